Background: an optimization exercise with open tools, aiming at small area. Do not read the settings as production practice. At most, simulation tests tie the RTL to the original design; equivalence was not proved. The runs stand in the order in which they began. Some may have run side by side, so a run need not build on the results above it, and the first need not be the original design. The series may have gaps, and a smaller design here may also do less where the tests do not look. For runs 1 to 4, only the layout was checked, not whether the RTL still works. The clock port is modelled as an ideal driver; clocking choices that lean on that would not hold on a real chip. No activity file was given, so power comes from the tool's default toggle rates.

File: flow/run.sh
#!/bin/bash
# synth_recipe.tcl (not shown) runs the flow's synth.tcl, then flattens the netlist and writes it again
# the make line also repeats each setting of config.mk as NAME=value (left out here)
make -C /OpenROAD-flow-scripts/flow DESIGN_CONFIG=/design/flow/config.mk WORK_HOME=/design/flow/orfs CLKGATE_MAP_FILE= SYNTH_SCRIPT=/design/flow/synth_recipe.tcl finish
File: flow/config.mk
export PLATFORM = sky130hd
export DESIGN_NAME = pd_controller
export DESIGN_NICKNAME = pd_controller
export VERILOG_FILES = /design/flow/design.v
export SDC_FILE = /design/flow/constraint.sdc
export NUM_CORES = 4
export LEC_CHECK = 0
export CAP_MARGIN = 20
export CORE_MARGIN = 2
export CORE_UTILIZATION = 40
export PLACE_DENSITY = 0.6
export SLEW_MARGIN = 20
File: flow/constraint.sdc
create_clock -name core_clock -period 10.0 [get_ports {clk}]
set_input_delay 2.0000 -clock core_clock [delete_from_list [all_inputs] [get_ports {clk}]]
set_output_delay 2.0000 -clock core_clock [all_outputs]
set_load 0.01 [all_outputs]
File: flow/design.v
package pd_pkg;
  typedef enum logic [1:0] {
    IDLE,
    RUN,
    HOLD
  } pd_state_t;
  localparam int PD_PIPE_LATENCY = 4;
  localparam int OVR_W = 16;
endpackage
module pd_pipeline (
  input  logic [25:0] r_q,
  input  logic [18:0] e_q,
  input  logic [2:0]  da0, da1, db0, db1,    
  input  logic [27:0] s_q,
  input  logic [1:0]  cf_q,
  input  logic        cut_q,
  output logic [3:0]  res,
  output logic [27:0] s_n,
  output logic [1:0]  cf_n,
  output logic [25:0] isum,
  output logic        cut_d,
  output logic [27:0] s_init
);
  assign s_init = 28'h1580000;
  logic [27:0] ix;
  logic [20:0] ex;
  assign ix = {{2{r_q[25]}}, r_q};
  assign ex = {{2{e_q[18]}}, e_q};
  logic [26:0] a0_p;
  logic a0_neg;
  assign a0_neg = da0[2];
  assign a0_p = (({27{da0[0]}} & ix[26:0]) | ({27{da0[1]}} & {ix[25:0], 1'b0})) ^ {27{da0[2]}};
  logic [26:0] a1_p;
  logic a1_neg;
  assign a1_neg = da1[2];
  assign a1_p = (({27{da1[0]}} & ix[26:0]) | ({27{da1[1]}} & {ix[25:0], 1'b0})) ^ {27{da1[2]}};
  logic [19:0] b0_p;
  logic b0_neg;
  assign b0_neg = db0[2];
  assign b0_p = (({20{db0[0]}} & ex[19:0]) | ({20{db0[1]}} & {ex[18:0], 1'b0})) ^ {20{db0[2]}};
  logic [19:0] b1_p;
  logic b1_neg;
  assign b1_neg = db1[2];
  assign b1_p = (({20{db1[0]}} & ex[19:0]) | ({20{db1[1]}} & {ex[18:0], 1'b0})) ^ {20{db1[2]}};
  logic s1, c2, s3, c4, s5, c6, s7, c8, s9, c10, s11, c12;
  logic s13, c14, s15, c16, s17, c18, s19, c20, s21, c22, s23, c24;
  logic s25, c26, s27, c28, s29, c30, s31, c32, s33, c34, s35, c36;
  logic s37, c38, s39, c40, s41, c42, s43, c44, s45, c46, s47, c48;
  logic s49, c50, s51, c52, s53, c54, s55, c56, s57, c58, s59, c60;
  logic s61, c62, s63, c64, s65, c66, s67, c68, s69, c70, s71, c72;
  logic s73, c74, s75, c76, s77, c78, s79, c80, s81, c82, s83, c84;
  logic s85, c86, s87, c88, s89, c90, s91, c92, s93, c94, s95, c96;
  logic s97, c98, s99, c100, s101, c102, s103, c104, s105, c106, s107, c108;
  logic s109, c110, s111, c112, s113, c114, s115, c116, s117, c118, s119, c120;
  logic s121, c122, s123, c124, s125, c126, s127, c128, o129, s130, c131, s132;
  logic c133, s134, c135, s136, c137, s138, c139, m140, m141, m142, m143, m144;
  logic m145, m146, s147, c148, s149, c150, s151, c152, s153, c154, s155, c156;
  logic s157, c158, s159, c160, s161, c162, s163, c164, s165, c166, s167, c168;
  logic s169, c170, s171, c172, s173, c174, s175, c176, s177, c178, s179, c180;
  logic s181, c182, s183, c184, s185, c186, s187, c188, s189, c190, s191, c192;
  logic s193, c194, s195, c196, s197, c198, s199, c200, s201, c202, s203, c204;
  logic s205, c206, s207, c208, s209, c210, s211, c212, s213, c214, s215, c216;
  logic s217, c218, s219, c220, s221, c222, s223, c224, s225, c226, s227, c228;
  logic s229, c230, s231, c232, s233, c234, s235, c236, s237, c238, s239, c240;
  logic s241, c242, s243, c244, s245, c246, s247, c248, s249, c250, s251, c252;
  logic s253, c254, s255, c256, s257, c258, s259, c260, s261, c262, s263, c264;
  logic s265, c266, s267, c268, s269, c270, s271, c272, s273, c274, s275, c276;
  assign s1 = a0_neg ^ b0_neg ^ s_q[0];
  assign c2 = (a0_neg & b0_neg) | (a0_neg & s_q[0]) | (b0_neg & s_q[0]);
  assign s3 = a0_p[0] ^ b0_p[0] ^ s1;
  assign c4 = (a0_p[0] & b0_p[0]) | (a0_p[0] & s1) | (b0_p[0] & s1);
  assign s5 = a0_p[1] ^ c2 ^ s_q[1];
  assign c6 = (a0_p[1] & c2) | (a0_p[1] & s_q[1]) | (c2 & s_q[1]);
  assign s7 = b0_p[1] ^ c4 ^ s5;
  assign c8 = (b0_p[1] & c4) | (b0_p[1] & s5) | (c4 & s5);
  assign s9 = a1_neg ^ b1_neg ^ s_q[2];
  assign c10 = (a1_neg & b1_neg) | (a1_neg & s_q[2]) | (b1_neg & s_q[2]);
  assign s11 = a0_p[2] ^ a1_p[0] ^ b0_p[2];
  assign c12 = (a0_p[2] & a1_p[0]) | (a0_p[2] & b0_p[2]) | (a1_p[0] & b0_p[2]);
  assign s13 = b1_p[0] ^ c6 ^ s9;
  assign c14 = (b1_p[0] & c6) | (b1_p[0] & s9) | (c6 & s9);
  assign s15 = c8 ^ s11 ^ s13;
  assign c16 = (c8 & s11) | (c8 & s13) | (s11 & s13);
  assign s17 = a0_p[3] ^ c10 ^ s_q[3];
  assign c18 = (a0_p[3] & c10) | (a0_p[3] & s_q[3]) | (c10 & s_q[3]);
  assign s19 = a1_p[1] ^ b0_p[3] ^ b1_p[1];
  assign c20 = (a1_p[1] & b0_p[3]) | (a1_p[1] & b1_p[1]) | (b0_p[3] & b1_p[1]);
  assign s21 = c12 ^ s17 ^ s19;
  assign c22 = (c12 & s17) | (c12 & s19) | (s17 & s19);
  assign s23 = c14 ^ c16 ^ s21;
  assign c24 = (c14 & c16) | (c14 & s21) | (c16 & s21);
  assign s25 = a0_p[4] ^ a1_p[2] ^ s_q[4];
  assign c26 = (a0_p[4] & a1_p[2]) | (a0_p[4] & s_q[4]) | (a1_p[2] & s_q[4]);
  assign s27 = b0_p[4] ^ b1_p[2] ^ c18;
  assign c28 = (b0_p[4] & b1_p[2]) | (b0_p[4] & c18) | (b1_p[2] & c18);
  assign s29 = c20 ^ c22 ^ s25;
  assign c30 = (c20 & c22) | (c20 & s25) | (c22 & s25);
  assign s31 = c24 ^ s27 ^ s29;
  assign c32 = (c24 & s27) | (c24 & s29) | (s27 & s29);
  assign s33 = a0_p[5] ^ a1_p[3] ^ s_q[5];
  assign c34 = (a0_p[5] & a1_p[3]) | (a0_p[5] & s_q[5]) | (a1_p[3] & s_q[5]);
  assign s35 = b0_p[5] ^ b1_p[3] ^ c26;
  assign c36 = (b0_p[5] & b1_p[3]) | (b0_p[5] & c26) | (b1_p[3] & c26);
  assign s37 = c28 ^ s33 ^ s35;
  assign c38 = (c28 & s33) | (c28 & s35) | (s33 & s35);
  assign s39 = c30 ^ c32 ^ s37;
  assign c40 = (c30 & c32) | (c30 & s37) | (c32 & s37);
  assign s41 = a0_p[6] ^ a1_p[4] ^ s_q[6];
  assign c42 = (a0_p[6] & a1_p[4]) | (a0_p[6] & s_q[6]) | (a1_p[4] & s_q[6]);
  assign s43 = b0_p[6] ^ b1_p[4] ^ c34;
  assign c44 = (b0_p[6] & b1_p[4]) | (b0_p[6] & c34) | (b1_p[4] & c34);
  assign s45 = c36 ^ s41 ^ s43;
  assign c46 = (c36 & s41) | (c36 & s43) | (s41 & s43);
  assign s47 = c38 ^ c40 ^ s45;
  assign c48 = (c38 & c40) | (c38 & s45) | (c40 & s45);
  assign s49 = a0_p[7] ^ a1_p[5] ^ s_q[7];
  assign c50 = (a0_p[7] & a1_p[5]) | (a0_p[7] & s_q[7]) | (a1_p[5] & s_q[7]);
  assign s51 = b0_p[7] ^ b1_p[5] ^ c42;
  assign c52 = (b0_p[7] & b1_p[5]) | (b0_p[7] & c42) | (b1_p[5] & c42);
  assign s53 = c44 ^ s49 ^ s51;
  assign c54 = (c44 & s49) | (c44 & s51) | (s49 & s51);
  assign s55 = c46 ^ c48 ^ s53;
  assign c56 = (c46 & c48) | (c46 & s53) | (c48 & s53);
  assign s57 = a0_p[8] ^ a1_p[6] ^ s_q[8];
  assign c58 = (a0_p[8] & a1_p[6]) | (a0_p[8] & s_q[8]) | (a1_p[6] & s_q[8]);
  assign s59 = b0_p[8] ^ b1_p[6] ^ c50;
  assign c60 = (b0_p[8] & b1_p[6]) | (b0_p[8] & c50) | (b1_p[6] & c50);
  assign s61 = c52 ^ s57 ^ s59;
  assign c62 = (c52 & s57) | (c52 & s59) | (s57 & s59);
  assign s63 = c54 ^ c56 ^ s61;
  assign c64 = (c54 & c56) | (c54 & s61) | (c56 & s61);
  assign s65 = a0_p[9] ^ a1_p[7] ^ s_q[9];
  assign c66 = (a0_p[9] & a1_p[7]) | (a0_p[9] & s_q[9]) | (a1_p[7] & s_q[9]);
  assign s67 = b0_p[9] ^ b1_p[7] ^ c58;
  assign c68 = (b0_p[9] & b1_p[7]) | (b0_p[9] & c58) | (b1_p[7] & c58);
  assign s69 = c60 ^ s65 ^ s67;
  assign c70 = (c60 & s65) | (c60 & s67) | (s65 & s67);
  assign s71 = c62 ^ c64 ^ s69;
  assign c72 = (c62 & c64) | (c62 & s69) | (c64 & s69);
  assign s73 = a0_p[10] ^ a1_p[8] ^ s_q[10];
  assign c74 = (a0_p[10] & a1_p[8]) | (a0_p[10] & s_q[10]) | (a1_p[8] & s_q[10]);
  assign s75 = b0_p[10] ^ b1_p[8] ^ c66;
  assign c76 = (b0_p[10] & b1_p[8]) | (b0_p[10] & c66) | (b1_p[8] & c66);
  assign s77 = c68 ^ s73 ^ s75;
  assign c78 = (c68 & s73) | (c68 & s75) | (s73 & s75);
  assign s79 = c70 ^ s77;
  assign c80 = c70 & s77;
  assign s81 = a0_p[11] ^ a1_p[9] ^ s_q[11];
  assign c82 = (a0_p[11] & a1_p[9]) | (a0_p[11] & s_q[11]) | (a1_p[9] & s_q[11]);
  assign s83 = b0_p[11] ^ b1_p[9] ^ c74;
  assign c84 = (b0_p[11] & b1_p[9]) | (b0_p[11] & c74) | (b1_p[9] & c74);
  assign s85 = c76 ^ s81 ^ s83;
  assign c86 = (c76 & s81) | (c76 & s83) | (s81 & s83);
  assign s87 = c78 ^ c80 ^ s85;
  assign c88 = (c78 & c80) | (c78 & s85) | (c80 & s85);
  assign s89 = a0_p[12] ^ cf_q[0] ^ s_q[12];
  assign c90 = (a0_p[12] & cf_q[0]) | (a0_p[12] & s_q[12]) | (cf_q[0] & s_q[12]);
  assign s91 = a1_p[10] ^ b0_p[12] ^ b1_p[10];
  assign c92 = (a1_p[10] & b0_p[12]) | (a1_p[10] & b1_p[10]) | (b0_p[12] & b1_p[10]);
  assign s93 = c82 ^ s89 ^ s91;
  assign c94 = (c82 & s89) | (c82 & s91) | (s89 & s91);
  assign s95 = c84 ^ c86 ^ s93;
  assign c96 = (c84 & c86) | (c84 & s93) | (c86 & s93);
  assign s97 = c88 ^ s95;
  assign c98 = c88 & s95;
  assign s99 = a0_p[13] ^ a1_p[11] ^ s_q[13];
  assign c100 = (a0_p[13] & a1_p[11]) | (a0_p[13] & s_q[13]) | (a1_p[11] & s_q[13]);
  assign s101 = b0_p[13] ^ b1_p[11] ^ c90;
  assign c102 = (b0_p[13] & b1_p[11]) | (b0_p[13] & c90) | (b1_p[11] & c90);
  assign s103 = c92 ^ c94 ^ s99;
  assign c104 = (c92 & c94) | (c92 & s99) | (c94 & s99);
  assign s105 = c96 ^ s101 ^ s103;
  assign c106 = (c96 & s101) | (c96 & s103) | (s101 & s103);
  assign s107 = c98 ^ s105;
  assign c108 = c98 & s105;
  assign s109 = a0_p[14] ^ a1_p[12] ^ s_q[14];
  assign c110 = (a0_p[14] & a1_p[12]) | (a0_p[14] & s_q[14]) | (a1_p[12] & s_q[14]);
  assign s111 = b0_p[14] ^ b1_p[12] ^ c100;
  assign c112 = (b0_p[14] & b1_p[12]) | (b0_p[14] & c100) | (b1_p[12] & c100);
  assign s113 = c102 ^ s109 ^ s111;
  assign c114 = (c102 & s109) | (c102 & s111) | (s109 & s111);
  assign s115 = c104 ^ c106 ^ s113;
  assign c116 = (c104 & c106) | (c104 & s113) | (c106 & s113);
  assign s117 = c108 ^ s115;
  assign c118 = c108 & s115;
  assign s119 = a0_p[15] ^ a1_p[13] ^ s_q[15];
  assign c120 = (a0_p[15] & a1_p[13]) | (a0_p[15] & s_q[15]) | (a1_p[13] & s_q[15]);
  assign s121 = b0_p[15] ^ b1_p[13] ^ c110;
  assign c122 = (b0_p[15] & b1_p[13]) | (b0_p[15] & c110) | (b1_p[13] & c110);
  assign s123 = c112 ^ s119 ^ s121;
  assign c124 = (c112 & s119) | (c112 & s121) | (s119 & s121);
  assign s125 = c114 ^ c116 ^ s123;
  assign c126 = (c114 & c116) | (c114 & s123) | (c116 & s123);
  assign s127 = c118 ^ s125;
  assign c128 = c118 & s125;
  assign o129 = c70 | s77;
  assign s130 = c78 ^ o129 ^ s85;
  assign c131 = (c78 & o129) | (c78 & s85) | (o129 & s85);
  assign s132 = c131 ^ s95;
  assign c133 = c131 & s95;
  assign s134 = c133 ^ s105;
  assign c135 = c133 & s105;
  assign s136 = c135 ^ s115;
  assign c137 = c135 & s115;
  assign s138 = c137 ^ s125;
  assign c139 = c137 & s125;
  assign m140 = c72 ? ~s79 : s79;
  assign m141 = c72 ? s130 : s87;
  assign m142 = c72 ? s132 : s97;
  assign m143 = c72 ? s134 : s107;
  assign m144 = c72 ? s136 : s117;
  assign m145 = c72 ? s138 : s127;
  assign m146 = c72 ? c139 : c128;
  assign s147 = a0_p[16] ^ a1_p[14] ^ s_q[16];
  assign c148 = (a0_p[16] & a1_p[14]) | (a0_p[16] & s_q[16]) | (a1_p[14] & s_q[16]);
  assign s149 = b0_p[16] ^ b1_p[14] ^ c120;
  assign c150 = (b0_p[16] & b1_p[14]) | (b0_p[16] & c120) | (b1_p[14] & c120);
  assign s151 = c122 ^ s147 ^ s149;
  assign c152 = (c122 & s147) | (c122 & s149) | (s147 & s149);
  assign s153 = c124 ^ c126 ^ s151;
  assign c154 = (c124 & c126) | (c124 & s151) | (c126 & s151);
  assign s155 = a0_p[17] ^ a1_p[15] ^ s_q[17];
  assign c156 = (a0_p[17] & a1_p[15]) | (a0_p[17] & s_q[17]) | (a1_p[15] & s_q[17]);
  assign s157 = b0_p[17] ^ b1_p[15] ^ c148;
  assign c158 = (b0_p[17] & b1_p[15]) | (b0_p[17] & c148) | (b1_p[15] & c148);
  assign s159 = c150 ^ s155 ^ s157;
  assign c160 = (c150 & s155) | (c150 & s157) | (s155 & s157);
  assign s161 = c152 ^ c154 ^ s159;
  assign c162 = (c152 & c154) | (c152 & s159) | (c154 & s159);
  assign s163 = a0_p[18] ^ a1_p[16] ^ s_q[18];
  assign c164 = (a0_p[18] & a1_p[16]) | (a0_p[18] & s_q[18]) | (a1_p[16] & s_q[18]);
  assign s165 = b0_p[18] ^ b1_p[16] ^ c156;
  assign c166 = (b0_p[18] & b1_p[16]) | (b0_p[18] & c156) | (b1_p[16] & c156);
  assign s167 = c158 ^ s163 ^ s165;
  assign c168 = (c158 & s163) | (c158 & s165) | (s163 & s165);
  assign s169 = c160 ^ c162 ^ s167;
  assign c170 = (c160 & c162) | (c160 & s167) | (c162 & s167);
  assign s171 = a0_p[19] ^ a1_p[17] ^ s_q[19];
  assign c172 = (a0_p[19] & a1_p[17]) | (a0_p[19] & s_q[19]) | (a1_p[17] & s_q[19]);
  assign s173 = b1_p[17] ^ c164 ^ ~b0_p[19];
  assign c174 = (b1_p[17] & c164) | (b1_p[17] & ~b0_p[19]) | (c164 & ~b0_p[19]);
  assign s175 = c166 ^ s171 ^ s173;
  assign c176 = (c166 & s171) | (c166 & s173) | (s171 & s173);
  assign s177 = c168 ^ c170 ^ s175;
  assign c178 = (c168 & c170) | (c168 & s175) | (c170 & s175);
  assign s179 = a0_p[20] ^ cf_q[1] ^ s_q[20];
  assign c180 = (a0_p[20] & cf_q[1]) | (a0_p[20] & s_q[20]) | (cf_q[1] & s_q[20]);
  assign s181 = a1_p[18] ^ b1_p[18] ^ c172;
  assign c182 = (a1_p[18] & b1_p[18]) | (a1_p[18] & c172) | (b1_p[18] & c172);
  assign s183 = c174 ^ s179 ^ s181;
  assign c184 = (c174 & s179) | (c174 & s181) | (s179 & s181);
  assign s185 = c176 ^ c178 ^ s183;
  assign c186 = (c176 & c178) | (c176 & s183) | (c178 & s183);
  assign s187 = a0_p[21] ^ a1_p[19] ^ s_q[21];
  assign c188 = (a0_p[21] & a1_p[19]) | (a0_p[21] & s_q[21]) | (a1_p[19] & s_q[21]);
  assign s189 = c180 ^ s187 ^ ~b1_p[19];
  assign c190 = (c180 & s187) | (c180 & ~b1_p[19]) | (s187 & ~b1_p[19]);
  assign s191 = c182 ^ c184 ^ s189;
  assign c192 = (c182 & c184) | (c182 & s189) | (c184 & s189);
  assign s193 = c186 ^ s191;
  assign c194 = c186 & s191;
  assign s195 = a0_p[22] ^ a1_p[20] ^ s_q[22];
  assign c196 = (a0_p[22] & a1_p[20]) | (a0_p[22] & s_q[22]) | (a1_p[20] & s_q[22]);
  assign s197 = c188 ^ c190 ^ s195;
  assign c198 = (c188 & c190) | (c188 & s195) | (c190 & s195);
  assign s199 = c192 ^ c194 ^ s197;
  assign c200 = (c192 & c194) | (c192 & s197) | (c194 & s197);
  assign s201 = a0_p[23] ^ a1_p[21] ^ s_q[23];
  assign c202 = (a0_p[23] & a1_p[21]) | (a0_p[23] & s_q[23]) | (a1_p[21] & s_q[23]);
  assign s203 = c196 ^ c198 ^ s201;
  assign c204 = (c196 & c198) | (c196 & s201) | (c198 & s201);
  assign s205 = c200 ^ s203;
  assign c206 = c200 & s203;
  assign s207 = a0_p[24] ^ a1_p[22] ^ s_q[24];
  assign c208 = (a0_p[24] & a1_p[22]) | (a0_p[24] & s_q[24]) | (a1_p[22] & s_q[24]);
  assign s209 = c202 ^ c204 ^ s207;
  assign c210 = (c202 & c204) | (c202 & s207) | (c204 & s207);
  assign s211 = a0_p[25] ^ a1_p[23] ^ s_q[25];
  assign c212 = (a0_p[25] & a1_p[23]) | (a0_p[25] & s_q[25]) | (a1_p[23] & s_q[25]);
  assign s213 = c208 ^ c210 ^ s211;
  assign c214 = (c208 & c210) | (c208 & s211) | (c210 & s211);
  assign s215 = a1_p[24] ^ s_q[26] ^ ~a0_p[26];
  assign c216 = (a1_p[24] & s_q[26]) | (a1_p[24] & ~a0_p[26]) | (s_q[26] & ~a0_p[26]);
  assign s217 = c212 ^ c214 ^ s215;
  assign c218 = (c212 & c214) | (c212 & s215) | (c214 & s215);
  assign s219 = a1_p[25] ^ c216 ^ s_q[27];
  assign c220 = (a1_p[25] & c216) | (a1_p[25] & s_q[27]) | (c216 & s_q[27]);
  assign s221 = c218 ^ s219;
  assign c222 = c218 & s219;
  assign s223 = c220 ^ c222 ^ ~a1_p[26];
  assign c224 = (c220 & c222) | (c220 & ~a1_p[26]) | (c222 & ~a1_p[26]);
  assign res[0] = s3;
  assign res[1] = s7;
  assign res[2] = s15;
  assign res[3] = s23;
  assign s_n[0] = s31;
  assign s_n[1] = s39;
  assign s_n[2] = s47;
  assign s_n[3] = s55;
  assign s_n[4] = s63;
  assign s_n[5] = s71;
  assign s_n[6] = m140;
  assign s_n[7] = m141;
  assign s_n[8] = m142;
  assign s_n[9] = m143;
  assign s_n[10] = m144;
  assign s_n[11] = m145;
  assign s_n[12] = s153;
  assign s_n[13] = s161;
  assign s_n[14] = s169;
  assign s_n[15] = s177;
  assign s_n[16] = s185;
  assign s_n[17] = s193;
  assign s_n[18] = s199;
  assign s_n[19] = s205;
  assign s_n[20] = s209;
  assign s_n[21] = s213;
  assign s_n[22] = s217;
  assign s_n[23] = s221;
  assign s_n[24] = s223;
  assign s_n[25] = c224;
  assign s_n[26] = 1'b0;
  assign s_n[27] = 1'b0;
  assign cf_n[0] = m146;
  assign cf_n[1] = c206;
  assign s225 = e_q[0] ^ r_q[0];
  assign c226 = e_q[0] & r_q[0];
  assign s227 = c226 ^ e_q[1] ^ r_q[1];
  assign c228 = (c226 & e_q[1]) | (c226 & r_q[1]) | (e_q[1] & r_q[1]);
  assign s229 = c228 ^ e_q[2] ^ r_q[2];
  assign c230 = (c228 & e_q[2]) | (c228 & r_q[2]) | (e_q[2] & r_q[2]);
  assign s231 = c230 ^ e_q[3] ^ r_q[3];
  assign c232 = (c230 & e_q[3]) | (c230 & r_q[3]) | (e_q[3] & r_q[3]);
  assign s233 = c232 ^ e_q[4] ^ r_q[4];
  assign c234 = (c232 & e_q[4]) | (c232 & r_q[4]) | (e_q[4] & r_q[4]);
  assign s235 = c234 ^ e_q[5] ^ r_q[5];
  assign c236 = (c234 & e_q[5]) | (c234 & r_q[5]) | (e_q[5] & r_q[5]);
  assign s237 = c236 ^ e_q[6] ^ r_q[6];
  assign c238 = (c236 & e_q[6]) | (c236 & r_q[6]) | (e_q[6] & r_q[6]);
  assign s239 = c238 ^ e_q[7] ^ r_q[7];
  assign c240 = (c238 & e_q[7]) | (c238 & r_q[7]) | (e_q[7] & r_q[7]);
  assign s241 = c240 ^ e_q[8] ^ r_q[8];
  assign c242 = (c240 & e_q[8]) | (c240 & r_q[8]) | (e_q[8] & r_q[8]);
  assign s243 = c242 ^ e_q[9] ^ r_q[9];
  assign c244 = (c242 & e_q[9]) | (c242 & r_q[9]) | (e_q[9] & r_q[9]);
  assign s245 = c244 ^ e_q[10] ^ r_q[10];
  assign c246 = (c244 & e_q[10]) | (c244 & r_q[10]) | (e_q[10] & r_q[10]);
  assign s247 = c246 ^ e_q[11] ^ r_q[11];
  assign c248 = (c246 & e_q[11]) | (c246 & r_q[11]) | (e_q[11] & r_q[11]);
  assign s249 = c248 ^ e_q[12] ^ r_q[12];
  assign c250 = (c248 & e_q[12]) | (c248 & r_q[12]) | (e_q[12] & r_q[12]);
  assign s251 = cut_q ^ e_q[13] ^ r_q[13];
  assign c252 = (cut_q & e_q[13]) | (cut_q & r_q[13]) | (e_q[13] & r_q[13]);
  assign s253 = c252 ^ e_q[14] ^ r_q[14];
  assign c254 = (c252 & e_q[14]) | (c252 & r_q[14]) | (e_q[14] & r_q[14]);
  assign s255 = c254 ^ e_q[15] ^ r_q[15];
  assign c256 = (c254 & e_q[15]) | (c254 & r_q[15]) | (e_q[15] & r_q[15]);
  assign s257 = c256 ^ e_q[16] ^ r_q[16];
  assign c258 = (c256 & e_q[16]) | (c256 & r_q[16]) | (e_q[16] & r_q[16]);
  assign s259 = c258 ^ e_q[17] ^ r_q[17];
  assign c260 = (c258 & e_q[17]) | (c258 & r_q[17]) | (e_q[17] & r_q[17]);
  assign s261 = c260 ^ e_q[18] ^ r_q[18];
  assign c262 = (c260 & e_q[18]) | (c260 & r_q[18]) | (e_q[18] & r_q[18]);
  assign s263 = c262 ^ e_q[18] ^ r_q[19];
  assign c264 = (c262 & e_q[18]) | (c262 & r_q[19]) | (e_q[18] & r_q[19]);
  assign s265 = c264 ^ e_q[18] ^ r_q[20];
  assign c266 = (c264 & e_q[18]) | (c264 & r_q[20]) | (e_q[18] & r_q[20]);
  assign s267 = c266 ^ e_q[18] ^ r_q[21];
  assign c268 = (c266 & e_q[18]) | (c266 & r_q[21]) | (e_q[18] & r_q[21]);
  assign s269 = c268 ^ e_q[18] ^ r_q[22];
  assign c270 = (c268 & e_q[18]) | (c268 & r_q[22]) | (e_q[18] & r_q[22]);
  assign s271 = c270 ^ e_q[18] ^ r_q[23];
  assign c272 = (c270 & e_q[18]) | (c270 & r_q[23]) | (e_q[18] & r_q[23]);
  assign s273 = c272 ^ e_q[18] ^ r_q[24];
  assign c274 = (c272 & e_q[18]) | (c272 & r_q[24]) | (e_q[18] & r_q[24]);
  assign s275 = c274 ^ e_q[18] ^ r_q[25];
  assign c276 = (c274 & e_q[18]) | (c274 & r_q[25]) | (e_q[18] & r_q[25]);
  assign isum[0] = s225;
  assign isum[1] = s227;
  assign isum[2] = s229;
  assign isum[3] = s231;
  assign isum[4] = s233;
  assign isum[5] = s235;
  assign isum[6] = s237;
  assign isum[7] = s239;
  assign isum[8] = s241;
  assign isum[9] = s243;
  assign isum[10] = s245;
  assign isum[11] = s247;
  assign isum[12] = s249;
  assign isum[13] = s251;
  assign isum[14] = s253;
  assign isum[15] = s255;
  assign isum[16] = s257;
  assign isum[17] = s259;
  assign isum[18] = s261;
  assign isum[19] = s263;
  assign isum[20] = s265;
  assign isum[21] = s267;
  assign isum[22] = s269;
  assign isum[23] = s271;
  assign isum[24] = s273;
  assign isum[25] = s275;
  assign cut_d = c250;
endmodule
module pd_controller #(
  parameter int INPUT_WIDTH    = 18,
  parameter int OUTPUT_WIDTH   = 32,
  parameter int INTEGRAL_LIMIT = 2**24
) (
  input  logic                    clk,
  input  logic                    rst_n,
  input  logic                    enable,
  input  logic                    clear_integral,
  input  logic [INPUT_WIDTH-1:0]  kp_in,
  input  logic [INPUT_WIDTH-1:0]  ki_in,
  input  logic [INPUT_WIDTH-1:0]  setpoint_in,
  input  logic                    sample_valid,
  input  logic [INPUT_WIDTH-1:0]  sample,
  output logic                    sample_ready,
  output logic                    out_valid,
  input  logic                    out_ready,
  output logic [OUTPUT_WIDTH-1:0] out_data,
  output logic [OUTPUT_WIDTH-1:0] integral_out,
  output logic                    integral_sat,
  output logic                    busy,
  output logic [pd_pkg::OVR_W-1:0] overrun_count
);
  logic [2:0] st;
  logic       idle, hold, running, cyc3, cyc4, en_ok, capture;
  assign idle    = (st == 3'd0);
  assign hold    = (st == 3'd6);
  assign running = !idle && !hold;
  assign cyc3    = (st == 3'd4);
  assign cyc4    = (st == 3'd5);
  assign en_ok   = rst_n && enable;
  assign capture = en_ok && cyc4;
  assign sample_ready = idle && enable;
  assign busy         = !idle;
  assign out_valid    = hold;
  always_ff @(posedge clk) begin
    if (!en_ok)                st <= 3'd0;
    else if (idle)             st <= sample_valid ? 3'd1 : 3'd0;
    else if (hold)             st <= out_ready ? 3'd0 : 3'd6;
    else                       st <= st + 3'd1;
  end
  logic [25:0] r_q;
  logic        zf;
  assign integral_out = zf ? '0 : {{6{r_q[25]}}, r_q};
  logic [17:0] ki_q;      
  logic [17:0] kp_q;      
  logic        kc_q;      
  logic        ip_q, kq_q;   
  logic [18:0] e_q;
  logic [27:0] s_q;
  logic [1:0]  cf_q;
  logic        cut_q;
  logic [3:0]  res;
  logic [27:0] s_n;
  logic [1:0]  cf_n;
  logic [25:0] isum;
  logic        cut_d;
  logic [27:0] s_init;
  logic [4:0] kib, kb;
  logic [2:0] da0, da1, db0, db1;
  function automatic logic [2:0] benc(input logic [2:0] b);
    benc[0] = b[1] ^ b[0];
    benc[1] = (b[2] & ~b[1] & ~b[0]) | (~b[2] & b[1] & b[0]);
    benc[2] = b[2];
  endfunction
  assign kib = {cyc4 ? {2{ki_q[1]}} : ki_q[3:2], ki_q[1:0], ip_q};
  assign kb  = {kp_q[3:0], kq_q};
  assign da0 = benc(kib[2:0]);
  assign da1 = benc(kib[4:2]);
  assign db0 = benc(kb[2:0]);
  assign db1 = benc(kb[4:2]);
  logic [3:0] ki_nx;
  logic [4:0] kn;    
  logic [3:0] kn_s;
  assign ki_nx = {cyc3 ? {2{ki_q[5]}} : ki_q[7:6], ki_q[5:4]};
  assign kn[0] = kc_q;
  for (genvar i = 0; i < 4; i++) begin : g_kn
    assign kn_s[i]  = ki_nx[i] ^ kp_q[4+i] ^ kn[i];
    assign kn[i+1]  = (ki_nx[i] & kp_q[4+i]) | (ki_nx[i] & kn[i]) | (kp_q[4+i] & kn[i]);
  end
  logic [4:0]  k0;
  logic [18:0] e_in;
  logic [3:0]  k0_s;
  logic [18:0] ex_a, ex_b;
  logic [19:0] e_c;
  assign k0[0] = 1'b0;
  for (genvar i = 0; i < 4; i++) begin : g_k0
    assign k0_s[i] = ki_in[i] ^ kp_in[i] ^ k0[i];
    assign k0[i+1] = (ki_in[i] & kp_in[i]) | (ki_in[i] & k0[i]) | (kp_in[i] & k0[i]);
  end
  assign ex_a   = {sample[17], sample};
  assign ex_b   = ~{setpoint_in[17], setpoint_in};
  assign e_c[0] = 1'b1;
  for (genvar i = 0; i < 19; i++) begin : g_e
    assign e_in[i]   = ex_a[i] ^ ex_b[i] ^ e_c[i];
    assign e_c[i+1]  = (ex_a[i] & ex_b[i]) | (ex_a[i] & e_c[i]) | (ex_b[i] & e_c[i]);
  end
  pd_pipeline u_pipe (
    .r_q   (r_q),
    .e_q   (e_q),
    .da0   (da0),
    .da1   (da1),
    .db0   (db0),
    .db1   (db1),
    .s_q   (s_q),
    .cf_q  (cf_q),
    .cut_q (cut_q),
    .res   (res),
    .s_n   (s_n),
    .cf_n  (cf_n),
    .isum  (isum),
    .cut_d (cut_d),
    .s_init(s_init)
  );
  always_ff @(posedge clk) begin
    if (idle) begin
      ki_q <= ki_in;
      kp_q <= {kp_in[17:4], k0_s};
      kc_q <= k0[4];
      ip_q <= 1'b0;
      kq_q <= 1'b0;
      e_q  <= e_in;
      s_q  <= s_init;
      cf_q <= '0;
    end else begin
      ki_q <= {res, ki_q[17:4]};
      kp_q <= {{4{kp_q[17]}}, kp_q[17:8], kn_s};
      kc_q <= kn[4];
      ip_q <= ki_q[3];
      kq_q <= kp_q[3];
      s_q  <= s_n;
      cf_q <= cf_n;
    end
    cut_q <= cut_d;
  end
  logic sat, pos_ovf, neg_ovf;
  logic [25:0] clamped;
  assign pos_ovf = !isum[25] && isum[24] && (|isum[23:0]);
  assign neg_ovf = isum[25] && !isum[24];
  assign sat     = pos_ovf || neg_ovf;
  assign clamped = {isum[25], isum[24] | sat, isum[23:0] & {24{!sat}}};
  always_ff @(posedge clk) begin
    if (capture)               r_q <= clamped;
    else if (zf && !running)   r_q <= '0;
  end
  always_ff @(posedge clk) begin
    if (!en_ok || clear_integral) zf <= 1'b1;
    else if (cyc4)                zf <= 1'b0;
  end
  always_ff @(posedge clk) begin
    if (!en_ok)     integral_sat <= 1'b0;
    else if (cyc4)  integral_sat <= sat;
  end
  always_ff @(posedge clk) begin
    if (!rst_n)        out_data <= '0;
    else if (capture)  out_data <= {s_n[11:0], res, ki_q[17:2]};
  end
  logic [16:0] ov_c;
  logic [15:0] ov_s;
  assign ov_c[0] = enable && sample_valid && !idle && !(&overrun_count);
  for (genvar i = 0; i < 16; i++) begin : g_ov
    assign ov_s[i]   = overrun_count[i] ^ ov_c[i];
    assign ov_c[i+1] = overrun_count[i] & ov_c[i];
  end
  always_ff @(posedge clk) begin
    if (!rst_n) overrun_count <= '0;
    else        overrun_count <= ov_s;
  end
endmodule
==> metrics.md, run 1 <==
| Metric | Value |
|---|---|
| Fmax | `0.107 GHz` |
| Die Width | `180 um` |
| Post-synth top flop | `dfxtp_1` |
| Antenna Cells | `0` |
| Status | `finished clean` |
| Flop and latch count out of synthesis | `166` |
| Crit end category | `register` |
| Final wirelength | `32,200 um` |
| Syn Area/Cell | `9.55 um2` |
| HPWL after DPL | `23,700 um` |
| Post_cts resized | `0` |
| Async SR Flop Fraction | `0%` |
| Clock transition at path regs | `0.08 ns` |
| Yosys Warn Count | `1` |
| Seq/Total Area, Yosys | `30.6%` |
| Psw | `0.00152 W` |
| Routability congestion estimate from global placement | `0.847` |
| Setup Fix Bufs, Post-CTS | `0` |
| First DRT Iteration DRCs | `709` |
| Crit path launch type | `primary input` |
| TritonRoute pass-1 iters | `5` |
| Int Pwr | `0.00202 W` |
| Total power | `0.00354 W` |
| Simple-Gate Fraction of Synth Area | `14.8%` |
| Mux share of post-synthesis cell area | `2.41%` |
| CTS tree | `done` |
| Worst Path Max Fanout | `1` |
| WP data arrival | `9.54 ns` |
| # DRC | `0` |
| Least-Margin Pin Slew | `0.962 ns` |
| Clk_skew | `0.0179 ns` |
| R2R Path Start | `st[0]` |
| Mapped Nets | `1,545` |
| Unrepaired setup endpoints after global routing | `false` |
| Final TNS setup | `0 ns` |
| Vias in the first global route | `9,389` |
| Post-DRT Antenna Nets | `0` |
| IO Count | `162` |
| Final period util | `93.3%` |
| Clock Latency Late Sink | `0.44 ns` |
| Leakage Power | `6.25 nW` |
| Clk buf depth | `2` |
| Largest family of logic cells by synthesized area | `adder cells` |
| Routing usage on met2 | `32.2%` |
| Worst vdd ir | `0.221 mV` |
| Syn Inst Count | `1,293` |
| Core Area | `0.0305 mm2` |
| WP data required | `10.21 ns` |
| DR vias/cell | `5.23` |
| Initial antenna violation count | `0` |
| Post-synthesis compound-gate area fraction | `12.8%` |
| Grt peak-use layer | `met2` |
| Fin. max-slew vios | `0` |
| Adder-Cell Fraction of Synth Area | `27.3%` |
| H-tree depth | `4` |
| GRT Total Usage | `20.4%` |
| Post-route cell area | `0.0147 mm2` |
| Setup-failing EPs final | `0` |
| Port Buf Inserts | `161` |
| Distinct cells, synth | `63` |
| Largest net degree at the start of global routing | `74` |
| Clock Power Share | `19.2%` |
| # hold bufs at CTS | `0` |
| Worst hold slack | `0.422 ns` |
| Area Overhead vs Synth | `19.0%` |
| Vias | `9,365` |
| Sw frac | `43.0%` |
| Grt met1 use | `29.6%` |
| Drt wl/cell | `18.0 um` |
| Number of max-cap violations | `0` |
| Commonest non-fill, non-tap cell in the layout | `nand2_1` |
| Most frequent cells in the layout | `nand2_1 (171), clkdlybuf4s50_1 (160), fa_1 (141)` |
| Dpl cell area | `0.0141 mm2` |
| Hold Path Origin | `kp_q[14]` |
| Seq pwr share | `24.0%` |
| Number of flops mapped to enable cells by yosys | `46` |
| Worst setup path start | `sample[0]` |
| Die H | `180 um` |
| Row count | `64` |
| Root buffer cell | `clkbuf_16` |
| Total grt overflow | `0` |
| Fin nets | `1,634` |
| Share of layout cells above drive strength 1 | `6.95%` |
| Area of the mapped netlist | `0.0123 mm2` |
| Final Hold Viols | `0` |
| CTS buffer count | `17` |
| Initial Util | `40.5%` |
| Slew headroom | `35.7%` |
| PwrDens | `241 mW/mm2` |
| Worst Hold Class | `register to register` |
| Met3 usage | `3.20%` |
| Sink Count | `166` |
| Post-route minimum period | `9.33 ns` |
| Power share of the combinational group | `56.8%` |
| Post-synthesis xor/xnor area fraction | `3.75%` |
| Die ar. | `0.0323 mm2` |
| Worst Path Class, Setup | `primary input to register` |
| First-pass GRT wire length | `52,500 um` |
[sequential cells by signal (all words and copies together), names as in the netlist, 3 cells and up]
name	cells
e_q	19
ki_q	18
kp_q	18
out_data	32
overrun_count	16
r_q	26
s_q	26
st	3
[power groups by stage]
stage	registers, W	clock network [W]	logic, W
2_1_floorplan	0.000809	0	0.00146
3_3_place_gp	0.000861	0	0.00202
3_5_place_dp	0.000863	0	0.00203
4_1_cts	0.000848	0.000698	0.00206
5_1_grt	0.000860	0.000720	0.00230
6_report	0.000849	0.000681	0.00201
[Yosys cell counts, drive strengths merged (35+ instances only)]
cell type | n | share of area, %
fa | 141 | 23
buf | 41 | 2.1
and2 | 35 | 1.8
nand2 | 172 | 5.2
inv | 139 | 4.2
dfxtp | 120 | 19
a21oi | 52 | 2.2
xnor2 | 35 | 3.2
clkbuf | 67 | 2.0
a22oi | 44 | 2.7
o21ai | 56 | 2.3
nor2 | 61 | 1.9
edfxtp | 46 | 11
[metrics by stage]
stage	utilization [%]	worst slack [ns]	cells
final	48.2	0.672	1791
after global routing	48.2	0.428	1791
after detailed placement	46.2	0.188	1759
after CTS	48.1	0.650	1791
after floorplan	-	0.981	1293
after global placement	46.2	0.188	1759
[critical path, stage by stage]
cell,delay (ns)
clkdlybuf4s50_1,0.45
inv_1,0.04
ha_1,0.18
fa_1,0.38
fa_1,0.39
fa_1,0.39
fa_1,0.40
fa_1,0.39
fa_1,0.39
fa_1,0.39
fa_1,0.39
fa_1,0.39
fa_1,0.44
fa_1,0.40
fa_1,0.39
fa_1,0.41
fa_1,0.40
fa_1,0.41
fa_1,0.39
fa_1,0.49
inv_1,0.03
[area by class of cell]
type	instances	area (um2)
fillers	2866	15800
multi-input cells	880	7550
flip-flops and latches	166	3790
repair buffers	178	1730
inverters	139	524
well taps	396	495
clock buffers	20	479
clock inverters	12	123
[per-layer routing]
metal	routed length [um]	part of all wire, %	up-vias
li1	-	-	4470
met1	15000	47	4590
met2	15000	47	285
met3	1750	5.4	20
met4	374	1.2	0
met5	0	0	-
[kinds of logic (layout without fill, tap and decap cells)]
group                      count (synthesis)  after routing
AOI/OAI and AO/OA                        234            234
and+or+nand+nor                          392            392
buffers and inverters                    247            349
DFF                                      166            166
xor gates and xnor gates                  41             41
muxes                                     26             26
adders and majority gates                187            187
[final timing paths]
path                    to  slack, ns  cells after the start
hold / removal    kp_q[10]       0.42                      2
setup reg to reg   s_q[19]       1.87                     25
hold reg to reg   kp_q[10]       0.42                      2
setup / recovery   e_q[17]       0.67                     21
==> run 2, diff against run 1 <==
==> flow/flow/run.sh (new file) <==
#!/bin/bash
# Standard layout, with the port buffers made from the smallest buffer cell.
cp standard.sh standard_sh.txt
export BUFFER_PORTS_ARGS="-buffer_cell sky130_fd_sc_hd__buf_1"
bash standard.sh > standard.log 2>&1
==> flow/standard.sh (new file) <==
#!/bin/bash
# synth_recipe.tcl (not shown) runs the flow's synth.tcl, then flattens the netlist and writes it again
# the make line also repeats each setting of config.mk as NAME=value (left out here)
make -C /OpenROAD-flow-scripts/flow DESIGN_CONFIG=/design/flow/config.mk WORK_HOME=/design/flow/orfs CLKGATE_MAP_FILE= SYNTH_SCRIPT=/design/flow/synth_recipe.tcl "${@:-finish}"
--- a/flow/config.mk
+++ b/flow/config.mk
@@ -6,7 +6,9 @@
 export NUM_CORES = 4
 export LEC_CHECK = 0
+export ABC_AREA = 1
 export CAP_MARGIN = 20
 export CORE_MARGIN = 2
 export CORE_UTILIZATION = 40
+export CTS_BUF_LIST = sky130_fd_sc_hd__clkbuf_4 sky130_fd_sc_hd__clkbuf_8
 export PLACE_DENSITY = 0.6
 export SLEW_MARGIN = 20
removed: flow/run.sh
==> run 2 against run 1 <==
Against the previous run:
- critical path type unchanged
- synthesized area shrank 5.8%
- global-route usage down 1.8 points
- highest routed layer unchanged
- combinational power increased by 12%
- register-to-register slack improved by 0.28 ns
- cell count rose by 2.3%
- via count fell by 8.3%
- critical endpoint unchanged
==> metrics.md, run 2 <==
| Metric | Value |
|---|---|
| Synth top area cells | `fa_1 (24%), dfxtp_1 (21%), edfxtp_1 (12%), nand2_1 (9.2%), inv_1 (8.3%)` |
| CTS tree | `done` |
| Status | `finished clean` |
| Clk buf depth | `2` |
| CP endpoint | `e_q[17]` |
| Clk_skew | `0.0214 ns` |
| Uppermost layer routed | `met4` |
| Wl on met1 | `12,500 um` |
| Mapped Nets | `1,557` |
| Worst path max stage delay | `0.49 ns` |
| Row count | `62` |
| Post-Place Cells | `1,801` |
| Syn Inst Count | `1,305` |
| Biggest register | `out_data` |
| Fillers | `2,956` |
| Final period util | `88.3%` |
| Share of the synthesized area in the top cell type | `24.3%` |
| Share of layout cells above drive strength 1 | `7.18%` |
| Async SR Flop Fraction | `0%` |
| Area of the multi-input gates | `0.00653 mm2` |
| TritonRoute pass-1 iters | `5` |
| Commonest non-fill, non-tap cell in the layout | `nand2_1` |
| First-pass GRT wire length | `44,600 um` |
| Final wirelength | `27,100 um` |
| Fin nets | `1,688` |
| # DRC | `0` |
| DR vias/cell | `4.68` |
| Count leader, synth | `nand2_1` |
| First DRT Iteration DRCs | `506` |
| Flop and latch count out of synthesis | `166` |
| Vias | `8,586` |
| Area Overhead vs Synth | `10.8%` |
| Largest register FFs | `32` |
| Post_cts resized | `0` |
| Die Width | `175 um` |
| Worst Path Class, Setup | `primary input to register` |
| Routability congestion estimate from global placement | `0.837` |
| CTS buffer count | `17` |
| Layout Cells excl Fill | `1,833` |
| Seq pwr share | `22.3%` |
| Worst vdd ir | `0.174 mV` |
| Worst Hold Class | `register to register` |
| GRT Total Usage | `18.6%` |
| Die H | `175 um` |
| Slowest-stage cell, CP | `fa_1` |
| Worst setup path start | `sample[0]` |
| Total grt overflow | `0` |
| Sink Count | `166` |
| Sequence of cells on the critical path | `buf_1 -> inv_1 -> ha_1 -> fa_1 -> fa_1 -> fa_1 -> fa_1 -> fa_1 -> fa_1 -> fa_1 -> fa_1 -> fa_1 -> fa_1 -> fa_1 -> fa_1 -> fa_1 -> fa_1 -> fa_1 -> fa_1 -> fa_1 -> inv_1` |
| Post-synth top flop | `dfxtp_1` |
| Most common cell on crit path | `fa_1` |
| R2R Path Start | `ki_q[1]` |
| Final TNS setup | `0 ns` |
| Initial Util | `40.5%` |
| Distinct cells, synth | `31` |
| Clock Latency Late Sink | `0.48 ns` |
| HPWL after DPL | `20,200 um` |
| Number of flops mapped to enable cells by yosys | `46` |
| Initial antenna violation count | `0` |
| FF+latch area | `0.00378 mm2` |
| Die ar. | `0.0305 mm2` |
| Post-route minimum period | `8.83 ns` |
| Fmax | `0.113 GHz` |
| Area of the mapped netlist | `0.0116 mm2` |
| Leakage Power | `6.02 nW` |
| Clock Power Share | `15.0%` |
| Yosys Warn Count | `1` |
| Fin. max-slew vios | `0` |
| Worst r2r dst | `s_q[19]` |
| Least-Margin Pin Slew | `1.06 ns` |
| Setup-failing EPs final | `0` |
| Port Buf Inserts | `161` |
| Total power | `0.00360 W` |
| Slew headroom | `29.2%` |
| Core Area | `0.0287 mm2` |
| Drt wl/cell | `14.8 um` |
| Post-DRT Antenna Nets | `0` |
| Syn Area/Cell | `8.91 um2` |
| IO Count | `162` |
| Crit end category | `register` |
| PwrDens | `280 mW/mm2` |
| Largest net degree at the start of global routing | `55` |
| Power share of the combinational group | `62.8%` |
| H-tree depth | `4` |
| WP data arrival | `9.08 ns` |
| Met2 wire length | `12,600 um` |
| Final Hold Viols | `0` |
| Worst Path Max Fanout | `1` |
| WP data required | `10.25 ns` |
| Largest regs | `out_data (32), r_q (26), s_q (26)` |
| Crit path launch type | `primary input` |
| Met3 wire length | `1440 um` |
| Seq/Total Area, Yosys | `32.5%` |
| Antenna Cells | `0` |
| Top post-synthesis cells by count | `nand2_1 (285), inv_1 (257), fa_1 (141)` |
| Sw frac | `48.0%` |
| # hold bufs at CTS | `0` |
| Vias in the first global route | `8,681` |
| Most frequent cells in the layout | `nand2_1 (285), inv_1 (257), buf_1 (160)` |
| Clock transition at path regs | `0.12 ns` |
| Int Pwr | `0.00187 W` |
| Root buffer cell | `clkbuf_8` |
| Psw | `0.00173 W` |
| Unrepaired setup endpoints after global routing | `false` |
| Setup Fix Bufs, Post-CTS | `0` |
| Number of max-cap violations | `0` |
| Cells on worst reg2reg path | `25` |
| Reg-to-reg slack, setup | `2.15 ns` |
| Synth area leader | `fa_1` |
==> run 2: critical path, delay by kind of cell <==
kind | cells | cell delay [ns]
fa+ha+maj | 18 | 6.92
buf+inv | 3 | 0.13
==> run 2: per-stage QoR <==
step                cell area, um2  utilization (%)  setup WS (ns)  hold WS, ns
floorplan                    11600                -          0.981        0.396
global placement             12400             43.4          0.648        0.400
detailed placement           12400             43.4          0.584        0.404
CTS                          12900             44.9           1.12        0.426
global route                 12900             44.9          0.932        0.435
finish                       12900             44.9           1.17        0.425
==> run 2: worst min-delay path by stage <==
stage / depth (start not counted) / start / slack, ns / to
2_1_floorplan: 2 / kp_q[14] / 0.40 / kp_q[10]
3_3_place_gp: 2 / kp_q[12] / 0.40 / kp_q[8]
3_5_place_dp: 2 / kp_q[10] / 0.40 / kp_q[6]
4_1_cts: 2 / kp_q[10] / 0.43 / kp_q[6]
5_1_grt: 2 / kp_q[10] / 0.44 / kp_q[6]
6_report: 2 / kp_q[10] / 0.42 / kp_q[6]
==> run 2: area by class of cell <==
type                            count  area share [%]
Multi-Input combinational cell    818            50.6
Sequential cell                   166            29.4
Inverter                          264            7.69
Timing Repair Buffer              169            5.16
Tap cell                          384            3.73
Clock buffer                       17            1.82
Clock inverter                     15            1.64
==> run 2: power by group through the flow <==
stage          clock network [W]  logic [W]  registers [W]
2_1_floorplan                  0    0.00168       0.000802
3_3_place_gp                   0    0.00227       0.000819
3_5_place_dp                   0    0.00229       0.000820
4_1_cts                 0.000554    0.00230       0.000805
5_1_grt                 0.000577    0.00261       0.000813
6_report                0.000539    0.00226       0.000804
==> run 2: per-layer routing <==
metal	GRT usage [%]	vias to the layer above
met5	0	-
met4	5.49	0
met3	3.43	28
met2	30.3	253
met1	25.4	4091
li1	-	4214
==> run 2: logic make-up (layout without fill, tap and decap cells) <==
logic type / count (synthesis) / after routing / synth area share [%]
and+or+nand+nor: 425 / 425 / 15.0
AOI/OAI and AO/OA: 146 / 146 / 7.68
DFF: 166 / 166 / 32.5
adders and majority gates: 174 / 174 / 27.8
xor gates and xnor gates: 71 / 71 / 5.35
buffers and inverters: 321 / 465 / 11.5
muxes: 2 / 2 / 0.172
==> run 3, diff against run 2 <==
==> flow/flow/run.sh (replaced) <==
#!/bin/bash
# Standard layout, with the port buffers made from the smallest buffer cell
# and a clock tree without dummy loads.
export BUFFER_PORTS_ARGS="-buffer_cell sky130_fd_sc_hd__buf_1"
export CTS_ARGS="-sink_clustering_enable -repair_clock_nets -dont_use_dummy_load -buf_list {sky130_fd_sc_hd__clkbuf_8 sky130_fd_sc_hd__clkbuf_16}"
bash standard.sh > standard.log 2>&1
==> run 3 against run 2 <==
Against the previous run:
- via count shrank 0.82%
- largest power group unchanged
- critical endpoint unchanged
- sequential power is essentially flat
- first-iteration DRC count shrank 7.9%
- synthesized cell count is the same
==> metrics.md, run 3 <==
| Metric | Value |
|---|---|
| Status | `finished clean` |
| Clk buf depth | `2` |
| Slew headroom | `28.4%` |
| Syn Inst Count | `1,305` |
| Final wirelength | `26,900 um` |
| Biggest register | `out_data` |
| Synth top area cells | `fa_1 (24%), dfxtp_1 (21%), edfxtp_1 (12%), nand2_1 (9.2%), inv_1 (8.3%)` |
| Fin nets | `1,688` |
| Crit path launch type | `primary input` |
| CTS buffer count | `17` |
| Async SR Flop Fraction | `0%` |
| # DRC | `0` |
| Unrepaired setup endpoints after global routing | `false` |
| Post-route minimum period | `8.91 ns` |
| Synth area leader | `fa_1` |
| Crit end category | `register` |
| Largest net degree at the start of global routing | `55` |
| Largest regs | `out_data (32), r_q (26), s_q (26)` |
| # hold bufs at CTS | `0` |
| Worst vdd ir | `0.168 mV` |
| H-tree depth | `4` |
| Fillers | `2,942` |
| CTS tree | `done` |
| Final Hold Viols | `0` |
| Mapped Nets | `1,557` |
| Setup Fix Bufs, Post-CTS | `0` |
| Root buffer cell | `clkbuf_16` |
| Setup-failing EPs final | `0` |
| Vias | `8,516` |
| Share of layout cells above drive strength 1 | `6.21%` |
| IO Count | `162` |
| Drt wl/cell | `14.8 um` |
| TritonRoute pass-1 iters | `5` |
| First DRT Iteration DRCs | `466` |
| Area Overhead vs Synth | `10.6%` |
| Clk_skew | `0.0357 ns` |
| Most frequent cells in the layout | `nand2_1 (285), inv_1 (257), buf_1 (160)` |
| Port Buf Inserts | `161` |
| Share of the synthesized area in the top cell type | `24.3%` |
| Number of flops mapped to enable cells by yosys | `46` |
| DR vias/cell | `4.68` |
| Worst Path Class, Setup | `primary input to register` |
| Fmax | `0.112 GHz` |
| Post-synth top flop | `dfxtp_1` |
| Sink Count | `166` |
| Worst Path Max Fanout | `1` |
| Die H | `175 um` |
| Flop and latch count out of synthesis | `166` |
| Clock Latency Late Sink | `0.44 ns` |
| Leakage Power | `6.01 nW` |
| Dpl cell area | `0.0124 mm2` |
| Count leader, synth | `nand2_1` |
| Post-DRT Antenna Nets | `0` |
| Die ar. | `0.0305 mm2` |
| Distinct cells, synth | `31` |
| Fin. max-slew vios | `0` |
| Syn Area/Cell | `8.91 um2` |
| Row count | `62` |
| First-pass GRT wire length | `44,400 um` |
| Largest register FFs | `32` |
| Commonest non-fill, non-tap cell in the layout | `nand2_1` |
| WP data arrival | `9.08 ns` |
| Total power | `0.00362 W` |
| Die Width | `175 um` |
| Least-Margin Pin Slew | `1.07 ns` |
| Worst Hold Class | `register to register` |
| Number of max-cap violations | `0` |
| Final TNS setup | `0 ns` |
| Post_cts resized | `0` |
| Area of the mapped netlist | `0.0116 mm2` |
| Core Area | `0.0287 mm2` |
| Total grt overflow | `0` |
| Post-route cell area | `0.0129 mm2` |
| Initial Util | `40.5%` |
| Clock transition at path regs | `0.07 ns` |
| GRT Total Usage | `18.5%` |
| Initial antenna violation count | `0` |
| WP data required | `10.18 ns` |
| Final period util | `89.1%` |
| Worst hold slack | `0.408 ns` |
| PwrDens | `282 mW/mm2` |
| Yosys Warn Count | `1` |
| HPWL after DPL | `20,200 um` |
| Util after Layout | `44.8%` |
| Vias in the first global route | `8,616` |
| Seq/Total Area, Yosys | `32.5%` |
| Antenna Cells | `0` |
| Top post-synthesis cells by count | `nand2_1 (285), inv_1 (257), fa_1 (141)` |
| Routability congestion estimate from global placement | `0.837` |
run 3: cell counts after synthesis:
Identical to the previous run, type by type.
run 3: cells by family (layout without fill, tap and decap cells):
logic type	after synthesis	count (layout)	share of synthesized area, %
and+or+nand+nor	425	425	15.0
buffers and inverters	321	450	11.5
adders and majority gates	174	174	27.8
DFF	166	166	32.5
AOI/OAI and AO/OA	146	146	7.68
xor gates and xnor gates	71	71	5.35
muxes	2	2	0.172
run 3: per-stage QoR:
step,worst slack [ns],std cells
after floorplan,0.981,1305
after global placement,0.648,1801
after detailed placement,0.584,1801
after CTS,1.03,1818
after global routing,0.844,1818
final,1.09,1818
run 3: path summary, 6_finish.rpt:
kind | startpoint | end | slack [ns] | depth (start not counted)
setup / recovery | sample[0] | e_q[17] | 1.09 | 21
setup reg to reg | ki_q[1] | s_q[19] | 2.14 | 25
hold reg to reg | kp_q[10] | kp_q[6] | 0.41 | 2
hold / removal | kp_q[10] | kp_q[6] | 0.41 | 2
run 3: worst max-delay path, cell delays in order:
cell   delay, ns
buf_1       0.06
inv_1       0.04
ha_1        0.19
fa_1        0.40
fa_1        0.40
fa_1        0.39
fa_1        0.38
fa_1        0.38
fa_1        0.38
fa_1        0.40
fa_1        0.39
fa_1        0.39
fa_1        0.39
fa_1        0.39
fa_1        0.40
fa_1        0.39
fa_1        0.39
fa_1        0.39
fa_1        0.40
fa_1        0.49
inv_1       0.03
run 3: per-layer routing:
layer / global-route usage, % / wire (um)
met5: 0 / 0
met1: 25.3 / 12400
met3: 3.48 / 1360
met2: 30.0 / 12500
met4: 5.56 / 601
run 3: power by group:
group | switching (W) | leakage, nW | internal, W
combinational | 0.00135 | 4.31 | 0.000918
clock | 0.000250 | 0.209 | 0.000296
sequential | 0.0000461 | 1.49 | 0.000759
total | 0.00165 | 6.01 | 0.00197
run 3: area by class of cell:
| type | count | area [um2] | share of cell area, % |
|---|---|---|---|
| Multi-Input combinational cell | 818 | 6530 | 50.7 |
| Inverter | 264 | 991 | 7.70 |
| Clock buffer | 17 | 425 | 3.31 |
| Timing Repair Buffer | 169 | 666 | 5.17 |
| Sequential cell | 166 | 3780 | 29.4 |
| Tap cell | 384 | 480 | 3.73 |
==> run 4, diff against run 3 <==
==> flow/flow/run.sh (replaced) <==
#!/bin/bash
# Standard layout, with the port buffers made from the smallest buffer cell
# and a clock tree without dummy loads.
export BUFFER_PORTS_ARGS="-buffer_cell sky130_fd_sc_hd__buf_1"
export CTS_ARGS="-sink_clustering_enable -repair_clock_nets -dont_use_dummy_load -sink_clustering_size 8 -buf_list {sky130_fd_sc_hd__clkbuf_4 sky130_fd_sc_hd__clkbuf_8}"
bash standard.sh > standard.log 2>&1
==> run 4 against run 3 <==
Against the previous run:
- maximum frequency grew 0.33%
- clock-buffer cell count unchanged
- non-clock buffer count is the same
- sequential power about the same
- global-route usage hardly changed
- routed wire length decreased by 0.65%
- synthesized cell count stayed put
- critical path depth is the same
- total power is 5.0% lower
- cell count unchanged
- synthesized area did not move
- via count is 0.39% lower
- critical path type unchanged
- critical endpoint unchanged
==> metrics.md, run 4 <==
| Metric | Value |
|---|---|
| Fillers | `2,976` |
| DR vias/cell | `4.67` |
| CTS buffer count | `17` |
| Setup-failing EPs final | `0` |
| Sink Count | `166` |
| Worst hold slack | `0.405 ns` |
| Clk buf depth | `2` |
| Post-synth top flop | `dfxtp_1` |
| Synth area leader | `fa_1` |
| Post_cts resized | `0` |
| Clock transition at path regs | `0.10 ns` |
| WP data required | `10.20 ns` |
| Seq pwr share | `23.4%` |
| Die Width | `175 um` |
| Initial Util | `40.5%` |
| HPWL after DPL | `20,200 um` |
| Worst Path Class, Setup | `primary input to register` |
| IO Count | `162` |
| Yosys Warn Count | `1` |
| Mapped Nets | `1,557` |
| Worst Path Max Fanout | `1` |
| Post-Place Cells | `1,801` |
| Total grt overflow | `0` |
| Async SR Flop Fraction | `0%` |
| Port Buf Inserts | `161` |
| Flop and latch count out of synthesis | `166` |
| Routability congestion estimate from global placement | `0.837` |
| Slew headroom | `28.4%` |
| TritonRoute pass-1 iters | `5` |
| Initial antenna violation count | `0` |
| FF+latch area | `0.00378 mm2` |
| Fin. max-slew vios | `0` |
| Clk_skew | `0.0529 ns` |
| Least-Margin Pin Slew | `1.07 ns` |
| Int Pwr | `0.00182 W` |
| Clock Power Share | `11.1%` |
| Crit end category | `register` |
| Worst Hold Class | `register to register` |
| Area Overhead vs Synth | `8.99%` |
| Synth top area cells | `fa_1 (24%), dfxtp_1 (21%), edfxtp_1 (12%), nand2_1 (9.2%), inv_1 (8.3%)` |
| Most frequent cells in the layout | `nand2_1 (285), inv_1 (257), buf_1 (160)` |
| Share of layout cells above drive strength 1 | `6.21%` |
| Post-DRT Antenna Nets | `0` |
| CTS tree | `done` |
| First DRT Iteration DRCs | `442` |
| Syn Inst Count | `1,305` |
| Share of the synthesized area in the top cell type | `24.3%` |
| # DRC | `0` |
| WP data arrival | `9.08 ns` |
| Final period util | `88.8%` |
| Number of flops mapped to enable cells by yosys | `46` |
| PwrDens | `271 mW/mm2` |
| Unrepaired setup endpoints after global routing | `false` |
| Number of max-cap violations | `0` |
| Sequence of cells on the critical path | `buf_1 -> inv_1 -> ha_1 -> fa_1 -> fa_1 -> fa_1 -> fa_1 -> fa_1 -> fa_1 -> fa_1 -> fa_1 -> fa_1 -> fa_1 -> fa_1 -> fa_1 -> fa_1 -> fa_1 -> fa_1 -> fa_1 -> fa_1 -> inv_1` |
| Count leader, synth | `nand2_1` |
| Clock Latency Late Sink | `0.48 ns` |
| Worst vdd ir | `0.169 mV` |
| Row count | `62` |
| Largest net degree at the start of global routing | `55` |
| Distinct cells, synth | `31` |
| Top post-synthesis cells by count | `nand2_1 (285), inv_1 (257), fa_1 (141)` |
| Vias | `8,483` |
| Final Hold Viols | `0` |
| Setup Fix Bufs, Post-CTS | `0` |
| Post-route minimum period | `8.88 ns` |
| Largest register FFs | `32` |
| Number of buffers and inverters on the critical path | `3` |
| Seq/Total Area, Yosys | `32.5%` |
| Reg-to-reg slack, setup | `2.10 ns` |
| Leakage Power | `5.93 nW` |
| # hold bufs at CTS | `0` |
| Biggest register | `out_data` |
| Most common cell on crit path | `fa_1` |
| Fmax | `0.113 GHz` |
| Area of the multi-input gates | `0.00653 mm2` |
| Antenna Cells | `0` |
| Largest delay contributor family on the critical path | `adder cells` |
| Fin nets | `1,688` |
| Layout Cells excl Fill | `1,818` |
| Area of the mapped netlist | `0.0116 mm2` |
| Core Area | `0.0287 mm2` |
| Sw frac | `47.0%` |
| H-tree depth | `4` |
| Vias in the first global route | `8,611` |
| Drt wl/cell | `14.7 um` |
| Commonest non-fill, non-tap cell in the layout | `nand2_1` |
| Die ar. | `0.0305 mm2` |
| Die H | `175 um` |
| Worst path max stage delay | `0.49 ns` |
| Root buffer cell | `clkbuf_8` |
| GRT Total Usage | `18.5%` |
| First-pass GRT wire length | `44,400 um` |
| Final TNS setup | `0 ns` |
| Psw | `0.00162 W` |
| Slowest-stage cell, CP | `fa_1` |
| Power share of the combinational group | `65.6%` |
| Status | `finished clean` |
| Crit path launch type | `primary input` |
| Largest regs | `out_data (32), r_q (26), s_q (26)` |
| Final wirelength | `26,800 um` |
| Syn Area/Cell | `8.91 um2` |
run 4: worst reg2reg max path: stages, from the launching register on:
cell and delay (ns):
dfxtp_1 0.37, buf_4 0.45, nand2_1 0.14, nand2_2 0.47
o22ai_1 0.17, xor2_1 0.21, fa_1 0.41, inv_1 0.08
fa_1 0.40, inv_1 0.08, fa_1 0.16, inv_1 0.05
fa_1 0.42, fa_1 0.46, fa_1 0.43, fa_1 0.44
fa_1 0.43, fa_1 0.43, fa_1 0.42, fa_1 0.44
fa_1 0.40, inv_1 0.06, ha_1 0.17, fa_1 0.17
ha_1 0.22, or2_2 0.29
run 4: power by group through the flow:
stage / clock network [W] / registers (W) / logic (W)
finish: 0.000381 / 0.000804 / 0.00226
global route: 0.000416 / 0.000813 / 0.00261
CTS: 0.000396 / 0.000805 / 0.00230
detailed placement: 0 / 0.000820 / 0.00229
global placement: 0 / 0.000819 / 0.00227
floorplan: 0 / 0.000802 / 0.00168
run 4: layer usage:
| layer | track usage [%] | vias to the layer above | wire length (um) |
|---|---|---|---|
| met3 | 3.15 | 39 | 1470 |
| met2 | 30.0 | 235 | 12400 |
| met1 | 25.4 | 4012 | 12300 |
| met5 | 0 | - | 0 |
| li1 | - | 4197 | - |
| met4 | 5.59 | 0 | 599 |
run 4: area by class of cell:
| cell class | count | share of cell area [%] |
|---|---|---|
| multi-input cells | 818 | 51.5 |
| repair buffers | 169 | 5.25 |
| flip-flops and latches | 166 | 29.8 |
| inverters | 264 | 7.82 |
| well taps | 384 | 3.79 |
| clock buffers | 17 | 1.85 |
run 4: cell families (layout without fill, tap and decap cells):
kind of cell / Yosys count / count (layout) / share of synthesized area (%)
adder cells (fa/ha/maj): 174 / 174 / 27.8
XOR/XNOR: 71 / 71 / 5.35
AND/OR/NAND/NOR: 425 / 425 / 15.0
AO/OA/AOI/OAI: 146 / 146 / 7.68
multiplexers: 2 / 2 / 0.172
buffers and inverters: 321 / 450 / 11.5
flip-flops: 166 / 166 / 32.5
run 4: metrics by stage:
stage | instance area (um2) | util, % | setup WS, ns | total power [W]
2_1_floorplan | 11600 | - | 0.981 | 0.00248
3_3_place_gp | 12400 | 43.4 | 0.648 | 0.00309
3_5_place_dp | 12400 | 43.4 | 0.584 | 0.00311
4_1_cts | 12700 | 44.2 | 1.06 | 0.00350
5_1_grt | 12700 | 44.2 | 0.876 | 0.00383
6_report | 12700 | 44.2 | 1.12 | 0.00344
run 4: worst paths after layout:
path	start	end	cells after the start
worst min register to register	kp_q[10]	kp_q[6]	2
worst max-delay path	sample[0]	e_q[17]	21
worst max register to register	ki_q[1]	s_q[19]	25
worst min-delay path	kp_q[10]	kp_q[6]	2
==> run 5, diff against run 4 <==
--- a/flow/design.v
+++ b/flow/design.v
@@ -445,6 +445,7 @@
     else                       st <= st + 3'd1;
   end
-  logic [25:0] r_q;
+  logic [25:0] rn_q, r_q;    
   logic        zf;
+  assign r_q = ~rn_q;
   assign integral_out = zf ? '0 : {{6{r_q[25]}}, r_q};
   logic [17:0] ki_q;      
@@ -452,5 +453,6 @@
   logic        kc_q;      
   logic        ip_q, kq_q;   
-  logic [18:0] e_q;
+  logic [18:0] en_q, e_q;   
+  assign e_q = ~en_q;
   logic [27:0] s_q;
   logic [1:0]  cf_q;
@@ -525,5 +527,5 @@
       ip_q <= 1'b0;
       kq_q <= 1'b0;
-      e_q  <= e_in;
+      en_q <= ~e_in;
       s_q  <= s_init;
       cf_q <= '0;
@@ -546,6 +548,6 @@
   assign clamped = {isum[25], isum[24] | sat, isum[23:0] & {24{!sat}}};
   always_ff @(posedge clk) begin
-    if (capture)               r_q <= clamped;
-    else if (zf && !running)   r_q <= '0;
+    if (capture)               rn_q <= ~clamped;
+    else if (zf && !running)   rn_q <= '1;
   end
   always_ff @(posedge clk) begin
==> flow/flow/run.sh (replaced) <==
#!/bin/bash
# Standard layout, with the port buffers made from the smallest buffer cell
# and a clock tree without dummy loads.
export BUFFER_PORTS_ARGS="-buffer_cell sky130_fd_sc_hd__buf_1"
export CTS_ARGS="-sink_clustering_enable -repair_clock_nets -dont_use_dummy_load -buf_list {sky130_fd_sc_hd__clkbuf_8 sky130_fd_sc_hd__clkbuf_16}"
bash standard.sh > standard.log 2>&1
--- a/flow/config.mk
+++ b/flow/config.mk
@@ -10,5 +10,5 @@
 export CORE_MARGIN = 2
 export CORE_UTILIZATION = 40
-export CTS_BUF_LIST = sky130_fd_sc_hd__clkbuf_4 sky130_fd_sc_hd__clkbuf_8
+export CTS_BUF_LIST = sky130_fd_sc_hd__clkbuf_8 sky130_fd_sc_hd__clkbuf_16
 export PLACE_DENSITY = 0.6
 export SLEW_MARGIN = 20
==> run 5 against run 4 <==
Against the previous run:
- synthesized cell count decreased by 0.77%
- utilization rose by 0.58 points
- final area up 0.77%
- critical endpoint is now en_q[17]
- largest power group unchanged
==> metrics.md, run 5 <==
| Metric | Value |
|---|---|
| Leakage Power | `6.04 nW` |
| IO Count | `162` |
| # hold bufs at CTS | `0` |
| Most frequent cells in the layout | `nand2_1 (331), inv_1 (218), buf_1 (160)` |
| Yosys Warn Count | `1` |
| Crit end category | `register` |
| Vias | `8,497` |
| Fmax | `0.113 GHz` |
| Largest net degree at the start of global routing | `90` |
| Post_cts resized | `0` |
| Clk buf depth | `2` |
| Count leader, synth | `nand2_1` |
| Dpl cell area | `0.0124 mm2` |
| Worst vdd ir | `0.133 mV` |
| WP data required | `10.16 ns` |
| Seq/Total Area, Yosys | `32.9%` |
| Initial antenna violation count | `0` |
| First DRT Iteration DRCs | `484` |
| Number of max-cap violations | `0` |
| Setup-failing EPs final | `0` |
| Uppermost layer routed | `met4` |
| TritonRoute pass-1 iters | `4` |
| Post-synth top flop | `dfxtp_1` |
| Area of the mapped netlist | `0.0115 mm2` |
| Die Width | `174 um` |
| Routability congestion estimate from global placement | `0.826` |
| Total grt overflow | `0` |
| Post-route cell area | `0.0128 mm2` |
| H-tree depth | `4` |
| # DRC | `0` |
| Top post-synthesis cells by count | `nand2_1 (331), inv_1 (218), fa_1 (141)` |
| Number of flops mapped to enable cells by yosys | `46` |
| Final TNS setup | `0 ns` |
| Commonest non-fill, non-tap cell in the layout | `nand2_1` |
| Root buffer cell | `clkbuf_16` |
| Post-route minimum period | `8.85 ns` |
| Mapped Nets | `1,547` |
| Met3 wire length | `1200 um` |
| Slew headroom | `25.3%` |
| Clock transition at path regs | `0.06 ns` |
| Die H | `174 um` |
| Vias in the first global route | `8,550` |
| Sink Count | `166` |
| WP data arrival | `9.01 ns` |
| Drt wl/cell | `14.7 um` |
| First-pass GRT wire length | `44,000 um` |
| Met2 wire length | `12,800 um` |
| PwrDens | `253 mW/mm2` |
| Wl on met1 | `12,100 um` |
| Syn Inst Count | `1,295` |
| Fin nets | `1,680` |
| Setup Fix Bufs, Post-CTS | `0` |
| Worst hold slack | `0.405 ns` |
| Largest regs | `out_data (32), rn_q (26), s_q (26)` |
| Least-Margin Pin Slew | `1.12 ns` |
| Antenna Cells | `0` |
| CTS tree | `done` |
| Final wirelength | `26,700 um` |
| Final Hold Viols | `0` |
| Synth top area cells | `fa_1 (25%), dfxtp_1 (21%), edfxtp_1 (12%), nand2_1 (11%), inv_1 (7.1%)` |
| Synth area leader | `fa_1` |
| Share of layout cells above drive strength 1 | `4.77%` |
| Row count | `62` |
| Unrepaired setup endpoints after global routing | `false` |
| Port Buf Inserts | `161` |
| Status | `finished clean` |
| Area Overhead vs Synth | `10.9%` |
| CTS buffer count | `17` |
| Biggest register | `out_data` |
| Core Area | `0.0285 mm2` |
| GRT Total Usage | `18.4%` |
| Fin. max-slew vios | `0` |
| Initial Util | `40.3%` |
| Clk_skew | `0.0298 ns` |
| Flop and latch count out of synthesis | `166` |
| Post-DRT Antenna Nets | `0` |
| Distinct cells, synth | `37` |
| Syn Area/Cell | `8.89 um2` |
| Worst Path Max Fanout | `1` |
| Die ar. | `0.0302 mm2` |
| Clock Latency Late Sink | `0.44 ns` |
| Largest register FFs | `32` |
| Final period util | `88.5%` |
| DR vias/cell | `4.69` |
| Worst Hold Class | `register to register` |
| Async SR Flop Fraction | `0%` |
| Worst Path Class, Setup | `primary input to register` |
| Crit path launch type | `primary input` |
| Share of the synthesized area in the top cell type | `24.5%` |
| HPWL after DPL | `19,900 um` |
## run 5: power breakdown
group / leakage [nW] / internal, W / switching (W)
sequential: 1.39 / 0.000753 / 0.0000634
combinational: 4.44 / 0.000822 / 0.00106
clock: 0.209 / 0.000295 / 0.000242
## run 5: routing by layer
metal / GRT usage [%] / vias to the layer above
li1: - / 4216
met1: 24.4 / 4029
met2: 30.9 / 215
met3: 3.03 / 37
met4: 5.74 / 0
met5: 0 / -
## run 5: final timing paths
check,from,endpoint,slack (ns),depth (start not counted)
max,sample[0],en_q[17],1.15,22
min,kp_q[10],kp_q[6],0.41,2
max reg2reg,ki_q[1],s_q[19],1.72,26
min reg2reg,kp_q[10],kp_q[6],0.41,2
## run 5: critical path: stages
cell and delay (ns):
buf_1 0.07, inv_1 0.04, ha_1 0.13, inv_1 0.05
fa_1 0.39, fa_1 0.39, fa_1 0.39, fa_1 0.39
fa_1 0.39, fa_1 0.40, fa_1 0.39, fa_1 0.40
fa_1 0.38, fa_1 0.41, fa_1 0.40, fa_1 0.38
fa_1 0.39, fa_1 0.39, fa_1 0.39, fa_1 0.38
inv_1 0.08, fa_1 0.40
## run 5: cell type report
class                           count  area (um2)
Multi-Input combinational cell    847        6560
Inverter                          225         847
Sequential cell                   166        3780
Tap cell                          384         480
Fill cell                        2882       15800
Timing Repair Buffer              171         681
Clock buffer                       17         425
## run 5: cell families (layout without fill, tap and decap cells)
kind of cell	Yosys count	after routing	synth area share (%)
AO/OA/AOI/OAI	122	122	6.26
XOR/XNOR	68	68	5.17
adder cells (fa/ha/maj)	174	174	28.1
buffers and inverters	282	413	10.3
flip-flops	166	166	32.9
multiplexers	2	2	0.174
AND/OR/NAND/NOR	481	481	17.2
## run 5: metrics by stage
step                util (%)  setup WS (ns)  power (W)  instances
finish                  44.8           1.15    0.00324       1810
floorplan                  -           1.04    0.00230       1295
CTS                     44.8           1.05    0.00331       1810
global placement        43.3          0.732    0.00273       1793
detailed placement      43.3          0.603    0.00275       1793
global route            44.8          0.930    0.00363       1810
==> run 6, diff against run 5 <==
==> flow/flow/run.sh (replaced) <==
#!/bin/bash
# Standard layout, with the port buffers made from the smallest buffer cell
# and a clock tree without dummy loads.
export BUFFER_PORTS_ARGS="-buffer_cell sky130_fd_sc_hd__buf_1"
export CTS_ARGS="-sink_clustering_enable -repair_clock_nets -dont_use_dummy_load -sink_clustering_size 20 -sink_clustering_max_diameter 60 -root_buf sky130_fd_sc_hd__clkbuf_16 -buf_list {sky130_fd_sc_hd__clkbuf_8}"
bash standard.sh > standard.log 2>&1
==> run 6 against run 5 <==
Against the previous run:
- still clean
- final area fell by 1.4%
- sequential share of layout area rose by 0.42 points
- hold slack got worse by 0.00053 ns
- die area did not move
- routed wire length fell by 0.25%
- clock power fell by 29%
- maximum frequency fell by 0.54%
- worst setup slack got worse by 0.048 ns
- clock-buffer cell count did not move
- sequential power barely moved
- flip-flop and latch count did not move
- critical endpoint unchanged
- largest power group unchanged
- highest routed layer unchanged
==> metrics.md, run 6 <==
| Metric | Value |
|---|---|
| First DRT Iteration DRCs | `472` |
| Number of flops mapped to enable cells by yosys | `46` |
| Post-route minimum period | `8.90 ns` |
| WHS Path Cells | `2` |
| Crit end category | `register` |
| Slowest-stage cell, CP | `fa_1` |
| WP data arrival | `9.01 ns` |
| Clk_skew | `0.0489 ns` |
| Final TNS setup | `0 ns` |
| Syn Area/Cell | `8.89 um2` |
| Largest register FFs | `32` |
| Hold Path End | `ki_q[10]` |
| Flop and latch count out of synthesis | `166` |
| Number of max-cap violations | `0` |
| Mapped Nets | `1,547` |
| Vias | `8,519` |
| Setup Fix Bufs, Post-CTS | `0` |
| Clock transition at path regs | `0.12 ns` |
| # hold bufs at CTS | `0` |
| Unrepaired setup endpoints after global routing | `false` |
| Final period util | `89.0%` |
| Clock Latency Late Sink | `0.40 ns` |
| Post-route cell area | `0.0126 mm2` |
| IO Count | `162` |
| Routability congestion estimate from global placement | `0.826` |
| Largest regs | `out_data (32), rn_q (26), s_q (26)` |
| Top post-synthesis cells by count | `nand2_1 (331), inv_1 (218), fa_1 (141)` |
| Grt peak-use layer | `met2` |
| Crit path launch type | `primary input` |
| Hold Path Origin | `ki_q[14]` |
| Most frequent cells in the layout | `nand2_1 (331), inv_1 (218), buf_1 (160)` |
| R2R Path Start | `ki_q[1]` |
| Async SR Flop Fraction | `0%` |
| Commonest non-fill, non-tap cell in the layout | `nand2_1` |
| Distinct cells, synth | `37` |
| H-tree depth | `4` |
| Root buffer cell | `clkbuf_16` |
| Biggest register | `out_data` |
| Total power | `0.00308 W` |
| Met3 usage | `3.14%` |
| Largest net degree at the start of global routing | `90` |
| Drt wl/cell | `14.7 um` |
| Area Overhead vs Synth | `9.38%` |
| Grt met1 use | `24.3%` |
| Fin nets | `1,680` |
| Worst vdd ir | `0.133 mV` |
| Number of buffers and inverters on the critical path | `4` |
| Reg-to-reg slack, setup | `1.73 ns` |
| Cells on worst reg2reg path | `26` |
| Clk buf depth | `2` |
| Synth top area cells | `fa_1 (25%), dfxtp_1 (21%), edfxtp_1 (12%), nand2_1 (11%), inv_1 (7.1%)` |
| Post-synth top flop | `dfxtp_1` |
| Die H | `174 um` |
| Count leader, synth | `nand2_1` |
| Leakage Power | `5.96 nW` |
| Row count | `62` |
| Final wirelength | `26,600 um` |
| Worst Hold Class | `register to register` |
| WP data required | `10.11 ns` |
| Routing usage on met2 | `31.0%` |
| Status | `finished clean` |
| Total grt overflow | `0` |
| Largest delay contributor family on the critical path | `adder cells` |
| Initial Util | `40.3%` |
| Least-Margin Pin Slew | `1.13 ns` |
| TritonRoute pass-1 iters | `5` |
| Slew headroom | `24.8%` |
| PwrDens | `245 mW/mm2` |
| CTS tree | `done` |
| Final Hold Viols | `0` |
| Worst Path Class, Setup | `primary input to register` |
| Post_cts resized | `0` |
| Worst r2r dst | `s_q[19]` |
| GRT Total Usage | `18.3%` |
| Setup-failing EPs final | `0` |
| Area of the mapped netlist | `0.0115 mm2` |
| Dpl cell area | `0.0124 mm2` |
| Share of layout cells above drive strength 1 | `4.77%` |
| Port Buf Inserts | `161` |
| Fin. max-slew vios | `0` |
| # DRC | `0` |
| Seq/Total Area, Yosys | `32.9%` |
| Syn Inst Count | `1,295` |
| Post-DRT Antenna Nets | `0` |
| First-pass GRT wire length | `43,900 um` |
| HPWL after DPL | `19,900 um` |
| Sequence of cells on the critical path | `buf_1 -> inv_1 -> ha_1 -> inv_1 -> fa_1 -> fa_1 -> fa_1 -> fa_1 -> fa_1 -> fa_1 -> fa_1 -> fa_1 -> fa_1 -> fa_1 -> fa_1 -> fa_1 -> fa_1 -> fa_1 -> fa_1 -> fa_1 -> inv_1 -> fa_1` |
| DR vias/cell | `4.71` |
| Share of the synthesized area in the top cell type | `24.5%` |
| Core Area | `0.0285 mm2` |
| Worst Path Max Fanout | `1` |
| Vias in the first global route | `8,531` |
| Antenna Cells | `0` |
| Fmax | `0.112 GHz` |
| Worst path max stage delay | `0.41 ns` |
| CTS buffer count | `17` |
| Initial antenna violation count | `0` |
| Most common cell on crit path | `fa_1` |
| Yosys Warn Count | `1` |
| Die Width | `174 um` |
| Sink Count | `166` |
| Die ar. | `0.0302 mm2` |
| Synth area leader | `fa_1` |
[run 6: stage by stage]
| step | cells | hold slack [ns] | util (%) | setup WS, ns |
|---|---|---|---|---|
| after floorplan | 1295 | 0.396 | - | 1.04 |
| after global placement | 1793 | 0.400 | 43.3 | 0.732 |
| after detailed placement | 1793 | 0.404 | 43.3 | 0.603 |
| after CTS | 1810 | 0.407 | 44.1 | 0.998 |
| after global routing | 1810 | 0.420 | 44.1 | 0.883 |
| final | 1810 | 0.405 | 44.1 | 1.10 |
[run 6: per-layer routing]
layer  vias up  share of wire, %
met5         -                 0
met4         0               2.0
met3        36               4.7
met2       229                48
met1      4034                45
li1       4220                 -
[run 6: layout make-up]
type | count | area [um2]
Multi-Input combinational cell | 847 | 6560
Inverter | 225 | 847
Clock buffer | 17 | 245
Fill cell | 2898 | 16000
Sequential cell | 166 | 3780
Timing Repair Buffer | 171 | 681
Tap cell | 384 | 480
[run 6: worst max-delay path by stage]
stage	from	endpoint	depth (start not counted)
after global routing	sample[0]	en_q[17]	22
after CTS	sample[0]	en_q[17]	22
final	sample[0]	en_q[17]	22
after detailed placement	sample[0]	en_q[17]	22
after floorplan	sample[0]	en_q[17]	21
after global placement	sample[0]	en_q[17]	22
[run 6: where the power goes]
part / leakage [nW] / internal [W] / switching, W
clock: 0.127 / 0.000161 / 0.000222
combinational: 4.44 / 0.000823 / 0.00106
sequential: 1.39 / 0.000752 / 0.0000634
total: 5.96 / 0.00174 / 0.00135
[run 6: cells by family (layout without fill, tap and decap cells)]
group                      count (synthesis)  after routing  share of synthesized area (%)
AOI/OAI and AO/OA                        122            122                           6.26
xor gates and xnor gates                  68             68                           5.17
adders and majority gates                174            174                           28.1
buffers and inverters                    282            413                           10.3
DFF                                      166            166                           32.9
muxes                                      2              2                          0.174
and+or+nand+nor                          481            481                           17.2
[run 6: worst register-to-register path, delay by kind of cell, from the launching register on]
kind / cells / cell delay, ns
xor gates and xnor gates: 1 / 0.14
adders and majority gates: 15 / 5.37
buffers and inverters: 6 / 0.89
and+or+nand+nor: 3 / 1.04
DFF: 1 / 0.32
AOI/OAI and AO/OA: 1 / 0.40
==> run 7, diff against run 6 <==
==> flow/flow/run.sh (replaced) <==
#!/bin/bash
# Standard layout, with the port buffers made from the smallest buffer cell
# and a clock tree without dummy loads (clkbuf_16 root, clkbuf_8 leaves).
export BUFFER_PORTS_ARGS="-buffer_cell sky130_fd_sc_hd__buf_1"
export CTS_ARGS="-sink_clustering_enable -repair_clock_nets -dont_use_dummy_load -sink_clustering_size 12 -sink_clustering_max_diameter 60 -root_buf sky130_fd_sc_hd__clkbuf_16 -buf_list {sky130_fd_sc_hd__clkbuf_8}"
bash standard.sh > standard.log 2>&1
==> run 7 against run 6 <==
Against the previous run:
- still clean
- clock-buffer cell count unchanged
- total power unchanged
- global-route usage did not move
- first-iteration DRC count stayed put
- cell count unchanged
- via count stayed put
- synthesized cell count is the same
- final area did not move
- maximum frequency did not move
- non-clock buffer count unchanged
- synthesized area unchanged
- critical path type unchanged
- critical endpoint unchanged
- largest cell class unchanged
- highest routed layer unchanged
==> metrics.md, run 7 <==
| Metric | Value |
|---|---|
| HPWL after DPL | `19,900 um` |
| Mapped Nets | `1,547` |
| Clk_skew | `0.0489 ns` |
| GRT Total Usage | `18.3%` |
| # hold bufs at CTS | `0` |
| Crit end category | `register` |
| CTS buffer count | `17` |
| Fmax | `0.112 GHz` |
| Util after Layout | `44.1%` |
| Clock transition at path regs | `0.12 ns` |
| Vias in the first global route | `8,531` |
| Worst Hold Class | `register to register` |
| Post-route cell area | `0.0126 mm2` |
| Clock Power Share | `12.4%` |
| Clk buf depth | `2` |
| Status | `finished clean` |
| Fin. max-slew vios | `0` |
| Largest net degree at the start of global routing | `90` |
| Post-Place Cells | `1,793` |
| Worst path max stage delay | `0.41 ns` |
| Cell count along the critical path | `22` |
| Syn Inst Count | `1,295` |
| # DRC | `0` |
| R2R Path Start | `ki_q[1]` |
| Async SR Flop Fraction | `0%` |
| Post_cts resized | `0` |
| Clock Latency Late Sink | `0.40 ns` |
| First-pass GRT wire length | `43,900 um` |
| Cells on worst reg2reg path | `26` |
| Fillers | `2,898` |
| Power share of the combinational group | `61.1%` |
| Total grt overflow | `0` |
| Flop and latch count out of synthesis | `166` |
| Least-Margin Pin Slew | `1.13 ns` |
| Biggest register | `out_data` |
| Seq/Total Area, Yosys | `32.9%` |
| Final Hold Viols | `0` |
| Final wirelength | `26,600 um` |
| Worst setup path start | `sample[0]` |
| CP endpoint | `en_q[17]` |
| Syn Area/Cell | `8.89 um2` |
| Port Buf Inserts | `161` |
| IO Count | `162` |
| Largest regs | `out_data (32), rn_q (26), s_q (26)` |
| Worst r2r dst | `s_q[19]` |
| Total power | `0.00308 W` |
| TritonRoute pass-1 iters | `5` |
| PwrDens | `245 mW/mm2` |
| Adder-Cell Fraction of Synth Area | `28.1%` |
| Row count | `62` |
| First DRT Iteration DRCs | `472` |
| Post-route minimum period | `8.90 ns` |
| Initial Util | `40.3%` |
| Post-synthesis xor/xnor area fraction | `5.17%` |
| Synth top area cells | `fa_1 (25%), dfxtp_1 (21%), edfxtp_1 (12%), nand2_1 (11%), inv_1 (7.1%)` |
| Share of layout cells above drive strength 1 | `4.77%` |
| Die Width | `174 um` |
| Worst Path Class, Setup | `primary input to register` |
| Die ar. | `0.0302 mm2` |
| Die H | `174 um` |
| Slew headroom | `24.8%` |
| Routability congestion estimate from global placement | `0.826` |
| Core Area | `0.0285 mm2` |
| Sequence of cells on the critical path | `buf_1 -> inv_1 -> ha_1 -> inv_1 -> fa_1 -> fa_1 -> fa_1 -> fa_1 -> fa_1 -> fa_1 -> fa_1 -> fa_1 -> fa_1 -> fa_1 -> fa_1 -> fa_1 -> fa_1 -> fa_1 -> fa_1 -> fa_1 -> inv_1 -> fa_1` |
| Commonest non-fill, non-tap cell in the layout | `nand2_1` |
| Number of flops mapped to enable cells by yosys | `46` |
| Slowest-stage cell, CP | `fa_1` |
| Post-synth top flop | `dfxtp_1` |
| Number of buffers and inverters on the critical path | `4` |
| Root buffer cell | `clkbuf_16` |
| Top post-synthesis cells by count | `nand2_1 (331), inv_1 (218), fa_1 (141)` |
| Share of the synthesized area in the top cell type | `24.5%` |
| Final TNS setup | `0 ns` |
| Area Overhead vs Synth | `9.38%` |
| Unrepaired setup endpoints after global routing | `false` |
| Worst vdd ir | `0.133 mV` |
| WP data required | `10.11 ns` |
| Vias | `8,519` |
| Sink Count | `166` |
| Post-synthesis compound-gate area fraction | `6.26%` |
| Layout Cells excl Fill | `1,810` |
| Dpl cell area | `0.0124 mm2` |
| Largest delay contributor family on the critical path | `adder cells` |
| Seq pwr share | `26.5%` |
| Largest register FFs | `32` |
| Final period util | `89.0%` |
| Antenna Cells | `0` |
| Fin nets | `1,680` |
| H-tree depth | `4` |
| Int Pwr | `0.00174 W` |
| Most common cell on crit path | `fa_1` |
| Largest family of logic cells by synthesized area | `adder cells` |
| Setup Fix Bufs, Post-CTS | `0` |
| Count leader, synth | `nand2_1` |
| Initial antenna violation count | `0` |
| Simple-Gate Fraction of Synth Area | `17.2%` |
| Yosys Warn Count | `1` |
| WP data arrival | `9.01 ns` |
| Most frequent cells in the layout | `nand2_1 (331), inv_1 (218), buf_1 (160)` |
| Post-DRT Antenna Nets | `0` |
| Area of the mapped netlist | `0.0115 mm2` |
| Number of max-cap violations | `0` |
| Reg-to-reg slack, setup | `1.73 ns` |
| Leakage Power | `5.96 nW` |
| Psw | `0.00135 W` |
| Worst Path Max Fanout | `1` |
| CTS tree | `done` |
| Distinct cells, synth | `37` |
| Drt wl/cell | `14.7 um` |
| Synth area leader | `fa_1` |
| Setup-failing EPs final | `0` |
| Crit path launch type | `primary input` |
| Mux share of post-synthesis cell area | `0.174%` |
| DR vias/cell | `4.71` |
| Sw frac | `43.7%` |
run 7: cell counts after synthesis:
No cell type changed its count.
run 7: metal layers:
metal / vias up / track usage, % / part of all wire (%)
met4: 0 / 5.22 / 2.0
li1: 4220 / - / -
met2: 229 / 31.0 / 48
met1: 4034 / 24.3 / 45
met5: - / 0 / 0
met3: 36 / 3.14 / 4.7
run 7: cell type report:
class                      instances  area [um2]  share of cell area [%]
tap                              384         480                    3.81
timing repair buffer             171         681                    5.40
inverter                         225         847                    6.72
clock buffer                      17         245                    1.95
sequential                       166        3780                    30.0
multi-input combinational        847        6560                    52.1
run 7: worst reg2reg max path, delay by kind of cell, from the launching register on:
family | cells | cell delay [ns]
buf+inv | 6 | 0.89
compound gates | 1 | 0.40
flops | 1 | 0.32
simple gates | 3 | 1.04
xor+xnor | 1 | 0.14
fa+ha+maj | 15 | 5.37
run 7: per-stage QoR:
step / hold WS, ns / worst slack, ns
6_report: 0.405 / 1.10
5_1_grt: 0.420 / 0.883
4_1_cts: 0.407 / 0.998
3_5_place_dp: 0.404 / 0.603
3_3_place_gp: 0.400 / 0.732
2_1_floorplan: 0.396 / 1.04
run 7: how the worst min path moves through the flow:
stage,start,endpoint,slack (ns),cells after the start
after floorplan,kp_q[14],kp_q[10],0.40,2
after global placement,kp_q[12],kp_q[8],0.40,2
after detailed placement,kp_q[10],kp_q[6],0.40,2
after CTS,kp_q[10],kp_q[6],0.41,2
after global routing,kp_q[13],kp_q[9],0.42,2
final,ki_q[14],ki_q[10],0.40,2
run 7: power groups by stage:
stage / Sequential, W / Combinational, W / Clock [W]
floorplan: 0.000800 / 0.00150 / 0
global placement: 0.000831 / 0.00190 / 0
detailed placement: 0.000830 / 0.00192 / 0
CTS: 0.000816 / 0.00195 / 0.000393
global route: 0.000824 / 0.00222 / 0.000418
finish: 0.000816 / 0.00188 / 0.000383
run 7: cell families (layout without fill, tap and decap cells):
logic type               Yosys count  count (layout)
AO/OA/AOI/OAI                    122             122
AND/OR/NAND/NOR                  481             481
multiplexers                       2               2
adder cells (fa/ha/maj)          174             174
buffers and inverters            282             413
flip-flops                       166             166
XOR/XNOR                          68              68
==> run 8, diff against run 7 <==
==> flow/flow/run.sh (replaced) <==
#!/bin/bash
# Standard layout, with the port buffers made from the smallest buffer cell
# and a clock tree without dummy loads (clkbuf_16 root, clkbuf_8 leaves).
export BUFFER_PORTS_ARGS="-buffer_cell sky130_fd_sc_hd__buf_1"
export CTS_ARGS="-sink_clustering_enable -repair_clock_nets -dont_use_dummy_load -sink_buffer_max_cap_derate 0.5 -root_buf sky130_fd_sc_hd__clkbuf_16 -buf_list {sky130_fd_sc_hd__clkbuf_8}"
bash standard.sh > standard.log 2>&1
==> run 8 against run 7 <==
Against the previous run:
- highest routed layer unchanged
- register-to-register slack about the same
- final area unchanged
- synthesized cell count unchanged
- maximum frequency unchanged
- hold slack unchanged
- critical path depth unchanged
- largest cell class unchanged
==> metrics.md, run 8 <==
| Metric | Value |
|---|---|
| Clock transition at path regs | `0.12 ns` |
| Sink Count | `166` |
| Post-DRT Antenna Nets | `0` |
| Share of layout cells above drive strength 1 | `4.77%` |
| TritonRoute pass-1 iters | `5` |
| Clk buf depth | `2` |
| Synth top area cells | `fa_1 (25%), dfxtp_1 (21%), edfxtp_1 (12%), nand2_1 (11%), inv_1 (7.1%)` |
| # DRC | `0` |
| Vias | `8,519` |
| PwrDens | `245 mW/mm2` |
| Port Buf Inserts | `161` |
| Clk_skew | `0.0489 ns` |
| Largest regs | `out_data (32), rn_q (26), s_q (26)` |
| Final period util | `89.0%` |
| Util after Layout | `44.1%` |
| Synth area leader | `fa_1` |
| Syn Area/Cell | `8.89 um2` |
| Met3 wire length | `1260 um` |
| Flop and latch count out of synthesis | `166` |
| Area of the mapped netlist | `0.0115 mm2` |
| Worst Path Class, Setup | `primary input to register` |
| Count leader, synth | `nand2_1` |
| Post-route minimum period | `8.90 ns` |
| Root buffer cell | `clkbuf_16` |
| Largest delay contributor family on the critical path | `adder cells` |
| Leakage Power | `5.96 nW` |
| Worst Hold Class | `register to register` |
| Crit end category | `register` |
| Syn Inst Count | `1,295` |
| Post_cts resized | `0` |
| Routability congestion estimate from global placement | `0.826` |
| Slowest-stage cell, CP | `fa_1` |
| Number of buffers and inverters on the critical path | `4` |
| Clock Latency Late Sink | `0.40 ns` |
| HPWL after DPL | `19,900 um` |
| Die H | `174 um` |
| First DRT Iteration DRCs | `472` |
| Most frequent cells in the layout | `nand2_1 (331), inv_1 (218), buf_1 (160)` |
| Number of max-cap violations | `0` |
| Die Width | `174 um` |
| WP data required | `10.11 ns` |
| Mapped Nets | `1,547` |
| Worst vdd ir | `0.133 mV` |
| Core Area | `0.0285 mm2` |
| Top post-synthesis cells by count | `nand2_1 (331), inv_1 (218), fa_1 (141)` |
| # hold bufs at CTS | `0` |
| Crit path launch type | `primary input` |
| Distinct cells, synth | `37` |
| CTS tree | `done` |
| Unrepaired setup endpoints after global routing | `false` |
| Fin nets | `1,680` |
| Final Hold Viols | `0` |
| Uppermost layer routed | `met4` |
| GRT Total Usage | `18.3%` |
| Fmax | `0.112 GHz` |
| Async SR Flop Fraction | `0%` |
| Worst path max stage delay | `0.41 ns` |
| Initial antenna violation count | `0` |
| Seq/Total Area, Yosys | `32.9%` |
| Initial Util | `40.3%` |
| WP data arrival | `9.01 ns` |
| Commonest non-fill, non-tap cell in the layout | `nand2_1` |
| Setup Fix Bufs, Post-CTS | `0` |
| Status | `finished clean` |
| Area Overhead vs Synth | `9.38%` |
| Number of flops mapped to enable cells by yosys | `46` |
| Final wirelength | `26,600 um` |
| CTS buffer count | `17` |
| Met2 wire length | `12,700 um` |
| Final TNS setup | `0 ns` |
| DR vias/cell | `4.71` |
| Wl on met1 | `12,100 um` |
| Setup-failing EPs final | `0` |
| Largest net degree at the start of global routing | `90` |
| Fin. max-slew vios | `0` |
| First-pass GRT wire length | `43,900 um` |
| H-tree depth | `4` |
| Slew headroom | `24.8%` |
| Row count | `62` |
| Die ar. | `0.0302 mm2` |
| Antenna Cells | `0` |
| Worst Path Max Fanout | `1` |
| Share of the synthesized area in the top cell type | `24.5%` |
| Largest register FFs | `32` |
| Most common cell on crit path | `fa_1` |
| Post-synth top flop | `dfxtp_1` |
| Least-Margin Pin Slew | `1.13 ns` |
| IO Count | `162` |
| Vias in the first global route | `8,531` |
| Biggest register | `out_data` |
| Drt wl/cell | `14.7 um` |
| Sequence of cells on the critical path | `buf_1 -> inv_1 -> ha_1 -> inv_1 -> fa_1 -> fa_1 -> fa_1 -> fa_1 -> fa_1 -> fa_1 -> fa_1 -> fa_1 -> fa_1 -> fa_1 -> fa_1 -> fa_1 -> fa_1 -> fa_1 -> fa_1 -> fa_1 -> inv_1 -> fa_1` |
| Total grt overflow | `0` |
| Yosys Warn Count | `1` |
## run 8: final timing paths
check | startpoint | end | slack [ns] | cells after the start
setup reg to reg | ki_q[1] | s_q[19] | 1.73 | 26
setup / recovery | sample[0] | en_q[17] | 1.10 | 22
hold / removal | ki_q[14] | ki_q[10] | 0.40 | 2
hold reg to reg | ki_q[14] | ki_q[10] | 0.40 | 2
## run 8: metal layers
layer  GRT usage, %  up-vias
met2           31.0      229
met5              0        -
met1           24.3     4034
met4           5.22        0
li1               -     4220
met3           3.14       36
## run 8: worst min-delay path: cells and delay by family, from the launching register on
family,cells,cell delay (ns)
flops,1,0.31
simple gates,2,0.10
## run 8: per-stage QoR
step	hold WS, ns	instance area [um2]	power, W	cells	setup WS [ns]
after floorplan	0.396	11500	0.00230	1295	1.04
after global placement	0.400	12400	0.00273	1793	0.732
after detailed placement	0.404	12400	0.00275	1793	0.603
after CTS	0.407	12600	0.00315	1810	0.998
after global routing	0.420	12600	0.00347	1810	0.883
final	0.405	12600	0.00308	1810	1.10
## run 8: where the power goes
group | leakage, nW | switching, W | internal [W]
clock network | 0.127 | 0.000222 | 0.000161
registers | 1.39 | 0.0000634 | 0.000752
logic | 4.44 | 0.00106 | 0.000823
total | 5.96 | 0.00135 | 0.00174
## run 8: kinds of logic after synthesis
logic type                 after synthesis  synth area share, %
AOI/OAI and AO/OA                      122                 6.26
xor gates and xnor gates                68                 5.17
adders and majority gates              174                 28.1
buffers and inverters                  282                 10.3
DFF                                    166                 32.9
muxes                                    2                0.174
and+or+nand+nor                        481                 17.2
## run 8: cell type report
type	count	area, um2
Sequential cell	166	3780
Tap cell	384	480
Timing Repair Buffer	171	681
Clock buffer	17	245
Inverter	225	847
Multi-Input combinational cell	847	6560
Fill cell	2898	16000
==> run 9, diff against run 8 <==
==> flow/flow/run.sh (replaced) <==
#!/bin/bash
# Standard layout, with the port buffers made from the smallest buffer cell
# and a clock tree without dummy loads (clkbuf_16 root, clkbuf_8 leaves).
export BUFFER_PORTS_ARGS="-buffer_cell sky130_fd_sc_hd__buf_1"
export CTS_ARGS="-sink_clustering_enable -repair_clock_nets -dont_use_dummy_load -sink_clustering_size 12 -sink_clustering_max_diameter 60 -root_buf sky130_fd_sc_hd__clkbuf_16 -buf_list {sky130_fd_sc_hd__clkbuf_8}"
bash standard.sh > standard.log 2>&1
--- a/flow/config.mk
+++ b/flow/config.mk
@@ -9,6 +9,6 @@
 export CAP_MARGIN = 20
 export CORE_MARGIN = 2
-export CORE_UTILIZATION = 40
+export CORE_UTILIZATION = 55
 export CTS_BUF_LIST = sky130_fd_sc_hd__clkbuf_8 sky130_fd_sc_hd__clkbuf_16
-export PLACE_DENSITY = 0.6
+export PLACE_DENSITY = 0.7
 export SLEW_MARGIN = 20
==> run 9 against run 8 <==
Against the previous run:
- largest power group unchanged
- sequential share of layout area increased by 0.36 points
- first-iteration DRC count is 7.4% higher
- critical path depth did not move
- synthesized area unchanged
- sequential power shrank 0.5%
- critical endpoint unchanged
- largest cell class unchanged
- flip-flop and latch count unchanged
- still clean on timing, DRC and antenna
- combinational power grew 5%
- hold slack gained 0.0062 ns
- clock power about the same
- worst setup slack got worse by 0.0091 ns
- total power rose by 2.5%
==> metrics.md, run 9 <==
| Metric | Value |
|---|---|
| Fin nets | `1,680` |
| Setup-failing EPs final | `0` |
| Row count | `52` |
| Port Buf Inserts | `161` |
| Grt met1 use | `32.0%` |
| Post-DRT Antenna Nets | `0` |
| # DRC | `0` |
| Drt wl/cell | `14.8 um` |
| Post-route cell area | `0.0124 mm2` |
| Mapped Nets | `1,547` |
| Int Pwr | `0.00176 W` |
| Routing usage on met2 | `41.7%` |
| Fin. max-slew vios | `0` |
| Leakage Power | `5.96 nW` |
| Area of the multi-input gates | `0.00656 mm2` |
| Final period util | `89.1%` |
| CTS buffer count | `17` |
| Share of the synthesized area in the top cell type | `24.5%` |
| Seq/Total Area, Yosys | `32.9%` |
| Async SR Flop Fraction | `0%` |
| Synth top area cells | `fa_1 (25%), dfxtp_1 (21%), edfxtp_1 (12%), nand2_1 (11%), inv_1 (7.1%)` |
| Biggest register | `out_data` |
| Largest regs | `out_data (32), rn_q (26), s_q (26)` |
| Area Overhead vs Synth | `8.09%` |
| Root buffer cell | `clkbuf_16` |
| Vias | `8,549` |
| Crit end category | `register` |
| Crit path launch type | `primary input` |
| Share of layout cells above drive strength 1 | `4.77%` |
| Area of the mapped netlist | `0.0115 mm2` |
| Worst path max stage delay | `0.42 ns` |
| Final Hold Viols | `0` |
| PwrDens | `254 mW/mm2` |
| Largest register FFs | `32` |
| Worst hold slack | `0.411 ns` |
| Dpl cell area | `0.0122 mm2` |
| FF+latch area | `0.00378 mm2` |
| Post_cts resized | `0` |
| Sink Count | `166` |
| Core Area | `0.0204 mm2` |
| Sequence of cells on the critical path | `buf_1 -> inv_1 -> ha_1 -> inv_1 -> fa_1 -> fa_1 -> fa_1 -> fa_1 -> fa_1 -> fa_1 -> fa_1 -> fa_1 -> fa_1 -> fa_1 -> fa_1 -> fa_1 -> fa_1 -> fa_1 -> fa_1 -> fa_1 -> inv_1 -> fa_1` |
| Fmax | `0.112 GHz` |
| Final wirelength | `25,100 um` |
| IO Count | `162` |
| Most frequent cells in the layout | `nand2_1 (331), inv_1 (218), buf_1 (160)` |
| Vias in the first global route | `8,519` |
| Commonest non-fill, non-tap cell in the layout | `nand2_1` |
| Met3 usage | `3.59%` |
| Initial Util | `56.6%` |
| H-tree depth | `4` |
| Synth area leader | `fa_1` |
| Post-route minimum period | `8.91 ns` |
| Count leader, synth | `nand2_1` |
| Status | `finished clean` |
| Initial antenna violation count | `0` |
| Clk buf depth | `2` |
| Clock transition at path regs | `0.11 ns` |
| Worst vdd ir | `0.180 mV` |
| Routability congestion estimate from global placement | `0.896` |
| Syn Inst Count | `1,295` |
| Grt peak-use layer | `met2` |
| Most common cell on crit path | `fa_1` |
| Yosys Warn Count | `1` |
| Seq pwr share | `25.7%` |
| Unrepaired setup endpoints after global routing | `false` |
| Post-synth top flop | `dfxtp_1` |
| # hold bufs at CTS | `0` |
| Antenna Cells | `0` |
| Clk_skew | `0.0433 ns` |
| First DRT Iteration DRCs | `507` |
| Worst Path Class, Setup | `primary input to register` |
| Number of flops mapped to enable cells by yosys | `46` |
| Worst Path Max Fanout | `1` |
| Total grt overflow | `0` |
| Fillers | `1,800` |
| Sw frac | `44.4%` |
| First-pass GRT wire length | `41,600 um` |
| Top post-synthesis cells by count | `nand2_1 (331), inv_1 (218), fa_1 (141)` |
| Final TNS setup | `0 ns` |
| Number of max-cap violations | `0` |
| Clock Power Share | `12.1%` |
| Distinct cells, synth | `37` |
| Total power | `0.00316 W` |
| GRT Total Usage | `24.3%` |
| Syn Area/Cell | `8.89 um2` |
| Slew headroom | `30.7%` |
| CTS tree | `done` |
| Flop and latch count out of synthesis | `166` |
| Setup Fix Bufs, Post-CTS | `0` |
| HPWL after DPL | `18,800 um` |
| Die Width | `149 um` |
| WP data arrival | `9.03 ns` |
| Clock Latency Late Sink | `0.41 ns` |
| Power share of the combinational group | `62.2%` |
| DR vias/cell | `5.04` |
| Slowest-stage cell, CP | `fa_1` |
| Die H | `149 um` |
| Die ar. | `0.0221 mm2` |
| WP data required | `10.12 ns` |
| Worst Hold Class | `register to register` |
| TritonRoute pass-1 iters | `5` |
| Largest net degree at the start of global routing | `90` |
| Least-Margin Pin Slew | `1.03 ns` |
| Psw | `0.00140 W` |
| Util after Layout | `61.1%` |
-- run 9: cells by family (layout without fill, tap and decap cells) --
group                    count (synthesis)  count (layout)  synth area share (%)
AO/OA/AOI/OAI                          122             122                  6.26
XOR/XNOR                                68              68                  5.17
adder cells (fa/ha/maj)                174             174                  28.1
buffers and inverters                  282             413                  10.3
flip-flops                             166             166                  32.9
multiplexers                             2               2                 0.174
AND/OR/NAND/NOR                        481             481                  17.2
-- run 9: path summary, 6_finish.rpt --
kind	from	end	slack, ns	cells past startpoint
setup / recovery	sample[0]	en_q[17]	1.09	22
hold reg to reg	ki_q[16]	ki_q[12]	0.41	2
hold / removal	ki_q[16]	ki_q[12]	0.41	2
setup reg to reg	st[1]	s_q[19]	1.96	24
-- run 9: through the flow --
step	instances	setup WS (ns)
6_report	1696	1.09
5_1_grt	1696	0.788
4_1_cts	1696	0.987
3_5_place_dp	1679	0.580
3_3_place_gp	1679	0.680
2_1_floorplan	1295	1.04
-- run 9: layout make-up --
| cell class | instances | share of cell area [%] |
|---|---|---|
| clock buffers | 17 | 1.97 |
| inverters | 225 | 6.80 |
| multi-input cells | 847 | 52.7 |
| flip-flops and latches | 166 | 30.4 |
| well taps | 270 | 2.71 |
| repair buffers | 171 | 5.47 |
-- run 9: power by group through the flow --
stage | Combinational [W] | Sequential (W) | Clock, W
6_report | 0.00197 | 0.000812 | 0.000381
2_1_floorplan | 0.00150 | 0.000800 | 0
4_1_cts | 0.00201 | 0.000812 | 0.000391
3_3_place_gp | 0.00194 | 0.000826 | 0
5_1_grt | 0.00230 | 0.000819 | 0.000414
3_5_place_dp | 0.00200 | 0.000826 | 0
-- run 9: critical path, delay by kind of cell --
| kind | cells | cell delay [ns] |
|---|---|---|
| buf+inv | 4 | 0.22 |
| fa+ha+maj | 18 | 6.82 |
-- run 9: layer usage --
metal / vias to the layer above / share of wire (%)
li1: 4210 / -
met1: 4065 / 43
met2: 239 / 50
met3: 35 / 5.7
met4: 0 / 2.0
met5: - / 0
==> run 10, diff against run 9 <==
==> flow/design.v (replaced) <==
package pd_pkg;
  typedef enum logic [1:0] {
    IDLE,
    RUN,
    HOLD
  } pd_state_t;
  localparam int PD_PIPE_LATENCY = 4;
  localparam int OVR_W = 16;
endpackage
module pd_pipeline (
  input  logic [25:0] r_q,
  input  logic [18:0] e_q,
  input  logic [2:0]  da0, da1, db0, db1,    
  input  logic [27:0] s_q,
  input  logic [1:0]  cf_q,
  input  logic        cut_q,
  output logic [3:0]  res,
  output logic [27:0] s_n,
  output logic [1:0]  cf_n,
  output logic [25:0] isum,
  output logic        cut_d,
  output logic [27:0] s_init
);
  assign s_init = 28'h1580000;
  logic [27:0] ix;
  logic [20:0] ex;
  assign ix = {{2{r_q[25]}}, r_q};
  assign ex = {{2{e_q[18]}}, e_q};
  logic [26:0] a0_p;
  logic a0_neg;
  assign a0_neg = da0[2];
  assign a0_p = (({27{da0[0]}} & ix[26:0]) | ({27{da0[1]}} & {ix[25:0], 1'b0})) ^ {27{da0[2]}};
  logic [26:0] a1_p;
  logic a1_neg;
  assign a1_neg = da1[2];
  assign a1_p = (({27{da1[0]}} & ix[26:0]) | ({27{da1[1]}} & {ix[25:0], 1'b0})) ^ {27{da1[2]}};
  logic [19:0] b0_p;
  logic b0_neg;
  assign b0_neg = db0[2];
  assign b0_p = (({20{db0[0]}} & ex[19:0]) | ({20{db0[1]}} & {ex[18:0], 1'b0})) ^ {20{db0[2]}};
  logic [19:0] b1_p;
  logic b1_neg;
  assign b1_neg = db1[2];
  assign b1_p = (({20{db1[0]}} & ex[19:0]) | ({20{db1[1]}} & {ex[18:0], 1'b0})) ^ {20{db1[2]}};
  logic s1, c2, s3, c4, s5, c6, s7, c8, s9, c10, s11, c12;
  logic s13, c14, s15, c16, s17, c18, s19, c20, s21, c22, s23, c24;
  logic s25, c26, s27, c28, s29, c30, s31, c32, s33, c34, s35, c36;
  logic s37, c38, s39, c40, s41, c42, s43, c44, s45, c46, s47, c48;
  logic s49, c50, s51, c52, s53, c54, s55, c56, s57, c58, s59, c60;
  logic s61, c62, s63, c64, s65, c66, s67, c68, s69, c70, s71, c72;
  logic s73, c74, s75, c76, s77, c78, s79, c80, s81, c82, s83, c84;
  logic s85, c86, s87, c88, s89, c90, s91, c92, s93, c94, s95, c96;
  logic s97, c98, s99, c100, s101, c102, s103, c104, s105, c106, s107, c108;
  logic s109, c110, s111, c112, s113, c114, s115, c116, s117, c118, s119, c120;
  logic s121, c122, s123, c124, s125, c126, m127, m128, m129, m130, m131, s132;
  logic c133, s134, c135, s136, c137, s138, c139, s140, c141, s142, c143, s144;
  logic c145, s146, c147, s148, c149, s150, c151, s152, c153, s154, c155, s156;
  logic c157, s158, c159, s160, c161, s162, c163, s164, c165, s166, c167, s168;
  logic c169, s170, c171, s172, c173, s174, c175, s176, c177, s178, c179, s180;
  logic c181, s182, c183, s184, c185, s186, c187, s188, c189, s190, c191, s192;
  logic c193, s194, c195, s196, c197, s198, c199, s200, c201, s202, c203, s204;
  logic c205, s206, c207, s208, c209, s210, c211, s212, c213, s214, c215, s216;
  logic c217, s218, c219, s220, c221, s222, c223, s224, c225, s226, c227, s228;
  logic c229, s230, c231, s232, c233, s234, c235, s236, c237, s238, c239, s240;
  logic c241, s242, c243, s244, c245, s246, c247, s248, c249, s250, c251, s252;
  logic c253, s254, c255, s256, c257, s258, c259, s260, c261;
  assign s1 = a0_neg ^ b0_neg ^ s_q[0];
  assign c2 = (a0_neg & b0_neg) | (a0_neg & s_q[0]) | (b0_neg & s_q[0]);
  assign s3 = a0_p[0] ^ b0_p[0] ^ s1;
  assign c4 = (a0_p[0] & b0_p[0]) | (a0_p[0] & s1) | (b0_p[0] & s1);
  assign s5 = a0_p[1] ^ c2 ^ s_q[1];
  assign c6 = (a0_p[1] & c2) | (a0_p[1] & s_q[1]) | (c2 & s_q[1]);
  assign s7 = b0_p[1] ^ c4 ^ s5;
  assign c8 = (b0_p[1] & c4) | (b0_p[1] & s5) | (c4 & s5);
  assign s9 = a1_neg ^ b1_neg ^ s_q[2];
  assign c10 = (a1_neg & b1_neg) | (a1_neg & s_q[2]) | (b1_neg & s_q[2]);
  assign s11 = a0_p[2] ^ a1_p[0] ^ b0_p[2];
  assign c12 = (a0_p[2] & a1_p[0]) | (a0_p[2] & b0_p[2]) | (a1_p[0] & b0_p[2]);
  assign s13 = b1_p[0] ^ c6 ^ s9;
  assign c14 = (b1_p[0] & c6) | (b1_p[0] & s9) | (c6 & s9);
  assign s15 = c8 ^ s11 ^ s13;
  assign c16 = (c8 & s11) | (c8 & s13) | (s11 & s13);
  assign s17 = a0_p[3] ^ c10 ^ s_q[3];
  assign c18 = (a0_p[3] & c10) | (a0_p[3] & s_q[3]) | (c10 & s_q[3]);
  assign s19 = a1_p[1] ^ b0_p[3] ^ b1_p[1];
  assign c20 = (a1_p[1] & b0_p[3]) | (a1_p[1] & b1_p[1]) | (b0_p[3] & b1_p[1]);
  assign s21 = c12 ^ s17 ^ s19;
  assign c22 = (c12 & s17) | (c12 & s19) | (s17 & s19);
  assign s23 = c14 ^ c16 ^ s21;
  assign c24 = (c14 & c16) | (c14 & s21) | (c16 & s21);
  assign s25 = a0_p[4] ^ a1_p[2] ^ s_q[4];
  assign c26 = (a0_p[4] & a1_p[2]) | (a0_p[4] & s_q[4]) | (a1_p[2] & s_q[4]);
  assign s27 = b0_p[4] ^ b1_p[2] ^ c18;
  assign c28 = (b0_p[4] & b1_p[2]) | (b0_p[4] & c18) | (b1_p[2] & c18);
  assign s29 = c20 ^ c22 ^ s25;
  assign c30 = (c20 & c22) | (c20 & s25) | (c22 & s25);
  assign s31 = c24 ^ s27 ^ s29;
  assign c32 = (c24 & s27) | (c24 & s29) | (s27 & s29);
  assign s33 = a0_p[5] ^ a1_p[3] ^ s_q[5];
  assign c34 = (a0_p[5] & a1_p[3]) | (a0_p[5] & s_q[5]) | (a1_p[3] & s_q[5]);
  assign s35 = b0_p[5] ^ b1_p[3] ^ c26;
  assign c36 = (b0_p[5] & b1_p[3]) | (b0_p[5] & c26) | (b1_p[3] & c26);
  assign s37 = c28 ^ s33 ^ s35;
  assign c38 = (c28 & s33) | (c28 & s35) | (s33 & s35);
  assign s39 = c30 ^ c32 ^ s37;
  assign c40 = (c30 & c32) | (c30 & s37) | (c32 & s37);
  assign s41 = a0_p[6] ^ a1_p[4] ^ s_q[6];
  assign c42 = (a0_p[6] & a1_p[4]) | (a0_p[6] & s_q[6]) | (a1_p[4] & s_q[6]);
  assign s43 = b0_p[6] ^ b1_p[4] ^ c34;
  assign c44 = (b0_p[6] & b1_p[4]) | (b0_p[6] & c34) | (b1_p[4] & c34);
  assign s45 = c36 ^ s41 ^ s43;
  assign c46 = (c36 & s41) | (c36 & s43) | (s41 & s43);
  assign s47 = c38 ^ c40 ^ s45;
  assign c48 = (c38 & c40) | (c38 & s45) | (c40 & s45);
  assign s49 = a0_p[7] ^ a1_p[5] ^ s_q[7];
  assign c50 = (a0_p[7] & a1_p[5]) | (a0_p[7] & s_q[7]) | (a1_p[5] & s_q[7]);
  assign s51 = b0_p[7] ^ b1_p[5] ^ c42;
  assign c52 = (b0_p[7] & b1_p[5]) | (b0_p[7] & c42) | (b1_p[5] & c42);
  assign s53 = c44 ^ s49 ^ s51;
  assign c54 = (c44 & s49) | (c44 & s51) | (s49 & s51);
  assign s55 = c46 ^ c48 ^ s53;
  assign c56 = (c46 & c48) | (c46 & s53) | (c48 & s53);
  assign s57 = a0_p[8] ^ a1_p[6] ^ s_q[8];
  assign c58 = (a0_p[8] & a1_p[6]) | (a0_p[8] & s_q[8]) | (a1_p[6] & s_q[8]);
  assign s59 = b0_p[8] ^ b1_p[6] ^ c50;
  assign c60 = (b0_p[8] & b1_p[6]) | (b0_p[8] & c50) | (b1_p[6] & c50);
  assign s61 = c52 ^ s57 ^ s59;
  assign c62 = (c52 & s57) | (c52 & s59) | (s57 & s59);
  assign s63 = c54 ^ c56 ^ s61;
  assign c64 = (c54 & c56) | (c54 & s61) | (c56 & s61);
  assign s65 = a0_p[9] ^ a1_p[7] ^ s_q[9];
  assign c66 = (a0_p[9] & a1_p[7]) | (a0_p[9] & s_q[9]) | (a1_p[7] & s_q[9]);
  assign s67 = b0_p[9] ^ b1_p[7] ^ c58;
  assign c68 = (b0_p[9] & b1_p[7]) | (b0_p[9] & c58) | (b1_p[7] & c58);
  assign s69 = c60 ^ s65 ^ s67;
  assign c70 = (c60 & s65) | (c60 & s67) | (s65 & s67);
  assign s71 = c62 ^ c64 ^ s69;
  assign c72 = (c62 & c64) | (c62 & s69) | (c64 & s69);
  assign s73 = a0_p[10] ^ a1_p[8] ^ s_q[10];
  assign c74 = (a0_p[10] & a1_p[8]) | (a0_p[10] & s_q[10]) | (a1_p[8] & s_q[10]);
  assign s75 = b0_p[10] ^ b1_p[8] ^ c66;
  assign c76 = (b0_p[10] & b1_p[8]) | (b0_p[10] & c66) | (b1_p[8] & c66);
  assign s77 = c68 ^ s73 ^ s75;
  assign c78 = (c68 & s73) | (c68 & s75) | (s73 & s75);
  assign s79 = c70 ^ c72 ^ s77;
  assign c80 = (c70 & c72) | (c70 & s77) | (c72 & s77);
  assign s81 = a0_p[11] ^ a1_p[9] ^ s_q[11];
  assign c82 = (a0_p[11] & a1_p[9]) | (a0_p[11] & s_q[11]) | (a1_p[9] & s_q[11]);
  assign s83 = b0_p[11] ^ b1_p[9] ^ c74;
  assign c84 = (b0_p[11] & b1_p[9]) | (b0_p[11] & c74) | (b1_p[9] & c74);
  assign s85 = c76 ^ s81 ^ s83;
  assign c86 = (c76 & s81) | (c76 & s83) | (s81 & s83);
  assign s87 = c78 ^ c80 ^ s85;
  assign c88 = (c78 & c80) | (c78 & s85) | (c80 & s85);
  assign s89 = a0_p[12] ^ cf_q[0] ^ s_q[12];
  assign c90 = (a0_p[12] & cf_q[0]) | (a0_p[12] & s_q[12]) | (cf_q[0] & s_q[12]);
  assign s91 = a1_p[10] ^ b0_p[12] ^ b1_p[10];
  assign c92 = (a1_p[10] & b0_p[12]) | (a1_p[10] & b1_p[10]) | (b0_p[12] & b1_p[10]);
  assign s93 = c82 ^ s89 ^ s91;
  assign c94 = (c82 & s89) | (c82 & s91) | (s89 & s91);
  assign s95 = c84 ^ c86 ^ s93;
  assign c96 = (c84 & c86) | (c84 & s93) | (c86 & s93);
  assign s97 = a0_p[13] ^ a1_p[11] ^ s_q[13];
  assign c98 = (a0_p[13] & a1_p[11]) | (a0_p[13] & s_q[13]) | (a1_p[11] & s_q[13]);
  assign s99 = b0_p[13] ^ b1_p[11] ^ c90;
  assign c100 = (b0_p[13] & b1_p[11]) | (b0_p[13] & c90) | (b1_p[11] & c90);
  assign s101 = c92 ^ c94 ^ s97;
  assign c102 = (c92 & c94) | (c92 & s97) | (c94 & s97);
  assign s103 = c96 ^ s101 ^ s99;
  assign c104 = (c96 & s101) | (c96 & s99) | (s101 & s99);
  assign s105 = a0_p[14] ^ a1_p[12] ^ s_q[14];
  assign c106 = (a0_p[14] & a1_p[12]) | (a0_p[14] & s_q[14]) | (a1_p[12] & s_q[14]);
  assign s107 = b0_p[14] ^ b1_p[12] ^ c98;
  assign c108 = (b0_p[14] & b1_p[12]) | (b0_p[14] & c98) | (b1_p[12] & c98);
  assign s109 = c100 ^ s105 ^ s107;
  assign c110 = (c100 & s105) | (c100 & s107) | (s105 & s107);
  assign s111 = c102 ^ c104 ^ s109;
  assign c112 = (c102 & c104) | (c102 & s109) | (c104 & s109);
  assign s113 = a0_p[15] ^ a1_p[13] ^ s_q[15];
  assign c114 = (a0_p[15] & a1_p[13]) | (a0_p[15] & s_q[15]) | (a1_p[13] & s_q[15]);
  assign s115 = b0_p[15] ^ b1_p[13] ^ c106;
  assign c116 = (b0_p[15] & b1_p[13]) | (b0_p[15] & c106) | (b1_p[13] & c106);
  assign s117 = c108 ^ s113 ^ s115;
  assign c118 = (c108 & s113) | (c108 & s115) | (s113 & s115);
  assign s119 = c110 ^ c112 ^ s117;
  assign c120 = (c110 & c112) | (c110 & s117) | (c112 & s117);
  assign s121 = s103 ^ s95;
  assign c122 = s103 & s95;
  assign s123 = c122 ^ s111;
  assign c124 = c122 & s111;
  assign s125 = c124 ^ s119;
  assign c126 = c124 & s119;
  assign m127 = c88 ? ~s95 : s95;
  assign m128 = c88 ? s121 : s103;
  assign m129 = c88 ? s123 : s111;
  assign m130 = c88 ? s125 : s119;
  assign m131 = c88 ? c126 : 1'b0;
  assign s132 = a0_p[16] ^ a1_p[14] ^ s_q[16];
  assign c133 = (a0_p[16] & a1_p[14]) | (a0_p[16] & s_q[16]) | (a1_p[14] & s_q[16]);
  assign s134 = b0_p[16] ^ b1_p[14] ^ c114;
  assign c135 = (b0_p[16] & b1_p[14]) | (b0_p[16] & c114) | (b1_p[14] & c114);
  assign s136 = c116 ^ s132 ^ s134;
  assign c137 = (c116 & s132) | (c116 & s134) | (s132 & s134);
  assign s138 = c118 ^ c120 ^ s136;
  assign c139 = (c118 & c120) | (c118 & s136) | (c120 & s136);
  assign s140 = a0_p[17] ^ a1_p[15] ^ s_q[17];
  assign c141 = (a0_p[17] & a1_p[15]) | (a0_p[17] & s_q[17]) | (a1_p[15] & s_q[17]);
  assign s142 = b0_p[17] ^ b1_p[15] ^ c133;
  assign c143 = (b0_p[17] & b1_p[15]) | (b0_p[17] & c133) | (b1_p[15] & c133);
  assign s144 = c135 ^ s140 ^ s142;
  assign c145 = (c135 & s140) | (c135 & s142) | (s140 & s142);
  assign s146 = c137 ^ c139 ^ s144;
  assign c147 = (c137 & c139) | (c137 & s144) | (c139 & s144);
  assign s148 = a0_p[18] ^ a1_p[16] ^ s_q[18];
  assign c149 = (a0_p[18] & a1_p[16]) | (a0_p[18] & s_q[18]) | (a1_p[16] & s_q[18]);
  assign s150 = b0_p[18] ^ b1_p[16] ^ c141;
  assign c151 = (b0_p[18] & b1_p[16]) | (b0_p[18] & c141) | (b1_p[16] & c141);
  assign s152 = c143 ^ s148 ^ s150;
  assign c153 = (c143 & s148) | (c143 & s150) | (s148 & s150);
  assign s154 = c145 ^ c147 ^ s152;
  assign c155 = (c145 & c147) | (c145 & s152) | (c147 & s152);
  assign s156 = a0_p[19] ^ a1_p[17] ^ s_q[19];
  assign c157 = (a0_p[19] & a1_p[17]) | (a0_p[19] & s_q[19]) | (a1_p[17] & s_q[19]);
  assign s158 = b1_p[17] ^ c149 ^ ~b0_p[19];
  assign c159 = (b1_p[17] & c149) | (b1_p[17] & ~b0_p[19]) | (c149 & ~b0_p[19]);
  assign s160 = c151 ^ s156 ^ s158;
  assign c161 = (c151 & s156) | (c151 & s158) | (s156 & s158);
  assign s162 = c153 ^ c155 ^ s160;
  assign c163 = (c153 & c155) | (c153 & s160) | (c155 & s160);
  assign s164 = a0_p[20] ^ cf_q[1] ^ s_q[20];
  assign c165 = (a0_p[20] & cf_q[1]) | (a0_p[20] & s_q[20]) | (cf_q[1] & s_q[20]);
  assign s166 = a1_p[18] ^ b1_p[18] ^ c157;
  assign c167 = (a1_p[18] & b1_p[18]) | (a1_p[18] & c157) | (b1_p[18] & c157);
  assign s168 = c159 ^ s164 ^ s166;
  assign c169 = (c159 & s164) | (c159 & s166) | (s164 & s166);
  assign s170 = c161 ^ c163 ^ s168;
  assign c171 = (c161 & c163) | (c161 & s168) | (c163 & s168);
  assign s172 = a0_p[21] ^ a1_p[19] ^ s_q[21];
  assign c173 = (a0_p[21] & a1_p[19]) | (a0_p[21] & s_q[21]) | (a1_p[19] & s_q[21]);
  assign s174 = c165 ^ s172 ^ ~b1_p[19];
  assign c175 = (c165 & s172) | (c165 & ~b1_p[19]) | (s172 & ~b1_p[19]);
  assign s176 = c167 ^ c169 ^ s174;
  assign c177 = (c167 & c169) | (c167 & s174) | (c169 & s174);
  assign s178 = c171 ^ s176;
  assign c179 = c171 & s176;
  assign s180 = a0_p[22] ^ a1_p[20] ^ s_q[22];
  assign c181 = (a0_p[22] & a1_p[20]) | (a0_p[22] & s_q[22]) | (a1_p[20] & s_q[22]);
  assign s182 = c173 ^ c175 ^ s180;
  assign c183 = (c173 & c175) | (c173 & s180) | (c175 & s180);
  assign s184 = c177 ^ c179 ^ s182;
  assign c185 = (c177 & c179) | (c177 & s182) | (c179 & s182);
  assign s186 = a0_p[23] ^ a1_p[21] ^ s_q[23];
  assign c187 = (a0_p[23] & a1_p[21]) | (a0_p[23] & s_q[23]) | (a1_p[21] & s_q[23]);
  assign s188 = c181 ^ c183 ^ s186;
  assign c189 = (c181 & c183) | (c181 & s186) | (c183 & s186);
  assign s190 = c185 ^ s188;
  assign c191 = c185 & s188;
  assign s192 = a0_p[24] ^ a1_p[22] ^ s_q[24];
  assign c193 = (a0_p[24] & a1_p[22]) | (a0_p[24] & s_q[24]) | (a1_p[22] & s_q[24]);
  assign s194 = c187 ^ c189 ^ s192;
  assign c195 = (c187 & c189) | (c187 & s192) | (c189 & s192);
  assign s196 = a0_p[25] ^ a1_p[23] ^ s_q[25];
  assign c197 = (a0_p[25] & a1_p[23]) | (a0_p[25] & s_q[25]) | (a1_p[23] & s_q[25]);
  assign s198 = c193 ^ c195 ^ s196;
  assign c199 = (c193 & c195) | (c193 & s196) | (c195 & s196);
  assign s200 = a1_p[24] ^ s_q[26] ^ ~a0_p[26];
  assign c201 = (a1_p[24] & s_q[26]) | (a1_p[24] & ~a0_p[26]) | (s_q[26] & ~a0_p[26]);
  assign s202 = c197 ^ c199 ^ s200;
  assign c203 = (c197 & c199) | (c197 & s200) | (c199 & s200);
  assign s204 = a1_p[25] ^ c201 ^ s_q[27];
  assign c205 = (a1_p[25] & c201) | (a1_p[25] & s_q[27]) | (c201 & s_q[27]);
  assign s206 = c203 ^ s204;
  assign c207 = c203 & s204;
  assign s208 = c205 ^ c207 ^ ~a1_p[26];
  assign c209 = (c205 & c207) | (c205 & ~a1_p[26]) | (c207 & ~a1_p[26]);
  assign res[0] = s3;
  assign res[1] = s7;
  assign res[2] = s15;
  assign res[3] = s23;
  assign s_n[0] = s31;
  assign s_n[1] = s39;
  assign s_n[2] = s47;
  assign s_n[3] = s55;
  assign s_n[4] = s63;
  assign s_n[5] = s71;
  assign s_n[6] = s79;
  assign s_n[7] = s87;
  assign s_n[8] = m127;
  assign s_n[9] = m128;
  assign s_n[10] = m129;
  assign s_n[11] = m130;
  assign s_n[12] = s138;
  assign s_n[13] = s146;
  assign s_n[14] = s154;
  assign s_n[15] = s162;
  assign s_n[16] = s170;
  assign s_n[17] = s178;
  assign s_n[18] = s184;
  assign s_n[19] = s190;
  assign s_n[20] = s194;
  assign s_n[21] = s198;
  assign s_n[22] = s202;
  assign s_n[23] = s206;
  assign s_n[24] = s208;
  assign s_n[25] = c209;
  assign s_n[26] = 1'b0;
  assign s_n[27] = 1'b0;
  assign cf_n[0] = m131;
  assign cf_n[1] = c191;
  assign s210 = e_q[0] ^ r_q[0];
  assign c211 = e_q[0] & r_q[0];
  assign s212 = c211 ^ e_q[1] ^ r_q[1];
  assign c213 = (c211 & e_q[1]) | (c211 & r_q[1]) | (e_q[1] & r_q[1]);
  assign s214 = c213 ^ e_q[2] ^ r_q[2];
  assign c215 = (c213 & e_q[2]) | (c213 & r_q[2]) | (e_q[2] & r_q[2]);
  assign s216 = c215 ^ e_q[3] ^ r_q[3];
  assign c217 = (c215 & e_q[3]) | (c215 & r_q[3]) | (e_q[3] & r_q[3]);
  assign s218 = c217 ^ e_q[4] ^ r_q[4];
  assign c219 = (c217 & e_q[4]) | (c217 & r_q[4]) | (e_q[4] & r_q[4]);
  assign s220 = c219 ^ e_q[5] ^ r_q[5];
  assign c221 = (c219 & e_q[5]) | (c219 & r_q[5]) | (e_q[5] & r_q[5]);
  assign s222 = c221 ^ e_q[6] ^ r_q[6];
  assign c223 = (c221 & e_q[6]) | (c221 & r_q[6]) | (e_q[6] & r_q[6]);
  assign s224 = c223 ^ e_q[7] ^ r_q[7];
  assign c225 = (c223 & e_q[7]) | (c223 & r_q[7]) | (e_q[7] & r_q[7]);
  assign s226 = c225 ^ e_q[8] ^ r_q[8];
  assign c227 = (c225 & e_q[8]) | (c225 & r_q[8]) | (e_q[8] & r_q[8]);
  assign s228 = c227 ^ e_q[9] ^ r_q[9];
  assign c229 = (c227 & e_q[9]) | (c227 & r_q[9]) | (e_q[9] & r_q[9]);
  assign s230 = c229 ^ e_q[10] ^ r_q[10];
  assign c231 = (c229 & e_q[10]) | (c229 & r_q[10]) | (e_q[10] & r_q[10]);
  assign s232 = c231 ^ e_q[11] ^ r_q[11];
  assign c233 = (c231 & e_q[11]) | (c231 & r_q[11]) | (e_q[11] & r_q[11]);
  assign s234 = c233 ^ e_q[12] ^ r_q[12];
  assign c235 = (c233 & e_q[12]) | (c233 & r_q[12]) | (e_q[12] & r_q[12]);
  assign s236 = cut_q ^ e_q[13] ^ r_q[13];
  assign c237 = (cut_q & e_q[13]) | (cut_q & r_q[13]) | (e_q[13] & r_q[13]);
  assign s238 = c237 ^ e_q[14] ^ r_q[14];
  assign c239 = (c237 & e_q[14]) | (c237 & r_q[14]) | (e_q[14] & r_q[14]);
  assign s240 = c239 ^ e_q[15] ^ r_q[15];
  assign c241 = (c239 & e_q[15]) | (c239 & r_q[15]) | (e_q[15] & r_q[15]);
  assign s242 = c241 ^ e_q[16] ^ r_q[16];
  assign c243 = (c241 & e_q[16]) | (c241 & r_q[16]) | (e_q[16] & r_q[16]);
  assign s244 = c243 ^ e_q[17] ^ r_q[17];
  assign c245 = (c243 & e_q[17]) | (c243 & r_q[17]) | (e_q[17] & r_q[17]);
  assign s246 = c245 ^ e_q[18] ^ r_q[18];
  assign c247 = (c245 & e_q[18]) | (c245 & r_q[18]) | (e_q[18] & r_q[18]);
  assign s248 = c247 ^ e_q[18] ^ r_q[19];
  assign c249 = (c247 & e_q[18]) | (c247 & r_q[19]) | (e_q[18] & r_q[19]);
  assign s250 = c249 ^ e_q[18] ^ r_q[20];
  assign c251 = (c249 & e_q[18]) | (c249 & r_q[20]) | (e_q[18] & r_q[20]);
  assign s252 = c251 ^ e_q[18] ^ r_q[21];
  assign c253 = (c251 & e_q[18]) | (c251 & r_q[21]) | (e_q[18] & r_q[21]);
  assign s254 = c253 ^ e_q[18] ^ r_q[22];
  assign c255 = (c253 & e_q[18]) | (c253 & r_q[22]) | (e_q[18] & r_q[22]);
  assign s256 = c255 ^ e_q[18] ^ r_q[23];
  assign c257 = (c255 & e_q[18]) | (c255 & r_q[23]) | (e_q[18] & r_q[23]);
  assign s258 = c257 ^ e_q[18] ^ r_q[24];
  assign c259 = (c257 & e_q[18]) | (c257 & r_q[24]) | (e_q[18] & r_q[24]);
  assign s260 = c259 ^ e_q[18] ^ r_q[25];
  assign c261 = (c259 & e_q[18]) | (c259 & r_q[25]) | (e_q[18] & r_q[25]);
  assign isum[0] = s210;
  assign isum[1] = s212;
  assign isum[2] = s214;
  assign isum[3] = s216;
  assign isum[4] = s218;
  assign isum[5] = s220;
  assign isum[6] = s222;
  assign isum[7] = s224;
  assign isum[8] = s226;
  assign isum[9] = s228;
  assign isum[10] = s230;
  assign isum[11] = s232;
  assign isum[12] = s234;
  assign isum[13] = s236;
  assign isum[14] = s238;
  assign isum[15] = s240;
  assign isum[16] = s242;
  assign isum[17] = s244;
  assign isum[18] = s246;
  assign isum[19] = s248;
  assign isum[20] = s250;
  assign isum[21] = s252;
  assign isum[22] = s254;
  assign isum[23] = s256;
  assign isum[24] = s258;
  assign isum[25] = s260;
  assign cut_d = c235;
endmodule
module pd_controller #(
  parameter int INPUT_WIDTH    = 18,
  parameter int OUTPUT_WIDTH   = 32,
  parameter int INTEGRAL_LIMIT = 2**24
) (
  input  logic                    clk,
  input  logic                    rst_n,
  input  logic                    enable,
  input  logic                    clear_integral,
  input  logic [INPUT_WIDTH-1:0]  kp_in,
  input  logic [INPUT_WIDTH-1:0]  ki_in,
  input  logic [INPUT_WIDTH-1:0]  setpoint_in,
  input  logic                    sample_valid,
  input  logic [INPUT_WIDTH-1:0]  sample,
  output logic                    sample_ready,
  output logic                    out_valid,
  input  logic                    out_ready,
  output logic [OUTPUT_WIDTH-1:0] out_data,
  output logic [OUTPUT_WIDTH-1:0] integral_out,
  output logic                    integral_sat,
  output logic                    busy,
  output logic [pd_pkg::OVR_W-1:0] overrun_count
);
  logic [2:0] st;
  logic       idle, hold, running, cyc3, cyc4, en_ok, capture;
  assign idle    = (st == 3'd0);
  assign hold    = (st == 3'd6);
  assign running = !idle && !hold;
  assign cyc3    = (st == 3'd4);
  assign cyc4    = (st == 3'd5);
  assign en_ok   = rst_n && enable;
  assign capture = en_ok && cyc4;
  assign sample_ready = idle && enable;
  assign busy         = !idle;
  assign out_valid    = hold;
  always_ff @(posedge clk) begin
    if (!en_ok)                st <= 3'd0;
    else if (idle)             st <= sample_valid ? 3'd1 : 3'd0;
    else if (hold)             st <= out_ready ? 3'd0 : 3'd6;
    else                       st <= st + 3'd1;
  end
  logic [25:0] rn_q, r_q;    
  logic        zf;
  assign r_q = ~rn_q;
  assign integral_out = zf ? '0 : {{6{r_q[25]}}, r_q};
  logic [17:0] ki_q;      
  logic [17:0] kp_q;      
  logic        kc_q;      
  logic        ip_q, kq_q;   
  logic [18:0] en_q, e_q;   
  assign e_q = ~en_q;
  logic [27:0] s_q;
  logic [1:0]  cf_q;
  logic        cut_q;
  logic [3:0]  res;
  logic [27:0] s_n;
  logic [1:0]  cf_n;
  logic [25:0] isum;
  logic        cut_d;
  logic [27:0] s_init;
  logic [4:0] kib, kb;
  logic [2:0] da0, da1, db0, db1;
  function automatic logic [2:0] benc(input logic [2:0] b);
    benc[0] = b[1] ^ b[0];
    benc[1] = (b[2] & ~b[1] & ~b[0]) | (~b[2] & b[1] & b[0]);
    benc[2] = b[2];
  endfunction
  assign kib = {cyc4 ? {2{ki_q[1]}} : ki_q[3:2], ki_q[1:0], ip_q};
  assign kb  = {kp_q[3:0], kq_q};
  assign da0 = benc(kib[2:0]);
  assign da1 = benc(kib[4:2]);
  assign db0 = benc(kb[2:0]);
  assign db1 = benc(kb[4:2]);
  logic [3:0] ki_nx;
  logic [4:0] kn;    
  logic [3:0] kn_s;
  assign ki_nx = {cyc3 ? {2{ki_q[5]}} : ki_q[7:6], ki_q[5:4]};
  assign kn[0] = kc_q;
  for (genvar i = 0; i < 4; i++) begin : g_kn
    assign kn_s[i]  = ki_nx[i] ^ kp_q[4+i] ^ kn[i];
    assign kn[i+1]  = (ki_nx[i] & kp_q[4+i]) | (ki_nx[i] & kn[i]) | (kp_q[4+i] & kn[i]);
  end
  logic [4:0]  k0;
  logic [18:0] e_in;
  logic [3:0]  k0_s;
  logic [18:0] ex_a, ex_b;
  logic [19:0] e_c;
  assign k0[0] = 1'b0;
  for (genvar i = 0; i < 4; i++) begin : g_k0
    assign k0_s[i] = ki_in[i] ^ kp_in[i] ^ k0[i];
    assign k0[i+1] = (ki_in[i] & kp_in[i]) | (ki_in[i] & k0[i]) | (kp_in[i] & k0[i]);
  end
  assign ex_a   = {sample[17], sample};
  assign ex_b   = ~{setpoint_in[17], setpoint_in};
  assign e_c[0] = 1'b1;
  for (genvar i = 0; i < 19; i++) begin : g_e
    assign e_in[i]   = ex_a[i] ^ ex_b[i] ^ e_c[i];
    assign e_c[i+1]  = (ex_a[i] & ex_b[i]) | (ex_a[i] & e_c[i]) | (ex_b[i] & e_c[i]);
  end
  pd_pipeline u_pipe (
    .r_q   (r_q),
    .e_q   (e_q),
    .da0   (da0),
    .da1   (da1),
    .db0   (db0),
    .db1   (db1),
    .s_q   (s_q),
    .cf_q  (cf_q),
    .cut_q (cut_q),
    .res   (res),
    .s_n   (s_n),
    .cf_n  (cf_n),
    .isum  (isum),
    .cut_d (cut_d),
    .s_init(s_init)
  );
  always_ff @(posedge clk) begin
    if (idle) begin
      ki_q <= ki_in;
      kp_q <= {kp_in[17:4], k0_s};
      kc_q <= k0[4];
      ip_q <= 1'b0;
      kq_q <= 1'b0;
      en_q <= ~e_in;
      s_q  <= s_init;
      cf_q <= '0;
    end else begin
      ki_q <= {res, ki_q[17:4]};
      kp_q <= {{4{kp_q[17]}}, kp_q[17:8], kn_s};
      kc_q <= kn[4];
      ip_q <= ki_q[3];
      kq_q <= kp_q[3];
      s_q  <= s_n;
      cf_q <= cf_n;
    end
    cut_q <= cut_d;
  end
  logic sat, pos_ovf, neg_ovf;
  logic [25:0] clamped;
  assign pos_ovf = !isum[25] && isum[24] && (|isum[23:0]);
  assign neg_ovf = isum[25] && !isum[24];
  assign sat     = pos_ovf || neg_ovf;
  assign clamped = {isum[25], isum[24] | sat, isum[23:0] & {24{!sat}}};
  always_ff @(posedge clk) begin
    if (capture)               rn_q <= ~clamped;
    else if (zf && !running)   rn_q <= '1;
  end
  always_ff @(posedge clk) begin
    if (!en_ok || clear_integral) zf <= 1'b1;
    else if (cyc4)                zf <= 1'b0;
  end
  always_ff @(posedge clk) begin
    if (!en_ok)     integral_sat <= 1'b0;
    else if (cyc4)  integral_sat <= sat;
  end
  always_ff @(posedge clk) begin
    if (!rst_n)        out_data <= '0;
    else if (capture)  out_data <= {s_n[11:0], res, ki_q[17:2]};
  end
  logic [16:0] ov_c;
  logic [15:0] ov_s;
  assign ov_c[0] = enable && sample_valid && !idle && !(&overrun_count);
  for (genvar i = 0; i < 16; i++) begin : g_ov
    assign ov_s[i]   = overrun_count[i] ^ ov_c[i];
    assign ov_c[i+1] = overrun_count[i] & ov_c[i];
  end
  always_ff @(posedge clk) begin
    if (!rst_n) overrun_count <= '0;
    else        overrun_count <= ov_s;
  end
endmodule
==> flow/flow/run.sh (replaced) <==
#!/bin/bash
# Standard layout, with the port buffers made from the smallest buffer cell
# and a clock tree without dummy loads.
export BUFFER_PORTS_ARGS="-buffer_cell sky130_fd_sc_hd__buf_1"
export CTS_ARGS="-sink_clustering_enable -repair_clock_nets -dont_use_dummy_load -buf_list {sky130_fd_sc_hd__clkbuf_8 sky130_fd_sc_hd__clkbuf_16}"
bash standard.sh > standard.log 2>&1
--- a/flow/config.mk
+++ b/flow/config.mk
@@ -9,6 +9,6 @@
 export CAP_MARGIN = 20
 export CORE_MARGIN = 2
-export CORE_UTILIZATION = 55
+export CORE_UTILIZATION = 40
 export CTS_BUF_LIST = sky130_fd_sc_hd__clkbuf_8 sky130_fd_sc_hd__clkbuf_16
-export PLACE_DENSITY = 0.7
+export PLACE_DENSITY = 0.6
 export SLEW_MARGIN = 20
==> run 10 against run 9 <==
Against the previous run:
- clock power rose by 41%
- synthesized cell count fell by 0.85%
- sequential power barely moved
- synthesized area fell by 0.80%
- maximum frequency rose by 0.62%
- worst setup slack improved by 0.055 ns
- via count fell by 0.35%
- hold slack got worse by 0.0046 ns
- sequential share of layout area fell by 0.69 points
- critical path depth did not move
- clock-buffer cell count did not move
- highest routed layer unchanged
==> metrics.md, run 10 <==
| Metric | Value |
|---|---|
| Final Hold Viols | `0` |
| Fmax | `0.113 GHz` |
| Final wirelength | `26,600 um` |
| Routability congestion estimate from global placement | `0.818` |
| First-pass GRT wire length | `44,200 um` |
| Fillers | `2,796` |
| Die H | `173 um` |
| Post-DRT Antenna Nets | `0` |
| DR vias/cell | `4.74` |
| Clk_skew | `0.0295 ns` |
| Worst path max stage delay | `0.41 ns` |
| Vias | `8,519` |
| Post-Place Cells | `1,779` |
| CTS tree | `done` |
| Setup WS pre-CTS | `0.597 ns` |
| Slew headroom | `34.1%` |
| Setup Fix Bufs, Post-CTS | `0` |
| GRT Total Usage | `18.6%` |
| Synth area leader | `fa_1` |
| H-tree depth | `4` |
| Largest family of logic cells by synthesized area | `adder cells` |
| Async SR Flop Fraction | `0%` |
| Clock Latency Late Sink | `0.44 ns` |
| Antenna Cells | `0` |
| CTS buffer count | `17` |
| Vias in the first global route | `8,525` |
| Post-route minimum period | `8.86 ns` |
| Commonest non-fill, non-tap cell in the layout | `nand2_1` |
| Worst hold slack | `0.406 ns` |
| Adder-Cell Fraction of Synth Area | `28.3%` |
| Port Buf Inserts | `161` |
| Sink Count | `166` |
| Total grt overflow | `0` |
| TritonRoute pass-1 iters | `5` |
| Post-synthesis compound-gate area fraction | `6.31%` |
| Final period util | `88.6%` |
| Setup ws final | `1.14 ns` |
| Clock transition at path regs | `0.08 ns` |
| Root buffer cell | `clkbuf_16` |
| Die Width | `173 um` |
| Least-Margin Pin Slew | `0.988 ns` |
| Clk buf depth | `2` |
| Unrepaired setup endpoints after global routing | `false` |
| Most frequent cells in the layout | `nand2_1 (333), inv_1 (211), buf_1 (160)` |
| Number of flops mapped to enable cells by yosys | `46` |
| Fin. max-slew vios | `0` |
| Largest net degree at the start of global routing | `88` |
| Mux share of post-synthesis cell area | `0.438%` |
| Post-synth top flop | `dfxtp_1` |
| # DRC | `0` |
| Sequence of cells on the critical path | `buf_1 -> inv_1 -> ha_1 -> inv_1 -> fa_1 -> fa_1 -> fa_1 -> fa_1 -> fa_1 -> fa_1 -> fa_1 -> fa_1 -> fa_1 -> fa_1 -> fa_1 -> fa_1 -> fa_1 -> fa_1 -> fa_1 -> fa_1 -> inv_1 -> fa_1` |
| WP data required | `10.17 ns` |
| Worst vdd ir | `0.216 mV` |
| Share of the synthesized area in the top cell type | `25.1%` |
| Worst Hold Class | `register to register` |
| Share of layout cells above drive strength 1 | `4.37%` |
| Yosys Warn Count | `1` |
| Synth top area cells | `fa_1 (25%), dfxtp_1 (21%), edfxtp_1 (12%), nand2_1 (11%), inv_1 (6.9%)` |
| Largest register FFs | `32` |
| Mapped Nets | `1,535` |
| Row count | `61` |
| Most common cell on crit path | `fa_1` |
| Util after Layout | `45.6%` |
| Largest delay contributor family on the critical path | `adder cells` |
| Slowest-stage cell, CP | `fa_1` |
| Worst Path Class, Setup | `primary input to register` |
| Seq/Total Area, Yosys | `33.1%` |
| IO Count | `162` |
| Syn Inst Count | `1,284` |
| Post-synthesis xor/xnor area fraction | `5.14%` |
| Area of the mapped netlist | `0.0114 mm2` |
| Largest regs | `out_data (32), rn_q (26), s_q (26)` |
| Final TNS setup | `0 ns` |
| WP data arrival | `9.02 ns` |
| Distinct cells, synth | `34` |
| Status | `finished clean` |
| Drt wl/cell | `14.8 um` |
| Simple-Gate Fraction of Synth Area | `16.9%` |
| Initial antenna violation count | `0` |
| Core Area | `0.0279 mm2` |
| # hold bufs at CTS | `0` |
| Biggest register | `out_data` |
| Area of the multi-input gates | `0.00654 mm2` |
| Number of buffers and inverters on the critical path | `4` |
| Layout Cells excl Fill | `1,796` |
| Fin nets | `1,671` |
| PwrDens | `263 mW/mm2` |
| First DRT Iteration DRCs | `535` |
| HPWL after DPL | `19,800 um` |
| Setup-failing EPs final | `0` |
| FF+latch area | `0.00378 mm2` |
| Area Overhead vs Synth | `11.5%` |
| Leakage Power | `6.00 nW` |
| Worst Path Max Fanout | `1` |
| Die ar. | `0.0299 mm2` |
| Post_cts resized | `0` |
| Crit end category | `register` |
| Count leader, synth | `nand2_1` |
| Initial Util | `40.9%` |
| Syn Area/Cell | `8.90 um2` |
| Top post-synthesis cells by count | `nand2_1 (334), inv_1 (211), fa_1 (143)` |
| Flop and latch count out of synthesis | `166` |
| Number of max-cap violations | `0` |
| Crit path launch type | `primary input` |
run 10: changes by cell type in the layout (fill, tap and decap cells not counted), sizes merged, moves of 3 or more:
cell,before,now
inv,223,216
nand2,353,348
buf,170,173
ha,33,30
mux2i,2,5
run 10: per-layer routing:
layer / global-route usage [%] / up-vias / routed length [um]
met5: 0 / - / 0
met4: 4.38 / 0 / 356
met3: 3.30 / 28 / 1240
met2: 31.3 / 190 / 12600
met1: 24.9 / 4111 / 12400
li1: - / 4190 / -
run 10: kinds of logic after synthesis:
group	after synthesis
multiplexers	5
AND/OR/NAND/NOR	476
AO/OA/AOI/OAI	122
buffers and inverters	275
adder cells (fa/ha/maj)	173
flip-flops	166
XOR/XNOR	67
run 10: final timing paths:
| kind | from | endpoint | slack [ns] | cells after the start |
|---|---|---|---|---|
| worst max-delay path | sample[0] | en_q[17] | 1.14 | 22 |
| worst min register to register | kp_q[8] | kp_q[4] | 0.41 | 2 |
| worst max register to register | kp_q[1] | out_data[31] | 2.40 | 19 |
| worst min-delay path | kp_q[8] | kp_q[4] | 0.41 | 2 |
run 10: layout make-up:
cell class,count,area share (%)
well taps,378,3.71
flip-flops and latches,166,29.7
repair buffers,174,5.52
inverters,218,6.42
clock buffers,17,3.34
multi-input cells,843,51.3
run 10: worst register-to-register path, delay by kind of cell (launching register included):
kind | cells | cell delay (ns)
adders and majority gates | 11 | 4.84
AOI/OAI and AO/OA | 2 | 0.52
buffers and inverters | 2 | 0.13
muxes | 1 | 0.35
xor gates and xnor gates | 1 | 0.12
and+or+nand+nor | 2 | 0.74
DFF | 1 | 0.76
run 10: stage by stage:
step                instance area [um2]  power, W
global placement                  12300   0.00278
global route                      12700   0.00373
detailed placement                12300   0.00282
finish                            12700   0.00335
CTS                               12700   0.00339
floorplan                         11400   0.00231
run 10: power breakdown:
group	internal (W)	switching [W]	total (W)
Clock	0.000295	0.000241	0.000536
Sequential	0.000753	0.0000576	0.000811
Combinational	0.000865	0.00114	0.00200
==> run 11, diff against run 10 <==
==> flow/flow/run.sh (replaced) <==
#!/bin/bash
# Standard layout, with the port buffers made from the smallest buffer cell
# and a clock tree without dummy loads (clkbuf_16 root, clkbuf_8 below).
export BUFFER_PORTS_ARGS="-buffer_cell sky130_fd_sc_hd__buf_1"
export CTS_ARGS="-sink_clustering_enable -repair_clock_nets -dont_use_dummy_load -sink_clustering_size 10 -sink_clustering_max_diameter 40 -sink_clustering_levels 1 -root_buf sky130_fd_sc_hd__clkbuf_16 -buf_list {sky130_fd_sc_hd__clkbuf_8}"
bash standard.sh > standard.log 2>&1
==> run 11 against run 10 <==
Against the previous run:
- cell count unchanged
- combinational power about the same
- maximum frequency down 0.49%
- clock skew increased by 0.014 ns
- non-clock buffer count is the same
- global-route usage is 0.13 points lower
- utilization decreased by 0.65 points
- register-to-register slack improved by 0.06 ns
- critical path depth did not move
- critical endpoint unchanged
- highest routed layer unchanged
==> metrics.md, run 11 <==
| Metric | Value |
|---|---|
| Status | `finished clean` |
| Least-Margin Pin Slew | `0.992 ns` |
| TritonRoute pass-1 iters | `5` |
| Antenna Cells | `0` |
| Area of the mapped netlist | `0.0114 mm2` |
| Crit end category | `register` |
| Async SR Flop Fraction | `0%` |
| WP data required | `10.12 ns` |
| Clock transition at path regs | `0.12 ns` |
| First DRT Iteration DRCs | `487` |
| HPWL after DPL | `19,800 um` |
| Hold Path Origin | `kp_q[8]` |
| WHS Path Cells | `2` |
| Initial Util | `40.9%` |
| Die Width | `173 um` |
| Post-synth top flop | `dfxtp_1` |
| Setup WS pre-CTS | `0.597 ns` |
| Port Buf Inserts | `161` |
| Util after Layout | `45.0%` |
| Worst path max stage delay | `0.41 ns` |
| Sequence of cells on the critical path | `buf_1 -> inv_1 -> ha_1 -> inv_1 -> fa_1 -> fa_1 -> fa_1 -> fa_1 -> fa_1 -> fa_1 -> fa_1 -> fa_1 -> fa_1 -> fa_1 -> fa_1 -> fa_1 -> fa_1 -> fa_1 -> fa_1 -> fa_1 -> inv_1 -> fa_1` |
| Die ar. | `0.0299 mm2` |
| Area Overhead vs Synth | `9.93%` |
| Clk_skew | `0.0432 ns` |
| Crit path launch type | `primary input` |
| Flop and latch count out of synthesis | `166` |
| Seq pwr share | `25.5%` |
| Number of buffers and inverters on the critical path | `4` |
| Worst Path Class, Setup | `primary input to register` |
| Post-Place Cells | `1,779` |
| GRT Total Usage | `18.4%` |
| Post-route minimum period | `8.90 ns` |
| Cell count along the critical path | `22` |
| Reg-to-reg slack, setup | `2.46 ns` |
| Initial antenna violation count | `0` |
| Fin nets | `1,671` |
| Worst setup path start | `sample[0]` |
| Seq/Total Area, Yosys | `33.1%` |
| Largest net degree at the start of global routing | `88` |
| Row count | `61` |
| CTS buffer count | `17` |
| Leakage Power | `5.92 nW` |
| Final wirelength | `26,500 um` |
| Synth top area cells | `fa_1 (25%), dfxtp_1 (21%), edfxtp_1 (12%), nand2_1 (11%), inv_1 (6.9%)` |
| Commonest non-fill, non-tap cell in the layout | `nand2_1` |
| Die H | `173 um` |
| Largest delay contributor family on the critical path | `adder cells` |
| Post-DRT Antenna Nets | `0` |
| Unrepaired setup endpoints after global routing | `false` |
| CTS tree | `done` |
| Routability congestion estimate from global placement | `0.818` |
| IO Count | `162` |
| Total power | `0.00318 W` |
| Syn Inst Count | `1,284` |
| Vias | `8,508` |
| H-tree depth | `4` |
| # DRC | `0` |
| Setup-failing EPs final | `0` |
| Worst Path Max Fanout | `1` |
| Worst r2r dst | `out_data[31]` |
| Largest register FFs | `32` |
| Root buffer cell | `clkbuf_16` |
| Power share of the combinational group | `62.5%` |
| Drt wl/cell | `14.7 um` |
| Share of the synthesized area in the top cell type | `25.1%` |
| Distinct cells, synth | `34` |
| Worst vdd ir | `0.219 mV` |
| Number of max-cap violations | `0` |
| R2R Path Start | `kp_q[1]` |
| DR vias/cell | `4.74` |
| Clock Latency Late Sink | `0.41 ns` |
| Hold Path End | `kp_q[4]` |
| Largest regs | `out_data (32), rn_q (26), s_q (26)` |
| Most frequent cells in the layout | `nand2_1 (333), inv_1 (211), buf_1 (160)` |
| Number of flops mapped to enable cells by yosys | `46` |
| Slowest-stage cell, CP | `fa_1` |
| Synth area leader | `fa_1` |
| Sw frac | `44.1%` |
| Final Hold Viols | `0` |
| # hold bufs at CTS | `0` |
| Setup Fix Bufs, Post-CTS | `0` |
| Count leader, synth | `nand2_1` |
| Fmax | `0.112 GHz` |
| Vias in the first global route | `8,506` |
| Psw | `0.00140 W` |
| Layout Cells excl Fill | `1,796` |
| PwrDens | `253 mW/mm2` |
| Clk buf depth | `2` |
| Share of layout cells above drive strength 1 | `4.37%` |
| Int Pwr | `0.00178 W` |
| Clock Power Share | `12.0%` |
| Total grt overflow | `0` |
| Worst Hold Class | `register to register` |
| Post_cts resized | `0` |
| Most common cell on crit path | `fa_1` |
| WP data arrival | `9.02 ns` |
| First-pass GRT wire length | `43,900 um` |
| Biggest register | `out_data` |
| Mapped Nets | `1,535` |
| Final period util | `89.0%` |
| Syn Area/Cell | `8.90 um2` |
| Yosys Warn Count | `1` |
| Sink Count | `166` |
| Final TNS setup | `0 ns` |
| Fin. max-slew vios | `0` |
| Cells on worst reg2reg path | `19` |
| Setup ws final | `1.10 ns` |
| Core Area | `0.0279 mm2` |
| Slew headroom | `33.9%` |
| Top post-synthesis cells by count | `nand2_1 (334), inv_1 (211), fa_1 (143)` |
==> run 11: cell count changes in the layout (fill, tap and decap cells not counted) <==
cell,delta
clkbuf_16,-16
clkbuf_8,+16
==> run 11: cell families after synthesis <==
kind of cell / share of synthesized area [%]
AO/OA/AOI/OAI: 6.31
XOR/XNOR: 5.14
adder cells (fa/ha/maj): 28.3
flip-flops: 33.1
buffers and inverters: 9.80
AND/OR/NAND/NOR: 16.9
multiplexers: 0.438
==> run 11: layout make-up <==
class | count | area [um2]
sequential | 166 | 3780
fill | 2808 | 15400
clock buffer | 17 | 245
tap | 378 | 473
inverter | 218 | 818
timing repair buffer | 174 | 703
multi-input combinational | 843 | 6540
==> run 11: power by group through the flow <==
stage	logic [W]	clock network (W)	registers, W
after global placement	0.00195	0	0.000826
after CTS	0.00202	0.000396	0.000811
after global routing	0.00233	0.000421	0.000818
final	0.00199	0.000381	0.000810
after floorplan	0.00151	0	0.000800
after detailed placement	0.00200	0	0.000825
==> run 11: layer usage <==
layer | up-vias | track usage [%] | wire length, um
li1 | 4189 | - | -
met3 | 25 | 3.25 | 1160
met4 | 0 | 4.70 | 377
met5 | - | 0 | 0
met2 | 198 | 31.1 | 12600
met1 | 4096 | 24.6 | 12300
==> run 11: how the worst max path moves through the flow <==
stage / slack, ns / end
6_report: 1.10 / en_q[17]
5_1_grt: 0.80 / en_q[17]
4_1_cts: 1.01 / en_q[17]
3_5_place_dp: 0.60 / en_q[17]
3_3_place_gp: 0.73 / en_q[17]
2_1_floorplan: 1.04 / en_q[17]
==> run 11: per-stage QoR <==
step                      instance area (um2)  hold WS [ns]
final                                   12600         0.399
after global routing                    12600         0.398
after CTS                               12600         0.399
after detailed placement                12300         0.403
after global placement                  12300         0.399
after floorplan                         11400         0.396
==> run 11: worst reg2reg max path: stages, from the launching register on <==
cell and delay [ns]:
dfxtp_1 0.77, or2_2 0.26, nand2_1 0.48, o22ai_1 0.41, xor2_1 0.12, fa_1 0.51
inv_1 0.05, fa_1 0.35, inv_1 0.08, fa_1 0.43, fa_1 0.40, fa_1 0.43
fa_1 0.43, fa_1 0.43, fa_1 0.44, fa_1 0.43, fa_1 0.42, fa_1 0.53
mux2i_1 0.32, o21ai_0 0.11
==> run 12, diff against run 11 <==
==> flow/flow/run.sh (replaced) <==
#!/bin/bash
# Standard layout with three changes: the port buffers use the smallest
# buffer cell; the clock tree has a clkbuf_16 root, clkbuf_8 leaves and no
# dummy loads; after CTS, leaves that drive many flip-flops become clkbuf_16.
export BUFFER_PORTS_ARGS="-buffer_cell sky130_fd_sc_hd__buf_1"
export CTS_ARGS="-sink_clustering_enable -repair_clock_nets -dont_use_dummy_load -root_buf sky130_fd_sc_hd__clkbuf_16 -buf_list {sky130_fd_sc_hd__clkbuf_8}"
export POST_CTS_TCL="$PWD/flow/clk_fix.tcl"
bash standard.sh > standard.log 2>&1
==> flow/flow/clk_fix.tcl (new file) <==
# Upsize clock leaf buffers that drive many flip-flops (or see a slow edge)
# so that every flip-flop clock pin keeps a sharp edge.
estimate_parasitics -placement
set changed 0
foreach inst [get_cells -filter "ref_name == sky130_fd_sc_hd__clkbuf_8"] {
  set out [get_pins -of_objects $inst -filter "direction == output"]
  set net [get_nets -of_objects $out]
  set n [llength [get_pins -of_objects $net -filter "direction == input"]]
  set slew [get_property $out slew_max_rise]
  puts "clk_fix: [get_full_name $inst] fanout $n slew $slew"
  if {$n > 14 || $slew > 0.09} {
    replace_cell $inst sky130_fd_sc_hd__clkbuf_16
    incr changed
  }
}
puts "clk_fix: upsized $changed clock buffers"
if {$changed} {
  detailed_placement
  check_placement -verbose
  estimate_parasitics -placement
}
==> run 12 against run 11 <==
Against the previous run:
- still clean
- die area unchanged
- critical path depth is the same
- clock power is 5% higher
- hold slack gained 0.021 ns
- sequential share of layout area is 0.054 points lower
- via count stayed put
- worst setup slack improved by 0.0056 ns
- critical endpoint unchanged
- largest power group unchanged
- highest routed layer unchanged
==> metrics.md, run 12 <==
| Metric | Value |
|---|---|
| Status | `finished clean` |
| Total grt overflow | `0` |
| Post-synth top flop | `dfxtp_1` |
| HPWL after DPL | `19,800 um` |
| Sink Count | `166` |
| First DRT Iteration DRCs | `503` |
| Area of the multi-input gates | `0.00654 mm2` |
| DR vias/cell | `4.74` |
| Syn Area/Cell | `8.90 um2` |
| Antenna Cells | `0` |
| Worst Path Class, Setup | `primary input to register` |
| Final wirelength | `26,400 um` |
| Port Buf Inserts | `161` |
| Post-synthesis xor/xnor area fraction | `5.14%` |
| WHS Path Cells | `2` |
| Largest net degree at the start of global routing | `88` |
| First-pass GRT wire length | `44,000 um` |
| Worst Path Max Fanout | `1` |
| Adder-Cell Fraction of Synth Area | `28.3%` |
| CTS tree | `done` |
| # DRC | `0` |
| WP data required | `10.13 ns` |
| Slowest-stage cell, CP | `fa_1` |
| Share of the synthesized area in the top cell type | `25.1%` |
| Clock Latency Late Sink | `0.39 ns` |
| Worst hold slack | `0.419 ns` |
| Mapped Nets | `1,535` |
| Final Hold Viols | `0` |
| Initial Util | `40.9%` |
| Flop and latch count out of synthesis | `166` |
| Sequence of cells on the critical path | `buf_1 -> inv_1 -> ha_1 -> inv_1 -> fa_1 -> fa_1 -> fa_1 -> fa_1 -> fa_1 -> fa_1 -> fa_1 -> fa_1 -> fa_1 -> fa_1 -> fa_1 -> fa_1 -> fa_1 -> fa_1 -> fa_1 -> fa_1 -> inv_1 -> fa_1` |
| Number of flops mapped to enable cells by yosys | `46` |
| Cells on worst reg2reg path | `19` |
| Unrepaired setup endpoints after global routing | `false` |
| Worst path max stage delay | `0.41 ns` |
| Syn Inst Count | `1,284` |
| Async SR Flop Fraction | `0%` |
| Largest family of logic cells by synthesized area | `adder cells` |
| Worst Hold Class | `register to register` |
| Core Area | `0.0279 mm2` |
| Worst vdd ir | `0.218 mV` |
| Largest register FFs | `32` |
| IO Count | `162` |
| Distinct cells, synth | `34` |
| Post-synthesis compound-gate area fraction | `6.31%` |
| Post-route minimum period | `8.89 ns` |
| Least-Margin Pin Slew | `0.994 ns` |
| Commonest non-fill, non-tap cell in the layout | `nand2_1` |
| Mux share of post-synthesis cell area | `0.438%` |
| Seq/Total Area, Yosys | `33.1%` |
| Yosys Warn Count | `1` |
| Row count | `61` |
| Crit path launch type | `primary input` |
| Area of the mapped netlist | `0.0114 mm2` |
| Area Overhead vs Synth | `10.1%` |
| Die H | `173 um` |
| Initial antenna violation count | `0` |
| FF+latch area | `0.00378 mm2` |
| Die Width | `173 um` |
| Leakage Power | `5.93 nW` |
| Largest regs | `out_data (32), rn_q (26), s_q (26)` |
| Count leader, synth | `nand2_1` |
| PwrDens | `255 mW/mm2` |
| Biggest register | `out_data` |
| Crit end category | `register` |
| Vias in the first global route | `8,529` |
| Fmax | `0.112 GHz` |
| Synth top area cells | `fa_1 (25%), dfxtp_1 (21%), edfxtp_1 (12%), nand2_1 (11%), inv_1 (6.9%)` |
| Most common cell on crit path | `fa_1` |
| Final period util | `88.9%` |
| Fin. max-slew vios | `0` |
| Top post-synthesis cells by count | `nand2_1 (334), inv_1 (211), fa_1 (143)` |
| Routability congestion estimate from global placement | `0.818` |
| Drt wl/cell | `14.7 um` |
| TritonRoute pass-1 iters | `5` |
| Die ar. | `0.0299 mm2` |
| Clock transition at path regs | `0.09 ns` |
| Most frequent cells in the layout | `nand2_1 (333), inv_1 (211), buf_1 (160)` |
| Simple-Gate Fraction of Synth Area | `16.9%` |
| Post-DRT Antenna Nets | `0` |
| Slew headroom | `33.7%` |
| Vias | `8,508` |
| Synth area leader | `fa_1` |
| GRT Total Usage | `18.5%` |
| Number of max-cap violations | `0` |
| Fillers | `2,807` |
| Share of layout cells above drive strength 1 | `4.37%` |
| Clk_skew | `0.0191 ns` |
| Final TNS setup | `0 ns` |
| WP data arrival | `9.02 ns` |
| Setup-failing EPs final | `0` |
| Fin nets | `1,671` |
## run 12: cell types whose count changed in the layout (fill, tap and decap cells not counted)
cell       delta
clkbuf_16     +2
clkbuf_8      -2
## run 12: routing by layer
metal	GRT usage (%)	routed length, um	share of wire [%]	up-vias
li1	-	-	-	4192
met1	24.6	12300	47	4088
met2	31.1	12600	48	202
met3	3.32	1150	4.4	26
met4	4.70	393	1.5	0
met5	0	0	0	-
## run 12: logic make-up after synthesis
logic type / count (synthesis)
adders and majority gates: 173
and+or+nand+nor: 476
xor gates and xnor gates: 67
AOI/OAI and AO/OA: 122
buffers and inverters: 275
DFF: 166
muxes: 5
## run 12: critical path, delay by kind of cell
| family | cells | cell delay, ns |
|---|---|---|
| buffers and inverters | 4 | 0.24 |
| adder cells (fa/ha/maj) | 18 | 6.79 |
## run 12: cell type report
| class | count | share of cell area, % |
|---|---|---|
| Multi-Input combinational cell | 843 | 51.9 |
| Timing Repair Buffer | 174 | 5.59 |
| Inverter | 218 | 6.50 |
| Clock buffer | 17 | 2.13 |
| Tap cell | 378 | 3.76 |
| Sequential cell | 166 | 30.1 |
## run 12: power breakdown
| part | total, W | internal, W | switching (W) |
|---|---|---|---|
| sequential | 0.000810 | 0.000752 | 0.0000581 |
| clock | 0.000400 | 0.000178 | 0.000222 |
| combinational | 0.00199 | 0.000865 | 0.00113 |
## run 12: worst paths after layout
kind / startpoint / to / slack, ns
hold / removal: kp_q[15] / kp_q[11] / 0.42
setup reg to reg: kp_q[1] / out_data[31] / 2.47
setup / recovery: sample[0] / en_q[17] / 1.11
hold reg to reg: kp_q[15] / kp_q[11] / 0.42
## run 12: through the flow
stage	cell area, um2	power, W	instances	utilization [%]	setup WS [ns]
after floorplan	11400	0.00231	1284	-	1.04
after global placement	12300	0.00278	1779	44.1	0.732
after detailed placement	12300	0.00282	1779	44.1	0.597
after global routing	12600	0.00359	1796	45.0	0.804
final	12600	0.00320	1796	45.0	1.11
==> run 13, diff against run 12 <==
--- a/flow/design.v
+++ b/flow/design.v
@@ -53,16 +53,16 @@
   logic s97, c98, s99, c100, s101, c102, s103, c104, s105, c106, s107, c108;
   logic s109, c110, s111, c112, s113, c114, s115, c116, s117, c118, s119, c120;
-  logic s121, c122, s123, c124, s125, c126, m127, m128, m129, m130, m131, s132;
-  logic c133, s134, c135, s136, c137, s138, c139, s140, c141, s142, c143, s144;
-  logic c145, s146, c147, s148, c149, s150, c151, s152, c153, s154, c155, s156;
-  logic c157, s158, c159, s160, c161, s162, c163, s164, c165, s166, c167, s168;
-  logic c169, s170, c171, s172, c173, s174, c175, s176, c177, s178, c179, s180;
-  logic c181, s182, c183, s184, c185, s186, c187, s188, c189, s190, c191, s192;
-  logic c193, s194, c195, s196, c197, s198, c199, s200, c201, s202, c203, s204;
-  logic c205, s206, c207, s208, c209, s210, c211, s212, c213, s214, c215, s216;
-  logic c217, s218, c219, s220, c221, s222, c223, s224, c225, s226, c227, s228;
-  logic c229, s230, c231, s232, c233, s234, c235, s236, c237, s238, c239, s240;
-  logic c241, s242, c243, s244, c245, s246, c247, s248, c249, s250, c251, s252;
-  logic c253, s254, c255, s256, c257, s258, c259, s260, c261;
+  logic s121, c122, s123, c124, s125, c126, s127, c128, s129, c130, s131, c132;
+  logic s133, c134, s135, c136, s137, c138, s139, c140, s141, c142, s143, c144;
+  logic s145, c146, s147, c148, s149, c150, s151, c152, s153, c154, s155, c156;
+  logic s157, c158, s159, c160, s161, c162, s163, c164, s165, c166, s167, c168;
+  logic s169, c170, s171, c172, s173, c174, s175, c176, s177, c178, s179, c180;
+  logic s181, c182, s183, c184, s185, c186, s187, c188, s189, c190, s191, c192;
+  logic s193, c194, s195, c196, s197, c198, s199, c200, s201, c202, s203, c204;
+  logic s205, c206, s207, c208, s209, c210, s211, c212, s213, c214, s215, c216;
+  logic s217, c218, s219, c220, s221, c222, s223, c224, s225, c226, s227, c228;
+  logic s229, c230, s231, c232, s233, c234, s235, c236, s237, c238, s239, c240;
+  logic s241, c242, s243, c244, s245, c246, s247, c248, s249, c250, s251, c252;
+  logic s253, c254, s255, c256, s257, c258;
   assign s1 = a0_neg ^ b0_neg ^ s_q[0];
   assign c2 = (a0_neg & b0_neg) | (a0_neg & s_q[0]) | (b0_neg & s_q[0]);
@@ -161,117 +161,114 @@
   assign s95 = c84 ^ c86 ^ s93;
   assign c96 = (c84 & c86) | (c84 & s93) | (c86 & s93);
-  assign s97 = a0_p[13] ^ a1_p[11] ^ s_q[13];
-  assign c98 = (a0_p[13] & a1_p[11]) | (a0_p[13] & s_q[13]) | (a1_p[11] & s_q[13]);
-  assign s99 = b0_p[13] ^ b1_p[11] ^ c90;
-  assign c100 = (b0_p[13] & b1_p[11]) | (b0_p[13] & c90) | (b1_p[11] & c90);
-  assign s101 = c92 ^ c94 ^ s97;
-  assign c102 = (c92 & c94) | (c92 & s97) | (c94 & s97);
-  assign s103 = c96 ^ s101 ^ s99;
-  assign c104 = (c96 & s101) | (c96 & s99) | (s101 & s99);
-  assign s105 = a0_p[14] ^ a1_p[12] ^ s_q[14];
-  assign c106 = (a0_p[14] & a1_p[12]) | (a0_p[14] & s_q[14]) | (a1_p[12] & s_q[14]);
-  assign s107 = b0_p[14] ^ b1_p[12] ^ c98;
-  assign c108 = (b0_p[14] & b1_p[12]) | (b0_p[14] & c98) | (b1_p[12] & c98);
-  assign s109 = c100 ^ s105 ^ s107;
-  assign c110 = (c100 & s105) | (c100 & s107) | (s105 & s107);
-  assign s111 = c102 ^ c104 ^ s109;
-  assign c112 = (c102 & c104) | (c102 & s109) | (c104 & s109);
-  assign s113 = a0_p[15] ^ a1_p[13] ^ s_q[15];
-  assign c114 = (a0_p[15] & a1_p[13]) | (a0_p[15] & s_q[15]) | (a1_p[13] & s_q[15]);
-  assign s115 = b0_p[15] ^ b1_p[13] ^ c106;
-  assign c116 = (b0_p[15] & b1_p[13]) | (b0_p[15] & c106) | (b1_p[13] & c106);
-  assign s117 = c108 ^ s113 ^ s115;
-  assign c118 = (c108 & s113) | (c108 & s115) | (s113 & s115);
-  assign s119 = c110 ^ c112 ^ s117;
-  assign c120 = (c110 & c112) | (c110 & s117) | (c112 & s117);
-  assign s121 = s103 ^ s95;
-  assign c122 = s103 & s95;
-  assign s123 = c122 ^ s111;
-  assign c124 = c122 & s111;
-  assign s125 = c124 ^ s119;
-  assign c126 = c124 & s119;
-  assign m127 = c88 ? ~s95 : s95;
-  assign m128 = c88 ? s121 : s103;
-  assign m129 = c88 ? s123 : s111;
-  assign m130 = c88 ? s125 : s119;
-  assign m131 = c88 ? c126 : 1'b0;
-  assign s132 = a0_p[16] ^ a1_p[14] ^ s_q[16];
-  assign c133 = (a0_p[16] & a1_p[14]) | (a0_p[16] & s_q[16]) | (a1_p[14] & s_q[16]);
-  assign s134 = b0_p[16] ^ b1_p[14] ^ c114;
-  assign c135 = (b0_p[16] & b1_p[14]) | (b0_p[16] & c114) | (b1_p[14] & c114);
-  assign s136 = c116 ^ s132 ^ s134;
-  assign c137 = (c116 & s132) | (c116 & s134) | (s132 & s134);
-  assign s138 = c118 ^ c120 ^ s136;
-  assign c139 = (c118 & c120) | (c118 & s136) | (c120 & s136);
-  assign s140 = a0_p[17] ^ a1_p[15] ^ s_q[17];
-  assign c141 = (a0_p[17] & a1_p[15]) | (a0_p[17] & s_q[17]) | (a1_p[15] & s_q[17]);
-  assign s142 = b0_p[17] ^ b1_p[15] ^ c133;
-  assign c143 = (b0_p[17] & b1_p[15]) | (b0_p[17] & c133) | (b1_p[15] & c133);
-  assign s144 = c135 ^ s140 ^ s142;
-  assign c145 = (c135 & s140) | (c135 & s142) | (s140 & s142);
-  assign s146 = c137 ^ c139 ^ s144;
-  assign c147 = (c137 & c139) | (c137 & s144) | (c139 & s144);
-  assign s148 = a0_p[18] ^ a1_p[16] ^ s_q[18];
-  assign c149 = (a0_p[18] & a1_p[16]) | (a0_p[18] & s_q[18]) | (a1_p[16] & s_q[18]);
-  assign s150 = b0_p[18] ^ b1_p[16] ^ c141;
-  assign c151 = (b0_p[18] & b1_p[16]) | (b0_p[18] & c141) | (b1_p[16] & c141);
-  assign s152 = c143 ^ s148 ^ s150;
-  assign c153 = (c143 & s148) | (c143 & s150) | (s148 & s150);
-  assign s154 = c145 ^ c147 ^ s152;
-  assign c155 = (c145 & c147) | (c145 & s152) | (c147 & s152);
-  assign s156 = a0_p[19] ^ a1_p[17] ^ s_q[19];
-  assign c157 = (a0_p[19] & a1_p[17]) | (a0_p[19] & s_q[19]) | (a1_p[17] & s_q[19]);
-  assign s158 = b1_p[17] ^ c149 ^ ~b0_p[19];
-  assign c159 = (b1_p[17] & c149) | (b1_p[17] & ~b0_p[19]) | (c149 & ~b0_p[19]);
-  assign s160 = c151 ^ s156 ^ s158;
-  assign c161 = (c151 & s156) | (c151 & s158) | (s156 & s158);
-  assign s162 = c153 ^ c155 ^ s160;
-  assign c163 = (c153 & c155) | (c153 & s160) | (c155 & s160);
-  assign s164 = a0_p[20] ^ cf_q[1] ^ s_q[20];
-  assign c165 = (a0_p[20] & cf_q[1]) | (a0_p[20] & s_q[20]) | (cf_q[1] & s_q[20]);
-  assign s166 = a1_p[18] ^ b1_p[18] ^ c157;
-  assign c167 = (a1_p[18] & b1_p[18]) | (a1_p[18] & c157) | (b1_p[18] & c157);
-  assign s168 = c159 ^ s164 ^ s166;
-  assign c169 = (c159 & s164) | (c159 & s166) | (s164 & s166);
-  assign s170 = c161 ^ c163 ^ s168;
-  assign c171 = (c161 & c163) | (c161 & s168) | (c163 & s168);
-  assign s172 = a0_p[21] ^ a1_p[19] ^ s_q[21];
-  assign c173 = (a0_p[21] & a1_p[19]) | (a0_p[21] & s_q[21]) | (a1_p[19] & s_q[21]);
-  assign s174 = c165 ^ s172 ^ ~b1_p[19];
-  assign c175 = (c165 & s172) | (c165 & ~b1_p[19]) | (s172 & ~b1_p[19]);
-  assign s176 = c167 ^ c169 ^ s174;
-  assign c177 = (c167 & c169) | (c167 & s174) | (c169 & s174);
-  assign s178 = c171 ^ s176;
-  assign c179 = c171 & s176;
-  assign s180 = a0_p[22] ^ a1_p[20] ^ s_q[22];
-  assign c181 = (a0_p[22] & a1_p[20]) | (a0_p[22] & s_q[22]) | (a1_p[20] & s_q[22]);
-  assign s182 = c173 ^ c175 ^ s180;
-  assign c183 = (c173 & c175) | (c173 & s180) | (c175 & s180);
-  assign s184 = c177 ^ c179 ^ s182;
-  assign c185 = (c177 & c179) | (c177 & s182) | (c179 & s182);
-  assign s186 = a0_p[23] ^ a1_p[21] ^ s_q[23];
-  assign c187 = (a0_p[23] & a1_p[21]) | (a0_p[23] & s_q[23]) | (a1_p[21] & s_q[23]);
-  assign s188 = c181 ^ c183 ^ s186;
-  assign c189 = (c181 & c183) | (c181 & s186) | (c183 & s186);
-  assign s190 = c185 ^ s188;
-  assign c191 = c185 & s188;
-  assign s192 = a0_p[24] ^ a1_p[22] ^ s_q[24];
-  assign c193 = (a0_p[24] & a1_p[22]) | (a0_p[24] & s_q[24]) | (a1_p[22] & s_q[24]);
-  assign s194 = c187 ^ c189 ^ s192;
-  assign c195 = (c187 & c189) | (c187 & s192) | (c189 & s192);
-  assign s196 = a0_p[25] ^ a1_p[23] ^ s_q[25];
-  assign c197 = (a0_p[25] & a1_p[23]) | (a0_p[25] & s_q[25]) | (a1_p[23] & s_q[25]);
-  assign s198 = c193 ^ c195 ^ s196;
-  assign c199 = (c193 & c195) | (c193 & s196) | (c195 & s196);
-  assign s200 = a1_p[24] ^ s_q[26] ^ ~a0_p[26];
-  assign c201 = (a1_p[24] & s_q[26]) | (a1_p[24] & ~a0_p[26]) | (s_q[26] & ~a0_p[26]);
-  assign s202 = c197 ^ c199 ^ s200;
-  assign c203 = (c197 & c199) | (c197 & s200) | (c199 & s200);
-  assign s204 = a1_p[25] ^ c201 ^ s_q[27];
-  assign c205 = (a1_p[25] & c201) | (a1_p[25] & s_q[27]) | (c201 & s_q[27]);
-  assign s206 = c203 ^ s204;
-  assign c207 = c203 & s204;
-  assign s208 = c205 ^ c207 ^ ~a1_p[26];
-  assign c209 = (c205 & c207) | (c205 & ~a1_p[26]) | (c207 & ~a1_p[26]);
+  assign s97 = c88 ^ s95;
+  assign c98 = c88 & s95;
+  assign s99 = a0_p[13] ^ a1_p[11] ^ s_q[13];
+  assign c100 = (a0_p[13] & a1_p[11]) | (a0_p[13] & s_q[13]) | (a1_p[11] & s_q[13]);
+  assign s101 = b0_p[13] ^ b1_p[11] ^ c90;
+  assign c102 = (b0_p[13] & b1_p[11]) | (b0_p[13] & c90) | (b1_p[11] & c90);
+  assign s103 = c92 ^ c94 ^ s99;
+  assign c104 = (c92 & c94) | (c92 & s99) | (c94 & s99);
+  assign s105 = c96 ^ s101 ^ s103;
+  assign c106 = (c96 & s101) | (c96 & s103) | (s101 & s103);
+  assign s107 = c98 ^ s105;
+  assign c108 = c98 & s105;
+  assign s109 = a0_p[14] ^ a1_p[12] ^ s_q[14];
+  assign c110 = (a0_p[14] & a1_p[12]) | (a0_p[14] & s_q[14]) | (a1_p[12] & s_q[14]);
+  assign s111 = b0_p[14] ^ b1_p[12] ^ c100;
+  assign c112 = (b0_p[14] & b1_p[12]) | (b0_p[14] & c100) | (b1_p[12] & c100);
+  assign s113 = c102 ^ s109 ^ s111;
+  assign c114 = (c102 & s109) | (c102 & s111) | (s109 & s111);
+  assign s115 = c104 ^ c106 ^ s113;
+  assign c116 = (c104 & c106) | (c104 & s113) | (c106 & s113);
+  assign s117 = c108 ^ s115;
+  assign c118 = c108 & s115;
+  assign s119 = a0_p[15] ^ a1_p[13] ^ s_q[15];
+  assign c120 = (a0_p[15] & a1_p[13]) | (a0_p[15] & s_q[15]) | (a1_p[13] & s_q[15]);
+  assign s121 = b0_p[15] ^ b1_p[13] ^ c110;
+  assign c122 = (b0_p[15] & b1_p[13]) | (b0_p[15] & c110) | (b1_p[13] & c110);
+  assign s123 = c112 ^ s119 ^ s121;
+  assign c124 = (c112 & s119) | (c112 & s121) | (s119 & s121);
+  assign s125 = c114 ^ c116 ^ s123;
+  assign c126 = (c114 & c116) | (c114 & s123) | (c116 & s123);
+  assign s127 = c118 ^ s125;
+  assign c128 = c118 & s125;
+  assign s129 = a0_p[16] ^ a1_p[14] ^ s_q[16];
+  assign c130 = (a0_p[16] & a1_p[14]) | (a0_p[16] & s_q[16]) | (a1_p[14] & s_q[16]);
+  assign s131 = b0_p[16] ^ b1_p[14] ^ c120;
+  assign c132 = (b0_p[16] & b1_p[14]) | (b0_p[16] & c120) | (b1_p[14] & c120);
+  assign s133 = c122 ^ s129 ^ s131;
+  assign c134 = (c122 & s129) | (c122 & s131) | (s129 & s131);
+  assign s135 = c124 ^ c126 ^ s133;
+  assign c136 = (c124 & c126) | (c124 & s133) | (c126 & s133);
+  assign s137 = a0_p[17] ^ a1_p[15] ^ s_q[17];
+  assign c138 = (a0_p[17] & a1_p[15]) | (a0_p[17] & s_q[17]) | (a1_p[15] & s_q[17]);
+  assign s139 = b0_p[17] ^ b1_p[15] ^ c130;
+  assign c140 = (b0_p[17] & b1_p[15]) | (b0_p[17] & c130) | (b1_p[15] & c130);
+  assign s141 = c132 ^ s137 ^ s139;
+  assign c142 = (c132 & s137) | (c132 & s139) | (s137 & s139);
+  assign s143 = c134 ^ c136 ^ s141;
+  assign c144 = (c134 & c136) | (c134 & s141) | (c136 & s141);
+  assign s145 = a0_p[18] ^ a1_p[16] ^ s_q[18];
+  assign c146 = (a0_p[18] & a1_p[16]) | (a0_p[18] & s_q[18]) | (a1_p[16] & s_q[18]);
+  assign s147 = b0_p[18] ^ b1_p[16] ^ c138;
+  assign c148 = (b0_p[18] & b1_p[16]) | (b0_p[18] & c138) | (b1_p[16] & c138);
+  assign s149 = c140 ^ s145 ^ s147;
+  assign c150 = (c140 & s145) | (c140 & s147) | (s145 & s147);
+  assign s151 = c142 ^ c144 ^ s149;
+  assign c152 = (c142 & c144) | (c142 & s149) | (c144 & s149);
+  assign s153 = a0_p[19] ^ a1_p[17] ^ s_q[19];
+  assign c154 = (a0_p[19] & a1_p[17]) | (a0_p[19] & s_q[19]) | (a1_p[17] & s_q[19]);
+  assign s155 = b1_p[17] ^ c146 ^ ~b0_p[19];
+  assign c156 = (b1_p[17] & c146) | (b1_p[17] & ~b0_p[19]) | (c146 & ~b0_p[19]);
+  assign s157 = c148 ^ s153 ^ s155;
+  assign c158 = (c148 & s153) | (c148 & s155) | (s153 & s155);
+  assign s159 = c150 ^ c152 ^ s157;
+  assign c160 = (c150 & c152) | (c150 & s157) | (c152 & s157);
+  assign s161 = a0_p[20] ^ cf_q[1] ^ s_q[20];
+  assign c162 = (a0_p[20] & cf_q[1]) | (a0_p[20] & s_q[20]) | (cf_q[1] & s_q[20]);
+  assign s163 = a1_p[18] ^ b1_p[18] ^ c154;
+  assign c164 = (a1_p[18] & b1_p[18]) | (a1_p[18] & c154) | (b1_p[18] & c154);
+  assign s165 = c156 ^ s161 ^ s163;
+  assign c166 = (c156 & s161) | (c156 & s163) | (s161 & s163);
+  assign s167 = c158 ^ c160 ^ s165;
+  assign c168 = (c158 & c160) | (c158 & s165) | (c160 & s165);
+  assign s169 = a0_p[21] ^ a1_p[19] ^ s_q[21];
+  assign c170 = (a0_p[21] & a1_p[19]) | (a0_p[21] & s_q[21]) | (a1_p[19] & s_q[21]);
+  assign s171 = c162 ^ s169 ^ ~b1_p[19];
+  assign c172 = (c162 & s169) | (c162 & ~b1_p[19]) | (s169 & ~b1_p[19]);
+  assign s173 = c164 ^ c166 ^ s171;
+  assign c174 = (c164 & c166) | (c164 & s171) | (c166 & s171);
+  assign s175 = c168 ^ s173;
+  assign c176 = c168 & s173;
+  assign s177 = a0_p[22] ^ a1_p[20] ^ s_q[22];
+  assign c178 = (a0_p[22] & a1_p[20]) | (a0_p[22] & s_q[22]) | (a1_p[20] & s_q[22]);
+  assign s179 = c170 ^ c172 ^ s177;
+  assign c180 = (c170 & c172) | (c170 & s177) | (c172 & s177);
+  assign s181 = c174 ^ c176 ^ s179;
+  assign c182 = (c174 & c176) | (c174 & s179) | (c176 & s179);
+  assign s183 = a0_p[23] ^ a1_p[21] ^ s_q[23];
+  assign c184 = (a0_p[23] & a1_p[21]) | (a0_p[23] & s_q[23]) | (a1_p[21] & s_q[23]);
+  assign s185 = c178 ^ c180 ^ s183;
+  assign c186 = (c178 & c180) | (c178 & s183) | (c180 & s183);
+  assign s187 = c182 ^ s185;
+  assign c188 = c182 & s185;
+  assign s189 = a0_p[24] ^ a1_p[22] ^ s_q[24];
+  assign c190 = (a0_p[24] & a1_p[22]) | (a0_p[24] & s_q[24]) | (a1_p[22] & s_q[24]);
+  assign s191 = c184 ^ c186 ^ s189;
+  assign c192 = (c184 & c186) | (c184 & s189) | (c186 & s189);
+  assign s193 = a0_p[25] ^ a1_p[23] ^ s_q[25];
+  assign c194 = (a0_p[25] & a1_p[23]) | (a0_p[25] & s_q[25]) | (a1_p[23] & s_q[25]);
+  assign s195 = c190 ^ c192 ^ s193;
+  assign c196 = (c190 & c192) | (c190 & s193) | (c192 & s193);
+  assign s197 = a1_p[24] ^ s_q[26] ^ ~a0_p[26];
+  assign c198 = (a1_p[24] & s_q[26]) | (a1_p[24] & ~a0_p[26]) | (s_q[26] & ~a0_p[26]);
+  assign s199 = c194 ^ c196 ^ s197;
+  assign c200 = (c194 & c196) | (c194 & s197) | (c196 & s197);
+  assign s201 = a1_p[25] ^ c198 ^ s_q[27];
+  assign c202 = (a1_p[25] & c198) | (a1_p[25] & s_q[27]) | (c198 & s_q[27]);
+  assign s203 = c200 ^ s201;
+  assign c204 = c200 & s201;
+  assign s205 = c202 ^ c204 ^ ~a1_p[26];
+  assign c206 = (c202 & c204) | (c202 & ~a1_p[26]) | (c204 & ~a1_p[26]);
   assign res[0] = s3;
   assign res[1] = s7;
@@ -286,105 +283,105 @@
   assign s_n[6] = s79;
   assign s_n[7] = s87;
-  assign s_n[8] = m127;
-  assign s_n[9] = m128;
-  assign s_n[10] = m129;
-  assign s_n[11] = m130;
-  assign s_n[12] = s138;
-  assign s_n[13] = s146;
-  assign s_n[14] = s154;
-  assign s_n[15] = s162;
-  assign s_n[16] = s170;
-  assign s_n[17] = s178;
-  assign s_n[18] = s184;
-  assign s_n[19] = s190;
-  assign s_n[20] = s194;
-  assign s_n[21] = s198;
-  assign s_n[22] = s202;
-  assign s_n[23] = s206;
-  assign s_n[24] = s208;
-  assign s_n[25] = c209;
+  assign s_n[8] = s97;
+  assign s_n[9] = s107;
+  assign s_n[10] = s117;
+  assign s_n[11] = s127;
+  assign s_n[12] = s135;
+  assign s_n[13] = s143;
+  assign s_n[14] = s151;
+  assign s_n[15] = s159;
+  assign s_n[16] = s167;
+  assign s_n[17] = s175;
+  assign s_n[18] = s181;
+  assign s_n[19] = s187;
+  assign s_n[20] = s191;
+  assign s_n[21] = s195;
+  assign s_n[22] = s199;
+  assign s_n[23] = s203;
+  assign s_n[24] = s205;
+  assign s_n[25] = c206;
   assign s_n[26] = 1'b0;
   assign s_n[27] = 1'b0;
-  assign cf_n[0] = m131;
-  assign cf_n[1] = c191;
-  assign s210 = e_q[0] ^ r_q[0];
-  assign c211 = e_q[0] & r_q[0];
-  assign s212 = c211 ^ e_q[1] ^ r_q[1];
-  assign c213 = (c211 & e_q[1]) | (c211 & r_q[1]) | (e_q[1] & r_q[1]);
-  assign s214 = c213 ^ e_q[2] ^ r_q[2];
-  assign c215 = (c213 & e_q[2]) | (c213 & r_q[2]) | (e_q[2] & r_q[2]);
-  assign s216 = c215 ^ e_q[3] ^ r_q[3];
-  assign c217 = (c215 & e_q[3]) | (c215 & r_q[3]) | (e_q[3] & r_q[3]);
-  assign s218 = c217 ^ e_q[4] ^ r_q[4];
-  assign c219 = (c217 & e_q[4]) | (c217 & r_q[4]) | (e_q[4] & r_q[4]);
-  assign s220 = c219 ^ e_q[5] ^ r_q[5];
-  assign c221 = (c219 & e_q[5]) | (c219 & r_q[5]) | (e_q[5] & r_q[5]);
-  assign s222 = c221 ^ e_q[6] ^ r_q[6];
-  assign c223 = (c221 & e_q[6]) | (c221 & r_q[6]) | (e_q[6] & r_q[6]);
-  assign s224 = c223 ^ e_q[7] ^ r_q[7];
-  assign c225 = (c223 & e_q[7]) | (c223 & r_q[7]) | (e_q[7] & r_q[7]);
-  assign s226 = c225 ^ e_q[8] ^ r_q[8];
-  assign c227 = (c225 & e_q[8]) | (c225 & r_q[8]) | (e_q[8] & r_q[8]);
-  assign s228 = c227 ^ e_q[9] ^ r_q[9];
-  assign c229 = (c227 & e_q[9]) | (c227 & r_q[9]) | (e_q[9] & r_q[9]);
-  assign s230 = c229 ^ e_q[10] ^ r_q[10];
-  assign c231 = (c229 & e_q[10]) | (c229 & r_q[10]) | (e_q[10] & r_q[10]);
-  assign s232 = c231 ^ e_q[11] ^ r_q[11];
-  assign c233 = (c231 & e_q[11]) | (c231 & r_q[11]) | (e_q[11] & r_q[11]);
-  assign s234 = c233 ^ e_q[12] ^ r_q[12];
-  assign c235 = (c233 & e_q[12]) | (c233 & r_q[12]) | (e_q[12] & r_q[12]);
-  assign s236 = cut_q ^ e_q[13] ^ r_q[13];
-  assign c237 = (cut_q & e_q[13]) | (cut_q & r_q[13]) | (e_q[13] & r_q[13]);
-  assign s238 = c237 ^ e_q[14] ^ r_q[14];
-  assign c239 = (c237 & e_q[14]) | (c237 & r_q[14]) | (e_q[14] & r_q[14]);
-  assign s240 = c239 ^ e_q[15] ^ r_q[15];
-  assign c241 = (c239 & e_q[15]) | (c239 & r_q[15]) | (e_q[15] & r_q[15]);
-  assign s242 = c241 ^ e_q[16] ^ r_q[16];
-  assign c243 = (c241 & e_q[16]) | (c241 & r_q[16]) | (e_q[16] & r_q[16]);
-  assign s244 = c243 ^ e_q[17] ^ r_q[17];
-  assign c245 = (c243 & e_q[17]) | (c243 & r_q[17]) | (e_q[17] & r_q[17]);
-  assign s246 = c245 ^ e_q[18] ^ r_q[18];
-  assign c247 = (c245 & e_q[18]) | (c245 & r_q[18]) | (e_q[18] & r_q[18]);
-  assign s248 = c247 ^ e_q[18] ^ r_q[19];
-  assign c249 = (c247 & e_q[18]) | (c247 & r_q[19]) | (e_q[18] & r_q[19]);
-  assign s250 = c249 ^ e_q[18] ^ r_q[20];
-  assign c251 = (c249 & e_q[18]) | (c249 & r_q[20]) | (e_q[18] & r_q[20]);
-  assign s252 = c251 ^ e_q[18] ^ r_q[21];
-  assign c253 = (c251 & e_q[18]) | (c251 & r_q[21]) | (e_q[18] & r_q[21]);
-  assign s254 = c253 ^ e_q[18] ^ r_q[22];
-  assign c255 = (c253 & e_q[18]) | (c253 & r_q[22]) | (e_q[18] & r_q[22]);
-  assign s256 = c255 ^ e_q[18] ^ r_q[23];
-  assign c257 = (c255 & e_q[18]) | (c255 & r_q[23]) | (e_q[18] & r_q[23]);
-  assign s258 = c257 ^ e_q[18] ^ r_q[24];
-  assign c259 = (c257 & e_q[18]) | (c257 & r_q[24]) | (e_q[18] & r_q[24]);
-  assign s260 = c259 ^ e_q[18] ^ r_q[25];
-  assign c261 = (c259 & e_q[18]) | (c259 & r_q[25]) | (e_q[18] & r_q[25]);
-  assign isum[0] = s210;
-  assign isum[1] = s212;
-  assign isum[2] = s214;
-  assign isum[3] = s216;
-  assign isum[4] = s218;
-  assign isum[5] = s220;
-  assign isum[6] = s222;
-  assign isum[7] = s224;
-  assign isum[8] = s226;
-  assign isum[9] = s228;
-  assign isum[10] = s230;
-  assign isum[11] = s232;
-  assign isum[12] = s234;
-  assign isum[13] = s236;
-  assign isum[14] = s238;
-  assign isum[15] = s240;
-  assign isum[16] = s242;
-  assign isum[17] = s244;
-  assign isum[18] = s246;
-  assign isum[19] = s248;
-  assign isum[20] = s250;
-  assign isum[21] = s252;
-  assign isum[22] = s254;
-  assign isum[23] = s256;
-  assign isum[24] = s258;
-  assign isum[25] = s260;
-  assign cut_d = c235;
+  assign cf_n[0] = c128;
+  assign cf_n[1] = c188;
+  assign s207 = e_q[0] ^ r_q[0];
+  assign c208 = e_q[0] & r_q[0];
+  assign s209 = c208 ^ e_q[1] ^ r_q[1];
+  assign c210 = (c208 & e_q[1]) | (c208 & r_q[1]) | (e_q[1] & r_q[1]);
+  assign s211 = c210 ^ e_q[2] ^ r_q[2];
+  assign c212 = (c210 & e_q[2]) | (c210 & r_q[2]) | (e_q[2] & r_q[2]);
+  assign s213 = c212 ^ e_q[3] ^ r_q[3];
+  assign c214 = (c212 & e_q[3]) | (c212 & r_q[3]) | (e_q[3] & r_q[3]);
+  assign s215 = c214 ^ e_q[4] ^ r_q[4];
+  assign c216 = (c214 & e_q[4]) | (c214 & r_q[4]) | (e_q[4] & r_q[4]);
+  assign s217 = c216 ^ e_q[5] ^ r_q[5];
+  assign c218 = (c216 & e_q[5]) | (c216 & r_q[5]) | (e_q[5] & r_q[5]);
+  assign s219 = c218 ^ e_q[6] ^ r_q[6];
+  assign c220 = (c218 & e_q[6]) | (c218 & r_q[6]) | (e_q[6] & r_q[6]);
+  assign s221 = c220 ^ e_q[7] ^ r_q[7];
+  assign c222 = (c220 & e_q[7]) | (c220 & r_q[7]) | (e_q[7] & r_q[7]);
+  assign s223 = c222 ^ e_q[8] ^ r_q[8];
+  assign c224 = (c222 & e_q[8]) | (c222 & r_q[8]) | (e_q[8] & r_q[8]);
+  assign s225 = c224 ^ e_q[9] ^ r_q[9];
+  assign c226 = (c224 & e_q[9]) | (c224 & r_q[9]) | (e_q[9] & r_q[9]);
+  assign s227 = c226 ^ e_q[10] ^ r_q[10];
+  assign c228 = (c226 & e_q[10]) | (c226 & r_q[10]) | (e_q[10] & r_q[10]);
+  assign s229 = c228 ^ e_q[11] ^ r_q[11];
+  assign c230 = (c228 & e_q[11]) | (c228 & r_q[11]) | (e_q[11] & r_q[11]);
+  assign s231 = c230 ^ e_q[12] ^ r_q[12];
+  assign c232 = (c230 & e_q[12]) | (c230 & r_q[12]) | (e_q[12] & r_q[12]);
+  assign s233 = cut_q ^ e_q[13] ^ r_q[13];
+  assign c234 = (cut_q & e_q[13]) | (cut_q & r_q[13]) | (e_q[13] & r_q[13]);
+  assign s235 = c234 ^ e_q[14] ^ r_q[14];
+  assign c236 = (c234 & e_q[14]) | (c234 & r_q[14]) | (e_q[14] & r_q[14]);
+  assign s237 = c236 ^ e_q[15] ^ r_q[15];
+  assign c238 = (c236 & e_q[15]) | (c236 & r_q[15]) | (e_q[15] & r_q[15]);
+  assign s239 = c238 ^ e_q[16] ^ r_q[16];
+  assign c240 = (c238 & e_q[16]) | (c238 & r_q[16]) | (e_q[16] & r_q[16]);
+  assign s241 = c240 ^ e_q[17] ^ r_q[17];
+  assign c242 = (c240 & e_q[17]) | (c240 & r_q[17]) | (e_q[17] & r_q[17]);
+  assign s243 = c242 ^ e_q[18] ^ r_q[18];
+  assign c244 = (c242 & e_q[18]) | (c242 & r_q[18]) | (e_q[18] & r_q[18]);
+  assign s245 = c244 ^ e_q[18] ^ r_q[19];
+  assign c246 = (c244 & e_q[18]) | (c244 & r_q[19]) | (e_q[18] & r_q[19]);
+  assign s247 = c246 ^ e_q[18] ^ r_q[20];
+  assign c248 = (c246 & e_q[18]) | (c246 & r_q[20]) | (e_q[18] & r_q[20]);
+  assign s249 = c248 ^ e_q[18] ^ r_q[21];
+  assign c250 = (c248 & e_q[18]) | (c248 & r_q[21]) | (e_q[18] & r_q[21]);
+  assign s251 = c250 ^ e_q[18] ^ r_q[22];
+  assign c252 = (c250 & e_q[18]) | (c250 & r_q[22]) | (e_q[18] & r_q[22]);
+  assign s253 = c252 ^ e_q[18] ^ r_q[23];
+  assign c254 = (c252 & e_q[18]) | (c252 & r_q[23]) | (e_q[18] & r_q[23]);
+  assign s255 = c254 ^ e_q[18] ^ r_q[24];
+  assign c256 = (c254 & e_q[18]) | (c254 & r_q[24]) | (e_q[18] & r_q[24]);
+  assign s257 = c256 ^ e_q[18] ^ r_q[25];
+  assign c258 = (c256 & e_q[18]) | (c256 & r_q[25]) | (e_q[18] & r_q[25]);
+  assign isum[0] = s207;
+  assign isum[1] = s209;
+  assign isum[2] = s211;
+  assign isum[3] = s213;
+  assign isum[4] = s215;
+  assign isum[5] = s217;
+  assign isum[6] = s219;
+  assign isum[7] = s221;
+  assign isum[8] = s223;
+  assign isum[9] = s225;
+  assign isum[10] = s227;
+  assign isum[11] = s229;
+  assign isum[12] = s231;
+  assign isum[13] = s233;
+  assign isum[14] = s235;
+  assign isum[15] = s237;
+  assign isum[16] = s239;
+  assign isum[17] = s241;
+  assign isum[18] = s243;
+  assign isum[19] = s245;
+  assign isum[20] = s247;
+  assign isum[21] = s249;
+  assign isum[22] = s251;
+  assign isum[23] = s253;
+  assign isum[24] = s255;
+  assign isum[25] = s257;
+  assign cut_d = c232;
 endmodule
 module pd_controller #(
==> run 13 against run 12 <==
Against the previous run:
- maximum frequency rose by 0.45%
- worst setup slack better by 0.040 ns
- flip-flop and latch count did not move
- clock skew shrank 0.0021 ns
- combinational power is 7% lower
- critical path depth is the same
- global-route usage rose by 0.44 points
- die area fell by 0.63%
- synthesized area shrank 0.65%
- total power down 4.6%
- routed wire length grew 1.4%
- largest cell class unchanged
==> metrics.md, run 13 <==
| Metric | Value |
|---|---|
| Status | `finished clean` |
| Distinct cells, synth | `35` |
| Fin. max-slew vios | `0` |
| Setup WS pre-CTS | `0.647 ns` |
| Final wirelength | `26,800 um` |
| Final TNS setup | `0 ns` |
| Clock Latency Late Sink | `0.38 ns` |
| Share of the synthesized area in the top cell type | `25.2%` |
| Unrepaired setup endpoints after global routing | `false` |
| Port Buf Inserts | `161` |
| Largest delay contributor family on the critical path | `adder cells` |
| Clock transition at path regs | `0.08 ns` |
| Fmax | `0.113 GHz` |
| Worst vdd ir | `0.213 mV` |
| Initial Util | `40.7%` |
| Clk_skew | `0.0170 ns` |
| HPWL after DPL | `19,800 um` |
| Fillers | `2,812` |
| Die ar. | `0.0297 mm2` |
| Fin nets | `1,664` |
| Largest net degree at the start of global routing | `89` |
| WHS Path Cells | `2` |
| Least-Margin Pin Slew | `1.02 ns` |
| TritonRoute pass-1 iters | `5` |
| Vias in the first global route | `8,413` |
| Largest register FFs | `32` |
| Die Width | `172 um` |
| Worst Path Max Fanout | `1` |
| Post-route minimum period | `8.85 ns` |
| Yosys Warn Count | `1` |
| Vias | `8,465` |
| Setup-failing EPs final | `0` |
| # DRC | `0` |
| CTS tree | `done` |
| R2R Path Start | `ki_q[1]` |
| Top post-synthesis cells by count | `nand2_1 (345), inv_1 (209), fa_1 (143)` |
| Cells on worst reg2reg path | `24` |
| Number of max-cap violations | `0` |
| Util after Layout | `44.8%` |
| Most common cell on crit path | `fa_1` |
| Final Hold Viols | `0` |
| Largest regs | `out_data (32), rn_q (26), s_q (26)` |
| Routability congestion estimate from global placement | `0.806` |
| Setup ws final | `1.15 ns` |
| Synth top area cells | `fa_1 (25%), dfxtp_1 (21%), edfxtp_1 (12%), nand2_1 (11%), inv_1 (6.9%)` |
| Number of buffers and inverters on the critical path | `4` |
| Seq/Total Area, Yosys | `33.3%` |
| DR vias/cell | `4.73` |
| Syn Inst Count | `1,277` |
| Async SR Flop Fraction | `0%` |
| Worst r2r dst | `s_q[19]` |
| Crit path launch type | `primary input` |
| Biggest register | `out_data` |
| Die H | `172 um` |
| Row count | `61` |
| Post-route cell area | `0.0125 mm2` |
| IO Count | `162` |
| Hold Path End | `kp_q[7]` |
| First DRT Iteration DRCs | `463` |
| Drt wl/cell | `15.0 um` |
| GRT Total Usage | `18.9%` |
| Initial antenna violation count | `0` |
| Final period util | `88.5%` |
| Post-synth top flop | `dfxtp_1` |
| Leakage Power | `5.87 nW` |
| Sink Count | `166` |
| Reg-to-reg slack, setup | `1.83 ns` |
| Crit end category | `register` |
| Sequence of cells on the critical path | `buf_1 -> inv_1 -> ha_1 -> inv_1 -> fa_1 -> fa_1 -> fa_1 -> fa_1 -> fa_1 -> fa_1 -> fa_1 -> fa_1 -> fa_1 -> fa_1 -> fa_1 -> fa_1 -> fa_1 -> fa_1 -> fa_1 -> fa_1 -> inv_1 -> fa_1` |
| Antenna Cells | `0` |
| PwrDens | `245 mW/mm2` |
| Worst hold slack | `0.418 ns` |
| Worst path max stage delay | `0.40 ns` |
| Slowest-stage cell, CP | `fa_1` |
| Number of flops mapped to enable cells by yosys | `46` |
| Flop and latch count out of synthesis | `166` |
| Commonest non-fill, non-tap cell in the layout | `nand2_1` |
| Area Overhead vs Synth | `10.0%` |
| Area of the mapped netlist | `0.0114 mm2` |
| First-pass GRT wire length | `43,400 um` |
| Worst Path Class, Setup | `primary input to register` |
| Most frequent cells in the layout | `nand2_1 (345), inv_1 (209), buf_1 (160)` |
| Syn Area/Cell | `8.89 um2` |
| Count leader, synth | `nand2_1` |
| Total grt overflow | `0` |
| Mapped Nets | `1,529` |
| Core Area | `0.0279 mm2` |
| Slew headroom | `31.8%` |
| Share of layout cells above drive strength 1 | `3.33%` |
| Hold Path Origin | `kp_q[11]` |
| WP data required | `10.13 ns` |
| Dpl cell area | `0.0122 mm2` |
| Synth area leader | `fa_1` |
| Post-DRT Antenna Nets | `0` |
| WP data arrival | `8.98 ns` |
| Worst Hold Class | `register to register` |
[run 13: cell count changes in the layout (fill, tap and decap cells not counted), sizes merged]
cell	before	now
mux2i	5	2
buf	173	171
inv	216	214
ha	30	31
nand2	348	347
xor2	67	66
[run 13: metrics by stage]
stage | std cells | total power, W
3_3_place_gp | 1771 | 0.00265
3_5_place_dp | 1771 | 0.00270
2_1_floorplan | 1277 | 0.00222
5_1_grt | 1788 | 0.00344
6_report | 1788 | 0.00306
[run 13: cell families after synthesis]
kind of cell             share of synthesized area, %
AND/OR/NAND/NOR                                  16.6
adder cells (fa/ha/maj)                          28.6
buffers and inverters                            9.79
AO/OA/AOI/OAI                                    6.35
flip-flops                                       33.3
multiplexers                                    0.176
XOR/XNOR                                         5.09
[run 13: area by class of cell]
class                      instances  area [um2]  share of cell area, %
sequential                       166        3780                   30.3
inverter                         216         813                   6.51
multi-input combinational        839        6470                   51.8
tap                              378         473                   3.79
clock buffer                      17         256                   2.05
timing repair buffer             172         688                   5.51
[run 13: power breakdown]
group	internal [W]	switching, W
clock network	0.000170	0.000223
logic	0.000799	0.00105
registers	0.000752	0.0000619
total	0.00172	0.00134
[run 13: per-layer routing]
layer  vias up  share of wire (%)  track usage [%]
li1       4168                  -                -
met3        23                5.3             3.14
met1      4064                 47             26.1
met4         0                1.4             5.26
met5         -                  0                0
met2       210                 47             30.7
[run 13: tightest hold or removal path, delay by kind of cell (launching register included)]
| family | cells | cell delay [ns] |
|---|---|---|
| flops | 1 | 0.31 |
| simple gates | 2 | 0.08 |
[run 13: how the worst max path moves through the flow]
stage,startpoint,to,slack (ns),depth (start not counted)
finish,sample[0],en_q[17],1.15,22
global route,sample[0],en_q[17],0.90,22
detailed placement,sample[0],en_q[17],0.65,22
global placement,sample[0],en_q[17],0.72,22
floorplan,sample[0],en_q[17],1.04,21
==> run 14, diff against run 13 <==
==> flow/flow/run.sh (replaced) <==
#!/bin/bash
# Standard layout with four changes: after floorplan, full adders are flipped
# to their dual form where that removes inverters (fa_flip.tcl, fa_flip.py);
# the port buffers use the smallest buffer cell; the clock tree has a
# clkbuf_16 root, clkbuf_8 leaves and no dummy loads; after CTS, leaves that
# drive many flip-flops become clkbuf_16 (clk_fix.tcl).
export FA_FLIP_DIR="$PWD/flow"
export FA_FLIP_WORK="$PWD"
export POST_FLOORPLAN_TCL="$PWD/flow/fa_flip.tcl"
export BUFFER_PORTS_ARGS="-buffer_cell sky130_fd_sc_hd__buf_1"
export CTS_ARGS="-sink_clustering_enable -repair_clock_nets -dont_use_dummy_load -root_buf sky130_fd_sc_hd__clkbuf_16 -buf_list {sky130_fd_sc_hd__clkbuf_8}"
export POST_CTS_TCL="$PWD/flow/clk_fix.tcl"
bash standard.sh > standard.log 2>&1
==> flow/flow/fa_flip.py (new file) <==
#!/usr/bin/env python3
"""Choose full-adder cells to flip to their dual form.

A full adder is self-dual: FA(~a, ~b, ~c) = (~sum, ~carry). Synthesis leaves
inverters on many adder pins; flipping an adder (taking the complement of each
input and producing the complement of each output) can remove them. This
reads a gate-level Verilog netlist and prints, one per line, the adder
instances whose flip lowers the number of inverters needed (greedy search).
"""
import re
import sys
import collections

src = open(sys.argv[1]).read()
insts = re.findall(r'^\s*(sky130_fd_sc_hd__\w+)\s+(\S+)\s*\((.*?)\);', src, re.S | re.M)
OUTP = ('X', 'Y', 'Q', 'SUM', 'COUT', 'Q_N', 'HI', 'LO')
cells = {}
drv = {}
for typ, name, body in insts:
    pins = dict((p, n.strip()) for p, n in re.findall(r'\.(\w+)\(([^()]*)\)', body))
    cells[name] = (typ, pins)
    for p, n in pins.items():
        if p in OUTP:
            drv[n] = (name, p)


def isinv(t):
    return re.match(r'sky130_fd_sc_hd__(clk)?inv_\d+$', t) is not None


def isfa(t):
    return t.startswith('sky130_fd_sc_hd__fa_')


def root(n):
    pol = 0
    seen = 0
    while n in drv and isinv(cells[drv[n][0]][0]) and seen < 10:
        n = cells[drv[n][0]][1]['A']
        pol ^= 1
        seen += 1
    return n, pol


# output ports: any net named in the port list counts as a load needing its polarity
ports = set()
m = re.search(r'module\s+\w+\s*\((.*?)\);', src, re.S)
for line in re.findall(r'^\s*output\s+(?:\[[^\]]*\]\s*)?([^;]+);', src, re.M):
    for p in line.split(','):
        ports.add(p.strip())

loads = []
for name, (t, p) in cells.items():
    if isinv(t):
        continue
    for pin, n in p.items():
        if pin in OUTP:
            continue
        s, pol = root(n)
        loads.append((s, pol, name if isfa(t) else None))
for n in list(drv):
    base = re.sub(r'\s', '', n)
    if base.lstrip('\\') in ports or re.sub(r'\[\d+\]$', '', base.lstrip('\\')) in ports:
        s, pol = root(n)
        loads.append((s, pol, None))

fas = [n for n, (t, p) in cells.items() if isfa(t)]
faout = {}
for f in fas:
    for pin in ('SUM', 'COUT'):
        n = cells[f][1].get(pin)
        if n:
            faout[n] = f
# adders with an unconnected pin are left alone
skip = set()
for f in fas:
    for pin in ('A', 'B', 'CIN', 'SUM', 'COUT'):
        if not cells[f][1].get(pin):
            skip.add(f)

by_sig = collections.defaultdict(list)
for i, (s, pol, f) in enumerate(loads):
    by_sig[s].append(i)
sig_of_fa = collections.defaultdict(set)
for s, pol, f in loads:
    if f:
        sig_of_fa[f].add(s)
for f in fas:
    for pin in ('SUM', 'COUT'):
        n = cells[f][1].get(pin)
        if n:
            sig_of_fa[f].add(n)

flip = {}


def sig_cost(s):
    rs = set()
    for i in by_sig.get(s, []):
        _, pol, f = loads[i]
        rs.add(pol ^ (flip.get(f, 0) if f else 0))
    avail = flip.get(faout[s], 0) if s in faout else 0
    return 1 if (1 - avail) in rs else 0


def total():
    return sum(sig_cost(s) for s in set(by_sig) | set(faout))


before = total()
improved = True
while improved:
    improved = False
    for f in fas:
        if f in skip:
            continue
        sigs = sig_of_fa[f]
        c0 = sum(sig_cost(s) for s in sigs)
        flip[f] = 1 - flip.get(f, 0)
        c1 = sum(sig_cost(s) for s in sigs)
        if c1 < c0:
            improved = True
        else:
            flip[f] = 1 - flip[f]
after = total()
sys.stderr.write("fa_flip: inverters needed %d -> %d, %d adders flipped\n"
                 % (before, after, sum(flip.values())))
for f in fas:
    if flip.get(f):
        print(f.lstrip('\\'))
==> flow/flow/fa_flip.tcl (new file) <==
# Flip full adders to their dual form where that removes inverters
# (FA(~a, ~b, ~c) = (~sum, ~carry)); fa_flip.py chooses the adders.
set ff_block [ord::get_db_block]
set ff_inv [[ord::get_db] findMaster sky130_fd_sc_hd__inv_1]
set ff_n 0

proc ff_is_inv {inst} {
  return [regexp {^sky130_fd_sc_hd__(clk)?inv_[0-9]+$} [[$inst getMaster] getName]]
}
proc ff_driver {net} {
  foreach it [$net getITerms] {
    if {[$it isOutputSignal]} { return [$it getInst] }
  }
  return ""
}
proc ff_new_net {} {
  global ff_block ff_n
  incr ff_n
  return [odb::dbNet_create $ff_block "fa_flip_net_$ff_n"]
}
proc ff_new_inv {in_net out_net} {
  global ff_block ff_inv ff_n
  incr ff_n
  set inst [odb::dbInst_create $ff_block $ff_inv "fa_flip_inv_$ff_n"]
  [$inst findITerm A] connect $in_net
  [$inst findITerm Y] connect $out_net
  return $inst
}
# a net that carries the complement of net
proc ff_complement {net} {
  set d [ff_driver $net]
  if {$d ne "" && [ff_is_inv $d]} { return [[$d findITerm A] getNet] }
  foreach it [$net getITerms] {
    if {[$it isInputSignal] && [ff_is_inv [$it getInst]]} {
      set y [[[$it getInst] findITerm Y] getNet]
      if {$y ne "NULL"} { return $y }
    }
  }
  set out [ff_new_net]
  ff_new_inv $net $out
  return $out
}
proc ff_flip {fa} {
  foreach p {A B CIN} {
    set it [$fa findITerm $p]
    set m [ff_complement [$it getNet]]
    $it disconnect
    $it connect $m
  }
  foreach p {SUM COUT} {
    set it [$fa findITerm $p]
    set y [$it getNet]
    if {$y eq "NULL"} { continue }
    set y2 [ff_new_net]
    $it disconnect
    $it connect $y2
    # inverters on y now see y2 directly
    foreach lit [$y getITerms] {
      set inst [$lit getInst]
      if {![$lit isInputSignal] || ![ff_is_inv $inst]} { continue }
      set z [[$inst findITerm Y] getNet]
      if {$z eq "NULL" || [llength [$z getBTerms]] > 0} { continue }
      foreach zit [$z getITerms] {
        if {[$zit getInst] ne $inst} {
          $zit disconnect
          $zit connect $y2
        }
      }
      odb::dbInst_destroy $inst
      odb::dbNet_destroy $z
    }
    if {[llength [$y getITerms]] > 0 || [llength [$y getBTerms]] > 0} {
      ff_new_inv $y2 $y
    } else {
      odb::dbNet_destroy $y
    }
  }
}
# remove inverters whose output drives nothing, and inverter pairs
proc ff_cleanup {} {
  global ff_block
  set changed 1
  while {$changed} {
    set changed 0
    foreach inst [$ff_block getInsts] {
      if {![ff_is_inv $inst]} { continue }
      set y [[$inst findITerm Y] getNet]
      set a [[$inst findITerm A] getNet]
      if {$y eq "NULL"} { continue }
      if {[llength [$y getITerms]] == 1 && [llength [$y getBTerms]] == 0} {
        odb::dbInst_destroy $inst
        odb::dbNet_destroy $y
        set changed 1
        continue
      }
      set d [ff_driver $a]
      if {$d ne "" && [ff_is_inv $d] && [llength [$y getBTerms]] == 0} {
        set src [[$d findITerm A] getNet]
        foreach it [$y getITerms] {
          if {[$it getInst] ne $inst} {
            $it disconnect
            $it connect $src
          }
        }
        odb::dbInst_destroy $inst
        odb::dbNet_destroy $y
        set changed 1
      }
    }
  }
}

set ff_count_before 0
foreach inst [$ff_block getInsts] { if {[ff_is_inv $inst]} { incr ff_count_before } }
set ff_netlist $::env(FA_FLIP_WORK)/fa_flip_netlist.v
write_verilog $ff_netlist
set ff_list [exec python3 $::env(FA_FLIP_DIR)/fa_flip.py $ff_netlist 2> $::env(FA_FLIP_WORK)/fa_flip_py.log]
foreach name $ff_list {
  set fa [$ff_block findInst $name]
  if {$fa eq "NULL"} { puts "fa_flip: no instance $name"; continue }
  ff_flip $fa
}
ff_cleanup
set ff_count_after 0
foreach inst [$ff_block getInsts] { if {[ff_is_inv $inst]} { incr ff_count_after } }
puts "fa_flip: flipped [llength $ff_list] adders, inverters $ff_count_before -> $ff_count_after"
==> run 14 against run 13 <==
Against the previous run:
- the flow now stops in floorplan
- synthesized cell count unchanged
- synthesized area stayed put
==> metrics.md, run 14 <==
| Metric | Value |
|---|---|
| Async SR Flop Fraction | `0%` |
| Failed at | `floorplan` |
| Syn Inst Count | `1,277` |
| Post-synth top flop | `dfxtp_1` |
| Top post-synthesis cells by count | `nand2_1 (345), inv_1 (209), fa_1 (143)` |
| Synth top area cells | `fa_1 (25%), dfxtp_1 (21%), edfxtp_1 (12%), nand2_1 (11%), inv_1 (6.9%)` |
| Seq/Total Area, Yosys | `33.3%` |
| Row count | `61` |
| Initial Util | `40.7%` |
| Status | `did not finish` |
| Share of the synthesized area in the top cell type | `25.2%` |
| Count leader, synth | `nand2_1` |
| Syn Area/Cell | `8.89 um2` |
| Error msg | `Error: floorplan.tcl, 161 can't read "ff_block": no such variable` |
| Flop and latch count out of synthesis | `166` |
| Die Width | `172 um` |
| Synth area leader | `fa_1` |
| Number of flops mapped to enable cells by yosys | `46` |
| Mapped Nets | `1,529` |
| Die H | `172 um` |
| Distinct cells, synth | `35` |
| Area of the mapped netlist | `0.0114 mm2` |
| Yosys Warn Count | `1` |
run 14: cell counts after synthesis:
No cell type changed its count.
run 14: logic make-up after synthesis:
| kind of cell | after synthesis | synth area share [%] |
|---|---|---|
| simple gates | 475 | 16.6 |
| buf+inv | 272 | 9.79 |
| fa+ha+maj | 174 | 28.6 |
| flops | 166 | 33.3 |
| compound gates | 122 | 6.35 |
| xor+xnor | 66 | 5.09 |
| mux | 2 | 0.176 |
==> run 15, diff against run 14 <==
--- a/flow/flow/fa_flip.tcl
+++ b/flow/flow/fa_flip.tcl
@@ -1,7 +1,7 @@
 # Flip full adders to their dual form where that removes inverters
 # (FA(~a, ~b, ~c) = (~sum, ~carry)); fa_flip.py chooses the adders.
-set ff_block [ord::get_db_block]
-set ff_inv [[ord::get_db] findMaster sky130_fd_sc_hd__inv_1]
-set ff_n 0
+set ::ff_block [ord::get_db_block]
+set ::ff_inv [[ord::get_db] findMaster sky130_fd_sc_hd__inv_1]
+set ::ff_n 0
 
 proc ff_is_inv {inst} {
@@ -15,12 +15,10 @@
 }
 proc ff_new_net {} {
-  global ff_block ff_n
-  incr ff_n
-  return [odb::dbNet_create $ff_block "fa_flip_net_$ff_n"]
+  incr ::ff_n
+  return [odb::dbNet_create $::ff_block "fa_flip_net_$::ff_n"]
 }
 proc ff_new_inv {in_net out_net} {
-  global ff_block ff_inv ff_n
-  incr ff_n
-  set inst [odb::dbInst_create $ff_block $ff_inv "fa_flip_inv_$ff_n"]
+  incr ::ff_n
+  set inst [odb::dbInst_create $::ff_block $::ff_inv "fa_flip_inv_$::ff_n"]
   [$inst findITerm A] connect $in_net
   [$inst findITerm Y] connect $out_net
@@ -79,9 +77,8 @@
 # remove inverters whose output drives nothing, and inverter pairs
 proc ff_cleanup {} {
-  global ff_block
   set changed 1
   while {$changed} {
     set changed 0
-    foreach inst [$ff_block getInsts] {
+    foreach inst [$::ff_block getInsts] {
       if {![ff_is_inv $inst]} { continue }
       set y [[$inst findITerm Y] getNet]
@@ -112,10 +109,10 @@
 
 set ff_count_before 0
-foreach inst [$ff_block getInsts] { if {[ff_is_inv $inst]} { incr ff_count_before } }
+foreach inst [$::ff_block getInsts] { if {[ff_is_inv $inst]} { incr ff_count_before } }
 set ff_netlist $::env(FA_FLIP_WORK)/fa_flip_netlist.v
 write_verilog $ff_netlist
 set ff_list [exec python3 $::env(FA_FLIP_DIR)/fa_flip.py $ff_netlist 2> $::env(FA_FLIP_WORK)/fa_flip_py.log]
 foreach name $ff_list {
-  set fa [$ff_block findInst $name]
+  set fa [$::ff_block findInst $name]
   if {$fa eq "NULL"} { puts "fa_flip: no instance $name"; continue }
   ff_flip $fa
@@ -123,4 +120,4 @@
 ff_cleanup
 set ff_count_after 0
-foreach inst [$ff_block getInsts] { if {[ff_is_inv $inst]} { incr ff_count_after } }
+foreach inst [$::ff_block getInsts] { if {[ff_is_inv $inst]} { incr ff_count_after } }
 puts "fa_flip: flipped [llength $ff_list] adders, inverters $ff_count_before -> $ff_count_after"
==> run 15 against run 14 <==
Against the previous run:
- the run now finishes clean
- synthesized cell count unchanged
- synthesized area unchanged
==> metrics.md, run 15 <==
| Metric | Value |
|---|---|
| Hold Path End | `kp_q[11]` |
| Initial antenna violation count | `0` |
| Slew headroom | `31.5%` |
| Share of the synthesized area in the top cell type | `25.2%` |
| Most frequent cells in the layout | `nand2_1 (345), inv_1 (175), buf_1 (160)` |
| Leakage Power | `5.70 nW` |
| Number of flops mapped to enable cells by yosys | `46` |
| Unrepaired setup endpoints after global routing | `false` |
| Largest regs | `out_data (32), rn_q (26), s_q (26)` |
| Crit path launch type | `primary input` |
| Die Width | `172 um` |
| Largest delay contributor family on the critical path | `adder cells` |
| Worst Path Class, Setup | `primary input to register` |
| HPWL after DPL | `19,700 um` |
| Synth top area cells | `fa_1 (25%), dfxtp_1 (21%), edfxtp_1 (12%), nand2_1 (11%), inv_1 (6.9%)` |
| Number of max-cap violations | `0` |
| Largest net degree at the start of global routing | `52` |
| Post-route minimum period | `8.90 ns` |
| WP data arrival | `9.02 ns` |
| Top post-synthesis cells by count | `nand2_1 (345), inv_1 (209), fa_1 (143)` |
| Crit end category | `register` |
| Fmax | `0.112 GHz` |
| Async SR Flop Fraction | `0%` |
| Distinct cells, synth | `35` |
| Syn Inst Count | `1,277` |
| Area of the multi-input gates | `0.00647 mm2` |
| # DRC | `0` |
| Worst r2r dst | `s_q[19]` |
| Sink Count | `166` |
| Total grt overflow | `0` |
| Least-Margin Pin Slew | `1.03 ns` |
| TritonRoute pass-1 iters | `5` |
| Routability congestion estimate from global placement | `0.821` |
| Int Pwr | `0.00174 W` |
| Clock Power Share | `13.9%` |
| Synth area leader | `fa_1` |
| Count leader, synth | `nand2_1` |
| Area of the mapped netlist | `0.0114 mm2` |
| Final Hold Viols | `0` |
| Fillers | `2,764` |
| Row count | `61` |
| Core Area | `0.0279 mm2` |
| Worst vdd ir | `0.177 mV` |
| Worst Path Max Fanout | `1` |
| Fin. max-slew vios | `0` |
| Share of layout cells above drive strength 1 | `3.35%` |
| Final TNS setup | `0 ns` |
| Final wirelength | `26,600 um` |
| Worst path max stage delay | `0.43 ns` |
| Number of buffers and inverters on the critical path | `2` |
| Drt wl/cell | `15.2 um` |
| Fin nets | `1,629` |
| Psw | `0.00131 W` |
| Die H | `172 um` |
| Power share of the combinational group | `59.5%` |
| Flop and latch count out of synthesis | `166` |
| R2R Path Start | `ki_q[1]` |
| Post-DRT Antenna Nets | `0` |
| Area Overhead vs Synth | `9.14%` |
| Commonest non-fill, non-tap cell in the layout | `nand2_1` |
| GRT Total Usage | `18.9%` |
| Yosys Warn Count | `1` |
| Initial Util | `40.7%` |
| CTS tree | `done` |
| Mapped Nets | `1,529` |
| Util after Layout | `44.5%` |
| Clock Latency Late Sink | `0.39 ns` |
| Biggest register | `out_data` |
| Clock transition at path regs | `0.07 ns` |
| First DRT Iteration DRCs | `457` |
| Setup-failing EPs final | `0` |
| FF+latch area | `0.00378 mm2` |
| Slowest-stage cell, CP | `fa_1` |
| WHS Path Cells | `2` |
| Syn Area/Cell | `8.89 um2` |
| WP data required | `10.12 ns` |
| Post-synth top flop | `dfxtp_1` |
| Setup WS pre-CTS | `0.583 ns` |
| Cells on worst reg2reg path | `24` |
| Most common cell on crit path | `fa_1` |
| Reg-to-reg slack, setup | `1.52 ns` |
| Vias in the first global route | `8,356` |
| Sequence of cells on the critical path | `buf_1 -> inv_1 -> ha_1 -> fa_1 -> fa_1 -> fa_1 -> fa_1 -> fa_1 -> fa_1 -> fa_1 -> fa_1 -> fa_1 -> fa_1 -> fa_1 -> fa_1 -> fa_1 -> fa_1 -> fa_1 -> fa_1 -> fa_1` |
| Final period util | `89.0%` |
| Antenna Cells | `0` |
| Vias | `8,408` |
| Port Buf Inserts | `161` |
| Status | `finished clean` |
| Seq/Total Area, Yosys | `33.3%` |
| Clk_skew | `0.0190 ns` |
| IO Count | `162` |
| Worst Hold Class | `register to register` |
| Die ar. | `0.0297 mm2` |
| First-pass GRT wire length | `43,300 um` |
| Largest register FFs | `32` |
| Worst hold slack | `0.419 ns` |
| DR vias/cell | `4.80` |
| Seq pwr share | `26.7%` |
| Hold Path Origin | `kp_q[15]` |
| Setup ws final | `1.10 ns` |
| Sw frac | `43.0%` |
| PwrDens | `246 mW/mm2` |
[run 15: how the worst max path moves through the flow]
stage / from / to / slack [ns] / cells after the start
final: sample[0] / en_q[17] / 1.10 / 20
after global routing: sample[0] / en_q[17] / 0.82 / 20
after detailed placement: sample[0] / en_q[17] / 0.58 / 20
after global placement: sample[0] / en_q[17] / 0.74 / 20
after floorplan: sample[0] / en_q[17] / 1.04 / 21
[run 15: power by group through the flow]
stage / Sequential (W) / Clock (W) / Combinational (W)
2_1_floorplan: 0.000800 / 0 / 0.00142
3_3_place_gp: 0.000829 / 0 / 0.00181
3_5_place_dp: 0.000829 / 0 / 0.00183
5_1_grt: 0.000822 / 0.000463 / 0.00216
6_report: 0.000814 / 0.000424 / 0.00181
[run 15: logic make-up after synthesis]
group / Yosys count / share of synthesized area, %
flops: 166 / 33.3
buf+inv: 272 / 9.79
mux: 2 / 0.176
fa+ha+maj: 174 / 28.6
xor+xnor: 66 / 5.09
compound gates: 122 / 6.35
simple gates: 475 / 16.6
[run 15: layout make-up, without the clock buffers]
cell class,instances,area share [%]
multi-input cells,839,52.3
repair buffers,171,5.49
well taps,378,3.82
inverters,182,5.53
flip-flops and latches,166,30.6
[run 15: routing by layer]
| layer | up-vias | part of all wire (%) | GRT usage (%) | routed length (um) |
|---|---|---|---|---|
| li1 | 4114 | - | - | - |
| met1 | 4025 | 46 | 25.5 | 12200 |
| met2 | 250 | 48 | 31.4 | 12700 |
| met3 | 19 | 5.3 | 3.04 | 1420 |
| met4 | 0 | 1.5 | 5.19 | 388 |
| met5 | - | 0 | 0 | 0 |
[run 15: tightest hold or removal path: cells and delay by family (launching register included)]
kind / cells / cell delay (ns)
flops: 1 / 0.31
simple gates: 2 / 0.08
[run 15: per-stage QoR]
step,cell area [um2],power (W),instances
after floorplan,11400,0.00222,1277
after global placement,12100,0.00264,1736
after detailed placement,12100,0.00266,1736
after global routing,12400,0.00345,1753
final,12400,0.00305,1753
==> run 16, diff against run 15 <==
--- a/flow/flow/fa_flip.tcl
+++ b/flow/flow/fa_flip.tcl
@@ -108,4 +108,63 @@
 }
 
+# An inverter fed by a gate that drives nothing else: use the gate's
+# complement cell instead (nand2 -> and2, a21oi -> a21o, ...) where smaller.
+set ::ff_pairs {
+  nand2_1 and2_1  nor2_1 or2_1  nand3_1 and3_1  nor3_1 or3_1  nand4_1 and4_1
+  nor4_1 or4_1  xor2_1 xnor2_1  a21oi_1 a21o_1  o21ai_0 o21a_1  o21ai_1 o21a_1
+  a22oi_1 a22o_1  o22ai_1 o22a_1  mux2i_1 mux2_1  a211oi_1 a211o_1
+  o211ai_1 o211a_1  a31oi_1 a31o_1  o31ai_1 o31a_1  a221oi_1 a221o_1
+  o221ai_1 o221a_1  a32oi_1 a32o_1  a2bb2oi_1 a2bb2o_1  o2bb2ai_1 o2bb2a_1
+}
+array set ::ff_comp {}
+foreach {x y} $::ff_pairs {
+  set ::ff_comp(sky130_fd_sc_hd__$x) sky130_fd_sc_hd__$y
+  if {![info exists ::ff_comp(sky130_fd_sc_hd__$y)]} { set ::ff_comp(sky130_fd_sc_hd__$y) sky130_fd_sc_hd__$x }
+}
+proc ff_area {m} { return [expr {[$m getWidth] * [$m getHeight]}] }
+proc ff_absorb {} {
+  set n 0
+  foreach inv [$::ff_block getInsts] {
+    if {![ff_is_inv $inv]} { continue }
+    set a [[$inv findITerm A] getNet]
+    set y [[$inv findITerm Y] getNet]
+    if {$a eq "NULL" || $y eq "NULL"} { continue }
+    if {[llength [$a getITerms]] != 2 || [llength [$a getBTerms]] != 0} { continue }
+    set g [ff_driver $a]
+    if {$g eq "" || $g eq $inv} { continue }
+    set gm [[$g getMaster] getName]
+    if {![info exists ::ff_comp($gm)]} { continue }
+    set cm [[ord::get_db] findMaster $::ff_comp($gm)]
+    if {$cm eq "NULL"} { continue }
+    if {[ff_area $cm] >= [ff_area [$g getMaster]] + [ff_area [$inv getMaster]]} { continue }
+    set ok 1
+    set conns {}
+    foreach it [$g getITerms] {
+      if {[$it isOutputSignal]} { continue }
+      set mt [$it getMTerm]
+      if {[$mt getSigType] ne "SIGNAL"} { continue }
+      set nm [$mt getName]
+      if {[$cm findMTerm $nm] eq "NULL"} { set ok 0; break }
+      lappend conns $nm [$it getNet]
+    }
+    set outs {}
+    foreach mt [$cm getMTerms] {
+      if {[$mt getSigType] eq "SIGNAL" && [$mt getIoType] eq "OUTPUT"} { lappend outs [$mt getName] }
+    }
+    if {!$ok || [llength $outs] != 1} { continue }
+    incr ::ff_n
+    set new [odb::dbInst_create $::ff_block $cm "fa_flip_g_$::ff_n"]
+    foreach {nm net} $conns {
+      if {$net ne "NULL"} { [$new findITerm $nm] connect $net }
+    }
+    odb::dbInst_destroy $inv
+    odb::dbInst_destroy $g
+    odb::dbNet_destroy $a
+    [$new findITerm [lindex $outs 0]] connect $y
+    incr n
+  }
+  return $n
+}
+
 set ff_count_before 0
 foreach inst [$::ff_block getInsts] { if {[ff_is_inv $inst]} { incr ff_count_before } }
@@ -119,5 +178,7 @@
 }
 ff_cleanup
+set ff_absorbed [ff_absorb]
+ff_cleanup
 set ff_count_after 0
 foreach inst [$::ff_block getInsts] { if {[ff_is_inv $inst]} { incr ff_count_after } }
-puts "fa_flip: flipped [llength $ff_list] adders, inverters $ff_count_before -> $ff_count_after"
+puts "fa_flip: flipped [llength $ff_list] adders, absorbed $ff_absorbed inverters into gates, inverters $ff_count_before -> $ff_count_after"
==> flow/flow/fa_flip_only.tcl.bak (new file) <==
# Flip full adders to their dual form where that removes inverters
# (FA(~a, ~b, ~c) = (~sum, ~carry)); fa_flip.py chooses the adders.
set ::ff_block [ord::get_db_block]
set ::ff_inv [[ord::get_db] findMaster sky130_fd_sc_hd__inv_1]
set ::ff_n 0

proc ff_is_inv {inst} {
  return [regexp {^sky130_fd_sc_hd__(clk)?inv_[0-9]+$} [[$inst getMaster] getName]]
}
proc ff_driver {net} {
  foreach it [$net getITerms] {
    if {[$it isOutputSignal]} { return [$it getInst] }
  }
  return ""
}
proc ff_new_net {} {
  incr ::ff_n
  return [odb::dbNet_create $::ff_block "fa_flip_net_$::ff_n"]
}
proc ff_new_inv {in_net out_net} {
  incr ::ff_n
  set inst [odb::dbInst_create $::ff_block $::ff_inv "fa_flip_inv_$::ff_n"]
  [$inst findITerm A] connect $in_net
  [$inst findITerm Y] connect $out_net
  return $inst
}
# a net that carries the complement of net
proc ff_complement {net} {
  set d [ff_driver $net]
  if {$d ne "" && [ff_is_inv $d]} { return [[$d findITerm A] getNet] }
  foreach it [$net getITerms] {
    if {[$it isInputSignal] && [ff_is_inv [$it getInst]]} {
      set y [[[$it getInst] findITerm Y] getNet]
      if {$y ne "NULL"} { return $y }
    }
  }
  set out [ff_new_net]
  ff_new_inv $net $out
  return $out
}
proc ff_flip {fa} {
  foreach p {A B CIN} {
    set it [$fa findITerm $p]
    set m [ff_complement [$it getNet]]
    $it disconnect
    $it connect $m
  }
  foreach p {SUM COUT} {
    set it [$fa findITerm $p]
    set y [$it getNet]
    if {$y eq "NULL"} { continue }
    set y2 [ff_new_net]
    $it disconnect
    $it connect $y2
    # inverters on y now see y2 directly
    foreach lit [$y getITerms] {
      set inst [$lit getInst]
      if {![$lit isInputSignal] || ![ff_is_inv $inst]} { continue }
      set z [[$inst findITerm Y] getNet]
      if {$z eq "NULL" || [llength [$z getBTerms]] > 0} { continue }
      foreach zit [$z getITerms] {
        if {[$zit getInst] ne $inst} {
          $zit disconnect
          $zit connect $y2
        }
      }
      odb::dbInst_destroy $inst
      odb::dbNet_destroy $z
    }
    if {[llength [$y getITerms]] > 0 || [llength [$y getBTerms]] > 0} {
      ff_new_inv $y2 $y
    } else {
      odb::dbNet_destroy $y
    }
  }
}
# remove inverters whose output drives nothing, and inverter pairs
proc ff_cleanup {} {
  set changed 1
  while {$changed} {
    set changed 0
    foreach inst [$::ff_block getInsts] {
      if {![ff_is_inv $inst]} { continue }
      set y [[$inst findITerm Y] getNet]
      set a [[$inst findITerm A] getNet]
      if {$y eq "NULL"} { continue }
      if {[llength [$y getITerms]] == 1 && [llength [$y getBTerms]] == 0} {
        odb::dbInst_destroy $inst
        odb::dbNet_destroy $y
        set changed 1
        continue
      }
      set d [ff_driver $a]
      if {$d ne "" && [ff_is_inv $d] && [llength [$y getBTerms]] == 0} {
        set src [[$d findITerm A] getNet]
        foreach it [$y getITerms] {
          if {[$it getInst] ne $inst} {
            $it disconnect
            $it connect $src
          }
        }
        odb::dbInst_destroy $inst
        odb::dbNet_destroy $y
        set changed 1
      }
    }
  }
}

set ff_count_before 0
foreach inst [$::ff_block getInsts] { if {[ff_is_inv $inst]} { incr ff_count_before } }
set ff_netlist $::env(FA_FLIP_WORK)/fa_flip_netlist.v
write_verilog $ff_netlist
set ff_list [exec python3 $::env(FA_FLIP_DIR)/fa_flip.py $ff_netlist 2> $::env(FA_FLIP_WORK)/fa_flip_py.log]
foreach name $ff_list {
  set fa [$::ff_block findInst $name]
  if {$fa eq "NULL"} { puts "fa_flip: no instance $name"; continue }
  ff_flip $fa
}
ff_cleanup
set ff_count_after 0
foreach inst [$::ff_block getInsts] { if {[ff_is_inv $inst]} { incr ff_count_after } }
puts "fa_flip: flipped [llength $ff_list] adders, inverters $ff_count_before -> $ff_count_after"
==> run 16 against run 15 <==
Against the previous run:
- register-to-register slack better by 0.08 ns
- hold slack better by 0.0026 ns
- routed wire length is 0.33% higher
- via count is 0.58% lower
- global-route usage hardly changed
- synthesized area stayed put
- cell count is 1.5% lower
- critical endpoint unchanged
==> metrics.md, run 16 <==
| Metric | Value |
|---|---|
| Final period util | `88.8%` |
| CTS tree | `done` |
| Worst path max stage delay | `0.43 ns` |
| First-pass GRT wire length | `43,000 um` |
| Top post-synthesis cells by count | `nand2_1 (345), inv_1 (209), fa_1 (143)` |
| Largest regs | `out_data (32), rn_q (26), s_q (26)` |
| Die Width | `172 um` |
| Mapped Nets | `1,529` |
| Setup-failing EPs final | `0` |
| TritonRoute pass-1 iters | `5` |
| Most common cell on crit path | `fa_1` |
| Port Buf Inserts | `161` |
| Share of the synthesized area in the top cell type | `25.2%` |
| HPWL after DPL | `19,700 um` |
| Syn Area/Cell | `8.89 um2` |
| Seq/Total Area, Yosys | `33.3%` |
| Post-synth top flop | `dfxtp_1` |
| Post-DRT Antenna Nets | `0` |
| WP data arrival | `9.02 ns` |
| # DRC | `0` |
| Final wirelength | `26,700 um` |
| Area Overhead vs Synth | `8.63%` |
| Crit path launch type | `primary input` |
| Worst Path Max Fanout | `1` |
| Area of the multi-input gates | `0.00653 mm2` |
| Sequence of cells on the critical path | `buf_1 -> inv_1 -> ha_1 -> fa_1 -> fa_1 -> fa_1 -> fa_1 -> fa_1 -> fa_1 -> fa_1 -> fa_1 -> fa_1 -> fa_1 -> fa_1 -> fa_1 -> fa_1 -> fa_1 -> fa_1 -> fa_1 -> fa_1` |
| Core Area | `0.0279 mm2` |
| Largest net degree at the start of global routing | `63` |
| Post-route cell area | `0.0123 mm2` |
| Largest register FFs | `32` |
| Biggest register | `out_data` |
| PwrDens | `250 mW/mm2` |
| Area of the mapped netlist | `0.0114 mm2` |
| Distinct cells, synth | `35` |
| IO Count | `162` |
| R2R Path Start | `ki_q[1]` |
| Routability congestion estimate from global placement | `0.797` |
| Worst r2r dst | `s_q[19]` |
| Number of flops mapped to enable cells by yosys | `46` |
| Clock Latency Late Sink | `0.39 ns` |
| Flop and latch count out of synthesis | `166` |
| WHS Path Cells | `2` |
| Least-Margin Pin Slew | `1.08 ns` |
| Syn Inst Count | `1,277` |
| Fmax | `0.113 GHz` |
| WP data required | `10.14 ns` |
| Cells on worst reg2reg path | `25` |
| FF+latch area | `0.00378 mm2` |
| Die H | `172 um` |
| Yosys Warn Count | `1` |
| Total grt overflow | `0` |
| Vias in the first global route | `8,117` |
| Clock transition at path regs | `0.09 ns` |
| Number of max-cap violations | `0` |
| Count leader, synth | `nand2_1` |
| Most frequent cells in the layout | `nand2_1 (322), buf_1 (160), inv_1 (150)` |
| Clk_skew | `0.0240 ns` |
| First DRT Iteration DRCs | `606` |
| Worst Path Class, Setup | `primary input to register` |
| Worst Hold Class | `register to register` |
| Final TNS setup | `0 ns` |
| Reg-to-reg slack, setup | `1.60 ns` |
| Commonest non-fill, non-tap cell in the layout | `nand2_1` |
| Die ar. | `0.0297 mm2` |
| Unrepaired setup endpoints after global routing | `false` |
| Status | `finished clean` |
| Drt wl/cell | `15.5 um` |
| Leakage Power | `5.50 nW` |
| Slew headroom | `28.2%` |
| Crit end category | `register` |
| Number of buffers and inverters on the critical path | `2` |
| Hold Path End | `kp_q[11]` |
| Initial Util | `40.7%` |
| Antenna Cells | `0` |
| Row count | `61` |
| Sink Count | `166` |
| GRT Total Usage | `18.8%` |
| Hold Path Origin | `kp_q[15]` |
| Worst vdd ir | `0.175 mV` |
| Dpl cell area | `0.0121 mm2` |
| Final Hold Viols | `0` |
| Fin nets | `1,603` |
| Synth top area cells | `fa_1 (25%), dfxtp_1 (21%), edfxtp_1 (12%), nand2_1 (11%), inv_1 (6.9%)` |
| Async SR Flop Fraction | `0%` |
| Share of layout cells above drive strength 1 | `3.34%` |
| Fillers | `2,793` |
| Slowest-stage cell, CP | `fa_1` |
| Post-route minimum period | `8.88 ns` |
| Largest delay contributor family on the critical path | `adder cells` |
| Vias | `8,359` |
| Synth area leader | `fa_1` |
| Initial antenna violation count | `0` |
| DR vias/cell | `4.84` |
| Fin. max-slew vios | `0` |
[run 16: tightest hold or removal path, cell delays in order, from the launching register on]
cell and delay [ns]:
dfxtp_1 0.31, nand2_1 0.04, nand2_1 0.04
[run 16: where the power goes]
group	internal (W)	switching, W
logic	0.000803	0.00105
registers	0.000752	0.0000617
clock network	0.000187	0.000228
total	0.00174	0.00134
[run 16: cell type report, without the clock buffers]
type	instances	share of cell area [%]
well taps	378	3.84
multi-input cells	839	52.9
inverters	157	4.80
flip-flops and latches	166	30.7
repair buffers	170	5.46
[run 16: per-layer routing]
layer | wire length (um) | share of wire [%] | GRT usage [%] | up-vias
li1 | - | - | - | 4063
met1 | 12300 | 46 | 25.9 | 4043
met2 | 12700 | 47 | 31.3 | 235
met3 | 1470 | 5.5 | 3.18 | 18
met4 | 251 | 0.94 | 3.80 | 0
met5 | 0 | 0 | 0 | -
[run 16: how the worst max path moves through the flow]
stage / startpoint / end / slack [ns] / cells after the start
2_1_floorplan: sample[0] / en_q[17] / 1.04 / 21
3_3_place_gp: sample[0] / en_q[17] / 0.75 / 20
3_5_place_dp: sample[0] / en_q[17] / 0.59 / 20
5_1_grt: sample[0] / en_q[17] / 0.90 / 20
6_report: sample[0] / en_q[17] / 1.12 / 20
[run 16: per-stage QoR]
| step | util, % | hold WS (ns) | total power, W | worst slack, ns | instances |
|---|---|---|---|---|---|
| 3_5_place_dp | 43.3 | 0.401 | 0.00270 | 0.594 | 1710 |
| 3_3_place_gp | 43.3 | 0.399 | 0.00266 | 0.747 | 1710 |
| 5_1_grt | 44.3 | 0.455 | 0.00349 | 0.895 | 1727 |
| 2_1_floorplan | - | 0.396 | 0.00222 | 1.04 | 1277 |
| 6_report | 44.3 | 0.422 | 0.00308 | 1.12 | 1727 |
[run 16: cells by family after synthesis]
family | count (synthesis) | synth area share (%)
and+or+nand+nor | 475 | 16.6
buffers and inverters | 272 | 9.79
adders and majority gates | 174 | 28.6
DFF | 166 | 33.3
AOI/OAI and AO/OA | 122 | 6.35
xor gates and xnor gates | 66 | 5.09
muxes | 2 | 0.176
==> run 17, diff against run 16 <==
==> flow/flow/run.sh (replaced) <==
#!/bin/bash
# Standard synthesis, then an area-only re-mapping of its combinational logic
# (remap.tcl; registers, adders and their names are kept), then the standard
# layout with four changes: after floorplan, full adders are flipped to their
# dual form where that removes inverters (fa_flip.tcl, fa_flip.py); the port
# buffers use the smallest buffer cell; the clock tree has a clkbuf_16 root,
# clkbuf_8 leaves and no dummy loads; after CTS, leaves that drive many
# flip-flops become clkbuf_16 (clk_fix.tcl).
set -e
RES=$PWD/orfs/results/$FLOW_PLATFORM/pd_controller/base
bash standard.sh synth > standard_synth.log 2>&1
cp $RES/1_2_yosys.v $PWD/synth_standard.v
REMAP_LIB=$FLOW_HOME/platforms/$FLOW_PLATFORM/lib/sky130_fd_sc_hd__tt_025C_1v80.lib \
REMAP_TOP=$FLOW_TOP REMAP_IN=$PWD/synth_standard.v REMAP_OUT=$PWD/synth_remap.v \
  yosys -c $PWD/flow/remap.tcl > remap.log 2>&1
cp $PWD/synth_remap.v $RES/1_2_yosys.v
rm -f $RES/1_synth.odb $RES/1_synth.sdc
export FA_FLIP_DIR="$PWD/flow"
export FA_FLIP_WORK="$PWD"
export POST_FLOORPLAN_TCL="$PWD/flow/fa_flip.tcl"
export BUFFER_PORTS_ARGS="-buffer_cell sky130_fd_sc_hd__buf_1"
export CTS_ARGS="-sink_clustering_enable -repair_clock_nets -dont_use_dummy_load -root_buf sky130_fd_sc_hd__clkbuf_16 -buf_list {sky130_fd_sc_hd__clkbuf_8}"
export POST_CTS_TCL="$PWD/flow/clk_fix.tcl"
bash standard.sh > standard.log 2>&1
==> flow/flow/remap.tcl (new file) <==
# Re-map the combinational logic of the standard synthesis for area.
# The registers, full/half adders and tie cells of the standard synthesis
# are kept as they are (same cells, same names); everything else is handed
# to ABC with an area-only mapping script and mapped back to the library.
yosys -import
set lib $::env(REMAP_LIB)
set top $::env(REMAP_TOP)
read_liberty -ignore_miss_func $lib
read_verilog $::env(REMAP_IN)
hierarchy -top $top
set keep {}
foreach m [split [exec grep -o {sky130_fd_sc_hd__[a-z0-9_]*} $::env(REMAP_IN) | sort -u] "\n"] {
  if {[regexp {__(dfxtp|edfxtp|dfrtp|dfstp|dfxbp|dfrbp|dfbbp|dfsbp|edfxbp|sdf|dlx|dlrtp|fa_|ha_|conb_)} $m]} {
    lappend keep $m
  }
}
puts "remap: keeping [join $keep { }]"
foreach m $keep { setattr -mod -set keep_hierarchy 1 $m }
flatten
# the port wires of flattened cells are aliases; hide them so they go away
yosys rename -hide w:*.*
opt_clean -purge
abc -liberty $lib -dont_use sky130_fd_sc_hd__probe_p_8 -dont_use sky130_fd_sc_hd__probec_p_8 \
    -dont_use sky130_fd_sc_hd__lpflow_* -script "+strash; dch -f; amap; topo"
opt_clean -purge
hilomap -singleton -hicell sky130_fd_sc_hd__conb_1 HI -locell sky130_fd_sc_hd__conb_1 LO
splitnets
opt_clean -purge
insbuf -buf sky130_fd_sc_hd__buf_4 A X
yosys rename -enumerate
select $top
check
write_verilog -noattr -nohex -nodec -selected $::env(REMAP_OUT)
==> run 17 against run 16 <==
Against the previous run:
- still clean
- total power shrank 8.9%
- clock skew rose by 0.0042 ns
- synthesized area down 7.1%
- critical endpoint unchanged
==> metrics.md, run 17 <==
| Metric | Value |
|---|---|
| WP data required | `10.12 ns` |
| Die Width | `166 um` |
| Area of the mapped netlist | `0.0105 mm2` |
| Slew headroom | `36.0%` |
| Layout Cells excl Fill | `1,522` |
| Sink Count | `166` |
| Die ar. | `0.0277 mm2` |
| Clock Latency Late Sink | `0.39 ns` |
| Antenna Cells | `0` |
| Commonest non-fill, non-tap cell in the layout | `buf_1` |
| Post-Place Cells | `1,504` |
| Biggest register | `out_data` |
| Post-route minimum period | `8.98 ns` |
| Most frequent cells in the layout | `buf_1 (161), fa_1 (143), dfxtp_1 (120)` |
| Syn Inst Count | `1,042` |
| Most common cell on crit path | `fa_1` |
| TritonRoute pass-1 iters | `5` |
| Yosys Warn Count | `1` |
| Leakage Power | `4.11 nW` |
| Worst Hold Class | `register to register` |
| Largest register FFs | `32` |
| Crit path launch type | `primary input` |
| Hold Path Origin | `kp_q[12]` |
| HPWL after DPL | `20,100 um` |
| Post-route cell area | `0.0118 mm2` |
| Setup-failing EPs final | `0` |
| Post-DRT Antenna Nets | `0` |
| Final period util | `89.8%` |
| PwrDens | `237 mW/mm2` |
| IO Count | `162` |
| Port Buf Inserts | `161` |
| Power share of the combinational group | `56.6%` |
| Area Overhead vs Synth | `12.2%` |
| Die H | `166 um` |
| Share of layout cells above drive strength 1 | `3.88%` |
| Drt wl/cell | `17.5 um` |
| Clock transition at path regs | `0.08 ns` |
| WP data arrival | `9.11 ns` |
| Largest net degree at the start of global routing | `46` |
| CTS tree | `done` |
| First-pass GRT wire length | `42,500 um` |
| Worst r2r dst | `s_q[19]` |
| Fin nets | `1,441` |
| Clk_skew | `0.0283 ns` |
| Sw frac | `40.6%` |
| Final wirelength | `26,600 um` |
| # DRC | `0` |
| Largest delay contributor family on the critical path | `adder cells` |
| Worst setup path start | `sample[0]` |
| Util after Layout | `45.5%` |
| Number of buffers and inverters on the critical path | `2` |
| First DRT Iteration DRCs | `535` |
| Cell count along the critical path | `20` |
| R2R Path Start | `ki_q[1]` |
| Psw | `0.00114 W` |
| Sequence of cells on the critical path | `buf_1 -> clkinv_1 -> ha_1 -> fa_1 -> fa_1 -> fa_1 -> fa_1 -> fa_1 -> fa_1 -> fa_1 -> fa_1 -> fa_1 -> fa_1 -> fa_1 -> fa_1 -> fa_1 -> fa_1 -> fa_1 -> fa_1 -> fa_1` |
| Vias in the first global route | `8,083` |
| Cells on worst reg2reg path | `24` |
| Crit end category | `register` |
| Dpl cell area | `0.0115 mm2` |
| Core Area | `0.0260 mm2` |
| Total power | `0.00281 W` |
| Seq pwr share | `28.7%` |
| Worst path max stage delay | `0.45 ns` |
| Mapped Nets | `1,294` |
| Status | `finished clean` |
| Initial Util | `40.6%` |
| Final TNS setup | `0 ns` |
| Syn Area/Cell | `10.1 um2` |
| Fmax | `0.111 GHz` |
| GRT Total Usage | `19.7%` |
| Int Pwr | `0.00167 W` |
| Total grt overflow | `0` |
| Worst Path Class, Setup | `primary input to register` |
| Fin. max-slew vios | `0` |
| Least-Margin Pin Slew | `0.958 ns` |
| Routability congestion estimate from global placement | `0.837` |
| Row count | `59` |
| Reg-to-reg slack, setup | `1.73 ns` |
| Largest regs | `out_data (32), rn_q (26), s_q (26)` |
| Vias | `7,948` |
| Worst vdd ir | `0.136 mV` |
| Unrepaired setup endpoints after global routing | `false` |
| Initial antenna violation count | `0` |
| Worst Path Max Fanout | `1` |
| Clock Power Share | `14.6%` |
| Number of max-cap violations | `0` |
| Final Hold Viols | `0` |
| CP endpoint | `en_q[17]` |
| DR vias/cell | `5.22` |
| Slowest-stage cell, CP | `fa_1` |
-- run 17: worst min path at each step --
stage / cells past startpoint / endpoint
floorplan: 2 / ki_q[2]
global placement: 1 / kp_q[8]
detailed placement: 1 / kp_q[11]
global route: 1 / kp_q[7]
finish: 1 / kp_q[8]
-- run 17: metal layers --
| metal | track usage (%) | vias up | part of all wire (%) |
|---|---|---|---|
| met2 | 32.4 | 211 | 48 |
| met5 | 0 | - | 0 |
| met4 | 6.33 | 0 | 2.2 |
| met1 | 26.5 | 3842 | 45 |
| li1 | - | 3860 | - |
| met3 | 3.38 | 35 | 4.7 |
-- run 17: cell type report, without the clock buffers --
class,instances,area (um2)
Sequential cell,166,3780
Multi-Input combinational cell,705,6140
Tap cell,335,419
Inverter,115,432
Fill cell,2567,14200
Timing Repair Buffer,184,781
-- run 17: per-stage QoR --
| stage | worst slack, ns | hold slack [ns] |
|---|---|---|
| after floorplan | 0.998 | 0.433 |
| after global placement | 0.649 | 0.440 |
| after detailed placement | 0.561 | 0.442 |
| after global routing | 0.889 | 0.476 |
| final | 1.02 | 0.456 |
-- run 17: power by group through the flow --
stage / registers, W / logic, W / clock network (W)
floorplan: 0.000810 / 0.00121 / 0
global placement: 0.000822 / 0.00158 / 0
global route: 0.000815 / 0.00186 / 0.000448
detailed placement: 0.000822 / 0.00163 / 0
finish: 0.000806 / 0.00159 / 0.000410
==> run 18, diff against run 17 <==
removed: flow/flow/fa_flip_only.tcl.bak
==> run 18 against run 17 <==
Against the previous run:
- largest cell class unchanged
- global-route usage did not move
- first-iteration DRC count stayed put
- cell count did not move
- clock power is essentially flat
- total power stayed put
- clock skew unchanged
- largest power group unchanged
==> metrics.md, run 18 <==
| Metric | Value |
|---|---|
| Mapped Nets | `1,294` |
| Worst Path Class, Setup | `primary input to register` |
| Port Buf Inserts | `161` |
| Worst Path Max Fanout | `1` |
| Post-Place Cells | `1,504` |
| Power share of the combinational group | `56.6%` |
| Sequence of cells on the critical path | `buf_1 -> clkinv_1 -> ha_1 -> fa_1 -> fa_1 -> fa_1 -> fa_1 -> fa_1 -> fa_1 -> fa_1 -> fa_1 -> fa_1 -> fa_1 -> fa_1 -> fa_1 -> fa_1 -> fa_1 -> fa_1 -> fa_1 -> fa_1` |
| Area of the mapped netlist | `0.0105 mm2` |
| Setup-failing EPs final | `0` |
| HPWL after DPL | `20,100 um` |
| First DRT Iteration DRCs | `535` |
| Final period util | `89.8%` |
| Vias | `7,948` |
| Worst path max stage delay | `0.45 ns` |
| WP data required | `10.12 ns` |
| Clock Power Share | `14.6%` |
| Syn Inst Count | `1,042` |
| Vias in the first global route | `8,083` |
| Worst Hold Class | `register to register` |
| Fin nets | `1,441` |
| # DRC | `0` |
| Slew headroom | `36.0%` |
| Unrepaired setup endpoints after global routing | `false` |
| Crit end category | `register` |
| Number of max-cap violations | `0` |
| Leakage Power | `4.11 nW` |
| Layout Cells excl Fill | `1,522` |
| Final wirelength | `26,600 um` |
| Worst vdd ir | `0.136 mV` |
| Fin. max-slew vios | `0` |
| Post-route cell area | `0.0118 mm2` |
| Die Width | `166 um` |
| Slowest-stage cell, CP | `fa_1` |
| Share of layout cells above drive strength 1 | `3.88%` |
| DR vias/cell | `5.22` |
| WP data arrival | `9.11 ns` |
| Initial Util | `40.6%` |
| Sw frac | `40.6%` |
| Clock transition at path regs | `0.08 ns` |
| TritonRoute pass-1 iters | `5` |
| Most common cell on crit path | `fa_1` |
| GRT Total Usage | `19.7%` |
| Dpl cell area | `0.0115 mm2` |
| Syn Area/Cell | `10.1 um2` |
| Largest net degree at the start of global routing | `46` |
| Int Pwr | `0.00167 W` |
| Status | `finished clean` |
| Least-Margin Pin Slew | `0.958 ns` |
| First-pass GRT wire length | `42,500 um` |
| PwrDens | `237 mW/mm2` |
| Area Overhead vs Synth | `12.2%` |
| Antenna Cells | `0` |
| Drt wl/cell | `17.5 um` |
| Routability congestion estimate from global placement | `0.837` |
| Sink Count | `166` |
| Largest regs | `out_data (32), rn_q (26), s_q (26)` |
| Die H | `166 um` |
| Seq pwr share | `28.7%` |
| Crit path launch type | `primary input` |
| Biggest register | `out_data` |
| Commonest non-fill, non-tap cell in the layout | `buf_1` |
| Post-DRT Antenna Nets | `0` |
| IO Count | `162` |
| Core Area | `0.0260 mm2` |
| Final Hold Viols | `0` |
| Yosys Warn Count | `1` |
| Fmax | `0.111 GHz` |
| Most frequent cells in the layout | `buf_1 (161), fa_1 (143), dfxtp_1 (120)` |
| Total grt overflow | `0` |
| Final TNS setup | `0 ns` |
| Fillers | `2,567` |
| Psw | `0.00114 W` |
| Clock Latency Late Sink | `0.39 ns` |
| Die ar. | `0.0277 mm2` |
| CTS tree | `done` |
| Clk_skew | `0.0283 ns` |
| Row count | `59` |
| Largest register FFs | `32` |
| Initial antenna violation count | `0` |
| Post-route minimum period | `8.98 ns` |
[run 18: routing by layer]
layer	GRT usage (%)	part of all wire, %	vias to the layer above
met5	0	0	-
met4	6.33	2.2	0
met3	3.38	4.7	35
met2	32.4	48	211
met1	26.5	45	3842
li1	-	-	3860
[run 18: metrics by stage]
stage / util (%) / worst slack [ns] / hold slack [ns] / total power (W)
2_1_floorplan: - / 0.998 / 0.433 / 0.00202
3_3_place_gp: 44.4 / 0.649 / 0.440 / 0.00241
3_5_place_dp: 44.4 / 0.561 / 0.442 / 0.00245
5_1_grt: 45.5 / 0.889 / 0.476 / 0.00313
6_report: 45.5 / 1.02 / 0.456 / 0.00281
[run 18: final timing paths]
path                   from       end  slack (ns)  cells past startpoint
hold / removal     kp_q[12]   kp_q[8]        0.46                      1
setup reg to reg    ki_q[1]   s_q[19]        1.73                     24
setup / recovery  sample[0]  en_q[17]        1.02                     20
hold reg to reg    kp_q[12]   kp_q[8]        0.46                      1
[run 18: final cells by class, without the clock buffers]
type	count	area, um2	share of cell area (%)
Tap cell	335	419	3.54
Inverter	115	432	3.65
Sequential cell	166	3780	32.0
Multi-Input combinational cell	705	6140	51.9
Timing Repair Buffer	184	781	6.60
[run 18: power by group through the flow]
stage	sequential [W]	combinational [W]	clock (W)
final	0.000806	0.00159	0.000410
after global routing	0.000815	0.00186	0.000448
after detailed placement	0.000822	0.00163	0
after global placement	0.000822	0.00158	0
after floorplan	0.000810	0.00121	0
[run 18: critical path: cells and delay by family]
kind,cells,cell delay [ns]
adder cells (fa/ha/maj),18,6.97
buffers and inverters,2,0.13
==> run 19, diff against run 18 <==
==> flow/flow/run.sh (replaced) <==
#!/bin/bash
# Standard synthesis, then its combinational logic is improved for area while
# its registers, adders and their names are kept: full adders are flipped to
# their dual form where that removes inverters (fa_flip.tcl, fa_flip.py) and
# the rest of the logic is re-mapped by ABC with an area-only script
# (remap.tcl). Then the standard layout with four changes: after floorplan the
# adders are flipped once more; the port buffers use the smallest buffer cell;
# the clock tree has a clkbuf_16 root, clkbuf_8 leaves and no dummy loads;
# after CTS, leaves that drive many flip-flops become clkbuf_16 (clk_fix.tcl).
set -e
RES=$PWD/orfs/results/$FLOW_PLATFORM/pd_controller/base
export FA_FLIP_DIR="$PWD/flow"
export FA_FLIP_WORK="$PWD"
bash standard.sh synth > standard_synth.log 2>&1
cp $RES/1_2_yosys.v $PWD/synth_standard.v
FLIP_IN=$PWD/synth_standard.v FLIP_OUT=$PWD/synth_flipped.v \
  openroad -no_init -exit $PWD/flow/flip_netlist.tcl > flip_netlist.log 2>&1
REMAP_LIB=$FLOW_HOME/platforms/$FLOW_PLATFORM/lib/sky130_fd_sc_hd__tt_025C_1v80.lib \
REMAP_TOP=$FLOW_TOP REMAP_IN=$PWD/synth_flipped.v REMAP_OUT=$PWD/synth_remap.v \
  yosys -c $PWD/flow/remap.tcl > remap.log 2>&1
cp $PWD/synth_remap.v $RES/1_2_yosys.v
rm -f $RES/1_synth.odb $RES/1_synth.sdc
export POST_FLOORPLAN_TCL="$PWD/flow/fa_flip.tcl"
export BUFFER_PORTS_ARGS="-buffer_cell sky130_fd_sc_hd__buf_1"
export CTS_ARGS="-sink_clustering_enable -repair_clock_nets -dont_use_dummy_load -root_buf sky130_fd_sc_hd__clkbuf_16 -buf_list {sky130_fd_sc_hd__clkbuf_8}"
export POST_CTS_TCL="$PWD/flow/clk_fix.tcl"
bash standard.sh > standard.log 2>&1
--- a/flow/flow/fa_flip.tcl
+++ b/flow/flow/fa_flip.tcl
@@ -16,9 +16,14 @@
 proc ff_new_net {} {
   incr ::ff_n
+  while {[$::ff_block findNet "fa_flip_net_$::ff_n"] ne "NULL"} { incr ::ff_n }
   return [odb::dbNet_create $::ff_block "fa_flip_net_$::ff_n"]
 }
+proc ff_new_name {prefix} {
+  incr ::ff_n
+  while {[$::ff_block findInst "${prefix}_$::ff_n"] ne "NULL"} { incr ::ff_n }
+  return "${prefix}_$::ff_n"
+}
 proc ff_new_inv {in_net out_net} {
-  incr ::ff_n
-  set inst [odb::dbInst_create $::ff_block $::ff_inv "fa_flip_inv_$::ff_n"]
+  set inst [odb::dbInst_create $::ff_block $::ff_inv [ff_new_name fa_flip_inv]]
   [$inst findITerm A] connect $in_net
   [$inst findITerm Y] connect $out_net
@@ -153,6 +158,5 @@
     }
     if {!$ok || [llength $outs] != 1} { continue }
-    incr ::ff_n
-    set new [odb::dbInst_create $::ff_block $cm "fa_flip_g_$::ff_n"]
+    set new [odb::dbInst_create $::ff_block $cm [ff_new_name fa_flip_g]]
     foreach {nm net} $conns {
       if {$net ne "NULL"} { [$new findITerm $nm] connect $net }
==> flow/flow/flip_netlist.tcl (new file) <==
# Flip full adders in a gate-level netlist (see fa_flip.tcl) and write it back.
set P $::env(FLOW_HOME)/platforms/$::env(FLOW_PLATFORM)
read_lef $P/lef/sky130_fd_sc_hd.tlef
read_lef $P/lef/sky130_fd_sc_hd_merged.lef
read_liberty $P/lib/sky130_fd_sc_hd__tt_025C_1v80.lib
read_verilog $::env(FLIP_IN)
link_design $::env(FLOW_TOP)
proc ff_run {} { source $::env(FA_FLIP_DIR)/fa_flip.tcl }
ff_run
write_verilog $::env(FLIP_OUT)
--- a/flow/flow/remap.tcl
+++ b/flow/flow/remap.tcl
@@ -22,5 +22,5 @@
 opt_clean -purge
 abc -liberty $lib -dont_use sky130_fd_sc_hd__probe_p_8 -dont_use sky130_fd_sc_hd__probec_p_8 \
-    -dont_use sky130_fd_sc_hd__lpflow_* -script "+strash; dch -f; amap; topo"
+    -dont_use sky130_fd_sc_hd__lpflow_* -script "+strash; dch -f; amap -x; topo"
 opt_clean -purge
 hilomap -singleton -hicell sky130_fd_sc_hd__conb_1 HI -locell sky130_fd_sc_hd__conb_1 LO
@@ -28,5 +28,4 @@
 opt_clean -purge
 insbuf -buf sky130_fd_sc_hd__buf_4 A X
-yosys rename -enumerate
 select $top
 check
==> run 19 against run 18 <==
Against the previous run:
- still clean on timing, DRC and antenna
- highest routed layer unchanged
- global-route usage up 0.70 points
- hold slack better by 0.0027 ns
- synthesized area down 1.7%
- sequential power down 0.6%
- largest cell class unchanged
==> metrics.md, run 19 <==
| Metric | Value |
|---|---|
| Worst Path Class, Setup | `primary input to register` |
| Yosys Warn Count | `1` |
| GRT Total Usage | `20.4%` |
| CTS tree | `done` |
| PwrDens | `238 mW/mm2` |
| Post-Place Cells | `1,485` |
| Port Buf Inserts | `161` |
| Row count | `58` |
| Number of buffers and inverters on the critical path | `2` |
| Share of layout cells above drive strength 1 | `3.67%` |
| Die H | `165 um` |
| Commonest non-fill, non-tap cell in the layout | `buf_1` |
| Area of the mapped netlist | `0.0104 mm2` |
| WP data required | `10.13 ns` |
| Post-route minimum period | `9.00 ns` |
| Number of max-cap violations | `0` |
| Slew headroom | `30.6%` |
| Worst Path Max Fanout | `1` |
| Clk_skew | `0.0259 ns` |
| Routability congestion estimate from global placement | `0.841` |
| Core Area | `0.0253 mm2` |
| Final TNS setup | `0 ns` |
| Die ar. | `0.0272 mm2` |
| Cells on worst reg2reg path | `27` |
| IO Count | `162` |
| Final period util | `90.0%` |
| DR vias/cell | `5.28` |
| Largest register FFs | `32` |
| Fin nets | `1,426` |
| Worst vdd ir | `0.160 mV` |
| Status | `finished clean` |
| Final wirelength | `26,400 um` |
| WP data arrival | `9.12 ns` |
| Mapped Nets | `1,239` |
| Area Overhead vs Synth | `13.6%` |
| # DRC | `0` |
| Biggest register | `out_data` |
| Setup WS pre-CTS | `0.540 ns` |
| Syn Inst Count | `987` |
| Power share of the combinational group | `56.5%` |
| Fmax | `0.111 GHz` |
| Fin. max-slew vios | `0` |
| First DRT Iteration DRCs | `632` |
| Vias | `7,931` |
| Largest delay contributor family on the critical path | `adder cells` |
| Unrepaired setup endpoints after global routing | `false` |
| Layout Cells excl Fill | `1,502` |
| Antenna Cells | `0` |
| Sink Count | `166` |
| Cell count along the critical path | `20` |
| Worst path max stage delay | `0.45 ns` |
| Clock Latency Late Sink | `0.39 ns` |
| Most frequent cells in the layout | `buf_1 (161), fa_1 (143), dfxtp_1 (120)` |
| WHS Path Cells | `1` |
| Crit end category | `register` |
| Seq pwr share | `28.6%` |
| Total grt overflow | `0` |
| Crit path launch type | `primary input` |
| Clock Power Share | `14.8%` |
| Clock transition at path regs | `0.07 ns` |
| Leakage Power | `4.01 nW` |
| Worst Hold Class | `register to register` |
| Initial Util | `40.9%` |
| Drt wl/cell | `17.6 um` |
| Psw | `0.00113 W` |
| HPWL after DPL | `19,500 um` |
| Sw frac | `40.5%` |
| Worst hold slack | `0.459 ns` |
| Slowest-stage cell, CP | `fa_1` |
| Initial antenna violation count | `0` |
| Die Width | `165 um` |
| Least-Margin Pin Slew | `1.04 ns` |
| Setup-failing EPs final | `0` |
| Largest regs | `out_data (32), rn_q (26), s_q (26)` |
| Final Hold Viols | `0` |
| First-pass GRT wire length | `42,300 um` |
| Vias in the first global route | `7,970` |
| Sequence of cells on the critical path | `buf_1 -> clkinv_1 -> ha_1 -> fa_1 -> fa_1 -> fa_1 -> fa_1 -> fa_1 -> fa_1 -> fa_1 -> fa_1 -> fa_1 -> fa_1 -> fa_1 -> fa_1 -> fa_1 -> fa_1 -> fa_1 -> fa_1 -> fa_1` |
| Setup ws final | `1.00 ns` |
| TritonRoute pass-1 iters | `5` |
| Post-DRT Antenna Nets | `0` |
| Largest net degree at the start of global routing | `58` |
| Syn Area/Cell | `10.5 um2` |
| Int Pwr | `0.00167 W` |
| Most common cell on crit path | `fa_1` |
-- run 19: cell type report, without the clock buffers --
type                       instances  area (um2)
timing repair buffer             181         754
inverter                         106         398
sequential                       166        3780
multi-input combinational        702        6150
fill                            2435       13600
tap                              330         413
-- run 19: worst register-to-register path: stages, from the launching register on --
cell,delay (ns)
dfxtp_1,0.37
clkinv_1,0.10
ha_1,0.18
nand2_1,0.17
clkinv_1,0.19
nor2_1,0.16
nor2_1,0.07
or3_1,0.60
o22ai_1,0.23
o21ai_0,0.14
fa_1,0.38
clkinv_1,0.06
fa_1,0.42
fa_1,0.41
fa_1,0.45
fa_1,0.46
fa_1,0.43
fa_1,0.43
fa_1,0.43
fa_1,0.43
fa_1,0.43
fa_1,0.42
fa_1,0.40
clkinv_1,0.06
ha_1,0.16
fa_1,0.17
ha_1,0.22
or2_0,0.21
-- run 19: power groups by stage --
| stage | clock network, W | registers, W | logic, W |
|---|---|---|---|
| finish | 0.000415 | 0.000801 | 0.00158 |
| global placement | 0 | 0.000817 | 0.00160 |
| floorplan | 0 | 0.000810 | 0.00119 |
| global route | 0.000452 | 0.000810 | 0.00187 |
| detailed placement | 0 | 0.000817 | 0.00161 |
-- run 19: layer usage --
layer	GRT usage [%]	wire length (um)	vias up
met2	34.0	12800	243
met3	4.22	1570	33
li1	-	-	3813
met1	27.2	11600	3842
met4	4.90	467	0
met5	0	0	-
-- run 19: worst paths after layout --
kind,from,endpoint,slack (ns)
max,sample[0],en_q[17],1.00
min,kp_q[11],kp_q[7],0.46
max reg2reg,st[1],s_q[19],1.73
min reg2reg,kp_q[11],kp_q[7],0.46
-- run 19: metrics by stage --
| stage | power [W] | cell area, um2 | utilization [%] |
|---|---|---|---|
| after floorplan | 0.00200 | 10400 | - |
| after global placement | 0.00242 | 11500 | 45.4 |
| after detailed placement | 0.00243 | 11500 | 45.4 |
| after global routing | 0.00313 | 11800 | 46.5 |
| final | 0.00280 | 11800 | 46.5 |
==> run 20, diff against run 19 <==
--- a/flow/flow/remap.tcl
+++ b/flow/flow/remap.tcl
@@ -11,5 +11,5 @@
 set keep {}
 foreach m [split [exec grep -o {sky130_fd_sc_hd__[a-z0-9_]*} $::env(REMAP_IN) | sort -u] "\n"] {
-  if {[regexp {__(dfxtp|edfxtp|dfrtp|dfstp|dfxbp|dfrbp|dfbbp|dfsbp|edfxbp|sdf|dlx|dlrtp|fa_|ha_|conb_)} $m]} {
+  if {[regexp {__(dfxtp|edfxtp|dfrtp|dfstp|dfxbp|dfrbp|dfbbp|dfsbp|edfxbp|sdf|dlx|dlrtp|fa_|conb_)} $m]} {
     lappend keep $m
   }
==> run 20 against run 19 <==
Against the previous run:
- synthesized area down 1.7%
- still clean
- synthesized cell count up 2.6%
- largest cell class unchanged
- utilization down 0.43 points
==> metrics.md, run 20 <==
| Metric | Value |
|---|---|
| Area Overhead vs Synth | `13.4%` |
| Drt wl/cell | `17.0 um` |
| DR vias/cell | `5.20` |
| # DRC | `0` |
| Setup WS pre-CTS | `0.654 ns` |
| Antenna Cells | `0` |
| WP data required | `10.12 ns` |
| Crit end category | `register` |
| Largest register FFs | `32` |
| Final period util | `88.9%` |
| Clk_skew | `0.0205 ns` |
| Worst Hold Class | `register to register` |
| Hold Path Origin | `kp_q[15]` |
| Routability congestion estimate from global placement | `0.823` |
| PwrDens | `257 mW/mm2` |
| Die H | `164 um` |
| First DRT Iteration DRCs | `573` |
| Initial Util | `40.6%` |
| Worst r2r dst | `s_q[18]` |
| Clock transition at path regs | `0.08 ns` |
| Commonest non-fill, non-tap cell in the layout | `buf_1` |
| Most frequent cells in the layout | `buf_1 (160), fa_1 (143), nand2_1 (120), dfxtp_1 (120), o21ai_0 (104)` |
| Die Width | `164 um` |
| Setup ws final | `1.11 ns` |
| R2R Path Start | `st[2]` |
| Port Buf Inserts | `161` |
| Status | `finished clean` |
| Row count | `58` |
| Worst vdd ir | `0.143 mV` |
| Final TNS setup | `0 ns` |
| Post-DRT Antenna Nets | `0` |
| Largest regs | `out_data (32), rn_q (26), s_q (26)` |
| HPWL after DPL | `19,100 um` |
| Post-Place Cells | `1,504` |
| Cells on worst reg2reg path | `24` |
| Fin. max-slew vios | `0` |
| Layout Cells excl Fill | `1,521` |
| Leakage Power | `3.74 nW` |
| Worst Path Class, Setup | `primary input to register` |
| Syn Area/Cell | `10.1 um2` |
| Slew headroom | `33.1%` |
| Crit path launch type | `primary input` |
| Sink Count | `166` |
| Die ar. | `0.0268 mm2` |
| Syn Inst Count | `1,013` |
| Vias | `7,915` |
| Worst Path Max Fanout | `1` |
| Mapped Nets | `1,234` |
| First-pass GRT wire length | `42,100 um` |
| WP data arrival | `9.01 ns` |
| Share of layout cells above drive strength 1 | `3.53%` |
| Unrepaired setup endpoints after global routing | `false` |
| Worst setup path start | `sample[1]` |
| Final wirelength | `25,800 um` |
| CTS tree | `done` |
| Largest net degree at the start of global routing | `80` |
| Hold Path End | `kp_q[11]` |
| Area of the mapped netlist | `0.0102 mm2` |
| Initial antenna violation count | `0` |
| IO Count | `162` |
| Number of max-cap violations | `0` |
| Fin nets | `1,414` |
| Util after Layout | `46.1%` |
| Yosys Warn Count | `1` |
| Biggest register | `out_data` |
| Clock Latency Late Sink | `0.39 ns` |
| Least-Margin Pin Slew | `1.00 ns` |
| Core Area | `0.0251 mm2` |
| Post-route minimum period | `8.89 ns` |
| Reg-to-reg slack, setup | `1.61 ns` |
| Setup-failing EPs final | `0` |
| GRT Total Usage | `20.4%` |
| Fmax | `0.112 GHz` |
| WHS Path Cells | `1` |
| Final Hold Viols | `0` |
| Total grt overflow | `0` |
| TritonRoute pass-1 iters | `5` |
| Vias in the first global route | `7,914` |
-- run 20: cell count changes in the layout (fill, tap and decap cells not counted), sizes merged, moves of 3 or more --
| cell | before | now |
|---|---|---|
| nor3 | 2 | 21 |
| and3 | 0 | 4 |
| o21ai | 103 | 107 |
| clkinv | 99 | 95 |
| or3 | 21 | 2 |
| or2 | 2 | 25 |
| nor2 | 74 | 104 |
| ha | 31 | 0 |
| a21oi | 13 | 23 |
| nand2b | 4 | 0 |
| nor2b | 25 | 8 |
| nor4 | 3 | 0 |
| nand2 | 114 | 120 |
-- run 20: routing by layer --
layer	track usage (%)	vias to the layer above	wire length, um
met5	0	-	0
met3	4.42	20	1530
met2	33.7	208	12500
li1	-	3864	-
met1	27.5	3823	11500
met4	5.26	0	343
-- run 20: worst max-delay path, cell delays in order --
cell and delay, ns:
buf_1 0.08, clkinv_1 0.08, fa_1 0.40, fa_1 0.39, fa_1 0.40, fa_1 0.45, fa_1 0.41, fa_1 0.44
fa_1 0.43, fa_1 0.40, fa_1 0.39, fa_1 0.39, fa_1 0.39, fa_1 0.38, fa_1 0.39, fa_1 0.38
fa_1 0.39, fa_1 0.39, fa_1 0.43
-- run 20: final cells by class, without the clock buffers --
cell class              count  area, um2
flip-flops and latches    166       3780
multi-input cells         728       5980
inverters                 100        375
repair buffers            180        748
fillers                  2456      13500
well taps                 330        413
-- run 20: where the power goes --
part / internal (W) / switching (W) / total (W)
registers: 0.000761 / 0.0000635 / 0.000825
logic: 0.000778 / 0.000963 / 0.00174
clock network: 0.000178 / 0.000225 / 0.000403
-- run 20: how the worst max path moves through the flow --
| stage | cells after the start | endpoint | slack (ns) |
|---|---|---|---|
| 3_5_place_dp | 19 | en_q[17] | 0.65 |
| 3_3_place_gp | 19 | en_q[17] | 0.77 |
| 6_report | 19 | en_q[17] | 1.11 |
| 2_1_floorplan | 21 | s_q[18] | 0.98 |
| 5_1_grt | 26 | s_q[19] | 0.77 |
-- run 20: through the flow --
stage / instance area [um2] / hold slack, ns / power, W
2_1_floorplan: 10200 / 0.429 / 0.00215
3_3_place_gp: 11300 / 0.443 / 0.00257
3_5_place_dp: 11300 / 0.442 / 0.00261
5_1_grt: 11600 / 0.482 / 0.00331
6_report: 11600 / 0.458 / 0.00297
==> run 21, diff against run 20 <==
--- a/flow/flow/run.sh
+++ b/flow/flow/run.sh
@@ -1,5 +1,5 @@
 #!/bin/bash
 # Standard synthesis, then its combinational logic is improved for area while
-# its registers, adders and their names are kept: full adders are flipped to
+# its registers, full adders and their names are kept: full adders are flipped to
 # their dual form where that removes inverters (fa_flip.tcl, fa_flip.py) and
 # the rest of the logic is re-mapped by ABC with an area-only script
--- a/flow/flow/remap.tcl
+++ b/flow/flow/remap.tcl
@@ -1,6 +1,7 @@
 # Re-map the combinational logic of the standard synthesis for area.
-# The registers, full/half adders and tie cells of the standard synthesis
-# are kept as they are (same cells, same names); everything else is handed
-# to ABC with an area-only mapping script and mapped back to the library.
+# The registers, full adders and tie cells of the standard synthesis are
+# kept as they are (same cells, same names); everything else (half adders
+# included) is handed to ABC with an area-only mapping script and mapped
+# back to the library.
 yosys -import
 set lib $::env(REMAP_LIB)
==> run 21 against run 20 <==
Against the previous run:
- via count unchanged
- final area unchanged
- critical path depth unchanged
- cell count unchanged
- clock power barely moved
- sequential power hardly changed
- sequential share of layout area is the same
- hold slack did not move
- synthesized cell count did not move
- combinational power barely moved
- worst setup slack unchanged
- global-route usage unchanged
- critical path type unchanged
==> metrics.md, run 21 <==
| Metric | Value |
|---|---|
| Status | `finished clean` |
| WP data required | `10.12 ns` |
| First-pass GRT wire length | `42,100 um` |
| Initial antenna violation count | `0` |
| Leakage Power | `3.74 nW` |
| Dpl cell area | `0.0113 mm2` |
| Number of max-cap violations | `0` |
| Yosys Warn Count | `1` |
| Clock Latency Late Sink | `0.39 ns` |
| Met3 wire length | `1530 um` |
| Total grt overflow | `0` |
| Die H | `164 um` |
| Syn Area/Cell | `10.1 um2` |
| Sink Count | `166` |
| Crit path launch type | `primary input` |
| Worst Hold Class | `register to register` |
| Mapped Nets | `1,234` |
| Worst hold slack | `0.458 ns` |
| Largest net degree at the start of global routing | `80` |
| Clk_skew | `0.0205 ns` |
| Fin. max-slew vios | `0` |
| Worst Path Max Fanout | `1` |
| Port Buf Inserts | `161` |
| Fin nets | `1,414` |
| Wl on met1 | `11,500 um` |
| CTS tree | `done` |
| PwrDens | `257 mW/mm2` |
| Largest regs | `out_data (32), rn_q (26), s_q (26)` |
| Row count | `58` |
| WP data arrival | `9.01 ns` |
| Initial Util | `40.6%` |
| Vias | `7,915` |
| # DRC | `0` |
| GRT Total Usage | `20.4%` |
| HPWL after DPL | `19,100 um` |
| Post-DRT Antenna Nets | `0` |
| First DRT Iteration DRCs | `573` |
| Clock transition at path regs | `0.08 ns` |
| Final TNS setup | `0 ns` |
| Uppermost layer routed | `met4` |
| DR vias/cell | `5.20` |
| Fmax | `0.112 GHz` |
| Slew headroom | `33.1%` |
| Least-Margin Pin Slew | `1.00 ns` |
| Antenna Cells | `0` |
| Syn Inst Count | `1,013` |
| Final Hold Viols | `0` |
| IO Count | `162` |
| TritonRoute pass-1 iters | `5` |
| Worst vdd ir | `0.143 mV` |
| Area Overhead vs Synth | `13.4%` |
| Met2 wire length | `12,500 um` |
| Biggest register | `out_data` |
| Die ar. | `0.0268 mm2` |
| Core Area | `0.0251 mm2` |
| Vias in the first global route | `7,914` |
| Die Width | `164 um` |
| Most frequent cells in the layout | `buf_1 (160), fa_1 (143), nand2_1 (120), dfxtp_1 (120), o21ai_0 (104)` |
| Final wirelength | `25,800 um` |
| Worst Path Class, Setup | `primary input to register` |
| Total power | `0.00297 W` |
| Drt wl/cell | `17.0 um` |
| Area of the mapped netlist | `0.0102 mm2` |
| Post-route minimum period | `8.89 ns` |
| Final period util | `88.9%` |
| Setup-failing EPs final | `0` |
| Commonest non-fill, non-tap cell in the layout | `buf_1` |
| Unrepaired setup endpoints after global routing | `false` |
| Post-route cell area | `0.0116 mm2` |
| Share of layout cells above drive strength 1 | `3.53%` |
| Crit end category | `register` |
| Routability congestion estimate from global placement | `0.823` |
| Largest register FFs | `32` |
[run 21: cell counts in the layout (fill, tap and decap cells not counted)]
Identical to the previous run, type by type.
[run 21: final timing paths]
path | start | endpoint | slack [ns] | depth (start not counted)
max reg2reg | st[2] | s_q[18] | 1.61 | 24
min | kp_q[15] | kp_q[11] | 0.46 | 1
max | sample[1] | en_q[17] | 1.11 | 19
min reg2reg | kp_q[15] | kp_q[11] | 0.46 | 1
[run 21: per-layer routing]
layer | vias to the layer above | GRT usage [%]
met4 | 0 | 5.26
met1 | 3823 | 27.5
met2 | 208 | 33.7
li1 | 3864 | -
met5 | - | 0
met3 | 20 | 4.42
[run 21: through the flow]
step                setup slack (ns)  utilization, %  std cells
floorplan                      0.982               -       1013
global placement               0.770            45.0       1504
detailed placement             0.654            45.0       1504
global route                   0.770            46.1       1521
finish                          1.11            46.1       1521
[run 21: where the power goes]
group          leakage [nW]  internal [W]  switching, W  total [W]
Sequential             1.39      0.000761     0.0000635   0.000825
Combinational          2.22      0.000778      0.000963    0.00174
Clock                 0.138      0.000178      0.000225   0.000403
Total                  3.74       0.00172       0.00125    0.00297
[run 21: final cells by class, without the clock buffers]
cell class                      instances  area (um2)
Fill cell                            2456       13500
Multi-Input combinational cell        728        5980
Sequential cell                       166        3780
Timing Repair Buffer                  180         748
Tap cell                              330         413
Inverter                              100         375
[run 21: worst max-delay path, cell delays in order]
cell	delay, ns
buf_1	0.08
clkinv_1	0.08
fa_1	0.40
fa_1	0.39
fa_1	0.40
fa_1	0.45
fa_1	0.41
fa_1	0.44
fa_1	0.43
fa_1	0.40
fa_1	0.39
fa_1	0.39
fa_1	0.39
fa_1	0.38
fa_1	0.39
fa_1	0.38
fa_1	0.39
fa_1	0.39
fa_1	0.43
==> run 22, diff against run 21 <==
--- a/flow/config.mk
+++ b/flow/config.mk
@@ -7,8 +7,8 @@
 export LEC_CHECK = 0
 export ABC_AREA = 1
-export CAP_MARGIN = 20
+export CAP_MARGIN = 5
 export CORE_MARGIN = 2
 export CORE_UTILIZATION = 40
 export CTS_BUF_LIST = sky130_fd_sc_hd__clkbuf_8 sky130_fd_sc_hd__clkbuf_16
 export PLACE_DENSITY = 0.6
-export SLEW_MARGIN = 20
+export SLEW_MARGIN = 5
==> run 22 against run 21 <==
Against the previous run:
- hold slack unchanged
- routed wire length unchanged
- cell count unchanged
- first-iteration DRC count unchanged
- critical endpoint unchanged
- synthesized cell count unchanged
==> metrics.md, run 22 <==
| Metric | Value |
|---|---|
| Int Pwr | `0.00172 W` |
| Slew headroom | `33.1%` |
| Core Area | `0.0251 mm2` |
| Fillers | `2,456` |
| Sink Count | `166` |
| Largest net degree at the start of global routing | `80` |
| Vias | `7,915` |
| Drt wl/cell | `17.0 um` |
| Fmax | `0.112 GHz` |
| Clk_skew | `0.0205 ns` |
| CTS tree | `done` |
| Antenna Cells | `0` |
| Biggest register | `out_data` |
| First DRT Iteration DRCs | `573` |
| Initial Util | `40.6%` |
| Syn Inst Count | `1,013` |
| DR vias/cell | `5.20` |
| WP data required | `10.12 ns` |
| Die H | `164 um` |
| Hold Path End | `kp_q[11]` |
| Clock Power Share | `13.6%` |
| Worst r2r dst | `s_q[18]` |
| Worst Path Class, Setup | `primary input to register` |
| Final TNS setup | `0 ns` |
| Worst vdd ir | `0.143 mV` |
| TritonRoute pass-1 iters | `5` |
| Most frequent cells in the layout | `buf_1 (160), fa_1 (143), nand2_1 (120), dfxtp_1 (120), o21ai_0 (104)` |
| IO Count | `162` |
| Clock Latency Late Sink | `0.39 ns` |
| Grt met1 use | `27.5%` |
| Routing usage on met2 | `33.7%` |
| Row count | `58` |
| Post-route minimum period | `8.89 ns` |
| Worst Path Max Fanout | `1` |
| Least-Margin Pin Slew | `1.00 ns` |
| Routability congestion estimate from global placement | `0.823` |
| Port Buf Inserts | `161` |
| Setup-failing EPs final | `0` |
| Hold Path Origin | `kp_q[15]` |
| Status | `finished clean` |
| Unrepaired setup endpoints after global routing | `false` |
| WP data arrival | `9.01 ns` |
| Commonest non-fill, non-tap cell in the layout | `buf_1` |
| Post-DRT Antenna Nets | `0` |
| Layout Cells excl Fill | `1,521` |
| PwrDens | `257 mW/mm2` |
| Final wirelength | `25,800 um` |
| Fin nets | `1,414` |
| FF+latch area | `0.00378 mm2` |
| Area of the multi-input gates | `0.00598 mm2` |
| First-pass GRT wire length | `42,100 um` |
| Die Width | `164 um` |
| Leakage Power | `3.74 nW` |
| Vias in the first global route | `7,914` |
| Largest register FFs | `32` |
| Final period util | `88.9%` |
| Crit end category | `register` |
| Power share of the combinational group | `58.7%` |
| Number of max-cap violations | `0` |
| Area of the mapped netlist | `0.0102 mm2` |
| Yosys Warn Count | `1` |
| Crit path launch type | `primary input` |
| WHS Path Cells | `1` |
| Cells on worst reg2reg path | `24` |
| Clock transition at path regs | `0.08 ns` |
| Seq pwr share | `27.8%` |
| Reg-to-reg slack, setup | `1.61 ns` |
| Final Hold Viols | `0` |
| Share of layout cells above drive strength 1 | `3.53%` |
| HPWL after DPL | `19,100 um` |
| Post-Place Cells | `1,504` |
| Total grt overflow | `0` |
| Util after Layout | `46.1%` |
| Fin. max-slew vios | `0` |
| Met3 usage | `4.42%` |
| Psw | `0.00125 W` |
| GRT Total Usage | `20.4%` |
| Mapped Nets | `1,234` |
| Initial antenna violation count | `0` |
| Die ar. | `0.0268 mm2` |
| Worst Hold Class | `register to register` |
| Largest regs | `out_data (32), rn_q (26), s_q (26)` |
| # DRC | `0` |
| Sw frac | `42.2%` |
| Area Overhead vs Synth | `13.4%` |
| R2R Path Start | `st[2]` |
| Syn Area/Cell | `10.1 um2` |
| Grt peak-use layer | `met2` |
## run 22: per-stage QoR
step	setup slack [ns]	hold slack, ns	power, W	instance area [um2]
after floorplan	0.982	0.429	0.00215	10200
after global placement	0.770	0.443	0.00257	11300
after detailed placement	0.654	0.442	0.00261	11300
after global routing	0.770	0.482	0.00331	11600
final	1.11	0.458	0.00297	11600
## run 22: power by group through the flow
stage	logic (W)	registers, W	clock network, W
final	0.00174	0.000825	0.000403
after global routing	0.00204	0.000836	0.000442
after detailed placement	0.00177	0.000841	0
after global placement	0.00172	0.000842	0
after floorplan	0.00132	0.000827	0
## run 22: worst max path at each step
stage / end / slack [ns] / startpoint
2_1_floorplan: s_q[18] / 0.98 / ki_q[1]
3_3_place_gp: en_q[17] / 0.77 / sample[1]
3_5_place_dp: en_q[17] / 0.65 / sample[1]
5_1_grt: s_q[19] / 0.77 / st[0]
6_report: en_q[17] / 1.11 / sample[1]
## run 22: worst max-delay path, cell delays in order
cell	delay [ns]
buf_1	0.08
clkinv_1	0.08
fa_1	0.40
fa_1	0.39
fa_1	0.40
fa_1	0.45
fa_1	0.41
fa_1	0.44
fa_1	0.43
fa_1	0.40
fa_1	0.39
fa_1	0.39
fa_1	0.39
fa_1	0.38
fa_1	0.39
fa_1	0.38
fa_1	0.39
fa_1	0.39
fa_1	0.43
## run 22: routing by layer
layer  share of wire, %  up-vias  wire (um)
met5                  0        -          0
met4                1.3        0        343
met3                5.9       20       1530
met2                 48      208      12500
met1                 45     3823      11500
li1                   -     3864          -
## run 22: area by class of cell, without the clock buffers
class	instances	area share, %
Multi-Input combinational cell	728	51.7
Sequential cell	166	32.7
Timing Repair Buffer	180	6.47
Tap cell	330	3.57
Inverter	100	3.25
==> run 23, diff against run 22 <==
--- a/flow/config.mk
+++ b/flow/config.mk
@@ -7,8 +7,9 @@
 export LEC_CHECK = 0
 export ABC_AREA = 1
-export CAP_MARGIN = 5
+export CAP_MARGIN = 20
 export CORE_MARGIN = 2
 export CORE_UTILIZATION = 40
 export CTS_BUF_LIST = sky130_fd_sc_hd__clkbuf_8 sky130_fd_sc_hd__clkbuf_16
+export GPL_TIMING_DRIVEN = 0
 export PLACE_DENSITY = 0.6
-export SLEW_MARGIN = 5
+export SLEW_MARGIN = 20
==> run 23 against run 22 <==
Against the previous run:
- sequential power up 1%
- clock power up 2%
- die area did not move
- clock skew up 0.0036 ns
- flip-flop and latch count is the same
- via count is 0.66% higher
- first-iteration DRC count is 15% lower
- critical path type is now register to register
- critical endpoint is now s_q[19]
==> metrics.md, run 23 <==
| Metric | Value |
|---|---|
| Slowest-stage cell, CP | `dfxtp_1` |
| Core Area | `0.0251 mm2` |
| Setup-failing EPs final | `0` |
| TritonRoute pass-1 iters | `8` |
| Grt peak-use layer | `met2` |
| Clock Latency Late Sink | `0.40 ns` |
| Crit path launch type | `register` |
| Worst path max stage delay | `0.84 ns` |
| Area of the mapped netlist | `0.0102 mm2` |
| Unrepaired setup endpoints after global routing | `false` |
| Mapped Nets | `1,234` |
| Most frequent cells in the layout | `buf_1 (160), fa_1 (143), nand2_1 (120)` |
| Number of buffers and inverters on the critical path | `3` |
| Largest regs | `out_data (32), rn_q (26), s_q (26)` |
| Worst Path Max Fanout | `46` |
| Post-route cell area | `0.0117 mm2` |
| Row count | `58` |
| Power share of the combinational group | `58.0%` |
| IO Count | `162` |
| Die H | `164 um` |
| Routability congestion estimate from global placement | `0.801` |
| Clock Power Share | `13.9%` |
| WP data required | `10.25 ns` |
| Psw | `0.00125 W` |
| Post-DRT Antenna Nets | `0` |
| Final wirelength | `25,600 um` |
| Final period util | `91.4%` |
| Crit end category | `register` |
| Sink Count | `166` |
| First DRT Iteration DRCs | `488` |
| Port Buf Inserts | `161` |
| Die Width | `164 um` |
| HPWL after DPL | `19,300 um` |
| Total grt overflow | `0` |
| Share of layout cells above drive strength 1 | `4.29%` |
| Commonest non-fill, non-tap cell in the layout | `buf_1` |
| Total power | `0.00297 W` |
| Die ar. | `0.0268 mm2` |
| Dpl cell area | `0.0114 mm2` |
| Final Hold Viols | `0` |
| PwrDens | `253 mW/mm2` |
| CTS tree | `done` |
| Post-route minimum period | `9.14 ns` |
| Final TNS setup | `0 ns` |
| Sequence of cells on the critical path | `clkinv_2 -> nor2_1 -> or3_2 -> o22ai_1 -> nand2_1 -> o21ai_0 -> fa_1 -> clkinv_1 -> fa_1 -> fa_1 -> fa_1 -> fa_1 -> fa_1 -> fa_1 -> fa_1 -> fa_1 -> fa_1 -> fa_1 -> fa_1 -> nor2b_1 -> fa_1 -> clkinv_1 -> nor3_1 -> a31oi_1` |
| First-pass GRT wire length | `41,200 um` |
| Fmax | `0.109 GHz` |
| GRT Total Usage | `20.0%` |
| Sw frac | `42.0%` |
| Vias in the first global route | `7,862` |
| Drt wl/cell | `16.8 um` |
| Initial Util | `40.6%` |
| Biggest register | `out_data` |
| Largest register FFs | `32` |
| Largest net degree at the start of global routing | `47` |
| Worst hold slack | `0.462 ns` |
| Antenna Cells | `0` |
| Worst Hold Class | `register to register` |
| Largest delay contributor family on the critical path | `adder cells` |
| Leakage Power | `3.81 nW` |
| Clk_skew | `0.0241 ns` |
| # DRC | `0` |
| Worst Path Class, Setup | `register to register` |
| Met3 usage | `4.34%` |
| Yosys Warn Count | `1` |
| Area Overhead vs Synth | `15.1%` |
| Fin. max-slew vios | `0` |
| Slew headroom | `45.5%` |
| Syn Area/Cell | `10.1 um2` |
| Syn Inst Count | `1,013` |
| Status | `finished clean` |
| Vias | `7,967` |
| Clock transition at path regs | `0.08 ns` |
| Initial antenna violation count | `0` |
| Grt met1 use | `26.8%` |
| Worst vdd ir | `0.172 mV` |
| Int Pwr | `0.00172 W` |
| Routing usage on met2 | `33.2%` |
| DR vias/cell | `5.24` |
| WP data arrival | `9.38 ns` |
| Fin nets | `1,412` |
| Least-Margin Pin Slew | `0.817 ns` |
| Seq pwr share | `28.1%` |
| Number of max-cap violations | `0` |
| Most common cell on crit path | `fa_1` |
-- run 23: worst paths after layout --
check	cells past startpoint	start	slack (ns)	end
min reg2reg	1	kp_q[16]	0.46	kp_q[12]
max reg2reg	24	ki_q[1]	0.86	s_q[19]
min	1	kp_q[16]	0.46	kp_q[12]
max	24	ki_q[1]	0.86	s_q[19]
-- run 23: power by group through the flow --
stage                     clock [W]  combinational, W  sequential, W
final                      0.000413           0.00172       0.000834
after global routing       0.000445           0.00202       0.000846
after global placement            0           0.00169       0.000856
after floorplan                   0           0.00132       0.000827
after detailed placement          0           0.00175       0.000851
-- run 23: routing by layer --
metal | up-vias | routed length, um | share of wire, %
met1 | 3877 | 11500 | 45
met3 | 25 | 1330 | 5.2
li1 | 3874 | - | -
met5 | - | 0 | 0
met2 | 191 | 12400 | 48
met4 | 0 | 343 | 1.3
-- run 23: area by class of cell, without the clock buffers --
class | instances | area (um2)
Sequential cell | 166 | 3790
Inverter | 100 | 378
Tap cell | 330 | 413
Buffer | 6 | 45.0
Fill cell | 2442 | 13400
Timing Repair Buffer | 172 | 803
Multi-Input combinational cell | 728 | 6030
-- run 23: per-stage QoR --
stage               cells  setup WS, ns  util, %
floorplan            1013         0.982        -
global placement     1491         -1.60     44.5
detailed placement   1501         0.363     45.5
global route         1519         0.220     46.7
finish               1519         0.864     46.7
-- run 23: worst reg2reg max path: cells and delay by family, from the launching register on --
kind            cells  cell delay (ns)
flops               1             0.84
compound gates      3             0.37
buf+inv             3             0.93
fa+ha+maj          13             5.32
simple gates        5             1.57
==> run 24, diff against run 23 <==
--- a/flow/flow/run.sh
+++ b/flow/flow/run.sh
@@ -22,4 +22,5 @@
 rm -f $RES/1_synth.odb $RES/1_synth.sdc
 export POST_FLOORPLAN_TCL="$PWD/flow/fa_flip.tcl"
+export PRE_GLOBAL_PLACE_TCL="$PWD/flow/pre_gpl.tcl"
 export BUFFER_PORTS_ARGS="-buffer_cell sky130_fd_sc_hd__buf_1"
 export CTS_ARGS="-sink_clustering_enable -repair_clock_nets -dont_use_dummy_load -root_buf sky130_fd_sc_hd__clkbuf_16 -buf_list {sky130_fd_sc_hd__clkbuf_8}"
==> flow/flow/pre_gpl.tcl (new file) <==
# Global placement runs without timing-driven mode; remove the buffers that
# synthesis left (as timing-driven mode would) before the ports are buffered.
remove_buffers
==> run 24 against run 23 <==
Against the previous run:
- via count rose by 1.1%
- critical path depth did not move
- highest routed layer unchanged
- largest cell class unchanged
- cell count fell by 0.39%
- clock power fell by 5.8%
- hold slack got worse by 0.0016 ns
- combinational power fell by 2%
==> metrics.md, run 24 <==
| Metric | Value |
|---|---|
| Status | `finished clean` |
| # DRC | `0` |
| WP data arrival | `9.27 ns` |
| PwrDens | `250 mW/mm2` |
| Routability congestion estimate from global placement | `0.794` |
| WP data required | `10.24 ns` |
| Setup-failing EPs final | `0` |
| CTS tree | `done` |
| Least-Margin Pin Slew | `0.838 ns` |
| Setup WS pre-CTS | `0.486 ns` |
| DR vias/cell | `5.32` |
| Largest net degree at the start of global routing | `47` |
| Leakage Power | `3.76 nW` |
| Mapped Nets | `1,234` |
| Hold Path Origin | `kp_q[10]` |
| Most frequent cells in the layout | `buf_1 (160), fa_1 (143), nand2_1 (120)` |
| Clock transition at path regs | `0.09 ns` |
| Sw frac | `41.9%` |
| Final period util | `90.3%` |
| Drt wl/cell | `16.9 um` |
| WHS Path Cells | `1` |
| Row count | `58` |
| Final wirelength | `25,600 um` |
| Setup ws final | `0.969 ns` |
| Yosys Warn Count | `1` |
| Area of the mapped netlist | `0.0102 mm2` |
| Int Pwr | `0.00169 W` |
| Total grt overflow | `0` |
| Worst r2r dst | `s_q[19]` |
| Port Buf Inserts | `161` |
| Syn Area/Cell | `10.1 um2` |
| Worst Hold Class | `register to register` |
| Die Width | `164 um` |
| Sink Count | `166` |
| Commonest non-fill, non-tap cell in the layout | `buf_1` |
| Clock Power Share | `13.4%` |
| Largest register FFs | `32` |
| Final Hold Viols | `0` |
| Reg-to-reg slack, setup | `0.97 ns` |
| Crit path launch type | `register` |
| Total power | `0.00291 W` |
| Most common cell on crit path | `fa_1` |
| Antenna Cells | `0` |
| Unrepaired setup endpoints after global routing | `false` |
| Psw | `0.00122 W` |
| Worst vdd ir | `0.173 mV` |
| Worst path max stage delay | `0.84 ns` |
| Area Overhead vs Synth | `14.2%` |
| Worst hold slack | `0.461 ns` |
| First DRT Iteration DRCs | `483` |
| Clock Latency Late Sink | `0.38 ns` |
| Post-Place Cells | `1,495` |
| Clk_skew | `0.0252 ns` |
| TritonRoute pass-1 iters | `5` |
| Initial antenna violation count | `0` |
| Share of layout cells above drive strength 1 | `3.80%` |
| First-pass GRT wire length | `41,800 um` |
| Layout Cells excl Fill | `1,513` |
| Dpl cell area | `0.0114 mm2` |
| Fin. max-slew vios | `0` |
| Seq pwr share | `28.9%` |
| Fmax | `0.111 GHz` |
| Fin nets | `1,406` |
| Vias | `8,051` |
| Slew headroom | `44.1%` |
| Die ar. | `0.0268 mm2` |
| Post-DRT Antenna Nets | `0` |
| Power share of the combinational group | `57.8%` |
| Worst Path Max Fanout | `46` |
| Syn Inst Count | `1,013` |
| Cells on worst reg2reg path | `24` |
| Worst Path Class, Setup | `register to register` |
| Slowest-stage cell, CP | `dfxtp_1` |
| Hold Path End | `kp_q[6]` |
| R2R Path Start | `ki_q[1]` |
| Largest regs | `out_data (32), rn_q (26), s_q (26)` |
| Worst setup path start | `ki_q[1]` |
| Vias in the first global route | `8,011` |
| Number of max-cap violations | `0` |
| Core Area | `0.0251 mm2` |
| Post-route cell area | `0.0116 mm2` |
| Biggest register | `out_data` |
| IO Count | `162` |
| HPWL after DPL | `19,300 um` |
| GRT Total Usage | `20.1%` |
| Crit end category | `register` |
| Post-route minimum period | `9.03 ns` |
| Sequence of cells on the critical path | `clkinv_2 -> nor2_1 -> or3_2 -> o22ai_1 -> nand2_1 -> o21ai_0 -> fa_1 -> clkinv_1 -> fa_1 -> fa_1 -> fa_1 -> fa_1 -> fa_1 -> fa_1 -> fa_1 -> fa_1 -> fa_1 -> fa_1 -> fa_1 -> nor2b_1 -> fa_1 -> clkinv_1 -> nor3_1 -> a31oi_1` |
| Die H | `164 um` |
| Initial Util | `40.6%` |
-- run 24: critical path: cells and delay by family, from the launching register on --
kind | cells | cell delay (ns)
compound gates | 3 | 0.37
simple gates | 5 | 1.47
flops | 1 | 0.84
buf+inv | 3 | 0.92
fa+ha+maj | 13 | 5.27
-- run 24: how the worst max path moves through the flow --
stage | endpoint | slack [ns] | depth (start not counted)
5_1_grt | s_q[19] | 0.25 | 24
6_report | s_q[19] | 0.97 | 24
3_3_place_gp | rn_q[8] | -1.58 | 7
2_1_floorplan | s_q[18] | 0.98 | 21
3_5_place_dp | s_q[19] | 0.49 | 24
-- run 24: cell type report, without the clock buffers --
type	instances	area, um2
Fill cell	2475	13500
Inverter	100	378
Multi-Input combinational cell	728	6010
Sequential cell	166	3790
Tap cell	330	413
Timing Repair Buffer	172	796
-- run 24: per-layer routing --
layer | part of all wire, % | up-vias | global-route usage, %
met3 | 5.6 | 18 | 3.86
li1 | - | 3863 | -
met2 | 49 | 219 | 33.9
met1 | 44 | 3951 | 27.0
met5 | 0 | - | 0
met4 | 1.1 | 0 | 4.47
-- run 24: through the flow --
step / util (%) / TNS [ns]
floorplan: - / 0
global placement: 44.3 / -57.48
detailed placement: 45.2 / 0
global route: 46.4 / 0
finish: 46.4 / 0
-- run 24: power by group through the flow --
stage          clock network (W)  logic (W)  registers (W)
2_1_floorplan                  0    0.00132       0.000827
3_3_place_gp                   0    0.00168       0.000856
3_5_place_dp                   0    0.00172       0.000854
5_1_grt                 0.000428    0.00201       0.000851
6_report                0.000389    0.00168       0.000839

==> re-timing with driven ports <==
Ports are ideal in the flow. The routed layouts listed here were re-timed in OpenROAD.
Step 1 assumes that a clkbuf_16 drives the clock port and a buf_2 every other input.
Step 2 moves the port delays by t, midway between the first and last clock arrival at a register: inputs arrive t later, outputs are due t later. That takes back most of the time a late clock gives input paths.
a / b / c = ideal ports / drivers / drivers and shift; a / b = the first two.
| run | t, ns | slack for setup (ns) | worst hold slack (ns) | worst setup path at the end | slew at the worst register clock pin (ns) |
|---|---|---|---|---|---|
| run 1 | 0.483 | 0.672 / 0.701 / 0.218 | 0.422 / 0.422 / 0.422 | input to register | 0.08 / 0.08 |
| run 2 | 0.516 | 1.175 / 1.190 / 0.675 | 0.425 / 0.425 / 0.425 | input to register | 0.12 / 0.12 |
| run 3 | 0.468 | 1.094 / 1.114 / 0.647 | 0.408 / 0.408 / 0.408 | input to register | 0.08 / 0.08 |
| run 4 | 0.496 | 1.123 / 1.139 / 0.642 | 0.405 / 0.405 / 0.405 | input to register | 0.12 / 0.12 |
| run 5 | 0.468 | 1.146 / 1.162 / 0.694 | 0.405 / 0.405 / 0.405 | input to register | 0.08 / 0.08 |
| run 6 | 0.424 | 1.098 / 1.115 / 0.691 | 0.405 / 0.405 / 0.405 | input to register | 0.12 / 0.12 |
| run 7 | 0.424 | 1.098 / 1.115 / 0.691 | 0.405 / 0.405 / 0.405 | input to register | 0.12 / 0.12 |
| run 8 | 0.424 | 1.098 / 1.115 / 0.691 | 0.405 / 0.405 / 0.405 | input to register | 0.12 / 0.12 |
| run 9 | 0.432 | 1.089 / 1.115 / 0.683 | 0.411 / 0.411 / 0.411 | input to register | 0.11 / 0.11 |
| run 10 | 0.474 | 1.144 / 1.164 / 0.690 | 0.406 / 0.406 / 0.406 | input to register | 0.08 / 0.08 |
| run 11 | 0.432 | 1.101 / 1.121 / 0.689 | 0.399 / 0.399 / 0.399 | input to register | 0.12 / 0.12 |
| run 12 | 0.426 | 1.107 / 1.127 / 0.700 | 0.419 / 0.419 / 0.419 | input to register | 0.09 / 0.09 |
| run 13 | 0.419 | 1.146 / 1.173 / 0.753 | 0.418 / 0.418 / 0.418 | input to register | 0.08 / 0.08 |
| run 15 | 0.430 | 1.100 / 1.119 / 0.689 | 0.419 / 0.419 / 0.419 | input to register | 0.08 / 0.08 |
| run 16 | 0.423 | 1.118 / 1.140 / 0.717 | 0.422 / 0.422 / 0.422 | input to register | 0.09 / 0.09 |
| run 17 | 0.426 | 1.018 / 1.038 / 0.612 | 0.456 / 0.456 / 0.456 | input to register | 0.08 / 0.08 |
| run 18 | 0.426 | 1.018 / 1.038 / 0.612 | 0.456 / 0.456 / 0.456 | input to register | 0.08 / 0.08 |
| run 19 | 0.427 | 1.004 / 1.026 / 0.599 | 0.459 / 0.459 / 0.459 | input to register | 0.09 / 0.09 |
| run 20 | 0.429 | 1.109 / 1.134 / 0.705 | 0.458 / 0.458 / 0.458 | input to register | 0.09 / 0.09 |
| run 21 | 0.429 | 1.109 / 1.134 / 0.705 | 0.458 / 0.458 / 0.458 | input to register | 0.09 / 0.09 |
| run 22 | 0.429 | 1.109 / 1.134 / 0.705 | 0.458 / 0.458 / 0.458 | input to register | 0.09 / 0.09 |
| run 23 | 0.432 | 0.864 / 0.864 / 0.724 | 0.462 / 0.462 / 0.462 | input to register | 0.09 / 0.09 |
| run 24 | 0.416 | 0.969 / 0.969 / 0.718 | 0.461 / 0.461 / 0.461 | input to register | 0.09 / 0.09 |
After both steps every run listed still meets setup and hold. For run 2, which loses most, drivers alone change the setup slack by +0.015 ns; drivers and shift together by -0.500 ns.
